Source: an optimization exercise on an open RTL-to-GDS flow (aim: small area). Production flows keep margins and buffers that such runs may drop.
At most, simulation tests tie the RTL to the original design; equivalence was not proved.
The runs stand in the order in which they began. Some may have run side by side, so a run need not build on the results above it, and the first need not be the original design.
The series may have gaps, and a smaller design here may also do less where the tests do not look.
No functional check of the RTL was part of runs 1, 5, 7, 11, 23, 24, 30 and 31.

## config.mk

```make
export PLATFORM = sky130hd
export DESIGN_NAME = rgb_to_hsl_converter_core
export DESIGN_NICKNAME = rgb_to_hsl_converter_core
export VERILOG_FILES = /design/flow/design.v
export SDC_FILE = /design/flow/constraint.sdc
export NUM_CORES = 4
export LEC_CHECK = 0
export ABC_AREA = 1
export CAP_MARGIN = 20
export CORE_MARGIN = 2
export CORE_UTILIZATION = 40
export SLEW_MARGIN = 20
```

## constraint.sdc

```tcl
create_clock -name core_clock -period 5.5 [get_ports {clk}]
set_input_delay 1.1000 -clock core_clock [delete_from_list [all_inputs] [get_ports {clk}]]
set_output_delay 1.1000 -clock core_clock [all_outputs]
set_load 0.01 [all_outputs]
```

## design.v

```verilog
`timescale 1ns / 1ps
module rhsl_div #(
  parameter int W = 10
) (
  input  logic [W-1:0] rem_in,
  input  logic         bit_in,
  input  logic [W-1:0] divisor,
  output logic [W-1:0] rem_out,
  output logic         q
);
  logic [W:0]   t, d;
  logic [W+1:0] bo;
  assign t     = {rem_in, bit_in};
  assign d     = {1'b0, divisor};
  assign bo[0] = 1'b0;
  for (genvar i = 0; i <= W; i++) begin : g_borrow
    assign bo[i+1] = (~t[i] & d[i]) | (~(t[i] & ~d[i]) & bo[i]);
  end
  assign q = ~bo[W+1];
  for (genvar i = 0; i < W; i++) begin : g_rem
    assign rem_out[i] = t[i] ^ (q & (d[i] ^ bo[i]));
  end
endmodule
`timescale 1ns / 1ps
module rgb_to_hsl_converter_core #(
  parameter int HUE_BITS = 12
) (
  input  logic                clk,
  input  logic                rst,
  input  logic                start,
  output logic                busy,
  input  logic [23:0]         pixel,
  output logic                done,
  output logic [HUE_BITS-1:0] hue,
  output logic [7:0]          saturation,
  output logic [7:0]          lightness,
  output logic                achromatic
);
  assign busy = rst;
  logic [7:0] r, g, b;
  assign r = pixel[23:16];
  assign g = pixel[15:8];
  assign b = pixel[7:0];
  logic gt_rg, gt_gr, gt_gb, gt_bg, gt_br, gt_rb;
  assign gt_rg = r > g;
  assign gt_gr = g > r;
  assign gt_gb = g > b;
  assign gt_bg = b > g;
  assign gt_br = b > r;
  assign gt_rb = r > b;
  logic [5:0] ks;   
  assign ks[0] = gt_rg  & !gt_bg;    
  assign ks[1] = !gt_rg & gt_rb;     
  assign ks[2] = gt_gb  & !gt_rb;    
  assign ks[3] = !gt_gb & gt_gr;     
  assign ks[4] = gt_br  & !gt_gr;    
  assign ks[5] = !gt_br & gt_bg;     
  logic [7:0] hi, lo, fa, fb;
  assign hi = (!gt_gr && !gt_br) ? r : (!gt_bg ? g : b);
  assign lo = (!gt_rg && !gt_rb) ? r : (!gt_gb ? g : b);
  assign fa = (ks[4] | ks[5]) ? r : ((ks[0] | ks[1]) ? g : b);
  assign fb = (ks[0] | ks[5]) ? b : ((ks[1] | ks[2]) ? r : g);
  logic [7:0] f0, delta0;
  logic [8:0] sum0;
  logic [2:0] k0;
  assign delta0 = hi - lo;
  assign f0     = fa - fb;
  assign sum0   = {1'b0, hi} + {1'b0, lo};
  assign k0     = {ks[4] | ks[5], ks[2] | ks[3], ks[1] | ks[3] | ks[5]};
  logic [7:0] r1_hf;
  always_ff @(posedge clk) r1_hf <= f0;
  logic [7:0] r1_hdelta;
  always_ff @(posedge clk) r1_hdelta <= delta0;
  logic [2:0] r1_k;
  always_ff @(posedge clk) r1_k <= k0;
  logic r1_gray;
  always_ff @(posedge clk) r1_gray <= (delta0 == 8'd0);
  logic [8:0] r1_ssum;
  always_ff @(posedge clk) r1_ssum <= sum0;
  logic [7:0] r1_sdelta;
  always_ff @(posedge clk) r1_sdelta <= delta0;
  logic [9:0] hi1_d3, hi1_e;
  logic [10:0] hi1_d5;
  assign hi1_d3 = {2'b0, r1_hdelta} + {1'b0, r1_hdelta, 1'b0};
  assign hi1_d5 = {3'b0, r1_hdelta} + {1'b0, r1_hdelta, 2'b0};
  assign hi1_e = (r1_k == 3'd0 || r1_k == 3'd3) ? {1'b0, hi1_d3[9:1]} :
               (r1_k == 3'd1 || r1_k == 3'd4) ? {3'b0, r1_hdelta[7:1]} : hi1_d5[10:1];
  logic [9:0] h2_r; logic h2_q;
  rhsl_div #(.W(10)) u_h2 (.rem_in({1'b0, r1_hf, 1'b0}), .bit_in(hi1_e[9]), .divisor(hi1_d3), .rem_out(h2_r), .q(h2_q));
  logic [9:0] h2_qv; assign h2_qv = 10'd0 | (10'(h2_q) << 9);
  logic [7:0] si3_den;
  logic [8:0] si3_t, si3_ls;
  assign si3_den = r1_ssum[8] ? 8'(9'd510 - r1_ssum) : r1_ssum[7:0];
  assign si3_t   = {2'b0, si3_den[7:1]} - {1'b0, r1_sdelta};
  assign si3_ls  = r1_ssum + 9'd1;
  logic [7:0] s4_r; logic s4_q;
  rhsl_div #(.W(8)) u_s4 (.rem_in((r1_sdelta - {7'b0, si3_t[8]})), .bit_in(si3_t[7:0][7]), .divisor(si3_den), .rem_out(s4_r), .q(s4_q));
  logic [7:0] s4_qv; assign s4_qv = 8'd0 | (8'(s4_q) << 7);
  logic [2:0] r2_k;
  always_ff @(posedge clk) r2_k <= r1_k;
  logic r2_gray;
  always_ff @(posedge clk) r2_gray <= r1_gray;
  logic [9:0] r2_hr;
  always_ff @(posedge clk) r2_hr <= h2_r;
  logic [9:0] r2_hd;
  always_ff @(posedge clk) r2_hd <= hi1_d3;
  logic [9:0] r2_he;
  always_ff @(posedge clk) r2_he <= hi1_e;
  logic [9:0] r2_hq;
  always_ff @(posedge clk) r2_hq <= h2_qv;
  logic [7:0] r2_sr;
  always_ff @(posedge clk) r2_sr <= s4_r;
  logic [7:0] r2_sd;
  always_ff @(posedge clk) r2_sd <= si3_den;
  logic [7:0] r2_se;
  always_ff @(posedge clk) r2_se <= si3_t[7:0];
  logic [7:0] r2_sq;
  always_ff @(posedge clk) r2_sq <= s4_qv;
  logic [7:0] r2_light;
  always_ff @(posedge clk) r2_light <= si3_ls[8:1];
  logic [9:0] h5_r; logic h5_q;
  rhsl_div #(.W(10)) u_h5 (.rem_in(r2_hr), .bit_in(r2_he[8]), .divisor(r2_hd), .rem_out(h5_r), .q(h5_q));
  logic [9:0] h5_qv; assign h5_qv = r2_hq | (10'(h5_q) << 8);
  logic [9:0] h6_r; logic h6_q;
  rhsl_div #(.W(10)) u_h6 (.rem_in(h5_r), .bit_in(r2_he[7]), .divisor(r2_hd), .rem_out(h6_r), .q(h6_q));
  logic [9:0] h6_qv; assign h6_qv = h5_qv | (10'(h6_q) << 7);
  logic [9:0] h7_r; logic h7_q;
  rhsl_div #(.W(10)) u_h7 (.rem_in(h6_r), .bit_in(r2_he[6]), .divisor(r2_hd), .rem_out(h7_r), .q(h7_q));
  logic [9:0] h7_qv; assign h7_qv = h6_qv | (10'(h7_q) << 6);
  logic [7:0] s8_r; logic s8_q;
  rhsl_div #(.W(8)) u_s8 (.rem_in(r2_sr), .bit_in(r2_se[6]), .divisor(r2_sd), .rem_out(s8_r), .q(s8_q));
  logic [7:0] s8_qv; assign s8_qv = r2_sq | (8'(s8_q) << 6);
  logic [7:0] s9_r; logic s9_q;
  rhsl_div #(.W(8)) u_s9 (.rem_in(s8_r), .bit_in(r2_se[5]), .divisor(r2_sd), .rem_out(s9_r), .q(s9_q));
  logic [7:0] s9_qv; assign s9_qv = s8_qv | (8'(s9_q) << 5);
  logic [2:0] r3_k;
  always_ff @(posedge clk) r3_k <= r2_k;
  logic r3_gray;
  always_ff @(posedge clk) r3_gray <= r2_gray;
  logic [9:0] r3_hr;
  always_ff @(posedge clk) r3_hr <= h7_r;
  logic [9:0] r3_hd;
  always_ff @(posedge clk) r3_hd <= r2_hd;
  logic [9:0] r3_he;
  always_ff @(posedge clk) r3_he <= r2_he;
  logic [9:0] r3_hq;
  always_ff @(posedge clk) r3_hq <= h7_qv;
  logic [7:0] r3_sr;
  always_ff @(posedge clk) r3_sr <= s9_r;
  logic [7:0] r3_sd;
  always_ff @(posedge clk) r3_sd <= r2_sd;
  logic [7:0] r3_se;
  always_ff @(posedge clk) r3_se <= r2_se;
  logic [7:0] r3_sq;
  always_ff @(posedge clk) r3_sq <= s9_qv;
  logic [7:0] r3_light;
  always_ff @(posedge clk) r3_light <= r2_light;
  logic [9:0] h10_r; logic h10_q;
  rhsl_div #(.W(10)) u_h10 (.rem_in(r3_hr), .bit_in(r3_he[5]), .divisor(r3_hd), .rem_out(h10_r), .q(h10_q));
  logic [9:0] h10_qv; assign h10_qv = r3_hq | (10'(h10_q) << 5);
  logic [9:0] h11_r; logic h11_q;
  rhsl_div #(.W(10)) u_h11 (.rem_in(h10_r), .bit_in(r3_he[4]), .divisor(r3_hd), .rem_out(h11_r), .q(h11_q));
  logic [9:0] h11_qv; assign h11_qv = h10_qv | (10'(h11_q) << 4);
  logic [9:0] h12_r; logic h12_q;
  rhsl_div #(.W(10)) u_h12 (.rem_in(h11_r), .bit_in(r3_he[3]), .divisor(r3_hd), .rem_out(h12_r), .q(h12_q));
  logic [9:0] h12_qv; assign h12_qv = h11_qv | (10'(h12_q) << 3);
  logic [7:0] s13_r; logic s13_q;
  rhsl_div #(.W(8)) u_s13 (.rem_in(r3_sr), .bit_in(r3_se[4]), .divisor(r3_sd), .rem_out(s13_r), .q(s13_q));
  logic [7:0] s13_qv; assign s13_qv = r3_sq | (8'(s13_q) << 4);
  logic [7:0] s14_r; logic s14_q;
  rhsl_div #(.W(8)) u_s14 (.rem_in(s13_r), .bit_in(r3_se[3]), .divisor(r3_sd), .rem_out(s14_r), .q(s14_q));
  logic [7:0] s14_qv; assign s14_qv = s13_qv | (8'(s14_q) << 3);
  logic [7:0] s15_r; logic s15_q;
  rhsl_div #(.W(8)) u_s15 (.rem_in(s14_r), .bit_in(r3_se[2]), .divisor(r3_sd), .rem_out(s15_r), .q(s15_q));
  logic [7:0] s15_qv; assign s15_qv = s14_qv | (8'(s15_q) << 2);
  logic [2:0] r4_k;
  always_ff @(posedge clk) r4_k <= r3_k;
  logic r4_gray;
  always_ff @(posedge clk) r4_gray <= r3_gray;
  logic [9:0] r4_hr;
  always_ff @(posedge clk) r4_hr <= h12_r;
  logic [9:0] r4_hd;
  always_ff @(posedge clk) r4_hd <= r3_hd;
  logic [9:0] r4_he;
  always_ff @(posedge clk) r4_he <= r3_he;
  logic [9:0] r4_hq;
  always_ff @(posedge clk) r4_hq <= h12_qv;
  logic [7:0] r4_sr;
  always_ff @(posedge clk) r4_sr <= s15_r;
  logic [7:0] r4_sd;
  always_ff @(posedge clk) r4_sd <= r3_sd;
  logic [7:0] r4_se;
  always_ff @(posedge clk) r4_se <= r3_se;
  logic [7:0] r4_sq;
  always_ff @(posedge clk) r4_sq <= s15_qv;
  logic [7:0] r4_light;
  always_ff @(posedge clk) r4_light <= r3_light;
  logic [9:0] h16_r; logic h16_q;
  rhsl_div #(.W(10)) u_h16 (.rem_in(r4_hr), .bit_in(r4_he[2]), .divisor(r4_hd), .rem_out(h16_r), .q(h16_q));
  logic [9:0] h16_qv; assign h16_qv = r4_hq | (10'(h16_q) << 2);
  logic [9:0] h17_r; logic h17_q;
  rhsl_div #(.W(10)) u_h17 (.rem_in(h16_r), .bit_in(r4_he[1]), .divisor(r4_hd), .rem_out(h17_r), .q(h17_q));
  logic [9:0] h17_qv; assign h17_qv = h16_qv | (10'(h17_q) << 1);
  logic [9:0] h18_r; logic h18_q;
  rhsl_div #(.W(10)) u_h18 (.rem_in(h17_r), .bit_in(r4_he[0]), .divisor(r4_hd), .rem_out(h18_r), .q(h18_q));
  logic [9:0] h18_qv; assign h18_qv = h17_qv | (10'(h18_q) << 0);
  logic [7:0] s19_r; logic s19_q;
  rhsl_div #(.W(8)) u_s19 (.rem_in(r4_sr), .bit_in(r4_se[1]), .divisor(r4_sd), .rem_out(s19_r), .q(s19_q));
  logic [7:0] s19_qv; assign s19_qv = r4_sq | (8'(s19_q) << 1);
  logic [7:0] s20_r; logic s20_q;
  rhsl_div #(.W(8)) u_s20 (.rem_in(s19_r), .bit_in(r4_se[0]), .divisor(r4_sd), .rem_out(s20_r), .q(s20_q));
  logic [7:0] s20_qv; assign s20_qv = s19_qv | (8'(s20_q) << 0);
  logic [2:0] r5_k;
  always_ff @(posedge clk) r5_k <= r4_k;
  logic r5_gray;
  always_ff @(posedge clk) r5_gray <= r4_gray;
  logic [9:0] r5_hq;
  always_ff @(posedge clk) r5_hq <= h18_qv;
  logic [7:0] r5_sq;
  always_ff @(posedge clk) r5_sq <= s20_qv;
  logic [7:0] r5_light;
  always_ff @(posedge clk) r5_light <= r4_light;
  logic [4:0] v;
  always_ff @(posedge clk) begin
    if (rst) v <= '0;
    else v <= {v[3:0], start};
  end
  assign done = v[4];
  logic [11:0] kint;
  always_comb begin
    case (r5_k)
      3'd0:    kint = 12'd0;
      3'd1:    kint = 12'd683;
      3'd2:    kint = 12'd1365;
      3'd3:    kint = 12'd2048;
      3'd4:    kint = 12'd2731;
      default: kint = 12'd3413;
    endcase
  end
  assign hue        = r5_gray ? '0 : HUE_BITS'(kint + {2'b0, r5_hq});
  assign saturation = r5_gray ? '0 : r5_sq;
  assign lightness  = r5_light;
  assign achromatic = r5_gray;
endmodule
```

## run.sh

```bash
#!/bin/bash
# synth_recipe.tcl (not shown) runs the flow's synth.tcl, then flattens the netlist and writes it again
# the make line also repeats each setting of config.mk as NAME=value (left out here)
make -C /OpenROAD-flow-scripts/flow DESIGN_CONFIG=/design/flow/config.mk WORK_HOME=/design/flow/orfs CLKGATE_MAP_FILE= SYNTH_SCRIPT=/design/flow/synth_recipe.tcl finish
```

==> results of run 1 <==
[through the flow]
| step | hold slack [ps] | cell area [µm²] |
|---|---|---|
| floorplan | 310 | 15700 |
| global placement | 310 | 16900 |
| detailed placement | 312 | 16900 |
| CTS | 324 | 17900 |
| global route | 329 | 18000 |
| finish | 322 | 18000 |
[worst paths after layout]
check                end  slack (ps)  cells after the start         from
max             r2_hr[6]         380                     29   r1_ssum[0]
min          r3_light[7]         320                      0  r2_light[7]
max reg2reg     r2_hr[6]         380                     29   r1_ssum[0]
min reg2reg  r3_light[7]         320                      0  r2_light[7]
[layer usage]
layer | GRT usage | wire, µm
met4 | 0.0524 | 897
met3 | 0.0160 | 1030
met2 | 0.305 | 16000
met5 | 0 | 0
met1 | 0.199 | 15300
[placed cells by master (no fill, tap or decap), drive strengths merged, types with 2 or more instances in the layout]
cell	instances
ha	87
fa	7
nor2	101
nand2	615
o31ai	3
a21o	5
a211oi	2
o21ai	120
buf	37
xnor2	29
nor3	7
inv	321
a21boi	6
dlymetal6s2s	2
o211ai	20
clkinvlp	6
nand3b	11
or2	43
o221ai	3
clkdlybuf4s50	55
o21bai	5
bufinv	4
nand4	7
a21oi	81
dfxtp	258
o22ai	9
maj3	2
nand3	246
clkbuf	30
a31oi	5
xor2	154
nor3b	3
clkinv	11
[critical path, delay by kind of cell, from the launching register on]
family / cells / cell delay, ps
adders and majority gates: 3 / 680
DFF: 1 / 380
xor gates and xnor gates: 1 / 140
and+or+nand+nor: 12 / 2270
AOI/OAI and AO/OA: 11 / 1350
buffers and inverters: 2 / 200
[sequential cells by signal, summed over array words and instances (netlist names), 9 cells and up]
signal   count
r4_hr       10
r5_hq       10
r2_he        9
r4_hd       10
r2_hr       10
r1_ssum      9
r3_hr       10
r3_hd       10
r2_hd       10
[area by class of cell]
type / count / area (µm²)
tap: 518 / 648
clock inverter: 19 / 238
fill: 3831 / 20700
multi-input combinational: 1575 / 9160
sequential: 258 / 5170
clock buffer: 30 / 707
timing repair buffer: 94 / 853
inverter: 323 / 1220
[Yosys cell counts, types with 7 or more instances]
cell / number / area [µm²]
xor2_1: 153 / 1340
ha_1: 87 / 1090
inv_1: 313 / 1170
buf_4: 9 / 67.6
fa_1: 7 / 140
a21oi_1: 81 / 405
or2_2: 31 / 194
nand3b_1: 10 / 75.1
o21ai_2: 8 / 70.1
clkbuf_1: 17 / 63.8
nand4_1: 7 / 43.8
xnor2_1: 28 / 245
o21ai_1: 12 / 60.1
o21ai_0: 100 / 500
or2_1: 9 / 56.3
nand3_1: 199 / 996
o211ai_1: 20 / 150
nand3_2: 47 / 470
nor2_1: 101 / 379
dfxtp_1: 258 / 5160
nand2_2: 34 / 213
nand2_1: 577 / 2170
o22ai_1: 9 / 56.3
nor3_1: 7 / 35.0
[kinds of logic (layout without fill, tap and decap cells)]
group	after synthesis	in the layout	share of synthesized area
and+or+nand+nor	1035	1035	0.302
buffers and inverters	360	466	0.0930
AOI/OAI and AO/OA	261	261	0.0938
DFF	258	258	0.329
xor gates and xnor gates	183	183	0.103
adders and majority gates	96	96	0.0795
[repair_timing]
| action | in CTS | in global routing |
|---|---|---|
| gates cloned | 0 | 0 |
| setup buffers | 0 | 4 |
| setup endpoints to repair | 7 | 29 |
| resized for setup | 1 | 36 |
| pin swaps | 0 | 2 |
==> notes.md, run 1 <==
final design utilization=0.465; via/cell ratio=about 4.7; worst path arrival time=~5600 ps; Antenna diodes=0; global-route wire length before repair=about 57000 µm; Syn Inst Count=2193; Worst-Skew Late Latency=540 ps; final slew viol count=0; via count=~13000; dpl hpwl=~27000 µm; Post-CTS Hold Fix Bufs=0; Die Wd=around 200 µm; CTS tree=built; drt wl/cell=approximately 12 µm; Post-Syn Area=around 16000 µm²; Final Hold Fails=0; ys async rst share=0; max_cap viols=0; CORE AREA=~39000 µm²; ys flop type=dfxtp_1; drt pass-1 iters=5; dpl cells=between 2000 and 3000; dpl ws=-21.0 ps; clk buf depth=3; # clock sinks=258; syn nets=between 2000 and 2500; Yosys cell types=50; register area share after synthesis=0.329; Initial Utilization=0.405; final setup margin=376 ps; slowest stage cell on the critical path=dfxtp_2; Worst-Margin Slew=891 ps; remaining global-route overflow=0; htree depth=1; Yosys warning count=1; startpoint types=flip-flop; number of global-route vias before repair=12600; Total Wirelength=33200 µm; DRT antenna net count=0; Die Y=202 µm; Final TNS setup=0 ps; largest net degree at the start of global routing=22; clock skew=roughly 10 ps; critical path type=flip-flop to flip-flop; share of post-route cells with drive strength above 1=0.105; Nets=2400; TritonCTS buffer count=27; period utilisation layout=0.932; CP endpoint kind=flip-flop; final std cells w/o fill=~2800; Tmin final=just over 5000 ps; Area growth, synth to finish=14.6%; RD Place Congestion=about 0.97; crit-path max cell delay=~380 ps; FF+latch count, synth=approximately 260; number of synthesized flops with an enable pin=0; Final setup viols=0; worst-path maximum fanout=8; status=no timing/DRC/antenna violations; num rows=72; DRT iter0 DRCs=511; clock-pin slew on the worst setup and hold paths=about 60 ps; Root Buffer=clkbuf_16; Hold Crit Class=flip-flop to flip-flop; Port Buf Inserts=57; drc violations=0; num ports=58; Peak Freq=~200 MHz; initial antenna violation count=0; CP Data Required Time=approximately 5900 ps; Most common cell on crit path=or2_2; overall routing resource usage=0.165; full die area=40900 µm²; Slew headroom=0.405; syn_area_per_cell=between 7 and 8 µm²
Power of run 1 is left out: the tool's default activity adds up to more than one toggle a clock period on the data nets, which glitch-free logic cannot reach.
==> inputs of run 2 (changes only) <==
==> design.v (replaced) <==
`timescale 1ns / 1ps
module rhsl_div #(
  parameter int W = 10
) (
  input  logic [W-1:0] rem_in,
  input  logic         bit_in,
  input  logic [W-1:0] divisor,
  output logic [W-1:0] rem_out,
  output logic         q
);
  logic [W:0]   t, d;
  logic [W+1:0] bo;
  assign t     = {rem_in, bit_in};
  assign d     = {1'b0, divisor};
  assign bo[0] = 1'b0;
  for (genvar i = 0; i <= W; i++) begin : g_borrow
    assign bo[i+1] = (~t[i] & d[i]) | (~(t[i] & ~d[i]) & bo[i]);
  end
  assign q = ~bo[W+1];
  for (genvar i = 0; i < W; i++) begin : g_rem
    assign rem_out[i] = t[i] ^ (q & (d[i] ^ bo[i]));
  end
endmodule
`timescale 1ns / 1ps
module rgb_to_hsl_converter_core #(
  parameter int HUE_BITS = 12
) (
  input  logic                clk,
  input  logic                rst,
  input  logic                start,
  output logic                busy,
  input  logic [23:0]         pixel,
  output logic                done,
  output logic [HUE_BITS-1:0] hue,
  output logic [7:0]          saturation,
  output logic [7:0]          lightness,
  output logic                achromatic
);
  assign busy = rst;
  logic [7:0] r, g, b;
  assign r = pixel[23:16];
  assign g = pixel[15:8];
  assign b = pixel[7:0];
  logic gt_rg, gt_gr, gt_gb, gt_bg, gt_br, gt_rb;
  assign gt_rg = r > g;
  assign gt_gr = g > r;
  assign gt_gb = g > b;
  assign gt_bg = b > g;
  assign gt_br = b > r;
  assign gt_rb = r > b;
  logic [5:0] ks;   
  assign ks[0] = gt_rg  & !gt_bg;    
  assign ks[1] = !gt_rg & gt_rb;     
  assign ks[2] = gt_gb  & !gt_rb;    
  assign ks[3] = !gt_gb & gt_gr;     
  assign ks[4] = gt_br  & !gt_gr;    
  assign ks[5] = !gt_br & gt_bg;     
  logic [7:0] hi, lo, fa, fb;
  assign hi = (!gt_gr && !gt_br) ? r : (!gt_bg ? g : b);
  assign lo = (!gt_rg && !gt_rb) ? r : (!gt_gb ? g : b);
  assign fa = (ks[4] | ks[5]) ? r : ((ks[0] | ks[1]) ? g : b);
  assign fb = (ks[0] | ks[5]) ? b : ((ks[1] | ks[2]) ? r : g);
  logic [7:0] f0, delta0;
  logic [8:0] sum0;
  logic [2:0] k0;
  assign delta0 = hi - lo;
  assign f0     = fa - fb;
  assign sum0   = {1'b0, hi} + {1'b0, lo};
  assign k0     = {ks[4] | ks[5], ks[2] | ks[3], ks[1] | ks[3] | ks[5]};
  logic [7:0] r1_hf;
  always_ff @(posedge clk) r1_hf <= f0;
  logic [7:0] r1_hdelta;
  always_ff @(posedge clk) r1_hdelta <= delta0;
  logic [2:0] r1_k;
  always_ff @(posedge clk) r1_k <= k0;
  logic r1_gray;
  always_ff @(posedge clk) r1_gray <= (delta0 == 8'd0);
  logic [8:0] r1_ssum;
  always_ff @(posedge clk) r1_ssum <= sum0;
  logic [7:0] r1_sdelta;
  always_ff @(posedge clk) r1_sdelta <= delta0;
  logic [9:0] hi1_d3, hi1_e;
  logic [10:0] hi1_d5;
  assign hi1_d3 = {2'b0, r1_hdelta} + {1'b0, r1_hdelta, 1'b0};
  assign hi1_d5 = {3'b0, r1_hdelta} + {1'b0, r1_hdelta, 2'b0};
  assign hi1_e = (r1_k == 3'd0 || r1_k == 3'd3) ? {1'b0, hi1_d3[9:1]} :
               (r1_k == 3'd1 || r1_k == 3'd4) ? {3'b0, r1_hdelta[7:1]} : hi1_d5[10:1];
  logic [9:0] h2_r; logic h2_q;
  rhsl_div #(.W(10)) u_h2 (.rem_in({1'b0, r1_hf, 1'b0}), .bit_in(hi1_e[9]), .divisor(hi1_d3), .rem_out(h2_r), .q(h2_q));
  logic [9:0] h2_qv; assign h2_qv = 10'd0 | (10'(h2_q) << 9);
  logic [2:0] r2_k;
  always_ff @(posedge clk) r2_k <= r1_k;
  logic r2_gray;
  always_ff @(posedge clk) r2_gray <= r1_gray;
  logic [8:0] r2_ssum;
  always_ff @(posedge clk) r2_ssum <= r1_ssum;
  logic [7:0] r2_sdelta;
  always_ff @(posedge clk) r2_sdelta <= r1_sdelta;
  logic [9:0] r2_hr;
  always_ff @(posedge clk) r2_hr <= h2_r;
  logic [9:0] r2_hd;
  always_ff @(posedge clk) r2_hd <= hi1_d3;
  logic [9:0] r2_he;
  always_ff @(posedge clk) r2_he <= hi1_e;
  logic [9:0] r2_hq;
  always_ff @(posedge clk) r2_hq <= h2_qv;
  logic [9:0] h3_r; logic h3_q;
  rhsl_div #(.W(10)) u_h3 (.rem_in(r2_hr), .bit_in(r2_he[8]), .divisor(r2_hd), .rem_out(h3_r), .q(h3_q));
  logic [9:0] h3_qv; assign h3_qv = r2_hq | (10'(h3_q) << 8);
  logic [9:0] h4_r; logic h4_q;
  rhsl_div #(.W(10)) u_h4 (.rem_in(h3_r), .bit_in(r2_he[7]), .divisor(r2_hd), .rem_out(h4_r), .q(h4_q));
  logic [9:0] h4_qv; assign h4_qv = h3_qv | (10'(h4_q) << 7);
  logic [9:0] h5_r; logic h5_q;
  rhsl_div #(.W(10)) u_h5 (.rem_in(h4_r), .bit_in(r2_he[6]), .divisor(r2_hd), .rem_out(h5_r), .q(h5_q));
  logic [9:0] h5_qv; assign h5_qv = h4_qv | (10'(h5_q) << 6);
  logic [7:0] si6_den;
  logic [8:0] si6_t, si6_ls;
  assign si6_den = r2_ssum[8] ? 8'(9'd510 - r2_ssum) : r2_ssum[7:0];
  assign si6_t   = {2'b0, si6_den[7:1]} - {1'b0, r2_sdelta};
  assign si6_ls  = r2_ssum + 9'd1;
  logic [7:0] s7_r; logic s7_q;
  rhsl_div #(.W(8)) u_s7 (.rem_in((r2_sdelta - {7'b0, si6_t[8]})), .bit_in(si6_t[7:0][7]), .divisor(si6_den), .rem_out(s7_r), .q(s7_q));
  logic [7:0] s7_qv; assign s7_qv = 8'd0 | (8'(s7_q) << 7);
  logic [2:0] r3_k;
  always_ff @(posedge clk) r3_k <= r2_k;
  logic r3_gray;
  always_ff @(posedge clk) r3_gray <= r2_gray;
  logic [9:0] r3_hr;
  always_ff @(posedge clk) r3_hr <= h5_r;
  logic [9:0] r3_hd;
  always_ff @(posedge clk) r3_hd <= r2_hd;
  logic [9:0] r3_he;
  always_ff @(posedge clk) r3_he <= r2_he;
  logic [9:0] r3_hq;
  always_ff @(posedge clk) r3_hq <= h5_qv;
  logic [7:0] r3_sr;
  always_ff @(posedge clk) r3_sr <= s7_r;
  logic [7:0] r3_sd;
  always_ff @(posedge clk) r3_sd <= si6_den;
  logic [7:0] r3_se;
  always_ff @(posedge clk) r3_se <= si6_t[7:0];
  logic [7:0] r3_sq;
  always_ff @(posedge clk) r3_sq <= s7_qv;
  logic [7:0] r3_light;
  always_ff @(posedge clk) r3_light <= si6_ls[8:1];
  logic [9:0] h8_r; logic h8_q;
  rhsl_div #(.W(10)) u_h8 (.rem_in(r3_hr), .bit_in(r3_he[5]), .divisor(r3_hd), .rem_out(h8_r), .q(h8_q));
  logic [9:0] h8_qv; assign h8_qv = r3_hq | (10'(h8_q) << 5);
  logic [9:0] h9_r; logic h9_q;
  rhsl_div #(.W(10)) u_h9 (.rem_in(h8_r), .bit_in(r3_he[4]), .divisor(r3_hd), .rem_out(h9_r), .q(h9_q));
  logic [9:0] h9_qv; assign h9_qv = h8_qv | (10'(h9_q) << 4);
  logic [9:0] h10_r; logic h10_q;
  rhsl_div #(.W(10)) u_h10 (.rem_in(h9_r), .bit_in(r3_he[3]), .divisor(r3_hd), .rem_out(h10_r), .q(h10_q));
  logic [9:0] h10_qv; assign h10_qv = h9_qv | (10'(h10_q) << 3);
  logic [7:0] s11_r; logic s11_q;
  rhsl_div #(.W(8)) u_s11 (.rem_in(r3_sr), .bit_in(r3_se[6]), .divisor(r3_sd), .rem_out(s11_r), .q(s11_q));
  logic [7:0] s11_qv; assign s11_qv = r3_sq | (8'(s11_q) << 6);
  logic [7:0] s12_r; logic s12_q;
  rhsl_div #(.W(8)) u_s12 (.rem_in(s11_r), .bit_in(r3_se[5]), .divisor(r3_sd), .rem_out(s12_r), .q(s12_q));
  logic [7:0] s12_qv; assign s12_qv = s11_qv | (8'(s12_q) << 5);
  logic [7:0] s13_r; logic s13_q;
  rhsl_div #(.W(8)) u_s13 (.rem_in(s12_r), .bit_in(r3_se[4]), .divisor(r3_sd), .rem_out(s13_r), .q(s13_q));
  logic [7:0] s13_qv; assign s13_qv = s12_qv | (8'(s13_q) << 4);
  logic [2:0] r4_k;
  always_ff @(posedge clk) r4_k <= r3_k;
  logic r4_gray;
  always_ff @(posedge clk) r4_gray <= r3_gray;
  logic [9:0] r4_hr;
  always_ff @(posedge clk) r4_hr <= h10_r;
  logic [9:0] r4_hd;
  always_ff @(posedge clk) r4_hd <= r3_hd;
  logic [9:0] r4_he;
  always_ff @(posedge clk) r4_he <= r3_he;
  logic [9:0] r4_hq;
  always_ff @(posedge clk) r4_hq <= h10_qv;
  logic [7:0] r4_sr;
  always_ff @(posedge clk) r4_sr <= s13_r;
  logic [7:0] r4_sd;
  always_ff @(posedge clk) r4_sd <= r3_sd;
  logic [7:0] r4_se;
  always_ff @(posedge clk) r4_se <= r3_se;
  logic [7:0] r4_sq;
  always_ff @(posedge clk) r4_sq <= s13_qv;
  logic [7:0] r4_light;
  always_ff @(posedge clk) r4_light <= r3_light;
  logic [9:0] h14_r; logic h14_q;
  rhsl_div #(.W(10)) u_h14 (.rem_in(r4_hr), .bit_in(r4_he[2]), .divisor(r4_hd), .rem_out(h14_r), .q(h14_q));
  logic [9:0] h14_qv; assign h14_qv = r4_hq | (10'(h14_q) << 2);
  logic [9:0] h15_r; logic h15_q;
  rhsl_div #(.W(10)) u_h15 (.rem_in(h14_r), .bit_in(r4_he[1]), .divisor(r4_hd), .rem_out(h15_r), .q(h15_q));
  logic [9:0] h15_qv; assign h15_qv = h14_qv | (10'(h15_q) << 1);
  logic [9:0] h16_r; logic h16_q;
  rhsl_div #(.W(10)) u_h16 (.rem_in(h15_r), .bit_in(r4_he[0]), .divisor(r4_hd), .rem_out(h16_r), .q(h16_q));
  logic [9:0] h16_qv; assign h16_qv = h15_qv | (10'(h16_q) << 0);
  logic [7:0] s17_r; logic s17_q;
  rhsl_div #(.W(8)) u_s17 (.rem_in(r4_sr), .bit_in(r4_se[3]), .divisor(r4_sd), .rem_out(s17_r), .q(s17_q));
  logic [7:0] s17_qv; assign s17_qv = r4_sq | (8'(s17_q) << 3);
  logic [7:0] s18_r; logic s18_q;
  rhsl_div #(.W(8)) u_s18 (.rem_in(s17_r), .bit_in(r4_se[2]), .divisor(r4_sd), .rem_out(s18_r), .q(s18_q));
  logic [7:0] s18_qv; assign s18_qv = s17_qv | (8'(s18_q) << 2);
  logic [7:0] s19_r; logic s19_q;
  rhsl_div #(.W(8)) u_s19 (.rem_in(s18_r), .bit_in(r4_se[1]), .divisor(r4_sd), .rem_out(s19_r), .q(s19_q));
  logic [7:0] s19_qv; assign s19_qv = s18_qv | (8'(s19_q) << 1);
  logic [2:0] r5_k;
  always_ff @(posedge clk) r5_k <= r4_k;
  logic r5_gray;
  always_ff @(posedge clk) r5_gray <= r4_gray;
  logic [9:0] r5_hq;
  always_ff @(posedge clk) r5_hq <= h16_qv;
  logic [7:0] r5_sr;
  always_ff @(posedge clk) r5_sr <= s19_r;
  logic [7:0] r5_sd;
  always_ff @(posedge clk) r5_sd <= r4_sd;
  logic [7:0] r5_se;
  always_ff @(posedge clk) r5_se <= r4_se;
  logic [7:0] r5_sq;
  always_ff @(posedge clk) r5_sq <= s19_qv;
  logic [7:0] r5_light;
  always_ff @(posedge clk) r5_light <= r4_light;
  logic [7:0] s20_r; logic s20_q;
  rhsl_div #(.W(8)) u_s20 (.rem_in(r5_sr), .bit_in(r5_se[0]), .divisor(r5_sd), .rem_out(s20_r), .q(s20_q));
  logic [7:0] s20_qv; assign s20_qv = r5_sq | (8'(s20_q) << 0);
  logic [4:0] v;
  always_ff @(posedge clk) begin
    if (rst) v <= '0;
    else v <= {v[3:0], start};
  end
  assign done = v[4];
  logic [11:0] kint;
  always_comb begin
    case (r5_k)
      3'd0:    kint = 12'd0;
      3'd1:    kint = 12'd683;
      3'd2:    kint = 12'd1365;
      3'd3:    kint = 12'd2048;
      3'd4:    kint = 12'd2731;
      default: kint = 12'd3413;
    endcase
  end
  assign hue        = r5_gray ? '0 : HUE_BITS'(kint + {2'b0, r5_hq});
  assign saturation = r5_gray ? '0 : s20_qv;
  assign lightness  = r5_light;
  assign achromatic = r5_gray;
endmodule
==> notes.md, run 2 <==
slowest stage cell on the critical path=clkdlybuf4s50_1; dpl hpwl=about 27000 µm; num ports=58; initial antenna violation count=0; drt pass-1 iters=5; full die area=41500 µm²; post-synthesis simple-gate area fraction=0.316; Nets=2467; status=no timing/DRC/antenna violations; critical path type=flip-flop to output pin; RD Place Congestion=slightly above 0.9; Post-CTS Hold Fix Bufs=0; share of post-route cells with drive strength above 1=0.108; max_cap viols=0; drt wl/cell=about 12 µm; drc violations=0; most common cell in the netlist=nand2_1; Total Wirelength=approximately 33000 µm; clock skew=11.8 ps; Root Buffer=clkbuf_16; startpoint types=flip-flop; period utilisation layout=0.915; CTS tree=built; commonest cells in the netlist=nand2_1, inv_1, dfxtp_1; htree depth=1; largest net degree at the start of global routing=22; Worst-Skew Late Latency=560 ps; final setup margin=approximately 470 ps; FF+latch count, synth=258; clock-pin slew on the worst setup and hold paths=around 60 ps; most frequent cells in the layout=nand2_1, inv_1, dfxtp_1; complex-gate fraction of the synthesized area=0.0889; worst path arrival time=3930 ps; ys async rst share=0; # clock sinks=roughly 260; dpl cells=2843; remaining global-route overflow=0; TritonCTS buffer count=27; Final setup viols=0; Die Y=between 200 and 250 µm; worst-path maximum fanout=4; register area share after synthesis=0.324; CP endpoint kind=output pin; Yosys cell types=50; dpl ws=between 20 and 25 ps; num rows=73; Slew headroom=0.324; Area growth, synth to finish=14.6%; final slew viol count=0; Antenna diodes=0; Post-Syn Area=16000 µm²; via/cell ratio=around 4.7; CORE AREA=39500 µm²; area of the multi-input gates=9340 µm²; RSZ-0062 raised after global routing=false; Worst-Margin Slew=approximately 1000 ps; Port Buf Inserts=57; Initial Utilization=0.404; Final Hold Fails=0; top post-synthesis cells by area=dfxtp_1, nand2_1, xor2_1; number of global-route vias before repair=around 13000; Most common cell on crit path=nor2_1; global-route wire length before repair=a little under 60000 µm; Hold Crit Class=flip-flop to flip-flop; crit-path max cell delay=between 500 and 600 ps; commonest non-fill, non-tap cell in the layout=nand2_1; post-synthesis mux area share=0; number of synthesized flops with an enable pin=0; overall routing resource usage=0.164; CP Data Required Time=4400 ps; fraction of the mapped netlist area in adder cells=0.0743; largest family of logic cells by synthesized area=simple AND/OR/NAND/NOR gates; Fill cells=3918; cell taking the most area after synthesis=dfxtp_1; ys flop type=dfxtp_1; DRT antenna net count=0; clk buf depth=3; Tmin final=about 5000 ps; XOR/XNOR share of the synthesized area=0.0996; syn_area_per_cell=about 7.1 µm²; CP cell instances=inv_1, a21oi_1, o21ai_0, ha_1, fa_1, a31oi_1, nor2_1, nor2_1, o21bai_1, nand2_1, inv_1, nor2_1, nor2_1, nor2_1, nor2_1, o21ai_0, nand2_1, a21oi_1, o21a_1, clkdlybuf4s50_1; hold_ws=323 ps; Peak Freq=about 200 MHz; DRT iter0 DRCs=569; Final TNS setup=0 ps; via count=13600; Die Wd=~200 µm; Synth top area share=0.324; Syn Inst Count=roughly 2300; Yosys warning count=1; syn nets=2375; sequential cell area=between 5000 and 6000 µm²; final std cells w/o fill=2897
[run 2: worst max-delay path: cells and delay by family, from the launching register on]
| kind | cells | cell delay (ps) |
|---|---|---|
| AOI/OAI and AO/OA | 7 | 1090 |
| adders and majority gates | 2 | 660 |
| buffers and inverters | 3 | 670 |
| DFF | 1 | 360 |
| and+or+nand+nor | 8 | 620 |
[run 2: area by class of cell]
cell class	instances	share of cell area
multi-input combinational	1624	0.511
sequential	258	0.283
inverter	339	0.0701
timing repair buffer	101	0.0494
clock buffer	35	0.0397
tap	525	0.0359
clock inverter	15	0.0119
[run 2: worst paths after layout]
| path | startpoint | to | slack [ps] | cells after the start |
|---|---|---|---|---|
| max reg2reg | r1_sdelta[2] | r2_hr[8] | 480 | 29 |
| min reg2reg | r3_sq[7] | r4_sq[7] | 320 | 0 |
| min | r3_sq[7] | r4_sq[7] | 320 | 0 |
| max | r5_k[0] | hue[10] | 470 | 20 |
[run 2: cells by family after synthesis]
group | after synthesis
AOI/OAI and AO/OA | 249
xor gates and xnor gates | 179
adders and majority gates | 91
buffers and inverters | 377
DFF | 258
and+or+nand+nor | 1105
[run 2: metrics by stage]
step           utilization  cell area, µm²
6_report             0.462           18300
5_1_grt              0.462           18300
4_1_cts              0.459           18100
3_5_place_dp         0.435           17200
3_3_place_gp         0.435           17200
2_1_floorplan            -           16000
[run 2: metal layers]
| layer | track usage | up-vias | part of all wire |
|---|---|---|---|
| met5 | 0 | - | 0 |
| met4 | 0.0545 | 0 | 0.026 |
| li1 | - | 7319 | - |
| met2 | 0.298 | 189 | 0.48 |
| met1 | 0.200 | 6078 | 0.46 |
| met3 | 0.0187 | 55 | 0.036 |
[run 2: timing repair]
action	4_1_cts	5_1_grt
gates resized for setup	1	31
pin swaps	0	3
setup endpoints to repair	8	22
setup buffers	0	4
cloned	0	0
Power of run 2 is left out for the same reason.
==> inputs of run 3 (changes only) <==
==> design.v (replaced) <==
`timescale 1ns / 1ps
module rhsl_div #(
  parameter int W = 10
) (
  input  logic [W-1:0] rem_in,
  input  logic         bit_in,
  input  logic [W-1:0] divisor,
  output logic [W-1:0] rem_out,
  output logic         q
);
  logic [W:0]   t, d;
  logic [W+1:0] bo;
  assign t     = {rem_in, bit_in};
  assign d     = {1'b0, divisor};
  assign bo[0] = 1'b0;
  for (genvar i = 0; i <= W; i++) begin : g_borrow
    assign bo[i+1] = (~t[i] & d[i]) | (~(t[i] & ~d[i]) & bo[i]);
  end
  assign q = ~bo[W+1];
  for (genvar i = 0; i < W; i++) begin : g_rem
    assign rem_out[i] = t[i] ^ (q & (d[i] ^ bo[i]));
  end
endmodule
`timescale 1ns / 1ps
module rgb_to_hsl_converter_core #(
  parameter int HUE_BITS = 12
) (
  input  logic                clk,
  input  logic                rst,
  input  logic                start,
  output logic                busy,
  input  logic [23:0]         pixel,
  output logic                done,
  output logic [HUE_BITS-1:0] hue,
  output logic [7:0]          saturation,
  output logic [7:0]          lightness,
  output logic                achromatic
);
  assign busy = rst;
  logic [7:0] r, g, b;
  assign r = pixel[23:16];
  assign g = pixel[15:8];
  assign b = pixel[7:0];
  logic gt_rg, gt_gr, gt_gb, gt_bg, gt_br, gt_rb;
  assign gt_rg = r > g;
  assign gt_gr = g > r;
  assign gt_gb = g > b;
  assign gt_bg = b > g;
  assign gt_br = b > r;
  assign gt_rb = r > b;
  logic [5:0] ks;   
  assign ks[0] = gt_rg  & !gt_bg;    
  assign ks[1] = !gt_rg & gt_rb;     
  assign ks[2] = gt_gb  & !gt_rb;    
  assign ks[3] = !gt_gb & gt_gr;     
  assign ks[4] = gt_br  & !gt_gr;    
  assign ks[5] = !gt_br & gt_bg;     
  logic [7:0] hi, lo, fa, fb;
  assign hi = (!gt_gr && !gt_br) ? r : (!gt_bg ? g : b);
  assign lo = (!gt_rg && !gt_rb) ? r : (!gt_gb ? g : b);
  assign fa = (ks[4] | ks[5]) ? r : ((ks[0] | ks[1]) ? g : b);
  assign fb = (ks[0] | ks[5]) ? b : ((ks[1] | ks[2]) ? r : g);
  logic [7:0] f0, delta0;
  logic [8:0] sum0;
  logic [2:0] k0;
  assign delta0 = hi - lo;
  assign f0     = fa - fb;
  assign sum0   = {1'b0, hi} + {1'b0, lo};
  assign k0     = {ks[3] | ks[4] | ks[5], ks[2] | ks[5], ks[1] | ks[4]};   
  logic [7:0] r1_hf;
  always_ff @(posedge clk) r1_hf <= f0;
  logic [7:0] r1_hdelta;
  always_ff @(posedge clk) r1_hdelta <= delta0;
  logic [2:0] r1_k;
  always_ff @(posedge clk) r1_k <= k0;
  logic [8:0] r1_ssum;
  always_ff @(posedge clk) r1_ssum <= sum0;
  logic [7:0] r1_sdelta;
  always_ff @(posedge clk) r1_sdelta <= delta0;
  logic [9:0] hi1_d3, hi1_e;
  logic [10:0] hi1_d5;
  assign hi1_d3 = {2'b0, r1_hdelta} + {1'b0, r1_hdelta, 1'b0};
  assign hi1_d5 = {3'b0, r1_hdelta} + {1'b0, r1_hdelta, 2'b0};
  assign hi1_e = (r1_k[1:0] == 2'd0) ? {1'b0, hi1_d3[9:1]} :
               (r1_k[1:0] == 2'd1) ? {3'b0, r1_hdelta[7:1]} : hi1_d5[10:1];
  logic [9:0] h2_r; logic h2_q;
  rhsl_div #(.W(10)) u_h2 (.rem_in({1'b0, r1_hf, 1'b0}), .bit_in(hi1_e[9]), .divisor(hi1_d3), .rem_out(h2_r), .q(h2_q));
  logic [9:0] h2_qv; assign h2_qv = 10'd0 | (10'(h2_q) << 9);
  logic [7:0] si3_den;
  logic [8:0] si3_t, si3_ls;
  assign si3_den = r1_ssum[8] ? 8'(9'd510 - r1_ssum) : r1_ssum[7:0];
  assign si3_t   = {2'b0, si3_den[7:1]} - {1'b0, r1_sdelta};
  assign si3_ls  = r1_ssum + 9'd1;
  logic [7:0] s4_r; logic s4_q;
  rhsl_div #(.W(8)) u_s4 (.rem_in((r1_sdelta - {7'b0, si3_t[8]})), .bit_in(si3_t[7:0][7]), .divisor(si3_den), .rem_out(s4_r), .q(s4_q));
  logic [7:0] s4_qv; assign s4_qv = 8'd0 | (8'(s4_q) << 7);
  logic [2:0] r2_k;
  always_ff @(posedge clk) r2_k <= r1_k;
  logic [9:0] r2_hr;
  always_ff @(posedge clk) r2_hr <= h2_r;
  logic [9:0] r2_hd;
  always_ff @(posedge clk) r2_hd <= hi1_d3;
  logic [9:0] r2_he;
  always_ff @(posedge clk) r2_he <= hi1_e;
  logic [9:0] r2_hq;
  always_ff @(posedge clk) r2_hq <= h2_qv;
  logic [7:0] r2_sr;
  always_ff @(posedge clk) r2_sr <= s4_r;
  logic [7:0] r2_sd;
  always_ff @(posedge clk) r2_sd <= si3_den;
  logic [7:0] r2_se;
  always_ff @(posedge clk) r2_se <= si3_t[7:0];
  logic [7:0] r2_sq;
  always_ff @(posedge clk) r2_sq <= s4_qv;
  logic r2_sc;
  always_ff @(posedge clk) r2_sc <= r1_ssum[8];
  logic [9:0] h5_r; logic h5_q;
  rhsl_div #(.W(10)) u_h5 (.rem_in(r2_hr), .bit_in(r2_he[8]), .divisor(r2_hd), .rem_out(h5_r), .q(h5_q));
  logic [9:0] h5_qv; assign h5_qv = r2_hq | (10'(h5_q) << 8);
  logic [9:0] h6_r; logic h6_q;
  rhsl_div #(.W(10)) u_h6 (.rem_in(h5_r), .bit_in(r2_he[7]), .divisor(r2_hd), .rem_out(h6_r), .q(h6_q));
  logic [9:0] h6_qv; assign h6_qv = h5_qv | (10'(h6_q) << 7);
  logic [9:0] h7_r; logic h7_q;
  rhsl_div #(.W(10)) u_h7 (.rem_in(h6_r), .bit_in(r2_he[6]), .divisor(r2_hd), .rem_out(h7_r), .q(h7_q));
  logic [9:0] h7_qv; assign h7_qv = h6_qv | (10'(h7_q) << 6);
  logic [7:0] s8_r; logic s8_q;
  rhsl_div #(.W(8)) u_s8 (.rem_in(r2_sr), .bit_in(r2_se[6]), .divisor(r2_sd), .rem_out(s8_r), .q(s8_q));
  logic [7:0] s8_qv; assign s8_qv = r2_sq | (8'(s8_q) << 6);
  logic [7:0] s9_r; logic s9_q;
  rhsl_div #(.W(8)) u_s9 (.rem_in(s8_r), .bit_in(r2_se[5]), .divisor(r2_sd), .rem_out(s9_r), .q(s9_q));
  logic [7:0] s9_qv; assign s9_qv = s8_qv | (8'(s9_q) << 5);
  logic [2:0] r3_k;
  always_ff @(posedge clk) r3_k <= r2_k;
  logic [9:0] r3_hr;
  always_ff @(posedge clk) r3_hr <= h7_r;
  logic [9:0] r3_hd;
  always_ff @(posedge clk) r3_hd <= r2_hd;
  logic [9:0] r3_he;
  always_ff @(posedge clk) r3_he <= r2_he;
  logic [9:0] r3_hq;
  always_ff @(posedge clk) r3_hq <= h7_qv;
  logic [7:0] r3_sr;
  always_ff @(posedge clk) r3_sr <= s9_r;
  logic [7:0] r3_sd;
  always_ff @(posedge clk) r3_sd <= r2_sd;
  logic [7:0] r3_se;
  always_ff @(posedge clk) r3_se <= r2_se;
  logic [7:0] r3_sq;
  always_ff @(posedge clk) r3_sq <= s9_qv;
  logic r3_sc;
  always_ff @(posedge clk) r3_sc <= r2_sc;
  logic [9:0] h10_r; logic h10_q;
  rhsl_div #(.W(10)) u_h10 (.rem_in(r3_hr), .bit_in(r3_he[5]), .divisor(r3_hd), .rem_out(h10_r), .q(h10_q));
  logic [9:0] h10_qv; assign h10_qv = r3_hq | (10'(h10_q) << 5);
  logic [9:0] h11_r; logic h11_q;
  rhsl_div #(.W(10)) u_h11 (.rem_in(h10_r), .bit_in(r3_he[4]), .divisor(r3_hd), .rem_out(h11_r), .q(h11_q));
  logic [9:0] h11_qv; assign h11_qv = h10_qv | (10'(h11_q) << 4);
  logic [9:0] h12_r; logic h12_q;
  rhsl_div #(.W(10)) u_h12 (.rem_in(h11_r), .bit_in(r3_he[3]), .divisor(r3_hd), .rem_out(h12_r), .q(h12_q));
  logic [9:0] h12_qv; assign h12_qv = h11_qv | (10'(h12_q) << 3);
  logic [7:0] s13_r; logic s13_q;
  rhsl_div #(.W(8)) u_s13 (.rem_in(r3_sr), .bit_in(r3_se[4]), .divisor(r3_sd), .rem_out(s13_r), .q(s13_q));
  logic [7:0] s13_qv; assign s13_qv = r3_sq | (8'(s13_q) << 4);
  logic [7:0] s14_r; logic s14_q;
  rhsl_div #(.W(8)) u_s14 (.rem_in(s13_r), .bit_in(r3_se[3]), .divisor(r3_sd), .rem_out(s14_r), .q(s14_q));
  logic [7:0] s14_qv; assign s14_qv = s13_qv | (8'(s14_q) << 3);
  logic [7:0] s15_r; logic s15_q;
  rhsl_div #(.W(8)) u_s15 (.rem_in(s14_r), .bit_in(r3_se[2]), .divisor(r3_sd), .rem_out(s15_r), .q(s15_q));
  logic [7:0] s15_qv; assign s15_qv = s14_qv | (8'(s15_q) << 2);
  logic [2:0] r4_k;
  always_ff @(posedge clk) r4_k <= r3_k;
  logic [9:0] r4_hr;
  always_ff @(posedge clk) r4_hr <= h12_r;
  logic [9:0] r4_hd;
  always_ff @(posedge clk) r4_hd <= r3_hd;
  logic [9:0] r4_he;
  always_ff @(posedge clk) r4_he <= r3_he;
  logic [9:0] r4_hq;
  always_ff @(posedge clk) r4_hq <= h12_qv;
  logic [7:0] r4_sr;
  always_ff @(posedge clk) r4_sr <= s15_r;
  logic [7:0] r4_sd;
  always_ff @(posedge clk) r4_sd <= r3_sd;
  logic [7:0] r4_se;
  always_ff @(posedge clk) r4_se <= r3_se;
  logic [7:0] r4_sq;
  always_ff @(posedge clk) r4_sq <= s15_qv;
  logic r4_sc;
  always_ff @(posedge clk) r4_sc <= r3_sc;
  logic [9:0] h16_r; logic h16_q;
  rhsl_div #(.W(10)) u_h16 (.rem_in(r4_hr), .bit_in(r4_he[2]), .divisor(r4_hd), .rem_out(h16_r), .q(h16_q));
  logic [9:0] h16_qv; assign h16_qv = r4_hq | (10'(h16_q) << 2);
  logic [9:0] h17_r; logic h17_q;
  rhsl_div #(.W(10)) u_h17 (.rem_in(h16_r), .bit_in(r4_he[1]), .divisor(r4_hd), .rem_out(h17_r), .q(h17_q));
  logic [9:0] h17_qv; assign h17_qv = h16_qv | (10'(h17_q) << 1);
  logic [9:0] h18_r; logic h18_q;
  rhsl_div #(.W(10)) u_h18 (.rem_in(h17_r), .bit_in(r4_he[0]), .divisor(r4_hd), .rem_out(h18_r), .q(h18_q));
  logic [9:0] h18_qv; assign h18_qv = h17_qv | (10'(h18_q) << 0);
  logic [7:0] s19_r; logic s19_q;
  rhsl_div #(.W(8)) u_s19 (.rem_in(r4_sr), .bit_in(r4_se[1]), .divisor(r4_sd), .rem_out(s19_r), .q(s19_q));
  logic [7:0] s19_qv; assign s19_qv = r4_sq | (8'(s19_q) << 1);
  logic [7:0] s20_r; logic s20_q;
  rhsl_div #(.W(8)) u_s20 (.rem_in(s19_r), .bit_in(r4_se[0]), .divisor(r4_sd), .rem_out(s20_r), .q(s20_q));
  logic [7:0] s20_qv; assign s20_qv = s19_qv | (8'(s20_q) << 0);
  logic [7:0] lt21_l;
  assign lt21_l = r4_sc ? {1'b1, ~r4_sd[7:1]} : 8'(({1'b0, r4_sd} + 9'd1) >> 1);
  logic [2:0] r5_k;
  always_ff @(posedge clk) r5_k <= r4_k;
  logic [9:0] r5_hq;
  always_ff @(posedge clk) r5_hq <= h18_qv;
  logic [7:0] r5_sq;
  always_ff @(posedge clk) r5_sq <= s20_qv;
  logic r5_gray;
  always_ff @(posedge clk) r5_gray <= (r4_hd == 10'd0);
  logic [7:0] r5_light;
  always_ff @(posedge clk) r5_light <= lt21_l;
  logic [4:0] v;
  always_ff @(posedge clk) begin
    if (rst) v <= '0;
    else v <= {v[3:0], start};
  end
  assign done = v[4];
  logic [10:0] kb;
  assign kb = (r5_k[1:0] == 2'd1) ? 11'd683 : (r5_k[1:0] == 2'd2) ? 11'd1365 : 11'd0;
  assign hue        = r5_gray ? '0 : {r5_k[2], 11'(kb + {1'b0, r5_hq})};
  assign saturation = r5_gray ? '0 : r5_sq;
  assign lightness  = r5_light;
  assign achromatic = r5_gray;
endmodule
--- a/config.mk
+++ b/config.mk
@@ -9,4 +9,5 @@
 export CAP_MARGIN = 20
 export CORE_MARGIN = 2
-export CORE_UTILIZATION = 40
+export CORE_UTILIZATION = 55
+export CTS_BUF_LIST = sky130_fd_sc_hd__clkbuf_4 sky130_fd_sc_hd__clkbuf_8
 export SLEW_MARGIN = 20
==> notes.md, run 3 <==
worst-path maximum fanout=8; Area growth, synth to finish=12.2%; RD Place Congestion=~0.93; DRT antenna net count=0; most frequent cells in the layout=nand2_1, inv_1, dfxtp_1; Total Wirelength=about 33000 µm; number of synthesized flops with an enable pin=0; worst path arrival time=between 5000 and 6000 ps; Antenna diodes=0; drt pass-1 iters=5; Tmin final=4970 ps; via count=approximately 13000; Worst-Margin Slew=between 600 and 700 ps; cell taking the most area after synthesis=dfxtp_1; Final setup viols=0; critical path type=flip-flop to flip-flop; Synth top area share=0.304; Peak Freq=around 200 MHz; syn_area_per_cell=about 7 µm²; via/cell ratio=4.98; Post-CTS Hold Fix Bufs=0; TritonCTS buffer count=between 40 and 50; status=no timing/DRC/antenna violations; clk buf depth=3; DRT iter0 DRCs=~560; full die area=slightly below 30000 µm²; Syn Inst Count=2163; htree depth=2; Top delay family on crit path=simple AND/OR/NAND/NOR gates; max_cap viols=0; register area share after synthesis=0.304; min-delay src=r2_se[3]; Root Buffer=clkbuf_8; most common cell in the netlist=nand2_1; FF+latch count, synth=around 230; Yosys warning count=1; drc violations=0; remaining global-route overflow=0; Worst-Skew Late Latency=roughly 540 ps; drt wl/cell=between 10 and 15 µm; Worst Path Buf+Inv=4; number of global-route vias before repair=about 12000; commonest non-fill, non-tap cell in the layout=nand2_1; crit-path max cell delay=roughly 430 ps; slowest stage cell on the critical path=fa_1; Final TNS setup=0 ps; num rows=61; Hold Crit Class=flip-flop to flip-flop; CTS tree=built; Initial Utilization=0.556; overall routing resource usage=0.233; ys flop type=dfxtp_1; CP endpoint kind=flip-flop; dpl hpwl=~27000 µm; Fill cells=roughly 2600; period utilisation layout=0.904; # clock sinks=233; Die Y=171 µm; syn nets=between 2000 and 2500; num ports=58; worst reg2reg startpoint=r1_sdelta[3]; Post-Syn Area=approximately 15000 µm²; clock skew=around 19 ps; share of post-route cells with drive strength above 1=0.117; top post-synthesis cells by area=dfxtp_1, nand2_1, xor2_1; Nets=2380; commonest cells in the netlist=nand2_1, inv_1, dfxtp_1; largest net degree at the start of global routing=22; Port Buf Inserts=between 50 and 60; RSZ-0062 raised after global routing=false; global-route wire length before repair=~57000 µm; CORE AREA=27600 µm²; clock-pin slew on the worst setup and hold paths=about 60 ps; initial antenna violation count=0; Yosys cell types=52; ys async rst share=0; Critical Path Source=r1_sdelta[3]; CP Data Required Time=about 5900 ps; Die Wd=approximately 170 µm; final slew viol count=0; Final Hold Fails=0; Most common cell on crit path=nand2_1; startpoint types=flip-flop; Slew headroom=0.537
run 3: metal layers:
metal | part of all wire | track usage | up-vias
met5 | 0 | 0 | -
met4 | 0.038 | 0.0932 | 0
met3 | 0.038 | 0.0335 | 95
met2 | 0.47 | 0.405 | 237
met1 | 0.46 | 0.290 | 5847
li1 | - | - | 7061
run 3: logic make-up after synthesis:
family / share of synthesized area
buf+inv: 0.0963
simple gates: 0.319
compound gates: 0.0889
fa+ha+maj: 0.0851
flops: 0.304
xor+xnor: 0.107
run 3: per-stage QoR:
step	cell area (µm²)	instances	util	hold slack [ps]	setup WS (ps)
2_1_floorplan	15400	2163	-	310	834
3_3_place_gp	16300	2589	0.591	311	188
3_5_place_dp	16300	2589	0.591	312	105
4_1_cts	17200	2659	0.622	308	303
5_1_grt	17200	2661	0.624	310	10.9
6_report	17200	2661	0.624	318	527
run 3: cell type report:
class                           instances  area, µm²  share of cell area
Multi-Input combinational cell       1574       9260               0.537
Sequential cell                       233       4670               0.271
Inverter                              322       1210              0.0705
Timing Repair Buffer                   84        773              0.0449
Clock buffer                           53        698              0.0405
Tap cell                              378        473              0.0274
Clock inverter                         17        150             0.00871
run 3: path summary, 6_finish.rpt:
kind	slack (ps)	depth (start not counted)	to
worst min register to register	320	0	r3_se[3]
worst max register to register	530	32	r2_hr[7]
worst min-delay path	320	0	r3_se[3]
worst max-delay path	530	32	r2_hr[7]
run 3: repair_timing:
action / CTS / global route
setup buffers: 0 / 1
endpoints found under the setup margin: 0 / 16
resized for setup: 0 / 12
Power of run 3 is left out for the same reason.
==> inputs of run 4 (changes only) <==
--- a/config.mk
+++ b/config.mk
@@ -9,5 +9,4 @@
 export CAP_MARGIN = 20
 export CORE_MARGIN = 2
-export CORE_UTILIZATION = 55
-export CTS_BUF_LIST = sky130_fd_sc_hd__clkbuf_4 sky130_fd_sc_hd__clkbuf_8
+export CORE_UTILIZATION = 40
 export SLEW_MARGIN = 20
==> notes.md, run 4 <==
crit-path max cell delay=about 450 ps; largest net degree at the start of global routing=22; initial antenna violation count=0; overall routing resource usage=0.166; DRT iter0 DRCs=approximately 460; drc violations=0; clk buf depth=3; clock-pin slew on the worst setup and hold paths=60 ps; startpoint types=flip-flop; Syn Inst Count=~2200; WHS Path Cells=0; final design utilization=0.460; flop2flop setup slack=approximately 470 ps; remaining global-route overflow=0; Worst-Skew Late Latency=530 ps; syn_area_per_cell=just over 7 µm²; Most common cell on crit path=nand2_1; CP endpoint kind=flip-flop; Synth top area share=0.304; worst path arrival time=roughly 5400 ps; Die Wd=200 µm; commonest cells in the netlist=nand2_1, inv_1, dfxtp_1; top post-synthesis cells by area=dfxtp_1, nand2_1, xor2_1; htree depth=1; Post-Syn Area=about 15000 µm²; Total Wirelength=approximately 32000 µm; Fill cells=3806; critical path type=flip-flop to flip-flop; DRT antenna net count=0; Post-CTS Hold Fix Bufs=0; ys flop type=dfxtp_1; syn nets=between 2000 and 2500; register area share after synthesis=0.304; final slew viol count=0; Peak Freq=between 150 and 200 MHz; Tmin final=about 5000 ps; # clock sinks=~230; largest family of logic cells by synthesized area=simple AND/OR/NAND/NOR gates; TritonCTS buffer count=24; dpl ws=approximately 150 ps; max_cap viols=0; post-synthesis simple-gate area fraction=0.319; fraction of the mapped netlist area in adder cells=0.0851; worst-path maximum fanout=9; num ports=between 50 and 60; Worst Reg2Reg Path Length in Cells=35; min-delay src=r4_hq[6]; drt pass-1 iters=7; post-synthesis mux area share=0; worst reg2reg startpoint=r1_ssum[0]; final setup margin=between 400 and 500 ps; Final TNS setup=0 ps; most common cell in the netlist=nand2_1; Port Buf Inserts=57; most frequent cells in the layout=nand2_1, inv_1, dfxtp_1; Die Y=~200 µm; Yosys cell types=52; RD Place Congestion=between 0.8 and 0.9; Slew headroom=0.463; CORE AREA=around 38000 µm²; status=no timing/DRC/antenna violations; cell taking the most area after synthesis=dfxtp_1; via count=13000; complex-gate fraction of the synthesized area=0.0889; Yosys warning count=1; number of synthesized flops with an enable pin=0; drt wl/cell=11.7 µm; ys async rst share=0; via/cell ratio=approximately 4.7; Worst-Margin Slew=between 800 and 900 ps; full die area=40000 µm²; share of post-route cells with drive strength above 1=0.104; CP Data Required Time=5910 ps; FF+latch count, synth=approximately 230; Final setup viols=0; Nets=approximately 2400; Root Buffer=clkbuf_16; CTS tree=built; clock skew=around 30 ps; XOR/XNOR share of the synthesized area=0.107; Antenna diodes=0; num rows=slightly above 70; Critical Path Source=r1_ssum[0]; Area growth, synth to finish=13.0%; Initial Utilization=0.407; Hold Crit Class=flip-flop to flip-flop; period utilisation layout=0.914; slowest stage cell on the critical path=dfxtp_2; number of global-route vias before repair=12200; commonest non-fill, non-tap cell in the layout=nand2_1; dpl hpwl=approximately 27000 µm; Final Hold Fails=0; global-route wire length before repair=around 55000 µm
run 4: logic make-up after synthesis:
kind of cell / Yosys count
flops: 233
simple gates: 1048
compound gates: 240
fa+ha+maj: 101
xor+xnor: 184
buf+inv: 357
run 4: per-stage QoR:
stage / hold slack [ps] / cells / cell area [µm²]
2_1_floorplan: 310 / 2163 / 15400
3_3_place_gp: 310 / 2723 / 16500
3_5_place_dp: 312 / 2723 / 16500
4_1_cts: 301 / 2767 / 17300
5_1_grt: 314 / 2770 / 17400
6_report: 303 / 2770 / 17400
run 4: worst paths after layout:
kind | end
max | r2_sr[6]
min | r5_hq[6]
max reg2reg | r2_sr[6]
min reg2reg | r5_hq[6]
run 4: worst max-delay path: cells and delay by family, from the launching register on:
family	cells	cell delay (ps)
AND/OR/NAND/NOR	23	2500
adder cells (fa/ha/maj)	4	990
AO/OA/AOI/OAI	4	600
flip-flops	1	450
buffers and inverters	3	250
XOR/XNOR	1	150
run 4: final cells by class:
| type | count | area, µm² | share of cell area |
|---|---|---|---|
| clock buffer | 29 | 639 | 0.0368 |
| sequential | 233 | 4670 | 0.269 |
| tap | 511 | 639 | 0.0368 |
| clock inverter | 15 | 161 | 0.00929 |
| inverter | 322 | 1210 | 0.0697 |
| multi-input combinational | 1574 | 9260 | 0.533 |
| timing repair buffer | 86 | 788 | 0.0454 |
run 4: layer usage:
layer,vias up,wire [µm],GRT usage
met1,5758,14600,0.198
met5,-,0,0
met3,55,1070,0.0190
met4,0,1030,0.0604
met2,189,15700,0.305
li1,7018,-,-
run 4: timing repair:
item	4_1_cts	5_1_grt
endpoints found under the setup margin	0	17
gates resized for setup	0	7
setup buffers	0	2
Power of run 4 is left out for the same reason.
==> inputs of run 5 (changes only) <==
==> design.v (replaced) <==
`timescale 1ns / 1ps
module rhsl_div #(
  parameter int W = 10
) (
  input  logic [W-1:0] rem_in,
  input  logic         bit_in,
  input  logic [W-1:0] divisor,
  output logic [W-1:0] rem_out,
  output logic         q
);
  logic [W:0]   t, d;
  logic [W+1:0] bo;
  assign t     = {rem_in, bit_in};
  assign d     = {1'b0, divisor};
  assign bo[0] = 1'b0;
  for (genvar i = 0; i <= W; i++) begin : g_borrow
    assign bo[i+1] = (~t[i] & d[i]) | (~(t[i] & ~d[i]) & bo[i]);
  end
  assign q = ~bo[W+1];
  for (genvar i = 0; i < W; i++) begin : g_rem
    assign rem_out[i] = t[i] ^ (q & (d[i] ^ bo[i]));
  end
endmodule
`timescale 1ns / 1ps
module rgb_to_hsl_converter_core #(
  parameter int HUE_BITS = 12
) (
  input  logic                clk,
  input  logic                rst,
  input  logic                start,
  output logic                busy,
  input  logic [23:0]         pixel,
  output logic                done,
  output logic [HUE_BITS-1:0] hue,
  output logic [7:0]          saturation,
  output logic [7:0]          lightness,
  output logic                achromatic
);
  assign busy = rst;
  logic [7:0] r, g, b;
  assign r = pixel[23:16];
  assign g = pixel[15:8];
  assign b = pixel[7:0];
  logic gt_rg, gt_gr, gt_gb, gt_bg, gt_br, gt_rb;
  assign gt_rg = r > g;
  assign gt_gr = g > r;
  assign gt_gb = g > b;
  assign gt_bg = b > g;
  assign gt_br = b > r;
  assign gt_rb = r > b;
  logic [5:0] ks;   
  assign ks[0] = gt_rg  & !gt_bg;    
  assign ks[1] = !gt_rg & gt_rb;     
  assign ks[2] = gt_gb  & !gt_rb;    
  assign ks[3] = !gt_gb & gt_gr;     
  assign ks[4] = gt_br  & !gt_gr;    
  assign ks[5] = !gt_br & gt_bg;     
  logic [7:0] hi, lo, fa, fb;
  assign hi = (!gt_gr && !gt_br) ? r : (!gt_bg ? g : b);
  assign lo = (!gt_rg && !gt_rb) ? r : (!gt_gb ? g : b);
  assign fa = (ks[4] | ks[5]) ? r : ((ks[0] | ks[1]) ? g : b);
  assign fb = (ks[0] | ks[5]) ? b : ((ks[1] | ks[2]) ? r : g);
  logic [7:0] f0, delta0;
  logic [8:0] sum0;
  logic [2:0] k0;
  assign delta0 = hi - lo;
  assign f0     = fa - fb;
  assign sum0   = {1'b0, hi} + {1'b0, lo};
  assign k0     = {ks[3] | ks[4] | ks[5], ks[2] | ks[5], ks[1] | ks[4]};   
  logic [9:0] hi1_d3, hi1_e;
  logic [10:0] hi1_d5;
  assign hi1_d3 = {2'b0, delta0} + {1'b0, delta0, 1'b0};
  assign hi1_d5 = {3'b0, delta0} + {1'b0, delta0, 2'b0};
  assign hi1_e = (k0[1:0] == 2'd0) ? {1'b0, hi1_d3[9:1]} :
               (k0[1:0] == 2'd1) ? {3'b0, delta0[7:1]} : hi1_d5[10:1];
  logic [9:0] h2_r; logic h2_q;
  rhsl_div #(.W(10)) u_h2 (.rem_in({1'b0, f0, 1'b0}), .bit_in(hi1_e[9]), .divisor(hi1_d3), .rem_out(h2_r), .q(h2_q));
  logic [9:0] h2_qv; assign h2_qv = 10'd0 | (10'(h2_q) << 9);
  logic [2:0] r1_k;
  always_ff @(posedge clk) r1_k <= k0;
  logic [8:0] r1_ssum;
  always_ff @(posedge clk) r1_ssum <= sum0;
  logic [7:0] r1_sdelta;
  always_ff @(posedge clk) r1_sdelta <= delta0;
  logic [9:0] r1_hr;
  always_ff @(posedge clk) r1_hr <= h2_r;
  logic [9:0] r1_hd;
  always_ff @(posedge clk) r1_hd <= hi1_d3;
  logic [9:0] r1_he;
  always_ff @(posedge clk) r1_he <= hi1_e;
  logic [9:0] r1_hq;
  always_ff @(posedge clk) r1_hq <= h2_qv;
  logic [9:0] h3_r; logic h3_q;
  rhsl_div #(.W(10)) u_h3 (.rem_in(r1_hr), .bit_in(r1_he[8]), .divisor(r1_hd), .rem_out(h3_r), .q(h3_q));
  logic [9:0] h3_qv; assign h3_qv = r1_hq | (10'(h3_q) << 8);
  logic [9:0] h4_r; logic h4_q;
  rhsl_div #(.W(10)) u_h4 (.rem_in(h3_r), .bit_in(r1_he[7]), .divisor(r1_hd), .rem_out(h4_r), .q(h4_q));
  logic [9:0] h4_qv; assign h4_qv = h3_qv | (10'(h4_q) << 7);
  logic [7:0] si5_den;
  logic [8:0] si5_t, si5_ls;
  assign si5_den = r1_ssum[8] ? 8'(9'd510 - r1_ssum) : r1_ssum[7:0];
  assign si5_t   = {2'b0, si5_den[7:1]} - {1'b0, r1_sdelta};
  assign si5_ls  = r1_ssum + 9'd1;
  logic [7:0] s6_r; logic s6_q;
  rhsl_div #(.W(8)) u_s6 (.rem_in((r1_sdelta - {7'b0, si5_t[8]})), .bit_in(si5_t[7:0][7]), .divisor(si5_den), .rem_out(s6_r), .q(s6_q));
  logic [7:0] s6_qv; assign s6_qv = 8'd0 | (8'(s6_q) << 7);
  logic [2:0] r2_k;
  always_ff @(posedge clk) r2_k <= r1_k;
  logic [9:0] r2_hr;
  always_ff @(posedge clk) r2_hr <= h4_r;
  logic [9:0] r2_hd;
  always_ff @(posedge clk) r2_hd <= r1_hd;
  logic [9:0] r2_he;
  always_ff @(posedge clk) r2_he <= r1_he;
  logic [9:0] r2_hq;
  always_ff @(posedge clk) r2_hq <= h4_qv;
  logic [7:0] r2_sr;
  always_ff @(posedge clk) r2_sr <= s6_r;
  logic [7:0] r2_sd;
  always_ff @(posedge clk) r2_sd <= si5_den;
  logic [7:0] r2_se;
  always_ff @(posedge clk) r2_se <= si5_t[7:0];
  logic [7:0] r2_sq;
  always_ff @(posedge clk) r2_sq <= s6_qv;
  logic r2_sc;
  always_ff @(posedge clk) r2_sc <= r1_ssum[8];
  logic [9:0] h7_r; logic h7_q;
  rhsl_div #(.W(10)) u_h7 (.rem_in(r2_hr), .bit_in(r2_he[6]), .divisor(r2_hd), .rem_out(h7_r), .q(h7_q));
  logic [9:0] h7_qv; assign h7_qv = r2_hq | (10'(h7_q) << 6);
  logic [9:0] h8_r; logic h8_q;
  rhsl_div #(.W(10)) u_h8 (.rem_in(h7_r), .bit_in(r2_he[5]), .divisor(r2_hd), .rem_out(h8_r), .q(h8_q));
  logic [9:0] h8_qv; assign h8_qv = h7_qv | (10'(h8_q) << 5);
  logic [9:0] h9_r; logic h9_q;
  rhsl_div #(.W(10)) u_h9 (.rem_in(h8_r), .bit_in(r2_he[4]), .divisor(r2_hd), .rem_out(h9_r), .q(h9_q));
  logic [9:0] h9_qv; assign h9_qv = h8_qv | (10'(h9_q) << 4);
  logic [7:0] s10_r; logic s10_q;
  rhsl_div #(.W(8)) u_s10 (.rem_in(r2_sr), .bit_in(r2_se[6]), .divisor(r2_sd), .rem_out(s10_r), .q(s10_q));
  logic [7:0] s10_qv; assign s10_qv = r2_sq | (8'(s10_q) << 6);
  logic [7:0] s11_r; logic s11_q;
  rhsl_div #(.W(8)) u_s11 (.rem_in(s10_r), .bit_in(r2_se[5]), .divisor(r2_sd), .rem_out(s11_r), .q(s11_q));
  logic [7:0] s11_qv; assign s11_qv = s10_qv | (8'(s11_q) << 5);
  logic [7:0] s12_r; logic s12_q;
  rhsl_div #(.W(8)) u_s12 (.rem_in(s11_r), .bit_in(r2_se[4]), .divisor(r2_sd), .rem_out(s12_r), .q(s12_q));
  logic [7:0] s12_qv; assign s12_qv = s11_qv | (8'(s12_q) << 4);
  logic [2:0] r3_k;
  always_ff @(posedge clk) r3_k <= r2_k;
  logic [9:0] r3_hr;
  always_ff @(posedge clk) r3_hr <= h9_r;
  logic [9:0] r3_hd;
  always_ff @(posedge clk) r3_hd <= r2_hd;
  logic [9:0] r3_he;
  always_ff @(posedge clk) r3_he <= r2_he;
  logic [9:0] r3_hq;
  always_ff @(posedge clk) r3_hq <= h9_qv;
  logic [7:0] r3_sr;
  always_ff @(posedge clk) r3_sr <= s12_r;
  logic [7:0] r3_sd;
  always_ff @(posedge clk) r3_sd <= r2_sd;
  logic [7:0] r3_se;
  always_ff @(posedge clk) r3_se <= r2_se;
  logic [7:0] r3_sq;
  always_ff @(posedge clk) r3_sq <= s12_qv;
  logic r3_sc;
  always_ff @(posedge clk) r3_sc <= r2_sc;
  logic [9:0] h13_r; logic h13_q;
  rhsl_div #(.W(10)) u_h13 (.rem_in(r3_hr), .bit_in(r3_he[3]), .divisor(r3_hd), .rem_out(h13_r), .q(h13_q));
  logic [9:0] h13_qv; assign h13_qv = r3_hq | (10'(h13_q) << 3);
  logic [9:0] h14_r; logic h14_q;
  rhsl_div #(.W(10)) u_h14 (.rem_in(h13_r), .bit_in(r3_he[2]), .divisor(r3_hd), .rem_out(h14_r), .q(h14_q));
  logic [9:0] h14_qv; assign h14_qv = h13_qv | (10'(h14_q) << 2);
  logic [9:0] h15_r; logic h15_q;
  rhsl_div #(.W(10)) u_h15 (.rem_in(h14_r), .bit_in(r3_he[1]), .divisor(r3_hd), .rem_out(h15_r), .q(h15_q));
  logic [9:0] h15_qv; assign h15_qv = h14_qv | (10'(h15_q) << 1);
  logic [7:0] s16_r; logic s16_q;
  rhsl_div #(.W(8)) u_s16 (.rem_in(r3_sr), .bit_in(r3_se[3]), .divisor(r3_sd), .rem_out(s16_r), .q(s16_q));
  logic [7:0] s16_qv; assign s16_qv = r3_sq | (8'(s16_q) << 3);
  logic [7:0] s17_r; logic s17_q;
  rhsl_div #(.W(8)) u_s17 (.rem_in(s16_r), .bit_in(r3_se[2]), .divisor(r3_sd), .rem_out(s17_r), .q(s17_q));
  logic [7:0] s17_qv; assign s17_qv = s16_qv | (8'(s17_q) << 2);
  logic [7:0] s18_r; logic s18_q;
  rhsl_div #(.W(8)) u_s18 (.rem_in(s17_r), .bit_in(r3_se[1]), .divisor(r3_sd), .rem_out(s18_r), .q(s18_q));
  logic [7:0] s18_qv; assign s18_qv = s17_qv | (8'(s18_q) << 1);
  logic [2:0] r4_k;
  always_ff @(posedge clk) r4_k <= r3_k;
  logic [9:0] r4_hr;
  always_ff @(posedge clk) r4_hr <= h15_r;
  logic [9:0] r4_hd;
  always_ff @(posedge clk) r4_hd <= r3_hd;
  logic [9:0] r4_he;
  always_ff @(posedge clk) r4_he <= r3_he;
  logic [9:0] r4_hq;
  always_ff @(posedge clk) r4_hq <= h15_qv;
  logic [7:0] r4_sr;
  always_ff @(posedge clk) r4_sr <= s18_r;
  logic [7:0] r4_sd;
  always_ff @(posedge clk) r4_sd <= r3_sd;
  logic [7:0] r4_se;
  always_ff @(posedge clk) r4_se <= r3_se;
  logic [7:0] r4_sq;
  always_ff @(posedge clk) r4_sq <= s18_qv;
  logic r4_sc;
  always_ff @(posedge clk) r4_sc <= r3_sc;
  logic [9:0] hl19_r; logic hl19_q;
  rhsl_div #(.W(10)) u_hl19 (.rem_in(r4_hr), .bit_in(r4_he[0]), .divisor(r4_hd), .rem_out(hl19_r), .q(hl19_q));
  logic [7:0] s20_r; logic s20_q;
  rhsl_div #(.W(8)) u_s20 (.rem_in(r4_sr), .bit_in(r4_se[0]), .divisor(r4_sd), .rem_out(s20_r), .q(s20_q));
  logic [7:0] s20_qv; assign s20_qv = r4_sq | (8'(s20_q) << 0);
  logic [3:0] v;
  always_ff @(posedge clk) begin
    if (rst) v <= '0;
    else v <= {v[2:0], start};
  end
  assign done = v[3];
  logic [7:0] lt21_l;
  assign lt21_l = r4_sc ? {1'b1, ~r4_sd[7:1]} : 8'(({1'b0, r4_sd} + 9'd1) >> 1);
  logic [10:0] hs0, hs1;
  assign hs0 = 11'({1'b0, r4_hq[9:1], 1'b0} + ((r4_k[1:0] == 2'd1) ? 11'd683 : (r4_k[1:0] == 2'd2) ? 11'd1365 : 11'd0));
  assign hs1 = 11'({1'b0, r4_hq[9:1], 1'b1} + ((r4_k[1:0] == 2'd1) ? 11'd683 : (r4_k[1:0] == 2'd2) ? 11'd1365 : 11'd0));
  logic [10:0] kb;
  assign kb = (r4_k[1:0] == 2'd1) ? 11'd683 : (r4_k[1:0] == 2'd2) ? 11'd1365 : 11'd0;
  assign hue        = (r4_hd == 10'd0) ? '0 : {r4_k[2], (hl19_q ? hs1 : hs0)};
  assign saturation = (r4_hd == 10'd0) ? '0 : s20_qv;
  assign lightness  = lt21_l;
  assign achromatic = (r4_hd == 10'd0);
endmodule
==> notes.md, run 5 <==
status=failed layout checks; layout check failures=setup timing; largest net degree at the start of global routing=20; clk buf depth=3; syn nets=2334; Area growth, synth to finish=31.6%; Die Wd=200 µm; CORE AREA=~38000 µm²; number of global-route vias before repair=13800; Post-Syn Area=15400 µm²; Reg-to-Reg End=r2_sr[6]; number of synthesized flops with an enable pin=0; worst path arrival time=roughly 7400 ps; Initial Utilization=0.408; syn_area_per_cell=approximately 7 µm²; max_cap viols=0; worst reg2reg startpoint=r1_ssum[1]; Nets=2654; Tmin final=~7000 ps; hold_ws=roughly 320 ps; worst hold endpoint=r4_hq[4]; post-synthesis mux area share=0; drt wl/cell=approximately 12 µm; Root Buffer=clkbuf_16; full die area=about 40000 µm²; ys async rst share=0; worst-path maximum fanout=8; Worst-Margin Slew=634 ps; share of post-route cells with drive strength above 1=0.267; CP endpoint kind=flip-flop; Syn Inst Count=2215; drc violations=0; Antenna diodes=0; fraction of the mapped netlist area in adder cells=0.0797; critical path type=input pin to flip-flop; top post-synthesis cells by area=dfxtp_1, nand2_1, xor2_1; via count=14300; CTS tree=built; Most common cell on crit path=nand2_4; commonest non-fill, non-tap cell in the layout=nand2_1; Worst-Skew Late Latency=~530 ps; XOR/XNOR share of the synthesized area=0.103; min-delay src=r3_hq[4]; Final TNS setup=-15430 ps; num rows=~70; slowest stage cell on the critical path=fa_2; DRT antenna net count=0; Hold Crit Class=flip-flop to flip-flop; remaining global-route overflow=0; final setup margin=-1510 ps; startpoint types=input pin; ys flop type=dfxtp_1; final slew viol count=0; FF+latch count, synth=~220; cell taking the most area after synthesis=dfxtp_1; # clock sinks=223; RD Place Congestion=between 0.9 and 1; TritonCTS buffer count=24; Die Y=roughly 200 µm; WHS Path Cells=0; Port Buf Inserts=between 50 and 60; initial antenna violation count=0; clock-pin slew on the worst setup and hold paths=around 60 ps; complex-gate fraction of the synthesized area=0.104; Yosys cell types=between 50 and 60; most frequent cells in the layout=nand2_1, inv_1, buf_4; DRT iter0 DRCs=500; num ports=58; drt pass-1 iters=4; Slew headroom=0.573; overall routing resource usage=0.182; most common cell in the netlist=nand2_1; Synth top area share=0.289; post-synthesis simple-gate area fraction=0.324; flop2flop setup slack=310 ps; via/cell ratio=between 4 and 5; RSZ-0062 raised after global routing=true; clock skew=11.8 ps; Final Hold Fails=0; Worst Reg2Reg Path Length in Cells=31; Yosys warning count=1; CP Data Required Time=5910 ps; period utilisation layout=1.27; largest family of logic cells by synthesized area=simple AND/OR/NAND/NOR gates; Final setup viols=11; crit-path max cell delay=approximately 400 ps; dpl hpwl=29600 µm; commonest cells in the netlist=nand2_1, inv_1, dfxtp_1; register area share after synthesis=0.289; htree depth=1; Total Wirelength=37300 µm; Peak Freq=143 MHz; global-route wire length before repair=~62000 µm
-- run 5: cell types whose count changed after synthesis, sizes merged, moves of 10 or more --
cell   before  now
buf        15   27
nand3     247  236
dfxtp     233  223
inv       317  332
a21oi      74   89
nand2     615  677
nor2      112   95
o21ai     107  122
-- run 5: cell type report --
cell class	instances	area [µm²]
clock buffer	33	696
clock inverter	9	128
fill	3626	17500
inverter	333	1290
multi-input combinational	1625	10400
sequential	223	4470
tap	511	639
timing repair buffer	328	2690
-- run 5: repair_timing --
| action | 4_1_cts | 5_1_grt |
|---|---|---|
| pin swaps | 73 | 70 |
| hold buffers | 0 | 0 |
| endpoints found under the setup margin | 19 | 34 |
| setup buffers | 83 | 26 |
| gates cloned | 2 | 0 |
| gates resized for setup | 208 | 104 |
-- run 5: metrics by stage --
stage                     utilization  instance area [µm²]  worst slack (ps)  std cells
final                           0.537                20300             -1510       3062
after global routing            0.537                20300             -1790       3062
after CTS                       0.524                19800             -1410       3052
after detailed placement        0.476                18000             -2760       2928
after global placement          0.476                18000             -2600       2928
after floorplan                     -                15800             -1690       2215
-- run 5: routing by layer --
metal | up-vias | track usage | wire length (µm)
li1 | 7657 | - | -
met1 | 6372 | 0.201 | 15900
met2 | 172 | 0.348 | 18700
met3 | 88 | 0.0164 | 851
met4 | 0 | 0.0929 | 1900
met5 | - | 0 | 0
-- run 5: cells by family (layout without fill, tap and decap cells) --
group,count (synthesis),in the layout
and+or+nand+nor,1077,1079
buffers and inverters,369,703
adders and majority gates,94,94
DFF,223,223
xor gates and xnor gates,179,179
AOI/OAI and AO/OA,273,273
-- run 5: how the worst max path moves through the flow --
stage | to | cells past startpoint | from
CTS | r1_hr[2] | 50 | pixel[13]
finish | r1_hr[2] | 45 | pixel[23]
global placement | r1_hr[2] | 48 | pixel[13]
detailed placement | r1_hr[2] | 48 | pixel[13]
floorplan | r1_hr[2] | 50 | pixel[3]
global route | r1_hr[2] | 49 | pixel[16]
-- run 5: critical path, delay by kind of cell --
family | cells | cell delay (ps)
AOI/OAI and AO/OA | 5 | 870
xor gates and xnor gates | 2 | 330
and+or+nand+nor | 24 | 2450
buffers and inverters | 7 | 790
adders and majority gates | 7 | 1870
Power of run 5 is left out for the same reason.
==> inputs of run 6 (changes only) <==
==> design.v: back to that of run 3 <==
--- a/config.mk
+++ b/config.mk
@@ -10,3 +10,5 @@
 export CORE_MARGIN = 2
 export CORE_UTILIZATION = 40
+export CTS_CLUSTER_DIAMETER = 80
+export CTS_CLUSTER_SIZE = 30
 export SLEW_MARGIN = 20
==> notes.md, run 6 <==
status=no timing/DRC/antenna violations; startpoint types=flip-flop; register area share after synthesis=0.304; most frequent cells in the layout=nand2_1, inv_1, dfxtp_1; Worst-Margin Slew=815 ps; top post-synthesis cells by area=dfxtp_1, nand2_1, xor2_1; Post-Syn Area=between 15000 and 20000 µm²; Fill cells=roughly 3800; drc violations=0; Peak Freq=around 200 MHz; Die Wd=200 µm; dpl ws=154 ps; Post-CTS Hold Fix Bufs=0; Top delay family on crit path=simple AND/OR/NAND/NOR gates; syn nets=roughly 2300; CORE AREA=roughly 38000 µm²; ys async rst share=0; CP Data Required Time=~6000 ps; Yosys cell types=52; Most common cell on crit path=nand2_1; drt wl/cell=around 12 µm; initial antenna violation count=0; dpl hpwl=between 20000 and 30000 µm; period utilisation layout=0.923; FF+latch count, synth=233; num rows=71; final setup margin=~420 ps; crit-path max cell delay=460 ps; global-route wire length before repair=54500 µm; Worst Path Buf+Inv=3; slowest stage cell on the critical path=dfxtp_2; Hold Crit Class=flip-flop to flip-flop; commonest non-fill, non-tap cell in the layout=nand2_1; # clock sinks=233; CP endpoint kind=flip-flop; number of global-route vias before repair=12100; share of post-route cells with drive strength above 1=0.0965; area of the multi-input gates=9260 µm²; via count=12900; Synth top area share=0.304; Port Buf Inserts=57; overall routing resource usage=0.163; Initial Utilization=0.407; worst path arrival time=about 5500 ps; Final Hold Fails=0; number of synthesized flops with an enable pin=0; syn_area_per_cell=7.10 µm²; via/cell ratio=about 4.7; sequential cell area=roughly 4700 µm²; drt pass-1 iters=7; DRT iter0 DRCs=a little under 500; Die Y=roughly 200 µm; most common cell in the netlist=nand2_1; full die area=around 40000 µm²; Yosys warning count=1; worst-path maximum fanout=9; Total Wirelength=~32000 µm; Nets=roughly 2400; Syn Inst Count=around 2200; RD Place Congestion=about 0.90; Slew headroom=0.456; htree depth=1; cell taking the most area after synthesis=dfxtp_1; clk buf depth=3; final slew viol count=0; commonest cells in the netlist=nand2_1, inv_1, dfxtp_1; max_cap viols=0; Area growth, synth to finish=11.0%; DRT antenna net count=0; num ports=58; remaining global-route overflow=0; Antenna diodes=0; largest net degree at the start of global routing=31; Final setup viols=0; TritonCTS buffer count=14; clock skew=~17 ps; ys flop type=dfxtp_1; Worst-Skew Late Latency=approximately 480 ps; Final TNS setup=0 ps; final design utilization=0.452; Tmin final=approximately 5100 ps; critical path type=flip-flop to flip-flop; Root Buffer=clkbuf_16; clock-pin slew on the worst setup and hold paths=100 ps; CTS tree=built
[run 6: logic make-up after synthesis]
logic type                 share of synthesized area
buffers and inverters                         0.0963
and+or+nand+nor                                0.319
DFF                                            0.304
AOI/OAI and AO/OA                             0.0889
xor gates and xnor gates                       0.107
adders and majority gates                     0.0851
[run 6: worst reg2reg max path: cells and delay by family, from the launching register on]
kind	cells	cell delay (ps)
AND/OR/NAND/NOR	23	2530
flip-flops	1	460
AO/OA/AOI/OAI	4	590
buffers and inverters	3	240
adder cells (fa/ha/maj)	4	1010
XOR/XNOR	1	150
[run 6: path summary, 6_finish.rpt]
| path | startpoint | endpoint | slack (ps) | cells after the start |
|---|---|---|---|---|
| hold reg to reg | r4_k[1] | r5_k[1] | 330 | 0 |
| setup reg to reg | r1_ssum[0] | r2_sr[7] | 420 | 35 |
| setup / recovery | r1_ssum[0] | r2_sr[7] | 420 | 35 |
| hold / removal | r4_k[1] | r5_k[1] | 330 | 0 |
[run 6: stage by stage]
step	cells	hold slack [ps]	cell area, µm²
3_5_place_dp	2723	312	16500
2_1_floorplan	2163	310	15400
3_3_place_gp	2723	310	16500
6_report	2749	330	17000
4_1_cts	2746	332	17000
5_1_grt	2749	334	17000
[run 6: what timing repair did]
| item | CTS | global route |
|---|---|---|
| setup buffers | 0 | 2 |
| setup endpoints to repair | 0 | 17 |
| resized for setup | 0 | 7 |
[run 6: cell type report]
cell class | instances | area share
Multi-Input combinational cell | 1574 | 0.543
Sequential cell | 233 | 0.274
Timing Repair Buffer | 86 | 0.0462
Inverter | 322 | 0.0710
Clock inverter | 6 | 0.00528
Clock buffer | 17 | 0.0230
Tap cell | 511 | 0.0375
[run 6: per-layer routing]
layer | global-route usage | wire length, µm | vias up
met5 | 0 | 0 | -
met4 | 0.0568 | 1030 | 0
met3 | 0.0143 | 875 | 47
met2 | 0.304 | 15500 | 169
met1 | 0.197 | 14700 | 5725
li1 | - | - | 6982
Power of run 6 is left out for the same reason.
==> inputs of run 7 (changes only) <==
==> design.v (replaced) <==
`timescale 1ns / 1ps
module rhsl_div #(
  parameter int W = 10
) (
  input  logic [W-1:0] rem_in,
  input  logic         bit_in,
  input  logic [W-1:0] divisor,
  output logic [W-1:0] rem_out,
  output logic         q
);
  logic [W:0]   t, d;
  logic [W+1:0] bo;
  assign t     = {rem_in, bit_in};
  assign d     = {1'b0, divisor};
  assign bo[0] = 1'b0;
  for (genvar i = 0; i <= W; i++) begin : g_borrow
    assign bo[i+1] = (~t[i] & d[i]) | (~(t[i] & ~d[i]) & bo[i]);
  end
  assign q = ~bo[W+1];
  for (genvar i = 0; i < W; i++) begin : g_rem
    assign rem_out[i] = t[i] ^ (q & (d[i] ^ bo[i]));
  end
endmodule
`timescale 1ns / 1ps
module rgb_to_hsl_converter_core #(
  parameter int HUE_BITS = 12
) (
  input  logic                clk,
  input  logic                rst,
  input  logic                start,
  output logic                busy,
  input  logic [23:0]         pixel,
  output logic                done,
  output logic [HUE_BITS-1:0] hue,
  output logic [7:0]          saturation,
  output logic [7:0]          lightness,
  output logic                achromatic
);
  assign busy = rst;
  logic [7:0] r, g, b;
  assign r = pixel[23:16];
  assign g = pixel[15:8];
  assign b = pixel[7:0];
  logic gt_rg, gt_gr, gt_gb, gt_bg, gt_br, gt_rb;
  assign gt_rg = r > g;
  assign gt_gr = g > r;
  assign gt_gb = g > b;
  assign gt_bg = b > g;
  assign gt_br = b > r;
  assign gt_rb = r > b;
  logic [5:0] ks;   
  assign ks[0] = gt_rg  & !gt_bg;    
  assign ks[1] = !gt_rg & gt_rb;     
  assign ks[2] = gt_gb  & !gt_rb;    
  assign ks[3] = !gt_gb & gt_gr;     
  assign ks[4] = gt_br  & !gt_gr;    
  assign ks[5] = !gt_br & gt_bg;     
  logic [7:0] hi, lo, fa, fb;
  assign hi = (!gt_gr && !gt_br) ? r : (!gt_bg ? g : b);
  assign lo = (!gt_rg && !gt_rb) ? r : (!gt_gb ? g : b);
  assign fa = (ks[4] | ks[5]) ? r : ((ks[0] | ks[1]) ? g : b);
  assign fb = (ks[0] | ks[5]) ? b : ((ks[1] | ks[2]) ? r : g);
  logic [7:0] f0, delta0;
  logic [8:0] sum0;
  logic [2:0] k0;
  assign delta0 = hi - lo;
  assign f0     = fa - fb;
  assign sum0   = {1'b0, hi} + {1'b0, lo};
  assign k0     = {ks[3] | ks[4] | ks[5], ks[2] | ks[5], ks[1] | ks[4]};   
  logic [9:0] hi1_d3, hi1_e;
  logic [10:0] hi1_d5;
  assign hi1_d3 = {2'b0, delta0} + {1'b0, delta0, 1'b0};
  assign hi1_d5 = {3'b0, delta0} + {1'b0, delta0, 2'b0};
  assign hi1_e = (k0[1:0] == 2'd0) ? {1'b0, hi1_d3[9:1]} :
               (k0[1:0] == 2'd1) ? {3'b0, delta0[7:1]} : hi1_d5[10:1];
  logic [2:0] r1_k;
  always_ff @(posedge clk) r1_k <= k0;
  logic [8:0] r1_ssum;
  always_ff @(posedge clk) r1_ssum <= sum0;
  logic [7:0] r1_sdelta;
  always_ff @(posedge clk) r1_sdelta <= delta0;
  logic [9:0] r1_hr;
  always_ff @(posedge clk) r1_hr <= {1'b0, f0, 1'b0};
  logic [9:0] r1_hd;
  always_ff @(posedge clk) r1_hd <= hi1_d3;
  logic [9:0] r1_he;
  always_ff @(posedge clk) r1_he <= hi1_e;
  logic [9:0] r1_hq;
  always_ff @(posedge clk) r1_hq <= 10'd0;
  logic [9:0] h2_r; logic h2_q;
  rhsl_div #(.W(10)) u_h2 (.rem_in(r1_hr), .bit_in(r1_he[9]), .divisor(r1_hd), .rem_out(h2_r), .q(h2_q));
  logic [9:0] h2_qv; assign h2_qv = r1_hq | (10'(h2_q) << 9);
  logic [9:0] h3_r; logic h3_q;
  rhsl_div #(.W(10)) u_h3 (.rem_in(h2_r), .bit_in(r1_he[8]), .divisor(r1_hd), .rem_out(h3_r), .q(h3_q));
  logic [9:0] h3_qv; assign h3_qv = h2_qv | (10'(h3_q) << 8);
  logic [9:0] h4_r; logic h4_q;
  rhsl_div #(.W(10)) u_h4 (.rem_in(h3_r), .bit_in(r1_he[7]), .divisor(r1_hd), .rem_out(h4_r), .q(h4_q));
  logic [9:0] h4_qv; assign h4_qv = h3_qv | (10'(h4_q) << 7);
  logic [7:0] si5_den;
  logic [8:0] si5_t, si5_ls;
  assign si5_den = r1_ssum[8] ? 8'(9'd510 - r1_ssum) : r1_ssum[7:0];
  assign si5_t   = {2'b0, si5_den[7:1]} - {1'b0, r1_sdelta};
  assign si5_ls  = r1_ssum + 9'd1;
  logic [7:0] s6_r; logic s6_q;
  rhsl_div #(.W(8)) u_s6 (.rem_in((r1_sdelta - {7'b0, si5_t[8]})), .bit_in(si5_t[7:0][7]), .divisor(si5_den), .rem_out(s6_r), .q(s6_q));
  logic [7:0] s6_qv; assign s6_qv = 8'd0 | (8'(s6_q) << 7);
  logic [2:0] r2_k;
  always_ff @(posedge clk) r2_k <= r1_k;
  logic [9:0] r2_hr;
  always_ff @(posedge clk) r2_hr <= h4_r;
  logic [9:0] r2_hd;
  always_ff @(posedge clk) r2_hd <= r1_hd;
  logic [9:0] r2_he;
  always_ff @(posedge clk) r2_he <= r1_he;
  logic [9:0] r2_hq;
  always_ff @(posedge clk) r2_hq <= h4_qv;
  logic [7:0] r2_sr;
  always_ff @(posedge clk) r2_sr <= s6_r;
  logic [7:0] r2_sd;
  always_ff @(posedge clk) r2_sd <= si5_den;
  logic [7:0] r2_se;
  always_ff @(posedge clk) r2_se <= si5_t[7:0];
  logic [7:0] r2_sq;
  always_ff @(posedge clk) r2_sq <= s6_qv;
  logic r2_sc;
  always_ff @(posedge clk) r2_sc <= r1_ssum[8];
  logic [9:0] h7_r; logic h7_q;
  rhsl_div #(.W(10)) u_h7 (.rem_in(r2_hr), .bit_in(r2_he[6]), .divisor(r2_hd), .rem_out(h7_r), .q(h7_q));
  logic [9:0] h7_qv; assign h7_qv = r2_hq | (10'(h7_q) << 6);
  logic [9:0] h8_r; logic h8_q;
  rhsl_div #(.W(10)) u_h8 (.rem_in(h7_r), .bit_in(r2_he[5]), .divisor(r2_hd), .rem_out(h8_r), .q(h8_q));
  logic [9:0] h8_qv; assign h8_qv = h7_qv | (10'(h8_q) << 5);
  logic [9:0] h9_r; logic h9_q;
  rhsl_div #(.W(10)) u_h9 (.rem_in(h8_r), .bit_in(r2_he[4]), .divisor(r2_hd), .rem_out(h9_r), .q(h9_q));
  logic [9:0] h9_qv; assign h9_qv = h8_qv | (10'(h9_q) << 4);
  logic [7:0] s10_r; logic s10_q;
  rhsl_div #(.W(8)) u_s10 (.rem_in(r2_sr), .bit_in(r2_se[6]), .divisor(r2_sd), .rem_out(s10_r), .q(s10_q));
  logic [7:0] s10_qv; assign s10_qv = r2_sq | (8'(s10_q) << 6);
  logic [7:0] s11_r; logic s11_q;
  rhsl_div #(.W(8)) u_s11 (.rem_in(s10_r), .bit_in(r2_se[5]), .divisor(r2_sd), .rem_out(s11_r), .q(s11_q));
  logic [7:0] s11_qv; assign s11_qv = s10_qv | (8'(s11_q) << 5);
  logic [7:0] s12_r; logic s12_q;
  rhsl_div #(.W(8)) u_s12 (.rem_in(s11_r), .bit_in(r2_se[4]), .divisor(r2_sd), .rem_out(s12_r), .q(s12_q));
  logic [7:0] s12_qv; assign s12_qv = s11_qv | (8'(s12_q) << 4);
  logic [2:0] r3_k;
  always_ff @(posedge clk) r3_k <= r2_k;
  logic [9:0] r3_hr;
  always_ff @(posedge clk) r3_hr <= h9_r;
  logic [9:0] r3_hd;
  always_ff @(posedge clk) r3_hd <= r2_hd;
  logic [9:0] r3_he;
  always_ff @(posedge clk) r3_he <= r2_he;
  logic [9:0] r3_hq;
  always_ff @(posedge clk) r3_hq <= h9_qv;
  logic [7:0] r3_sr;
  always_ff @(posedge clk) r3_sr <= s12_r;
  logic [7:0] r3_sd;
  always_ff @(posedge clk) r3_sd <= r2_sd;
  logic [7:0] r3_se;
  always_ff @(posedge clk) r3_se <= r2_se;
  logic [7:0] r3_sq;
  always_ff @(posedge clk) r3_sq <= s12_qv;
  logic r3_sc;
  always_ff @(posedge clk) r3_sc <= r2_sc;
  logic [9:0] h13_r; logic h13_q;
  rhsl_div #(.W(10)) u_h13 (.rem_in(r3_hr), .bit_in(r3_he[3]), .divisor(r3_hd), .rem_out(h13_r), .q(h13_q));
  logic [9:0] h13_qv; assign h13_qv = r3_hq | (10'(h13_q) << 3);
  logic [9:0] h14_r; logic h14_q;
  rhsl_div #(.W(10)) u_h14 (.rem_in(h13_r), .bit_in(r3_he[2]), .divisor(r3_hd), .rem_out(h14_r), .q(h14_q));
  logic [9:0] h14_qv; assign h14_qv = h13_qv | (10'(h14_q) << 2);
  logic [9:0] h15_r; logic h15_q;
  rhsl_div #(.W(10)) u_h15 (.rem_in(h14_r), .bit_in(r3_he[1]), .divisor(r3_hd), .rem_out(h15_r), .q(h15_q));
  logic [9:0] h15_qv; assign h15_qv = h14_qv | (10'(h15_q) << 1);
  logic [7:0] s16_r; logic s16_q;
  rhsl_div #(.W(8)) u_s16 (.rem_in(r3_sr), .bit_in(r3_se[3]), .divisor(r3_sd), .rem_out(s16_r), .q(s16_q));
  logic [7:0] s16_qv; assign s16_qv = r3_sq | (8'(s16_q) << 3);
  logic [7:0] s17_r; logic s17_q;
  rhsl_div #(.W(8)) u_s17 (.rem_in(s16_r), .bit_in(r3_se[2]), .divisor(r3_sd), .rem_out(s17_r), .q(s17_q));
  logic [7:0] s17_qv; assign s17_qv = s16_qv | (8'(s17_q) << 2);
  logic [7:0] s18_r; logic s18_q;
  rhsl_div #(.W(8)) u_s18 (.rem_in(s17_r), .bit_in(r3_se[1]), .divisor(r3_sd), .rem_out(s18_r), .q(s18_q));
  logic [7:0] s18_qv; assign s18_qv = s17_qv | (8'(s18_q) << 1);
  logic [2:0] r4_k;
  always_ff @(posedge clk) r4_k <= r3_k;
  logic [9:0] r4_hr;
  always_ff @(posedge clk) r4_hr <= h15_r;
  logic [9:0] r4_hd;
  always_ff @(posedge clk) r4_hd <= r3_hd;
  logic [9:0] r4_he;
  always_ff @(posedge clk) r4_he <= r3_he;
  logic [9:0] r4_hq;
  always_ff @(posedge clk) r4_hq <= h15_qv;
  logic [7:0] r4_sr;
  always_ff @(posedge clk) r4_sr <= s18_r;
  logic [7:0] r4_sd;
  always_ff @(posedge clk) r4_sd <= r3_sd;
  logic [7:0] r4_se;
  always_ff @(posedge clk) r4_se <= r3_se;
  logic [7:0] r4_sq;
  always_ff @(posedge clk) r4_sq <= s18_qv;
  logic r4_sc;
  always_ff @(posedge clk) r4_sc <= r3_sc;
  logic [9:0] hl19_r; logic hl19_q;
  rhsl_div #(.W(10)) u_hl19 (.rem_in(r4_hr), .bit_in(r4_he[0]), .divisor(r4_hd), .rem_out(hl19_r), .q(hl19_q));
  logic [7:0] s20_r; logic s20_q;
  rhsl_div #(.W(8)) u_s20 (.rem_in(r4_sr), .bit_in(r4_se[0]), .divisor(r4_sd), .rem_out(s20_r), .q(s20_q));
  logic [7:0] s20_qv; assign s20_qv = r4_sq | (8'(s20_q) << 0);
  logic [3:0] v;
  always_ff @(posedge clk) begin
    if (rst) v <= '0;
    else v <= {v[2:0], start};
  end
  assign done = v[3];
  logic [7:0] lt21_l;
  assign lt21_l = r4_sc ? {1'b1, ~r4_sd[7:1]} : 8'(({1'b0, r4_sd} + 9'd1) >> 1);
  logic [10:0] hs0, hs1;
  assign hs0 = 11'({1'b0, r4_hq[9:1], 1'b0} + ((r4_k[1:0] == 2'd1) ? 11'd683 : (r4_k[1:0] == 2'd2) ? 11'd1365 : 11'd0));
  assign hs1 = 11'({1'b0, r4_hq[9:1], 1'b1} + ((r4_k[1:0] == 2'd1) ? 11'd683 : (r4_k[1:0] == 2'd2) ? 11'd1365 : 11'd0));
  logic [10:0] kb;
  assign kb = (r4_k[1:0] == 2'd1) ? 11'd683 : (r4_k[1:0] == 2'd2) ? 11'd1365 : 11'd0;
  assign hue        = (r4_hd == 10'd0) ? '0 : {r4_k[2], (hl19_q ? hs1 : hs0)};
  assign saturation = (r4_hd == 10'd0) ? '0 : s20_qv;
  assign lightness  = lt21_l;
  assign achromatic = (r4_hd == 10'd0);
endmodule
--- a/config.mk
+++ b/config.mk
@@ -10,5 +10,3 @@
 export CORE_MARGIN = 2
 export CORE_UTILIZATION = 40
-export CTS_CLUSTER_DIAMETER = 80
-export CTS_CLUSTER_SIZE = 30
 export SLEW_MARGIN = 20
==> notes.md, run 7 <==
register area share after synthesis=0.286; commonest non-fill, non-tap cell in the layout=nand2_1; num ports=between 50 and 60; worst path arrival time=~5500 ps; Worst-Skew Late Latency=roughly 500 ps; status=no timing/DRC/antenna violations; RD Place Congestion=between 0.9 and 1; number of global-route vias before repair=13000; period utilisation layout=0.936; syn nets=2392; Total Wirelength=between 30000 and 40000 µm; Area growth, synth to finish=18.5%; overall routing resource usage=0.168; full die area=about 40000 µm²; critical path type=input pin to flip-flop; dpl ws=-452 ps; CP endpoint kind=flip-flop; drc violations=0; Die Wd=201 µm; Placed Area=approximately 17000 µm²; Nets=between 2000 and 3000; clock skew=between 7 and 8 ps; share of post-route cells with drive strength above 1=0.142; ys flop type=dfxtp_1; Yosys cell types=46; startpoint types=input pin; worst-path maximum fanout=9; Final TNS setup=0 ps; remaining global-route overflow=0; Slew headroom=0.482; Root Buffer=clkbuf_16; Final Hold Fails=0; clk buf depth=3; max_cap viols=0; CP Data Required Time=between 5000 and 6000 ps; most frequent cells in the layout=nand2_1, inv_1, dfxtp_1; Yosys warning count=1; commonest cells in the netlist=nand2_1, inv_1, dfxtp_1; CTS tree=built; dpl hpwl=28100 µm; RSZ-0062 raised after global routing=true; final slew viol count=0; Post-CTS Hold Fix Bufs=0; most common cell in the netlist=nand2_1; hold_ws=approximately 320 ps; Peak Freq=~200 MHz; TritonCTS buffer count=23; initial antenna violation count=0; Syn Inst Count=around 2300; clock-pin slew on the worst setup and hold paths=60 ps; number of synthesized flops with an enable pin=0; num rows=72; Antenna diodes=0; Final setup viols=0; ys async rst share=0; Initial Utilization=0.403; DRT iter0 DRCs=522; Hold Crit Class=flip-flop to flip-flop; final setup margin=about 350 ps; global-route wire length before repair=58300 µm; Post-Syn Area=15500 µm²; DRT antenna net count=0; cell taking the most area after synthesis=dfxtp_1; post-layout instance area=between 15000 and 20000 µm²; Synth top area share=0.286; htree depth=1; # clock sinks=about 220; Tmin final=5150 ps; largest net degree at the start of global routing=21; FF+latch count, synth=around 220; syn_area_per_cell=between 6 and 7 µm²; Die Y=around 200 µm; drt pass-1 iters=5; drt wl/cell=about 11 µm; via count=13800; Port Buf Inserts=57; top post-synthesis cells by area=dfxtp_1, nand2_1, xor2_1; CORE AREA=between 30000 and 40000 µm²; Worst-Margin Slew=slightly below 800 ps; via/cell ratio=4.62
[run 7: critical path, stage by stage]
cell and delay, ps:
clkdlybuf4s50_1 470, buf_4 170, ha_1 280, a21oi_1 160, o21ai_0 90, nand2_1 100
nand3_2 130, nand2_1 160, nand2_4 100, o21ai_1 200, ha_2 220, inv_1 50
fa_1 400, nand3_1 100, and2_1 160, xor2_1 150, inv_1 90, ha_1 340
nand3_1 80, and2_1 160, inv_1 50, a21oi_1 60, o21bai_2 200, nand2_1 80
a21oi_1 170, xor2_1 150, o21ai_0 100
[run 7: cell families (layout without fill, tap and decap cells)]
group,Yosys count,count (layout),synth area share
AOI/OAI and AO/OA,260,260,0.0964
xor gates and xnor gates,179,179,0.102
adders and majority gates,91,91,0.0775
buffers and inverters,392,581,0.103
DFF,221,221,0.286
and+or+nand+nor,1131,1132,0.334
[run 7: cell type report]
cell class                      count  area (µm²)
Clock inverter                     13         186
Tap cell                          518         648
Inverter                          357        1340
Multi-Input combinational cell   1662        9570
Clock buffer                       28         624
Fill cell                        3871       20000
Sequential cell                   221        4430
Timing Repair Buffer              183        1530
[run 7: what timing repair did]
item,4_1_cts,5_1_grt
pin swaps,0,7
setup buffers,0,6
setup endpoints to repair,1,35
gates resized for setup,1,48
cloned,0,1
[run 7: through the flow]
step	utilization	instances
6_report	0.478	2982
5_1_grt	0.478	2982
4_1_cts	0.473	2975
3_5_place_dp	0.452	2934
3_3_place_gp	0.452	2934
2_1_floorplan	-	2274
[run 7: worst paths after layout]
| path | startpoint | endpoint | slack, ps | cells past startpoint |
|---|---|---|---|---|
| setup / recovery | pixel[17] | r1_he[8] | 350 | 27 |
| hold / removal | r2_se[1] | r3_se[1] | 320 | 0 |
| setup reg to reg | r1_ssum[1] | r2_sr[6] | 480 | 33 |
| hold reg to reg | r2_se[1] | r3_se[1] | 320 | 0 |
[run 7: metal layers]
layer,routed length [µm],global-route usage,vias to the layer above
met5,0,0,-
met4,735,0.0439,0
met3,839,0.0159,46
met2,17000,0.323,123
met1,15300,0.198,6064
li1,-,-,7530
Power of run 7 is left out for the same reason.
==> inputs of run 8 (changes only) <==
==> design.v: back to that of run 3 <==
--- a/config.mk
+++ b/config.mk
@@ -10,3 +10,5 @@
 export CORE_MARGIN = 2
 export CORE_UTILIZATION = 40
+export CTS_CLUSTER_DIAMETER = 100
+export CTS_CLUSTER_SIZE = 24
 export SLEW_MARGIN = 20
==> notes.md, run 8 <==
share of post-route cells with drive strength above 1=0.0941; TritonCTS buffer count=13; post-synthesis simple-gate area fraction=0.319; Worst-Skew Late Latency=~480 ps; Final Hold Fails=0; sequential cell area=between 4000 and 5000 µm²; cell taking the most area after synthesis=dfxtp_1; Yosys warning count=1; final slew viol count=0; Slew headroom=0.457; drt pass-1 iters=7; max_cap viols=0; startpoint types=flip-flop; RD Place Congestion=~0.90; register area share after synthesis=0.304; via/cell ratio=4.70; top post-synthesis cells by area=dfxtp_1, nand2_1, xor2_1; global-route wire length before repair=54400 µm; full die area=approximately 40000 µm²; XOR/XNOR share of the synthesized area=0.107; remaining global-route overflow=0; Syn Inst Count=2163; via count=approximately 13000; period utilisation layout=0.914; Root Buffer=clkbuf_16; number of synthesized flops with an enable pin=0; drt wl/cell=11.6 µm; Fill cells=3845; critical path type=flip-flop to flip-flop; Initial Utilization=0.407; largest net degree at the start of global routing=25; commonest cells in the netlist=nand2_1, inv_1, dfxtp_1; Nets=between 2000 and 2500; CP Data Required Time=5860 ps; worst path arrival time=roughly 5400 ps; overall routing resource usage=0.163; Die Y=approximately 200 µm; syn_area_per_cell=between 7 and 8 µm²; Port Buf Inserts=57; flop2flop setup slack=between 400 and 500 ps; crit-path max cell delay=460 ps; num rows=between 70 and 80; dpl hpwl=26700 µm; drc violations=0; post-synthesis mux area share=0; largest family of logic cells by synthesized area=simple AND/OR/NAND/NOR gates; Worst-Margin Slew=814 ps; ys async rst share=0; # clock sinks=about 230; htree depth=1; hold_ws=328 ps; Synth top area share=0.304; fraction of the mapped netlist area in adder cells=0.0851; Antenna diodes=0; FF+latch count, synth=approximately 230; dpl ws=~150 ps; ys flop type=dfxtp_1; CP endpoint kind=flip-flop; syn nets=2287; CTS tree=built; Hold Crit Class=flip-flop to flip-flop; Peak Freq=approximately 200 MHz; clk buf depth=3; dpl cells=roughly 2700; clock skew=15.0 ps; final setup margin=approximately 470 ps; Post-Syn Area=approximately 15000 µm²; slowest stage cell on the critical path=dfxtp_2; worst-path maximum fanout=9; Final setup viols=0; num ports=between 50 and 60; CORE AREA=around 38000 µm²; Yosys cell types=52; Die Wd=around 200 µm; DRT antenna net count=0; status=no timing/DRC/antenna violations; Area growth, synth to finish=10.1%; Tmin final=5030 ps; initial antenna violation count=0; DRT iter0 DRCs=490; most common cell in the netlist=nand2_1; commonest non-fill, non-tap cell in the layout=nand2_1; clock-pin slew on the worst setup and hold paths=90 ps; Total Wirelength=roughly 32000 µm; Most common cell on crit path=nand2_1; complex-gate fraction of the synthesized area=0.0889; area of the multi-input gates=around 9300 µm²; number of global-route vias before repair=around 12000; most frequent cells in the layout=nand2_1, inv_1, dfxtp_1; Post-CTS Hold Fix Bufs=0; final std cells w/o fill=2742
## run 8: changes by cell type in the layout (fill, tap and decap cells not counted), moves of 14 or more
cell and delta:
nor2_1 +18, nand2_1 -89, dfxtp_1 +14, buf_4 -95, nand3_1 -19, inv_1 -41
## run 8: worst max-delay path, delay by kind of cell, from the launching register on
kind,cells,cell delay [ps]
and+or+nand+nor,23,2500
adders and majority gates,4,990
AOI/OAI and AO/OA,4,570
DFF,1,460
buffers and inverters,3,250
xor gates and xnor gates,1,160
## run 8: kinds of logic (layout without fill, tap and decap cells)
group / Yosys count / after routing
AO/OA/AOI/OAI: 240 / 240
XOR/XNOR: 184 / 184
adder cells (fa/ha/maj): 101 / 101
buffers and inverters: 357 / 424
flip-flops: 233 / 233
AND/OR/NAND/NOR: 1048 / 1049
## run 8: path summary, 6_finish.rpt
path | startpoint | end | cells after the start
worst min-delay path | r2_k[1] | r3_k[1] | 0
worst min register to register | r2_k[1] | r3_k[1] | 0
worst max register to register | r1_ssum[0] | r2_sr[6] | 35
worst max-delay path | r1_ssum[0] | r2_sr[6] | 35
## run 8: metrics by stage
step           cell area [µm²]  TNS [ps]  utilization
5_1_grt                  16900     -75.6        0.448
6_report                 16900         0        0.448
3_5_place_dp             16500         0        0.437
4_1_cts                  16900         0        0.447
3_3_place_gp             16500         0        0.437
2_1_floorplan            15400         0            -
## run 8: timing repair
| item | 4_1_cts | 5_1_grt |
|---|---|---|
| gates resized for setup | 0 | 7 |
| setup buffers | 0 | 2 |
| setup endpoints to repair | 0 | 17 |
## run 8: routing by layer
layer	GRT usage	share of wire
met1	0.197	0.46
met5	0	0
met2	0.302	0.48
met3	0.0129	0.025
met4	0.0579	0.033
## run 8: cell type report
class | count | share of cell area
Tap cell | 511 | 0.0378
Clock inverter | 2 | 0.000961
Inverter | 322 | 0.0716
Clock buffer | 14 | 0.0200
Sequential cell | 233 | 0.276
Multi-Input combinational cell | 1574 | 0.547
Timing Repair Buffer | 86 | 0.0466
Power of run 8 is left out for the same reason.
==> inputs of run 9 (changes only) <==
--- a/design.v
+++ b/design.v
@@ -21,4 +21,20 @@
     assign rem_out[i] = t[i] ^ (q & (d[i] ^ bo[i]));
   end
+endmodule
+module rhsl_cmp (
+  input  logic [7:0] a,
+  input  logic [7:0] b,
+  output logic       gt,
+  output logic       lt
+);
+  logic [8:0] g, l;
+  assign g[0] = 1'b0;
+  assign l[0] = 1'b0;
+  for (genvar i = 0; i < 8; i++) begin : g_bit
+    assign g[i+1] = (a[i] & ~b[i]) | (~(~a[i] & b[i]) & g[i]);
+    assign l[i+1] = (~a[i] & b[i]) | (~(a[i] & ~b[i]) & l[i]);
+  end
+  assign gt = g[8];
+  assign lt = l[8];
 endmodule
 `timescale 1ns / 1ps
@@ -43,10 +59,7 @@
   assign b = pixel[7:0];
   logic gt_rg, gt_gr, gt_gb, gt_bg, gt_br, gt_rb;
-  assign gt_rg = r > g;
-  assign gt_gr = g > r;
-  assign gt_gb = g > b;
-  assign gt_bg = b > g;
-  assign gt_br = b > r;
-  assign gt_rb = r > b;
+  rhsl_cmp u_c_rg (.a(r), .b(g), .gt(gt_rg), .lt(gt_gr));
+  rhsl_cmp u_c_gb (.a(g), .b(b), .gt(gt_gb), .lt(gt_bg));
+  rhsl_cmp u_c_br (.a(b), .b(r), .gt(gt_br), .lt(gt_rb));
   logic [5:0] ks;   
   assign ks[0] = gt_rg  & !gt_bg;    
==> notes.md, run 9 <==
Total Wirelength=32500 µm; Post-Syn Area=~15000 µm²; Slew headroom=0.441; CP Data Required Time=between 5000 and 6000 ps; min-delay src=r2_k[1]; via/cell ratio=roughly 4.7; syn_area_per_cell=about 7 µm²; Initial Utilization=0.404; cell taking the most area after synthesis=dfxtp_1; largest net degree at the start of global routing=25; CORE AREA=roughly 37000 µm²; final slew viol count=0; clock-pin slew on the worst setup and hold paths=90 ps; dpl ws=between 100 and 150 ps; drt pass-1 iters=5; overall routing resource usage=0.164; CP endpoint kind=flip-flop; Reg-to-Reg End=r2_hr[2]; Placed Area=between 15000 and 20000 µm²; drc violations=0; slowest stage cell on the critical path=fa_1; Antenna diodes=0; number of synthesized flops with an enable pin=0; worst reg2reg startpoint=r1_sdelta[3]; TritonCTS buffer count=14; Die Y=199 µm; drt wl/cell=~12 µm; final setup margin=about 360 ps; Yosys cell types=50; Most common cell on crit path=nand2_1; ys flop type=dfxtp_1; htree depth=1; syn nets=2262; Port Buf Inserts=between 50 and 60; Peak Freq=~190 MHz; Tmin final=5140 ps; commonest cells in the netlist=nand2_1, inv_1, dfxtp_1; remaining global-route overflow=0; dpl hpwl=26700 µm; max_cap viols=0; Fill cells=3815; Worst-Margin Slew=837 ps; post-layout instance area=about 17000 µm²; Worst Path Buf+Inv=3; crit-path max cell delay=450 ps; DRT iter0 DRCs=roughly 540; most frequent cells in the layout=nand2_1, inv_1, dfxtp_1; initial antenna violation count=0; worst hold endpoint=r3_k[1]; num rows=71; Die Wd=a little under 200 µm; top post-synthesis cells by area=dfxtp_1, nand2_1, xor2_1; share of post-route cells with drive strength above 1=0.105; # clock sinks=about 230; num ports=58; dpl cells=about 2700; final std cells w/o fill=~2800; FF+latch count, synth=233; RD Place Congestion=around 0.91; register area share after synthesis=0.308; Post-CTS Hold Fix Bufs=0; global-route wire length before repair=54300 µm; full die area=between 30000 and 40000 µm²; ys async rst share=0; period utilisation layout=0.934; worst path arrival time=between 5000 and 6000 ps; status=no timing/DRC/antenna violations; Final Hold Fails=0; most common cell in the netlist=nand2_1; commonest non-fill, non-tap cell in the layout=nand2_1; via count=between 10000 and 15000; CTS tree=built; WHS Path Cells=0; Worst-Skew Late Latency=between 400 and 500 ps; startpoint types=flip-flop; Hold Crit Class=flip-flop to flip-flop; worst-path maximum fanout=8; number of global-route vias before repair=between 10000 and 15000; Yosys warning count=1; Area growth, synth to finish=11.8%; clk buf depth=3; Root Buffer=clkbuf_16; Worst Reg2Reg Path Length in Cells=30; clock skew=16.3 ps; Final setup viols=0; flop2flop setup slack=between 300 and 400 ps; Syn Inst Count=between 2000 and 2500; Final TNS setup=0 ps; Top delay family on crit path=simple AND/OR/NAND/NOR gates; critical path type=flip-flop to flip-flop; Synth top area share=0.308; Nets=approximately 2300; DRT antenna net count=0
==> run 9: cells by family (layout without fill, tap and decap cells) <==
kind of cell             count (synthesis)  after routing  share of synthesized area
AND/OR/NAND/NOR                       1076           1076                      0.329
buffers and inverters                  352            440                     0.0953
AO/OA/AOI/OAI                          236            236                     0.0914
flip-flops                             233            233                      0.308
XOR/XNOR                               189            189                      0.110
adder cells (fa/ha/maj)                 76             76                     0.0658
==> run 9: final cells by class <==
| class | count | area (µm²) | share of cell area |
|---|---|---|---|
| Sequential cell | 233 | 4680 | 0.276 |
| Timing Repair Buffer | 98 | 878 | 0.0519 |
| Inverter | 323 | 1220 | 0.0720 |
| Clock inverter | 2 | 31.3 | 0.00185 |
| Tap cell | 511 | 639 | 0.0377 |
| Clock buffer | 17 | 403 | 0.0238 |
| Multi-Input combinational cell | 1577 | 9090 | 0.537 |
==> run 9: metal layers <==
metal	wire (µm)	GRT usage	vias up	share of wire
met1	14800	0.200	5757	0.46
met2	15800	0.304	196	0.49
met3	955	0.0142	50	0.029
met4	852	0.0475	0	0.026
met5	0	0	-	0
li1	-	-	7007	-
==> run 9: what timing repair did <==
action | in CTS | in global routing
setup buffers | 0 | 14
gates resized for setup | 0 | 25
setup endpoints to repair | 0 | 21
==> run 9: worst max-delay path by stage <==
stage | start | to | slack, ps | depth (start not counted)
after floorplan | r1_ssum[0] | r2_sr[7] | 600 | 36
after global placement | r1_ssum[0] | r2_sr[7] | 160 | 36
after detailed placement | r1_ssum[0] | r2_sr[7] | 100 | 36
after CTS | r1_ssum[0] | r2_sr[7] | 80 | 36
after global routing | r1_sdelta[3] | r2_hr[2] | -30 | 30
final | r1_sdelta[3] | r2_hr[2] | 360 | 30
==> run 9: metrics by stage <==
step | hold slack (ps) | utilization
final | 321 | 0.452
after global routing | 319 | 0.452
after CTS | 317 | 0.447
after detailed placement | 312 | 0.436
after global placement | 310 | 0.436
after floorplan | 310 | -
Power of run 9 is left out for the same reason.
==> inputs of run 10 (changes only) <==
==> flow/run.sh (new file) <==
#!/bin/bash
# The standard layout, with every port buffered by a buf_1 instead of the
# delay buffer buffer_ports picks by default. Everything else is the standard flow's own
# flow (standard.sh), synthesis included.
set -euo pipefail
bash standard.sh BUFFER_PORTS_ARGS="-buffer_cell sky130_fd_sc_hd__buf_1" finish > make.log 2>&1
==> standard.sh (new file) <==
#!/bin/bash
# synth_recipe.tcl (not shown) runs the flow's synth.tcl, then flattens the netlist and writes it again
# the make line also repeats each setting of config.mk as NAME=value (left out here)
make -C /OpenROAD-flow-scripts/flow DESIGN_CONFIG=/design/flow/config.mk WORK_HOME=/design/flow/orfs CLKGATE_MAP_FILE= SYNTH_SCRIPT=/design/flow/synth_recipe.tcl "${@:-finish}"
removed: run.sh
==> notes.md, run 10 <==
status=no timing/DRC/antenna violations; Post-CTS Hold Fix Bufs=0; most common cell in the netlist=nand2_1; Final setup viols=0; worst reg2reg startpoint=r1_ssum[0]; Post-Syn Area=around 15000 µm²; final slew viol count=0; clock skew=about 12 ps; startpoint types=flip-flop; Yosys cell types=50; max_cap viols=0; Hold Crit Class=flip-flop to flip-flop; Worst-Skew Late Latency=~470 ps; syn nets=2262; final design utilization=0.440; share of post-route cells with drive strength above 1=0.103; most frequent cells in the layout=nand2_1, inv_1, dfxtp_1; Final Hold Fails=0; number of global-route vias before repair=~12000; Tmin final=~5100 ps; Nets=2331; # clock sinks=approximately 230; top post-synthesis cells by area=dfxtp_1, nand2_1, xor2_1; RD Place Congestion=a little over 0.9; overall routing resource usage=0.166; Most common cell on crit path=or2_2; TritonCTS buffer count=14; Slew headroom=0.409; ys async rst share=0; dpl hpwl=between 20000 and 30000 µm; Worst-Margin Slew=a little under 900 ps; crit-path max cell delay=roughly 370 ps; Root Buffer=clkbuf_16; Synth top area share=0.308; Area growth, synth to finish=8.90%; num ports=58; full die area=between 30000 and 40000 µm²; global-route wire length before repair=about 55000 µm; drt wl/cell=11.8 µm; Initial Utilization=0.404; largest net degree at the start of global routing=25; Syn Inst Count=approximately 2200; via/cell ratio=~4.7; commonest non-fill, non-tap cell in the layout=nand2_1; htree depth=1; DRT antenna net count=0; register area share after synthesis=0.308; Antenna diodes=0; Critical Path Source=r1_ssum[0]; CORE AREA=37500 µm²; Worst Path Buf+Inv=3; commonest cells in the netlist=nand2_1, inv_1, dfxtp_1; drc violations=0; worst path arrival time=approximately 5500 ps; number of synthesized flops with an enable pin=0; Top delay family on crit path=simple AND/OR/NAND/NOR gates; clk buf depth=3; Peak Freq=196 MHz; CP endpoint kind=flip-flop; worst-path maximum fanout=8; remaining global-route overflow=0; dpl ws=131 ps; CP Data Required Time=~5900 ps; cell taking the most area after synthesis=dfxtp_1; initial antenna violation count=0; DRT iter0 DRCs=about 480; period utilisation layout=0.927; CTS tree=built; Die Y=199 µm; slowest stage cell on the critical path=dfxtp_4; FF+latch count, synth=~230; Die Wd=just under 200 µm; Yosys warning count=1; ys flop type=dfxtp_1; num rows=71; critical path type=flip-flop to flip-flop; final setup margin=roughly 400 ps; min-delay src=r4_k[1]; Total Wirelength=32400 µm; via count=12900; syn_area_per_cell=roughly 7.0 µm²; drt pass-1 iters=5; clock-pin slew on the worst setup and hold paths=~80 ps; Port Buf Inserts=57
-- run 10: cell count changes in the layout (fill, tap and decap cells not counted), sizes merged --
cell           change
nand3b             +1
clkinv             +2
clkdlybuf4s50     -57
bufinv             +1
buf               +40
-- run 10: metal layers --
layer,share of wire,vias up,GRT usage,wire (µm)
met4,0.022,0,0.0431,717
met1,0.47,5729,0.212,15300
li1,-,6983,-,-
met3,0.028,43,0.0132,902
met5,0,-,0,0
met2,0.48,166,0.301,15400
-- run 10: timing repair --
item / CTS / global route
resized for setup: 0 / 35
setup buffers: 0 / 1
endpoints found under the setup margin: 0 / 21
-- run 10: final cells by class --
cell class	count	area [µm²]
clock buffer	17	393
fill	3908	21000
sequential	233	4680
multi-input combinational	1578	9110
inverter	323	1220
tap	511	639
clock inverter	5	63.8
timing repair buffer	81	394
-- run 10: worst register-to-register path, delay by kind of cell, from the launching register on --
family          cells  cell delay (ps)
xor+xnor            1              140
fa+ha+maj           3              660
compound gates     10             1170
flops               1              370
simple gates       14             2380
buf+inv             3              290
-- run 10: cell families after synthesis --
| kind of cell | Yosys count | synth area share |
|---|---|---|
| AOI/OAI and AO/OA | 236 | 0.0914 |
| xor gates and xnor gates | 189 | 0.110 |
| adders and majority gates | 76 | 0.0658 |
| buffers and inverters | 352 | 0.0953 |
| DFF | 233 | 0.308 |
| and+or+nand+nor | 1076 | 0.329 |
-- run 10: worst paths after layout --
check / to / slack (ps) / depth (start not counted)
worst min-delay path: r5_k[1] / 330 / 0
worst max register to register: r2_hr[2] / 400 / 31
worst max-delay path: r2_hr[2] / 400 / 31
worst min register to register: r5_k[1] / 330 / 0
-- run 10: through the flow --
step / cells / area [µm²] / TNS (ps) / hold WS, ps
5_1_grt: 2748 / 16500 / -79.2 / 336
2_1_floorplan: 2162 / 15100 / 0 / 310
3_5_place_dp: 2724 / 15900 / 0 / 312
6_report: 2748 / 16500 / 0 / 329
3_3_place_gp: 2724 / 15900 / 0 / 310
4_1_cts: 2746 / 16400 / 0 / 333
Power of run 10 is left out for the same reason.
==> inputs of run 11 (changes only) <==
==> design.v (replaced) <==
`timescale 1ns / 1ps
module rhsl_div #(
  parameter int W = 10
) (
  input  logic [W-1:0] rem_in,
  input  logic         bit_in,
  input  logic [W-1:0] divisor,
  output logic [W-1:0] rem_out,
  output logic         q
);
  logic [W:0]   t, d;
  logic [W+1:0] bo;
  assign t     = {rem_in, bit_in};
  assign d     = {1'b0, divisor};
  assign bo[0] = 1'b0;
  for (genvar i = 0; i <= W; i++) begin : g_borrow
    assign bo[i+1] = (~t[i] & d[i]) | (~(t[i] & ~d[i]) & bo[i]);
  end
  assign q = ~bo[W+1];
  for (genvar i = 0; i < W; i++) begin : g_rem
    assign rem_out[i] = t[i] ^ (q & (d[i] ^ bo[i]));
  end
endmodule
module rhsl_cmp (
  input  logic [7:0] a,
  input  logic [7:0] b,
  output logic       gt,
  output logic       lt
);
  logic [8:0] g, l;
  assign g[0] = 1'b0;
  assign l[0] = 1'b0;
  for (genvar i = 0; i < 8; i++) begin : g_bit
    assign g[i+1] = (a[i] & ~b[i]) | (~(~a[i] & b[i]) & g[i]);
    assign l[i+1] = (~a[i] & b[i]) | (~(a[i] & ~b[i]) & l[i]);
  end
  assign gt = g[8];
  assign lt = l[8];
endmodule
`timescale 1ns / 1ps
module rgb_to_hsl_converter_core #(
  parameter int HUE_BITS = 12
) (
  input  logic                clk,
  input  logic                rst,
  input  logic                start,
  output logic                busy,
  input  logic [23:0]         pixel,
  output logic                done,
  output logic [HUE_BITS-1:0] hue,
  output logic [7:0]          saturation,
  output logic [7:0]          lightness,
  output logic                achromatic
);
  assign busy = rst;
  logic [7:0] r, g, b;
  assign r = pixel[23:16];
  assign g = pixel[15:8];
  assign b = pixel[7:0];
  logic gt_rg, gt_gr, gt_gb, gt_bg, gt_br, gt_rb;
  rhsl_cmp u_c_rg (.a(r), .b(g), .gt(gt_rg), .lt(gt_gr));
  rhsl_cmp u_c_gb (.a(g), .b(b), .gt(gt_gb), .lt(gt_bg));
  rhsl_cmp u_c_br (.a(b), .b(r), .gt(gt_br), .lt(gt_rb));
  logic [5:0] ks;   
  assign ks[0] = gt_rg  & !gt_bg;    
  assign ks[1] = !gt_rg & gt_rb;     
  assign ks[2] = gt_gb  & !gt_rb;    
  assign ks[3] = !gt_gb & gt_gr;     
  assign ks[4] = gt_br  & !gt_gr;    
  assign ks[5] = !gt_br & gt_bg;     
  logic [7:0] hi, lo, fa, fb;
  assign hi = (!gt_gr && !gt_br) ? r : (!gt_bg ? g : b);
  assign lo = (!gt_rg && !gt_rb) ? r : (!gt_gb ? g : b);
  assign fa = (ks[4] | ks[5]) ? r : ((ks[0] | ks[1]) ? g : b);
  assign fb = (ks[0] | ks[5]) ? b : ((ks[1] | ks[2]) ? r : g);
  logic [7:0] f0, delta0;
  logic [8:0] sum0;
  logic [2:0] k0;
  assign delta0 = hi - lo;
  assign f0     = fa - fb;
  assign sum0   = {1'b0, hi} + {1'b0, lo};
  assign k0     = {ks[3] | ks[4] | ks[5], ks[2] | ks[5], ks[1] | ks[4]};   
  logic [7:0] r1_hf;
  always_ff @(posedge clk) r1_hf <= f0;
  logic [7:0] r1_hdelta;
  always_ff @(posedge clk) r1_hdelta <= delta0;
  logic [2:0] r1_k;
  always_ff @(posedge clk) r1_k <= k0;
  logic [8:0] r1_ssum;
  always_ff @(posedge clk) r1_ssum <= sum0;
  logic [7:0] r1_sdelta;
  always_ff @(posedge clk) r1_sdelta <= delta0;
  logic [9:0] hi1_d3, hi1_e;
  logic [10:0] hi1_d5;
  assign hi1_d3 = {2'b0, r1_hdelta} + {1'b0, r1_hdelta, 1'b0};
  assign hi1_d5 = {3'b0, r1_hdelta} + {1'b0, r1_hdelta, 2'b0};
  assign hi1_e = (r1_k[1:0] == 2'd0) ? {1'b0, hi1_d3[9:1]} :
               (r1_k[1:0] == 2'd1) ? {3'b0, r1_hdelta[7:1]} : hi1_d5[10:1];
  logic hf2_e9;
  logic [10:0] hf2_t;
  logic [11:0] hf2_x;
  logic hf2_q;
  logic [9:0] hf2_r;
  assign hf2_e9 = (r1_k[1:0] == 2'd2) && (r1_hdelta >= 8'd205);
  assign hf2_t  = {1'b0, r1_hf, 1'b0, hf2_e9};
  assign hf2_x  = {1'b0, hf2_t} - {3'b0, r1_hdelta, 1'b0} - {4'b0, r1_hdelta};
  assign hf2_q  = ~hf2_x[11];
  assign hf2_r  = hf2_q ? hf2_x[9:0] : hf2_t[9:0];
  logic [9:0] hf2_qv; assign hf2_qv = 10'(hf2_q) << 9;
  logic [9:0] h3_r; logic h3_q;
  rhsl_div #(.W(10)) u_h3 (.rem_in(hf2_r), .bit_in(hi1_e[8]), .divisor(hi1_d3), .rem_out(h3_r), .q(h3_q));
  logic [9:0] h3_qv; assign h3_qv = hf2_qv | (10'(h3_q) << 8);
  logic [9:0] h4_r; logic h4_q;
  rhsl_div #(.W(10)) u_h4 (.rem_in(h3_r), .bit_in(hi1_e[7]), .divisor(hi1_d3), .rem_out(h4_r), .q(h4_q));
  logic [9:0] h4_qv; assign h4_qv = h3_qv | (10'(h4_q) << 7);
  logic [7:0] si5_den;
  logic [8:0] si5_t, si5_ls;
  assign si5_den = r1_ssum[8] ? 8'(9'd510 - r1_ssum) : r1_ssum[7:0];
  assign si5_t   = {2'b0, si5_den[7:1]} - {1'b0, r1_sdelta};
  assign si5_ls  = r1_ssum + 9'd1;
  logic [7:0] s6_r; logic s6_q;
  rhsl_div #(.W(8)) u_s6 (.rem_in((r1_sdelta - {7'b0, si5_t[8]})), .bit_in(si5_t[7:0][7]), .divisor(si5_den), .rem_out(s6_r), .q(s6_q));
  logic [7:0] s6_qv; assign s6_qv = 8'd0 | (8'(s6_q) << 7);
  logic [2:0] r2_k;
  always_ff @(posedge clk) r2_k <= r1_k;
  logic [9:0] r2_hr;
  always_ff @(posedge clk) r2_hr <= h4_r;
  logic [9:0] r2_hd;
  always_ff @(posedge clk) r2_hd <= hi1_d3;
  logic [9:0] r2_he;
  always_ff @(posedge clk) r2_he <= hi1_e;
  logic [9:0] r2_hq;
  always_ff @(posedge clk) r2_hq <= h4_qv;
  logic [7:0] r2_sr;
  always_ff @(posedge clk) r2_sr <= s6_r;
  logic [7:0] r2_sd;
  always_ff @(posedge clk) r2_sd <= si5_den;
  logic [7:0] r2_se;
  always_ff @(posedge clk) r2_se <= si5_t[7:0];
  logic [7:0] r2_sq;
  always_ff @(posedge clk) r2_sq <= s6_qv;
  logic r2_sc;
  always_ff @(posedge clk) r2_sc <= r1_ssum[8];
  logic [9:0] h7_r; logic h7_q;
  rhsl_div #(.W(10)) u_h7 (.rem_in(r2_hr), .bit_in(r2_he[6]), .divisor(r2_hd), .rem_out(h7_r), .q(h7_q));
  logic [9:0] h7_qv; assign h7_qv = r2_hq | (10'(h7_q) << 6);
  logic [9:0] h8_r; logic h8_q;
  rhsl_div #(.W(10)) u_h8 (.rem_in(h7_r), .bit_in(r2_he[5]), .divisor(r2_hd), .rem_out(h8_r), .q(h8_q));
  logic [9:0] h8_qv; assign h8_qv = h7_qv | (10'(h8_q) << 5);
  logic [9:0] h9_r; logic h9_q;
  rhsl_div #(.W(10)) u_h9 (.rem_in(h8_r), .bit_in(r2_he[4]), .divisor(r2_hd), .rem_out(h9_r), .q(h9_q));
  logic [9:0] h9_qv; assign h9_qv = h8_qv | (10'(h9_q) << 4);
  logic [7:0] s10_r; logic s10_q;
  rhsl_div #(.W(8)) u_s10 (.rem_in(r2_sr), .bit_in(r2_se[6]), .divisor(r2_sd), .rem_out(s10_r), .q(s10_q));
  logic [7:0] s10_qv; assign s10_qv = r2_sq | (8'(s10_q) << 6);
  logic [7:0] s11_r; logic s11_q;
  rhsl_div #(.W(8)) u_s11 (.rem_in(s10_r), .bit_in(r2_se[5]), .divisor(r2_sd), .rem_out(s11_r), .q(s11_q));
  logic [7:0] s11_qv; assign s11_qv = s10_qv | (8'(s11_q) << 5);
  logic [7:0] s12_r; logic s12_q;
  rhsl_div #(.W(8)) u_s12 (.rem_in(s11_r), .bit_in(r2_se[4]), .divisor(r2_sd), .rem_out(s12_r), .q(s12_q));
  logic [7:0] s12_qv; assign s12_qv = s11_qv | (8'(s12_q) << 4);
  logic [2:0] r3_k;
  always_ff @(posedge clk) r3_k <= r2_k;
  logic [9:0] r3_hr;
  always_ff @(posedge clk) r3_hr <= h9_r;
  logic [9:0] r3_hd;
  always_ff @(posedge clk) r3_hd <= r2_hd;
  logic [9:0] r3_he;
  always_ff @(posedge clk) r3_he <= r2_he;
  logic [9:0] r3_hq;
  always_ff @(posedge clk) r3_hq <= h9_qv;
  logic [7:0] r3_sr;
  always_ff @(posedge clk) r3_sr <= s12_r;
  logic [7:0] r3_sd;
  always_ff @(posedge clk) r3_sd <= r2_sd;
  logic [7:0] r3_se;
  always_ff @(posedge clk) r3_se <= r2_se;
  logic [7:0] r3_sq;
  always_ff @(posedge clk) r3_sq <= s12_qv;
  logic r3_sc;
  always_ff @(posedge clk) r3_sc <= r2_sc;
  logic [9:0] h13_r; logic h13_q;
  rhsl_div #(.W(10)) u_h13 (.rem_in(r3_hr), .bit_in(r3_he[3]), .divisor(r3_hd), .rem_out(h13_r), .q(h13_q));
  logic [9:0] h13_qv; assign h13_qv = r3_hq | (10'(h13_q) << 3);
  logic [9:0] h14_r; logic h14_q;
  rhsl_div #(.W(10)) u_h14 (.rem_in(h13_r), .bit_in(r3_he[2]), .divisor(r3_hd), .rem_out(h14_r), .q(h14_q));
  logic [9:0] h14_qv; assign h14_qv = h13_qv | (10'(h14_q) << 2);
  logic [9:0] h15_r; logic h15_q;
  rhsl_div #(.W(10)) u_h15 (.rem_in(h14_r), .bit_in(r3_he[1]), .divisor(r3_hd), .rem_out(h15_r), .q(h15_q));
  logic [9:0] h15_qv; assign h15_qv = h14_qv | (10'(h15_q) << 1);
  logic [7:0] s16_r; logic s16_q;
  rhsl_div #(.W(8)) u_s16 (.rem_in(r3_sr), .bit_in(r3_se[3]), .divisor(r3_sd), .rem_out(s16_r), .q(s16_q));
  logic [7:0] s16_qv; assign s16_qv = r3_sq | (8'(s16_q) << 3);
  logic [7:0] s17_r; logic s17_q;
  rhsl_div #(.W(8)) u_s17 (.rem_in(s16_r), .bit_in(r3_se[2]), .divisor(r3_sd), .rem_out(s17_r), .q(s17_q));
  logic [7:0] s17_qv; assign s17_qv = s16_qv | (8'(s17_q) << 2);
  logic [7:0] s18_r; logic s18_q;
  rhsl_div #(.W(8)) u_s18 (.rem_in(s17_r), .bit_in(r3_se[1]), .divisor(r3_sd), .rem_out(s18_r), .q(s18_q));
  logic [7:0] s18_qv; assign s18_qv = s17_qv | (8'(s18_q) << 1);
  logic [2:0] r4_k;
  always_ff @(posedge clk) r4_k <= r3_k;
  logic [9:0] r4_hr;
  always_ff @(posedge clk) r4_hr <= h15_r;
  logic [9:0] r4_hd;
  always_ff @(posedge clk) r4_hd <= r3_hd;
  logic [9:0] r4_he;
  always_ff @(posedge clk) r4_he <= r3_he;
  logic [9:0] r4_hq;
  always_ff @(posedge clk) r4_hq <= h15_qv;
  logic [7:0] r4_sr;
  always_ff @(posedge clk) r4_sr <= s18_r;
  logic [7:0] r4_sd;
  always_ff @(posedge clk) r4_sd <= r3_sd;
  logic [7:0] r4_se;
  always_ff @(posedge clk) r4_se <= r3_se;
  logic [7:0] r4_sq;
  always_ff @(posedge clk) r4_sq <= s18_qv;
  logic r4_sc;
  always_ff @(posedge clk) r4_sc <= r3_sc;
  logic [9:0] hl19_r; logic hl19_q;
  rhsl_div #(.W(10)) u_hl19 (.rem_in(r4_hr), .bit_in(r4_he[0]), .divisor(r4_hd), .rem_out(hl19_r), .q(hl19_q));
  logic [7:0] s20_r; logic s20_q;
  rhsl_div #(.W(8)) u_s20 (.rem_in(r4_sr), .bit_in(r4_se[0]), .divisor(r4_sd), .rem_out(s20_r), .q(s20_q));
  logic [7:0] s20_qv; assign s20_qv = r4_sq | (8'(s20_q) << 0);
  logic [3:0] v;
  always_ff @(posedge clk) begin
    if (rst) v <= '0;
    else v <= {v[2:0], start};
  end
  assign done = v[3];
  logic [7:0] lt21_l;
  assign lt21_l = r4_sc ? {1'b1, ~r4_sd[7:1]} : 8'(({1'b0, r4_sd} + 9'd1) >> 1);
  logic [10:0] hs0, hs1;
  assign hs0 = 11'({1'b0, r4_hq[9:1], 1'b0} + ((r4_k[1:0] == 2'd1) ? 11'd683 : (r4_k[1:0] == 2'd2) ? 11'd1365 : 11'd0));
  assign hs1 = 11'({1'b0, r4_hq[9:1], 1'b1} + ((r4_k[1:0] == 2'd1) ? 11'd683 : (r4_k[1:0] == 2'd2) ? 11'd1365 : 11'd0));
  logic [10:0] kb;
  assign kb = (r4_k[1:0] == 2'd1) ? 11'd683 : (r4_k[1:0] == 2'd2) ? 11'd1365 : 11'd0;
  assign hue        = (r4_hd == 10'd0) ? '0 : {r4_k[2], (hl19_q ? hs1 : hs0)};
  assign saturation = (r4_hd == 10'd0) ? '0 : s20_qv;
  assign lightness  = lt21_l;
  assign achromatic = (r4_hd == 10'd0);
endmodule
==> run.sh (new file) <==
#!/bin/bash
# synth_recipe.tcl (not shown) runs the flow's synth.tcl, then flattens the netlist and writes it again
# the make line also repeats each setting of config.mk as NAME=value (left out here)
make -C /OpenROAD-flow-scripts/flow DESIGN_CONFIG=/design/flow/config.mk WORK_HOME=/design/flow/orfs CLKGATE_MAP_FILE= SYNTH_SCRIPT=/design/flow/synth_recipe.tcl finish
removed: flow/run.sh
removed: standard.sh
==> notes.md, run 11 <==
status=no timing/DRC/antenna violations; CTS tree=built; Die Y=~200 µm; Nets=between 2000 and 3000; commonest cells in the netlist=nand2_1, inv_1, dfxtp_1; Port Buf Inserts=57; final setup margin=~340 ps; Final setup viols=0; remaining global-route overflow=0; number of global-route vias before repair=between 10000 and 15000; Worst-Margin Slew=689 ps; Die Wd=between 200 and 250 µm; Most common cell on crit path=nand2_2; sequential cell area=about 4100 µm²; Root Buffer=clkbuf_16; final std cells w/o fill=roughly 3000; Yosys cell types=52; global-route wire length before repair=61500 µm; dpl cells=between 2000 and 3000; most common cell in the netlist=nand2_1; worst path arrival time=between 5000 and 6000 ps; post-layout instance area=between 15000 and 20000 µm²; number of synthesized flops with an enable pin=0; Initial Utilization=0.405; Fill cells=3926; syn_area_per_cell=between 6 and 7 µm²; RD Place Congestion=roughly 0.95; cell taking the most area after synthesis=dfxtp_1; largest net degree at the start of global routing=25; Critical Path Source=r1_hf[2]; clock-pin slew on the worst setup and hold paths=110 ps; DRT antenna net count=0; # clock sinks=between 200 and 250; hold_ws=331 ps; Synth top area share=0.259; worst reg2reg startpoint=r1_hf[2]; share of post-route cells with drive strength above 1=0.166; ys flop type=dfxtp_1; Final Hold Fails=0; Slew headroom=0.539; Worst Reg2Reg Path Length in Cells=50; critical path type=flip-flop to flip-flop; drc violations=0; Post-Syn Area=roughly 16000 µm²; syn nets=between 2000 and 2500; initial antenna violation count=0; flop2flop setup slack=340 ps; ys async rst share=0; clock skew=19.4 ps; Antenna diodes=0; Syn Inst Count=2305; commonest non-fill, non-tap cell in the layout=nand2_1; htree depth=1; top post-synthesis cells by area=dfxtp_1, nand2_1, xor2_1; CP Data Required Time=between 5000 and 6000 ps; via/cell ratio=4.81; Area growth, synth to finish=16.5%; Reg-to-Reg End=r2_hr[8]; Critical Path End=r2_hr[8]; overall routing resource usage=0.178; max_cap viols=0; num rows=between 70 and 80; Placed Area=about 17000 µm²; final slew viol count=0; area of the multi-input gates=10400 µm²; CORE AREA=about 39000 µm²; num ports=58; crit-path max cell delay=390 ps; worst-path maximum fanout=6; DRT iter0 DRCs=slightly below 600; clk buf depth=3; Total Wirelength=around 37000 µm; drt pass-1 iters=5; Tmin final=around 5200 ps; Peak Freq=around 190 MHz; full die area=40700 µm²; Worst-Skew Late Latency=around 470 ps; min-delay src=r2_hq[8]; register area share after synthesis=0.259; slowest stage cell on the critical path=dfxtp_1; TritonCTS buffer count=12; Yosys warning count=1; FF+latch count, synth=about 200; via count=14300; Hold Crit Class=flip-flop to flip-flop; dpl ws=-83.1 ps; dpl hpwl=approximately 30000 µm; CP endpoint kind=flip-flop; period utilisation layout=0.938; drt wl/cell=between 10 and 15 µm; startpoint types=flip-flop; most frequent cells in the layout=nand2_1, inv_1, dfxtp_1
## run 11: changes by cell type after synthesis, sizes merged, moves of 13 or more
cell	previous run	this run
ha	66	79
o21ai	100	115
nand2	623	719
dfxtp	233	202
a21oi	60	85
inv	321	357
## run 11: layout make-up
| cell class | instances | share of cell area |
|---|---|---|
| repair buffers | 159 | 0.0743 |
| flip-flops and latches | 202 | 0.223 |
| clock inverters | 2 | 0.00117 |
| well taps | 518 | 0.0356 |
| clock buffers | 13 | 0.0179 |
| inverters | 357 | 0.0738 |
| multi-input cells | 1721 | 0.574 |
## run 11: worst min path at each step
stage	cells after the start	slack, ps	to
floorplan	0	310	r2_k[2]
CTS	0	330	r4_k[0]
finish	0	330	r3_hq[8]
global placement	0	310	r4_sq[5]
global route	0	340	r4_k[0]
detailed placement	0	310	r3_hq[9]
## run 11: cell families (layout without fill, tap and decap cells)
family | Yosys count | count (layout) | share of synthesized area
flip-flops | 202 | 202 | 0.259
AND/OR/NAND/NOR | 1164 | 1170 | 0.351
XOR/XNOR | 180 | 180 | 0.103
buffers and inverters | 388 | 531 | 0.103
adder cells (fa/ha/maj) | 89 | 89 | 0.0761
AO/OA/AOI/OAI | 282 | 282 | 0.108
## run 11: critical path, delay by kind of cell, from the launching register on
kind	cells	cell delay, ps
DFF	1	390
xor gates and xnor gates	1	120
buffers and inverters	3	260
adders and majority gates	2	600
and+or+nand+nor	41	3310
AOI/OAI and AO/OA	3	400
## run 11: through the flow
step,TNS (ps),utilization
2_1_floorplan,0,-
3_3_place_gp,0,0.447
3_5_place_dp,-517,0.447
4_1_cts,0,0.456
5_1_grt,-1090,0.472
6_report,0,0.472
## run 11: what timing repair did
action,4_1_cts,5_1_grt
gates cloned,0,6
gates resized for setup,2,103
setup buffers,0,18
pin swaps,0,43
setup endpoints to repair,9,25
hold buffers,0,0
## run 11: routing by layer
metal,global-route usage,part of all wire,up-vias
li1,-,-,7613
met1,0.208,0.43,6370
met5,0,0,-
met4,0.0625,0.035,0
met3,0.0157,0.029,81
met2,0.338,0.50,223
Power of run 11 is left out for the same reason.
==> inputs of run 12 (changes only) <==
==> design.v: back to that of run 9 <==
==> flow/run.sh (new file) <==
#!/bin/bash
# The standard layout (standard.sh) with two changes:
#  - synthesis maps with ABC's area-oriented script below instead of ORFS's
#    abc_area.script (registers are untouched: they are mapped before ABC runs);
#  - every port is buffered by a buf_1 instead of the delay buffer that
#    buffer_ports picks by default.
# Each tool's full output lands in make.log and under orfs/logs/.
set -euo pipefail
rm -rf scripts
cp -r "$FLOW_HOME/scripts" scripts
printf '%s\n' strash "dch" "amap" topo 'stime -c' 'buffer -c' 'upsize -c' 'dnsize -c' > scripts/abc_area.script
bash standard.sh SCRIPTS_DIR="$PWD/scripts" BUFFER_PORTS_ARGS="-buffer_cell sky130_fd_sc_hd__buf_1" finish > make.log 2>&1
==> standard.sh (new file) <==
#!/bin/bash
# synth_recipe.tcl (not shown) runs the flow's synth.tcl, then flattens the netlist and writes it again
# the make line also repeats each setting of config.mk as NAME=value (left out here)
make -C /OpenROAD-flow-scripts/flow DESIGN_CONFIG=/design/flow/config.mk WORK_HOME=/design/flow/orfs CLKGATE_MAP_FILE= SYNTH_SCRIPT=/design/flow/synth_recipe.tcl "${@:-finish}"
removed: run.sh
==> notes.md, run 12 <==
Synth top area share=0.338; htree depth=1; TritonCTS buffer count=14; remaining global-route overflow=0; most frequent cells in the layout=buf_4, nor2_1, dfxtp_1; Post-Syn Area=between 10000 and 15000 µm²; Slew headroom=0.276; Root Buffer=clkbuf_16; FF+latch count, synth=approximately 230; overall routing resource usage=0.212; final std cells w/o fill=~3000; Yosys warning count=1; largest family of logic cells by synthesized area=compound AO/OA/AOI/OAI gates; commonest cells in the netlist=nor2_1, dfxtp_1, inv_1; dpl cells=approximately 2700; Tmin final=between 7000 and 8000 ps; RSZ-0062 raised after global routing=true; Port Buf Inserts=57; Final setup viols=32; most common cell in the netlist=nor2_1; final setup margin=-1900 ps; Area growth, synth to finish=50.5%; num rows=68; number of global-route vias before repair=approximately 14000; startpoint types=flip-flop; commonest non-fill, non-tap cell in the layout=buf_4; CORE AREA=~34000 µm²; num ports=58; dpl ws=-1690 ps; Peak Freq=135 MHz; via/cell ratio=between 5 and 6; ys flop type=dfxtp_1; Hold Crit Class=flip-flop to flip-flop; drc violations=0; slowest stage cell on the critical path=dfxtp_2; Initial Utilization=0.402; top post-synthesis cells by area=dfxtp_1, nor2_1, a21oi_1; crit-path max cell delay=~360 ps; number of synthesized flops with an enable pin=0; hold_ws=327 ps; area of the multi-input gates=roughly 9300 µm²; CP Data Required Time=about 6000 ps; via count=15200; CP endpoint kind=flip-flop; Nets=2664; post-synthesis simple-gate area fraction=0.206; full die area=36000 µm²; initial antenna violation count=0; RD Place Congestion=around 0.93; dpl hpwl=around 26000 µm; register area share after synthesis=0.338; CTS tree=built; Worst-Margin Slew=1080 ps; status=failed layout checks; Die Y=approximately 190 µm; cell taking the most area after synthesis=dfxtp_1; Antenna diodes=0; critical path type=flip-flop to flip-flop; final slew viol count=0; Yosys cell types=64; post-synthesis mux area share=0; global-route wire length before repair=roughly 65000 µm; XOR/XNOR share of the synthesized area=0.00318; share of post-route cells with drive strength above 1=0.386; layout check failures=setup timing; drt wl/cell=between 10 and 15 µm; DRT antenna net count=0; syn nets=around 2000; Final Hold Fails=0; drt pass-1 iters=6; ys async rst share=0; Top delay family on crit path=compound AO/OA/AOI/OAI gates; clock-pin slew on the worst setup and hold paths=~90 ps; worst path arrival time=7830 ps; complex-gate fraction of the synthesized area=0.299; clock skew=just under 20 ps; syn_area_per_cell=just over 7 µm²; Worst-Skew Late Latency=about 490 ps; Worst Path Buf+Inv=8; largest net degree at the start of global routing=25; DRT iter0 DRCs=between 800 and 900; Die Wd=between 150 and 200 µm; period utilisation layout=1.35; Total Wirelength=between 40000 and 50000 µm; Syn Inst Count=between 1500 and 2000; max_cap viols=0; clk buf depth=3; Fill cells=around 2900; sequential cell area=approximately 4700 µm²; fraction of the mapped netlist area in adder cells=0.0700; # clock sinks=roughly 230; worst-path maximum fanout=7
[run 12: timing repair]
item	CTS	global route
pin swaps	49	110
setup endpoints to repair	56	61
hold buffers	0	0
gates resized for setup	87	180
setup buffers	208	70
cloned	2	1
[run 12: cell families (layout without fill, tap and decap cells)]
family	count (synthesis)	after routing
AO/OA/AOI/OAI	643	643
XOR/XNOR	5	5
adder cells (fa/ha/maj)	73	73
buffers and inverters	266	924
flip-flops	233	233
AND/OR/NAND/NOR	690	690
[run 12: cell type report]
type,count,area share
Clock buffer,17,0.0184
Clock inverter,3,0.00175
Inverter,228,0.0427
Multi-Input combinational cell,1411,0.447
Sequential cell,233,0.226
Tap cell,455,0.0274
Timing Repair Buffer,674,0.236
Timing Repair inverter,2,0.000844
[run 12: metrics by stage]
stage | TNS [ps] | cell area [µm²] | utilization
2_1_floorplan | -36230 | 14200 | -
5_1_grt | -70210 | 20800 | 0.605
4_1_cts | -38990 | 19600 | 0.571
3_3_place_gp | -41330 | 17300 | 0.503
3_5_place_dp | -50730 | 17300 | 0.503
6_report | -51710 | 20800 | 0.605
[run 12: per-layer routing]
layer  up-vias  part of all wire  track usage
li1       7861                 -            -
met1      6948              0.42        0.251
met2       334              0.51        0.399
met3       102             0.038       0.0201
met4         0             0.034       0.0736
met5         -                 0            0
[run 12: worst paths after layout]
check,depth (start not counted),startpoint,endpoint,slack [ps]
setup / recovery,57,r3_hd[0],r4_sr[6],-1900
hold / removal,0,r3_sq[7],r4_sq[7],330
setup reg to reg,57,r3_hd[0],r4_sr[6],-1900
hold reg to reg,0,r3_sq[7],r4_sq[7],330
Power of run 12 is left out for the same reason.
==> inputs of run 13 (changes only) <==
--- a/flow/run.sh
+++ b/flow/run.sh
@@ -9,4 +9,4 @@
 rm -rf scripts
 cp -r "$FLOW_HOME/scripts" scripts
-printf '%s\n' strash "dch" "amap" topo 'stime -c' 'buffer -c' 'upsize -c' 'dnsize -c' > scripts/abc_area.script
+printf '%s\n' strash "dch -f" "map -D 4300" topo 'stime -c' 'buffer -c' 'upsize -c' 'dnsize -c' > scripts/abc_area.script
 bash standard.sh SCRIPTS_DIR="$PWD/scripts" BUFFER_PORTS_ARGS="-buffer_cell sky130_fd_sc_hd__buf_1" finish > make.log 2>&1
==> notes.md, run 13 <==
Final TNS setup=0 ps; Worst-Margin Slew=835 ps; Nets=between 2000 and 2500; Die Y=around 200 µm; Slew headroom=0.440; CORE AREA=roughly 37000 µm²; remaining global-route overflow=0; Syn Inst Count=just over 2000; FF+latch count, synth=about 230; Total Wirelength=~34000 µm; number of global-route vias before repair=roughly 12000; Reg-to-Reg End=r4_hr[7]; dpl hpwl=roughly 27000 µm; max_cap viols=0; Initial Utilization=0.407; Critical Path Source=r3_hd[1]; register area share after synthesis=0.313; most frequent cells in the layout=nand2_1, inv_1, dfxtp_1; Yosys warning count=1; Top delay family on crit path=compound AO/OA/AOI/OAI gates; ys flop type=dfxtp_1; share of post-route cells with drive strength above 1=0.161; htree depth=1; startpoint types=flip-flop; num rows=70; Fill cells=~3600; period utilisation layout=0.956; Yosys cell types=slightly below 60; syn nets=~2200; crit-path max cell delay=around 370 ps; worst-path maximum fanout=5; RSZ-0062 raised after global routing=true; flop2flop setup slack=240 ps; overall routing resource usage=0.168; Post-Syn Area=14900 µm²; num ports=58; commonest non-fill, non-tap cell in the layout=nand2_1; CP Depth=45; critical path type=flip-flop to flip-flop; Final Hold Fails=0; via/cell ratio=between 4 and 5; full die area=38800 µm²; drt wl/cell=between 10 and 15 µm; Antenna diodes=0; drc violations=0; Tmin final=5260 ps; dpl cells=~2600; cell taking the most area after synthesis=dfxtp_1; Synth top area share=0.313; CP Data Required Time=between 5000 and 6000 ps; Post-CTS Hold Fix Bufs=0; status=no timing/DRC/antenna violations; largest net degree at the start of global routing=25; clk buf depth=3; dpl ws=-19.2 ps; Worst-Skew Late Latency=480 ps; worst reg2reg startpoint=r3_hd[1]; global-route wire length before repair=55100 µm; Peak Freq=around 190 MHz; clock skew=18.5 ps; clock-pin slew on the worst setup and hold paths=~90 ps; initial antenna violation count=0; DRT antenna net count=0; Worst Path Buf+Inv=1; # clock sinks=233; Port Buf Inserts=57; hold_ws=between 300 and 400 ps; Critical Path End=r4_hr[7]; TritonCTS buffer count=14; worst path arrival time=~5700 ps; via count=~13000; final slew viol count=0; Most common cell on crit path=o21ai_2; final setup margin=approximately 240 ps; most common cell in the netlist=nand2_1; slowest stage cell on the critical path=dfxtp_4; Area growth, synth to finish=16.0%; number of synthesized flops with an enable pin=0; DRT iter0 DRCs=between 500 and 600; Hold Crit Class=flip-flop to flip-flop; Final setup viols=0; syn_area_per_cell=7.20 µm²; Worst Reg2Reg Path Length in Cells=45; Die Wd=197 µm; commonest cells in the netlist=nand2_1, inv_1, dfxtp_1; CTS tree=built; final std cells w/o fill=between 2000 and 3000; CP endpoint kind=flip-flop; drt pass-1 iters=5; top post-synthesis cells by area=dfxtp_1, nand2_1, xor2_1; RD Place Congestion=slightly above 0.9; ys async rst share=0; Root Buffer=clkbuf_16
## run 13: cell types whose count changed in the layout (fill, tap and decap cells not counted), sizes merged, moves of 28 or more
cell,before,now
nor2b,28,0
nand3,5,126
buf,674,128
o22ai,43,4
nor2,445,184
o21ai,167,200
xor2,5,162
inv,224,331
a211oi,112,8
a21oi,242,93
nand2,147,405
## run 13: repair_timing
item / CTS / global route
setup endpoints to repair: 17 / 57
setup buffers: 0 / 41
pin swaps: 0 / 83
gates cloned: 0 / 6
resized for setup: 4 / 178
## run 13: how the worst min path moves through the flow
| stage | from | to | slack, ps | cells past startpoint |
|---|---|---|---|---|
| global route | r3_sq[7] | r4_sq[7] | 320 | 0 |
| finish | r3_sq[7] | r4_sq[7] | 320 | 0 |
| CTS | r2_se[0] | r3_se[0] | 320 | 0 |
| detailed placement | r2_he[3] | r3_he[3] | 310 | 0 |
| floorplan | r1_k[2] | r2_k[2] | 310 | 0 |
| global placement | r3_sq[6] | r4_sq[6] | 310 | 0 |
## run 13: layout make-up
class	count	area, µm²	area share
Timing Repair Buffer	128	778	0.0450
Inverter	335	1270	0.0735
Tap cell	468	586	0.0339
Clock buffer	18	397	0.0230
Clock inverter	4	63.8	0.00369
Multi-Input combinational cell	1475	9480	0.549
Sequential cell	233	4700	0.272
## run 13: cell families after synthesis
family | count (synthesis) | share of synthesized area
compound gates | 386 | 0.162
xor+xnor | 187 | 0.110
fa+ha+maj | 76 | 0.0669
buf+inv | 363 | 0.0951
flops | 233 | 0.313
simple gates | 822 | 0.253
## run 13: metal layers
| layer | vias up | track usage | part of all wire |
|---|---|---|---|
| li1 | 6905 | - | - |
| met1 | 5809 | 0.209 | 0.45 |
| met4 | 0 | 0.0437 | 0.021 |
| met2 | 167 | 0.311 | 0.50 |
| met3 | 43 | 0.0128 | 0.026 |
| met5 | - | 0 | 0 |
## run 13: stage by stage
| stage | cell area [µm²] | util |
|---|---|---|
| floorplan | 14900 | - |
| global placement | 15800 | 0.430 |
| detailed placement | 15800 | 0.430 |
| CTS | 16200 | 0.443 |
| global route | 17300 | 0.472 |
| finish | 17300 | 0.472 |
Power of run 13 is left out for the same reason.
==> inputs of run 14 (changes only) <==
--- a/flow/run.sh
+++ b/flow/run.sh
@@ -9,4 +9,4 @@
 rm -rf scripts
 cp -r "$FLOW_HOME/scripts" scripts
-printf '%s\n' strash "dch -f" "map -D 4300" topo 'stime -c' 'buffer -c' 'upsize -c' 'dnsize -c' > scripts/abc_area.script
+printf '%s\n' strash "dch -f" "map -D 4600" topo 'stime -c' 'buffer -c' 'upsize -c' 'dnsize -c' > scripts/abc_area.script
 bash standard.sh SCRIPTS_DIR="$PWD/scripts" BUFFER_PORTS_ARGS="-buffer_cell sky130_fd_sc_hd__buf_1" finish > make.log 2>&1
==> notes.md, run 14 <==
Antenna diodes=0; via/cell ratio=4.87; Fill cells=around 3400; flop2flop setup slack=-350 ps; Syn Inst Count=approximately 2000; met3 track demand over resource=0.0157; Root Buffer=clkbuf_16; Yosys warning count=1; cell taking the most area after synthesis=dfxtp_1; Total Wirelength=between 30000 and 40000 µm; clock skew=slightly above 30 ps; RD Place Congestion=around 0.9; Final Hold Fails=0; layout check failures=setup timing; full die area=between 30000 and 40000 µm²; most common cell in the netlist=nand2_1; clock-pin slew on the worst setup and hold paths=100 ps; RSZ-0062 raised after global routing=true; Synth top area share=0.324; top post-synthesis cells by area=dfxtp_1, xor2_1, nand2_1; CP Data Required Time=around 5900 ps; number of synthesized flops with an enable pin=0; global-route wire length before repair=roughly 58000 µm; slowest stage cell on the critical path=dfxtp_2; commonest non-fill, non-tap cell in the layout=nand2_1; syn_area_per_cell=between 7 and 8 µm²; CORE AREA=roughly 35000 µm²; final std cells w/o fill=between 2000 and 3000; Port Buf Inserts=57; ys async rst share=0; crit-path max cell delay=350 ps; overall routing resource usage=0.181; GR peak layer=met2; ys flop type=dfxtp_1; Initial Utilization=0.406; CP endpoint kind=flip-flop; Worst-Skew Late Latency=between 400 and 500 ps; met2 usage=0.339; register area share after synthesis=0.324; share of post-route cells with drive strength above 1=0.199; syn nets=roughly 2100; post-layout instance area=between 15000 and 20000 µm²; drt pass-1 iters=5; drt wl/cell=roughly 13 µm; DRT antenna net count=0; critical path type=flip-flop to flip-flop; FF+latch count, synth=233; dpl hpwl=between 20000 and 30000 µm; Slew headroom=0.437; startpoint types=flip-flop; via count=between 10000 and 15000; Post-Syn Area=14400 µm²; Peak Freq=~170 MHz; num rows=69; dpl cells=2601; drc violations=0; most frequent cells in the layout=nand2_1, inv_1, buf_4; Die Y=194 µm; Most common cell on crit path=buf_4; Placed Area=between 15000 and 20000 µm²; number of global-route vias before repair=about 13000; num ports=58; # clock sinks=between 200 and 250; remaining global-route overflow=0; M1 GR Usage=0.217; final slew viol count=0; TritonCTS buffer count=14; Nets=roughly 2400; Area growth, synth to finish=25.3%; CTS tree=built; status=failed layout checks; clk buf depth=3; Tmin final=~5900 ps; Final setup viols=27; DRT iter0 DRCs=649; Worst-Margin Slew=between 800 and 900 ps; initial antenna violation count=0; largest net degree at the start of global routing=25; Yosys cell types=53; commonest cells in the netlist=nand2_1, inv_1, dfxtp_1; worst path arrival time=6240 ps; htree depth=1; worst-path maximum fanout=6; max_cap viols=0; Die Wd=194 µm; period utilisation layout=1.06; Hold Crit Class=flip-flop to flip-flop; final setup margin=-352 ps
==> run 14: kinds of logic after synthesis <==
family | after synthesis | share of synthesized area
AOI/OAI and AO/OA | 393 | 0.161
xor gates and xnor gates | 195 | 0.119
adders and majority gates | 76 | 0.0691
buffers and inverters | 347 | 0.0939
DFF | 233 | 0.324
and+or+nand+nor | 767 | 0.234
==> run 14: layout make-up <==
class	count	area [µm²]	share of cell area
flip-flops and latches	233	4680	0.259
clock buffers	16	389	0.0216
well taps	461	577	0.0319
multi-input cells	1433	9000	0.498
inverters	321	1200	0.0667
repair buffers	305	2170	0.120
clock inverters	2	38.8	0.00215
==> run 14: final timing paths <==
check	start	endpoint	cells past startpoint
setup / recovery	r3_hd[1]	r4_hr[4]	49
hold / removal	r3_hq[9]	r4_hq[9]	0
setup reg to reg	r3_hd[1]	r4_hr[4]	49
hold reg to reg	r3_hq[9]	r4_hq[9]	0
==> run 14: per-layer routing <==
metal | share of wire | up-vias
met5 | 0 | -
met4 | 0.030 | 0
li1 | - | 7058
met2 | 0.50 | 268
met3 | 0.035 | 68
met1 | 0.43 | 6094
==> run 14: critical path: cells and delay by family, from the launching register on <==
kind | cells | cell delay, ps
xor+xnor | 3 | 470
compound gates | 22 | 2260
flops | 1 | 350
buf+inv | 13 | 1590
simple gates | 11 | 1040
==> run 14: what timing repair did <==
item | in CTS | in global routing
endpoints found under the setup margin | 29 | 57
hold buffers | 0 | 0
setup buffers | 124 | 23
gates cloned | 3 | 2
pin swaps | 16 | 63
gates resized for setup | 54 | 125
==> run 14: through the flow <==
stage / utilization / setup slack (ps) / hold WS (ps) / setup TNS [ps]
2_1_floorplan: - / 176 / 310 / 0
3_3_place_gp: 0.446 / -108 / 311 / -865
3_5_place_dp: 0.446 / -188 / 312 / -3480
4_1_cts: 0.492 / -56.4 / 331 / -414
5_1_grt: 0.509 / -816 / 337 / -21610
6_report: 0.509 / -352 / 326 / -5770
Power of run 14 is left out for the same reason.
==> inputs of run 15 (changes only) <==
--- a/flow/run.sh
+++ b/flow/run.sh
@@ -9,4 +9,4 @@
 rm -rf scripts
 cp -r "$FLOW_HOME/scripts" scripts
-printf '%s\n' strash "dch -f" "map -D 4600" topo 'stime -c' 'buffer -c' 'upsize -c' 'dnsize -c' > scripts/abc_area.script
+printf '%s\n' strash "dch -f" "map -B 0.9" topo 'stime -c' 'buffer -c' 'upsize -c' 'dnsize -c' > scripts/abc_area.script
 bash standard.sh SCRIPTS_DIR="$PWD/scripts" BUFFER_PORTS_ARGS="-buffer_cell sky130_fd_sc_hd__buf_1" finish > make.log 2>&1
==> notes.md, run 15 <==
Final setup viols=0; CP Data Required Time=a little under 6000 ps; most common cell in the netlist=nand2_1; Root Buffer=clkbuf_16; Final TNS setup=0 ps; Yosys warning count=1; share of post-route cells with drive strength above 1=0.0578; ys async rst share=0; clock skew=between 20 and 30 ps; remaining global-route overflow=0; slowest stage cell on the critical path=fa_1; top post-synthesis cells by area=dfxtp_1, nand2_1, xor2_1; DRT iter0 DRCs=approximately 560; worst path arrival time=roughly 5400 ps; Die Y=between 150 and 200 µm; Final Hold Fails=0; drt pass-1 iters=5; commonest non-fill, non-tap cell in the layout=nand2_1; worst-path maximum fanout=10; largest net degree at the start of global routing=25; full die area=between 30000 and 40000 µm²; status=no timing/DRC/antenna violations; most frequent cells in the layout=nand2_1, inv_1, dfxtp_1; num rows=71; syn_area_per_cell=around 6.8 µm²; CORE AREA=37500 µm²; RD Place Congestion=just over 0.9; crit-path max cell delay=420 ps; Area growth, synth to finish=7.40%; drt wl/cell=11.4 µm; Most common cell on crit path=nand2_1; overall routing resource usage=0.163; startpoint types=flip-flop; Synth top area share=0.308; commonest cells in the netlist=nand2_1, inv_1, dfxtp_1; Hold Crit Class=flip-flop to flip-flop; drc violations=0; via count=roughly 13000; via/cell ratio=around 4.7; final std cells w/o fill=2779; Nets=roughly 2400; cell taking the most area after synthesis=dfxtp_1; Yosys cell types=48; number of synthesized flops with an enable pin=0; area of the multi-input gates=8940 µm²; CP endpoint kind=flip-flop; period utilisation layout=0.911; critical path type=flip-flop to flip-flop; dpl ws=315 ps; DRT antenna net count=0; clock-pin slew on the worst setup and hold paths=90 ps; number of global-route vias before repair=12200; FF+latch count, synth=around 230; final setup margin=roughly 490 ps; Port Buf Inserts=57; Antenna diodes=0; num ports=a little under 60; initial antenna violation count=1; sequential cell area=~4700 µm²; htree depth=1; final slew viol count=0; Post-CTS Hold Fix Bufs=0; Worst-Margin Slew=between 800 and 900 ps; Initial Utilization=0.403; Die Wd=approximately 200 µm; Tmin final=5010 ps; Fill cells=3868; max_cap viols=0; Worst-Skew Late Latency=roughly 490 ps; TritonCTS buffer count=14; Post-Syn Area=~15000 µm²; ys flop type=dfxtp_1; clk buf depth=3; register area share after synthesis=0.308; global-route wire length before repair=about 54000 µm; dpl cells=roughly 2800; dpl hpwl=around 26000 µm; # clock sinks=233; Total Wirelength=~32000 µm; Peak Freq=roughly 200 MHz; syn nets=roughly 2300; RSZ-0062 raised after global routing=false; Slew headroom=0.455; Syn Inst Count=2215; CTS tree=built
[run 15: cell types whose count changed in the layout (fill, tap and decap cells not counted), sizes merged, moves of 8 or more]
cell / before / now
a211oi: 10 / 2
a21oi: 93 / 75
buf: 305 / 67
inv: 320 / 347
nand2: 378 / 668
nand3: 95 / 224
nand3b: 19 / 33
nand4: 17 / 5
nor2: 189 / 148
nor3: 25 / 10
nor3b: 25 / 2
o21ai: 212 / 86
or2: 15 / 28
[run 15: per-stage QoR]
step	utilization	instance area, µm²	hold slack [ps]
after floorplan	-	15100	310
after CTS	0.433	16200	324
after detailed placement	0.422	15800	312
after global routing	0.433	16200	335
final	0.433	16200	321
after global placement	0.422	15800	310
[run 15: cell type report]
cell class / instances / share of cell area
Multi-Input combinational cell: 1603 / 0.551
Sequential cell: 233 / 0.287
Inverter: 347 / 0.0802
Tap cell: 511 / 0.0394
Clock buffer: 14 / 0.0216
Timing Repair Buffer: 67 / 0.0178
Clock inverter: 4 / 0.00331
[run 15: repair_timing]
| item | 4_1_cts | 5_1_grt |
|---|---|---|
| hold endpoints to repair | 0 | 0 |
| setup buffers | 0 | 0 |
| setup endpoints to repair | 0 | 25 |
| resized for setup | 0 | 5 |
[run 15: cell families (layout without fill, tap and decap cells)]
family / Yosys count / after routing / synth area share
XOR/XNOR: 192 / 192 / 0.112
AND/OR/NAND/NOR: 1120 / 1120 / 0.332
adder cells (fa/ha/maj): 75 / 75 / 0.0652
flip-flops: 233 / 233 / 0.308
buffers and inverters: 379 / 432 / 0.102
AO/OA/AOI/OAI: 216 / 216 / 0.0807
[run 15: final timing paths]
path / start / endpoint / slack, ps / cells past startpoint
min reg2reg: r4_hq[5] / r5_hq[5] / 320 / 0
max reg2reg: r1_ssum[0] / r2_sr[7] / 490 / 32
min: r4_hq[5] / r5_hq[5] / 320 / 0
max: r1_ssum[0] / r2_sr[7] / 490 / 32
[run 15: layer usage]
| metal | track usage | vias up | share of wire |
|---|---|---|---|
| li1 | - | 7015 | - |
| met1 | 0.201 | 5714 | 0.47 |
| met2 | 0.299 | 192 | 0.47 |
| met3 | 0.0151 | 54 | 0.031 |
| met4 | 0.0478 | 0 | 0.023 |
| met5 | 0 | - | 0 |
[run 15: worst max-delay path, delay by kind of cell, from the launching register on]
kind / cells / cell delay [ps]
xor+xnor: 1 / 160
fa+ha+maj: 4 / 1220
flops: 1 / 410
simple gates: 16 / 1750
buf+inv: 3 / 200
compound gates: 8 / 1140
Power of run 15 is left out for the same reason.
==> inputs of run 16 (changes only) <==
--- a/flow/run.sh
+++ b/flow/run.sh
@@ -9,4 +9,4 @@
 rm -rf scripts
 cp -r "$FLOW_HOME/scripts" scripts
-printf '%s\n' strash "dch -f" "map -B 0.9" topo 'stime -c' 'buffer -c' 'upsize -c' 'dnsize -c' > scripts/abc_area.script
+printf '%s\n' 'strash' 'dch -f' 'map -B 0.9' 'topo' 'dnsize -c' > scripts/abc_area.script
 bash standard.sh SCRIPTS_DIR="$PWD/scripts" BUFFER_PORTS_ARGS="-buffer_cell sky130_fd_sc_hd__buf_1" finish > make.log 2>&1
==> notes.md, run 16 <==
Hold Crit Class=flip-flop to flip-flop; DRT iter0 DRCs=between 400 and 500; Top delay family on crit path=simple AND/OR/NAND/NOR gates; ys flop type=dfxtp_1; Peak Freq=approximately 200 MHz; dpl hpwl=26500 µm; register area share after synthesis=0.320; status=no timing/DRC/antenna violations; most common cell in the netlist=nand2_1; initial antenna violation count=0; Final Hold Fails=0; CP Depth=32; Worst-Margin Slew=861 ps; Worst Path Buf+Inv=3; full die area=between 30000 and 40000 µm²; Yosys cell types=30; Total Wirelength=31800 µm; syn nets=2284; clk buf depth=3; drt pass-1 iters=5; CP Data Required Time=5880 ps; Placed Area=15600 µm²; commonest cells in the netlist=nand2_1, clkinv_1, dfxtp_1; clock-pin slew on the worst setup and hold paths=~90 ps; Most common cell on crit path=nand2_1; global-route wire length before repair=between 50000 and 60000 µm; # clock sinks=about 230; Post-Syn Area=roughly 15000 µm²; Antenna diodes=0; CTS tree=built; clock skew=around 31 ps; remaining global-route overflow=0; post-layout instance area=16200 µm²; worst path arrival time=around 5400 ps; Slew headroom=0.425; Synth top area share=0.320; Worst-Skew Late Latency=500 ps; num rows=between 60 and 70; syn_area_per_cell=6.67 µm²; top post-synthesis cells by area=dfxtp_1, nand2_1, xor2_1; TritonCTS buffer count=14; Fill cells=~3700; Area growth, synth to finish=11.3%; number of synthesized flops with an enable pin=0; final std cells w/o fill=between 2000 and 3000; Nets=2391; ys async rst share=0; worst-path maximum fanout=10; startpoint types=flip-flop; Final setup viols=0; RD Place Congestion=between 0.9 and 1; drc violations=0; via/cell ratio=roughly 4.8; number of global-route vias before repair=~12000; Port Buf Inserts=between 50 and 60; Initial Utilization=0.408; Yosys warning count=1; commonest non-fill, non-tap cell in the layout=nand2_1; num ports=a little under 60; max_cap viols=0; Root Buffer=clkbuf_16; Die Wd=roughly 200 µm; cell taking the most area after synthesis=dfxtp_1; final slew viol count=0; Tmin final=approximately 5000 ps; share of post-route cells with drive strength above 1=0.0514; FF+latch count, synth=around 230; WHS Path Cells=0; CP endpoint kind=flip-flop; Syn Inst Count=2184; largest net degree at the start of global routing=25; most frequent cells in the layout=nand2_1, clkinv_1, dfxtp_1; htree depth=1; dpl cells=between 2000 and 3000; critical path type=flip-flop to flip-flop; DRT antenna net count=0; drt wl/cell=between 10 and 15 µm; Final TNS setup=0 ps; overall routing resource usage=0.172; crit-path max cell delay=roughly 450 ps; CORE AREA=roughly 36000 µm²; via count=roughly 13000; Die Y=195 µm; Worst Reg2Reg Path Length in Cells=32; period utilisation layout=0.905; Post-CTS Hold Fix Bufs=0; slowest stage cell on the critical path=fa_1
[run 16: area by class of cell]
type                    instances  area, µm²  area share
clock inverters                 5       68.8     0.00424
clock buffers                  16        378      0.0233
flip-flops and latches        233       4680       0.288
inverters                     347       1310      0.0805
well taps                     461        577      0.0356
repair buffers                 91        482      0.0297
multi-input cells            1604       8730       0.538
[run 16: repair_timing]
item	CTS	global route
setup endpoints to repair	0	53
resized for setup	0	41
setup buffers	0	2
[run 16: layer usage]
| metal | part of all wire | track usage | vias to the layer above |
|---|---|---|---|
| li1 | - | - | 7147 |
| met2 | 0.47 | 0.310 | 160 |
| met4 | 0.037 | 0.0656 | 0 |
| met1 | 0.46 | 0.211 | 5741 |
| met5 | 0 | 0 | - |
| met3 | 0.030 | 0.0146 | 56 |
[run 16: worst paths after layout]
check | startpoint | to | slack [ps]
max | r1_ssum[0] | r2_sr[4] | 520
min reg2reg | r3_he[1] | r4_he[1] | 310
max reg2reg | r1_ssum[0] | r2_sr[4] | 520
min | r3_he[1] | r4_he[1] | 310
[run 16: through the flow]
step | hold WS (ps) | worst slack [ps] | utilization
after floorplan | 310 | 730 | -
after global placement | 310 | 134 | 0.437
after detailed placement | 312 | 36.3 | 0.437
after CTS | 305 | 29.0 | 0.449
after global routing | 322 | -32.0 | 0.454
final | 306 | 520 | 0.454
[run 16: worst reg2reg max path, delay by kind of cell, from the launching register on]
kind | cells | cell delay, ps
xor gates and xnor gates | 1 | 150
buffers and inverters | 3 | 310
AOI/OAI and AO/OA | 8 | 1070
and+or+nand+nor | 16 | 1750
DFF | 1 | 400
adders and majority gates | 4 | 1180
[run 16: cells by family (layout without fill, tap and decap cells)]
group,after synthesis,after routing,synth area share
buffers and inverters,348,459,0.0899
xor gates and xnor gates,192,192,0.115
adders and majority gates,75,75,0.0677
DFF,233,233,0.320
and+or+nand+nor,1120,1121,0.324
AOI/OAI and AO/OA,216,216,0.0834
Power of run 16 is left out for the same reason.
==> inputs of run 17 (changes only) <==
--- a/flow/run.sh
+++ b/flow/run.sh
@@ -9,4 +9,4 @@
 rm -rf scripts
 cp -r "$FLOW_HOME/scripts" scripts
-printf '%s\n' 'strash' 'dch -f' 'map -B 0.9' 'topo' 'dnsize -c' > scripts/abc_area.script
+printf '%s\n' 'strash' 'dch -f' 'map -B 0.9' 'topo' 'stime -c' 'buffer -c' 'dnsize -c' > scripts/abc_area.script
 bash standard.sh SCRIPTS_DIR="$PWD/scripts" BUFFER_PORTS_ARGS="-buffer_cell sky130_fd_sc_hd__buf_1" finish > make.log 2>&1
==> notes.md, run 17 <==
Worst Path Buf+Inv=3; FF+latch count, synth=between 200 and 250; critical path type=flip-flop to flip-flop; Met2 Wirelength=approximately 15000 µm; worst-path maximum fanout=10; drc violations=0; Post-Syn Area=approximately 15000 µm²; Worst-Skew Late Latency=480 ps; Tmin final=between 4000 and 5000 ps; Syn Inst Count=between 2000 and 2500; drt pass-1 iters=5; Nets=approximately 2400; final setup margin=between 500 and 600 ps; Worst-Margin Slew=approximately 820 ps; Yosys cell types=34; CTS tree=built; CP Data Required Time=approximately 5900 ps; syn_area_per_cell=between 6 and 7 µm²; top routing layer used=met4; full die area=approximately 38000 µm²; syn nets=approximately 2300; largest net degree at the start of global routing=25; ys async rst share=0; initial antenna violation count=0; Slew headroom=0.452; share of post-route cells with drive strength above 1=0.0403; Post-CTS Hold Fix Bufs=0; commonest non-fill, non-tap cell in the layout=nand2_1; Total Wirelength=between 30000 and 40000 µm; metal1 wirelength=between 10000 and 15000 µm; RD Place Congestion=between 0.8 and 0.9; drt wl/cell=roughly 12 µm; DRT antenna net count=0; via count=12900; CORE AREA=~36000 µm²; num ports=between 50 and 60; most common cell in the netlist=nand2_1; cell taking the most area after synthesis=dfxtp_1; startpoint types=flip-flop; CP endpoint kind=flip-flop; Synth top area share=0.317; via/cell ratio=~4.7; final slew viol count=0; # clock sinks=roughly 230; num rows=70; commonest cells in the netlist=nand2_1, inv_1, dfxtp_1; dpl ws=-2.31 ps; clock skew=16.5 ps; status=no timing/DRC/antenna violations; Area growth, synth to finish=9.03%; top post-synthesis cells by area=dfxtp_1, nand2_1, xor2_1; DRT iter0 DRCs=about 600; Hold Crit Class=flip-flop to flip-flop; number of global-route vias before repair=11800; overall routing resource usage=0.164; max_cap viols=0; clock-pin slew on the worst setup and hold paths=approximately 90 ps; Port Buf Inserts=57; register area share after synthesis=0.317; met3 WL=1000 µm; ys flop type=dfxtp_1; Final setup viols=0; Die Y=slightly below 200 µm; period utilisation layout=0.891; dpl hpwl=around 26000 µm; global-route wire length before repair=between 50000 and 60000 µm; TritonCTS buffer count=14; slowest stage cell on the critical path=fa_1; Yosys warning count=1; worst path arrival time=5270 ps; Initial Utilization=0.404; crit-path max cell delay=440 ps; Die Wd=a little under 200 µm; number of synthesized flops with an enable pin=0; Peak Freq=204 MHz; Final Hold Fails=0; Top delay family on crit path=simple AND/OR/NAND/NOR gates; clk buf depth=3; htree depth=1; Antenna diodes=0; Most common cell on crit path=nand2_1; most frequent cells in the layout=nand2_1, inv_1, dfxtp_1; Root Buffer=clkbuf_16; remaining global-route overflow=0
==> run 17: cell count changes after synthesis, sizes merged <==
| cell | delta |
|---|---|
| buf | +13 |
| clkbuf | +18 |
| clkinv | -345 |
| inv | +345 |
==> run 17: what timing repair did <==
item	CTS	global route
gates cloned	0	3
setup endpoints to repair	9	41
gates resized for setup	1	27
pin swaps	0	3
setup buffers	0	4
==> run 17: layer usage <==
layer | GRT usage | vias up
li1 | - | 7045
met1 | 0.210 | 5678
met2 | 0.297 | 168
met3 | 0.0160 | 39
met4 | 0.0404 | 0
met5 | 0 | -
==> run 17: kinds of logic (layout without fill, tap and decap cells) <==
family / after synthesis / after routing / synth area share
simple gates: 1120 / 1123 / 0.321
buf+inv: 379 / 442 / 0.0991
flops: 233 / 233 / 0.317
compound gates: 216 / 216 / 0.0826
xor+xnor: 192 / 192 / 0.114
fa+ha+maj: 75 / 75 / 0.0669
==> run 17: through the flow <==
step | std cells | TNS, ps | util | instance area [µm²] | hold WS [ps]
5_1_grt | 2749 | -125 | 0.441 | 16100 | 338
4_1_cts | 2742 | 0 | 0.437 | 15900 | 331
3_5_place_dp | 2722 | -3.77 | 0.425 | 15500 | 312
6_report | 2749 | 0 | 0.441 | 16100 | 331
2_1_floorplan | 2215 | 0 | - | 14700 | 310
3_3_place_gp | 2722 | 0 | 0.425 | 15500 | 311
==> run 17: worst register-to-register path, delay by kind of cell (launching register included) <==
kind                     cells  cell delay [ps]
AND/OR/NAND/NOR             16             1740
adder cells (fa/ha/maj)      4             1190
AO/OA/AOI/OAI                8             1100
flip-flops                   1              400
buffers and inverters        3              200
XOR/XNOR                     1              160
==> run 17: final timing paths <==
check                           startpoint       end  slack (ps)  cells past startpoint
worst max-delay path            r1_ssum[0]  r2_sr[5]         600                     32
worst min-delay path              r4_sq[5]  r5_sq[5]         330                      0
worst max register to register  r1_ssum[0]  r2_sr[5]         600                     32
worst min register to register    r4_sq[5]  r5_sq[5]         330                      0
==> run 17: cell type report <==
cell class | instances | area (µm²)
clock buffers | 16 | 389
well taps | 468 | 586
multi-input cells | 1606 | 8700
flip-flops and latches | 233 | 4680
repair buffers | 75 | 349
fillers | 3758 | 20400
inverters | 347 | 1300
clock inverters | 4 | 60.1
Power of run 17 is left out for the same reason.
==> inputs of run 18 (changes only) <==
--- a/flow/run.sh
+++ b/flow/run.sh
@@ -9,4 +9,4 @@
 rm -rf scripts
 cp -r "$FLOW_HOME/scripts" scripts
-printf '%s\n' 'strash' 'dch -f' 'map -B 0.9' 'topo' 'stime -c' 'buffer -c' 'dnsize -c' > scripts/abc_area.script
+printf '%s\n' 'strash' 'dc2' 'dch -f' 'map -B 0.9' 'topo' 'stime -c' 'buffer -c' 'upsize -c' 'dnsize -c' > scripts/abc_area.script
 bash standard.sh SCRIPTS_DIR="$PWD/scripts" BUFFER_PORTS_ARGS="-buffer_cell sky130_fd_sc_hd__buf_1" finish > make.log 2>&1
==> notes.md, run 18 <==
via/cell ratio=approximately 5; status=failed layout checks; drt pass-1 iters=7; Worst-Margin Slew=around 840 ps; CORE AREA=approximately 35000 µm²; htree depth=1; Die Y=approximately 190 µm; ys async rst share=0; Final Hold Fails=0; Antenna diodes=0; M1 GR Usage=0.243; post-layout instance area=approximately 20000 µm²; Nets=~2600; # clock sinks=roughly 230; Die Wd=around 190 µm; CTS tree=built; syn_area_per_cell=about 7 µm²; startpoint types=flip-flop; Hold Crit Class=flip-flop to flip-flop; initial antenna violation count=0; cell taking the most area after synthesis=dfxtp_1; dpl ws=-876 ps; final design utilization=0.565; Worst-Skew Late Latency=between 400 and 500 ps; drc violations=0; Yosys warning count=1; Fill cells=approximately 3000; Placed Area=15600 µm²; syn nets=2130; Final setup viols=32; ys flop type=dfxtp_1; most frequent cells in the layout=buf_4, nand2_1, inv_1; TritonCTS buffer count=13; critical path type=flip-flop to flip-flop; Yosys cell types=48; register area share after synthesis=0.332; Top delay family on crit path=simple AND/OR/NAND/NOR gates; Port Buf Inserts=57; Most common cell on crit path=nand2_2; overall routing resource usage=0.211; most common cell in the netlist=nand2_1; Syn Inst Count=a little over 2000; layout check failures=setup timing; global-route wire length before repair=between 60000 and 70000 µm; Synth top area share=0.332; clock skew=~12 ps; met3 track demand over resource=0.0169; flop2flop setup slack=-920 ps; CP endpoint kind=flip-flop; CP Data Required Time=5880 ps; worst-path maximum fanout=7; Root Buffer=clkbuf_16; dpl hpwl=approximately 26000 µm; Initial Utilization=0.406; number of global-route vias before repair=approximately 14000; number of synthesized flops with an enable pin=0; Final TNS setup=-24890 ps; share of post-route cells with drive strength above 1=0.321; Peak Freq=roughly 160 MHz; Total Wirelength=about 42000 µm; met2 usage=0.401; Post-Syn Area=14000 µm²; largest net degree at the start of global routing=25; Slew headroom=0.441; via count=approximately 15000; RD Place Congestion=0.896; GR peak layer=met2; top post-synthesis cells by area=dfxtp_1, nand2_1, inv_1; full die area=approximately 37000 µm²; RSZ-0062 raised after global routing=true; FF+latch count, synth=between 200 and 250; DRT antenna net count=0; max_cap viols=0; crit-path max cell delay=~380 ps; num ports=58; Worst Path Buf+Inv=1; worst path arrival time=a little under 7000 ps; clk buf depth=3; clock-pin slew on the worst setup and hold paths=100 ps; Area growth, synth to finish=39.0%; final setup margin=-924 ps; period utilisation layout=1.17; final slew viol count=0; remaining global-route overflow=0; DRT iter0 DRCs=762; num rows=slightly below 70; commonest non-fill, non-tap cell in the layout=buf_4; commonest cells in the netlist=nand2_1, inv_1, dfxtp_1; Tmin final=~6400 ps; drt wl/cell=about 14 µm; slowest stage cell on the critical path=dfxtp_2
run 18: changes by cell type in the layout (fill, tap and decap cells not counted), moves of 14 or more:
cell	delta
a21oi_1	-18
buf_4	+353
nor2_1	-14
nand2_2	+172
xor2_1	-51
inv_1	-29
nand3_4	+16
nand2_1	-337
nand2_4	+24
nand3_2	+77
nor3_1	+14
nand3_1	-123
o21ai_1	+16
o22ai_1	+14
run 18: layout make-up:
class,instances,area (µm²),share of cell area
Clock buffer,13,325,0.0167
Clock inverter,2,17.5,0.000898
Tap cell,455,569,0.0292
Timing Repair Buffer,440,3150,0.161
Sequential cell,233,4680,0.240
Inverter,325,1240,0.0636
Multi-Input combinational cell,1454,9520,0.488
run 18: cells by family after synthesis:
| logic type | after synthesis | synth area share |
|---|---|---|
| flip-flops | 233 | 0.332 |
| buffers and inverters | 349 | 0.0983 |
| XOR/XNOR | 149 | 0.0930 |
| AND/OR/NAND/NOR | 970 | 0.303 |
| adder cells (fa/ha/maj) | 74 | 0.0696 |
| AO/OA/AOI/OAI | 255 | 0.103 |
run 18: metrics by stage:
stage / hold slack [ps] / std cells
after global placement: 310 / 2639
after detailed placement: 312 / 2639
after global routing: 324 / 2922
after CTS: 310 / 2880
final: 321 / 2922
after floorplan: 310 / 2030
run 18: repair_timing:
action	CTS	global route
gates resized for setup	270	166
pin swaps	92	150
cloned	6	1
hold buffers	0	0
setup buffers	222	42
setup endpoints to repair	32	56
run 18: final timing paths:
kind,from,endpoint,cells after the start
min reg2reg,r2_k[2],r3_k[2],0
max reg2reg,r3_hd[0],r4_hr[0],64
min,r2_k[2],r3_k[2],0
max,r3_hd[0],r4_hr[0],64
run 18: routing by layer:
layer | part of all wire | vias up
li1 | - | 7322
met1 | 0.41 | 6753
met2 | 0.51 | 370
met3 | 0.034 | 139
met4 | 0.047 | 0
met5 | 0 | -
Power of run 18 is left out for the same reason.
==> inputs of run 19 (changes only) <==
--- a/flow/run.sh
+++ b/flow/run.sh
@@ -9,4 +9,4 @@
 rm -rf scripts
 cp -r "$FLOW_HOME/scripts" scripts
-printf '%s\n' 'strash' 'dc2' 'dch -f' 'map -B 0.9' 'topo' 'stime -c' 'buffer -c' 'upsize -c' 'dnsize -c' > scripts/abc_area.script
+printf '%s\n' 'strash' 'dch -f' 'map -B 0.9' 'topo' 'stime -c' 'buffer -c' 'dnsize -c' > scripts/abc_area.script
 bash standard.sh SCRIPTS_DIR="$PWD/scripts" BUFFER_PORTS_ARGS="-buffer_cell sky130_fd_sc_hd__buf_1" finish > make.log 2>&1
--- a/config.mk
+++ b/config.mk
@@ -10,5 +10,6 @@
 export CORE_MARGIN = 2
 export CORE_UTILIZATION = 40
-export CTS_CLUSTER_DIAMETER = 100
-export CTS_CLUSTER_SIZE = 24
+export CTS_BUF_LIST = sky130_fd_sc_hd__clkbuf_8
+export CTS_CLUSTER_DIAMETER = 60
+export CTS_CLUSTER_SIZE = 16
 export SLEW_MARGIN = 20
==> notes.md, run 19 <==
drt wl/cell=11.6 µm; dpl ws=-2.31 ps; worst reg2reg startpoint=r1_ssum[0]; status=no timing/DRC/antenna violations; Final Hold Fails=0; overall routing resource usage=0.165; most frequent cells in the layout=nand2_1, inv_1, dfxtp_1; Worst-Margin Slew=817 ps; htree depth=1; number of global-route vias before repair=11800; Initial Utilization=0.404; ys async rst share=0; Tmin final=approximately 4900 ps; clock-pin slew on the worst setup and hold paths=90 ps; Synth top area share=0.317; Die Wd=slightly below 200 µm; num ports=58; Final setup viols=0; Post-Syn Area=between 10000 and 15000 µm²; Die Y=roughly 200 µm; Total Wirelength=between 30000 and 40000 µm; Nets=2386; register area share after synthesis=0.317; Fill cells=3735; num rows=70; # clock sinks=roughly 230; CP endpoint kind=flip-flop; drc violations=0; DRT antenna net count=0; dpl hpwl=between 20000 and 30000 µm; critical path type=flip-flop to flip-flop; CP Data Required Time=about 5900 ps; Reg-to-Reg End=r2_sr[5]; number of synthesized flops with an enable pin=0; crit-path max cell delay=~440 ps; Port Buf Inserts=57; CP Depth=32; Critical Path Source=r1_ssum[0]; startpoint types=flip-flop; DRT iter0 DRCs=approximately 580; slowest stage cell on the critical path=fa_1; TritonCTS buffer count=23; Worst-Skew Late Latency=550 ps; Top delay family on crit path=simple AND/OR/NAND/NOR gates; Antenna diodes=0; ys flop type=dfxtp_1; FF+latch count, synth=around 230; final setup margin=595 ps; Most common cell on crit path=nand2_1; period utilisation layout=0.892; top post-synthesis cells by area=dfxtp_1, nand2_1, xor2_1; commonest cells in the netlist=nand2_1, inv_1, dfxtp_1; clk buf depth=3; global-route wire length before repair=53800 µm; commonest non-fill, non-tap cell in the layout=nand2_1; CTS tree=built; Worst Path Buf+Inv=3; final slew viol count=0; RD Place Congestion=0.886; Area growth, synth to finish=9.36%; via count=13000; most common cell in the netlist=nand2_1; Worst Reg2Reg Path Length in Cells=32; full die area=38400 µm²; remaining global-route overflow=0; syn_area_per_cell=about 6.7 µm²; share of post-route cells with drive strength above 1=0.0483; drt pass-1 iters=5; Peak Freq=between 200 and 250 MHz; max_cap viols=0; Syn Inst Count=2215; clock skew=27.8 ps; syn nets=2315; largest net degree at the start of global routing=22; cell taking the most area after synthesis=dfxtp_1; initial antenna violation count=0; min-delay src=r4_hq[5]; Final TNS setup=0 ps; Hold Crit Class=flip-flop to flip-flop; flop2flop setup slack=600 ps; CORE AREA=around 36000 µm²; via/cell ratio=between 4 and 5; Critical Path End=r2_sr[5]; worst path arrival time=5340 ps; Slew headroom=0.455; Yosys cell types=34; Yosys warning count=1; Root Buffer=clkbuf_8; worst-path maximum fanout=10
## run 19: cell count changes after synthesis, moves of 8 or more
| cell | delta |
|---|---|
| clkbuf_1 | +8 |
| inv_1 | +27 |
| or2_2 | +13 |
| nor3_1 | -18 |
| o22ai_1 | -14 |
| nand2_1 | +145 |
| nand3_2 | -9 |
| xor2_1 | +44 |
| nand3_1 | +39 |
| o21ai_0 | -12 |
| o21ai_1 | -13 |
| nand3b_1 | -14 |
## run 19: cell families after synthesis
kind of cell             count (synthesis)  share of synthesized area
AO/OA/AOI/OAI                          216                     0.0826
adder cells (fa/ha/maj)                 75                     0.0669
XOR/XNOR                               192                      0.114
flip-flops                             233                      0.317
buffers and inverters                  379                     0.0991
AND/OR/NAND/NOR                       1120                      0.321
## run 19: through the flow
step,hold WS (ps),utilization,instance area [µm²],cells
CTS,313,0.438,16000,2761
floorplan,310,-,14700,2215
finish,316,0.442,16100,2768
global route,294,0.442,16100,2768
detailed placement,312,0.425,15500,2722
global placement,311,0.425,15500,2722
## run 19: metal layers
layer / up-vias / wire [µm] / global-route usage
met3: 40 / 1250 / 0.0184
met5: - / 0 / 0
met4: 0 / 621 / 0.0426
li1: 7074 / - / -
met2: 205 / 15400 / 0.297
met1: 5694 / 14900 / 0.210
## run 19: worst min-delay path by stage
| stage | slack (ps) | cells past startpoint | endpoint |
|---|---|---|---|
| floorplan | 310 | 0 | r2_k[2] |
| global placement | 310 | 0 | r4_sq[7] |
| detailed placement | 310 | 0 | r3_he[0] |
| CTS | 310 | 0 | r5_hq[5] |
| global route | 290 | 0 | r5_hq[5] |
| finish | 320 | 0 | r5_hq[5] |
## run 19: timing repair
action | in CTS | in global routing
setup buffers | 0 | 4
cloned | 0 | 3
endpoints found under the setup margin | 9 | 41
hold buffers | 0 | 0
resized for setup | 1 | 28
pin swaps | 0 | 3
## run 19: layout make-up
class	instances	area, µm²	share of cell area
clock buffer	25	344	0.0214
clock inverter	14	141	0.00878
inverter	347	1300	0.0808
multi-input combinational	1606	8710	0.541
sequential	233	4680	0.290
tap	468	586	0.0363
timing repair buffer	75	347	0.0215
Power of run 19 is left out for the same reason.
==> inputs of run 20 (changes only) <==
--- a/flow/run.sh
+++ b/flow/run.sh
@@ -1,6 +1,8 @@
 #!/bin/bash
 # The standard layout (standard.sh) with two changes:
-#  - synthesis maps with ABC's area-oriented script below instead of ORFS's
-#    abc_area.script (registers are untouched: they are mapped before ABC runs);
+#  - synthesis maps the logic with the ABC script below (choice computation
+#    with -f, mapping, buffering and downsizing, but no upsizing) instead of
+#    ORFS's abc_area.script; registers are untouched, as ABC runs after they
+#    are mapped, and the rest of ORFS's synthesis is the same;
 #  - every port is buffered by a buf_1 instead of the delay buffer that
 #    buffer_ports picks by default.
--- a/config.mk
+++ b/config.mk
@@ -10,6 +10,5 @@
 export CORE_MARGIN = 2
 export CORE_UTILIZATION = 40
-export CTS_BUF_LIST = sky130_fd_sc_hd__clkbuf_8
-export CTS_CLUSTER_DIAMETER = 60
-export CTS_CLUSTER_SIZE = 16
+export CTS_CLUSTER_DIAMETER = 100
+export CTS_CLUSTER_SIZE = 24
 export SLEW_MARGIN = 20
==> notes.md, run 20 <==
status=no timing/DRC/antenna violations; # clock sinks=233; Worst Reg2Reg Path Length in Cells=32; Final TNS setup=0 ps; dpl ws=-2.31 ps; startpoint types=flip-flop; CP endpoint kind=flip-flop; clk buf depth=3; num rows=70; flop2flop setup slack=~600 ps; worst hold endpoint=r5_sq[5]; Post-CTS Hold Fix Bufs=0; initial antenna violation count=0; share of post-route cells with drive strength above 1=0.0403; worst path arrival time=5270 ps; M1 GR Usage=0.210; Yosys warning count=1; DRT iter0 DRCs=between 500 and 600; Worst-Skew Late Latency=around 480 ps; Tmin final=4900 ps; full die area=38400 µm²; drc violations=0; clock skew=between 15 and 20 ps; final std cells w/o fill=around 2700; Die Y=~200 µm; Reg-to-Reg End=r2_sr[5]; Worst-Margin Slew=approximately 820 ps; number of global-route vias before repair=around 12000; Fill cells=around 3800; worst reg2reg startpoint=r1_ssum[0]; drt pass-1 iters=5; max_cap viols=0; Total Wirelength=32000 µm; htree depth=1; remaining global-route overflow=0; period utilisation layout=0.891; Die Wd=~200 µm; Syn Inst Count=between 2000 and 2500; final slew viol count=0; final setup margin=598 ps; critical path type=flip-flop to flip-flop; worst-path maximum fanout=10; overall routing resource usage=0.164; WHS Path Cells=0; Final Hold Fails=0; via/cell ratio=~4.7; most common cell in the netlist=nand2_1; num ports=just under 60; met3 track demand over resource=0.0160; Initial Utilization=0.404; Post-Syn Area=14700 µm²; Synth top area share=0.317; crit-path max cell delay=around 440 ps; RD Place Congestion=a little under 0.9; cell taking the most area after synthesis=dfxtp_1; GR peak layer=met2; syn_area_per_cell=between 6 and 7 µm²; ys async rst share=0; Antenna diodes=0; Yosys cell types=34; CTS tree=built; clock-pin slew on the worst setup and hold paths=90 ps; number of synthesized flops with an enable pin=0; Slew headroom=0.452; largest net degree at the start of global routing=25; DRT antenna net count=0; area of the multi-input gates=about 8700 µm²; Most common cell on crit path=nand2_1; Nets=between 2000 and 2500; FF+latch count, synth=233; Peak Freq=between 200 and 250 MHz; commonest cells in the netlist=nand2_1, inv_1, dfxtp_1; via count=approximately 13000; register area share after synthesis=0.317; commonest non-fill, non-tap cell in the layout=nand2_1; Hold Crit Class=flip-flop to flip-flop; Final setup viols=0; global-route wire length before repair=around 54000 µm; TritonCTS buffer count=14; dpl hpwl=25900 µm; CP Data Required Time=5870 ps; syn nets=around 2300; Root Buffer=clkbuf_16; sequential cell area=around 4700 µm²; slowest stage cell on the critical path=fa_1; met2 usage=0.297; ys flop type=dfxtp_1; Area growth, synth to finish=9.03%; dpl cells=approximately 2700; CORE AREA=roughly 36000 µm²; final design utilization=0.441; most frequent cells in the layout=nand2_1, inv_1, dfxtp_1; drt wl/cell=~12 µm; min-delay src=r4_sq[5]; top post-synthesis cells by area=dfxtp_1, nand2_1, xor2_1; Port Buf Inserts=57
[run 20: changes by cell type in the layout (fill, tap and decap cells not counted), moves of 2 or more]
cell and change:
nand3_2 -2, clkbuf_8 -24, clkinvlp_4 -5, inv_8 -2
nand3_1 +2, clkbuf_16 +15, inv_1 -2, inv_6 -2
[run 20: how the worst max path moves through the flow]
stage	depth (start not counted)	to	start	slack, ps
CTS	37	r4_hr[5]	r3_hd[0]	120
finish	32	r2_sr[5]	r1_ssum[0]	600
global placement	37	r4_hr[0]	r3_hd[0]	110
floorplan	34	r2_sr[7]	r1_ssum[0]	1010
global route	37	r3_hr[4]	r2_hd[3]	-30
detailed placement	37	r4_hr[0]	r3_hd[0]	-2
[run 20: final cells by class]
cell class,count,share of cell area
repair buffers,75,0.0217
clock buffers,16,0.0242
well taps,468,0.0365
flip-flops and latches,233,0.291
inverters,347,0.0811
multi-input cells,1606,0.542
clock inverters,4,0.00374
[run 20: what timing repair did]
| item | CTS | global route |
|---|---|---|
| pin swaps | 0 | 3 |
| cloned | 0 | 3 |
| setup buffers | 0 | 4 |
| endpoints found under the setup margin | 9 | 41 |
| resized for setup | 1 | 27 |
[run 20: routing by layer]
layer / vias up / share of wire
met4: 0 / 0.020
met2: 168 / 0.48
li1: 7045 / -
met3: 39 / 0.031
met1: 5678 / 0.47
met5: - / 0
[run 20: cell families (layout without fill, tap and decap cells)]
| family | Yosys count | in the layout | share of synthesized area |
|---|---|---|---|
| AND/OR/NAND/NOR | 1120 | 1123 | 0.321 |
| buffers and inverters | 379 | 442 | 0.0991 |
| flip-flops | 233 | 233 | 0.317 |
| AO/OA/AOI/OAI | 216 | 216 | 0.0826 |
| XOR/XNOR | 192 | 192 | 0.114 |
| adder cells (fa/ha/maj) | 75 | 75 | 0.0669 |
[run 20: per-stage QoR]
step	hold WS [ps]	cell area [µm²]
6_report	331	16100
5_1_grt	338	16100
4_1_cts	331	15900
3_5_place_dp	312	15500
3_3_place_gp	311	15500
2_1_floorplan	310	14700
[run 20: critical path: cells and delay by family, from the launching register on]
family	cells	cell delay [ps]
adders and majority gates	4	1180
DFF	1	400
xor gates and xnor gates	1	160
buffers and inverters	3	200
AOI/OAI and AO/OA	8	1100
and+or+nand+nor	16	1740
Power of run 20 is left out for the same reason.
==> inputs of run 21 (changes only) <==
--- a/config.mk
+++ b/config.mk
@@ -12,3 +12,4 @@
 export CTS_CLUSTER_DIAMETER = 100
 export CTS_CLUSTER_SIZE = 24
+export GPL_TIMING_DRIVEN = 0
 export SLEW_MARGIN = 20
==> notes.md, run 21 <==
status=no timing/DRC/antenna violations; Syn Inst Count=2215; syn_area_per_cell=approximately 6.7 µm²; startpoint types=input pin; largest net degree at the start of global routing=25; Worst-Skew Late Latency=480 ps; num ports=58; CORE AREA=~36000 µm²; Worst-Margin Slew=approximately 620 ps; clock-pin slew on the worst setup and hold paths=about 90 ps; Tmin final=~4900 ps; htree depth=1; overall routing resource usage=0.168; clk buf depth=3; Peak Freq=around 200 MHz; most common cell in the netlist=nand2_1; Hold Crit Class=flip-flop to flip-flop; Die Y=between 150 and 200 µm; CP endpoint kind=flip-flop; final slew viol count=0; DRT iter0 DRCs=roughly 650; initial antenna violation count=0; worst path arrival time=about 5400 ps; full die area=approximately 38000 µm²; most frequent cells in the layout=nand2_1, inv_1, dfxtp_1; ys async rst share=0; share of post-route cells with drive strength above 1=0.0419; top post-synthesis cells by area=dfxtp_1, nand2_1, xor2_1; # clock sinks=around 230; commonest non-fill, non-tap cell in the layout=nand2_1; via count=between 10000 and 15000; Fill cells=3743; Port Buf Inserts=56; syn nets=approximately 2300; Die Wd=roughly 200 µm; Area growth, synth to finish=9.35%; Placed Area=15500 µm²; CTS tree=built; hold_ws=317 ps; Post-CTS Hold Fix Bufs=0; worst-path maximum fanout=10; register area share after synthesis=0.317; number of global-route vias before repair=approximately 12000; critical path type=input pin to flip-flop; period utilisation layout=0.899; post-layout instance area=approximately 16000 µm²; number of synthesized flops with an enable pin=0; drt wl/cell=about 12 µm; drt pass-1 iters=6; Nets=~2400; Post-Syn Area=~15000 µm²; clock skew=between 15 and 20 ps; Initial Utilization=0.404; Final TNS setup=0 ps; via/cell ratio=4.70; Antenna diodes=0; ys flop type=dfxtp_1; RD Place Congestion=between 0.9 and 1; num rows=70; TritonCTS buffer count=14; Total Wirelength=approximately 32000 µm; drc violations=0; Root Buffer=clkbuf_16; max_cap viols=0; Slew headroom=0.584; commonest cells in the netlist=nand2_1, inv_1, dfxtp_1; cell taking the most area after synthesis=dfxtp_1; dpl hpwl=roughly 26000 µm; remaining global-route overflow=0; global-route wire length before repair=around 54000 µm; Yosys cell types=34; CP Data Required Time=around 5900 ps; Final Hold Fails=0; DRT antenna net count=0; FF+latch count, synth=between 200 and 250; Final setup viols=0; Yosys warning count=1; Synth top area share=0.317
[run 21: cell type report]
type,instances,area (µm²),share of cell area
sequential,233,4670,0.290
tap,468,586,0.0363
timing repair buffer,57,218,0.0135
multi-input combinational,1603,8720,0.542
clock inverter,3,40.0,0.00249
buffer,31,175,0.0109
inverter,347,1300,0.0809
clock buffer,16,389,0.0242
[run 21: final timing paths]
kind         slack (ps)  startpoint    endpoint  depth (start not counted)
max                 560    pixel[1]  r1_ssum[8]                         24
min                 320       r2_sc       r3_sc                          0
max reg2reg         590  r1_ssum[0]    r2_sr[7]                         35
min reg2reg         320       r2_sc       r3_sc                          0
[run 21: per-layer routing]
metal / share of wire / vias up / wire [µm] / global-route usage
met4: 0.020 / 0 / 641 / 0.0404
li1: - / 7065 / - / -
met2: 0.49 / 155 / 15600 / 0.314
met1: 0.46 / 5695 / 14700 / 0.207
met3: 0.031 / 43 / 1000 / 0.0158
met5: 0 / - / 0 / 0
[run 21: critical path: stages]
cell and delay, ps:
buf_1 280, inv_1 150, nand2_1 100, o21ai_0 80, nand3_1 80, nand2_1 50
a21oi_1 230, o21ai_0 130, nand2_1 80, nand3_1 70, a31oi_1 270, nand2_1 310
clkbuf_1 320, a31oi_1 340, ha_1 220, inv_1 60, fa_1 460, o31ai_1 410
a21oi_1 120, nor2_1 160, nor2_1 60, nor2_1 120, nor2_1 60, o21bai_1 100
[run 21: kinds of logic after synthesis]
group	Yosys count	share of synthesized area
fa+ha+maj	75	0.0669
compound gates	216	0.0826
buf+inv	379	0.0991
simple gates	1120	0.321
xor+xnor	192	0.114
flops	233	0.317
[run 21: through the flow]
step | std cells | setup WS (ps) | util
after floorplan | 2215 | 1010 | -
after global placement | 2739 | 140 | 0.426
after detailed placement | 2739 | 161 | 0.426
after CTS | 2758 | 174 | 0.438
after global routing | 2758 | -27.4 | 0.442
final | 2758 | 556 | 0.442
[run 21: repair_timing]
item / 4_1_cts / 5_1_grt
setup buffers: 0 / 1
setup endpoints to repair: 0 / 40
gates resized for setup: 0 / 48
Power of run 21 is left out for the same reason.
==> inputs of run 22 (changes only) <==
--- a/config.mk
+++ b/config.mk
@@ -10,6 +10,5 @@
 export CORE_MARGIN = 2
 export CORE_UTILIZATION = 40
-export CTS_CLUSTER_DIAMETER = 100
-export CTS_CLUSTER_SIZE = 24
-export GPL_TIMING_DRIVEN = 0
+export CTS_CLUSTER_DIAMETER = 120
+export CTS_CLUSTER_SIZE = 32
 export SLEW_MARGIN = 20
==> notes.md, run 22 <==
status=no timing/DRC/antenna violations; startpoint types=flip-flop; Yosys warning count=1; critical path type=flip-flop to flip-flop; Die Y=between 150 and 200 µm; Post-CTS Hold Fix Bufs=0; num rows=70; post-layout instance area=15900 µm²; syn_area_per_cell=roughly 6.7 µm²; slowest stage cell on the critical path=fa_1; Port Buf Inserts=57; Syn Inst Count=2215; Fill cells=3767; htree depth=1; CP endpoint kind=flip-flop; cell taking the most area after synthesis=dfxtp_1; dpl cells=between 2000 and 3000; number of synthesized flops with an enable pin=0; CP Data Required Time=5850 ps; via/cell ratio=~4.7; Worst-Margin Slew=between 800 and 900 ps; final slew viol count=0; via count=12900; clock-pin slew on the worst setup and hold paths=110 ps; Top delay family on crit path=simple AND/OR/NAND/NOR gates; Antenna diodes=0; RD Place Congestion=around 0.89; Synth top area share=0.317; Slew headroom=0.458; Nets=~2400; ys async rst share=0; Post-Syn Area=~15000 µm²; final std cells w/o fill=roughly 2700; crit-path max cell delay=440 ps; num ports=58; XOR/XNOR share of the synthesized area=0.114; DRT iter0 DRCs=617; global-route wire length before repair=approximately 53000 µm; full die area=38400 µm²; remaining global-route overflow=0; Most common cell on crit path=nand2_1; clock skew=17.7 ps; worst-path maximum fanout=10; most common cell in the netlist=nand2_1; fraction of the mapped netlist area in adder cells=0.0669; initial antenna violation count=0; drc violations=0; dpl hpwl=between 20000 and 30000 µm; Root Buffer=clkbuf_16; CTS tree=built; Total Wirelength=roughly 32000 µm; Yosys cell types=34; FF+latch count, synth=about 230; Final Hold Fails=0; max_cap viols=0; Peak Freq=203 MHz; DRT antenna net count=0; overall routing resource usage=0.164; # clock sinks=233; ys flop type=dfxtp_1; Placed Area=about 15000 µm²; CORE AREA=36400 µm²; largest family of logic cells by synthesized area=simple AND/OR/NAND/NOR gates; Initial Utilization=0.404; area of the multi-input gates=a little under 9000 µm²; complex-gate fraction of the synthesized area=0.0826; Worst Path Buf+Inv=3; Area growth, synth to finish=8.02%; share of post-route cells with drive strength above 1=0.0374; clk buf depth=3; post-synthesis mux area share=0; drt wl/cell=around 12 µm; worst path arrival time=between 5000 and 6000 ps; drt pass-1 iters=5; Hold Crit Class=flip-flop to flip-flop; register area share after synthesis=0.317; number of global-route vias before repair=11700; TritonCTS buffer count=11; most frequent cells in the layout=nand2_1, inv_1, dfxtp_1; Die Wd=between 150 and 200 µm; Tmin final=~5000 ps; Final setup viols=0; Worst-Skew Late Latency=approximately 470 ps; commonest non-fill, non-tap cell in the layout=nand2_1; top post-synthesis cells by area=dfxtp_1, nand2_1, xor2_1; sequential cell area=~4700 µm²; Final TNS setup=0 ps; syn nets=approximately 2300; post-synthesis simple-gate area fraction=0.321; period utilisation layout=0.896; largest net degree at the start of global routing=33; commonest cells in the netlist=nand2_1, inv_1, dfxtp_1
run 22: cell counts after synthesis:
Identical to the previous run, type by type.
run 22: worst paths after layout:
| kind | startpoint | endpoint | slack (ps) | depth (start not counted) |
|---|---|---|---|---|
| max | r1_ssum[0] | r2_sr[5] | 570 | 32 |
| max reg2reg | r1_ssum[0] | r2_sr[5] | 570 | 32 |
| min | r2_sc | r3_sc | 330 | 0 |
| min reg2reg | r2_sc | r3_sc | 330 | 0 |
run 22: worst reg2reg max path: cells and delay by family (launching register included):
kind / cells / cell delay (ps)
compound gates: 8 / 1100
xor+xnor: 1 / 160
fa+ha+maj: 4 / 1200
buf+inv: 3 / 200
flops: 1 / 410
simple gates: 16 / 1740
run 22: area by class of cell:
class	count	share of cell area
clock inverter	2	0.00157
sequential	233	0.294
multi-input combinational	1606	0.547
clock buffer	11	0.0173
inverter	347	0.0819
timing repair buffer	74	0.0213
tap	468	0.0368
run 22: repair_timing:
action                     in CTS  in global routing
gates cloned                    0                  3
setup buffers                   0                  3
setup endpoints to repair       9                 41
gates resized for setup         1                 27
pin swaps                       0                  4
run 22: per-layer routing:
| layer | GRT usage | vias to the layer above | wire length, µm |
|---|---|---|---|
| li1 | - | 7034 | - |
| met4 | 0.0382 | 0 | 571 |
| met3 | 0.0139 | 35 | 983 |
| met1 | 0.210 | 5632 | 14900 |
| met2 | 0.297 | 172 | 15300 |
| met5 | 0 | - | 0 |
run 22: logic make-up after synthesis:
family	Yosys count
xor gates and xnor gates	192
adders and majority gates	75
AOI/OAI and AO/OA	216
DFF	233
and+or+nand+nor	1120
buffers and inverters	379
run 22: through the flow:
step / hold WS, ps / utilization / setup slack, ps
after global placement: 311 / 0.425 / 107
after CTS: 329 / 0.433 / 103
final: 326 / 0.437 / 574
after global routing: 334 / 0.437 / -19.2
after floorplan: 310 / - / 1010
after detailed placement: 312 / 0.425 / -2.31
Power of run 22 is left out for the same reason.
==> inputs of run 23 (changes only) <==
--- a/design.v
+++ b/design.v
@@ -81,4 +81,10 @@
   assign sum0   = {1'b0, hi} + {1'b0, lo};
   assign k0     = {ks[3] | ks[4] | ks[5], ks[2] | ks[5], ks[1] | ks[4]};   
+  logic [8:0] sp1;
+  logic [7:0] den0;
+  logic       c0;
+  assign sp1  = sum0 + 9'd1;
+  assign c0   = sum0[8];
+  assign den0 = c0 ? ~sp1[7:0] : sum0[7:0];
   logic [7:0] r1_hf;
   always_ff @(posedge clk) r1_hf <= f0;
@@ -87,6 +93,8 @@
   logic [2:0] r1_k;
   always_ff @(posedge clk) r1_k <= k0;
-  logic [8:0] r1_ssum;
-  always_ff @(posedge clk) r1_ssum <= sum0;
+  logic [7:0] r1_sden;
+  always_ff @(posedge clk) r1_sden <= den0;
+  logic r1_sc;
+  always_ff @(posedge clk) r1_sc <= c0;
   logic [7:0] r1_sdelta;
   always_ff @(posedge clk) r1_sdelta <= delta0;
@@ -98,20 +106,19 @@
                (r1_k[1:0] == 2'd1) ? {3'b0, r1_hdelta[7:1]} : hi1_d5[10:1];
   logic [9:0] h2_r; logic h2_q;
-  rhsl_div #(.W(10)) u_h2 (.rem_in({1'b0, r1_hf, 1'b0}), .bit_in(hi1_e[9]), .divisor(hi1_d3), .rem_out(h2_r), .q(h2_q));
+  rhsl_div #(.W(10)) u_h2 (.rem_in({1'b0, r1_hf, 1'b0}), .bit_in(hi1_e[9]), .divisor((hi1_d3 | {(r1_hdelta == 8'd0), 9'b0})), .rem_out(h2_r), .q(h2_q));
   logic [9:0] h2_qv; assign h2_qv = 10'd0 | (10'(h2_q) << 9);
-  logic [7:0] si3_den;
-  logic [8:0] si3_t, si3_ls;
-  assign si3_den = r1_ssum[8] ? 8'(9'd510 - r1_ssum) : r1_ssum[7:0];
-  assign si3_t   = {2'b0, si3_den[7:1]} - {1'b0, r1_sdelta};
-  assign si3_ls  = r1_ssum + 9'd1;
+  logic [8:0] si3_t;
+  assign si3_t = {2'b0, r1_sden[7:1]} - {1'b0, r1_sdelta};
   logic [7:0] s4_r; logic s4_q;
-  rhsl_div #(.W(8)) u_s4 (.rem_in((r1_sdelta - {7'b0, si3_t[8]})), .bit_in(si3_t[7:0][7]), .divisor(si3_den), .rem_out(s4_r), .q(s4_q));
+  rhsl_div #(.W(8)) u_s4 (.rem_in((r1_sdelta - {7'b0, si3_t[8]})), .bit_in(si3_t[7:0][7]), .divisor(r1_sden), .rem_out(s4_r), .q(s4_q));
   logic [7:0] s4_qv; assign s4_qv = 8'd0 | (8'(s4_q) << 7);
   logic [2:0] r2_k;
   always_ff @(posedge clk) r2_k <= r1_k;
+  logic r2_sc;
+  always_ff @(posedge clk) r2_sc <= r1_sc;
   logic [9:0] r2_hr;
   always_ff @(posedge clk) r2_hr <= h2_r;
   logic [9:0] r2_hd;
-  always_ff @(posedge clk) r2_hd <= hi1_d3;
+  always_ff @(posedge clk) r2_hd <= (hi1_d3 | {(r1_hdelta == 8'd0), 9'b0});
   logic [9:0] r2_he;
   always_ff @(posedge clk) r2_he <= hi1_e;
@@ -121,11 +128,9 @@
   always_ff @(posedge clk) r2_sr <= s4_r;
   logic [7:0] r2_sd;
-  always_ff @(posedge clk) r2_sd <= si3_den;
+  always_ff @(posedge clk) r2_sd <= r1_sden;
   logic [7:0] r2_se;
   always_ff @(posedge clk) r2_se <= si3_t[7:0];
   logic [7:0] r2_sq;
   always_ff @(posedge clk) r2_sq <= s4_qv;
-  logic r2_sc;
-  always_ff @(posedge clk) r2_sc <= r1_ssum[8];
   logic [9:0] h5_r; logic h5_q;
   rhsl_div #(.W(10)) u_h5 (.rem_in(r2_hr), .bit_in(r2_he[8]), .divisor(r2_hd), .rem_out(h5_r), .q(h5_q));
@@ -145,4 +150,6 @@
   logic [2:0] r3_k;
   always_ff @(posedge clk) r3_k <= r2_k;
+  logic r3_sc;
+  always_ff @(posedge clk) r3_sc <= r2_sc;
   logic [9:0] r3_hr;
   always_ff @(posedge clk) r3_hr <= h7_r;
@@ -161,6 +168,4 @@
   logic [7:0] r3_sq;
   always_ff @(posedge clk) r3_sq <= s9_qv;
-  logic r3_sc;
-  always_ff @(posedge clk) r3_sc <= r2_sc;
   logic [9:0] h10_r; logic h10_q;
   rhsl_div #(.W(10)) u_h10 (.rem_in(r3_hr), .bit_in(r3_he[5]), .divisor(r3_hd), .rem_out(h10_r), .q(h10_q));
@@ -183,4 +188,6 @@
   logic [2:0] r4_k;
   always_ff @(posedge clk) r4_k <= r3_k;
+  logic r4_sc;
+  always_ff @(posedge clk) r4_sc <= r3_sc;
   logic [9:0] r4_hr;
   always_ff @(posedge clk) r4_hr <= h12_r;
@@ -199,6 +206,4 @@
   logic [7:0] r4_sq;
   always_ff @(posedge clk) r4_sq <= s15_qv;
-  logic r4_sc;
-  always_ff @(posedge clk) r4_sc <= r3_sc;
   logic [9:0] h16_r; logic h16_q;
   rhsl_div #(.W(10)) u_h16 (.rem_in(r4_hr), .bit_in(r4_he[2]), .divisor(r4_hd), .rem_out(h16_r), .q(h16_q));
@@ -225,5 +230,5 @@
   always_ff @(posedge clk) r5_sq <= s20_qv;
   logic r5_gray;
-  always_ff @(posedge clk) r5_gray <= (r4_hd == 10'd0);
+  always_ff @(posedge clk) r5_gray <= (r4_hd == 10'd512);
   logic [7:0] r5_light;
   always_ff @(posedge clk) r5_light <= lt21_l;
@@ -236,5 +241,5 @@
   logic [10:0] kb;
   assign kb = (r5_k[1:0] == 2'd1) ? 11'd683 : (r5_k[1:0] == 2'd2) ? 11'd1365 : 11'd0;
-  assign hue        = r5_gray ? '0 : {r5_k[2], 11'(kb + {1'b0, r5_hq})};
+  assign hue        = {r5_k[2], 11'(kb + {1'b0, r5_hq})};
   assign saturation = r5_gray ? '0 : r5_sq;
   assign lightness  = r5_light;
--- a/config.mk
+++ b/config.mk
@@ -10,5 +10,5 @@
 export CORE_MARGIN = 2
 export CORE_UTILIZATION = 40
-export CTS_CLUSTER_DIAMETER = 120
-export CTS_CLUSTER_SIZE = 32
+export CTS_CLUSTER_DIAMETER = 100
+export CTS_CLUSTER_SIZE = 24
 export SLEW_MARGIN = 20
==> notes.md, run 23 <==
status=no timing/DRC/antenna violations; remaining global-route overflow=0; Post-CTS Hold Fix Bufs=0; num rows=70; clock skew=11.0 ps; critical path type=flip-flop to flip-flop; share of post-route cells with drive strength above 1=0.0339; Tmin final=between 4000 and 5000 ps; htree depth=1; Worst-Margin Slew=between 800 and 900 ps; Hold Crit Class=flip-flop to flip-flop; final slew viol count=0; Area growth, synth to finish=7.97%; cell taking the most area after synthesis=dfxtp_1; Antenna diodes=0; global-route wire length before repair=roughly 52000 µm; CP endpoint kind=flip-flop; drt pass-1 iters=6; Peak Freq=207 MHz; Worst-Skew Late Latency=between 400 and 500 ps; CORE AREA=around 36000 µm²; startpoint types=flip-flop; via/cell ratio=roughly 4.7; FF+latch count, synth=approximately 230; worst path arrival time=approximately 5200 ps; CP Data Required Time=about 5800 ps; RD Place Congestion=between 0.9 and 1; Nets=between 2000 and 2500; period utilisation layout=0.880; most frequent cells in the layout=nand2_1, inv_1, dfxtp_1; area of the multi-input gates=a little under 9000 µm²; PostCTS Resize Cnt=0; slowest stage cell on the critical path=dfxtp_1; Root Buffer=clkbuf_16; Worst Path Buf+Inv=3; overall routing resource usage=0.158; commonest cells in the netlist=nand2_1, inv_1, dfxtp_1; flop2flop setup slack=roughly 660 ps; syn nets=2288; clk buf depth=3; Total Wirelength=30100 µm; worst-path maximum fanout=9; DRT iter0 DRCs=around 550; Port Buf Inserts=57; Syn Inst Count=~2200; syn_area_per_cell=approximately 6.7 µm²; initial antenna violation count=0; ys flop type=dfxtp_1; final design utilization=0.436; Die Wd=between 150 and 200 µm; Die Y=~200 µm; max_cap viols=0; Final Hold Fails=0; Top delay family on crit path=simple AND/OR/NAND/NOR gates; drt wl/cell=around 11 µm; num ports=slightly below 60; Final setup viols=0; number of synthesized flops with an enable pin=0; clock-pin slew on the worst setup and hold paths=90 ps; Fill cells=around 3800; Synth top area share=0.318; via count=12700; Yosys warning count=1; dpl cells=2694; Post-Syn Area=between 10000 and 15000 µm²; ys async rst share=0; post-CTS setup buffers=0; crit-path max cell delay=between 500 and 600 ps; largest net degree at the start of global routing=25; register area share after synthesis=0.318; top post-synthesis cells by area=dfxtp_1, nand2_1, xor2_1; Slew headroom=0.401; CTS tree=built; TritonCTS buffer count=13; commonest non-fill, non-tap cell in the layout=nand2_1; Initial Utilization=0.404; DRT antenna net count=0; # clock sinks=around 230; drc violations=0; Yosys cell types=36; full die area=38200 µm²; sequential cell area=4670 µm²; number of global-route vias before repair=about 12000; dpl hpwl=25100 µm; most common cell in the netlist=nand2_1; final std cells w/o fill=2708
## run 23: cell count changes after synthesis, sizes merged, moves of 4 or more
| cell | before | now |
|---|---|---|
| nand3b | 33 | 29 |
| o221ai | 9 | 5 |
| nor3 | 10 | 4 |
| xor2 | 171 | 180 |
| nor2 | 148 | 125 |
| inv | 345 | 333 |
| a31oi | 9 | 15 |
| o21a | 6 | 2 |
## run 23: cell type report
type / count / share of cell area
Multi-Input combinational cell: 1586 / 0.547
Inverter: 337 / 0.0799
Sequential cell: 233 / 0.295
Clock inverter: 1 / 0.000553
Tap cell: 468 / 0.0370
Clock buffer: 13 / 0.0205
Timing Repair Buffer: 70 / 0.0205
## run 23: kinds of logic (layout without fill, tap and decap cells)
family                   Yosys count  count (layout)  share of synthesized area
AND/OR/NAND/NOR                 1091            1091                      0.314
buffers and inverters            367             421                     0.0966
flip-flops                       233             233                      0.318
AO/OA/AOI/OAI                    214             214                     0.0803
XOR/XNOR                         201             201                      0.120
adder cells (fa/ha/maj)           80              80                     0.0710
## run 23: path summary, 6_finish.rpt
kind                            cells past startpoint    startpoint  endpoint
worst max-delay path                               27  r1_sdelta[3]  r2_sr[3]
worst min-delay path                                0       r1_k[2]   r2_k[2]
worst max register to register                     27  r1_sdelta[3]  r2_sr[3]
worst min register to register                      0       r1_k[2]   r2_k[2]
## run 23: through the flow
stage	setup WS (ps)	cell area (µm²)	hold WS, ps	setup TNS [ps]
6_report	657	15800	330	0
5_1_grt	-8.78	15800	336	-8.78
3_5_place_dp	49.8	15400	312	0
4_1_cts	35.0	15800	333	0
3_3_place_gp	167	15400	310	0
2_1_floorplan	763	14700	310	0
## run 23: worst reg2reg max path, delay by kind of cell, from the launching register on
kind | cells | cell delay (ps)
compound gates | 9 | 1430
xor+xnor | 1 | 170
fa+ha+maj | 2 | 720
buf+inv | 3 | 360
flops | 1 | 510
simple gates | 12 | 1540
## run 23: metal layers
metal  track usage  share of wire
met1         0.195           0.47
met2         0.293           0.48
met3        0.0157          0.029
met4        0.0421          0.022
met5             0              0
Power of run 23 is left out for the same reason.
==> inputs of run 24 (changes only) <==
--- a/config.mk
+++ b/config.mk
@@ -10,5 +10,5 @@
 export CORE_MARGIN = 2
 export CORE_UTILIZATION = 40
-export CTS_CLUSTER_DIAMETER = 100
-export CTS_CLUSTER_SIZE = 24
+export CTS_CLUSTER_DIAMETER = 120
+export CTS_CLUSTER_SIZE = 32
 export SLEW_MARGIN = 20
==> notes.md, run 24 <==
remaining global-route overflow=0; syn_area_per_cell=6.71 µm²; Fill cells=3767; Top delay family on crit path=simple AND/OR/NAND/NOR gates; Final setup viols=0; FF+latch count, synth=~230; drt pass-1 iters=5; worst path arrival time=about 5200 ps; TritonCTS buffer count=11; Die Wd=196 µm; CP Data Required Time=5860 ps; DRT iter0 DRCs=493; CTS tree=built; Port Buf Inserts=57; RD Place Congestion=approximately 0.93; Nets=2341; Area growth, synth to finish=7.78%; status=no timing/DRC/antenna violations; max_cap viols=0; commonest cells in the netlist=nand2_1, inv_1, dfxtp_1; Post-CTS Hold Fix Bufs=0; full die area=roughly 38000 µm²; Total Wirelength=around 30000 µm; number of synthesized flops with an enable pin=0; CP Depth=27; Root Buffer=clkbuf_16; startpoint types=flip-flop; WHS Path Cells=0; top post-synthesis cells by area=dfxtp_1, nand2_1, xor2_1; overall routing resource usage=0.159; Tmin final=4840 ps; drc violations=0; register area share after synthesis=0.318; num rows=70; dpl ws=between 40 and 50 ps; Syn Inst Count=~2200; cell taking the most area after synthesis=dfxtp_1; Die Y=around 200 µm; dpl cells=~2700; initial antenna violation count=0; CORE AREA=around 36000 µm²; # clock sinks=approximately 230; htree depth=1; slowest stage cell on the critical path=dfxtp_1; flop2flop setup slack=660 ps; dpl hpwl=about 25000 µm; DRT antenna net count=0; Peak Freq=~210 MHz; Final Hold Fails=0; Final TNS setup=0 ps; clk buf depth=3; period utilisation layout=0.879; drt wl/cell=roughly 11 µm; Post-Syn Area=between 10000 and 15000 µm²; ys async rst share=0; number of global-route vias before repair=approximately 12000; sequential cell area=4670 µm²; final setup margin=around 660 ps; via count=about 13000; Yosys cell types=36; Hold Crit Class=flip-flop to flip-flop; Synth top area share=0.318; largest net degree at the start of global routing=33; via/cell ratio=around 4.7; CP endpoint kind=flip-flop; Slew headroom=0.404; Worst Path Buf+Inv=3; Worst-Margin Slew=888 ps; num ports=between 50 and 60; Critical Path End=r2_sr[3]; commonest non-fill, non-tap cell in the layout=nand2_1; crit-path max cell delay=between 500 and 600 ps; Reg-to-Reg End=r2_sr[3]; global-route wire length before repair=52000 µm; share of post-route cells with drive strength above 1=0.0331; Yosys warning count=1; clock skew=between 15 and 20 ps; ys flop type=dfxtp_1; Critical Path Source=r1_sdelta[3]; area of the multi-input gates=about 8700 µm²; Worst Reg2Reg Path Length in Cells=27; syn nets=2288; critical path type=flip-flop to flip-flop; final std cells w/o fill=roughly 2700; most frequent cells in the layout=nand2_1, inv_1, dfxtp_1; Antenna diodes=0; final slew viol count=0; worst-path maximum fanout=9; Worst-Skew Late Latency=between 400 and 500 ps; clock-pin slew on the worst setup and hold paths=approximately 110 ps; hold_ws=337 ps; most common cell in the netlist=nand2_1; Initial Utilization=0.404; worst reg2reg startpoint=r1_sdelta[3]
## run 24: cell types whose count changed in the layout (fill, tap and decap cells not counted)
cell | before | now
clkbuf_16 | 13 | 11
clkinv_16 | 0 | 1
inv_6 | 1 | 0
## run 24: routing by layer
layer  vias to the layer above  global-route usage  share of wire
li1                       6912                   -              -
met1                      5550               0.196           0.47
met4                         0              0.0438          0.022
met5                         -                   0              0
met2                       129               0.295           0.48
met3                        44              0.0145          0.024
## run 24: what timing repair did
item	CTS	global route
setup endpoints to repair	0	38
setup buffers	0	0
gates resized for setup	0	20
hold endpoints to repair	0	0
## run 24: worst min path at each step
stage,endpoint,startpoint,slack [ps]
floorplan,r2_k[2],r1_k[2],310
global placement,r4_sq[6],r3_sq[6],310
detailed placement,r3_k[2],r2_k[2],310
CTS,r5_sq[4],r4_sq[4],340
global route,r3_k[2],r2_k[2],340
finish,r3_k[0],r2_k[0],340
## run 24: kinds of logic after synthesis
kind of cell	share of synthesized area
and+or+nand+nor	0.314
buffers and inverters	0.0966
AOI/OAI and AO/OA	0.0803
xor gates and xnor gates	0.120
DFF	0.318
adders and majority gates	0.0710
## run 24: area by class of cell
type,count,area share
flip-flops and latches,233,0.295
multi-input cells,1586,0.548
well taps,468,0.0370
repair buffers,70,0.0205
clock inverters,1,0.00190
inverters,337,0.0800
clock buffers,11,0.0174
## run 24: stage by stage
stage          utilization  area, µm²
2_1_floorplan            -      14700
3_3_place_gp         0.424      15400
3_5_place_dp         0.424      15400
4_1_cts              0.433      15700
5_1_grt              0.435      15800
6_report             0.435      15800
## run 24: worst register-to-register path: stages (launching register included)
cell and delay [ps]:
dfxtp_1 520, inv_1 210, ha_1 400, nand2_1 60, o21ai_0 270, a21oi_1 110
nor2_1 100, nor2_1 60, o21ai_0 150, nand2_1 70, ha_1 320, o21ai_0 230
nand2_1 100, a21oi_1 130, inv_1 70, o21ai_0 150, nand2_1 90, nor2_1 130
a21oi_1 60, and2_1 140, a21oi_1 170, nand2_1 100, a21oi_1 130, inv_1 70
or2_2 290, nand3b_1 270, nand3b_1 140, xor2_1 170
Power of run 24 is left out for the same reason.
==> inputs of run 25 (changes only) <==
--- a/design.v
+++ b/design.v
@@ -110,6 +110,8 @@
   logic [8:0] si3_t;
   assign si3_t = {2'b0, r1_sden[7:1]} - {1'b0, r1_sdelta};
+  logic [7:0] si3_lo;
+  assign si3_lo = si3_t[7:0];
   logic [7:0] s4_r; logic s4_q;
-  rhsl_div #(.W(8)) u_s4 (.rem_in((r1_sdelta - {7'b0, si3_t[8]})), .bit_in(si3_t[7:0][7]), .divisor(r1_sden), .rem_out(s4_r), .q(s4_q));
+  rhsl_div #(.W(8)) u_s4 (.rem_in((r1_sdelta - {7'b0, si3_t[8]})), .bit_in(si3_lo[7]), .divisor(r1_sden), .rem_out(s4_r), .q(s4_q));
   logic [7:0] s4_qv; assign s4_qv = 8'd0 | (8'(s4_q) << 7);
   logic [2:0] r2_k;
@@ -130,5 +132,5 @@
   always_ff @(posedge clk) r2_sd <= r1_sden;
   logic [7:0] r2_se;
-  always_ff @(posedge clk) r2_se <= si3_t[7:0];
+  always_ff @(posedge clk) r2_se <= si3_lo;
   logic [7:0] r2_sq;
   always_ff @(posedge clk) r2_sq <= s4_qv;
==> notes.md, run 25 <==
Yosys cell types=36; Total Wirelength=~30000 µm; Root Buffer=clkbuf_16; Tmin final=4840 ps; Synth top area share=0.318; Antenna diodes=0; top post-synthesis cells by area=dfxtp_1, nand2_1, xor2_1; critical path type=flip-flop to flip-flop; Top delay family on crit path=simple AND/OR/NAND/NOR gates; number of synthesized flops with an enable pin=0; DRT antenna net count=0; Peak Freq=207 MHz; htree depth=1; number of global-route vias before repair=between 10000 and 15000; crit-path max cell delay=approximately 520 ps; TritonCTS buffer count=11; remaining global-route overflow=0; most common cell in the netlist=nand2_1; status=no timing/DRC/antenna violations; via/cell ratio=~4.7; final slew viol count=0; Final setup viols=0; worst-path maximum fanout=9; final std cells w/o fill=between 2000 and 3000; num ports=58; CP endpoint kind=flip-flop; final design utilization=0.435; post-layout instance area=roughly 16000 µm²; Fill cells=3767; global-route wire length before repair=between 50000 and 60000 µm; Nets=2341; Critical Path Source=r1_sdelta[3]; syn_area_per_cell=about 6.7 µm²; syn nets=2288; CP Data Required Time=roughly 5900 ps; Worst Reg2Reg Path Length in Cells=27; Die Wd=~200 µm; WHS Path Cells=0; overall routing resource usage=0.159; worst reg2reg startpoint=r1_sdelta[3]; # clock sinks=between 200 and 250; Placed Area=~15000 µm²; FF+latch count, synth=~230; commonest cells in the netlist=nand2_1, inv_1, dfxtp_1; full die area=~38000 µm²; Final Hold Fails=0; Worst-Skew Late Latency=470 ps; Port Buf Inserts=57; worst path arrival time=between 5000 and 6000 ps; most frequent cells in the layout=nand2_1, inv_1, dfxtp_1; Worst-Margin Slew=888 ps; RD Place Congestion=between 0.9 and 1; slowest stage cell on the critical path=dfxtp_1; ys async rst share=0; CORE AREA=around 36000 µm²; commonest non-fill, non-tap cell in the layout=nand2_1; Die Y=slightly below 200 µm; clock skew=roughly 17 ps; dpl cells=~2700; ys flop type=dfxtp_1; clock-pin slew on the worst setup and hold paths=roughly 110 ps; drc violations=0; clk buf depth=3; Worst Path Buf+Inv=3; drt wl/cell=between 10 and 15 µm; initial antenna violation count=0; register area share after synthesis=0.318; Post-Syn Area=between 10000 and 15000 µm²; via count=approximately 13000; hold_ws=337 ps; Area growth, synth to finish=7.78%; cell taking the most area after synthesis=dfxtp_1; startpoint types=flip-flop; max_cap viols=0; Slew headroom=0.404; DRT iter0 DRCs=~500; num rows=70; drt pass-1 iters=5; Syn Inst Count=between 2000 and 2500; dpl hpwl=25100 µm; CP Depth=27; share of post-route cells with drive strength above 1=0.0331; Hold Crit Class=flip-flop to flip-flop; period utilisation layout=0.879; CTS tree=built; largest net degree at the start of global routing=33; Yosys warning count=1; area of the multi-input gates=about 8700 µm²; Initial Utilization=0.404; sequential cell area=approximately 4700 µm²; min-delay src=r2_k[0]
-- run 25: cell counts after synthesis --
No cell type changed its count.
-- run 25: logic make-up after synthesis --
group                      synth area share
and+or+nand+nor                       0.314
buffers and inverters                0.0966
DFF                                   0.318
AOI/OAI and AO/OA                    0.0803
xor gates and xnor gates              0.120
adders and majority gates            0.0710
-- run 25: worst paths after layout --
path	end	slack, ps
worst min register to register	r3_k[0]	340
worst max register to register	r2_sr[3]	660
worst max-delay path	r2_sr[3]	660
worst min-delay path	r3_k[0]	340
-- run 25: repair_timing --
item | 4_1_cts | 5_1_grt
gates resized for setup | 0 | 20
hold buffers | 0 | 0
endpoints found under the setup margin | 0 | 38
setup buffers | 0 | 0
-- run 25: area by class of cell --
type                            instances  share of cell area
Tap cell                              468              0.0370
Clock inverter                          1             0.00190
Clock buffer                           11              0.0174
Multi-Input combinational cell       1586               0.548
Inverter                              337              0.0800
Sequential cell                       233               0.295
Timing Repair Buffer                   70              0.0205
-- run 25: layer usage --
layer / part of all wire / global-route usage
met4: 0.022 / 0.0438
met5: 0 / 0
met2: 0.48 / 0.295
met3: 0.024 / 0.0145
met1: 0.47 / 0.196
-- run 25: metrics by stage --
step                setup slack, ps  TNS [ps]
floorplan                       763         0
global placement                167         0
detailed placement             49.8         0
CTS                            32.7         0
global route                  -9.01     -9.01
finish                          664         0
Power of run 25 is left out for the same reason.
==> inputs of run 26 (changes only) <==
--- a/flow/run.sh
+++ b/flow/run.sh
@@ -12,3 +12,3 @@
 cp -r "$FLOW_HOME/scripts" scripts
 printf '%s\n' 'strash' 'dch -f' 'map -B 0.9' 'topo' 'stime -c' 'buffer -c' 'dnsize -c' > scripts/abc_area.script
-bash standard.sh SCRIPTS_DIR="$PWD/scripts" BUFFER_PORTS_ARGS="-buffer_cell sky130_fd_sc_hd__buf_1" finish > make.log 2>&1
+bash standard.sh SCRIPTS_DIR="$PWD/scripts" ADDER_MAP_FILE= BUFFER_PORTS_ARGS="-buffer_cell sky130_fd_sc_hd__buf_1" finish > make.log 2>&1
==> notes.md, run 26 <==
most common cell in the netlist=nand2_1; slowest stage cell on the critical path=o21ai_0; largest net degree at the start of global routing=33; Worst-Skew Late Latency=~470 ps; drt wl/cell=10.8 µm; clock skew=around 19 ps; critical path type=input pin to flip-flop; register area share after synthesis=0.327; DRT iter0 DRCs=between 400 and 500; Die Wd=193 µm; # clock sinks=approximately 230; CORE AREA=roughly 35000 µm²; CTS tree=built; XOR/XNOR share of the synthesized area=0.121; share of post-route cells with drive strength above 1=0.0386; overall routing resource usage=0.165; worst-path maximum fanout=10; Antenna diodes=0; area of the multi-input gates=8130 µm²; Area growth, synth to finish=8.15%; Critical Path End=r1_sden[1]; status=no timing/DRC/antenna violations; number of synthesized flops with an enable pin=0; via count=between 10000 and 15000; Critical Path Source=pixel[17]; drt pass-1 iters=5; clk buf depth=3; fraction of the mapped netlist area in adder cells=0.00421; via/cell ratio=4.57; syn_area_per_cell=roughly 6.3 µm²; Worst-Margin Slew=613 ps; post-CTS setup buffers=0; Fill cells=between 3000 and 4000; Post-CTS Hold Fix Bufs=0; max_cap viols=0; Final setup viols=0; complex-gate fraction of the synthesized area=0.0804; worst path arrival time=between 5000 and 6000 ps; Die Y=~190 µm; Peak Freq=approximately 210 MHz; initial antenna violation count=0; Placed Area=15000 µm²; Most common cell on crit path=nand2_1; FF+latch count, synth=233; Root Buffer=clkbuf_16; syn nets=about 2300; Total Wirelength=between 30000 and 40000 µm; CP Data Required Time=around 5900 ps; worst reg2reg startpoint=r2_hd[3]; Yosys cell types=33; num rows=69; startpoint types=input pin; remaining global-route overflow=0; flop2flop setup slack=roughly 730 ps; Hold Crit Class=flip-flop to flip-flop; RD Place Congestion=between 0.8 and 0.9; cell taking the most area after synthesis=dfxtp_1; commonest cells in the netlist=nand2_1, inv_1, dfxtp_1; Post-Syn Area=14300 µm²; Initial Utilization=0.403; num ports=58; htree depth=1; post-synthesis mux area share=0; full die area=about 37000 µm²; commonest non-fill, non-tap cell in the layout=nand2_1; most frequent cells in the layout=nand2_1, inv_1, dfxtp_1; Tmin final=approximately 4800 ps; Syn Inst Count=2282; DRT antenna net count=0; Final Hold Fails=0; crit-path max cell delay=between 300 and 400 ps; Reg-to-Reg End=r3_hr[0]; number of global-route vias before repair=around 12000; dpl hpwl=~25000 µm; clock-pin slew on the worst setup and hold paths=110 ps; sequential cell area=between 4000 and 5000 µm²; post-layout instance area=15400 µm²; CP endpoint kind=flip-flop; Worst Reg2Reg Path Length in Cells=37; Yosys warning count=1; ys flop type=dfxtp_1; drc violations=0; Synth top area share=0.327; Slew headroom=0.590; largest family of logic cells by synthesized area=simple AND/OR/NAND/NOR gates; Nets=~2400; period utilisation layout=0.868; global-route wire length before repair=roughly 52000 µm; final slew viol count=0; post-synthesis simple-gate area fraction=0.357; top post-synthesis cells by area=dfxtp_1, nand2_1, xor2_1; ys async rst share=0; TritonCTS buffer count=11; Port Buf Inserts=57
[run 26: changes by cell type after synthesis, sizes merged, moves of 8 or more]
cell / delta
nor2: +76
nand3: -13
o211ai: +8
o21ai: +15
xnor2: +9
inv: +33
ha: -68
a21oi: -22
nand2: +80
xor2: -13
[run 26: worst max-delay path: cells and delay by family]
family	cells	cell delay, ps
AOI/OAI and AO/OA	8	1590
xor gates and xnor gates	1	140
and+or+nand+nor	19	1810
buffers and inverters	4	530
[run 26: per-layer routing]
| layer | vias to the layer above | wire length (µm) | global-route usage |
|---|---|---|---|
| li1 | 7105 | - | - |
| met1 | 5514 | 14300 | 0.204 |
| met2 | 129 | 14600 | 0.309 |
| met3 | 27 | 898 | 0.0169 |
| met4 | 0 | 404 | 0.0291 |
| met5 | - | 0 | 0 |
[run 26: stage by stage]
stage                     hold WS (ps)  worst slack (ps)  setup TNS [ps]  std cells   util
final                              329               725               0       2795  0.436
after global routing               328             -12.1           -19.3       2795  0.436
after CTS                          326               179               0       2795  0.433
after detailed placement           312               200               0       2781  0.425
after global placement             310               216               0       2781  0.425
after floorplan                    310              1060               0       2282      -
[run 26: layout make-up]
| cell class | instances | area share |
|---|---|---|
| Multi-Input combinational cell | 1640 | 0.526 |
| Sequential cell | 233 | 0.303 |
| Inverter | 369 | 0.0897 |
| Tap cell | 461 | 0.0374 |
| Timing Repair Buffer | 78 | 0.0241 |
| Clock buffer | 12 | 0.0181 |
| Clock inverter | 2 | 0.00178 |
[run 26: cells by family (layout without fill, tap and decap cells)]
family / count (synthesis) / count (layout)
AND/OR/NAND/NOR: 1230 / 1230
XOR/XNOR: 197 / 197
AO/OA/AOI/OAI: 207 / 207
adder cells (fa/ha/maj): 6 / 6
flip-flops: 233 / 233
buffers and inverters: 409 / 461
[run 26: what timing repair did]
action,4_1_cts,5_1_grt
hold endpoints to repair,0,0
endpoints found under the setup margin,0,48
resized for setup,0,32
[run 26: worst min-delay path by stage]
stage                        start        to  depth (start not counted)
final                      r2_k[2]   r3_k[2]                          0
after detailed placement  r3_he[2]  r4_he[2]                          0
after floorplan            r1_k[2]   r2_k[2]                          0
after global routing       r2_k[2]   r3_k[2]                          0
after CTS                 r4_sq[3]  r5_sq[3]                          0
after global placement    r4_sq[7]  r5_sq[7]                          0
Power of run 26 is left out for the same reason.
==> inputs of run 27 (changes only) <==
--- a/flow/run.sh
+++ b/flow/run.sh
@@ -11,4 +11,4 @@
 rm -rf scripts
 cp -r "$FLOW_HOME/scripts" scripts
-printf '%s\n' 'strash' 'dch -f' 'map -B 0.9' 'topo' 'stime -c' 'buffer -c' 'dnsize -c' > scripts/abc_area.script
+printf '%s\n' 'strash' 'dc2' 'dch -f' 'map -B 0.9' 'topo' 'stime -c' 'buffer -c' 'dnsize -c' > scripts/abc_area.script
 bash standard.sh SCRIPTS_DIR="$PWD/scripts" ADDER_MAP_FILE= BUFFER_PORTS_ARGS="-buffer_cell sky130_fd_sc_hd__buf_1" finish > make.log 2>&1
==> notes.md, run 27 <==
Root Buffer=clkbuf_16; number of synthesized flops with an enable pin=0; startpoint types=flip-flop; syn_area_per_cell=6.60 µm²; ys flop type=dfxtp_1; largest net degree at the start of global routing=33; Yosys warning count=1; dpl ws=-993 ps; Yosys cell types=35; crit-path max cell delay=about 350 ps; max_cap viols=0; Synth top area share=0.351; Port Buf Inserts=between 50 and 60; min-delay src=r4_k[0]; via/cell ratio=roughly 5; complex-gate fraction of the synthesized area=0.103; drt pass-1 iters=7; initial antenna violation count=0; Slew headroom=0.610; most common cell in the netlist=nand2_1; XOR/XNOR share of the synthesized area=0.110; Final setup viols=29; worst-path maximum fanout=7; clock skew=34.5 ps; status=failed layout checks; Final Hold Fails=0; Nets=approximately 2600; worst path arrival time=approximately 7000 ps; num rows=between 60 and 70; ys async rst share=0; post-synthesis simple-gate area fraction=0.327; Most common cell on crit path=nand3_2; cell taking the most area after synthesis=dfxtp_1; Critical Path Source=r2_he[8]; DRT antenna net count=0; Total Wirelength=43900 µm; FF+latch count, synth=between 200 and 250; CORE AREA=~33000 µm²; Syn Inst Count=between 2000 and 2500; Worst-Margin Slew=approximately 580 ps; num ports=58; post-synthesis mux area share=0.000754; fraction of the mapped netlist area in adder cells=0.0106; drc violations=0; most frequent cells in the layout=buf_4, nand2_1, inv_1; final setup margin=-1070 ps; largest family of logic cells by synthesized area=simple AND/OR/NAND/NOR gates; Post-CTS Hold Fix Bufs=0; clock-pin slew on the worst setup and hold paths=between 100 and 150 ps; Initial Utilization=0.407; CP endpoint kind=flip-flop; critical path type=flip-flop to flip-flop; clk buf depth=3; Post-Syn Area=13300 µm²; post-layout instance area=between 20000 and 25000 µm²; top post-synthesis cells by area=dfxtp_1, nand2_1, inv_1; via count=around 15000; dpl hpwl=25900 µm; overall routing resource usage=0.229; Tmin final=around 6600 ps; worst reg2reg startpoint=r2_he[8]; Area growth, synth to finish=53.1%; htree depth=1; commonest cells in the netlist=nand2_1, inv_1, dfxtp_1; CTS tree=built; share of post-route cells with drive strength above 1=0.377; DRT iter0 DRCs=837; Peak Freq=about 150 MHz; period utilisation layout=1.19; Worst-Skew Late Latency=490 ps; Die Wd=approximately 190 µm; syn nets=2038; slowest stage cell on the critical path=dfxtp_2; Fill cells=roughly 2700; CP Data Required Time=roughly 6000 ps; register area share after synthesis=0.351; TritonCTS buffer count=11; Die Y=roughly 190 µm; RSZ-0062 raised after global routing=true; final design utilization=0.623; final slew viol count=0; Antenna diodes=0; Placed Area=around 16000 µm²; full die area=between 30000 and 40000 µm²; number of global-route vias before repair=~14000; Hold Crit Class=flip-flop to flip-flop; layout check failures=setup timing; commonest non-fill, non-tap cell in the layout=buf_4; drt wl/cell=about 14 µm; # clock sinks=roughly 230; global-route wire length before repair=between 60000 and 70000 µm; RD Place Congestion=between 0.8 and 0.9; remaining global-route overflow=0
run 27: cell count changes after synthesis, sizes merged, moves of 8 or more:
| cell | before | now |
|---|---|---|
| a21oi | 53 | 70 |
| inv | 366 | 302 |
| maj3 | 6 | 14 |
| nand2 | 747 | 598 |
| nand3b | 29 | 40 |
| nor2 | 201 | 127 |
| nor3 | 6 | 22 |
| o22ai | 5 | 20 |
| or2 | 31 | 20 |
| xnor2 | 30 | 39 |
| xor2 | 167 | 128 |
run 27: metal layers:
| metal | track usage | vias up | part of all wire |
|---|---|---|---|
| li1 | - | 7529 | - |
| met1 | 0.242 | 6917 | 0.38 |
| met2 | 0.449 | 460 | 0.52 |
| met3 | 0.0261 | 188 | 0.042 |
| met4 | 0.107 | 0 | 0.054 |
| met5 | 0 | - | 0 |
run 27: layout make-up:
| type | instances | area [µm²] | share of cell area |
|---|---|---|---|
| tap | 442 | 553 | 0.0272 |
| clock inverter | 2 | 25.0 | 0.00123 |
| timing repair buffer | 590 | 4310 | 0.212 |
| sequential | 233 | 4680 | 0.230 |
| multi-input combinational | 1450 | 9320 | 0.458 |
| clock buffer | 11 | 275 | 0.0135 |
| inverter | 303 | 1160 | 0.0573 |
run 27: cell families (layout without fill, tap and decap cells):
logic type | Yosys count | count (layout)
AO/OA/AOI/OAI | 243 | 243
XOR/XNOR | 167 | 167
adder cells (fa/ha/maj) | 14 | 14
buffers and inverters | 334 | 906
flip-flops | 233 | 233
multiplexers | 1 | 1
AND/OR/NAND/NOR | 1019 | 1025
run 27: worst paths after layout:
kind,cells past startpoint,slack [ps],end
setup / recovery,60,-1070,r3_hr[3]
hold reg to reg,0,320,r5_k[0]
setup reg to reg,60,-1070,r3_hr[3]
hold / removal,0,320,r5_k[0]
run 27: what timing repair did:
item	in CTS	in global routing
cloned	6	1
pin swaps	133	195
gates resized for setup	281	267
setup buffers	246	56
setup endpoints to repair	32	54
run 27: metrics by stage:
stage | TNS [ps] | cells | hold slack [ps]
floorplan | 0 | 2011 | 310
global placement | -16510 | 2712 | 310
detailed placement | -24260 | 2712 | 312
CTS | -6400 | 2977 | 324
global route | -35920 | 3031 | 332
finish | -18690 | 3031 | 318
run 27: critical path: cells and delay by family (launching register included):
family,cells,cell delay [ps]
AND/OR/NAND/NOR,41,3670
XOR/XNOR,1,170
flip-flops,1,350
buffers and inverters,18,2260
Power of run 27 is left out for the same reason.
==> inputs of run 28 (changes only) <==
--- a/flow/run.sh
+++ b/flow/run.sh
@@ -11,4 +11,4 @@
 rm -rf scripts
 cp -r "$FLOW_HOME/scripts" scripts
-printf '%s\n' 'strash' 'dc2' 'dch -f' 'map -B 0.9' 'topo' 'stime -c' 'buffer -c' 'dnsize -c' > scripts/abc_area.script
+printf '%s\n' 'strash' 'dch -f' 'map -B 0.9' 'topo' 'dnsize -c' > scripts/abc_area.script
 bash standard.sh SCRIPTS_DIR="$PWD/scripts" ADDER_MAP_FILE= BUFFER_PORTS_ARGS="-buffer_cell sky130_fd_sc_hd__buf_1" finish > make.log 2>&1
==> notes.md, run 28 <==
clock-pin slew on the worst setup and hold paths=approximately 110 ps; cell taking the most area after synthesis=dfxtp_1; GR peak layer=met2; FF+latch count, synth=around 230; worst path arrival time=5280 ps; worst-path maximum fanout=8; CTS tree=built; RD Place Congestion=around 0.88; Port Buf Inserts=57; Yosys cell types=28; Yosys warning count=1; via/cell ratio=roughly 4.7; hold_ws=around 330 ps; Post-CTS Hold Fix Bufs=0; crit-path max cell delay=about 370 ps; num rows=68; Nets=2373; Die Y=192 µm; M1 GR Usage=0.207; CP endpoint kind=flip-flop; drt wl/cell=10.6 µm; syn nets=2271; met2 usage=0.303; remaining global-route overflow=0; DRT antenna net count=0; Worst-Margin Slew=658 ps; RSZ-0062 raised after global routing=false; syn_area_per_cell=roughly 6.3 µm²; htree depth=1; Most common cell on crit path=nand2_1; Hold Crit Class=flip-flop to flip-flop; max_cap viols=0; clk buf depth=3; share of post-route cells with drive strength above 1=0.0482; most frequent cells in the layout=nand2_1, clkinv_1, dfxtp_1; Post-Syn Area=around 14000 µm²; slowest stage cell on the critical path=o21ai_0; Synth top area share=0.331; ys flop type=dfxtp_1; largest net degree at the start of global routing=33; number of global-route vias before repair=between 10000 and 15000; Total Wirelength=29800 µm; Syn Inst Count=approximately 2200; initial antenna violation count=0; number of synthesized flops with an enable pin=0; met3 track demand over resource=0.0126; Peak Freq=205 MHz; dpl hpwl=24800 µm; period utilisation layout=0.887; # clock sinks=approximately 230; commonest cells in the netlist=nand2_1, clkinv_1, dfxtp_1; drt pass-1 iters=5; Fill cells=approximately 3600; most common cell in the netlist=nand2_1; drc violations=0; via count=13000; TritonCTS buffer count=11; global-route wire length before repair=~50000 µm; ys async rst share=0; Final Hold Fails=0; final slew viol count=0; clock skew=16.1 ps; Antenna diodes=0; critical path type=input pin to flip-flop; Final setup viols=0; Slew headroom=0.557; Initial Utilization=0.407; top post-synthesis cells by area=dfxtp_1, nand2_1, xor2_1; register area share after synthesis=0.331; Root Buffer=clkbuf_16; CORE AREA=~35000 µm²; DRT iter0 DRCs=~570; Worst-Skew Late Latency=460 ps; Tmin final=between 4000 and 5000 ps; overall routing resource usage=0.164; CP Data Required Time=approximately 6000 ps; status=no timing/DRC/antenna violations; Die Wd=about 190 µm; startpoint types=input pin; full die area=~37000 µm²; num ports=58; commonest non-fill, non-tap cell in the layout=nand2_1; Area growth, synth to finish=10.5%
==> run 28: changes by cell type after synthesis, moves of 16 or more <==
cell      change
a21oi_1      -17
clkbuf_1     -20
clkinv_1    +368
inv_1       -302
nand2_1     +151
nor2_1       +74
nor3_1       -16
xor2_1       +39
==> run 28: per-layer routing <==
layer,part of all wire,wire length (µm)
met1,0.48,14200
met2,0.48,14300
met3,0.027,811
met4,0.013,401
met5,0,0
==> run 28: final timing paths <==
kind                    from         end  slack, ps  cells after the start
hold / removal      r3_hq[9]    r4_hq[9]        330                      0
setup / recovery   pixel[10]  r1_sden[1]        620                     30
hold reg to reg     r3_hq[9]    r4_hq[9]        330                      0
setup reg to reg  r1_sden[2]    r2_sr[6]        680                     29
==> run 28: logic make-up after synthesis <==
group | synth area share
xor+xnor | 0.122
buf+inv | 0.0994
simple gates | 0.361
flops | 0.331
fa+ha+maj | 0.00426
compound gates | 0.0815
==> run 28: worst max-delay path, delay by kind of cell <==
family / cells / cell delay [ps]
buffers and inverters: 4 / 480
AOI/OAI and AO/OA: 9 / 1880
and+or+nand+nor: 16 / 1700
xor gates and xnor gates: 1 / 130
==> run 28: stage by stage <==
| stage | setup slack, ps | std cells | setup TNS, ps | instance area (µm²) | util |
|---|---|---|---|---|---|
| 6_report | 622 | 2801 | 0 | 15600 | 0.450 |
| 5_1_grt | 5.60 | 2801 | 0 | 15600 | 0.450 |
| 4_1_cts | 92.6 | 2798 | 0 | 15400 | 0.446 |
| 3_5_place_dp | -25.3 | 2785 | -84.8 | 15100 | 0.436 |
| 3_3_place_gp | 165 | 2785 | 0 | 15100 | 0.436 |
| 2_1_floorplan | 638 | 2244 | 0 | 14100 | - |
==> run 28: cell type report <==
cell class / instances / area, µm² / share of cell area
Multi-Input combinational cell: 1641 / 8140 / 0.523
Sequential cell: 233 / 4680 / 0.300
Inverter: 369 / 1390 / 0.0889
Tap cell: 455 / 569 / 0.0366
Timing Repair Buffer: 90 / 478 / 0.0307
Clock buffer: 11 / 275 / 0.0177
Clock inverter: 2 / 50.0 / 0.00321
==> run 28: timing repair <==
item,CTS,global route
gates cloned,0,1
endpoints found under the hold margin,0,0
setup endpoints to repair,9,59
setup buffers,0,2
resized for setup,1,44
pin swaps,0,1
Power of run 28 is left out for the same reason.
==> inputs of run 29 (changes only) <==
==> flow/run.sh (replaced) <==
#!/bin/bash
# The standard layout (standard.sh) with three changes:
#  - synthesis maps the logic with the ABC script below (choice computation
#    with -f, mapping, buffering and downsizing, but no upsizing) instead of
#    ORFS's abc_area.script;
#  - synthesis leaves adders to ABC (ADDER_MAP_FILE empty: no full- and
#    half-adder cells are extracted first); registers are untouched by both,
#    as they are mapped before, and the rest of ORFS's synthesis is the same;
#  - every port is buffered by a buf_1 instead of the delay buffer that
#    buffer_ports picks by default.
# Each tool's full output lands in make.log and under orfs/logs/.
set -euo pipefail
rm -rf scripts
cp -r "$FLOW_HOME/scripts" scripts
printf '%s\n' 'strash' 'dch -f' 'map -B 0.9' 'topo' 'stime -c' 'buffer -c' 'dnsize -c' > scripts/abc_area.script
bash standard.sh SCRIPTS_DIR="$PWD/scripts" ADDER_MAP_FILE= BUFFER_PORTS_ARGS="-buffer_cell sky130_fd_sc_hd__buf_1" finish > make.log 2>&1
==> notes.md, run 29 <==
CP Data Required Time=5890 ps; WHS Path Cells=0; Hold Crit Class=flip-flop to flip-flop; final slew viol count=0; remaining global-route overflow=0; most common cell in the netlist=nand2_1; initial antenna violation count=0; Post-Syn Area=around 14000 µm²; Port Buf Inserts=57; drt pass-1 iters=5; dpl cells=approximately 2800; XOR/XNOR share of the synthesized area=0.121; Post-CTS Hold Fix Bufs=0; Die Wd=193 µm; startpoint types=input pin; htree depth=1; Nets=2360; Worst-Skew Late Latency=~470 ps; Worst Reg2Reg Path Length in Cells=37; CP endpoint kind=flip-flop; fraction of the mapped netlist area in adder cells=0.00421; sequential cell area=around 4700 µm²; ys flop type=dfxtp_1; Antenna diodes=0; FF+latch count, synth=roughly 230; Root Buffer=clkbuf_16; worst path arrival time=just over 5000 ps; num ports=58; Peak Freq=approximately 210 MHz; Worst Path Buf+Inv=4; DRT antenna net count=0; CP Depth=32; final std cells w/o fill=about 2800; Tmin final=4780 ps; Placed Area=15000 µm²; num rows=69; post-synthesis mux area share=0; Fill cells=approximately 3700; Final Hold Fails=0; overall routing resource usage=0.165; Final TNS setup=0 ps; cell taking the most area after synthesis=dfxtp_1; via/cell ratio=approximately 4.6; most frequent cells in the layout=nand2_1, inv_1, dfxtp_1; CORE AREA=between 30000 and 40000 µm²; RD Place Congestion=0.887; slowest stage cell on the critical path=o21ai_0; Yosys warning count=1; commonest non-fill, non-tap cell in the layout=nand2_1; Syn Inst Count=around 2300; Yosys cell types=33; # clock sinks=about 230; commonest cells in the netlist=nand2_1, inv_1, dfxtp_1; clock skew=~19 ps; number of global-route vias before repair=11800; Final setup viols=0; post-CTS setup buffers=0; drc violations=0; number of synthesized flops with an enable pin=0; Die Y=193 µm; Initial Utilization=0.403; period utilisation layout=0.868; Most common cell on crit path=nand2_1; critical path type=input pin to flip-flop; largest net degree at the start of global routing=33; worst-path maximum fanout=10; Top delay family on crit path=simple AND/OR/NAND/NOR gates; Total Wirelength=30200 µm; DRT iter0 DRCs=492; top post-synthesis cells by area=dfxtp_1, nand2_1, xor2_1; syn_area_per_cell=6.26 µm²; full die area=approximately 37000 µm²; post-layout instance area=between 15000 and 20000 µm²; max_cap viols=0; register area share after synthesis=0.327; dpl hpwl=25100 µm; share of post-route cells with drive strength above 1=0.0386; drt wl/cell=about 11 µm; status=no timing/DRC/antenna violations; CTS tree=built; area of the multi-input gates=8130 µm²; global-route wire length before repair=between 50000 and 60000 µm; syn nets=~2300; Area growth, synth to finish=8.15%; Worst-Margin Slew=a little over 600 ps; ys async rst share=0; Synth top area share=0.327; post-synthesis simple-gate area fraction=0.357; crit-path max cell delay=between 300 and 400 ps; Slew headroom=0.590; TritonCTS buffer count=11; complex-gate fraction of the synthesized area=0.0804; clock-pin slew on the worst setup and hold paths=about 110 ps; via count=approximately 13000; largest family of logic cells by synthesized area=simple AND/OR/NAND/NOR gates; clk buf depth=3
[run 29: changes by cell type in the layout (fill, tap and decap cells not counted), sizes merged]
cell and delta:
clkinv -360, bufinv -1, buf -12, inv +361, nand2 -1, clkbuf +1
[run 29: cell type report]
cell class                      count  share of cell area
Multi-Input combinational cell   1640               0.526
Sequential cell                   233               0.303
Inverter                          369              0.0897
Tap cell                          461              0.0374
Timing Repair Buffer               78              0.0241
Clock buffer                       12              0.0181
Clock inverter                      2             0.00178
[run 29: path summary, 6_finish.rpt]
check | startpoint | to | slack [ps]
max | pixel[17] | r1_sden[1] | 720
max reg2reg | r2_hd[3] | r3_hr[0] | 730
min reg2reg | r2_k[2] | r3_k[2] | 330
min | r2_k[2] | r3_k[2] | 330
[run 29: worst register-to-register path, delay by kind of cell (launching register included)]
| family | cells | cell delay, ps |
|---|---|---|
| xor gates and xnor gates | 2 | 470 |
| and+or+nand+nor | 33 | 3600 |
| DFF | 1 | 390 |
| buffers and inverters | 2 | 220 |
[run 29: stage by stage]
stage | setup slack [ps] | utilization | hold slack (ps)
floorplan | 1060 | - | 310
global placement | 216 | 0.425 | 310
detailed placement | 200 | 0.425 | 312
CTS | 179 | 0.433 | 326
global route | -12.1 | 0.436 | 328
finish | 725 | 0.436 | 329
[run 29: what timing repair did]
item                                    4_1_cts  5_1_grt
hold endpoints to repair                      0        0
endpoints found under the setup margin        0       48
gates resized for setup                       0       32
[run 29: cells by family after synthesis]
| family | after synthesis |
|---|---|
| fa+ha+maj | 6 |
| compound gates | 207 |
| flops | 233 |
| buf+inv | 409 |
| xor+xnor | 197 |
| simple gates | 1230 |
[run 29: layer usage]
layer | track usage | up-vias | wire length (µm)
met4 | 0.0291 | 0 | 404
li1 | - | 7105 | -
met1 | 0.204 | 5514 | 14300
met2 | 0.309 | 129 | 14600
met5 | 0 | - | 0
met3 | 0.0169 | 27 | 898
Power of run 29 is left out for the same reason.
==> inputs of run 30 (changes only) <==
==> design.v (replaced) <==
`timescale 1ns / 1ps
module rhsl_div #(
  parameter int W = 10
) (
  input  logic [W-1:0] rem_in,
  input  logic         bit_in,
  input  logic [W-1:0] divisor,
  output logic [W-1:0] rem_out,
  output logic         q
);
  logic [W:0]   t, d;
  logic [W+1:0] bo;
  assign t     = {rem_in, bit_in};
  assign d     = {1'b0, divisor};
  assign bo[0] = 1'b0;
  for (genvar i = 0; i <= W; i++) begin : g_borrow
    assign bo[i+1] = (~t[i] & d[i]) | (~(t[i] & ~d[i]) & bo[i]);
  end
  assign q = ~bo[W+1];
  for (genvar i = 0; i < W; i++) begin : g_rem
    assign rem_out[i] = t[i] ^ (q & (d[i] ^ bo[i]));
  end
endmodule
module rhsl_cmp (
  input  logic [7:0] a,
  input  logic [7:0] b,
  output logic       gt,
  output logic       lt
);
  logic [8:0] g, l;
  assign g[0] = 1'b0;
  assign l[0] = 1'b0;
  for (genvar i = 0; i < 8; i++) begin : g_bit
    assign g[i+1] = (a[i] & ~b[i]) | (~(~a[i] & b[i]) & g[i]);
    assign l[i+1] = (~a[i] & b[i]) | (~(a[i] & ~b[i]) & l[i]);
  end
  assign gt = g[8];
  assign lt = l[8];
endmodule
`timescale 1ns / 1ps
module rgb_to_hsl_converter_core #(
  parameter int HUE_BITS = 12
) (
  input  logic                clk,
  input  logic                rst,
  input  logic                start,
  output logic                busy,
  input  logic [23:0]         pixel,
  output logic                done,
  output logic [HUE_BITS-1:0] hue,
  output logic [7:0]          saturation,
  output logic [7:0]          lightness,
  output logic                achromatic
);
  assign busy = rst;
  logic [7:0] r, g, b;
  assign r = pixel[23:16];
  assign g = pixel[15:8];
  assign b = pixel[7:0];
  logic gt_rg, gt_gr, gt_gb, gt_bg, gt_br, gt_rb;
  rhsl_cmp u_c_rg (.a(r), .b(g), .gt(gt_rg), .lt(gt_gr));
  rhsl_cmp u_c_gb (.a(g), .b(b), .gt(gt_gb), .lt(gt_bg));
  rhsl_cmp u_c_br (.a(b), .b(r), .gt(gt_br), .lt(gt_rb));
  logic [5:0] ks;   
  assign ks[0] = gt_rg  & !gt_bg;    
  assign ks[1] = !gt_rg & gt_rb;     
  assign ks[2] = gt_gb  & !gt_rb;    
  assign ks[3] = !gt_gb & gt_gr;     
  assign ks[4] = gt_br  & !gt_gr;    
  assign ks[5] = !gt_br & gt_bg;     
  logic [7:0] hi, lo, fa, fb;
  assign hi = (!gt_gr && !gt_br) ? r : (!gt_bg ? g : b);
  assign lo = (!gt_rg && !gt_rb) ? r : (!gt_gb ? g : b);
  assign fa = (ks[4] | ks[5]) ? r : ((ks[0] | ks[1]) ? g : b);
  assign fb = (ks[0] | ks[5]) ? b : ((ks[1] | ks[2]) ? r : g);
  logic [7:0] f0, delta0;
  logic [8:0] sum0;
  logic [2:0] k0;
  assign delta0 = hi - lo;
  assign f0     = fa - fb;
  assign sum0   = {1'b0, hi} + {1'b0, lo};
  assign k0     = {ks[3] | ks[4] | ks[5], ks[2] | ks[5], ks[1] | ks[4]};   
  logic [8:0] sp1;
  logic [7:0] den0;
  logic       c0;
  assign sp1  = sum0 + 9'd1;
  assign c0   = sum0[8];
  assign den0 = c0 ? ~sp1[7:0] : sum0[7:0];
  logic [7:0] r1_hf;
  always_ff @(posedge clk) r1_hf <= f0;
  logic [7:0] r1_hdelta;
  always_ff @(posedge clk) r1_hdelta <= delta0;
  logic [2:0] r1_k;
  always_ff @(posedge clk) r1_k <= k0;
  logic [7:0] r1_sden;
  always_ff @(posedge clk) r1_sden <= den0;
  logic r1_sc;
  always_ff @(posedge clk) r1_sc <= c0;
  logic [7:0] r1_sdelta;
  always_ff @(posedge clk) r1_sdelta <= delta0;
  logic [9:0] hi1_d3, hi1_e;
  logic [10:0] hi1_d5;
  assign hi1_d3 = {2'b0, r1_hdelta} + {1'b0, r1_hdelta, 1'b0};
  assign hi1_d5 = {3'b0, r1_hdelta} + {1'b0, r1_hdelta, 2'b0};
  assign hi1_e = (r1_k[1:0] == 2'd0) ? {1'b0, hi1_d3[9:1]} :
               (r1_k[1:0] == 2'd1) ? {3'b0, r1_hdelta[7:1]} : hi1_d5[10:1];
  logic [9:0] h2_r; logic h2_q;
  rhsl_div #(.W(10)) u_h2 (.rem_in({1'b0, r1_hf, 1'b0}), .bit_in(hi1_e[9]), .divisor((hi1_d3 | {(r1_hdelta == 8'd0), 9'b0})), .rem_out(h2_r), .q(h2_q));
  logic [9:0] h2_qv; assign h2_qv = 10'd0 | (10'(h2_q) << 9);
  logic [9:0] h3_r; logic h3_q;
  rhsl_div #(.W(10)) u_h3 (.rem_in(h2_r), .bit_in(hi1_e[8]), .divisor((hi1_d3 | {(r1_hdelta == 8'd0), 9'b0})), .rem_out(h3_r), .q(h3_q));
  logic [9:0] h3_qv; assign h3_qv = h2_qv | (10'(h3_q) << 8);
  logic [9:0] h4_r; logic h4_q;
  rhsl_div #(.W(10)) u_h4 (.rem_in(h3_r), .bit_in(hi1_e[7]), .divisor((hi1_d3 | {(r1_hdelta == 8'd0), 9'b0})), .rem_out(h4_r), .q(h4_q));
  logic [9:0] h4_qv; assign h4_qv = h3_qv | (10'(h4_q) << 7);
  logic [8:0] si5_t;
  assign si5_t = {2'b0, r1_sden[7:1]} - {1'b0, r1_sdelta};
  logic [7:0] si5_lo;
  assign si5_lo = si5_t[7:0];
  logic [7:0] s6_r; logic s6_q;
  rhsl_div #(.W(8)) u_s6 (.rem_in((r1_sdelta - {7'b0, si5_t[8]})), .bit_in(si5_lo[7]), .divisor(r1_sden), .rem_out(s6_r), .q(s6_q));
  logic [7:0] s6_qv; assign s6_qv = 8'd0 | (8'(s6_q) << 7);
  logic [2:0] r2_k;
  always_ff @(posedge clk) r2_k <= r1_k;
  logic r2_sc;
  always_ff @(posedge clk) r2_sc <= r1_sc;
  logic [9:0] r2_hr;
  always_ff @(posedge clk) r2_hr <= h4_r;
  logic [9:0] r2_hd;
  always_ff @(posedge clk) r2_hd <= (hi1_d3 | {(r1_hdelta == 8'd0), 9'b0});
  logic [9:0] r2_he;
  always_ff @(posedge clk) r2_he <= hi1_e;
  logic [9:0] r2_hq;
  always_ff @(posedge clk) r2_hq <= h4_qv;
  logic [7:0] r2_sr;
  always_ff @(posedge clk) r2_sr <= s6_r;
  logic [7:0] r2_sd;
  always_ff @(posedge clk) r2_sd <= r1_sden;
  logic [7:0] r2_se;
  always_ff @(posedge clk) r2_se <= si5_lo;
  logic [7:0] r2_sq;
  always_ff @(posedge clk) r2_sq <= s6_qv;
  logic [9:0] h7_r; logic h7_q;
  rhsl_div #(.W(10)) u_h7 (.rem_in(r2_hr), .bit_in(r2_he[6]), .divisor(r2_hd), .rem_out(h7_r), .q(h7_q));
  logic [9:0] h7_qv; assign h7_qv = r2_hq | (10'(h7_q) << 6);
  logic [9:0] h8_r; logic h8_q;
  rhsl_div #(.W(10)) u_h8 (.rem_in(h7_r), .bit_in(r2_he[5]), .divisor(r2_hd), .rem_out(h8_r), .q(h8_q));
  logic [9:0] h8_qv; assign h8_qv = h7_qv | (10'(h8_q) << 5);
  logic [9:0] h9_r; logic h9_q;
  rhsl_div #(.W(10)) u_h9 (.rem_in(h8_r), .bit_in(r2_he[4]), .divisor(r2_hd), .rem_out(h9_r), .q(h9_q));
  logic [9:0] h9_qv; assign h9_qv = h8_qv | (10'(h9_q) << 4);
  logic [7:0] s10_r; logic s10_q;
  rhsl_div #(.W(8)) u_s10 (.rem_in(r2_sr), .bit_in(r2_se[6]), .divisor(r2_sd), .rem_out(s10_r), .q(s10_q));
  logic [7:0] s10_qv; assign s10_qv = r2_sq | (8'(s10_q) << 6);
  logic [7:0] s11_r; logic s11_q;
  rhsl_div #(.W(8)) u_s11 (.rem_in(s10_r), .bit_in(r2_se[5]), .divisor(r2_sd), .rem_out(s11_r), .q(s11_q));
  logic [7:0] s11_qv; assign s11_qv = s10_qv | (8'(s11_q) << 5);
  logic [7:0] s12_r; logic s12_q;
  rhsl_div #(.W(8)) u_s12 (.rem_in(s11_r), .bit_in(r2_se[4]), .divisor(r2_sd), .rem_out(s12_r), .q(s12_q));
  logic [7:0] s12_qv; assign s12_qv = s11_qv | (8'(s12_q) << 4);
  logic [2:0] r3_k;
  always_ff @(posedge clk) r3_k <= r2_k;
  logic r3_sc;
  always_ff @(posedge clk) r3_sc <= r2_sc;
  logic [9:0] r3_hr;
  always_ff @(posedge clk) r3_hr <= h9_r;
  logic [9:0] r3_hd;
  always_ff @(posedge clk) r3_hd <= r2_hd;
  logic [9:0] r3_he;
  always_ff @(posedge clk) r3_he <= r2_he;
  logic [9:0] r3_hq;
  always_ff @(posedge clk) r3_hq <= h9_qv;
  logic [7:0] r3_sr;
  always_ff @(posedge clk) r3_sr <= s12_r;
  logic [7:0] r3_sd;
  always_ff @(posedge clk) r3_sd <= r2_sd;
  logic [7:0] r3_se;
  always_ff @(posedge clk) r3_se <= r2_se;
  logic [7:0] r3_sq;
  always_ff @(posedge clk) r3_sq <= s12_qv;
  logic [9:0] h13_r; logic h13_q;
  rhsl_div #(.W(10)) u_h13 (.rem_in(r3_hr), .bit_in(r3_he[3]), .divisor(r3_hd), .rem_out(h13_r), .q(h13_q));
  logic [9:0] h13_qv; assign h13_qv = r3_hq | (10'(h13_q) << 3);
  logic [9:0] h14_r; logic h14_q;
  rhsl_div #(.W(10)) u_h14 (.rem_in(h13_r), .bit_in(r3_he[2]), .divisor(r3_hd), .rem_out(h14_r), .q(h14_q));
  logic [9:0] h14_qv; assign h14_qv = h13_qv | (10'(h14_q) << 2);
  logic [9:0] h15_r; logic h15_q;
  rhsl_div #(.W(10)) u_h15 (.rem_in(h14_r), .bit_in(r3_he[1]), .divisor(r3_hd), .rem_out(h15_r), .q(h15_q));
  logic [9:0] h15_qv; assign h15_qv = h14_qv | (10'(h15_q) << 1);
  logic [7:0] s16_r; logic s16_q;
  rhsl_div #(.W(8)) u_s16 (.rem_in(r3_sr), .bit_in(r3_se[3]), .divisor(r3_sd), .rem_out(s16_r), .q(s16_q));
  logic [7:0] s16_qv; assign s16_qv = r3_sq | (8'(s16_q) << 3);
  logic [7:0] s17_r; logic s17_q;
  rhsl_div #(.W(8)) u_s17 (.rem_in(s16_r), .bit_in(r3_se[2]), .divisor(r3_sd), .rem_out(s17_r), .q(s17_q));
  logic [7:0] s17_qv; assign s17_qv = s16_qv | (8'(s17_q) << 2);
  logic [7:0] s18_r; logic s18_q;
  rhsl_div #(.W(8)) u_s18 (.rem_in(s17_r), .bit_in(r3_se[1]), .divisor(r3_sd), .rem_out(s18_r), .q(s18_q));
  logic [7:0] s18_qv; assign s18_qv = s17_qv | (8'(s18_q) << 1);
  logic [2:0] r4_k;
  always_ff @(posedge clk) r4_k <= r3_k;
  logic r4_sc;
  always_ff @(posedge clk) r4_sc <= r3_sc;
  logic [9:0] r4_hr;
  always_ff @(posedge clk) r4_hr <= h15_r;
  logic [9:0] r4_hd;
  always_ff @(posedge clk) r4_hd <= r3_hd;
  logic [9:0] r4_he;
  always_ff @(posedge clk) r4_he <= r3_he;
  logic [9:0] r4_hq;
  always_ff @(posedge clk) r4_hq <= h15_qv;
  logic [7:0] r4_sr;
  always_ff @(posedge clk) r4_sr <= s18_r;
  logic [7:0] r4_sd;
  always_ff @(posedge clk) r4_sd <= r3_sd;
  logic [7:0] r4_se;
  always_ff @(posedge clk) r4_se <= r3_se;
  logic [7:0] r4_sq;
  always_ff @(posedge clk) r4_sq <= s18_qv;
  logic [9:0] hl19_r; logic hl19_q;
  rhsl_div #(.W(10)) u_hl19 (.rem_in(r4_hr), .bit_in(r4_he[0]), .divisor(r4_hd), .rem_out(hl19_r), .q(hl19_q));
  logic [7:0] s20_r; logic s20_q;
  rhsl_div #(.W(8)) u_s20 (.rem_in(r4_sr), .bit_in(r4_se[0]), .divisor(r4_sd), .rem_out(s20_r), .q(s20_q));
  logic [7:0] s20_qv; assign s20_qv = r4_sq | (8'(s20_q) << 0);
  logic [3:0] v;
  always_ff @(posedge clk) begin
    if (rst) v <= '0;
    else v <= {v[2:0], start};
  end
  assign done = v[3];
  logic [7:0] lt21_l;
  assign lt21_l = r4_sc ? {1'b1, ~r4_sd[7:1]} : 8'(({1'b0, r4_sd} + 9'd1) >> 1);
  logic [10:0] hs0, hs1;
  assign hs0 = 11'({1'b0, r4_hq[9:1], 1'b0} + ((r4_k[1:0] == 2'd1) ? 11'd683 : (r4_k[1:0] == 2'd2) ? 11'd1365 : 11'd0));
  assign hs1 = 11'({1'b0, r4_hq[9:1], 1'b1} + ((r4_k[1:0] == 2'd1) ? 11'd683 : (r4_k[1:0] == 2'd2) ? 11'd1365 : 11'd0));
  logic [10:0] kb;
  assign kb = (r4_k[1:0] == 2'd1) ? 11'd683 : (r4_k[1:0] == 2'd2) ? 11'd1365 : 11'd0;
  assign hue        = {r4_k[2], (hl19_q ? hs1 : hs0)};
  assign saturation = (r4_hd == 10'd512) ? '0 : s20_qv;
  assign lightness  = lt21_l;
  assign achromatic = (r4_hd == 10'd512);
endmodule
==> notes.md, run 30 <==
post-synthesis mux area share=0.000713; DRT iter0 DRCs=roughly 570; syn nets=~2400; register area share after synthesis=0.288; drc violations=0; worst-path maximum fanout=7; cell taking the most area after synthesis=dfxtp_1; Total Wirelength=32700 µm; Peak Freq=between 200 and 250 MHz; final design utilization=0.476; startpoint types=flip-flop; Slew headroom=0.560; drt pass-1 iters=5; Initial Utilization=0.406; final slew viol count=0; drt wl/cell=11.1 µm; Placed Area=15400 µm²; worst path arrival time=between 5000 and 6000 ps; clock skew=about 16 ps; crit-path max cell delay=slightly below 400 ps; Antenna diodes=0; Worst-Skew Late Latency=around 480 ps; hold_ws=approximately 330 ps; commonest cells in the netlist=nand2_1, inv_1, dfxtp_1; critical path type=flip-flop to flip-flop; Post-CTS Hold Fix Bufs=0; share of post-route cells with drive strength above 1=0.110; Synth top area share=0.288; post-synthesis simple-gate area fraction=0.377; dpl ws=-249 ps; Port Buf Inserts=between 50 and 60; CP Data Required Time=5880 ps; FF+latch count, synth=202; number of synthesized flops with an enable pin=0; CP endpoint kind=flip-flop; Tmin final=between 4000 and 5000 ps; RD Place Congestion=between 0.8 and 0.9; most frequent cells in the layout=nand2_1, inv_1, nor2_1; dpl hpwl=approximately 26000 µm; remaining global-route overflow=0; Die Y=191 µm; via count=roughly 14000; number of global-route vias before repair=~12000; num rows=between 60 and 70; largest net degree at the start of global routing=33; period utilisation layout=0.905; Root Buffer=clkbuf_16; clk buf depth=3; Die Wd=roughly 190 µm; Yosys cell types=37; most common cell in the netlist=nand2_1; Post-Syn Area=between 10000 and 15000 µm²; Most common cell on crit path=nand2_1; DRT antenna net count=0; htree depth=1; overall routing resource usage=0.171; Worst-Margin Slew=around 650 ps; CTS tree=built; Yosys warning count=1; Hold Crit Class=flip-flop to flip-flop; Syn Inst Count=approximately 2300; num ports=58; commonest non-fill, non-tap cell in the layout=nand2_1; initial antenna violation count=0; Nets=2514; full die area=about 37000 µm²; syn_area_per_cell=about 6.0 µm²; post-layout instance area=16500 µm²; status=no timing/DRC/antenna violations; clock-pin slew on the worst setup and hold paths=120 ps; ys flop type=dfxtp_1; Final Hold Fails=0; slowest stage cell on the critical path=dfxtp_4; via/cell ratio=4.69; fraction of the mapped netlist area in adder cells=0.00357; largest family of logic cells by synthesized area=simple AND/OR/NAND/NOR gates; ys async rst share=0; TritonCTS buffer count=10; CORE AREA=between 30000 and 40000 µm²; top post-synthesis cells by area=dfxtp_1, nand2_1, xor2_1; Area growth, synth to finish=17.3%; XOR/XNOR share of the synthesized area=0.119; max_cap viols=0; complex-gate fraction of the synthesized area=0.0918; global-route wire length before repair=between 50000 and 60000 µm; Final setup viols=0; final setup margin=roughly 520 ps; # clock sinks=slightly above 200
## run 30: cell types whose count changed in the layout (fill, tap and decap cells not counted), sizes merged, moves of 8 or more
| cell | before | now |
|---|---|---|
| nand3b | 29 | 37 |
| nand3 | 209 | 201 |
| nand2 | 747 | 808 |
| buf | 78 | 163 |
| dfxtp | 233 | 202 |
| inv | 367 | 386 |
| a21oi | 53 | 74 |
## run 30: area by class of cell
| class | instances | area [µm²] |
|---|---|---|
| clock inverter | 1 | 30.0 |
| clock buffer | 11 | 275 |
| inverter | 396 | 1490 |
| timing repair buffer | 165 | 1130 |
| sequential | 202 | 4070 |
| fill | 3619 | 18100 |
| multi-input combinational | 1712 | 8890 |
| tap | 455 | 569 |
## run 30: final timing paths
| check | startpoint | end | slack (ps) | depth (start not counted) |
|---|---|---|---|---|
| worst max-delay path | r2_hd[0] | r3_sr[0] | 520 | 49 |
| worst min-delay path | r3_hq[4] | r4_hq[4] | 330 | 0 |
| worst max register to register | r2_hd[0] | r3_sr[0] | 520 | 49 |
| worst min register to register | r3_hq[4] | r4_hq[4] | 330 | 0 |
## run 30: through the flow
step,TNS [ps],cells
2_1_floorplan,0,2345
3_3_place_gp,-831,2904
3_5_place_dp,-3230,2904
4_1_cts,0,2917
5_1_grt,-670,2942
6_report,0,2942
## run 30: per-layer routing
| layer | up-vias | global-route usage | share of wire |
|---|---|---|---|
| li1 | 7483 | - | - |
| met1 | 6058 | 0.217 | 0.47 |
| met2 | 209 | 0.310 | 0.48 |
| met3 | 43 | 0.0160 | 0.033 |
| met4 | 0 | 0.0405 | 0.020 |
| met5 | - | 0 | 0 |
## run 30: what timing repair did
| action | in CTS | in global routing |
|---|---|---|
| pin swaps | 1 | 32 |
| setup buffers | 1 | 16 |
| cloned | 0 | 9 |
| setup endpoints to repair | 20 | 51 |
| resized for setup | 6 | 145 |
## run 30: kinds of logic (layout without fill, tap and decap cells)
logic type	Yosys count	in the layout
and+or+nand+nor	1280	1286
buffers and inverters	437	573
AOI/OAI and AO/OA	229	229
DFF	202	202
xor gates and xnor gates	191	191
adders and majority gates	5	5
muxes	1	1
## run 30: critical path, delay by kind of cell (launching register included)
| family | cells | cell delay (ps) |
|---|---|---|
| DFF | 1 | 390 |
| xor gates and xnor gates | 2 | 330 |
| and+or+nand+nor | 36 | 2630 |
| buffers and inverters | 4 | 390 |
| AOI/OAI and AO/OA | 7 | 1110 |
Power of run 30 is left out for the same reason.
==> inputs of run 31 (changes only) <==
==> design.v (replaced) <==
`timescale 1ns / 1ps
module rhsl_div #(
  parameter int W = 10
) (
  input  logic [W-1:0] rem_in,
  input  logic         bit_in,
  input  logic [W-1:0] divisor,
  output logic [W-1:0] rem_out,
  output logic         q
);
  logic [W:0]   t, d;
  logic [W+1:0] bo;
  assign t     = {rem_in, bit_in};
  assign d     = {1'b0, divisor};
  assign bo[0] = 1'b0;
  for (genvar i = 0; i <= W; i++) begin : g_borrow
    assign bo[i+1] = (~t[i] & d[i]) | (~(t[i] & ~d[i]) & bo[i]);
  end
  assign q = ~bo[W+1];
  for (genvar i = 0; i < W; i++) begin : g_rem
    assign rem_out[i] = t[i] ^ (q & (d[i] ^ bo[i]));
  end
endmodule
module rhsl_add #(
  parameter int W = 8
) (
  input  logic [W-1:0] a,
  input  logic [W-1:0] b,
  input  logic         ci,
  output logic [W-1:0] s,
  output logic         co
);
  logic [W:0] c;
  assign c[0] = ci;
  for (genvar i = 0; i < W; i++) begin : g_bit
    assign c[i+1] = (a[i] & b[i]) | (~(~a[i] & ~b[i]) & c[i]);
    assign s[i]   = a[i] ^ b[i] ^ c[i];
  end
  assign co = c[W];
endmodule
module rhsl_cmp (
  input  logic [7:0] a,
  input  logic [7:0] b,
  output logic       gt,
  output logic       lt
);
  logic [8:0] g, l;
  assign g[0] = 1'b0;
  assign l[0] = 1'b0;
  for (genvar i = 0; i < 8; i++) begin : g_bit
    assign g[i+1] = (a[i] & ~b[i]) | (~(~a[i] & b[i]) & g[i]);
    assign l[i+1] = (~a[i] & b[i]) | (~(a[i] & ~b[i]) & l[i]);
  end
  assign gt = g[8];
  assign lt = l[8];
endmodule
`timescale 1ns / 1ps
module rgb_to_hsl_converter_core #(
  parameter int HUE_BITS = 12
) (
  input  logic                clk,
  input  logic                rst,
  input  logic                start,
  output logic                busy,
  input  logic [23:0]         pixel,
  output logic                done,
  output logic [HUE_BITS-1:0] hue,
  output logic [7:0]          saturation,
  output logic [7:0]          lightness,
  output logic                achromatic
);
  assign busy = rst;
  logic [7:0] r, g, b;
  assign r = pixel[23:16];
  assign g = pixel[15:8];
  assign b = pixel[7:0];
  logic gt_rg, gt_gr, gt_gb, gt_bg, gt_br, gt_rb;
  rhsl_cmp u_c_rg (.a(r), .b(g), .gt(gt_rg), .lt(gt_gr));
  rhsl_cmp u_c_gb (.a(g), .b(b), .gt(gt_gb), .lt(gt_bg));
  rhsl_cmp u_c_br (.a(b), .b(r), .gt(gt_br), .lt(gt_rb));
  logic [5:0] ks;   
  assign ks[0] = gt_rg  & !gt_bg;    
  assign ks[1] = !gt_rg & gt_rb;     
  assign ks[2] = gt_gb  & !gt_rb;    
  assign ks[3] = !gt_gb & gt_gr;     
  assign ks[4] = gt_br  & !gt_gr;    
  assign ks[5] = !gt_br & gt_bg;     
  logic [7:0] hi, lo, fa, fb;
  assign hi = (!gt_gr && !gt_br) ? r : (!gt_bg ? g : b);
  assign lo = (!gt_rg && !gt_rb) ? r : (!gt_gb ? g : b);
  assign fa = (ks[4] | ks[5]) ? r : ((ks[0] | ks[1]) ? g : b);
  assign fb = (ks[0] | ks[5]) ? b : ((ks[1] | ks[2]) ? r : g);
  logic [7:0] f0, delta0;
  logic [8:0] sum0;
  logic [2:0] k0;
  rhsl_add #(.W(8)) u_delta (.a(hi), .b(~lo), .ci(1'b1), .s(delta0), .co());
  rhsl_add #(.W(8)) u_f     (.a(fa), .b(~fb), .ci(1'b1), .s(f0), .co());
  rhsl_add #(.W(8)) u_sum   (.a(hi), .b(lo), .ci(1'b0), .s(sum0[7:0]), .co(sum0[8]));
  assign k0     = {ks[3] | ks[4] | ks[5], ks[2] | ks[5], ks[1] | ks[4]};   
  logic [7:0] sp1;
  logic [7:0] den0;
  logic       c0;
  rhsl_add #(.W(8)) u_sp1 (.a(sum0[7:0]), .b(8'd0), .ci(1'b1), .s(sp1), .co());
  assign c0   = sum0[8];
  assign den0 = c0 ? ~sp1[7:0] : sum0[7:0];
  logic [7:0] r1_hf;
  always_ff @(posedge clk) r1_hf <= f0;
  logic [7:0] r1_hdelta;
  always_ff @(posedge clk) r1_hdelta <= delta0;
  logic [2:0] r1_k;
  always_ff @(posedge clk) r1_k <= k0;
  logic [7:0] r1_sden;
  always_ff @(posedge clk) r1_sden <= den0;
  logic r1_sc;
  always_ff @(posedge clk) r1_sc <= c0;
  logic [7:0] r1_sdelta;
  always_ff @(posedge clk) r1_sdelta <= delta0;
  logic [9:0] hi1_d3, hi1_e;
  logic [10:0] hi1_d5;
  rhsl_add #(.W(9)) u_hi1_d3 (.a({1'b0, r1_hdelta}), .b({r1_hdelta, 1'b0}), .ci(1'b0), .s(hi1_d3[8:0]), .co(hi1_d3[9]));
  rhsl_add #(.W(10)) u_hi1_d5 (.a({2'b0, r1_hdelta}), .b({r1_hdelta, 2'b0}), .ci(1'b0), .s(hi1_d5[9:0]), .co(hi1_d5[10]));
  assign hi1_e = (r1_k[1:0] == 2'd0) ? {1'b0, hi1_d3[9:1]} :
               (r1_k[1:0] == 2'd1) ? {3'b0, r1_hdelta[7:1]} : hi1_d5[10:1];
  logic [9:0] h2_r; logic h2_q;
  rhsl_div #(.W(10)) u_h2 (.rem_in({1'b0, r1_hf, 1'b0}), .bit_in(hi1_e[9]), .divisor((hi1_d3 | {(r1_hdelta == 8'd0), 9'b0})), .rem_out(h2_r), .q(h2_q));
  logic [9:0] h2_qv; assign h2_qv = 10'd0 | (10'(h2_q) << 9);
  logic [8:0] si3_t;
  logic [7:0] si3_r0;
  rhsl_add #(.W(9)) u_si3_t (.a({2'b0, r1_sden[7:1]}), .b(~{1'b0, r1_sdelta}), .ci(1'b1), .s(si3_t), .co());
  rhsl_add #(.W(8)) u_si3_r0 (.a(r1_sdelta), .b({8{si3_t[8]}}), .ci(1'b0), .s(si3_r0), .co());
  logic [7:0] si3_lo;
  assign si3_lo = si3_t[7:0];
  logic [7:0] s4_r; logic s4_q;
  rhsl_div #(.W(8)) u_s4 (.rem_in(si3_r0), .bit_in(si3_lo[7]), .divisor(r1_sden), .rem_out(s4_r), .q(s4_q));
  logic [7:0] s4_qv; assign s4_qv = 8'd0 | (8'(s4_q) << 7);
  logic [2:0] r2_k;
  always_ff @(posedge clk) r2_k <= r1_k;
  logic r2_sc;
  always_ff @(posedge clk) r2_sc <= r1_sc;
  logic [9:0] r2_hr;
  always_ff @(posedge clk) r2_hr <= h2_r;
  logic [9:0] r2_hd;
  always_ff @(posedge clk) r2_hd <= (hi1_d3 | {(r1_hdelta == 8'd0), 9'b0});
  logic [9:0] r2_he;
  always_ff @(posedge clk) r2_he <= hi1_e;
  logic [9:0] r2_hq;
  always_ff @(posedge clk) r2_hq <= h2_qv;
  logic [7:0] r2_sr;
  always_ff @(posedge clk) r2_sr <= s4_r;
  logic [7:0] r2_sd;
  always_ff @(posedge clk) r2_sd <= r1_sden;
  logic [7:0] r2_se;
  always_ff @(posedge clk) r2_se <= si3_lo;
  logic [7:0] r2_sq;
  always_ff @(posedge clk) r2_sq <= s4_qv;
  logic [9:0] h5_r; logic h5_q;
  rhsl_div #(.W(10)) u_h5 (.rem_in(r2_hr), .bit_in(r2_he[8]), .divisor(r2_hd), .rem_out(h5_r), .q(h5_q));
  logic [9:0] h5_qv; assign h5_qv = r2_hq | (10'(h5_q) << 8);
  logic [9:0] h6_r; logic h6_q;
  rhsl_div #(.W(10)) u_h6 (.rem_in(h5_r), .bit_in(r2_he[7]), .divisor(r2_hd), .rem_out(h6_r), .q(h6_q));
  logic [9:0] h6_qv; assign h6_qv = h5_qv | (10'(h6_q) << 7);
  logic [9:0] h7_r; logic h7_q;
  rhsl_div #(.W(10)) u_h7 (.rem_in(h6_r), .bit_in(r2_he[6]), .divisor(r2_hd), .rem_out(h7_r), .q(h7_q));
  logic [9:0] h7_qv; assign h7_qv = h6_qv | (10'(h7_q) << 6);
  logic [7:0] s8_r; logic s8_q;
  rhsl_div #(.W(8)) u_s8 (.rem_in(r2_sr), .bit_in(r2_se[6]), .divisor(r2_sd), .rem_out(s8_r), .q(s8_q));
  logic [7:0] s8_qv; assign s8_qv = r2_sq | (8'(s8_q) << 6);
  logic [7:0] s9_r; logic s9_q;
  rhsl_div #(.W(8)) u_s9 (.rem_in(s8_r), .bit_in(r2_se[5]), .divisor(r2_sd), .rem_out(s9_r), .q(s9_q));
  logic [7:0] s9_qv; assign s9_qv = s8_qv | (8'(s9_q) << 5);
  logic [2:0] r3_k;
  always_ff @(posedge clk) r3_k <= r2_k;
  logic r3_sc;
  always_ff @(posedge clk) r3_sc <= r2_sc;
  logic [9:0] r3_hr;
  always_ff @(posedge clk) r3_hr <= h7_r;
  logic [9:0] r3_hd;
  always_ff @(posedge clk) r3_hd <= r2_hd;
  logic [9:0] r3_he;
  always_ff @(posedge clk) r3_he <= r2_he;
  logic [9:0] r3_hq;
  always_ff @(posedge clk) r3_hq <= h7_qv;
  logic [7:0] r3_sr;
  always_ff @(posedge clk) r3_sr <= s9_r;
  logic [7:0] r3_sd;
  always_ff @(posedge clk) r3_sd <= r2_sd;
  logic [7:0] r3_se;
  always_ff @(posedge clk) r3_se <= r2_se;
  logic [7:0] r3_sq;
  always_ff @(posedge clk) r3_sq <= s9_qv;
  logic [9:0] h10_r; logic h10_q;
  rhsl_div #(.W(10)) u_h10 (.rem_in(r3_hr), .bit_in(r3_he[5]), .divisor(r3_hd), .rem_out(h10_r), .q(h10_q));
  logic [9:0] h10_qv; assign h10_qv = r3_hq | (10'(h10_q) << 5);
  logic [9:0] h11_r; logic h11_q;
  rhsl_div #(.W(10)) u_h11 (.rem_in(h10_r), .bit_in(r3_he[4]), .divisor(r3_hd), .rem_out(h11_r), .q(h11_q));
  logic [9:0] h11_qv; assign h11_qv = h10_qv | (10'(h11_q) << 4);
  logic [9:0] h12_r; logic h12_q;
  rhsl_div #(.W(10)) u_h12 (.rem_in(h11_r), .bit_in(r3_he[3]), .divisor(r3_hd), .rem_out(h12_r), .q(h12_q));
  logic [9:0] h12_qv; assign h12_qv = h11_qv | (10'(h12_q) << 3);
  logic [7:0] s13_r; logic s13_q;
  rhsl_div #(.W(8)) u_s13 (.rem_in(r3_sr), .bit_in(r3_se[4]), .divisor(r3_sd), .rem_out(s13_r), .q(s13_q));
  logic [7:0] s13_qv; assign s13_qv = r3_sq | (8'(s13_q) << 4);
  logic [7:0] s14_r; logic s14_q;
  rhsl_div #(.W(8)) u_s14 (.rem_in(s13_r), .bit_in(r3_se[3]), .divisor(r3_sd), .rem_out(s14_r), .q(s14_q));
  logic [7:0] s14_qv; assign s14_qv = s13_qv | (8'(s14_q) << 3);
  logic [7:0] s15_r; logic s15_q;
  rhsl_div #(.W(8)) u_s15 (.rem_in(s14_r), .bit_in(r3_se[2]), .divisor(r3_sd), .rem_out(s15_r), .q(s15_q));
  logic [7:0] s15_qv; assign s15_qv = s14_qv | (8'(s15_q) << 2);
  logic [2:0] r4_k;
  always_ff @(posedge clk) r4_k <= r3_k;
  logic r4_sc;
  always_ff @(posedge clk) r4_sc <= r3_sc;
  logic [9:0] r4_hr;
  always_ff @(posedge clk) r4_hr <= h12_r;
  logic [9:0] r4_hd;
  always_ff @(posedge clk) r4_hd <= r3_hd;
  logic [9:0] r4_he;
  always_ff @(posedge clk) r4_he <= r3_he;
  logic [9:0] r4_hq;
  always_ff @(posedge clk) r4_hq <= h12_qv;
  logic [7:0] r4_sr;
  always_ff @(posedge clk) r4_sr <= s15_r;
  logic [7:0] r4_sd;
  always_ff @(posedge clk) r4_sd <= r3_sd;
  logic [7:0] r4_se;
  always_ff @(posedge clk) r4_se <= r3_se;
  logic [7:0] r4_sq;
  always_ff @(posedge clk) r4_sq <= s15_qv;
  logic [9:0] h16_r; logic h16_q;
  rhsl_div #(.W(10)) u_h16 (.rem_in(r4_hr), .bit_in(r4_he[2]), .divisor(r4_hd), .rem_out(h16_r), .q(h16_q));
  logic [9:0] h16_qv; assign h16_qv = r4_hq | (10'(h16_q) << 2);
  logic [9:0] h17_r; logic h17_q;
  rhsl_div #(.W(10)) u_h17 (.rem_in(h16_r), .bit_in(r4_he[1]), .divisor(r4_hd), .rem_out(h17_r), .q(h17_q));
  logic [9:0] h17_qv; assign h17_qv = h16_qv | (10'(h17_q) << 1);
  logic [9:0] h18_r; logic h18_q;
  rhsl_div #(.W(10)) u_h18 (.rem_in(h17_r), .bit_in(r4_he[0]), .divisor(r4_hd), .rem_out(h18_r), .q(h18_q));
  logic [9:0] h18_qv; assign h18_qv = h17_qv | (10'(h18_q) << 0);
  logic [7:0] s19_r; logic s19_q;
  rhsl_div #(.W(8)) u_s19 (.rem_in(r4_sr), .bit_in(r4_se[1]), .divisor(r4_sd), .rem_out(s19_r), .q(s19_q));
  logic [7:0] s19_qv; assign s19_qv = r4_sq | (8'(s19_q) << 1);
  logic [7:0] s20_r; logic s20_q;
  rhsl_div #(.W(8)) u_s20 (.rem_in(s19_r), .bit_in(r4_se[0]), .divisor(r4_sd), .rem_out(s20_r), .q(s20_q));
  logic [7:0] s20_qv; assign s20_qv = s19_qv | (8'(s20_q) << 0);
  logic [7:0] lt21_l, lt21_i;
  logic lt21_ic;
  rhsl_add #(.W(8)) u_lt21_i (.a(r4_sd), .b(8'd0), .ci(1'b1), .s(lt21_i), .co(lt21_ic));
  assign lt21_l = r4_sc ? {1'b1, ~r4_sd[7:1]} : {lt21_ic, lt21_i[7:1]};
  logic [2:0] r5_k;
  always_ff @(posedge clk) r5_k <= r4_k;
  logic [9:0] r5_hq;
  always_ff @(posedge clk) r5_hq <= h18_qv;
  logic [7:0] r5_sq;
  always_ff @(posedge clk) r5_sq <= s20_qv;
  logic r5_gray;
  always_ff @(posedge clk) r5_gray <= (r4_hd == 10'd512);
  logic [7:0] r5_light;
  always_ff @(posedge clk) r5_light <= lt21_l;
  logic [4:0] v;
  always_ff @(posedge clk) begin
    if (rst) v <= '0;
    else v <= {v[3:0], start};
  end
  assign done = v[4];
  logic [10:0] kb;
  assign kb = (r5_k[1:0] == 2'd1) ? 11'd683 : (r5_k[1:0] == 2'd2) ? 11'd1365 : 11'd0;
  logic [10:0] hsum;
  rhsl_add #(.W(11)) u_hsum (.a(kb), .b({1'b0, r5_hq}), .ci(1'b0), .s(hsum), .co());
  assign hue        = {r5_k[2], hsum};
  assign saturation = r5_gray ? '0 : r5_sq;
  assign lightness  = r5_light;
  assign achromatic = r5_gray;
endmodule
==> notes.md, run 31 <==
status=no timing/DRC/antenna violations; Hold Crit Class=flip-flop to flip-flop; Port Buf Inserts=57; CP Data Required Time=~6000 ps; CP endpoint kind=flip-flop; commonest non-fill, non-tap cell in the layout=nand2_1; crit-path max cell delay=390 ps; final slew viol count=0; share of post-route cells with drive strength above 1=0.0430; Yosys warning count=1; Peak Freq=208 MHz; global-route wire length before repair=a little over 50000 µm; remaining global-route overflow=0; initial antenna violation count=0; Total Wirelength=a little over 30000 µm; DRT iter0 DRCs=approximately 550; Antenna diodes=0; Initial Utilization=0.404; dpl hpwl=around 26000 µm; drc violations=0; CORE AREA=around 35000 µm²; Syn Inst Count=between 2000 and 2500; clk buf depth=3; num rows=between 60 and 70; ys flop type=dfxtp_1; Worst-Skew Late Latency=around 470 ps; CTS tree=built; # clock sinks=237; ys async rst share=0; via/cell ratio=between 4 and 5; Root Buffer=clkbuf_16; critical path type=flip-flop to flip-flop; period utilisation layout=0.876; slowest stage cell on the critical path=dfxtp_2; syn nets=between 2000 and 2500; max_cap viols=0; cell taking the most area after synthesis=dfxtp_1; most frequent cells in the layout=nand2_1, inv_1, dfxtp_1; drt pass-1 iters=5; Area growth, synth to finish=8.08%; Tmin final=slightly below 5000 ps; clock-pin slew on the worst setup and hold paths=about 120 ps; Final Hold Fails=0; number of synthesized flops with an enable pin=0; drt wl/cell=roughly 11 µm; full die area=roughly 37000 µm²; Final setup viols=0; htree depth=1; most common cell in the netlist=nand2_1; dpl ws=approximately 170 ps; overall routing resource usage=0.167; FF+latch count, synth=approximately 240; Yosys cell types=35; Fill cells=approximately 3700; register area share after synthesis=0.333; Die Y=193 µm; largest net degree at the start of global routing=33; commonest cells in the netlist=nand2_1, inv_1, dfxtp_1; final setup margin=682 ps; Worst-Margin Slew=816 ps; worst-path maximum fanout=7; clock skew=15.7 ps; syn_area_per_cell=~6.3 µm²; Nets=about 2300; Post-Syn Area=around 14000 µm²; Slew headroom=0.451; RD Place Congestion=around 0.9; Most common cell on crit path=nor2_1; num ports=58; Die Wd=about 190 µm; Synth top area share=0.333; startpoint types=flip-flop; TritonCTS buffer count=11; DRT antenna net count=0; number of global-route vias before repair=between 10000 and 15000; worst path arrival time=around 5200 ps; via count=about 13000; top post-synthesis cells by area=dfxtp_1, nand2_1, xor2_1
## run 31: cell count changes after synthesis, moves of 9 or more
| cell | delta |
|---|---|
| inv_1 | -49 |
| dfxtp_1 | +35 |
| a21oi_1 | -33 |
| nor2_1 | -30 |
| nand2_1 | -26 |
| xnor2_1 | +19 |
| or2_2 | +18 |
| nand3_1 | +17 |
| xor2_1 | -9 |
## run 31: per-layer routing
layer	up-vias	routed length [µm]	GRT usage
li1	7026	-	-
met1	5562	14500	0.207
met2	152	14600	0.310
met3	37	848	0.0131
met4	0	628	0.0405
met5	-	0	0
## run 31: through the flow
| step | util | setup TNS (ps) | cells | hold slack [ps] | instance area, µm² |
|---|---|---|---|---|---|
| 2_1_floorplan | - | 0 | 2251 | 310 | 14300 |
| 3_3_place_gp | 0.425 | 0 | 2750 | 310 | 15000 |
| 3_5_place_dp | 0.425 | 0 | 2750 | 312 | 15000 |
| 4_1_cts | 0.434 | 0 | 2763 | 321 | 15300 |
| 5_1_grt | 0.437 | -76.5 | 2763 | 333 | 15400 |
| 6_report | 0.437 | 0 | 2763 | 322 | 15400 |
## run 31: path summary, 6_finish.rpt
| path | endpoint | cells after the start | from | slack (ps) |
|---|---|---|---|---|
| min reg2reg | r3_sc | 0 | r2_sc | 320 |
| max | r2_hr[8] | 35 | r1_sdelta[1] | 680 |
| min | r3_sc | 0 | r2_sc | 320 |
| max reg2reg | r2_hr[8] | 35 | r1_sdelta[1] | 680 |
## run 31: kinds of logic (layout without fill, tap and decap cells)
family,after synthesis,after routing,share of synthesized area
AND/OR/NAND/NOR,1242,1242,0.363
buffers and inverters,379,430,0.103
flip-flops,237,237,0.333
XOR/XNOR,201,201,0.123
AO/OA/AOI/OAI,187,187,0.0751
adder cells (fa/ha/maj),5,5,0.00351
## run 31: timing repair
item	in CTS	in global routing
setup endpoints to repair	0	46
endpoints found under the hold margin	0	0
setup buffers	0	0
hold buffers	0	0
gates resized for setup	0	27
## run 31: final cells by class
class,count,area [µm²],share of cell area
clock buffer,12,289,0.0187
clock inverter,1,20.0,0.00130
inverter,340,1280,0.0828
multi-input combinational,1635,8130,0.528
sequential,237,4750,0.308
tap,461,577,0.0374
timing repair buffer,77,368,0.0239
## run 31: critical path, delay by kind of cell (launching register included)
kind            cells  cell delay, ps
buf+inv             6             540
compound gates     13            2310
simple gates       15            1340
xor+xnor            1             160
flops               1             390
Power of run 31 is left out for the same reason.

[port drivers added, routing unchanged]
How much do the figures lean on ideal ports? The routed layouts below were timed once more, with nothing changed but the port constraints.
Step 1, drivers: a clkbuf_16 drives clk and a buf_2 each remaining input, both assumed.
Step 2, shift: input delay + t, output delay - t, t = (earliest + latest rising clock arrival at the registers) / 2. This alone moves slack from input paths to output paths.
Slacks: no drivers / after step 1 / after step 2; pairs: no drivers / after step 1.
| run | shift t [ns] | setup WS [ns] | worst register clock-pin slew, ns |
|---|---|---|---|
| run 1 | 0.579 | 0.376 / 0.376 / 0.155 | 0.07 / 0.07 |
| run 2 | 0.600 | 0.467 / 0.416 / -0.008 | 0.07 / 0.07 |
| run 3 | 0.580 | 0.527 / 0.527 / 0.067 | 0.07 / 0.07 |
| run 4 | 0.564 | 0.474 / 0.474 / 0.170 | 0.06 / 0.06 |
| run 5 | 0.570 | -1.509 / -1.496 / -2.066 | 0.07 / 0.07 |
| run 6 | 0.520 | 0.423 / 0.423 / 0.168 | 0.10 / 0.10 |
| run 7 | 0.553 | 0.352 / 0.380 / -0.173 | 0.06 / 0.06 |
| run 8 | 0.515 | 0.473 / 0.473 / 0.173 | 0.09 / 0.09 |
| run 9 | 0.514 | 0.364 / 0.364 / 0.203 | 0.09 / 0.09 |
| run 10 | 0.513 | 0.402 / 0.402 / 0.318 | 0.09 / 0.09 |
| run 11 | 0.514 | 0.339 / 0.339 / 0.158 | 0.11 / 0.11 |
| run 12 | 0.540 | -1.900 / -1.900 / -1.900 | 0.09 / 0.09 |
| run 13 | 0.518 | 0.242 / 0.242 / 0.242 | 0.09 / 0.09 |
| run 14 | 0.519 | -0.352 / -0.352 / -0.352 | 0.10 / 0.10 |
| run 15 | 0.524 | 0.490 / 0.490 / 0.490 | 0.09 / 0.09 |
| run 16 | 0.530 | 0.520 / 0.520 / 0.363 | 0.09 / 0.09 |
| run 17 | 0.525 | 0.598 / 0.598 / 0.462 | 0.09 / 0.09 |
| run 18 | 0.526 | -0.924 / -0.924 / -0.924 | 0.10 / 0.10 |
| run 19 | 0.585 | 0.595 / 0.595 / 0.455 | 0.10 / 0.10 |
| run 20 | 0.525 | 0.598 / 0.598 / 0.462 | 0.09 / 0.09 |
| run 21 | 0.516 | 0.556 / 0.578 / 0.061 | 0.09 / 0.09 |
| run 22 | 0.511 | 0.574 / 0.574 / 0.468 | 0.11 / 0.11 |
| run 23 | 0.509 | 0.657 / 0.657 / 0.296 | 0.09 / 0.09 |
| run 24 | 0.513 | 0.664 / 0.664 / 0.292 | 0.12 / 0.12 |
| run 25 | 0.513 | 0.664 / 0.664 / 0.292 | 0.12 / 0.12 |
| run 26 | 0.508 | 0.725 / 0.727 / 0.240 | 0.12 / 0.12 |
| run 27 | 0.526 | -1.069 / -1.069 / -1.069 | 0.12 / 0.12 |
| run 28 | 0.500 | 0.622 / 0.644 / 0.144 | 0.11 / 0.11 |
| run 29 | 0.508 | 0.725 / 0.727 / 0.240 | 0.12 / 0.12 |
| run 30 | 0.515 | 0.520 / 0.520 / 0.232 | 0.12 / 0.12 |
| run 31 | 0.509 | 0.682 / 0.682 / 0.290 | 0.12 / 0.12 |
Met with ideal ports but missed after step 2: setup timing in run 2 and run 7. The setup slack of run 5, which loses most, moves by +0.013 ns with the drivers and by -0.557 ns with both steps.
